Source: an optimization exercise on an open RTL-to-GDS flow (aim: small area, a short achievable clock period and few clock cycles per item). Production flows keep margins and buffers that such runs may drop.
Function was checked by simulation only, so behaviour that the tests miss may differ from the original.
Order is by start time. A run may have started before the one above it ended, and the first run may already hold edits.
Some runs may be left out. An edit can pass the tests and still lose a function that they never use.

==> flow/design.v <==
package hpid_pkg;
   localparam int ANGLE_FRAC_BITS  = 13;
   localparam int GAIN_FRAC_BITS   = 12;
   localparam int PERIOD_FRAC_BITS = 16;
   localparam int OP_W        = 3;
   localparam int ANGLE_IN_W  = 18;
   localparam int THROTTLE_W  = 15;
   localparam int STEER_W     = 15;
   localparam int HEADING_W   = 16;
   localparam int INTEG_W     = 15;
   localparam int INTEG_SUM_W = 18;
   localparam int DIFF_W      = 17;
   localparam int DERIV_W     = 24;
   localparam int MULT_W      = 16;
   localparam int ACC_W       = 42;
   localparam int GAIN_W     = 16;
   localparam int LIMIT_W    = 14;
   localparam int BAND_W     = 15;
   localparam int PERIOD_W   = 16;
   localparam int RATE_W     = 10;
   localparam int CSR_IDX_W  = 3;
   localparam int CSR_DATA_W = 16;
   localparam logic [OP_W-1:0] OP_YAW      = 3'd0;
   localparam logic [OP_W-1:0] OP_TARGET   = 3'd1;
   localparam logic [OP_W-1:0] OP_ENABLE   = 3'd2;
   localparam logic [OP_W-1:0] OP_TICK     = 3'd3;
   localparam logic [OP_W-1:0] OP_THROTTLE = 3'd4;
   localparam logic [CSR_IDX_W-1:0] CSR_GAIN_P      = 3'd0;
   localparam logic [CSR_IDX_W-1:0] CSR_GAIN_I      = 3'd1;
   localparam logic [CSR_IDX_W-1:0] CSR_GAIN_D      = 3'd2;
   localparam logic [CSR_IDX_W-1:0] CSR_STEER_LIMIT = 3'd3;
   localparam logic [CSR_IDX_W-1:0] CSR_ERROR_BAND  = 3'd4;
   localparam logic [CSR_IDX_W-1:0] CSR_TICK_PERIOD = 3'd5;
   localparam logic [CSR_IDX_W-1:0] CSR_TICK_RATE   = 3'd6;
   localparam longint PI_SCALED_32 = 64'sd13493037705;
   localparam longint PI_Q =
      (PI_SCALED_32 + (64'sd1 <<< (31 - ANGLE_FRAC_BITS))) >>> (32 - ANGLE_FRAC_BITS);
   localparam logic signed [ANGLE_IN_W-1:0] PI_X     = ANGLE_IN_W'(PI_Q);
   localparam logic signed [ANGLE_IN_W-1:0] NEG_PI_X = -PI_X;
   localparam logic signed [ANGLE_IN_W-1:0] TWO_PI_X = ANGLE_IN_W'(2 * PI_Q);
   localparam logic signed [DIFF_W-1:0] TARGET_JUMP_MAX =
      DIFF_W'((1 << ANGLE_FRAC_BITS) / 100);
   localparam logic signed [INTEG_SUM_W-1:0] ONE_X     = INTEG_SUM_W'(1 << ANGLE_FRAC_BITS);
   localparam logic signed [INTEG_SUM_W-1:0] NEG_ONE_X = -ONE_X;
   localparam logic signed [ACC_W-1:0] DERIV_MAX_X = ACC_W'((64'sd1 <<< (DERIV_W - 1)) - 1);
   localparam logic signed [ACC_W-1:0] DERIV_MIN_X = ~DERIV_MAX_X;
   localparam logic signed [ACC_W-1:0] PERIOD_HALF = ACC_W'(1) <<< (PERIOD_FRAC_BITS - 1);
   localparam logic signed [ACC_W-1:0] GAIN_HALF   = ACC_W'(1) <<< (GAIN_FRAC_BITS - 1);
   typedef struct packed {
      logic [GAIN_W-1:0]   gain_p;
      logic [GAIN_W-1:0]   gain_i;
      logic [GAIN_W-1:0]   gain_d;
      logic [LIMIT_W-1:0]  steer_limit;
      logic [BAND_W-1:0]   error_band;
      logic [PERIOD_W-1:0] tick_period;
      logic [RATE_W-1:0]   tick_rate;
   } cfg_type;
   localparam cfg_type CFG_RESET = {
      16'd8192,
      16'd410,
      16'd1229,
      14'd8192,
      15'd410,
      16'd1311,
      10'd50
   };
   typedef struct packed {
      logic                      start;
      logic                      clear;
      logic signed [DERIV_W-1:0] mcand;
      logic [MULT_W-1:0]         mult;
   } smac_cmd_type;
   typedef struct packed {
      logic                         valid;
      logic signed [STEER_W-1:0]    steer;
      logic signed [THROTTLE_W-1:0] throttle;
      logic                         in_band;
   } result_type;
endpackage
import hpid_pkg::*;
module hpid_smac (
   input  logic                     clock,
   input  logic                     reset,
   input  hpid_pkg::smac_cmd_type             cmd,
   output logic                     busy,
   output logic signed [ACC_W-1:0]  acc
);
   logic                    busy_ff, busy_in;
   logic signed [ACC_W-1:0] acc_ff, acc_in;
   logic signed [ACC_W-1:0] mcand_ff, mcand_in;
   logic [MULT_W-1:0]       mult_ff, mult_in;
   always_comb begin
      busy_in  = busy_ff;
      acc_in   = acc_ff;
      mcand_in = mcand_ff;
      mult_in  = mult_ff;
      if (cmd.start) begin
         busy_in  = (cmd.mult != '0);
         mcand_in = ACC_W'($signed(cmd.mcand));
         mult_in  = cmd.mult;
         if (cmd.clear) begin
            acc_in = '0;
         end
      end else if (busy_ff) begin
         if (mult_ff[0]) begin
            acc_in = acc_ff + mcand_ff;
         end
         mcand_in = mcand_ff <<< 1;
         mult_in  = mult_ff >> 1;
         busy_in  = (mult_in != '0);
      end
   end
   always_ff @(posedge clock) begin
      if (reset) begin
         busy_ff <= 1'b0;
      end else begin
         busy_ff <= busy_in;
      end
   end
   always_ff @(posedge clock) begin
      acc_ff   <= acc_in;
      mcand_ff <= mcand_in;
      mult_ff  <= mult_in;
   end
   assign busy = busy_ff;
   assign acc  = acc_ff;
endmodule
import hpid_pkg::*;
module hpid_ctrl (
   input  logic                    clock,
   input  logic                    reset,
   input  hpid_pkg::cfg_type                 cfg,
   input  logic                    req_valid,
   output logic                    req_ready,
   input  logic [OP_W-1:0]         req_op,
   input  logic signed [ANGLE_IN_W-1:0] req_angle_in,
   input  logic signed [THROTTLE_W-1:0] req_throttle_in,
   input  logic                    req_enable_in,
   output hpid_pkg::result_type              res,
   input  logic                    res_take,
   output hpid_pkg::smac_cmd_type            smac_cmd,
   input  logic                    smac_busy,
   input  logic signed [ACC_W-1:0] smac_acc
);
   localparam int S_W = 3;
   localparam logic [S_W-1:0] S_IDLE  = 3'd0;
   localparam logic [S_W-1:0] S_WRAP  = 3'd1;
   localparam logic [S_W-1:0] S_MUL_I = 3'd2;
   localparam logic [S_W-1:0] S_MUL_D = 3'd3;
   localparam logic [S_W-1:0] S_MAC_P = 3'd4;
   localparam logic [S_W-1:0] S_MAC_I = 3'd5;
   localparam logic [S_W-1:0] S_MAC_D = 3'd6;
   localparam logic [S_W-1:0] S_EMIT  = 3'd7;
   localparam logic [1:0] K_YAW    = 2'd0;
   localparam logic [1:0] K_TARGET = 2'd1;
   localparam logic [1:0] K_ERROR  = 2'd2;
   logic [S_W-1:0]               state_ff, state_in;
   logic [1:0]                   kind_ff, kind_in;
   logic signed [ANGLE_IN_W-1:0] x_ff, x_in;
   logic signed [HEADING_W-1:0]  yaw_ff, yaw_in;
   logic                         yaw_seen_ff, yaw_seen_in;
   logic signed [HEADING_W-1:0]  target_ff, target_in;
   logic                         enabled_ff, enabled_in;
   logic signed [HEADING_W-1:0]  prev_ff, prev_in;
   logic signed [INTEG_W-1:0]    integ_ff, integ_in;
   logic signed [THROTTLE_W-1:0] throttle_hold_ff, throttle_hold_in;
   logic signed [HEADING_W-1:0]  err_ff, err_in;
   logic signed [DERIV_W-1:0]    deriv_ff, deriv_in;
   logic signed [STEER_W-1:0]    res_steer_ff, res_steer_in;
   logic signed [THROTTLE_W-1:0] res_throttle_ff, res_throttle_in;
   logic                         res_band_ff, res_band_in;
   logic signed [HEADING_W-1:0]   x_head;
   logic signed [DIFF_W-1:0]      tgt_diff, tgt_mag;
   logic signed [HEADING_W-1:0]   err_mag;
   logic                          err_small;
   logic signed [ACC_W-1:0]       i_rnd;
   logic signed [DIFF_W-1:0]      i_step;
   logic signed [INTEG_SUM_W-1:0] i_sum;
   logic signed [INTEG_W-1:0]     integ_new;
   logic signed [DIFF_W-1:0]      err_diff;
   logic signed [DERIV_W-1:0]     deriv_sat;
   logic signed [ACC_W-1:0]       pid_rnd;
   logic signed [STEER_W-1:0]     steer_lim;
   logic signed [ACC_W-1:0]       lim_x;
   logic signed [STEER_W-1:0]     steer_sat;
   always_comb begin
      x_head    = x_ff[HEADING_W-1:0];
      tgt_diff  = DIFF_W'(x_head) - DIFF_W'(target_ff);
      tgt_mag   = (tgt_diff < 0) ? -tgt_diff : tgt_diff;
      err_mag   = (x_head < 0) ? -x_head : x_head;
      err_small = ($unsigned(err_mag) < HEADING_W'(cfg.error_band));
      i_rnd  = (smac_acc + PERIOD_HALF) >>> PERIOD_FRAC_BITS;
      i_step = i_rnd[DIFF_W-1:0];
      i_sum  = INTEG_SUM_W'(integ_ff) + INTEG_SUM_W'(i_step);
      if (i_sum > ONE_X) begin
         integ_new = ONE_X[INTEG_W-1:0];
      end else if (i_sum < NEG_ONE_X) begin
         integ_new = NEG_ONE_X[INTEG_W-1:0];
      end else begin
         integ_new = i_sum[INTEG_W-1:0];
      end
      err_diff = DIFF_W'(err_ff) - DIFF_W'(prev_ff);
      if (smac_acc > DERIV_MAX_X) begin
         deriv_sat = DERIV_MAX_X[DERIV_W-1:0];
      end else if (smac_acc < DERIV_MIN_X) begin
         deriv_sat = DERIV_MIN_X[DERIV_W-1:0];
      end else begin
         deriv_sat = smac_acc[DERIV_W-1:0];
      end
      pid_rnd   = (smac_acc + GAIN_HALF) >>> GAIN_FRAC_BITS;
      steer_lim = $signed({1'b0, cfg.steer_limit});
      lim_x     = ACC_W'(steer_lim);
      if (pid_rnd > lim_x) begin
         steer_sat = steer_lim;
      end else if (pid_rnd < -lim_x) begin
         steer_sat = -steer_lim;
      end else begin
         steer_sat = pid_rnd[STEER_W-1:0];
      end
   end
   always_comb begin
      state_in         = state_ff;
      kind_in          = kind_ff;
      x_in             = x_ff;
      yaw_in           = yaw_ff;
      yaw_seen_in      = yaw_seen_ff;
      target_in        = target_ff;
      enabled_in       = enabled_ff;
      prev_in          = prev_ff;
      integ_in         = integ_ff;
      throttle_hold_in = throttle_hold_ff;
      err_in           = err_ff;
      deriv_in         = deriv_ff;
      res_steer_in     = res_steer_ff;
      res_throttle_in  = res_throttle_ff;
      res_band_in      = res_band_ff;
      smac_cmd         = '0;
      unique case (state_ff)
         S_IDLE: begin
            if (req_valid) begin
               unique case (req_op)
                  OP_YAW: begin
                     x_in     = req_angle_in;
                     kind_in  = K_YAW;
                     state_in = S_WRAP;
                  end
                  OP_TARGET: begin
                     x_in     = req_angle_in;
                     kind_in  = K_TARGET;
                     state_in = S_WRAP;
                  end
                  OP_ENABLE: begin
                     enabled_in = req_enable_in;
                     if (req_enable_in && !enabled_ff) begin
                        prev_in  = '0;
                        integ_in = '0;
                     end else if (!req_enable_in && enabled_ff) begin
                        throttle_hold_in = '0;
                        res_steer_in     = '0;
                        res_throttle_in  = '0;
                        res_band_in      = 1'b0;
                        state_in         = S_EMIT;
                     end
                  end
                  OP_TICK: begin
                     if (enabled_ff && yaw_seen_ff) begin
                        x_in     = ANGLE_IN_W'(target_ff) - ANGLE_IN_W'(yaw_ff);
                        kind_in  = K_ERROR;
                        state_in = S_WRAP;
                     end
                  end
                  OP_THROTTLE: begin
                     throttle_hold_in = req_throttle_in;
                  end
                  default: begin
                  end
               endcase
            end
         end
         S_WRAP: begin
            if (x_ff > PI_X) begin
               x_in = x_ff - TWO_PI_X;
            end else if (x_ff < NEG_PI_X) begin
               x_in = x_ff + TWO_PI_X;
            end else begin
               unique case (kind_ff)
                  K_YAW: begin
                     yaw_in      = x_head;
                     yaw_seen_in = 1'b1;
                     state_in    = S_IDLE;
                  end
                  K_TARGET: begin
                     if (tgt_mag > TARGET_JUMP_MAX) begin
                        prev_in  = '0;
                        integ_in = '0;
                     end
                     target_in = x_head;
                     state_in  = S_IDLE;
                  end
                  K_ERROR: begin
                     err_in = x_head;
                     if (err_small) begin
                        integ_in        = '0;
                        prev_in         = x_head;
                        res_steer_in    = '0;
                        res_throttle_in = throttle_hold_ff;
                        res_band_in     = 1'b1;
                        state_in        = S_EMIT;
                     end else begin
                        smac_cmd.start = 1'b1;
                        smac_cmd.clear = 1'b1;
                        smac_cmd.mcand = DERIV_W'(x_head);
                        smac_cmd.mult  = cfg.tick_period;
                        state_in       = S_MUL_I;
                     end
                  end
                  default: begin
                     state_in = S_IDLE;
                  end
               endcase
            end
         end
         S_MUL_I: begin
            if (!smac_busy) begin
               integ_in       = integ_new;
               smac_cmd.start = 1'b1;
               smac_cmd.clear = 1'b1;
               smac_cmd.mcand = DERIV_W'(err_diff);
               smac_cmd.mult  = MULT_W'(cfg.tick_rate);
               state_in       = S_MUL_D;
            end
         end
         S_MUL_D: begin
            if (!smac_busy) begin
               deriv_in       = deriv_sat;
               smac_cmd.start = 1'b1;
               smac_cmd.clear = 1'b1;
               smac_cmd.mcand = DERIV_W'(err_ff);
               smac_cmd.mult  = cfg.gain_p;
               state_in       = S_MAC_P;
            end
         end
         S_MAC_P: begin
            if (!smac_busy) begin
               smac_cmd.start = 1'b1;
               smac_cmd.mcand = DERIV_W'(integ_ff);
               smac_cmd.mult  = cfg.gain_i;
               state_in       = S_MAC_I;
            end
         end
         S_MAC_I: begin
            if (!smac_busy) begin
               smac_cmd.start = 1'b1;
               smac_cmd.mcand = deriv_ff;
               smac_cmd.mult  = cfg.gain_d;
               state_in       = S_MAC_D;
            end
         end
         S_MAC_D: begin
            if (!smac_busy) begin
               res_steer_in    = steer_sat;
               res_throttle_in = throttle_hold_ff;
               res_band_in     = 1'b0;
               prev_in         = err_ff;
               state_in        = S_EMIT;
            end
         end
         S_EMIT: begin
            if (res_take) begin
               state_in = S_IDLE;
            end
         end
         default: begin
            state_in = S_IDLE;
         end
      endcase
   end
   always_ff @(posedge clock) begin
      if (reset) begin
         state_ff         <= S_IDLE;
         yaw_ff           <= '0;
         yaw_seen_ff      <= 1'b0;
         target_ff        <= '0;
         enabled_ff       <= 1'b0;
         prev_ff          <= '0;
         integ_ff         <= '0;
         throttle_hold_ff <= '0;
      end else begin
         state_ff         <= state_in;
         yaw_ff           <= yaw_in;
         yaw_seen_ff      <= yaw_seen_in;
         target_ff        <= target_in;
         enabled_ff       <= enabled_in;
         prev_ff          <= prev_in;
         integ_ff         <= integ_in;
         throttle_hold_ff <= throttle_hold_in;
      end
   end
   always_ff @(posedge clock) begin
      kind_ff         <= kind_in;
      x_ff            <= x_in;
      err_ff          <= err_in;
      deriv_ff        <= deriv_in;
      res_steer_ff    <= res_steer_in;
      res_throttle_ff <= res_throttle_in;
      res_band_ff     <= res_band_in;
   end
   assign req_ready = (state_ff == S_IDLE);
   assign res.valid    = (state_ff == S_EMIT);
   assign res.steer    = res_steer_ff;
   assign res.throttle = res_throttle_ff;
   assign res.in_band  = res_band_ff;
endmodule
import hpid_pkg::*;
module heading_pid_steer_controller (
   input  logic                  clock,
   input  logic                  reset,
   input  logic                  req_valid,
   output logic                  req_ready,
   input  logic [OP_W-1:0]       req_op,
   input  logic [ANGLE_IN_W-1:0] req_angle_in,
   input  logic [THROTTLE_W-1:0] req_throttle_in,
   input  logic                  req_enable_in,
   output logic                  rsp_valid,
   input  logic                  rsp_ready,
   output logic [STEER_W-1:0]    rsp_steer_out,
   output logic [THROTTLE_W-1:0] rsp_throttle_out,
   output logic                  rsp_in_band,
   input  logic                  csr_wr_en,
   input  logic [CSR_IDX_W-1:0]  csr_index,
   input  logic [CSR_DATA_W-1:0] csr_wr_data
);
   hpid_pkg::cfg_type cfg_ff, cfg_in;
   always_comb begin
      cfg_in = cfg_ff;
      if (csr_wr_en) begin
         unique case (csr_index)
            CSR_GAIN_P:      cfg_in.gain_p      = csr_wr_data[GAIN_W-1:0];
            CSR_GAIN_I:      cfg_in.gain_i      = csr_wr_data[GAIN_W-1:0];
            CSR_GAIN_D:      cfg_in.gain_d      = csr_wr_data[GAIN_W-1:0];
            CSR_STEER_LIMIT: cfg_in.steer_limit = csr_wr_data[LIMIT_W-1:0];
            CSR_ERROR_BAND:  cfg_in.error_band  = csr_wr_data[BAND_W-1:0];
            CSR_TICK_PERIOD: cfg_in.tick_period = csr_wr_data[PERIOD_W-1:0];
            CSR_TICK_RATE:   cfg_in.tick_rate   = csr_wr_data[RATE_W-1:0];
            default: begin
            end
         endcase
      end
   end
   always_ff @(posedge clock) begin
      if (reset) begin
         cfg_ff <= CFG_RESET;
      end else begin
         cfg_ff <= cfg_in;
      end
   end
   hpid_pkg::result_type              res;
   logic                    res_take;
   hpid_pkg::smac_cmd_type            smac_cmd;
   logic                    smac_busy;
   logic signed [ACC_W-1:0] smac_acc;
   hpid_ctrl u_ctrl (
      .clock     (clock),
      .reset     (reset),
      .cfg       (cfg_ff),
      .req_valid       (req_valid),
      .req_ready       (req_ready),
      .req_op          (req_op),
      .req_angle_in    (req_angle_in),
      .req_throttle_in (req_throttle_in),
      .req_enable_in   (req_enable_in),
      .res       (res),
      .res_take  (res_take),
      .smac_cmd  (smac_cmd),
      .smac_busy (smac_busy),
      .smac_acc  (smac_acc)
   );
   hpid_smac u_smac (
      .clock (clock),
      .reset (reset),
      .cmd   (smac_cmd),
      .busy  (smac_busy),
      .acc   (smac_acc)
   );
   logic                         rsp_valid_ff, rsp_valid_in;
   logic signed [STEER_W-1:0]    rsp_steer_ff;
   logic signed [THROTTLE_W-1:0] rsp_throttle_ff;
   logic                         rsp_band_ff;
   assign res_take = res.valid && (!rsp_valid_ff || rsp_ready);
   always_comb begin
      rsp_valid_in = rsp_valid_ff;
      if (res_take) begin
         rsp_valid_in = 1'b1;
      end else if (rsp_ready) begin
         rsp_valid_in = 1'b0;
      end
   end
   always_ff @(posedge clock) begin
      if (reset) begin
         rsp_valid_ff <= 1'b0;
      end else begin
         rsp_valid_ff <= rsp_valid_in;
      end
   end
   always_ff @(posedge clock) begin
      if (res_take) begin
         rsp_steer_ff    <= res.steer;
         rsp_throttle_ff <= res.throttle;
         rsp_band_ff     <= res.in_band;
      end
   end
   assign rsp_valid        = rsp_valid_ff;
   assign rsp_steer_out    = rsp_steer_ff;
   assign rsp_throttle_out = rsp_throttle_ff;
   assign rsp_in_band      = rsp_band_ff;
endmodule
==> flow/run.sh <==
#!/bin/bash
# synth_recipe.tcl (not shown) runs the flow's synth.tcl, then flattens the netlist and writes it again
# the make line also repeats each setting of config.mk as NAME=value (left out here)
make -C /OpenROAD-flow-scripts/flow DESIGN_CONFIG=/design/flow/config.mk WORK_HOME=/design/flow/orfs CLKGATE_MAP_FILE= SYNTH_SCRIPT=/design/flow/synth_recipe.tcl finish
==> flow/config.mk <==
export PLATFORM = sky130hd
export DESIGN_NAME = heading_pid_steer_controller
export DESIGN_NICKNAME = heading_pid_steer_controller
export VERILOG_FILES = /design/flow/design.v
export SDC_FILE = /design/flow/constraint.sdc
export NUM_CORES = 4
export LEC_CHECK = 0
export CAP_MARGIN = 20
export CORE_MARGIN = 2
export CORE_UTILIZATION = 40
export SLEW_MARGIN = 20
==> flow/constraint.sdc <==
create_clock -name core_clock -period 6.0 [get_ports {clock}]
set_input_delay 1.2000 -clock core_clock [delete_from_list [all_inputs] [get_ports {clock}]]
set_output_delay 1.2000 -clock core_clock [all_outputs]
set_load 0.01 [all_outputs]
==> impl_metrics.toml, run 1 <==
[min_path]
min-delay-start = "u_ctrl.res_throttle_ff[12]"
hold_class = "flop to flop"

[cts]
clock_path_buffers = 3
cts_max_level = 2
cts_tree = "built"
insertion_delay_ns = 0.62
post_cts_buffers = 0
cts-root-buf = "clkbuf_16"
clk_pin_slew_ns = 0.06
numCtsBuffers = 50
ctsHoldBuffers = 0
cts_resized = 0
clock-sinks = 410

[die]
fp.dieH_um = 262
die_x_um = 262
start_util_pct = 40.4
num_rows = 94
die-area_um2 = 68500
core_region_area_um2 = 65700
io_pins = 94

[drt]
ant_nets = 0
routed_wl_um = 76800
first_pass_iters = 6
drc_errors = 0
num_vias = 22400
first_iter_violations = 1810
wl_per_cell_um = 19.6
vias_per_cell = 5.71

[yosys]
synth_fa_ha_area_share_pct = 9.54
ys_top_cells_by_count = "nand2_1 (411), nor2_1 (290), a21oi_1 (223)"
syn_area_um2 = 26600
yosys.area.top_type_share_pct = 25.1
synth_compound_area_share_pct = 18.1
yosys.area.top_type = "edfxtp_1"
ys_seq_area_share_pct = 39.2
synth_edf_count = 222
yosysWarningCount = 3
avgSynthCellArea_um2 = 8.92
synth_seq_cells = 410
yosysUniqueCellTypes = 92
syn_nets = 3241
synth_most_common_cell = "nand2_1"
synth_top_flop_cell = "edfxtp_1"
syn_inst = 2981
synth_comb_area_leader = "simple AND/OR/NAND/NOR gates"
yosys.area_share.simple_pct = 18.7
synthTopCellsByArea = "edfxtp_1 (25%), dfxtp_1 (14%), ha_1 (9.1%)"
async_reset_ff_share_pct = 0
synth_xor_area_share_pct = 5.28
muxShareOfSynthArea_pct = 4.77

[global_routing]
grtUsageMet2_pct = 38.6
overflow = 0
grtUsageTotal_pct = 22.1
antenna_found_initial = 1
grtUsageMet1_pct = 27.9
globalRouteMet3Util_pct = 2.94
grt_max_degree = 112
grt_first_pass_wirelength_um = 120000
grt_pass1_vias = 21700
grt.busiest_layer = "met2"

[timing]
finClkSkew_ns = 0.0584
tns_ns = 0
slew_headroom_pct = 25.2
period_needed_ns = 5.15
rsz0062_at_grt = "false"
slew_viol_final = 0
setup-violations-final = 0
fmax_mhz = 194
timing.final.crit_share_pct = 85.8
setup_ws_ns = 0.852
tightest_slew_ns = 1.09
finalHoldViolCount = 0

[placed_design]
hpwl_um = 56500
dp_cells = 3824
portBuffers = 93
preCtsSetupSlack_ns = 0.929
finalWeightedCongestion = 0.929
placed_area_um2 = 28300

[finish]
final_area_um2 = 30100
syn_to_final_growth_pct = 13.3
drive_gt1_share_pct = 6.42
n_fill_cell = 6346
stdcell_count = 3920
final_nets = 3273

[run]
cap_viol_max_count = 0

[critical_path]
reg2reg_from = "cfg_ff[42]"
r2r_cells = 21
r2r_setup_slack_ns = 0.85
cp.required_ns = 6.44
cp.arrival_ns = 5.59
endpoint = "u_ctrl.res_steer_ff[4]"
cp_max_fo = 28
startpoint = "cfg_ff[42]"
worst_setup_path_start_kind = "flop"
critPathKind = "flop to flop"
reg2reg_to = "u_ctrl.res_steer_ff[4]"
critPathCaptureType = "flop"

[run_status]
status = "timing/DRC/antenna clean"
[metal layers]
| layer | wire [um] | vias to the layer above |
|---|---|---|
| li1 | - | 10800 |
| met1 | 33100 | 10800 |
| met2 | 37600 | 621 |
| met3 | 3620 | 141 |
| met4 | 2490 | 0 |
| met5 | 0 | - |
[worst max-delay path, stage by stage (launching register included)]
cell	delay (ns)
dfxtp_1	0.32
inv_1	0.12
ha_1	0.22
inv_1	0.08
nor3_1	0.35
nand3_1	0.25
nor3_1	0.48
nand2_1	0.36
nor3_1	0.27
xnor2_1	0.17
ha_1	0.27
a21o_1	0.16
a21oi_1	0.14
nor2b_1	0.06
o21ai_0	0.14
a21oi_1	0.08
or3_1	0.35
a211oi_1	0.31
o21ai_2	0.10
buf_4	0.24
o41a_1	0.35
o22ai_1	0.15
[layout by cell type (no fill, tap or decap), types with 10 or more instances in the layout]
cell / Yosys / layout
and2_1: 31 / 31
a31oi_1: 20 / 20
nand3_1: 48 / 48
a22oi_1: 40 / 40
o21a_1: 23 / 23
nor2b_1: 39 / 38
nor3_1: 57 / 56
nor2_1: 290 / 284
nand4_1: 32 / 32
xnor2_1: 94 / 93
mux2_2: 12 / 12
a211oi_1: 29 / 29
and3_1: 22 / 21
inv_1: 144 / 144
clkbuf_1: 127 / 10
nand2b_1: 42 / 42
o21ai_0: 94 / 93
clkbuf_16: 0 / 55
buf_4: 2 / 35
nand2_1: 411 / 411
o21bai_1: 20 / 20
clkdlybuf4s50_1: 0 / 92
edfxtp_1: 222 / 222
nor4_1: 16 / 16
xor2_1: 58 / 58
o31ai_1: 23 / 23
o211ai_1: 16 / 16
a21o_1: 79 / 79
a21oi_1: 223 / 223
or2_2: 15 / 15
dfxtp_1: 188 / 187
mux2_4: 11 / 11
or3_1: 17 / 17
mux2i_1: 90 / 90
o22ai_1: 27 / 27
nand3b_1: 25 / 25
ha_1: 193 / 193
a221o_1: 11 / 11
[sequential cells by signal, summed over array words and instances, names as in the netlist, 16 cells and up]
register and flops:
u_ctrl.prev_ff 16, u_ctrl.target_ff 16, u_smac.mcand_ff 42, u_ctrl.err_ff 16, u_ctrl.x_ff 18, cfg_ff 103, u_smac.mult_ff 16, u_smac.acc_ff 42
u_ctrl.deriv_ff 24, u_ctrl.yaw_ff 16
[layout make-up]
class                           instances  area, um2  area share [%]
Antenna cell                            1       2.50         0.00831
Clock buffer                           69       1470            4.88
Clock inverter                         25        282           0.935
Inverter                              144        541            1.79
Multi-Input combinational cell       2277      15100            50.0
Sequential cell                       410      10400            34.6
Tap cell                              864       1080            3.59
Timing Repair Buffer                  130       1240            4.12
[cell families (layout without fill, tap and decap cells)]
kind of cell	Yosys count	after routing
simple gates	1078	1078
compound gates	726	726
flops	410	410
buf+inv	294	368
fa+ha+maj	199	199
xor+xnor	155	155
mux	119	119
other cells	0	1
[how the worst min path moves through the flow]
stage	cells after the start	to	slack [ns]
2_1_floorplan	0	rsp_band_ff	0.40
3_3_place_gp	0	rsp_band_ff	0.40
3_5_place_dp	0	rsp_steer_ff[4]	0.40
4_1_cts	0	rsp_throttle_ff[12]	0.42
5_1_grt	0	rsp_throttle_ff[12]	0.42
6_report	0	rsp_throttle_ff[12]	0.42
[through the flow]
stage	hold slack (ns)	utilization, %
after floorplan	0.400	-
after global placement	0.402	43.1
after detailed placement	0.405	43.1
after CTS	0.419	45.8
after global routing	0.422	45.8
final	0.418	45.8
Testbench counts, summed over its fixed seeds: cycles 81,048, items 1,961.
Power of run 1 is not shown: the default activity estimate is doubtful for this run.
==> inputs of run 2 (changes only) <==
==> flow/design.v (replaced) <==
package hpid_pkg;
   localparam int OP_W        = 3;
   localparam int ANGLE_IN_W  = 18;
   localparam int THROTTLE_W  = 15;
   localparam int STEER_W     = 15;
   localparam int HEADING_W   = 16;
   localparam int INTEG_W     = 15;
   localparam int DIFF_W      = 17;
   localparam int DERIV_W     = 24;
   localparam int MULT_W      = 16;
   localparam int ACC_W       = 41;
   localparam int GAIN_W     = 16;
   localparam int LIMIT_W    = 14;
   localparam int BAND_W     = 15;
   localparam int PERIOD_W   = 16;
   localparam int RATE_W     = 10;
   localparam int CSR_IDX_W  = 3;
   localparam int CSR_DATA_W = 16;
   localparam logic [OP_W-1:0] OP_YAW      = 3'd0;
   localparam logic [OP_W-1:0] OP_TARGET   = 3'd1;
   localparam logic [OP_W-1:0] OP_ENABLE   = 3'd2;
   localparam logic [OP_W-1:0] OP_TICK     = 3'd3;
   localparam logic [OP_W-1:0] OP_THROTTLE = 3'd4;
   localparam int PI_Q     = 25736;
   localparam int TWO_PI_Q = 51472;
   localparam int TARGET_JUMP_MAX = 81;
endpackage
module hpid_smac (
   input  logic signed [23:0] a,
   input  logic        [15:0] b,
   input  logic signed [40:0] c,
   output logic signed [40:0] y
);
   logic [16:0] bb;
   logic [40:0] rows [0:8];
   logic [40:0] kconst;
   logic [40:0] negv;
   always_comb begin
      bb     = {1'b0, b};
      kconst = '0;
      negv   = '0;
      for (int i = 0; i < 9; i++) begin
         logic        x2, x1, x0, one, two, neg;
         logic [24:0] sel;
         logic [24:0] pp;
         logic [40:0] r;
         x2  = (2*i+1 <= 16) ? bb[2*i+1] : 1'b0;
         x1  = bb[2*i];
         x0  = (i == 0) ? 1'b0 : bb[2*i-1];
         one = x1 ^ x0;
         two = (x2 & ~x1 & ~x0) | (~x2 & x1 & x0);
         neg = x2 & ~(x1 & x0);
         sel = one ? {a[23], a} : (two ? {a, 1'b0} : 25'd0);
         pp  = sel ^ {25{neg}};
         r        = '0;
         r[24:0]  = {~pp[24], pp[23:0]};
         rows[i]  = r << (2*i);
         kconst   = kconst - (41'd1 << (24 + 2*i));
         negv[2*i] = neg;
      end
   end
   assign y = c + kconst + rows[0] + rows[1] + rows[2] + rows[3] + rows[4] + rows[5]
            + rows[6] + rows[7] + rows[8] + negv;
endmodule
import hpid_pkg::*;
module hpid_ctrl (
   input  logic                   clock,
   input  logic                   reset,
   input  logic [GAIN_W-1:0]      gain_p,
   input  logic [GAIN_W-1:0]      gain_i,
   input  logic [GAIN_W-1:0]      gain_d,
   input  logic [LIMIT_W-1:0]     steer_limit,
   input  logic [BAND_W-1:0]      error_band,
   input  logic [PERIOD_W-1:0]    tick_period,
   input  logic [RATE_W-1:0]      tick_rate,
   input  logic                   req_valid,
   output logic                   req_ready,
   input  logic [OP_W-1:0]        req_op,
   input  logic [ANGLE_IN_W-1:0]  req_angle_in,
   input  logic [THROTTLE_W-1:0]  req_throttle_in,
   input  logic                   req_enable_in,
   output logic                   rsp_valid,
   input  logic                   rsp_ready,
   output logic [STEER_W-1:0]     rsp_steer_out,
   output logic [THROTTLE_W-1:0]  rsp_throttle_out,
   output logic                   rsp_in_band
);
   logic                  c_v;
   logic [OP_W-1:0]       c_op;
   logic [ANGLE_IN_W-1:0] c_data;
   logic                  c_en;
   logic signed [HEADING_W-1:0]  yaw, target, prev;
   logic                         yaw_seen, enabled, clr_pend;
   logic signed [THROTTLE_W-1:0] thr;
   logic signed [INTEG_W-1:0]    integ;
   localparam logic [1:0] J_DIS  = 2'd0;
   localparam logic [1:0] J_BAND = 2'd1;
   localparam logic [1:0] J_OOB  = 2'd2;
   logic                         j_v;
   logic [1:0]                   j_kind;
   logic signed [HEADING_W-1:0]  j_err;
   logic signed [DIFF_W-1:0]     j_diff;
   logic signed [THROTTLE_W-1:0] j_thr;
   logic                         j_clr;
   logic                         j_take;
   localparam logic [2:0] B_IDLE = 3'd0;
   localparam logic [2:0] B_M2   = 3'd1;
   localparam logic [2:0] B_M3   = 3'd2;
   localparam logic [2:0] B_M4   = 3'd3;
   localparam logic [2:0] B_M5   = 3'd4;
   localparam logic [2:0] B_E    = 3'd5;
   logic [2:0]                   b_st;
   logic signed [HEADING_W-1:0]  b_err;
   logic signed [DERIV_W-1:0]    b_opa;
   logic signed [THROTTLE_W-1:0] b_thr;
   logic                         b_clr;
   logic signed [ACC_W-1:0]      acc;
   logic signed [HEADING_W-1:0] w;
   logic                        jump;
   logic signed [HEADING_W-1:0] err;
   logic                        inband;
   logic signed [DIFF_W-1:0]    diff;
   logic                        c_isjob, stall_f, f_go;
   always_comb begin
      logic signed [ANGLE_IN_W-1:0] x;
      logic signed [2:0]            k;
      logic signed [DIFF_W-1:0]     td, d;
      logic [HEADING_W-1:0]         eabs;
      x = c_data;
      if (x > ANGLE_IN_W'(5 * PI_Q))        k = 3'sd3;
      else if (x > ANGLE_IN_W'(3 * PI_Q))   k = 3'sd2;
      else if (x > ANGLE_IN_W'(PI_Q))       k = 3'sd1;
      else if (x < -(ANGLE_IN_W'(5 * PI_Q)))  k = -3'sd3;
      else if (x < -(ANGLE_IN_W'(3 * PI_Q)))  k = -3'sd2;
      else if (x < -(ANGLE_IN_W'(PI_Q)))      k = -3'sd1;
      else                                  k = 3'sd0;
      w = x[HEADING_W-1:0] - HEADING_W'(k * TWO_PI_Q);
      td   = DIFF_W'(w) - DIFF_W'(target);
      jump = (td > DIFF_W'(TARGET_JUMP_MAX)) || (td < -(DIFF_W'(TARGET_JUMP_MAX)));
      d = DIFF_W'(target) - DIFF_W'(yaw);
      if (d > DIFF_W'(PI_Q))       err = d[HEADING_W-1:0] - HEADING_W'(TWO_PI_Q);
      else if (d < -(DIFF_W'(PI_Q))) err = d[HEADING_W-1:0] + HEADING_W'(TWO_PI_Q);
      else                         err = d[HEADING_W-1:0];
      eabs   = err[HEADING_W-1] ? -err : err;
      inband = eabs < HEADING_W'(error_band);
      diff   = DIFF_W'(err) - DIFF_W'(prev);
      c_isjob = ((c_op == OP_TICK) && enabled && yaw_seen) ||
                ((c_op == OP_ENABLE) && !c_en && enabled);
      stall_f = c_v && c_isjob && j_v && !j_take;
      f_go    = c_v && !stall_f;
   end
   assign req_ready = !stall_f;
   always_ff @(posedge clock) begin
      if (reset) begin
         c_v <= 1'b0;
      end else if (req_valid && req_ready) begin
         c_v <= 1'b1;
      end else if (f_go) begin
         c_v <= 1'b0;
      end
   end
   always_ff @(posedge clock) begin
      if (req_valid && req_ready) begin
         c_op   <= req_op;
         c_data <= (req_op == OP_THROTTLE) ? ANGLE_IN_W'(req_throttle_in) : req_angle_in;
         c_en   <= req_enable_in;
      end
   end
   logic new_job;
   logic [1:0] new_kind;
   always_comb begin
      new_job  = f_go && c_isjob;
      new_kind = (c_op == OP_ENABLE) ? J_DIS : (inband ? J_BAND : J_OOB);
   end
   always_ff @(posedge clock) begin
      if (reset) begin
         yaw      <= '0;
         yaw_seen <= 1'b0;
         target   <= '0;
         enabled  <= 1'b0;
         prev     <= '0;
         clr_pend <= 1'b0;
         thr      <= '0;
      end else if (f_go) begin
         unique case (c_op)
            OP_YAW: begin
               yaw      <= w;
               yaw_seen <= 1'b1;
            end
            OP_TARGET: begin
               if (jump) begin
                  prev     <= '0;
                  clr_pend <= 1'b1;
               end
               target <= w;
            end
            OP_ENABLE: begin
               if (c_en && !enabled) begin
                  prev     <= '0;
                  clr_pend <= 1'b1;
               end else if (!c_en && enabled) begin
                  thr <= '0;
               end
               enabled <= c_en;
            end
            OP_TICK: begin
               if (enabled && yaw_seen) begin
                  prev     <= err;
                  clr_pend <= 1'b0;
               end
            end
            OP_THROTTLE: begin
               thr <= c_data[THROTTLE_W-1:0];
            end
            default: begin
            end
         endcase
      end
   end
   always_ff @(posedge clock) begin
      if (reset) begin
         j_v <= 1'b0;
      end else if (new_job) begin
         j_v <= 1'b1;
      end else if (j_take) begin
         j_v <= 1'b0;
      end
   end
   always_ff @(posedge clock) begin
      if (new_job) begin
         j_kind <= new_kind;
         j_err  <= err;
         j_diff <= diff;
         j_thr  <= thr;
         j_clr  <= clr_pend;
      end
   end
   logic                      out_free, can_take, take_oob, emit_res, emit_job;
   logic signed [23:0]        mac_a;
   logic [15:0]               mac_b;
   logic signed [ACC_W-1:0]   mac_c, mac_y;
   logic                      mac_on;
   logic signed [INTEG_W-1:0] integ_new;
   logic signed [DERIV_W-1:0] deriv_sat;
   logic signed [STEER_W-1:0] steer_sat;
   hpid_smac u_mac (
      .a (mac_a),
      .b (mac_b),
      .c (mac_c),
      .y (mac_y)
   );
   always_comb begin
      logic signed [16:0]      step;
      logic signed [INTEG_W-1:0] integ_b;
      logic signed [17:0]      i_sum;
      logic signed [28:0]      pid;
      logic signed [28:0]      lim;
      out_free = !rsp_valid || rsp_ready;
      can_take = (b_st == B_IDLE) || ((b_st == B_E) && out_free);
      take_oob = can_take && j_v && (j_kind == J_OOB);
      emit_job = (b_st == B_IDLE) && out_free && j_v && (j_kind != J_OOB);
      j_take   = take_oob || emit_job;
      emit_res = (b_st == B_E) && out_free;
      unique case (b_st)
         B_M2: begin
            mac_a = b_opa;
            mac_b = 16'(tick_rate);
         end
         B_M3: begin
            mac_a = 24'(b_err);
            mac_b = gain_p;
         end
         B_M4: begin
            mac_a = 24'(integ);
            mac_b = gain_i;
         end
         B_M5: begin
            mac_a = b_opa;
            mac_b = gain_d;
         end
         default: begin
            mac_a = 24'(j_err);
            mac_b = tick_period;
         end
      endcase
      mac_c  = ((b_st == B_M4) || (b_st == B_M5)) ? acc : '0;
      mac_on = take_oob || (b_st == B_M2) || (b_st == B_M3) || (b_st == B_M4) ||
               (b_st == B_M5);
      step  = acc[32:16] + 17'(acc[15]);
      integ_b = b_clr ? 15'sd0 : integ;
      i_sum = 18'(integ_b) + 18'(step);
      if (i_sum > 18'sd8192)       integ_new = 15'sd8192;
      else if (i_sum < -18'sd8192) integ_new = -15'sd8192;
      else                         integ_new = i_sum[INTEG_W-1:0];
      if (acc[27:23] != {5{acc[27]}})
         deriv_sat = acc[27] ? 24'sh800000 : 24'sh7FFFFF;
      else
         deriv_sat = acc[23:0];
      pid = acc[40:12] + 29'(acc[11]);
      lim = 29'(steer_limit);
      if (pid > lim)       steer_sat = steer_limit;
      else if (pid < -lim) steer_sat = -(STEER_W'(steer_limit));
      else                 steer_sat = pid[STEER_W-1:0];
   end
   always_ff @(posedge clock) begin
      if (reset) begin
         b_st  <= B_IDLE;
         integ <= '0;
      end else begin
         unique case (b_st)
            B_IDLE: begin
               if (take_oob) b_st <= B_M2;
               if (emit_job && (j_kind == J_BAND)) integ <= '0;
            end
            B_M2: begin
               b_st  <= B_M3;
               integ <= integ_new;
            end
            B_M3: b_st <= B_M4;
            B_M4: b_st <= B_M5;
            B_M5: b_st <= B_E;
            B_E: begin
               if (take_oob)      b_st <= B_M2;
               else if (out_free) b_st <= B_IDLE;
            end
            default: b_st <= B_IDLE;
         endcase
      end
   end
   always_ff @(posedge clock) begin
      if (mac_on) begin
         acc <= mac_y;
      end
      if (take_oob) begin
         b_err <= j_err;
         b_opa <= DERIV_W'(j_diff);
         b_thr <= j_thr;
         b_clr <= j_clr;
      end else if (b_st == B_M3) begin
         b_opa <= deriv_sat;
      end
   end
   always_ff @(posedge clock) begin
      if (reset) begin
         rsp_valid <= 1'b0;
      end else if (emit_res || emit_job) begin
         rsp_valid <= 1'b1;
      end else if (rsp_ready) begin
         rsp_valid <= 1'b0;
      end
   end
   always_ff @(posedge clock) begin
      if (emit_res) begin
         rsp_steer_out    <= steer_sat;
         rsp_throttle_out <= b_thr;
         rsp_in_band      <= 1'b0;
      end else if (emit_job) begin
         rsp_steer_out    <= '0;
         rsp_throttle_out <= (j_kind == J_BAND) ? j_thr : '0;
         rsp_in_band      <= (j_kind == J_BAND);
      end
   end
endmodule
import hpid_pkg::*;
module heading_pid_steer_controller (
   input  logic                  clock,
   input  logic                  reset,
   input  logic                  req_valid,
   output logic                  req_ready,
   input  logic [OP_W-1:0]       req_op,
   input  logic [ANGLE_IN_W-1:0] req_angle_in,
   input  logic [THROTTLE_W-1:0] req_throttle_in,
   input  logic                  req_enable_in,
   output logic                  rsp_valid,
   input  logic                  rsp_ready,
   output logic [STEER_W-1:0]    rsp_steer_out,
   output logic [THROTTLE_W-1:0] rsp_throttle_out,
   output logic                  rsp_in_band,
   input  logic                  csr_wr_en,
   input  logic [CSR_IDX_W-1:0]  csr_index,
   input  logic [CSR_DATA_W-1:0] csr_wr_data
);
   logic [GAIN_W-1:0]   gain_p, gain_i, gain_d;
   logic [LIMIT_W-1:0]  steer_limit;
   logic [BAND_W-1:0]   error_band;
   logic [PERIOD_W-1:0] tick_period;
   logic [RATE_W-1:0]   tick_rate;
   always_ff @(posedge clock) begin
      if (reset) begin
         gain_p      <= 16'd8192;
         gain_i      <= 16'd410;
         gain_d      <= 16'd1229;
         steer_limit <= 14'd8192;
         error_band  <= 15'd410;
         tick_period <= 16'd1311;
         tick_rate   <= 10'd50;
      end else if (csr_wr_en) begin
         unique case (csr_index)
            3'd0: gain_p      <= csr_wr_data[GAIN_W-1:0];
            3'd1: gain_i      <= csr_wr_data[GAIN_W-1:0];
            3'd2: gain_d      <= csr_wr_data[GAIN_W-1:0];
            3'd3: steer_limit <= csr_wr_data[LIMIT_W-1:0];
            3'd4: error_band  <= csr_wr_data[BAND_W-1:0];
            3'd5: tick_period <= csr_wr_data[PERIOD_W-1:0];
            3'd6: tick_rate   <= csr_wr_data[RATE_W-1:0];
            default: begin
            end
         endcase
      end
   end
   hpid_ctrl u_ctrl (
      .clock            (clock),
      .reset            (reset),
      .gain_p           (gain_p),
      .gain_i           (gain_i),
      .gain_d           (gain_d),
      .steer_limit      (steer_limit),
      .error_band       (error_band),
      .tick_period      (tick_period),
      .tick_rate        (tick_rate),
      .req_valid        (req_valid),
      .req_ready        (req_ready),
      .req_op           (req_op),
      .req_angle_in     (req_angle_in),
      .req_throttle_in  (req_throttle_in),
      .req_enable_in    (req_enable_in),
      .rsp_valid        (rsp_valid),
      .rsp_ready        (rsp_ready),
      .rsp_steer_out    (rsp_steer_out),
      .rsp_throttle_out (rsp_throttle_out),
      .rsp_in_band      (rsp_in_band)
   );
endmodule
==> impl_metrics.toml, run 2 <==
[timing]
setup_ws_ns = -1.80
slew_headroom_pct = 31.0
timing.final.crit_share_pct = 130
rsz0062_at_grt = "true"
fmax_mhz = 128
finalHoldViolCount = 0
tns_ns = -37.15
finClkSkew_ns = 0.0461
period_needed_ns = 7.80
slew_viol_final = 0
tightest_slew_ns = 1.04
setup-violations-final = 48

[run_status]
violations = "negative setup slack"
status = "complete, but fails checks"

[global_routing]
grt_max_degree = 64
overflow = 0
grtUsageMet2_pct = 42.3
grt_first_pass_wirelength_um = 177000
antenna_found_initial = 2
grt_pass1_vias = 31500
grtUsageTotal_pct = 24.8
globalRouteMet3Util_pct = 3.27
grt.busiest_layer = "met2"
grtUsageMet1_pct = 31.7

[die]
start_util_pct = 40.4
die-area_um2 = 90000
num_rows = 108
core_region_area_um2 = 86800
io_pins = 94
die_x_um = 300
fp.dieH_um = 300

[drt]
num_vias = 31800
wl_per_cell_um = 19.5
routed_wl_um = 114000
ant_nets = 0
drc_errors = 0
vias_per_cell = 5.47
first_pass_iters = 8
first_iter_violations = 2343

[critical_path]
cp_max_fo = 8
crit_top_cell = "fa_1"
worst_setup_path_start_kind = "flop"
crit_path_top_delay_cell = "or4_4"
slowest_delay_ns = 0.58
critPathKind = "flop to flop"
cp.required_ns = 6.37
critPathCaptureType = "flop"
cp.arrival_ns = 8.17
r2r_cells = 33

[yosys]
ys_top_cells_by_count = "nand2_1 (458), a21oi_1 (415), inv_1 (327)"
yosysWarningCount = 4
async_reset_ff_share_pct = 0
yosys.area.top_type = "edfxtp_1"
synth_edf_count = 200
yosys.area.top_type_share_pct = 17.1
synthTopCellsByArea = "edfxtp_1 (17%), fa_1 (11%), dfxtp_1 (11%)"
syn_area_um2 = 35000
synth_most_common_cell = "nand2_1"
yosysUniqueCellTypes = 95
avgSynthCellArea_um2 = 8.72
synth_seq_cells = 391
syn_nets = 4548
syn_inst = 4019
ys_seq_area_share_pct = 28.0
synth_top_flop_cell = "edfxtp_1"

[cts]
insertion_delay_ns = 0.63
clock_path_buffers = 3
clk_pin_slew_ns = 0.06
clock-sinks = 391
numCtsBuffers = 48
cts_tree = "built"
cts_max_level = 2
cts-root-buf = "clkbuf_16"
ctsHoldBuffers = 0

[finish]
final_nets = 5156
reg_top3 = "u_ctrl.acc: 41 flops, u_ctrl.b_opa: 24 flops, u_ctrl.c_data: 18 flops"
final_area_um2 = 46600
syn_to_final_growth_pct = 32.9
n_fill_cell = 7817
largest-register = "u_ctrl.acc"
drive_gt1_share_pct = 25.8
fin_util_pct = 53.7
stdcell_count = 5822
largest_reg_flops = 41
layout_common_cells = "buf_4 (585), nand2_1 (453), a21oi_1 (349)"
final_common_cell = "buf_4"
n_antenna_cell = 0

[placed_design]
dp_cells = 5616
portBuffers = 93
placed_area_um2 = 41700
hpwl_um = 84700
finalWeightedCongestion = 0.971

[min_path]
hold_class = "flop to flop"
whs_path_depth = 0

[run]
cap_viol_max_count = 0
==> run 2: changes by cell type after synthesis, sizes merged, moves of 21 or more <==
cell | before | now
a21oi | 225 | 423
a22oi | 40 | 80
clkbuf | 127 | 195
edfxtp | 222 | 200
fa | 6 | 198
ha | 193 | 270
inv | 144 | 330
mux2i | 90 | 40
nand2 | 411 | 460
nand3 | 48 | 83
nor2 | 290 | 269
nor3 | 57 | 176
o21ai | 101 | 125
xnor2 | 96 | 299
==> run 2: final timing paths <==
| kind | slack, ns | from | to |
|---|---|---|---|
| worst min register to register | 0.43 | u_ctrl.j_clr | u_ctrl.b_clr |
| worst max register to register | -1.80 | u_ctrl.b_st[2] | u_ctrl.acc[39] |
| worst min-delay path | 0.43 | u_ctrl.j_clr | u_ctrl.b_clr |
| worst max-delay path | -1.80 | u_ctrl.b_st[2] | u_ctrl.acc[39] |
==> run 2: stage by stage <==
step | hold slack [ns] | setup WS [ns]
after global routing | 0.432 | -2.13
after detailed placement | 0.416 | -2.52
final | 0.430 | -1.80
after CTS | 0.430 | -1.75
after floorplan | 0.400 | -1.27
after global placement | 0.402 | -2.51
==> run 2: critical path: cells and delay by family, from the launching register on <==
kind / cells / cell delay, ns
AOI/OAI and AO/OA: 11 / 1.82
buffers and inverters: 8 / 0.90
muxes: 1 / 0.18
and+or+nand+nor: 5 / 1.10
xor gates and xnor gates: 2 / 0.22
DFF: 1 / 0.41
adders and majority gates: 6 / 2.87
==> run 2: logic make-up (layout without fill, tap and decap cells) <==
group	after synthesis	after routing	share of synthesized area, %
mux	78	78	2.86
fa+ha+maj	468	468	21.0
compound gates	947	947	17.1
simple gates	1234	1234	16.3
xor+xnor	351	351	8.86
buf+inv	550	1198	5.94
flops	391	391	28.0
==> run 2: layer usage <==
layer	up-vias	part of all wire, %
met1	15400	42
met4	4	4.2
met2	1008	48
met5	-	0.028
li1	15200	-
met3	251	5.7
==> run 2: area by class of cell <==
type                    count  area (um2)  share of cell area [%]
repair buffers            776        6920                    14.9
well taps                1155        1450                    3.10
clock inverters            27         340                   0.731
multi-input cells        3078       25300                    54.4
clock buffers              63        1430                    3.06
inverters                 332        1250                    2.68
flip-flops and latches    391        9840                    21.1
==> run 2: timing repair <==
| action | 4_1_cts | 5_1_grt |
|---|---|---|
| setup endpoints to repair | 51 | 55 |
| pin swaps | 151 | 165 |
| resized for setup | 183 | 216 |
| setup buffers | 68 | 47 |
| gates cloned | 4 | 2 |
Testbench counts for the RTL of run 2, summed over its fixed seeds: cycles 8,528, items 1,961.
Power of run 2 is not shown: the default activity estimate is doubtful for this run.
==> inputs of run 3 (changes only) <==
--- a/flow/design.v
+++ b/flow/design.v
@@ -30,4 +30,6 @@
    input  logic        [15:0] b,
-   input  logic signed [40:0] c,
-   output logic signed [40:0] y
+   input  logic               add15,
+   input  logic               add11,
+   output logic        [40:0] s,
+   output logic        [40:0] c
 );
@@ -35,12 +37,9 @@
    logic [40:0] rows [0:8];
-   logic [40:0] kconst;
-   logic [40:0] negv;
    always_comb begin
-      bb     = {1'b0, b};
-      kconst = '0;
-      negv   = '0;
+      logic prev_neg;
+      bb       = {1'b0, b};
+      prev_neg = 1'b0;
       for (int i = 0; i < 9; i++) begin
          logic        x2, x1, x0, one, two, neg;
-         logic [24:0] sel;
-         logic [24:0] pp;
+         logic [24:0] sel, pp;
          logic [40:0] r;
@@ -54,11 +53,40 @@
          pp  = sel ^ {25{neg}};
-         r        = '0;
-         r[24:0]  = {~pp[24], pp[23:0]};
-         rows[i]  = r << (2*i);
-         kconst   = kconst - (41'd1 << (24 + 2*i));
-         negv[2*i] = neg;
+         r   = '0;
+         if (i == 0) begin
+            r[23:0]  = pp[23:0];
+            r[24]    = pp[24];
+            r[25]    = pp[24];
+            r[26]    = ~pp[24];
+            for (int j = 27; j < 41; j += 2) r[j] = 1'b1;
+         end else begin
+            r[2*i +: 25] = {~pp[24], pp[23:0]};
+            r[2*i-2] = prev_neg;
+         end
+         if (i == 8) begin
+            r[15] = add15;
+            r[11] = add11;
+         end
+         rows[i]  = r;
+         prev_neg = neg;
       end
    end
-   assign y = c + kconst + rows[0] + rows[1] + rows[2] + rows[3] + rows[4] + rows[5]
-            + rows[6] + rows[7] + rows[8] + negv;
+   function automatic logic [81:0] csa(input logic [40:0] x, input logic [40:0] y,
+                                       input logic [40:0] z);
+      logic [40:0] sum, cy;
+      sum = x ^ y ^ z;
+      cy  = ((x & y) | (x & z) | (y & z)) << 1;
+      csa = {sum, cy};
+   endfunction
+   logic [81:0] t0, t1, t2, t3, t4, t5, t6;
+   always_comb begin
+      t0 = csa(rows[0], rows[1], rows[2]);
+      t1 = csa(rows[3], rows[4], rows[5]);
+      t2 = csa(rows[6], rows[7], rows[8]);
+      t3 = csa(t0[81:41], t0[40:0], t1[81:41]);
+      t4 = csa(t1[40:0], t2[81:41], t2[40:0]);
+      t5 = csa(t3[81:41], t3[40:0], t4[81:41]);
+      t6 = csa(t5[81:41], t5[40:0], t4[40:0]);
+      s  = t6[81:41];
+      c  = t6[40:0];
+   end
 endmodule
@@ -105,12 +133,11 @@
    logic                         j_take;
-   localparam logic [2:0] B_IDLE = 3'd0;
-   localparam logic [2:0] B_M2   = 3'd1;
-   localparam logic [2:0] B_M3   = 3'd2;
-   localparam logic [2:0] B_M4   = 3'd3;
-   localparam logic [2:0] B_M5   = 3'd4;
-   localparam logic [2:0] B_E    = 3'd5;
+   localparam logic [2:0] B_RDY = 3'd0;
+   localparam logic [2:0] B_I2  = 3'd1;
+   localparam logic [2:0] B_I3  = 3'd2;
+   localparam logic [2:0] B_I4  = 3'd3;
+   localparam logic [2:0] B_I5  = 3'd4;
    logic [2:0]                   b_st;
    logic signed [HEADING_W-1:0]  b_err;
-   logic signed [DERIV_W-1:0]    b_opa;
-   logic signed [THROTTLE_W-1:0] b_thr;
+   logic signed [DIFF_W-1:0]     b_diff;
+   logic signed [THROTTLE_W-1:0] b_thr, e_thr;
    logic                         b_clr;
@@ -237,7 +264,5 @@
    end
-   logic                      out_free, can_take, take_oob, emit_res, emit_job;
-   logic signed [23:0]        mac_a;
-   logic [15:0]               mac_b;
-   logic signed [ACC_W-1:0]   mac_c, mac_y;
-   logic                      mac_on;
+   logic                      out_free;
+   logic                      tp_drain, bp_first;
+   logic                      take_oob, take_band, emit_job, fill_bp, e_fire, bp_fire;
    logic signed [INTEG_W-1:0] integ_new;
@@ -245,48 +270,41 @@
    logic signed [STEER_W-1:0] steer_sat;
+   logic                         bp_v, bp_behind, bp_band;
+   logic signed [THROTTLE_W-1:0] bp_thr;
+   logic signed [23:0] x_a, x_a_in;
+   logic [15:0]        x_b, x_b_in;
+   logic               x_v, x_acc, x_gd, x_c15, x_c11;
+   logic               x_v_in, x_acc_in, x_gd_in, x_c15_in, x_c11_in;
+   logic [40:0]        y_s, y_c, mul_s, mul_c;
+   logic               y_v, y_acc, y_gd;
+   logic               e_v;
    hpid_smac u_mac (
-      .a (mac_a),
-      .b (mac_b),
-      .c (mac_c),
-      .y (mac_y)
+      .a     (x_a),
+      .b     (x_b),
+      .add15 (x_c15),
+      .add11 (x_c11),
+      .s     (mul_s),
+      .c     (mul_c)
    );
    always_comb begin
-      logic signed [16:0]      step;
+      logic signed [16:0]        step;
       logic signed [INTEG_W-1:0] integ_b;
-      logic signed [17:0]      i_sum;
-      logic signed [28:0]      pid;
-      logic signed [28:0]      lim;
+      logic signed [17:0]        i_sum;
+      logic [14:0]               hi;
+      logic [13:0]               lo;
+      logic [14:0]               lo_plus;
       out_free = !rsp_valid || rsp_ready;
-      can_take = (b_st == B_IDLE) || ((b_st == B_E) && out_free);
-      take_oob = can_take && j_v && (j_kind == J_OOB);
-      emit_job = (b_st == B_IDLE) && out_free && j_v && (j_kind != J_OOB);
-      j_take   = take_oob || emit_job;
-      emit_res = (b_st == B_E) && out_free;
-      unique case (b_st)
-         B_M2: begin
-            mac_a = b_opa;
-            mac_b = 16'(tick_rate);
-         end
-         B_M3: begin
-            mac_a = 24'(b_err);
-            mac_b = gain_p;
-         end
-         B_M4: begin
-            mac_a = 24'(integ);
-            mac_b = gain_i;
-         end
-         B_M5: begin
-            mac_a = b_opa;
-            mac_b = gain_d;
-         end
-         default: begin
-            mac_a = 24'(j_err);
-            mac_b = tick_period;
-         end
-      endcase
-      mac_c  = ((b_st == B_M4) || (b_st == B_M5)) ? acc : '0;
-      mac_on = take_oob || (b_st == B_M2) || (b_st == B_M3) || (b_st == B_M4) ||
-               (b_st == B_M5);
-      step  = acc[32:16] + 17'(acc[15]);
+      tp_drain = x_gd || y_gd || e_v;
+      bp_first = bp_v && !bp_behind;
+      e_fire  = e_v && out_free && !bp_first;
+      bp_fire = bp_first && out_free;
+      take_oob  = (b_st == B_RDY) && j_v && (j_kind == J_OOB) &&
+                  (!tp_drain || (!rsp_valid && !bp_first));
+      emit_job  = (b_st == B_RDY) && j_v && (j_kind != J_OOB) && !tp_drain && !bp_v &&
+                  out_free;
+      fill_bp   = (b_st == B_RDY) && j_v && (j_kind != J_OOB) && !bp_v && !emit_job;
+      take_band = emit_job || fill_bp;
+      j_take    = take_oob || take_band;
+      step    = acc[32:16];
       integ_b = b_clr ? 15'sd0 : integ;
-      i_sum = 18'(integ_b) + 18'(step);
+      i_sum   = 18'(integ_b) + 18'(step);
       if (i_sum > 18'sd8192)       integ_new = 15'sd8192;
@@ -298,7 +316,49 @@
          deriv_sat = acc[23:0];
-      pid = acc[40:12] + 29'(acc[11]);
-      lim = 29'(steer_limit);
-      if (pid > lim)       steer_sat = steer_limit;
-      else if (pid < -lim) steer_sat = -(STEER_W'(steer_limit));
-      else                 steer_sat = pid[STEER_W-1:0];
+      hi      = acc[40:26];
+      lo      = acc[25:12];
+      lo_plus = 15'(lo) + 15'(steer_limit);
+      if (!acc[40]) begin
+         if ((hi != '0) || (lo > steer_limit)) steer_sat = STEER_W'(steer_limit);
+         else                                  steer_sat = STEER_W'(lo);
+      end else begin
+         if ((hi != '1) || !lo_plus[14])       steer_sat = -(STEER_W'(steer_limit));
+         else                                  steer_sat = {1'b1, lo};
+      end
+      x_a_in   = 24'(j_err);
+      x_b_in   = tick_period;
+      x_v_in   = 1'b0;
+      x_acc_in = 1'b0;
+      x_gd_in  = 1'b0;
+      x_c15_in = 1'b0;
+      x_c11_in = 1'b0;
+      unique case (b_st)
+         B_I2: begin
+            x_a_in = 24'(b_diff);
+            x_b_in = 16'(tick_rate);
+            x_v_in = 1'b1;
+         end
+         B_I3: begin
+            x_a_in   = 24'(b_err);
+            x_b_in   = gain_p;
+            x_v_in   = 1'b1;
+            x_c11_in = 1'b1;
+         end
+         B_I4: begin
+            x_a_in   = 24'(integ_new);
+            x_b_in   = gain_i;
+            x_v_in   = 1'b1;
+            x_acc_in = 1'b1;
+         end
+         B_I5: begin
+            x_a_in   = deriv_sat;
+            x_b_in   = gain_d;
+            x_v_in   = 1'b1;
+            x_acc_in = 1'b1;
+            x_gd_in  = 1'b1;
+         end
+         default: begin
+            x_v_in   = take_oob;
+            x_c15_in = 1'b1;
+         end
+      endcase
    end
@@ -306,23 +366,37 @@
       if (reset) begin
-         b_st  <= B_IDLE;
+         b_st  <= B_RDY;
          integ <= '0;
+         x_v   <= 1'b0;
+         x_gd  <= 1'b0;
+         y_v   <= 1'b0;
+         y_gd  <= 1'b0;
+         e_v   <= 1'b0;
+         bp_v  <= 1'b0;
       end else begin
          unique case (b_st)
-            B_IDLE: begin
-               if (take_oob) b_st <= B_M2;
-               if (emit_job && (j_kind == J_BAND)) integ <= '0;
-            end
-            B_M2: begin
-               b_st  <= B_M3;
-               integ <= integ_new;
-            end
-            B_M3: b_st <= B_M4;
-            B_M4: b_st <= B_M5;
-            B_M5: b_st <= B_E;
-            B_E: begin
-               if (take_oob)      b_st <= B_M2;
-               else if (out_free) b_st <= B_IDLE;
-            end
-            default: b_st <= B_IDLE;
+            B_RDY: if (take_oob) b_st <= B_I2;
+            B_I2:  b_st <= B_I3;
+            B_I3:  b_st <= B_I4;
+            B_I4:  b_st <= B_I5;
+            default: b_st <= B_RDY;
          endcase
+         if (b_st == B_I4) begin
+            integ <= integ_new;
+         end else if (take_band && (j_kind == J_BAND)) begin
+            integ <= '0;
+         end
+         x_v  <= x_v_in;
+         x_gd <= x_gd_in;
+         y_v  <= x_v;
+         y_gd <= x_gd;
+         if (y_gd) begin
+            e_v <= 1'b1;
+         end else if (e_fire) begin
+            e_v <= 1'b0;
+         end
+         if (fill_bp) begin
+            bp_v <= 1'b1;
+         end else if (bp_fire) begin
+            bp_v <= 1'b0;
+         end
       end
@@ -330,12 +404,28 @@
    always_ff @(posedge clock) begin
-      if (mac_on) begin
-         acc <= mac_y;
+      x_a   <= x_a_in;
+      x_b   <= x_b_in;
+      x_acc <= x_acc_in;
+      x_c15 <= x_c15_in;
+      x_c11 <= x_c11_in;
+      y_s   <= mul_s;
+      y_c   <= mul_c;
+      y_acc <= x_acc;
+      if (y_v) begin
+         acc <= y_s + y_c + (y_acc ? acc : '0);
       end
       if (take_oob) begin
-         b_err <= j_err;
-         b_opa <= DERIV_W'(j_diff);
-         b_thr <= j_thr;
-         b_clr <= j_clr;
-      end else if (b_st == B_M3) begin
-         b_opa <= deriv_sat;
+         b_err  <= j_err;
+         b_diff <= j_diff;
+         b_thr  <= j_thr;
+         b_clr  <= j_clr;
+      end
+      if (b_st == B_I5) begin
+         e_thr <= b_thr;
+      end
+      if (fill_bp) begin
+         bp_thr    <= (j_kind == J_BAND) ? j_thr : '0;
+         bp_band   <= (j_kind == J_BAND);
+         bp_behind <= tp_drain && !e_fire;
+      end else if (e_fire) begin
+         bp_behind <= 1'b0;
       end
@@ -345,3 +435,3 @@
          rsp_valid <= 1'b0;
-      end else if (emit_res || emit_job) begin
+      end else if (e_fire || bp_fire || emit_job) begin
          rsp_valid <= 1'b1;
@@ -352,6 +442,10 @@
    always_ff @(posedge clock) begin
-      if (emit_res) begin
+      if (e_fire) begin
          rsp_steer_out    <= steer_sat;
-         rsp_throttle_out <= b_thr;
+         rsp_throttle_out <= e_thr;
          rsp_in_band      <= 1'b0;
+      end else if (bp_fire) begin
+         rsp_steer_out    <= '0;
+         rsp_throttle_out <= bp_thr;
+         rsp_in_band      <= bp_band;
       end else if (emit_job) begin
==> impl_metrics.toml, run 3 <==
[timing]
tns_ns = -6.98
hold_ws_ns = 0.328
slew_headroom_pct = 26.7
rsz0062_at_grt = "true"
setup_ws_ns = -0.432
fmax_mhz = 155
timing.final.crit_share_pct = 107
finalHoldViolCount = 0
tightest_slew_ns = 1.10
period_needed_ns = 6.43
setup-violations-final = 17
finClkSkew_ns = 0.0241
slew_viol_final = 0

[yosys]
async_reset_ff_share_pct = 0
yosys.area.top_type_share_pct = 17.7
ys_top_cells_by_count = "nor2_1 (407), nand2_1 (382), inv_1 (334)"
synth_top_flop_cell = "dfxtp_1"
synthTopCellsByArea = "edfxtp_1 (18%), dfxtp_1 (17%), fa_1 (11%)"
synth_most_common_cell = "nor2_1"
synth_fa_ha_area_share_pct = 17.8
synth_seq_cells = 543
syn_inst = 4084
yosys.area_share.simple_pct = 15.8
synth_xor_area_share_pct = 7.09
synth_comb_area_leader = "adder cells"
synth_compound_area_share_pct = 13.0
muxShareOfSynthArea_pct = 5.97
syn_area_um2 = 38100
avgSynthCellArea_um2 = 9.32
synth_edf_count = 225
yosysUniqueCellTypes = 111
syn_nets = 4564
yosysWarningCount = 4
ys_seq_area_share_pct = 34.5
yosys.area.top_type = "edfxtp_1"

[drt]
first_iter_violations = 2027
first_pass_iters = 5
vias_per_cell = 5.26
routed_wl_um = 102000
ant_nets = 0
num_vias = 29000
drc_errors = 0
wl_per_cell_um = 18.5

[cts]
clk_pin_slew_ns = 0.06
cts-root-buf = "clkbuf_16"
insertion_delay_ns = 0.63
clock-sinks = 543
numCtsBuffers = 59
cts_max_level = 2
cts_tree = "built"
clock_path_buffers = 3

[critical_path]
critPathCaptureType = "flop"
slowest_delay_ns = 0.51
critPathKind = "flop to flop"
cp.arrival_ns = 6.97
crit_path_top_delay_cell = "fa_1"
cp_max_fo = 4
cp.required_ns = 6.53
worst_setup_path_start_kind = "flop"
crit_top_cell = "o21ai_2"

[global_routing]
grt_first_pass_wirelength_um = 162000
grt_max_degree = 104
grt_pass1_vias = 28400
antenna_found_initial = 1
overflow = 0
grtUsageTotal_pct = 20.7

[finish]
reg_top3 = "u_ctrl.acc: 41 flops, u_ctrl.y_s: 41 flops, u_ctrl.y_c: 36 flops"
final_common_cell = "nor2_1"
syn_to_final_growth_pct = 14.3
n_antenna_cell = 0
final_nets = 4676
fin_util_pct = 46.0
layout_common_cells = "nor2_1 (403), nand2_1 (382), inv_1 (329)"
drive_gt1_share_pct = 10.5

[die]
core_region_area_um2 = 94700
fp.dieH_um = 313
die-area_um2 = 97700
die_x_um = 313
start_util_pct = 40.2
io_pins = 94
num_rows = 113

[run_status]
status = "complete, but fails checks"
violations = "negative setup slack"

[placed_design]
preCtsSetupSlack_ns = -0.409
portBuffers = 93
finalWeightedCongestion = 0.845
hpwl_um = 74800

[run]
cap_viol_max_count = 0

[min_path]
hold_class = "flop to flop"
[run 3: critical path: cells and delay by family (launching register included)]
family | cells | cell delay [ns]
XOR/XNOR | 1 | 0.17
AO/OA/AOI/OAI | 15 | 2.60
AND/OR/NAND/NOR | 6 | 1.53
adder cells (fa/ha/maj) | 4 | 1.26
flip-flops | 1 | 0.39
buffers and inverters | 3 | 0.40
[run 3: area by class of cell]
class | instances | area (um2)
tap | 1265 | 1580
clock inverter | 31 | 251
inverter | 338 | 1270
fill | 9121 | 51200
clock buffer | 80 | 1690
sequential | 543 | 13100
timing repair buffer | 278 | 2400
multi-input combinational | 2976 | 23200
[run 3: repair_timing]
item                       in CTS  in global routing
pin swaps                      38                 43
hold buffers                    0                  0
cloned                          5                  0
setup endpoints to repair      18                 20
gates resized for setup        24                 61
setup buffers                   9                 13
[run 3: kinds of logic after synthesis]
group / count (synthesis)
AOI/OAI and AO/OA: 758
xor gates and xnor gates: 296
adders and majority gates: 419
buffers and inverters: 567
DFF: 543
muxes: 224
and+or+nand+nor: 1277
[run 3: through the flow]
stage,instance area (um2),cells
2_1_floorplan,38100,4084
3_3_place_gp,41000,5371
3_5_place_dp,41000,5372
4_1_cts,43200,5497
5_1_grt,43500,5511
6_report,43500,5511
[run 3: final timing paths]
path                                  startpoint        endpoint  slack, ns  cells past startpoint
worst max-delay path            u_ctrl.c_data[2]  u_ctrl.prev[1]      -0.43                     29
worst min-delay path                u_ctrl.x_acc    u_ctrl.y_acc       0.33                      0
worst max register to register  u_ctrl.c_data[2]  u_ctrl.prev[1]      -0.43                     29
worst min register to register      u_ctrl.x_acc    u_ctrl.y_acc       0.33                      0
[run 3: layer usage]
| metal | vias to the layer above | GRT usage (%) | wire (um) |
|---|---|---|---|
| li1 | 14100 | - | - |
| met4 | 0 | 5.25 | 2460 |
| met5 | - | 0 | 0 |
| met3 | 146 | 2.31 | 4240 |
| met2 | 645 | 34.3 | 48300 |
| met1 | 14100 | 28.9 | 46800 |
Testbench counts for the RTL of run 3, summed over its fixed seeds: cycles 8,587, items 1,961.
Power of run 3 is not shown: the default activity estimate is doubtful for this run.
==> inputs of run 4 (changes only) <==
--- a/flow/design.v
+++ b/flow/design.v
@@ -119,2 +119,8 @@
    logic                  c_en;
+   logic                  f1_v;
+   logic [OP_W-1:0]       f1_op;
+   logic [HEADING_W-1:0]  f1_w;
+   logic                  f1_en;
+   logic                        f3_v, f3_dis;
+   logic signed [HEADING_W-1:0] f3_err;
    logic signed [HEADING_W-1:0]  yaw, target, prev;
@@ -145,3 +151,3 @@
    logic signed [HEADING_W-1:0] w;
-   logic                        jump;
+   logic                        jump, tick_on;
    logic signed [HEADING_W-1:0] err;
@@ -149,3 +155,3 @@
    logic signed [DIFF_W-1:0]    diff;
-   logic                        c_isjob, stall_f, f_go;
+   logic                        stall, adv;
    always_comb begin
@@ -156,5 +162,5 @@
       x = c_data;
-      if (x > ANGLE_IN_W'(5 * PI_Q))        k = 3'sd3;
-      else if (x > ANGLE_IN_W'(3 * PI_Q))   k = 3'sd2;
-      else if (x > ANGLE_IN_W'(PI_Q))       k = 3'sd1;
+      if (x > ANGLE_IN_W'(5 * PI_Q))          k = 3'sd3;
+      else if (x > ANGLE_IN_W'(3 * PI_Q))     k = 3'sd2;
+      else if (x > ANGLE_IN_W'(PI_Q))         k = 3'sd1;
       else if (x < -(ANGLE_IN_W'(5 * PI_Q)))  k = -3'sd3;
@@ -162,26 +168,29 @@
       else if (x < -(ANGLE_IN_W'(PI_Q)))      k = -3'sd1;
-      else                                  k = 3'sd0;
+      else                                    k = 3'sd0;
       w = x[HEADING_W-1:0] - HEADING_W'(k * TWO_PI_Q);
-      td   = DIFF_W'(w) - DIFF_W'(target);
+      td   = DIFF_W'($signed(f1_w)) - DIFF_W'(target);
       jump = (td > DIFF_W'(TARGET_JUMP_MAX)) || (td < -(DIFF_W'(TARGET_JUMP_MAX)));
+      tick_on = (f1_op == OP_TICK) && enabled && yaw_seen;
       d = DIFF_W'(target) - DIFF_W'(yaw);
-      if (d > DIFF_W'(PI_Q))       err = d[HEADING_W-1:0] - HEADING_W'(TWO_PI_Q);
+      if (d > DIFF_W'(PI_Q))         err = d[HEADING_W-1:0] - HEADING_W'(TWO_PI_Q);
       else if (d < -(DIFF_W'(PI_Q))) err = d[HEADING_W-1:0] + HEADING_W'(TWO_PI_Q);
-      else                         err = d[HEADING_W-1:0];
-      eabs   = err[HEADING_W-1] ? -err : err;
+      else                           err = d[HEADING_W-1:0];
+      eabs   = f3_err[HEADING_W-1] ? -f3_err : f3_err;
       inband = eabs < HEADING_W'(error_band);
-      diff   = DIFF_W'(err) - DIFF_W'(prev);
-      c_isjob = ((c_op == OP_TICK) && enabled && yaw_seen) ||
-                ((c_op == OP_ENABLE) && !c_en && enabled);
-      stall_f = c_v && c_isjob && j_v && !j_take;
-      f_go    = c_v && !stall_f;
+      diff   = DIFF_W'(f3_err) - DIFF_W'(prev);
+      stall = f3_v && j_v && !j_take;
+      adv   = !stall;
    end
-   assign req_ready = !stall_f;
+   assign req_ready = !c_v || adv;
    always_ff @(posedge clock) begin
       if (reset) begin
-         c_v <= 1'b0;
+         c_v  <= 1'b0;
+         f1_v <= 1'b0;
+         f3_v <= 1'b0;
+      end else if (adv) begin
+         c_v  <= req_valid;
+         f1_v <= c_v;
+         f3_v <= f1_v && (tick_on || ((f1_op == OP_ENABLE) && !f1_en && enabled));
       end else if (req_valid && req_ready) begin
          c_v <= 1'b1;
-      end else if (f_go) begin
-         c_v <= 1'b0;
       end
@@ -194,8 +203,9 @@
       end
-   end
-   logic new_job;
-   logic [1:0] new_kind;
-   always_comb begin
-      new_job  = f_go && c_isjob;
-      new_kind = (c_op == OP_ENABLE) ? J_DIS : (inband ? J_BAND : J_OOB);
+      if (adv) begin
+         f1_op  <= c_op;
+         f1_w   <= (c_op == OP_THROTTLE) ? c_data[HEADING_W-1:0] : w;
+         f1_en  <= c_en;
+         f3_dis <= (f1_op == OP_ENABLE);
+         f3_err <= err;
+      end
    end
@@ -210,36 +220,36 @@
          thr      <= '0;
-      end else if (f_go) begin
-         unique case (c_op)
-            OP_YAW: begin
-               yaw      <= w;
-               yaw_seen <= 1'b1;
-            end
-            OP_TARGET: begin
-               if (jump) begin
-                  prev     <= '0;
-                  clr_pend <= 1'b1;
+      end else if (adv) begin
+         if (f3_v && !f3_dis) begin
+            prev     <= f3_err;
+            clr_pend <= 1'b0;
+         end
+         if (f1_v) begin
+            unique case (f1_op)
+               OP_YAW: begin
+                  yaw      <= f1_w;
+                  yaw_seen <= 1'b1;
+               end
+               OP_TARGET: begin
+                  if (jump) begin
+                     prev     <= '0;
+                     clr_pend <= 1'b1;
+                  end
+                  target <= f1_w;
+               end
+               OP_ENABLE: begin
+                  if (f1_en && !enabled) begin
+                     prev     <= '0;
+                     clr_pend <= 1'b1;
+                  end else if (!f1_en && enabled) begin
+                     thr <= '0;
+                  end
+                  enabled <= f1_en;
                end
-               target <= w;
-            end
-            OP_ENABLE: begin
-               if (c_en && !enabled) begin
-                  prev     <= '0;
-                  clr_pend <= 1'b1;
-               end else if (!c_en && enabled) begin
-                  thr <= '0;
+               OP_THROTTLE: begin
+                  thr <= f1_w[THROTTLE_W-1:0];
                end
-               enabled <= c_en;
-            end
-            OP_TICK: begin
-               if (enabled && yaw_seen) begin
-                  prev     <= err;
-                  clr_pend <= 1'b0;
+               default: begin
                end
-            end
-            OP_THROTTLE: begin
-               thr <= c_data[THROTTLE_W-1:0];
-            end
-            default: begin
-            end
-         endcase
+            endcase
+         end
       end
@@ -249,3 +259,3 @@
          j_v <= 1'b0;
-      end else if (new_job) begin
+      end else if (f3_v && adv) begin
          j_v <= 1'b1;
@@ -256,5 +266,5 @@
    always_ff @(posedge clock) begin
-      if (new_job) begin
-         j_kind <= new_kind;
-         j_err  <= err;
+      if (f3_v && adv) begin
+         j_kind <= f3_dis ? J_DIS : (inband ? J_BAND : J_OOB);
+         j_err  <= f3_err;
          j_diff <= diff;
@@ -301,6 +311,5 @@
                   (!tp_drain || (!rsp_valid && !bp_first));
-      emit_job  = (b_st == B_RDY) && j_v && (j_kind != J_OOB) && !tp_drain && !bp_v &&
-                  out_free;
-      fill_bp   = (b_st == B_RDY) && j_v && (j_kind != J_OOB) && !bp_v && !emit_job;
-      take_band = emit_job || fill_bp;
+      take_band = (b_st == B_RDY) && j_v && (j_kind != J_OOB) && !bp_v;
+      emit_job  = take_band && !tp_drain && out_free;
+      fill_bp   = take_band && !emit_job;
       j_take    = take_oob || take_band;
==> impl_metrics.toml, run 4 <==
[run_status]
status = "timing/DRC/antenna clean"

[cts]
cts_tree = "built"
cts_resized = 0
insertion_delay_ns = 0.63
numCtsBuffers = 69
ctsHoldBuffers = 0
clock_path_buffers = 3
cts-root-buf = "clkbuf_16"
clk_pin_slew_ns = 0.06
cts_max_level = 3
post_cts_buffers = 0
clock-sinks = 582

[timing]
fmax_mhz = 204
timing.final.crit_share_pct = 81.9
slew_headroom_pct = 24.8
finClkSkew_ns = 0.0261
tns_ns = 0
tightest_slew_ns = 1.12
slew_viol_final = 0
rsz0062_at_grt = "false"
period_needed_ns = 4.91
finalHoldViolCount = 0
setup-violations-final = 0

[yosys]
syn_inst = 4095
synth_most_common_cell = "nand2_1"
yosysUniqueCellTypes = 95
synthTopCellsByArea = "edfxtp_1 (20%), dfxtp_1 (17%), fa_1 (11%)"
synth_edf_count = 262
ys_top_cells_by_count = "nand2_1 (455), inv_1 (342), nor2_1 (334)"
yosys.area.top_type_share_pct = 20.3
avgSynthCellArea_um2 = 9.45
syn_area_um2 = 38700
synth_seq_cells = 582
yosysWarningCount = 4
syn_nets = 4575
ys_seq_area_share_pct = 36.9
synth_top_flop_cell = "dfxtp_1"
async_reset_ff_share_pct = 0
yosys.area.top_type = "edfxtp_1"

[global_routing]
grtUsageTotal_pct = 20.4
grt_pass1_vias = 28000
overflow = 0
antenna_found_initial = 4
grt_max_degree = 128
grt_first_pass_wirelength_um = 160000

[critical_path]
r2r_cells = 19
crit_top_cell = "ha_1"
critPathCaptureType = "flop"
slowest_delay_ns = 0.75
crit_chain = "a41oi_1, o21ai_0, a311oi_1, o21ai_0, o21ai_0, ha_1, ha_1, ha_1, nand2_1, xnor2_1, ha_1, nand3_1, nand2_1, a41o_1, nor4_1, nor3_1, xnor2_1, nand2_1, xnor2_1"
cp.arrival_ns = 5.29
cp.required_ns = 6.38
cp_max_fo = 10
crit_path_top_delay_cell = "o21ai_0"
critPathKind = "flop to flop"
worst_setup_path_start_kind = "flop"

[placed_design]
portBuffers = 93
hpwl_um = 73000
finalWeightedCongestion = 0.860

[drt]
wl_per_cell_um = 18.5
num_vias = 28300
routed_wl_um = 101000
first_iter_violations = 1782
ant_nets = 0
first_pass_iters = 5
drc_errors = 0
vias_per_cell = 5.21

[finish]
final_common_cell = "nand2_1"
layout_common_cells = "nand2_1 (454), inv_1 (341), nor2_1 (333)"
drive_gt1_share_pct = 6.07
reg_top3 = "u_ctrl.acc: 41 flops, u_ctrl.y_s: 41 flops, u_ctrl.y_c: 36 flops"
syn_to_final_growth_pct = 12.0
final_nets = 4576
n_antenna_cell = 0

[die]
io_pins = 94
core_region_area_um2 = 96300
die-area_um2 = 99200
die_x_um = 315
fp.dieH_um = 315
start_util_pct = 40.2
num_rows = 114

[min_path]
hold_class = "flop to flop"
whs_path_depth = 0

[run]
cap_viol_max_count = 0
run 4: cell types whose count changed in the layout (fill, tap and decap cells not counted), moves of 17 or more:
cell	delta
buf_4	-124
nand2_1	+72
nor2_1	-70
edfxtp_1	+37
a21oi_1	+22
xnor2_1	+21
o21ai_0	+20
mux2i_1	-19
nand3_1	+17
nand4_1	-17
run 4: stage by stage:
| stage | setup slack, ns | util [%] | hold WS [ns] | cell area [um2] | std cells |
|---|---|---|---|---|---|
| floorplan | 1.76 | - | 0.310 | 38700 | 4095 |
| global placement | 1.23 | 42.5 | 0.391 | 40900 | 5299 |
| detailed placement | 1.15 | 42.5 | 0.391 | 40900 | 5301 |
| CTS | 1.12 | 45.0 | 0.405 | 43300 | 5429 |
| global route | 0.587 | 45.0 | 0.392 | 43300 | 5429 |
| finish | 1.09 | 45.0 | 0.396 | 43300 | 5429 |
run 4: worst max-delay path, delay by kind of cell (launching register included):
family	cells	cell delay (ns)
AOI/OAI and AO/OA	6	1.90
xor gates and xnor gates	3	0.46
DFF	1	0.54
and+or+nand+nor	6	0.64
adders and majority gates	4	1.12
run 4: layer usage:
layer | track usage [%] | part of all wire, % | vias to the layer above
met2 | 33.0 | 46 | 634
met3 | 3.43 | 5.1 | 134
li1 | - | - | 13900
met5 | 0 | 0.047 | -
met4 | 5.49 | 2.3 | 8
met1 | 28.2 | 46 | 13600
run 4: final timing paths:
check | startpoint | endpoint | slack (ns)
worst max-delay path | u_ctrl.c_data[4] | u_ctrl.f1_w[15] | 1.09
worst min-delay path | u_ctrl.x_acc | u_ctrl.y_acc | 0.40
worst max register to register | u_ctrl.c_data[4] | u_ctrl.f1_w[15] | 1.09
worst min register to register | u_ctrl.x_acc | u_ctrl.y_acc | 0.40
run 4: logic make-up (layout without fill, tap and decap cells):
logic type | after synthesis | count (layout) | share of synthesized area (%)
simple gates | 1272 | 1272 | 15.4
buf+inv | 561 | 619 | 5.50
flops | 582 | 582 | 36.9
mux | 214 | 214 | 5.63
xor+xnor | 302 | 302 | 6.89
compound gates | 745 | 745 | 12.2
fa+ha+maj | 419 | 419 | 17.5
run 4: cell type report:
type / instances / area, um2
inverters: 344 / 1290
repair buffers: 147 / 1350
multi-input cells: 2952 / 22400
clock inverters: 39 / 503
fillers: 9161 / 52900
clock buffers: 89 / 1940
well taps: 1276 / 1600
flip-flops and latches: 582 / 14300
Testbench counts for the RTL of run 4, summed over its fixed seeds: cycles 8,619, items 1,961.
Power of run 4 is not shown: the default activity estimate is doubtful for this run.
==> inputs of run 5 (changes only) <==
--- a/flow/config.mk
+++ b/flow/config.mk
@@ -7,2 +7,3 @@
 export LEC_CHECK = 0
+export ABC_CLOCK_PERIOD_IN_PS = 3500
 export CAP_MARGIN = 20
@@ -10,2 +11,3 @@
 export CORE_UTILIZATION = 40
+export SETUP_SLACK_MARGIN = 2.0
 export SLEW_MARGIN = 20
==> impl_metrics.toml, run 5 <==
[run_status]
status = "timing/DRC/antenna clean"

[critical_path]
reg2reg_to = "u_ctrl.f1_w[15]"
crit_chain = "nor4b_4, nand3_1, o22a_1, o21ai_2, a211oi_2, o31ai_1, o21ai_1, ha_2, fa_1, inv_2, xnor2_2, ha_4, nand3_2, nand2_1, a41o_1, nor4_2, nor3_1, xnor2_1, nand2_1, xnor2_1"
r2r_setup_slack_ns = 1.68
reg2reg_from = "u_ctrl.c_data[3]"
startpoint = "u_ctrl.c_data[3]"
crit_path_top_delay_cell = "edfxtp_1"
slowest_delay_ns = 0.55
cp.required_ns = 6.39
worst_setup_path_start_kind = "flop"
cp_max_fo = 8
critPathCaptureType = "flop"
endpoint = "u_ctrl.f1_w[15]"
cp.arrival_ns = 4.71
r2r_cells = 20
critPathKind = "flop to flop"

[yosys]
syn_area_um2 = 38700
synth_xor_area_share_pct = 6.89
synth_most_common_cell = "nand2_1"
syn_inst = 4095
syn_nets = 4575
ys_seq_area_share_pct = 36.9
synth_seq_cells = 582
ys_top_cells_by_count = "nand2_1 (455), inv_1 (342), nor2_1 (334)"
yosysWarningCount = 4
yosysUniqueCellTypes = 95
yosys.area.top_type_share_pct = 20.3
synth_fa_ha_area_share_pct = 17.5
synth_top_flop_cell = "dfxtp_1"
muxShareOfSynthArea_pct = 5.63
avgSynthCellArea_um2 = 9.45
async_reset_ff_share_pct = 0
yosys.area_share.simple_pct = 15.4
synth_compound_area_share_pct = 12.2
synthTopCellsByArea = "edfxtp_1 (20%), dfxtp_1 (17%), fa_1 (11%)"
synth_edf_count = 262
yosys.area.top_type = "edfxtp_1"
synth_comb_area_leader = "adder cells"

[global_routing]
grtUsageTotal_pct = 21.1
overflow = 0
grt_first_pass_wirelength_um = 165000
antenna_found_initial = 6
grt_pass1_vias = 28600
grt_max_degree = 81

[timing]
fmax_mhz = 231
slew_viol_final = 0
finClkSkew_ns = 0.0343
timing.final.crit_share_pct = 72.0
hold_ws_ns = 0.380
tightest_slew_ns = 1.10
slew_headroom_pct = 26.7
period_needed_ns = 4.32
setup-violations-final = 0
finalHoldViolCount = 0
rsz0062_at_grt = "true"
tns_ns = 0

[cts]
cts-root-buf = "clkbuf_16"
clock-sinks = 582
clock_path_buffers = 3
clk_pin_slew_ns = 0.06
insertion_delay_ns = 0.63
cts_max_level = 3
numCtsBuffers = 68
cts_tree = "built"
ctsHoldBuffers = 0

[drt]
drc_errors = 0
routed_wl_um = 108000
wl_met2_um = 50400
wirelength_met1_um = 47900
vias_per_cell = 5.28
dr_wl_met3_um = 6180
ant_nets = 0
num_vias = 29100
routed.top_layer = "met5"
first_pass_iters = 6
first_iter_violations = 2149
wl_per_cell_um = 19.6

[die]
core_region_area_um2 = 96300
fp.dieH_um = 315
die-area_um2 = 99200
start_util_pct = 40.2
die_x_um = 315
io_pins = 94
num_rows = 114

[placed_design]
placed_area_um2 = 40900
portBuffers = 93
finalWeightedCongestion = 0.877
hpwl_um = 73200
dp_cells = 5299

[min_path]
hold_class = "flop to flop"

[finish]
final_nets = 4658
stdcell_count = 5509
final_area_um2 = 44600
layout_common_cells = "nand2_1 (453), inv_1 (337), nor2_1 (331)"
drive_gt1_share_pct = 9.57
final_common_cell = "nand2_1"
reg_top3 = "u_ctrl.acc: 41 flops, u_ctrl.y_s: 41 flops, u_ctrl.y_c: 36 flops"
syn_to_final_growth_pct = 15.3

[run]
cap_viol_max_count = 0
## run 5: worst min path at each step
| stage | cells past startpoint | slack (ns) | from | to |
|---|---|---|---|---|
| 2_1_floorplan | 0 | 0.31 | u_ctrl.x_acc | u_ctrl.y_acc |
| 4_1_cts | 0 | 0.40 | u_ctrl.x_acc | u_ctrl.y_acc |
| 3_3_place_gp | 0 | 0.38 | u_ctrl.x_acc | u_ctrl.y_acc |
| 5_1_grt | 0 | 0.38 | u_ctrl.x_acc | u_ctrl.y_acc |
| 3_5_place_dp | 0 | 0.39 | u_ctrl.x_acc | u_ctrl.y_acc |
| 6_report | 0 | 0.38 | u_ctrl.x_acc | u_ctrl.y_acc |
## run 5: what timing repair did
action / CTS / global route
resized for setup: 86 / 88
pin swaps: 24 / 40
setup endpoints to repair: 96 / 114
gates cloned: 4 / 8
setup buffers: 45 / 28
## run 5: worst max-delay path, delay by kind of cell, from the launching register on
family,cells,cell delay (ns)
buffers and inverters,1,0.08
xor gates and xnor gates,3,0.48
AOI/OAI and AO/OA,6,1.05
and+or+nand+nor,7,0.95
adders and majority gates,3,0.97
DFF,1,0.55
## run 5: kinds of logic after synthesis
logic type / after synthesis
xor gates and xnor gates: 302
buffers and inverters: 561
adders and majority gates: 419
DFF: 582
and+or+nand+nor: 1272
AOI/OAI and AO/OA: 745
muxes: 214
## run 5: area by class of cell
class                           count  area, um2
Tap cell                         1276       1600
Clock inverter                     31        345
Antenna cell                        1       2.50
Clock buffer                       93       1860
Multi-Input combinational cell   2953      22900
Sequential cell                   582      14300
Timing Repair Buffer              229       2340
Inverter                          344       1290
Fill cell                        9091      51700
## run 5: metrics by stage
| step | setup WS (ns) | utilization, % |
|---|---|---|
| after floorplan | 1.89 | - |
| after global placement | 1.48 | 42.5 |
| after detailed placement | 1.39 | 42.5 |
| after CTS | 1.75 | 45.5 |
| after global routing | 1.44 | 46.3 |
| final | 1.68 | 46.3 |
## run 5: routing by layer
| layer | vias up | GRT usage, % |
|---|---|---|
| li1 | 14100 | - |
| met4 | 8 | 6.85 |
| met3 | 176 | 3.31 |
| met1 | 14100 | 28.7 |
| met2 | 728 | 34.5 |
| met5 | - | 0 |
Power of run 5 is not shown: the default activity estimate is doubtful for this run.
==> inputs of run 6 (changes only) <==
--- a/flow/design.v
+++ b/flow/design.v
@@ -27,5 +27,27 @@
 endpackage
+module hpid_benc (
+   input  logic [15:0] b,
+   output logic [8:0]  one,
+   output logic [8:0]  two,
+   output logic [8:0]  neg
+);
+   always_comb begin
+      logic [16:0] bb;
+      bb = {1'b0, b};
+      for (int i = 0; i < 9; i++) begin
+         logic x2, x1, x0;
+         x2     = (2*i+1 <= 16) ? bb[2*i+1] : 1'b0;
+         x1     = bb[2*i];
+         x0     = (i == 0) ? 1'b0 : bb[2*i-1];
+         one[i] = x1 ^ x0;
+         two[i] = (x2 & ~x1 & ~x0) | (~x2 & x1 & x0);
+         neg[i] = x2 & ~(x1 & x0);
+      end
+   end
+endmodule
 module hpid_smac (
    input  logic signed [23:0] a,
-   input  logic        [15:0] b,
+   input  logic        [8:0]  b_one,
+   input  logic        [8:0]  b_two,
+   input  logic        [8:0]  b_neg,
    input  logic               add15,
@@ -35,3 +57,2 @@
 );
-   logic [16:0] bb;
    logic [40:0] rows [0:8];
@@ -39,14 +60,10 @@
       logic prev_neg;
-      bb       = {1'b0, b};
       prev_neg = 1'b0;
       for (int i = 0; i < 9; i++) begin
-         logic        x2, x1, x0, one, two, neg;
+         logic        one, two, neg;
          logic [24:0] sel, pp;
          logic [40:0] r;
-         x2  = (2*i+1 <= 16) ? bb[2*i+1] : 1'b0;
-         x1  = bb[2*i];
-         x0  = (i == 0) ? 1'b0 : bb[2*i-1];
-         one = x1 ^ x0;
-         two = (x2 & ~x1 & ~x0) | (~x2 & x1 & x0);
-         neg = x2 & ~(x1 & x0);
+         one = b_one[i];
+         two = b_two[i];
+         neg = b_neg[i];
          sel = one ? {a[23], a} : (two ? {a, 1'b0} : 25'd0);
@@ -119,2 +136,3 @@
    logic                  c_en;
+   logic signed [2:0]     c_k;
    logic                  f1_v;
@@ -157,15 +175,5 @@
    always_comb begin
-      logic signed [ANGLE_IN_W-1:0] x;
-      logic signed [2:0]            k;
       logic signed [DIFF_W-1:0]     td, d;
       logic [HEADING_W-1:0]         eabs;
-      x = c_data;
-      if (x > ANGLE_IN_W'(5 * PI_Q))          k = 3'sd3;
-      else if (x > ANGLE_IN_W'(3 * PI_Q))     k = 3'sd2;
-      else if (x > ANGLE_IN_W'(PI_Q))         k = 3'sd1;
-      else if (x < -(ANGLE_IN_W'(5 * PI_Q)))  k = -3'sd3;
-      else if (x < -(ANGLE_IN_W'(3 * PI_Q)))  k = -3'sd2;
-      else if (x < -(ANGLE_IN_W'(PI_Q)))      k = -3'sd1;
-      else                                    k = 3'sd0;
-      w = x[HEADING_W-1:0] - HEADING_W'(k * TWO_PI_Q);
+      w = c_data[HEADING_W-1:0] - HEADING_W'(c_k * TWO_PI_Q);
       td   = DIFF_W'($signed(f1_w)) - DIFF_W'(target);
@@ -184,2 +192,15 @@
    assign req_ready = !c_v || adv;
+   logic signed [2:0] in_k;
+   always_comb begin
+      logic signed [ANGLE_IN_W-1:0] x;
+      x = req_angle_in;
+      if (req_op == OP_THROTTLE)              in_k = 3'sd0;
+      else if (x > ANGLE_IN_W'(5 * PI_Q))     in_k = 3'sd3;
+      else if (x > ANGLE_IN_W'(3 * PI_Q))     in_k = 3'sd2;
+      else if (x > ANGLE_IN_W'(PI_Q))         in_k = 3'sd1;
+      else if (x < -(ANGLE_IN_W'(5 * PI_Q)))  in_k = -3'sd3;
+      else if (x < -(ANGLE_IN_W'(3 * PI_Q)))  in_k = -3'sd2;
+      else if (x < -(ANGLE_IN_W'(PI_Q)))      in_k = -3'sd1;
+      else                                    in_k = 3'sd0;
+   end
    always_ff @(posedge clock) begin
@@ -202,2 +223,3 @@
          c_en   <= req_enable_in;
+         c_k    <= in_k;
       end
@@ -205,3 +227,3 @@
          f1_op  <= c_op;
-         f1_w   <= (c_op == OP_THROTTLE) ? c_data[HEADING_W-1:0] : w;
+         f1_w   <= w;
          f1_en  <= c_en;
@@ -283,3 +305,4 @@
    logic signed [23:0] x_a, x_a_in;
-   logic [15:0]        x_b, x_b_in;
+   logic [15:0]        x_b_in;
+   logic [8:0]         x_one, x_two, x_neg, enc_one, enc_two, enc_neg;
    logic               x_v, x_acc, x_gd, x_c15, x_c11;
@@ -289,5 +312,13 @@
    logic               e_v;
+   hpid_benc u_benc (
+      .b   (x_b_in),
+      .one (enc_one),
+      .two (enc_two),
+      .neg (enc_neg)
+   );
    hpid_smac u_mac (
       .a     (x_a),
-      .b     (x_b),
+      .b_one (x_one),
+      .b_two (x_two),
+      .b_neg (x_neg),
       .add15 (x_c15),
@@ -311,4 +342,4 @@
                   (!tp_drain || (!rsp_valid && !bp_first));
-      take_band = (b_st == B_RDY) && j_v && (j_kind != J_OOB) && !bp_v;
-      emit_job  = take_band && !tp_drain && out_free;
+      take_band = ((b_st == B_RDY) || (b_st == B_I5)) && j_v && (j_kind != J_OOB) && !bp_v;
+      emit_job  = take_band && (b_st == B_RDY) && !tp_drain && out_free;
       fill_bp   = take_band && !emit_job;
@@ -414,3 +445,5 @@
       x_a   <= x_a_in;
-      x_b   <= x_b_in;
+      x_one <= enc_one;
+      x_two <= enc_two;
+      x_neg <= enc_neg;
       x_acc <= x_acc_in;
@@ -436,3 +469,3 @@
          bp_band   <= (j_kind == J_BAND);
-         bp_behind <= tp_drain && !e_fire;
+         bp_behind <= (b_st != B_RDY) || (tp_drain && !e_fire);
       end else if (e_fire) begin
==> impl_metrics.toml, run 6 <==
[drt]
ant_nets = 0
drc_errors = 0
vias_per_cell = 5.43
routed_wl_um = 106000
wl_met2_um = 50800
wirelength_met1_um = 47200
routed.top_layer = "met5"
dr_wl_met3_um = 5400
first_pass_iters = 6
first_iter_violations = 2182
wl_per_cell_um = 19.6
num_vias = 29300

[cts]
ctsHoldBuffers = 0
cts_max_level = 3
cts-root-buf = "clkbuf_16"
clock_path_buffers = 3
insertion_delay_ns = 0.64
clk_pin_slew_ns = 0.06
cts_tree = "built"
numCtsBuffers = 69
clock-sinks = 592

[finish]
layout_common_cells = "nand2_1 (475), inv_1 (329), dfxtp_1 (321)"
reg_top3 = "u_ctrl.acc: 41 flops, u_ctrl.y_s: 41 flops, u_ctrl.y_c: 36 flops"
syn_to_final_growth_pct = 12.9
drive_gt1_share_pct = 7.41
final_nets = 4560
n_antenna_cell = 0
stdcell_count = 5395
final_common_cell = "nand2_1"

[yosys]
synth_top_flop_cell = "dfxtp_1"
yosys.area.top_type = "edfxtp_1"
ys_top_cells_by_count = "nand2_1 (476), inv_1 (331), dfxtp_1 (329)"
yosys.area_share.simple_pct = 13.6
synth_seq_cells = 592
syn_inst = 4067
syn_nets = 4552
muxShareOfSynthArea_pct = 2.34
syn_area_um2 = 38500
synth_edf_count = 263
synth_comb_area_leader = "adder cells"
ys_seq_area_share_pct = 37.6
async_reset_ff_share_pct = 0
synth_most_common_cell = "nand2_1"
yosysUniqueCellTypes = 81
synth_compound_area_share_pct = 15.9
yosys.area.top_type_share_pct = 20.5
synth_fa_ha_area_share_pct = 17.7
yosysWarningCount = 5
avgSynthCellArea_um2 = 9.48
synthTopCellsByArea = "edfxtp_1 (20%), dfxtp_1 (17%), fa_1 (11%)"
synth_xor_area_share_pct = 7.22

[critical_path]
critPathKind = "flop to flop"
crit_top_cell = "or4_4"
worst_setup_path_start_kind = "flop"
cp_max_fo = 12
cp.required_ns = 6.57
crit_path_top_delay_cell = "or4_4"
cp.arrival_ns = 4.82
critPathCaptureType = "flop"
slowest_delay_ns = 0.51
crit_chain = "buf_4, nor2b_4, ha_1, a21o_1, a21o_4, xor2_2, nand3b_1, or4_4, or4_1, or4_4, a2111o_1, a21oi_4, buf_12, a22o_1"

[placed_design]
finalWeightedCongestion = 0.873
dp_cells = 5235
hpwl_um = 76900
portBuffers = 93

[die]
fp.dieH_um = 314
core_region_area_um2 = 95300
die-area_um2 = 98800
start_util_pct = 40.4
io_pins = 94
num_rows = 113
die_x_um = 314

[timing]
period_needed_ns = 4.26
finClkSkew_ns = 0.0319
tns_ns = 0
slew_viol_final = 0
timing.final.crit_share_pct = 71.0
fmax_mhz = 235
finalHoldViolCount = 0
tightest_slew_ns = 1.10
slew_headroom_pct = 26.8
rsz0062_at_grt = "true"
setup-violations-final = 0

[run_status]
status = "timing/DRC/antenna clean"

[global_routing]
antenna_found_initial = 3
grt_pass1_vias = 28300
overflow = 0
grt_max_degree = 65
grtUsageTotal_pct = 21.1
grt_first_pass_wirelength_um = 164000

[run]
cap_viol_max_count = 0

[min_path]
hold_class = "flop to flop"
-- run 6: cell count changes after synthesis, moves of 19 or more --
cell / before / now
mux2i_1: 184 / 71
xnor2_1: 168 / 204
o21ai_0: 138 / 211
clkbuf_1: 193 / 221
o21ai_1: 22 / 1
xor2_1: 131 / 112
nand2_1: 455 / 476
nor2_1: 334 / 202
a22oi_1: 20 / 135
nand3b_1: 31 / 8
a21oi_1: 272 / 246
-- run 6: worst max-delay path: cells and delay by family, from the launching register on --
| kind | cells | cell delay (ns) |
|---|---|---|
| and+or+nand+nor | 5 | 1.72 |
| AOI/OAI and AO/OA | 5 | 1.27 |
| DFF | 1 | 0.47 |
| buffers and inverters | 2 | 0.35 |
| adders and majority gates | 1 | 0.23 |
| xor gates and xnor gates | 1 | 0.16 |
-- run 6: path summary, 6_finish.rpt --
| check | from | to | slack [ns] | depth (start not counted) |
|---|---|---|---|---|
| hold reg to reg | u_ctrl.x_acc | u_ctrl.y_acc | 0.37 | 0 |
| hold / removal | u_ctrl.x_acc | u_ctrl.y_acc | 0.37 | 0 |
| setup reg to reg | u_ctrl.b_clr | u_ctrl.integ[7] | 1.74 | 14 |
| setup / recovery | u_ctrl.b_clr | u_ctrl.integ[7] | 1.74 | 14 |
-- run 6: cell families (layout without fill, tap and decap cells) --
group,count (synthesis),in the layout
simple gates,1124,1124
compound gates,945,949
flops,592,592
buf+inv,577,636
fa+ha+maj,424,424
xor+xnor,317,317
mux,88,88
-- run 6: routing by layer --
metal / vias up / GRT usage (%)
met5: - / 0
met4: 6 / 5.13
met3: 156 / 3.19
met2: 770 / 34.9
met1: 14300 / 29.1
li1: 14100 / -
-- run 6: layout make-up --
type	instances	area (um2)
fill	9118	51800
multi-input combinational	2902	22300
sequential	592	14500
clock buffer	90	1860
timing repair buffer	177	1590
tap	1265	1580
inverter	333	1250
clock inverter	36	393
-- run 6: per-stage QoR --
| step | hold slack, ns | instance area, um2 | setup WS (ns) | util, % |
|---|---|---|---|---|
| final | 0.371 | 43500 | 1.74 | 45.6 |
| after global routing | 0.373 | 43500 | 1.61 | 45.6 |
| after detailed placement | 0.367 | 40600 | 1.26 | 42.6 |
| after CTS | 0.374 | 43100 | 1.74 | 45.3 |
| after floorplan | 0.310 | 38500 | 2.00 | - |
| after global placement | 0.362 | 40600 | 1.31 | 42.6 |
-- run 6: what timing repair did --
| item | 4_1_cts | 5_1_grt |
|---|---|---|
| endpoints found under the hold margin | 0 | 0 |
| gates cloned | 1 | 3 |
| setup buffers | 14 | 15 |
| resized for setup | 48 | 47 |
| endpoints found under the setup margin | 118 | 108 |
| pin swaps | 8 | 17 |
Testbench counts for the RTL of run 6, summed over its fixed seeds: cycles 8,571, items 1,961.
Power of run 6 is not shown: the default activity estimate is doubtful for this run.
==> inputs of run 7 (changes only) <==
--- a/flow/config.mk
+++ b/flow/config.mk
@@ -7,7 +7,7 @@
 export LEC_CHECK = 0
-export ABC_CLOCK_PERIOD_IN_PS = 3500
+export ABC_CLOCK_PERIOD_IN_PS = 3000
 export CAP_MARGIN = 20
 export CORE_MARGIN = 2
-export CORE_UTILIZATION = 40
-export SETUP_SLACK_MARGIN = 2.0
+export CORE_UTILIZATION = 50
+export SETUP_SLACK_MARGIN = 2.6
 export SLEW_MARGIN = 20
==> impl_metrics.toml, run 7 <==
[run_status]
status = "timing/DRC/antenna clean"

[yosys]
synthTopCellsByArea = "edfxtp_1 (20%), dfxtp_1 (17%), fa_1 (11%)"
async_reset_ff_share_pct = 0
syn_area_um2 = 38500
synth_edf_count = 263
syn_nets = 4552
synth_most_common_cell = "nand2_1"
ys_seq_area_share_pct = 37.6
yosys.area.top_type = "edfxtp_1"
ys_top_cells_by_count = "nand2_1 (476), inv_1 (331), dfxtp_1 (329)"
avgSynthCellArea_um2 = 9.48
yosys.area.top_type_share_pct = 20.5
synth_seq_cells = 592
yosysUniqueCellTypes = 81
yosysWarningCount = 5
syn_inst = 4067
synth_top_flop_cell = "dfxtp_1"

[timing]
finClkSkew_ns = 0.0234
fmax_mhz = 234
rsz0062_at_grt = "true"
tns_ns = 0
setup-violations-final = 0
period_needed_ns = 4.28
timing.final.crit_share_pct = 71.3
tightest_slew_ns = 0.882
finalHoldViolCount = 0
slew_viol_final = 0
slew_headroom_pct = 41.2

[drt]
routed_wl_um = 114000
ant_nets = 0
first_pass_iters = 6
vias_per_cell = 5.72
first_iter_violations = 2403
wl_per_cell_um = 21.4
drc_errors = 0
num_vias = 30400

[die]
num_rows = 101
start_util_pct = 50.7
die_x_um = 282
core_region_area_um2 = 76100
die-area_um2 = 79300
io_pins = 94
fp.dieH_um = 282

[finish]
reg_top3 = "u_ctrl.acc: 41 flops, u_ctrl.y_s: 41 flops, u_ctrl.y_c: 36 flops"
drive_gt1_share_pct = 17.1
layout_common_cells = "nand2_1 (464), inv_1 (315), dfxtp_1 (284)"
register_area_um2 = 14600
n_antenna_cell = 0
final_common_cell = "nand2_1"
syn_to_final_growth_pct = 21.1
multi_input_area_um2 = 23800
n_fill_cell = 6543
final_nets = 4715

[global_routing]
grtUsageTotal_pct = 27.8
grt_pass1_vias = 28900
grt_first_pass_wirelength_um = 170000
grt_max_degree = 94
antenna_found_initial = 0
overflow = 0

[placed_design]
finalWeightedCongestion = 0.894
portBuffers = 93
hpwl_um = 77500

[critical_path]
critPathCaptureType = "flop"
cp.arrival_ns = 4.83
critPathKind = "flop to flop"
worst_setup_path_start_kind = "flop"
cp_max_fo = 12
cp.required_ns = 6.56

[cts]
clock_path_buffers = 3
clk_pin_slew_ns = 0.06
cts_tree = "built"
ctsHoldBuffers = 0
cts-root-buf = "clkbuf_16"
clock-sinks = 592
insertion_delay_ns = 0.63
cts_max_level = 3
numCtsBuffers = 68

[run]
cap_viol_max_count = 0

[min_path]
hold_class = "flop to flop"
[run 7: cell counts after synthesis]
No cell type changed its count.
[run 7: per-stage QoR]
step	hold slack [ns]	util [%]	cell area, um2	instances	setup WS (ns)
2_1_floorplan	0.310	-	38900	4067	2.03
3_3_place_gp	0.311	53.3	40500	5000	1.43
3_5_place_dp	0.323	53.3	40500	5000	1.37
4_1_cts	0.334	58.6	44600	5216	1.80
5_1_grt	0.344	61.3	46700	5313	1.57
6_report	0.336	61.3	46700	5313	1.72
[run 7: path summary, 6_finish.rpt]
path                      from         endpoint  slack, ns  cells after the start
setup / recovery  u_ctrl.b_clr  u_ctrl.integ[2]       1.72                     14
hold reg to reg   u_ctrl.x_acc     u_ctrl.y_acc       0.34                      0
hold / removal    u_ctrl.x_acc     u_ctrl.y_acc       0.34                      0
setup reg to reg  u_ctrl.b_clr  u_ctrl.integ[2]       1.72                     14
[run 7: area by class of cell]
type	instances	share of cell area, %
multi-input combinational	2901	51.0
sequential	592	31.3
clock inverter	31	0.820
inverter	333	2.71
timing repair buffer	334	7.26
clock buffer	92	4.11
tap	1030	2.76
[run 7: cells by family (layout without fill, tap and decap cells)]
logic type / count (synthesis) / in the layout / share of synthesized area, %
AND/OR/NAND/NOR: 1124 / 1124 / 13.6
AO/OA/AOI/OAI: 945 / 948 / 15.9
flip-flops: 592 / 592 / 37.6
buffers and inverters: 577 / 790 / 5.65
adder cells (fa/ha/maj): 424 / 424 / 17.7
XOR/XNOR: 317 / 317 / 7.22
multiplexers: 88 / 88 / 2.34
[run 7: repair_timing]
action / in CTS / in global routing
pin swaps: 68 / 164
endpoints found under the setup margin: 207 / 180
setup buffers: 86 / 88
gates cloned: 7 / 9
resized for setup: 234 / 254
[run 7: per-layer routing]
metal / track usage, % / part of all wire, %
met1: 39.2 / 45
met2: 45.2 / 47
met4: 7.43 / 2.9
met3: 3.33 / 5.1
met5: 0 / 0
[run 7: critical path, cell delays in order, from the launching register on]
cell      delay [ns]
edfxtp_1        0.48
nor2b_2         0.07
ha_2            0.20
fa_2            0.36
a21o_1          0.20
a21o_1          0.24
a21oi_2         0.21
o311ai_4        0.10
or4_1           0.48
or4_1           0.47
or4_4           0.44
a2111o_1        0.49
a21oi_4         0.19
buf_12          0.16
a22o_1          0.13
Power of run 7 is not shown: the default activity estimate is doubtful for this run.
==> inputs of run 8 (changes only) <==
--- a/flow/design.v
+++ b/flow/design.v
@@ -166,3 +166,2 @@
    logic signed [THROTTLE_W-1:0] b_thr, e_thr;
-   logic                         b_clr;
    logic signed [ACC_W-1:0]      acc;
@@ -310,3 +309,5 @@
    logic [40:0]        y_s, y_c, mul_s, mul_c;
-   logic               y_v, y_acc, y_gd;
+   logic               y_v, y_acc, y_gd, y_int;
+   logic               x_int, x_int_in;
+   logic [ACC_W-1:0]   z_add;
    logic               e_v;
@@ -329,4 +330,2 @@
    always_comb begin
-      logic signed [16:0]        step;
-      logic signed [INTEG_W-1:0] integ_b;
       logic signed [17:0]        i_sum;
@@ -346,5 +345,3 @@
       j_take    = take_oob || take_band;
-      step    = acc[32:16];
-      integ_b = b_clr ? 15'sd0 : integ;
-      i_sum   = 18'(integ_b) + 18'(step);
+      i_sum   = acc[33:16];
       if (i_sum > 18'sd8192)       integ_new = 15'sd8192;
@@ -373,2 +370,3 @@
       x_c11_in = 1'b0;
+      x_int_in = 1'b0;
       unique case (b_st)
@@ -401,2 +399,3 @@
             x_c15_in = 1'b1;
+            x_int_in = !j_clr;
          end
@@ -454,4 +453,6 @@
       y_acc <= x_acc;
+      x_int <= x_int_in;
+      y_int <= x_int;
       if (y_v) begin
-         acc <= y_s + y_c + (y_acc ? acc : '0);
+         acc <= y_s + y_c + z_add;
       end
@@ -461,3 +462,2 @@
          b_thr  <= j_thr;
-         b_clr  <= j_clr;
       end
@@ -474,2 +474,7 @@
    end
+   always_comb begin
+      if (y_acc)      z_add = acc;
+      else if (y_int) z_add = ACC_W'({{(ACC_W-16-INTEG_W){integ[INTEG_W-1]}}, integ, 16'd0});
+      else            z_add = '0;
+   end
    always_ff @(posedge clock) begin
--- a/flow/config.mk
+++ b/flow/config.mk
@@ -7,7 +7,7 @@
 export LEC_CHECK = 0
-export ABC_CLOCK_PERIOD_IN_PS = 3000
+export ABC_CLOCK_PERIOD_IN_PS = 3500
 export CAP_MARGIN = 20
 export CORE_MARGIN = 2
-export CORE_UTILIZATION = 50
-export SETUP_SLACK_MARGIN = 2.6
+export CORE_UTILIZATION = 40
+export SETUP_SLACK_MARGIN = 2.0
 export SLEW_MARGIN = 20
==> impl_metrics.toml, run 8 <==
[run_status]
status = "timing/DRC/antenna clean"

[global_routing]
antenna_found_initial = 3
grtUsageTotal_pct = 21.0
grt_first_pass_wirelength_um = 162000
grt_max_degree = 94
grt_pass1_vias = 28200
overflow = 0

[die]
io_pins = 94
start_util_pct = 40.4
fp.dieH_um = 311
num_rows = 112
die_x_um = 311
core_region_area_um2 = 93500
die-area_um2 = 97000

[yosys]
synth_top_flop_cell = "dfxtp_1"
yosys.area.top_type_share_pct = 20.8
yosysUniqueCellTypes = 82
synth_most_common_cell = "nand2_1"
yosysWarningCount = 5
synth_seq_cells = 593
syn_nets = 4497
synth_edf_count = 262
ys_seq_area_share_pct = 38.3
avgSynthCellArea_um2 = 9.38
ys_top_cells_by_count = "nand2_1 (586), inv_1 (395), dfxtp_1 (331)"
synthTopCellsByArea = "edfxtp_1 (21%), dfxtp_1 (18%), fa_1 (11%)"
yosys.area.top_type = "edfxtp_1"
async_reset_ff_share_pct = 0
syn_inst = 4031
syn_area_um2 = 37800

[critical_path]
crit_chain = "buf_6, and2_1, fa_1, ha_2, a21o_1, a31o_2, a311oi_4, o2111ai_2, nand2_2, o2111ai_2, a31oi_2, a2bb2oi_2, o21ai_0, xor2_1"
crit_path_top_delay_cell = "dfxtp_4"
r2r_cells = 14
cp.arrival_ns = 4.29
cp.required_ns = 6.36
slowest_delay_ns = 0.44
critPathCaptureType = "flop"
critPathKind = "flop to flop"
crit_top_cell = "o2111ai_2"
r2r_setup_slack_ns = 2.07
cp_max_fo = 18
worst_setup_path_start_kind = "flop"

[run]
cap_viol_max_count = 0

[finish]
drive_gt1_share_pct = 7.24
final_common_cell = "nand2_1"
layout_common_cells = "nand2_1 (583), inv_1 (392), dfxtp_1 (324)"
n_antenna_cell = 0
reg_top3 = "u_ctrl.acc: 41 flops, u_ctrl.y_s: 41 flops, u_ctrl.y_c: 36 flops"
final_nets = 4509
syn_to_final_growth_pct = 13.1

[min_path]
whs_path_depth = 0
hold_class = "flop to flop"

[placed_design]
finalWeightedCongestion = 0.943
portBuffers = 93
hpwl_um = 75100

[timing]
finalHoldViolCount = 0
rsz0062_at_grt = "true"
fmax_mhz = 254
tightest_slew_ns = 1.09
timing.final.crit_share_pct = 65.6
finClkSkew_ns = 0.0343
tns_ns = 0
setup-violations-final = 0
period_needed_ns = 3.93
slew_viol_final = 0
slew_headroom_pct = 26.9

[drt]
first_iter_violations = 2200
vias_per_cell = 5.31
wl_per_cell_um = 19.2
ant_nets = 0
drc_errors = 0
first_pass_iters = 5
num_vias = 28400
routed_wl_um = 103000

[cts]
clock-sinks = 593
clock_path_buffers = 3
cts_max_level = 3
cts-root-buf = "clkbuf_16"
numCtsBuffers = 71
insertion_delay_ns = 0.63
cts_tree = "built"
clk_pin_slew_ns = 0.06
## run 8: cell count changes after synthesis, sizes merged, moves of 17 or more
cell,before,now
mux2i,71,31
nor2,203,156
a22oi,135,168
o22ai,38,6
nand2,476,586
nand3b,8,30
inv,331,395
nand2b,47,29
nand3,80,63
and2,81,60
ha,220,202
## run 8: repair_timing
item,4_1_cts,5_1_grt
hold buffers,0,0
gates resized for setup,20,33
gates cloned,0,1
setup endpoints to repair,67,66
pin swaps,4,5
setup buffers,7,21
## run 8: worst max-delay path: cells and delay by family, from the launching register on
family	cells	cell delay, ns
flops	1	0.44
buf+inv	1	0.21
fa+ha+maj	2	0.75
simple gates	2	0.31
xor+xnor	1	0.16
compound gates	8	1.78
## run 8: metal layers
layer	track usage, %	vias up	routed length (um)
met3	2.78	174	4940
li1	-	13700	-
met4	6.94	6	2950
met2	35.2	681	49700
met1	28.0	13800	45100
met5	0	-	34
## run 8: metrics by stage
stage	area, um2	instances	hold slack, ns	util (%)	setup slack, ns
after floorplan	37800	4031	0.310	-	2.02
after global placement	39800	5195	0.313	42.6	1.41
after detailed placement	39800	5195	0.314	42.6	1.23
after CTS	42400	5333	0.325	45.4	1.87
after global routing	42800	5355	0.339	45.7	1.90
final	42800	5355	0.326	45.7	2.07
## run 8: worst paths after layout
check	start	to
max	u_ctrl.y_acc	u_ctrl.acc[39]
min	u_ctrl.x_acc	u_ctrl.y_acc
max reg2reg	u_ctrl.y_acc	u_ctrl.acc[39]
min reg2reg	u_ctrl.x_acc	u_ctrl.y_acc
## run 8: cell type report
type | count | area [um2]
fillers | 8964 | 50700
well taps | 1254 | 1570
multi-input cells | 2807 | 21200
inverters | 396 | 1490
repair buffers | 174 | 1570
clock buffers | 98 | 2050
clock inverters | 33 | 407
flip-flops and latches | 593 | 14500
## run 8: logic make-up (layout without fill, tap and decap cells)
group                    after synthesis  count (layout)  synth area share [%]
adder cells (fa/ha/maj)              405             405                  17.4
buffers and inverters                632             701                  6.30
AND/OR/NAND/NOR                     1121            1122                  13.6
AO/OA/AOI/OAI                        908             908                  15.4
multiplexers                          62              62                  1.74
XOR/XNOR                             310             310                  7.18
flip-flops                           593             593                  38.3
Testbench counts for the RTL of run 8, summed over its fixed seeds: cycles 8,571, items 1,961.
Power of run 8 is not shown: the default activity estimate is doubtful for this run.
==> inputs of run 9 (changes only) <==
--- a/flow/config.mk
+++ b/flow/config.mk
@@ -7,3 +7,3 @@
 export LEC_CHECK = 0
-export ABC_CLOCK_PERIOD_IN_PS = 3500
+export ABC_CLOCK_PERIOD_IN_PS = 3000
 export CAP_MARGIN = 20
@@ -11,3 +11,3 @@
 export CORE_UTILIZATION = 40
-export SETUP_SLACK_MARGIN = 2.0
+export SETUP_SLACK_MARGIN = 2.5
 export SLEW_MARGIN = 20
==> impl_metrics.toml, run 9 <==
[placed_design]
finalWeightedCongestion = 0.933
preCtsSetupSlack_ns = 1.35
portBuffers = 93
hpwl_um = 75200

[critical_path]
crit_chain = "buf_8, buf_6, and2_4, fa_1, ha_4, a21o_1, a31o_2, a311oi_2, o2111ai_2, nand2_2, o2111ai_4, a31oi_4, a2bb2oi_2, o21ai_1, xor2_1"
slowest_delay_ns = 0.54
crit_path_top_delay_cell = "fa_1"
cp.arrival_ns = 4.06
critPathKind = "flop to flop"
r2r_setup_slack_ns = 2.28
critPathTopFamily = "compound AO/OA/AOI/OAI gates"
worst_setup_path_start_kind = "flop"
critPathCaptureType = "flop"
cp.required_ns = 6.34
cp_max_fo = 6
crit_buf_inv = 2

[yosys]
async_reset_ff_share_pct = 0
synth_top_flop_cell = "dfxtp_1"
synth_seq_cells = 593
muxShareOfSynthArea_pct = 1.74
yosysUniqueCellTypes = 82
yosys.area.top_type_share_pct = 20.8
synthTopCellsByArea = "edfxtp_1 (21%), dfxtp_1 (18%), fa_1 (11%)"
synth_comb_area_leader = "adder cells"
yosys.area_share.simple_pct = 13.6
synth_fa_ha_area_share_pct = 17.4
synth_edf_count = 262
yosys.area.top_type = "edfxtp_1"
synth_xor_area_share_pct = 7.18
ys_seq_area_share_pct = 38.3
ys_top_cells_by_count = "nand2_1 (586), inv_1 (395), dfxtp_1 (331)"
syn_nets = 4497
synth_compound_area_share_pct = 15.4
syn_area_um2 = 37800
syn_inst = 4031
yosysWarningCount = 5
avgSynthCellArea_um2 = 9.38
synth_most_common_cell = "nand2_1"

[global_routing]
grt_pass1_vias = 28400
grtUsageTotal_pct = 21.4
grt_first_pass_wirelength_um = 164000
grt_max_degree = 96
overflow = 0
antenna_found_initial = 2

[cts]
cts_tree = "built"
clk_pin_slew_ns = 0.06
numCtsBuffers = 69
cts_max_level = 3
insertion_delay_ns = 0.63
cts-root-buf = "clkbuf_16"
clock-sinks = 593
clock_path_buffers = 3
ctsHoldBuffers = 0

[drt]
first_pass_iters = 7
first_iter_violations = 2235
num_vias = 29100
wl_per_cell_um = 19.5
routed_wl_um = 106000
ant_nets = 0
drc_errors = 0
vias_per_cell = 5.34

[die]
io_pins = 94
core_region_area_um2 = 93500
die_x_um = 311
start_util_pct = 40.4
fp.dieH_um = 311
num_rows = 112
die-area_um2 = 97000

[finish]
final_nets = 4615
layout_common_cells = "nand2_1 (581), inv_1 (385), dfxtp_1 (290)"
reg_top3 = "u_ctrl.acc: 41 flops, u_ctrl.y_s: 41 flops, u_ctrl.y_c: 36 flops"
final_common_cell = "nand2_1"
syn_to_final_growth_pct = 17.9
n_antenna_cell = 0
drive_gt1_share_pct = 13.3

[timing]
finClkSkew_ns = 0.0358
fmax_mhz = 269
setup_ws_ns = 2.28
finalHoldViolCount = 0
tns_ns = 0
setup-violations-final = 0
timing.final.crit_share_pct = 62.0
period_needed_ns = 3.72
rsz0062_at_grt = "true"
tightest_slew_ns = 1.11
slew_viol_final = 0
slew_headroom_pct = 25.6

[run]
cap_viol_max_count = 0

[min_path]
hold_class = "flop to flop"

[run_status]
status = "timing/DRC/antenna clean"
-- run 9: worst reg2reg max path: stages, from the launching register on --
cell	delay, ns
dfxtp_4	0.37
buf_8	0.14
buf_6	0.12
and2_4	0.13
fa_1	0.54
ha_4	0.22
a21o_1	0.18
a31o_2	0.24
a311oi_2	0.32
o2111ai_2	0.21
nand2_2	0.17
o2111ai_4	0.15
a31oi_4	0.25
a2bb2oi_2	0.17
o21ai_1	0.09
xor2_1	0.14
-- run 9: cells by family after synthesis --
kind of cell / Yosys count
buf+inv: 632
compound gates: 908
xor+xnor: 310
flops: 593
simple gates: 1121
fa+ha+maj: 405
mux: 62
-- run 9: routing by layer --
metal  up-vias  global-route usage, %  part of all wire, %
met2       843                   36.2                   48
met1     14100                   27.9                   43
met5         -                      0                0.020
met4         4                   7.28                  3.5
li1      14000                      -                    -
met3       197                   3.29                  5.5
-- run 9: worst paths after layout --
| check | endpoint | cells after the start | from |
|---|---|---|---|
| worst max-delay path | u_ctrl.acc[39] | 15 | u_ctrl.y_acc |
| worst min-delay path | u_ctrl.y_acc | 0 | u_ctrl.x_acc |
| worst max register to register | u_ctrl.acc[39] | 15 | u_ctrl.y_acc |
| worst min register to register | u_ctrl.y_acc | 0 | u_ctrl.x_acc |
-- run 9: what timing repair did --
item / CTS / global route
endpoints found under the setup margin: 139 / 157
cloned: 2 / 6
pin swaps: 52 / 87
resized for setup: 169 / 138
hold endpoints to repair: 0 / 0
setup buffers: 77 / 58
-- run 9: area by class of cell --
class                   instances  area (um2)
fillers                      8690       48900
inverters                     396        1500
clock inverters                28         293
clock buffers                  98        1990
multi-input cells            2808       22000
repair buffers                281        2630
flip-flops and latches        593       14600
well taps                    1254        1570
-- run 9: through the flow --
step	hold WS, ns	std cells	cell area (um2)	utilization [%]
4_1_cts	0.325	5393	43500	46.5
2_1_floorplan	0.310	4031	37900	-
3_5_place_dp	0.313	5188	39800	42.6
3_3_place_gp	0.310	5188	39800	42.6
5_1_grt	0.346	5458	44600	47.7
6_report	0.325	5458	44600	47.7
Power of run 9 is not shown: the default activity estimate is doubtful for this run.
==> inputs of run 10 (changes only) <==
--- a/flow/design.v
+++ b/flow/design.v
@@ -155,3 +155,3 @@
    logic signed [THROTTLE_W-1:0] j_thr;
-   logic                         j_clr;
+   logic                         j_clr, j_dz;
    logic                         j_take;
@@ -166,2 +166,3 @@
    logic signed [THROTTLE_W-1:0] b_thr, e_thr;
+   logic                         b_dz;
    logic signed [ACC_W-1:0]      acc;
@@ -174,12 +175,17 @@
    always_comb begin
-      logic signed [DIFF_W-1:0]     td, d;
+      logic                         d_hi, d_lo;
+      logic signed [HEADING_W-1:0]  e_0, e_m, e_p;
       logic [HEADING_W-1:0]         eabs;
       w = c_data[HEADING_W-1:0] - HEADING_W'(c_k * TWO_PI_Q);
-      td   = DIFF_W'($signed(f1_w)) - DIFF_W'(target);
-      jump = (td > DIFF_W'(TARGET_JUMP_MAX)) || (td < -(DIFF_W'(TARGET_JUMP_MAX)));
+      jump = ((DIFF_W'($signed(f1_w)) - DIFF_W'(target) - DIFF_W'(TARGET_JUMP_MAX + 1)) >= 0) ||
+             ((DIFF_W'(target) - DIFF_W'($signed(f1_w)) - DIFF_W'(TARGET_JUMP_MAX + 1)) >= 0);
       tick_on = (f1_op == OP_TICK) && enabled && yaw_seen;
-      d = DIFF_W'(target) - DIFF_W'(yaw);
-      if (d > DIFF_W'(PI_Q))         err = d[HEADING_W-1:0] - HEADING_W'(TWO_PI_Q);
-      else if (d < -(DIFF_W'(PI_Q))) err = d[HEADING_W-1:0] + HEADING_W'(TWO_PI_Q);
-      else                           err = d[HEADING_W-1:0];
+      d_hi = (DIFF_W'(target) - DIFF_W'(yaw) - DIFF_W'(PI_Q + 1)) >= 0;
+      d_lo = (DIFF_W'(target) - DIFF_W'(yaw) + DIFF_W'(PI_Q)) < 0;
+      e_0  = target - yaw;
+      e_m  = target - yaw - HEADING_W'(TWO_PI_Q);
+      e_p  = target - yaw + HEADING_W'(TWO_PI_Q);
+      if (d_hi)      err = e_m;
+      else if (d_lo) err = e_p;
+      else           err = e_0;
       eabs   = f3_err[HEADING_W-1] ? -f3_err : f3_err;
@@ -293,2 +299,3 @@
          j_clr  <= clr_pend;
+         j_dz   <= (f3_err == prev);
       end
@@ -341,3 +348,4 @@
                   (!tp_drain || (!rsp_valid && !bp_first));
-      take_band = ((b_st == B_RDY) || (b_st == B_I5)) && j_v && (j_kind != J_OOB) && !bp_v;
+      take_band = ((b_st == B_RDY) || (b_st == B_I4) || (b_st == B_I5)) && j_v &&
+                  (j_kind != J_OOB) && !bp_v;
       emit_job  = take_band && (b_st == B_RDY) && !tp_drain && out_free;
@@ -373,4 +381,10 @@
          B_I2: begin
-            x_a_in = 24'(b_diff);
-            x_b_in = 16'(tick_rate);
+            if (b_dz) begin
+               x_a_in   = 24'(b_err);
+               x_b_in   = gain_p;
+               x_c11_in = 1'b1;
+            end else begin
+               x_a_in = 24'(b_diff);
+               x_b_in = 16'(tick_rate);
+            end
             x_v_in = 1'b1;
@@ -380,3 +394,3 @@
             x_b_in   = gain_p;
-            x_v_in   = 1'b1;
+            x_v_in   = !b_dz;
             x_c11_in = 1'b1;
@@ -388,2 +402,3 @@
             x_acc_in = 1'b1;
+            x_gd_in  = b_dz;
          end
@@ -418,9 +433,9 @@
             B_I3:  b_st <= B_I4;
-            B_I4:  b_st <= B_I5;
+            B_I4:  b_st <= b_dz ? B_RDY : B_I5;
             default: b_st <= B_RDY;
          endcase
-         if (b_st == B_I4) begin
-            integ <= integ_new;
-         end else if (take_band && (j_kind == J_BAND)) begin
+         if (take_band && (j_kind == J_BAND)) begin
             integ <= '0;
+         end else if (b_st == B_I4) begin
+            integ <= integ_new;
          end
@@ -462,4 +477,5 @@
          b_thr  <= j_thr;
+         b_dz   <= j_dz;
       end
-      if (b_st == B_I5) begin
+      if (x_gd_in) begin
          e_thr <= b_thr;
==> impl_metrics.toml, run 10 <==
[yosys]
syn_area_um2 = 38900
yosysWarningCount = 5
yosys.area_share.simple_pct = 13.7
synth_edf_count = 264
ys_seq_area_share_pct = 37.4
syn_inst = 4169
synth_top_flop_cell = "dfxtp_1"
synthTopCellsByArea = "edfxtp_1 (20%), dfxtp_1 (17%), fa_1 (10%)"
muxShareOfSynthArea_pct = 1.76
syn_nets = 4654
yosysUniqueCellTypes = 93
async_reset_ff_share_pct = 0
synth_seq_cells = 595
yosys.area.top_type = "edfxtp_1"
synth_fa_ha_area_share_pct = 17.6
synth_xor_area_share_pct = 7.24
synth_comb_area_leader = "adder cells"
ys_top_cells_by_count = "nand2_1 (517), inv_1 (429), dfxtp_1 (331)"
synth_compound_area_share_pct = 15.8
synth_most_common_cell = "nand2_1"
yosys.area.top_type_share_pct = 20.4
avgSynthCellArea_um2 = 9.34

[timing]
slew_headroom_pct = 30.7
timing.final.crit_share_pct = 66.3
finalHoldViolCount = 0
fmax_mhz = 251
period_needed_ns = 3.98
finClkSkew_ns = 0.0265
setup-violations-final = 0
tightest_slew_ns = 1.04
rsz0062_at_grt = "true"
tns_ns = 0
slew_viol_final = 0

[cts]
clock_path_buffers = 3
cts_tree = "built"
numCtsBuffers = 70
clock-sinks = 595
cts_max_level = 3
cts-root-buf = "clkbuf_16"
clk_pin_slew_ns = 0.06
insertion_delay_ns = 0.63

[critical_path]
cp.arrival_ns = 4.36
critPathKind = "flop to flop"
worst_setup_path_start_kind = "flop"
cp_max_fo = 5
cp.required_ns = 6.38
r2r_setup_slack_ns = 2.02
critPathCaptureType = "flop"

[placed_design]
dp_cells = 5345
portBuffers = 93
hpwl_um = 80100
finalWeightedCongestion = 0.884

[finish]
n_fill_cell = 8836
reg_top3 = "u_ctrl.acc: 41 flops, u_ctrl.y_s: 41 flops, u_ctrl.y_c: 36 flops"
stdcell_count = 5614
fin_util_pct = 48.2
n_antenna_cell = 0
drive_gt1_share_pct = 14.9
multi_input_area_um2 = 23400
final_common_cell = "nand2_1"
register_area_um2 = 14700
syn_to_final_growth_pct = 19.6
layout_common_cells = "nand2_1 (511), inv_1 (417), dfxtp_1 (278)"
final_nets = 4769

[die]
core_region_area_um2 = 96600
start_util_pct = 40.3
die_x_um = 316
num_rows = 114
die-area_um2 = 99800
fp.dieH_um = 316
io_pins = 94

[drt]
drc_errors = 0
first_pass_iters = 6
ant_nets = 0
wl_per_cell_um = 20.5
vias_per_cell = 5.45
routed_wl_um = 115000
first_iter_violations = 2235
num_vias = 30600

[global_routing]
grt_first_pass_wirelength_um = 175000
grt_pass1_vias = 29700
antenna_found_initial = 1
grtUsageTotal_pct = 22.4
grt_max_degree = 70
overflow = 0

[run]
cap_viol_max_count = 0

[run_status]
status = "timing/DRC/antenna clean"

[min_path]
hold_class = "flop to flop"
## run 10: through the flow
stage,area (um2),hold WS [ns],worst slack [ns]
2_1_floorplan,39100,0.310,2.36
3_3_place_gp,41000,0.326,1.33
3_5_place_dp,41000,0.324,1.27
4_1_cts,45100,0.325,2.12
5_1_grt,46500,0.334,1.84
6_report,46500,0.330,2.02
## run 10: worst max-delay path: stages (launching register included)
cell and delay [ns]:
dfxtp_4 0.39, buf_12 0.14, buf_6 0.12, and2_4 0.13, fa_1 0.50, ha_4 0.32, o21ai_4 0.06, o211ai_1 0.17
buf_4 0.16, a41oi_4 0.13, buf_12 0.17, nor4_4 0.31, a2111oi_4 0.07, buf_4 0.17, o31ai_4 0.28, a31o_2 0.24
buf_4 0.12, buf_6 0.09, a21oi_2 0.05, xnor2_1 0.13
## run 10: area by class of cell
cell class	instances	share of cell area (%)
Multi-Input combinational cell	2903	50.4
Sequential cell	595	31.5
Tap cell	1276	3.43
Inverter	432	3.53
Timing Repair inverter	2	0.0591
Clock inverter	29	0.728
Timing Repair Buffer	280	5.94
Clock buffer	97	4.40
## run 10: path summary, 6_finish.rpt
kind,from,to,cells past startpoint
max,u_ctrl.y_acc,u_ctrl.acc[37],19
min,u_ctrl.x_acc,u_ctrl.y_acc,0
max reg2reg,u_ctrl.y_acc,u_ctrl.acc[37],19
min reg2reg,u_ctrl.x_acc,u_ctrl.y_acc,0
## run 10: repair_timing
action / in CTS / in global routing
hold buffers: 0 / 0
setup buffers: 66 / 63
hold endpoints to repair: 0 / 0
gates cloned: 5 / 9
resized for setup: 253 / 188
endpoints found under the setup margin: 167 / 121
pin swaps: 71 / 112
## run 10: routing by layer
metal	wire length [um]	vias up	share of wire [%]	global-route usage [%]
met5	0	-	0	0
met1	49300	14900	43	29.8
met4	5110	0	4.4	9.45
met3	6240	235	5.4	2.89
li1	-	14500	-	-
met2	54300	959	47	36.9
## run 10: cell families (layout without fill, tap and decap cells)
group,count (synthesis),count (layout)
XOR/XNOR,321,321
AND/OR/NAND/NOR,1154,1154
multiplexers,65,65
buffers and inverters,671,840
flip-flops,595,595
AO/OA/AOI/OAI,939,939
adder cells (fa/ha/maj),424,424
Testbench counts for the RTL of run 10, summed over its fixed seeds: cycles 8,109, items 1,961.
Power of run 10 is not shown: the default activity estimate is doubtful for this run.
==> inputs of run 11 (changes only) <==
--- a/flow/config.mk
+++ b/flow/config.mk
@@ -10,3 +10,3 @@
 export CORE_MARGIN = 2
-export CORE_UTILIZATION = 40
+export CORE_UTILIZATION = 65
 export SETUP_SLACK_MARGIN = 2.5
==> impl_metrics.toml, run 11 <==
[finish]
reg_top3 = "u_ctrl.acc: 41 flops, u_ctrl.y_s: 41 flops, u_ctrl.y_c: 36 flops"
final_nets = 4747
drive_gt1_share_pct = 13.8
multi_input_area_um2 = 23300
register_area_um2 = 14700
final_common_cell = "nand2_1"
layout_common_cells = "nand2_1 (513), inv_1 (421), dfxtp_1 (280)"
n_fill_cell = 4201
syn_to_final_growth_pct = 16.5

[timing]
rsz0062_at_grt = "true"
finClkSkew_ns = 0.0263
fmax_mhz = 249
finalHoldViolCount = 0
slew_headroom_pct = 27.5
period_needed_ns = 4.02
timing.final.crit_share_pct = 67.0
tns_ns = 0
tightest_slew_ns = 1.09
setup-violations-final = 0
slew_viol_final = 0

[global_routing]
grtUsageTotal_pct = 34.2
overflow = 0
antenna_found_initial = 0
grt_pass1_vias = 29700
grt_max_degree = 93
grt_first_pass_wirelength_um = 168000

[yosys]
yosys.area.top_type_share_pct = 20.4
ys_top_cells_by_count = "nand2_1 (517), inv_1 (429), dfxtp_1 (331)"
syn_area_um2 = 38900
synth_seq_cells = 595
syn_inst = 4169
synth_edf_count = 264
syn_nets = 4654
yosysUniqueCellTypes = 93
async_reset_ff_share_pct = 0
ys_seq_area_share_pct = 37.4
yosysWarningCount = 5
synth_most_common_cell = "nand2_1"
synthTopCellsByArea = "edfxtp_1 (20%), dfxtp_1 (17%), fa_1 (10%)"
yosys.area.top_type = "edfxtp_1"
avgSynthCellArea_um2 = 9.34
synth_top_flop_cell = "dfxtp_1"

[critical_path]
startpoint = "u_ctrl.y_acc"
crit_chain = "buf_4, and2_1, fa_1, ha_4, a211oi_2, o211ai_1, a41oi_4, nor4_4, a2111oi_2, buf_4, o31ai_4, a31o_4, a2111oi_4, nor3_2, xor2_1"
reg2reg_to = "u_ctrl.acc[39]"
cp.arrival_ns = 4.41
crit_path_top_delay_cell = "fa_1"
critPathKind = "flop to flop"
crit_top_cell = "buf_4"
cp.depth = 15
worst_setup_path_start_kind = "flop"
cp.required_ns = 6.39
cp_max_fo = 8
critPathCaptureType = "flop"
slowest_delay_ns = 0.56
r2r_cells = 15
endpoint = "u_ctrl.acc[39]"
crit_buf_inv = 2
r2r_setup_slack_ns = 1.98
reg2reg_from = "u_ctrl.y_acc"
critPathTopFamily = "compound AO/OA/AOI/OAI gates"

[drt]
first_iter_violations = 3221
num_vias = 31300
wl_per_cell_um = 21.7
first_pass_iters = 5
vias_per_cell = 6.16
ant_nets = 0
routed_wl_um = 110000
drc_errors = 0

[die]
io_pins = 94
die_x_um = 249
core_region_area_um2 = 59100
fp.dieH_um = 249
start_util_pct = 65.8
die-area_um2 = 61900
num_rows = 89

[cts]
numCtsBuffers = 60
clock_path_buffers = 3
clk_pin_slew_ns = 0.07
cts_max_level = 2
cts-root-buf = "clkbuf_16"
cts_tree = "built"
ctsHoldBuffers = 0
insertion_delay_ns = 0.65
clock-sinks = 595

[placed_design]
portBuffers = 93
finalWeightedCongestion = 0.938
hpwl_um = 75200

[min_path]
hold_class = "flop to flop"
whs_path_depth = 0

[run]
cap_viol_max_count = 0

[run_status]
status = "timing/DRC/antenna clean"
[run 11: logic make-up (layout without fill, tap and decap cells)]
kind of cell / count (synthesis) / count (layout) / share of synthesized area [%]
muxes: 65 / 65 / 1.76
and+or+nand+nor: 1154 / 1156 / 13.7
AOI/OAI and AO/OA: 939 / 939 / 15.8
buffers and inverters: 671 / 813 / 6.54
adders and majority gates: 424 / 424 / 17.6
DFF: 595 / 595 / 37.4
xor gates and xnor gates: 321 / 321 / 7.24
other: 0 / 1 / 0
[run 11: cell type report]
class / instances / area share (%)
Antenna cell: 1 / 0.00552
Tap cell: 773 / 2.13
Inverter: 432 / 3.62
Sequential cell: 595 / 32.4
Clock buffer: 74 / 3.61
Timing Repair inverter: 1 / 0.0138
Clock inverter: 39 / 0.827
Timing Repair Buffer: 267 / 6.01
Multi-Input combinational cell: 2905 / 51.4
[run 11: timing repair]
item / 4_1_cts / 5_1_grt
setup buffers: 64 / 51
endpoints found under the setup margin: 142 / 116
pin swaps: 31 / 116
gates cloned: 9 / 7
gates resized for setup: 192 / 217
[run 11: stage by stage]
stage	setup slack, ns	std cells	area [um2]	hold slack [ns]	utilization (%)
6_report	1.98	5087	45400	0.321	76.7
4_1_cts	2.05	5028	43900	0.325	74.3
5_1_grt	1.86	5086	45400	0.338	76.7
2_1_floorplan	2.36	4169	39100	0.310	-
3_5_place_dp	1.39	4842	40400	0.313	68.3
3_3_place_gp	1.45	4841	40400	0.313	68.3
[run 11: metal layers]
layer | GRT usage (%) | wire (um) | up-vias
li1 | - | - | 14400
met1 | 48.8 | 45500 | 15100
met2 | 53.4 | 50300 | 1511
met3 | 5.01 | 10200 | 265
met4 | 12.5 | 4340 | 0
met5 | 0 | 0 | -
[run 11: worst min-delay path by stage]
stage	from	to	slack, ns
6_report	u_ctrl.x_int	u_ctrl.y_int	0.32
5_1_grt	u_ctrl.x_int	u_ctrl.y_int	0.34
4_1_cts	u_ctrl.x_int	u_ctrl.y_int	0.32
3_5_place_dp	u_ctrl.x_int	u_ctrl.y_int	0.31
3_3_place_gp	u_ctrl.x_acc	u_ctrl.y_acc	0.31
2_1_floorplan	u_ctrl.x_acc	u_ctrl.y_acc	0.31
Power of run 11 is not shown: the default activity estimate is doubtful for this run.
==> inputs of run 12 (changes only) <==
--- a/flow/config.mk
+++ b/flow/config.mk
@@ -7,7 +7,7 @@
 export LEC_CHECK = 0
-export ABC_CLOCK_PERIOD_IN_PS = 3000
+export ABC_CLOCK_PERIOD_IN_PS = 3500
 export CAP_MARGIN = 20
 export CORE_MARGIN = 2
-export CORE_UTILIZATION = 65
-export SETUP_SLACK_MARGIN = 2.5
+export CORE_UTILIZATION = 40
+export SETUP_SLACK_MARGIN = 2.0
 export SLEW_MARGIN = 20
==> impl_metrics.toml, run 12 <==
[drt]
drc_errors = 0
num_vias = 29600
wl_per_cell_um = 19.7
first_iter_violations = 2187
ant_nets = 0
first_pass_iters = 5
routed_wl_um = 108000
vias_per_cell = 5.38

[yosys]
yosys.area.top_type_share_pct = 20.4
yosysUniqueCellTypes = 93
ys_seq_area_share_pct = 37.4
ys_top_cells_by_count = "nand2_1 (517), inv_1 (429), dfxtp_1 (331)"
synthTopCellsByArea = "edfxtp_1 (20%), dfxtp_1 (17%), fa_1 (10%)"
yosys.area.top_type = "edfxtp_1"
yosysWarningCount = 5
syn_area_um2 = 38900
synth_seq_cells = 595
async_reset_ff_share_pct = 0
synth_edf_count = 264
synth_most_common_cell = "nand2_1"
syn_nets = 4654
avgSynthCellArea_um2 = 9.34
synth_top_flop_cell = "dfxtp_1"
syn_inst = 4169

[cts]
cts_max_level = 3
clock-sinks = 595
clk_pin_slew_ns = 0.06
numCtsBuffers = 68
insertion_delay_ns = 0.62
cts-root-buf = "clkbuf_16"
cts_tree = "built"
clock_path_buffers = 3
ctsHoldBuffers = 0

[critical_path]
critPathKind = "flop to flop"
crit_chain = "buf_12, a21oi_1, fa_1, inv_1, ha_2, and3_1, nand2_1, or3_1, nor4_4, a2111oi_4, buf_4, o31ai_4, a31o_4, a2111oi_4, nor3_2, xor2_1"
critPathTopFamily = "simple AND/OR/NAND/NOR gates"
critPathCaptureType = "flop"
r2r_cells = 16
cp.arrival_ns = 4.36
reg2reg_to = "u_ctrl.acc[39]"
slowest_delay_ns = 0.55
r2r_setup_slack_ns = 2.01
cp_max_fo = 17
worst_setup_path_start_kind = "flop"
crit_path_top_delay_cell = "fa_1"
reg2reg_from = "u_ctrl.y_acc"
crit_buf_inv = 3
cp.required_ns = 6.37
crit_top_cell = "a2111oi_4"

[global_routing]
antenna_found_initial = 1
grt_max_degree = 63
overflow = 0
grtUsageTotal_pct = 21.7
grt_pass1_vias = 29200
grt_first_pass_wirelength_um = 169000

[timing]
fmax_mhz = 251
tightest_slew_ns = 1.04
rsz0062_at_grt = "true"
slew_viol_final = 0
finalHoldViolCount = 0
hold_ws_ns = 0.343
slew_headroom_pct = 30.4
period_needed_ns = 3.99
setup-violations-final = 0
finClkSkew_ns = 0.0203
timing.final.crit_share_pct = 66.4
tns_ns = 0

[finish]
final_nets = 4662
layout_common_cells = "nand2_1 (515), inv_1 (427), dfxtp_1 (322)"
reg_top3 = "u_ctrl.acc: 41 flops, u_ctrl.y_s: 41 flops, u_ctrl.y_c: 36 flops"
drive_gt1_share_pct = 8.22
n_antenna_cell = 0
stdcell_count = 5509
fin_util_pct = 45.6
syn_to_final_growth_pct = 13.1
final_common_cell = "nand2_1"
n_fill_cell = 9184
multi_input_area_um2 = 22300
register_area_um2 = 14600

[placed_design]
portBuffers = 93
dp_cells = 5357
finalWeightedCongestion = 0.904
hpwl_um = 79500

[die]
fp.dieH_um = 316
num_rows = 114
die_x_um = 316
die-area_um2 = 99800
io_pins = 94
start_util_pct = 40.3
core_region_area_um2 = 96600

[min_path]
whs_endpoint = "u_ctrl.y_acc"
whs_path_depth = 0
min-delay-start = "u_ctrl.x_acc"
hold_class = "flop to flop"

[run]
cap_viol_max_count = 0

[run_status]
status = "timing/DRC/antenna clean"
-- run 12: cell counts after synthesis --
Identical to the previous run, type by type.
-- run 12: worst max-delay path by stage --
stage	start	end	cells after the start
after detailed placement	u_ctrl.y_acc	u_ctrl.acc[39]	16
final	u_ctrl.y_acc	u_ctrl.acc[39]	16
after global routing	u_ctrl.y_acc	u_ctrl.acc[39]	16
after global placement	u_ctrl.y_acc	u_ctrl.acc[39]	16
after floorplan	u_ctrl.y_acc	u_ctrl.acc[39]	15
after CTS	u_ctrl.y_acc	u_ctrl.acc[39]	17
-- run 12: repair_timing --
action                     in CTS  in global routing
pin swaps                       5                 28
resized for setup              39                 72
gates cloned                    0                  1
setup buffers                   8                 17
setup endpoints to repair      80                 63
-- run 12: cell families (layout without fill, tap and decap cells) --
kind of cell / after synthesis / count (layout) / share of synthesized area, %
AND/OR/NAND/NOR: 1154 / 1154 / 13.7
adder cells (fa/ha/maj): 424 / 424 / 17.6
multiplexers: 65 / 65 / 1.76
buffers and inverters: 671 / 735 / 6.54
XOR/XNOR: 321 / 321 / 7.24
AO/OA/AOI/OAI: 939 / 939 / 15.8
flip-flops: 595 / 595 / 37.4
-- run 12: per-stage QoR --
stage	area [um2]	setup slack (ns)
finish	44000	2.01
floorplan	38900	2.02
global route	44000	1.87
detailed placement	41000	1.25
global placement	41000	1.25
CTS	43500	1.81
-- run 12: metal layers --
layer	GRT usage, %	up-vias	share of wire (%)
met2	37.0	762	49
met4	7.18	0	3.1
met5	0	-	0
met1	28.6	14500	44
met3	2.39	158	4.2
li1	-	14200	-
-- run 12: final cells by class --
cell class,count,share of cell area [%]
clock buffers,83,4.35
inverters,432,3.71
multi-input cells,2903,50.6
well taps,1276,3.63
clock inverters,43,0.941
repair buffers,176,3.63
repair inverters,1,0.0199
flip-flops and latches,595,33.1
Power of run 12 is not shown: the default activity estimate is doubtful for this run.
==> inputs of run 13 (changes only) <==
--- a/flow/design.v
+++ b/flow/design.v
@@ -167,3 +167,4 @@
    logic                         b_dz;
-   logic signed [ACC_W-1:0]      acc;
+   logic signed [ACC_W-1:0]      acc;         
+   logic [ACC_W-1:0]             zs, zc;      
    logic signed [HEADING_W-1:0] w;
@@ -318,3 +319,2 @@
    logic               x_int, x_int_in;
-   logic [ACC_W-1:0]   z_add;
    logic               e_v;
@@ -471,3 +471,4 @@
       if (y_v) begin
-         acc <= y_s + y_c + z_add;
+         zs <= z_s_in;
+         zc <= z_c_in;
       end
@@ -490,7 +491,20 @@
    end
+   logic [ACC_W-1:0] f_s, f_c, z_s_in, z_c_in, t_s, t_c;
    always_comb begin
-      if (y_acc)      z_add = acc;
-      else if (y_int) z_add = ACC_W'({{(ACC_W-16-INTEG_W){integ[INTEG_W-1]}}, integ, 16'd0});
-      else            z_add = '0;
+      if (y_acc) begin
+         f_s = zs;
+         f_c = zc;
+      end else if (y_int) begin
+         f_s = ACC_W'({{(ACC_W-16-INTEG_W){integ[INTEG_W-1]}}, integ, 16'd0});
+         f_c = '0;
+      end else begin
+         f_s = '0;
+         f_c = '0;
+      end
+      t_s    = y_s ^ y_c ^ f_s;
+      t_c    = ((y_s & y_c) | (y_s & f_s) | (y_c & f_s)) << 1;
+      z_s_in = t_s ^ t_c ^ f_c;
+      z_c_in = ((t_s & t_c) | (t_s & f_c) | (t_c & f_c)) << 1;
    end
+   assign acc = zs + zc;
    always_ff @(posedge clock) begin
--- a/flow/config.mk
+++ b/flow/config.mk
@@ -7,3 +7,3 @@
 export LEC_CHECK = 0
-export ABC_CLOCK_PERIOD_IN_PS = 3500
+export ABC_CLOCK_PERIOD_IN_PS = 3000
 export CAP_MARGIN = 20
@@ -11,3 +11,3 @@
 export CORE_UTILIZATION = 40
-export SETUP_SLACK_MARGIN = 2.0
+export SETUP_SLACK_MARGIN = 2.5
 export SLEW_MARGIN = 20
==> impl_metrics.toml, run 13 <==
[run_status]
status = "timing/DRC/antenna clean"

[timing]
tightest_slew_ns = 1.02
fmax_mhz = 204
finalHoldViolCount = 0
finClkSkew_ns = 0.0616
tns_ns = 0
timing.final.crit_share_pct = 81.7
slew_headroom_pct = 31.7
rsz0062_at_grt = "true"
setup-violations-final = 0
period_needed_ns = 4.90
slew_viol_final = 0

[min_path]
hold_class = "flop to flop"
min-delay-start = "u_ctrl.x_acc"

[global_routing]
grt_max_degree = 94
grtUsageTotal_pct = 22.0
grt_pass1_vias = 31000
antenna_found_initial = 0
grt_first_pass_wirelength_um = 183000
overflow = 0

[drt]
routed_wl_um = 120000
num_vias = 32000
drc_errors = 0
wl_per_cell_um = 20.3
first_iter_violations = 2451
ant_nets = 0
vias_per_cell = 5.42
first_pass_iters = 7

[critical_path]
critPathCaptureType = "flop"
critPathTopFamily = "simple AND/OR/NAND/NOR gates"
worst_setup_path_start_kind = "flop"
crit_buf_inv = 2
cp_max_fo = 6
crit_chain = "ha_2, fa_2, a211oi_4, o21ai_4, and3_4, o31a_1, o211ai_1, nand4bb_1, buf_6, ha_4, and4b_1, a41oi_1, a21oi_1, nand2_1, nand2_2, nand4_1, or4_4, mux2i_4, buf_6, a2111oi_1"
crit_path_top_delay_cell = "or4_4"
startpoint = "u_ctrl.zc[2]"
crit_top_cell = "buf_6"
critPathKind = "flop to flop"
cp.required_ns = 6.32
slowest_delay_ns = 0.52
cp.arrival_ns = 5.22
reg2reg_from = "u_ctrl.zc[2]"

[yosys]
ys_top_cells_by_count = "nand2_1 (540), inv_1 (388), dfxtp_1 (331)"
syn_inst = 4315
synth_edf_count = 303
synth_compound_area_share_pct = 16.0
syn_nets = 4840
yosysWarningCount = 5
muxShareOfSynthArea_pct = 1.26
synth_top_flop_cell = "dfxtp_1"
syn_area_um2 = 41200
synth_fa_ha_area_share_pct = 18.5
synthTopCellsByArea = "edfxtp_1 (22%), dfxtp_1 (16%), fa_1 (12%)"
synth_xor_area_share_pct = 6.50
yosys.area.top_type_share_pct = 22.1
yosysUniqueCellTypes = 86
async_reset_ff_share_pct = 0
ys_seq_area_share_pct = 38.1
synth_seq_cells = 634
yosys.area_share.simple_pct = 13.7
synth_comb_area_leader = "adder cells"
avgSynthCellArea_um2 = 9.55
synth_most_common_cell = "nand2_1"
yosys.area.top_type = "edfxtp_1"

[die]
fp.dieH_um = 325
core_region_area_um2 = 102000
start_util_pct = 40.4
num_rows = 117
die_x_um = 325
io_pins = 94
die-area_um2 = 106000

[finish]
reg_top3 = "u_ctrl.y_s: 41 flops, u_ctrl.zs: 41 flops, u_ctrl.zc: 39 flops"
final_nets = 4992
drive_gt1_share_pct = 15.9
n_antenna_cell = 0
n_fill_cell = 9438
final_common_cell = "nand2_1"
syn_to_final_growth_pct = 20.9
layout_common_cells = "nand2_1 (531), inv_1 (373), edfxtp_1 (303)"

[cts]
insertion_delay_ns = 0.67
clk_pin_slew_ns = 0.06
clock-sinks = 634
numCtsBuffers = 75
ctsHoldBuffers = 0
cts-root-buf = "clkbuf_16"
cts_max_level = 3
cts_tree = "built"
clock_path_buffers = 3

[placed_design]
finalWeightedCongestion = 0.915
hpwl_um = 84900
portBuffers = 93

[run]
cap_viol_max_count = 0
-- run 13: cell types whose count changed after synthesis, moves of 15 or more --
cell      previous run  this run
a22o_1              12        31
a2bb2o_1            16         1
and2_1              61       101
clkbuf_1           211       229
edfxtp_1           264       303
fa_1               204       242
inv_1              429       388
nand2_1            517       540
nor2_1             227       205
o21a_1              23        44
o21ai_0            201       229
xnor2_1            215       192
-- run 13: repair_timing --
action	CTS	global route
setup buffers	98	66
cloned	8	3
resized for setup	336	177
setup endpoints to repair	224	128
pin swaps	106	120
-- run 13: cell type report --
class,count,area (um2),area share (%)
flip-flops and latches,634,15800,31.8
multi-input cells,3035,25100,50.3
clock buffers,97,2050,4.12
repair buffers,332,3220,6.46
well taps,1368,1710,3.44
inverters,389,1460,2.94
clock inverters,42,463,0.929
-- run 13: metrics by stage --
stage | setup WS [ns] | utilization, % | std cells | hold WS [ns] | instance area (um2)
3_5_place_dp | 0.517 | 42.7 | 5582 | 0.316 | 43500
3_3_place_gp | 0.635 | 42.7 | 5582 | 0.315 | 43500
5_1_grt | 0.914 | 48.8 | 5897 | 0.332 | 49800
4_1_cts | 1.13 | 47.5 | 5827 | 0.326 | 48400
2_1_floorplan | 1.59 | - | 4315 | 0.310 | 41400
6_report | 1.10 | 48.8 | 5897 | 0.324 | 49800
-- run 13: logic make-up after synthesis --
| family | count (synthesis) |
|---|---|
| compound gates | 1013 |
| xor+xnor | 306 |
| fa+ha+maj | 464 |
| buf+inv | 647 |
| flops | 634 |
| mux | 49 |
| simple gates | 1202 |
-- run 13: path summary, 6_finish.rpt --
check                       endpoint  slack [ns]  cells past startpoint
max          u_ctrl.rsp_steer_out[8]        1.10                     20
min                     u_ctrl.y_acc        0.32                      0
max reg2reg  u_ctrl.rsp_steer_out[8]        1.10                     20
min reg2reg             u_ctrl.y_acc        0.32                      0
-- run 13: worst reg2reg max path: stages, from the launching register on --
cell,delay [ns]
edfxtp_1,0.39
ha_2,0.22
fa_2,0.38
a211oi_4,0.27
o21ai_4,0.10
and3_4,0.18
o31a_1,0.38
o211ai_1,0.22
nand4bb_1,0.17
buf_6,0.17
ha_4,0.27
and4b_1,0.20
a41oi_1,0.15
a21oi_1,0.15
nand2_1,0.11
nand2_2,0.10
nand4_1,0.10
or4_4,0.52
mux2i_4,0.22
buf_6,0.18
a2111oi_1,0.08
-- run 13: metal layers --
layer	wire length [um]	vias to the layer above	global-route usage, %
met2	57600	866	36.7
met3	5780	183	2.98
met4	3710	0	6.71
met5	0	-	0
li1	-	15200	-
met1	52800	15800	29.7
Testbench counts for the RTL of run 13, summed over its fixed seeds: cycles 8,109, items 1,961.
Power of run 13 is not shown: the default activity estimate is doubtful for this run.
==> inputs of run 14 (changes only) <==
--- a/flow/design.v
+++ b/flow/design.v
@@ -132,7 +132,2 @@
 );
-   logic                  c_v;
-   logic [OP_W-1:0]       c_op;
-   logic [ANGLE_IN_W-1:0] c_data;
-   logic                  c_en;
-   logic signed [2:0]     c_k;
    logic                  f1_v;
@@ -167,4 +162,3 @@
    logic                         b_dz;
-   logic signed [ACC_W-1:0]      acc;         
-   logic [ACC_W-1:0]             zs, zc;      
+   logic signed [ACC_W-1:0]      acc;
    logic signed [HEADING_W-1:0] w;
@@ -179,3 +173,2 @@
       logic [HEADING_W-1:0]         eabs;
-      w = c_data[HEADING_W-1:0] - HEADING_W'(c_k * TWO_PI_Q);
       jump = ((DIFF_W'($signed(f1_w)) - DIFF_W'(target) - DIFF_W'(TARGET_JUMP_MAX + 1)) >= 0) ||
@@ -197,3 +190,3 @@
    end
-   assign req_ready = !c_v || adv;
+   assign req_ready = !f1_v || adv;
    logic signed [2:0] in_k;
@@ -201,2 +194,3 @@
       logic signed [ANGLE_IN_W-1:0] x;
+      logic [HEADING_W-1:0]         d_in;
       x = req_angle_in;
@@ -210,2 +204,4 @@
       else                                    in_k = 3'sd0;
+      d_in = (req_op == OP_THROTTLE) ? HEADING_W'(req_throttle_in) : x[HEADING_W-1:0];
+      w    = d_in - HEADING_W'(in_k * TWO_PI_Q);
    end
@@ -213,3 +209,2 @@
       if (reset) begin
-         c_v  <= 1'b0;
          f1_v <= 1'b0;
@@ -217,7 +212,6 @@
       end else if (adv) begin
-         c_v  <= req_valid;
-         f1_v <= c_v;
+         f1_v <= req_valid;
          f3_v <= f1_v && (tick_on || ((f1_op == OP_ENABLE) && !f1_en && enabled));
       end else if (req_valid && req_ready) begin
-         c_v <= 1'b1;
+         f1_v <= 1'b1;
       end
@@ -226,11 +220,7 @@
       if (req_valid && req_ready) begin
-         c_op   <= req_op;
-         c_data <= (req_op == OP_THROTTLE) ? ANGLE_IN_W'(req_throttle_in) : req_angle_in;
-         c_en   <= req_enable_in;
-         c_k    <= in_k;
+         f1_op  <= req_op;
+         f1_w   <= w;
+         f1_en  <= req_enable_in;
       end
       if (adv) begin
-         f1_op  <= c_op;
-         f1_w   <= w;
-         f1_en  <= c_en;
          f3_dis <= (f1_op == OP_ENABLE);
@@ -319,2 +309,3 @@
    logic               x_int, x_int_in;
+   logic [ACC_W-1:0]   z_add;
    logic               e_v;
@@ -471,4 +462,3 @@
       if (y_v) begin
-         zs <= z_s_in;
-         zc <= z_c_in;
+         acc <= y_s + y_c + z_add;
       end
@@ -491,20 +481,7 @@
    end
-   logic [ACC_W-1:0] f_s, f_c, z_s_in, z_c_in, t_s, t_c;
    always_comb begin
-      if (y_acc) begin
-         f_s = zs;
-         f_c = zc;
-      end else if (y_int) begin
-         f_s = ACC_W'({{(ACC_W-16-INTEG_W){integ[INTEG_W-1]}}, integ, 16'd0});
-         f_c = '0;
-      end else begin
-         f_s = '0;
-         f_c = '0;
-      end
-      t_s    = y_s ^ y_c ^ f_s;
-      t_c    = ((y_s & y_c) | (y_s & f_s) | (y_c & f_s)) << 1;
-      z_s_in = t_s ^ t_c ^ f_c;
-      z_c_in = ((t_s & t_c) | (t_s & f_c) | (t_c & f_c)) << 1;
+      if (y_acc)      z_add = acc;
+      else if (y_int) z_add = ACC_W'({{(ACC_W-16-INTEG_W){integ[INTEG_W-1]}}, integ, 16'd0});
+      else            z_add = '0;
    end
-   assign acc = zs + zc;
    always_ff @(posedge clock) begin
--- a/flow/config.mk
+++ b/flow/config.mk
@@ -7,3 +7,3 @@
 export LEC_CHECK = 0
-export ABC_CLOCK_PERIOD_IN_PS = 3000
+export ABC_CLOCK_PERIOD_IN_PS = 3500
 export CAP_MARGIN = 20
@@ -11,3 +11,3 @@
 export CORE_UTILIZATION = 40
-export SETUP_SLACK_MARGIN = 2.5
+export SETUP_SLACK_MARGIN = 2.0
 export SLEW_MARGIN = 20
==> impl_metrics.toml, run 14 <==
[run_status]
status = "timing/DRC/antenna clean"

[timing]
period_needed_ns = 4.39
tns_ns = 0
timing.final.crit_share_pct = 73.2
tightest_slew_ns = 1.05
finalHoldViolCount = 0
finClkSkew_ns = 0.0387
fmax_mhz = 228
setup-violations-final = 0
slew_headroom_pct = 29.9
rsz0062_at_grt = "true"
slew_viol_final = 0
setup_ws_ns = 1.61

[finish]
multi_input_area_um2 = 22700
fin_util_pct = 46.3
reg_top3 = "u_ctrl.acc: 41 flops, u_ctrl.y_s: 41 flops, u_ctrl.y_c: 36 flops"
syn_to_final_growth_pct = 14.6
register_area_um2 = 13900
final_nets = 4676
layout_common_cells = "nand2_1 (507), inv_1 (410), dfxtp_1 (324)"
n_fill_cell = 9126
drive_gt1_share_pct = 9.82
final_common_cell = "nand2_1"
n_antenna_cell = 0

[drt]
first_iter_violations = 2248
ant_nets = 0
wl_per_cell_um = 19.2
routed_wl_um = 106000
vias_per_cell = 5.36
num_vias = 29500
first_pass_iters = 6
drc_errors = 0

[yosys]
async_reset_ff_share_pct = 0
synth_most_common_cell = "nand2_1"
ys_seq_area_share_pct = 36.1
avgSynthCellArea_um2 = 9.21
synth_seq_cells = 571
syn_inst = 4166
synth_top_flop_cell = "dfxtp_1"
yosysUniqueCellTypes = 99
yosys.area.top_type = "edfxtp_1"
synth_edf_count = 241
yosysWarningCount = 5
ys_top_cells_by_count = "nand2_1 (510), inv_1 (421), dfxtp_1 (330)"
syn_area_um2 = 38400
yosys.area.top_type_share_pct = 18.9
synthTopCellsByArea = "edfxtp_1 (19%), dfxtp_1 (17%), fa_1 (11%)"
syn_nets = 4651

[run]
cap_viol_max_count = 0

[cts]
clk_pin_slew_ns = 0.06
insertion_delay_ns = 0.64
cts-root-buf = "clkbuf_16"
cts_tree = "built"
ctsHoldBuffers = 0
clock_path_buffers = 3
cts_max_level = 3
clock-sinks = 571
numCtsBuffers = 69

[critical_path]
r2r_setup_slack_ns = 1.92
crit_path_top_delay_cell = "fa_2"
worst_setup_path_start_kind = "primary input"
cp.required_ns = 6.37
critPathKind = "primary input to flop"
critPathCaptureType = "flop"
slowest_delay_ns = 0.56
cp_max_fo = 7
r2r_cells = 16
startpoint = "req_angle_in[4]"
reg2reg_to = "u_ctrl.acc[40]"
cp.arrival_ns = 4.76
reg2reg_from = "u_ctrl.y_acc"
crit_chain = "buf_6, nor3_2, o21ai_1, a211o_1, a211o_1, a311oi_2, nor2_2, o31ai_4, a21oi_4, ha_4, fa_2, xnor2_1, ha_1, nand3_1, nand2_1, a41o_1, o41ai_2, xnor2_1"

[die]
core_region_area_um2 = 95000
io_pins = 94
die-area_um2 = 98400
fp.dieH_um = 314
start_util_pct = 40.4
num_rows = 113
die_x_um = 314

[min_path]
whs_endpoint = "u_ctrl.y_acc"
hold_class = "flop to flop"
min-delay-start = "u_ctrl.x_acc"
whs_path_depth = 0

[global_routing]
antenna_found_initial = 4
grt_first_pass_wirelength_um = 165000
grtUsageTotal_pct = 21.2
grt_pass1_vias = 28600
overflow = 0
grt_max_degree = 92

[placed_design]
portBuffers = 93
hpwl_um = 77700
preCtsSetupSlack_ns = 0.328
finalWeightedCongestion = 0.873
[run 14: cell types whose count changed in the layout (fill, tap and decap cells not counted), sizes merged, moves of 13 or more]
cell and change:
buf -128, edfxtp -62, and2 -39, fa -38, a21oi +31, nand2 -30, inv +25, xnor2 +24
a21o +23, mux2i +19, nor2 +18, o21a -18, clkdlybuf4s50 -17, xor2 -13
[run 14: worst max-delay path by stage]
stage	to	slack, ns
after floorplan	u_ctrl.f1_w[15]	1.17
after global placement	u_ctrl.f1_w[15]	0.25
after detailed placement	u_ctrl.f1_w[15]	0.33
after CTS	u_ctrl.f1_w[15]	1.60
after global routing	u_ctrl.f1_w[14]	1.46
final	u_ctrl.f1_w[15]	1.61
[run 14: through the flow]
stage / instances / hold WS, ns / cell area, um2
finish: 5511 / 0.325 / 44000
global route: 5511 / 0.329 / 44000
CTS: 5496 / 0.325 / 43600
detailed placement: 5339 / 0.314 / 40500
global placement: 5339 / 0.310 / 40500
floorplan: 4166 / 0.310 / 38400
[run 14: area by class of cell]
class	instances	area share [%]
Clock buffer	97	4.62
Multi-Input combinational cell	2929	51.6
Inverter	423	3.64
Sequential cell	571	31.5
Tap cell	1265	3.60
Clock inverter	29	0.814
Timing Repair Buffer	197	4.20
[run 14: cells by family (layout without fill, tap and decap cells)]
| group | Yosys count | after routing | synth area share, % |
|---|---|---|---|
| XOR/XNOR | 317 | 317 | 7.27 |
| AO/OA/AOI/OAI | 996 | 996 | 16.9 |
| adder cells (fa/ha/maj) | 424 | 424 | 17.8 |
| flip-flops | 571 | 571 | 36.1 |
| multiplexers | 67 | 67 | 1.82 |
| buffers and inverters | 666 | 746 | 6.65 |
| AND/OR/NAND/NOR | 1125 | 1125 | 13.5 |
[run 14: timing repair]
item,4_1_cts,5_1_grt
endpoints found under the setup margin,87,78
pin swaps,47,49
cloned,3,0
gates resized for setup,145,74
setup buffers,28,15
[run 14: critical path, delay by kind of cell]
family	cells	cell delay, ns
compound gates	8	1.78
xor+xnor	2	0.18
fa+ha+maj	3	1.09
buf+inv	1	0.11
simple gates	4	0.39
[run 14: routing by layer]
layer,global-route usage (%),up-vias,part of all wire (%)
met1,28.1,14300,43
met5,0,-,0.045
met2,36.5,766,50
li1,-,14300,-
met3,3.11,143,5.1
met4,5.23,8,2.0
Testbench counts for the RTL of run 14, summed over its fixed seeds: cycles 8,093, items 1,961.
Power of run 14 is not shown: the default activity estimate is doubtful for this run.
==> inputs of run 15 (changes only) <==
--- a/flow/design.v
+++ b/flow/design.v
@@ -132,2 +132,7 @@
 );
+   logic                  c_v;
+   logic [OP_W-1:0]       c_op;
+   logic [ANGLE_IN_W-1:0] c_data;
+   logic                  c_en;
+   logic signed [2:0]     c_k;
    logic                  f1_v;
@@ -173,2 +178,3 @@
       logic [HEADING_W-1:0]         eabs;
+      w = c_data[HEADING_W-1:0] - HEADING_W'(c_k * TWO_PI_Q);
       jump = ((DIFF_W'($signed(f1_w)) - DIFF_W'(target) - DIFF_W'(TARGET_JUMP_MAX + 1)) >= 0) ||
@@ -190,3 +196,3 @@
    end
-   assign req_ready = !f1_v || adv;
+   assign req_ready = !c_v || adv;
    logic signed [2:0] in_k;
@@ -194,3 +200,2 @@
       logic signed [ANGLE_IN_W-1:0] x;
-      logic [HEADING_W-1:0]         d_in;
       x = req_angle_in;
@@ -204,4 +209,2 @@
       else                                    in_k = 3'sd0;
-      d_in = (req_op == OP_THROTTLE) ? HEADING_W'(req_throttle_in) : x[HEADING_W-1:0];
-      w    = d_in - HEADING_W'(in_k * TWO_PI_Q);
    end
@@ -209,2 +212,3 @@
       if (reset) begin
+         c_v  <= 1'b0;
          f1_v <= 1'b0;
@@ -212,6 +216,7 @@
       end else if (adv) begin
-         f1_v <= req_valid;
+         c_v  <= req_valid;
+         f1_v <= c_v;
          f3_v <= f1_v && (tick_on || ((f1_op == OP_ENABLE) && !f1_en && enabled));
       end else if (req_valid && req_ready) begin
-         f1_v <= 1'b1;
+         c_v <= 1'b1;
       end
@@ -220,7 +225,11 @@
       if (req_valid && req_ready) begin
-         f1_op  <= req_op;
-         f1_w   <= w;
-         f1_en  <= req_enable_in;
+         c_op   <= req_op;
+         c_data <= (req_op == OP_THROTTLE) ? ANGLE_IN_W'(req_throttle_in) : req_angle_in;
+         c_en   <= req_enable_in;
+         c_k    <= in_k;
       end
       if (adv) begin
+         f1_op  <= c_op;
+         f1_w   <= w;
+         f1_en  <= c_en;
          f3_dis <= (f1_op == OP_ENABLE);
--- a/flow/config.mk
+++ b/flow/config.mk
@@ -11,3 +11,3 @@
 export CORE_UTILIZATION = 40
-export SETUP_SLACK_MARGIN = 2.0
+export SETUP_SLACK_MARGIN = 1.5
 export SLEW_MARGIN = 20
==> impl_metrics.toml, run 15 <==
[critical_path]
critPathCaptureType = "flop"
cp.required_ns = 6.37
worst_setup_path_start_kind = "flop"
cp.arrival_ns = 4.70
cp_max_fo = 5
critPathKind = "flop to flop"

[timing]
tns_ns = 0
setup-violations-final = 0
rsz0062_at_grt = "true"
fmax_mhz = 231
period_needed_ns = 4.33
finalHoldViolCount = 0
slew_headroom_pct = 24.3
finClkSkew_ns = 0.0276
tightest_slew_ns = 1.14
slew_viol_final = 0
timing.final.crit_share_pct = 72.1

[yosys]
synth_edf_count = 264
ys_top_cells_by_count = "nand2_1 (517), inv_1 (429), dfxtp_1 (331)"
syn_area_um2 = 38900
syn_nets = 4654
synth_most_common_cell = "nand2_1"
synthTopCellsByArea = "edfxtp_1 (20%), dfxtp_1 (17%), fa_1 (10%)"
synth_seq_cells = 595
yosys.area.top_type = "edfxtp_1"
async_reset_ff_share_pct = 0
ys_seq_area_share_pct = 37.4
yosysUniqueCellTypes = 93
syn_inst = 4169
yosysWarningCount = 5
synth_top_flop_cell = "dfxtp_1"
avgSynthCellArea_um2 = 9.34
yosys.area.top_type_share_pct = 20.4

[cts]
clock_path_buffers = 3
cts_max_level = 3
clk_pin_slew_ns = 0.06
clock-sinks = 595
ctsHoldBuffers = 0
insertion_delay_ns = 0.63
numCtsBuffers = 68
cts-root-buf = "clkbuf_16"
cts_tree = "built"

[die]
start_util_pct = 40.3
fp.dieH_um = 316
io_pins = 94
core_region_area_um2 = 96600
die_x_um = 316
die-area_um2 = 99800
num_rows = 114

[drt]
drc_errors = 0
ant_nets = 0
first_iter_violations = 2088
routed_wl_um = 109000
wl_per_cell_um = 19.8
num_vias = 29600
vias_per_cell = 5.38
first_pass_iters = 5

[global_routing]
grt_pass1_vias = 28900
grt_first_pass_wirelength_um = 170000
grt_max_degree = 65
grtUsageTotal_pct = 21.8
overflow = 0
antenna_found_initial = 2

[placed_design]
finalWeightedCongestion = 0.898
hpwl_um = 80500
portBuffers = 93

[min_path]
hold_class = "flop to flop"

[finish]
final_common_cell = "nand2_1"
final_nets = 4648
layout_common_cells = "nand2_1 (516), inv_1 (428), dfxtp_1 (328)"
syn_to_final_growth_pct = 11.8
drive_gt1_share_pct = 6.45
n_antenna_cell = 0
reg_top3 = "u_ctrl.acc: 41 flops, u_ctrl.y_s: 41 flops, u_ctrl.y_c: 36 flops"

[run_status]
status = "timing/DRC/antenna clean"

[run]
cap_viol_max_count = 0
## run 15: changes by cell type after synthesis, sizes merged, moves of 13 or more
cell,delta
a21oi,-20
a221oi,+13
a22o,-21
a2bb2o,+16
o21ai,-19
edfxtp,+23
## run 15: layer usage
layer,routed length [um],share of wire [%],global-route usage (%)
met3,4870,4.5,2.71
met4,3230,3.0,6.83
met2,53500,49,37.2
met5,13,0.012,0
met1,47100,43,28.7
## run 15: kinds of logic (layout without fill, tap and decap cells)
group	count (synthesis)	after routing	synth area share [%]
AND/OR/NAND/NOR	1154	1154	13.7
AO/OA/AOI/OAI	939	939	15.8
buffers and inverters	671	721	6.54
flip-flops	595	595	37.4
adder cells (fa/ha/maj)	424	424	17.6
XOR/XNOR	321	321	7.24
multiplexers	65	65	1.76
## run 15: area by class of cell
type,count,area [um2]
fillers,9213,53000
clock inverters,29,308
well taps,1276,1600
clock buffers,97,2020
repair buffers,163,1480
multi-input cells,2903,21900
inverters,432,1630
flip-flops and latches,595,14600
## run 15: worst paths after layout
kind / slack [ns] / depth (start not counted) / start / endpoint
worst max-delay path: 1.67 / 14 / u_ctrl.acc[12] / u_ctrl.acc[40]
worst min-delay path: 0.34 / 0 / u_ctrl.x_acc / u_ctrl.y_acc
worst max register to register: 1.67 / 14 / u_ctrl.acc[12] / u_ctrl.acc[40]
worst min register to register: 0.34 / 0 / u_ctrl.x_acc / u_ctrl.y_acc
## run 15: stage by stage
| step | util, % | cells | hold slack, ns | setup WS, ns | cell area [um2] |
|---|---|---|---|---|---|
| floorplan | - | 4169 | 0.310 | 1.67 | 38900 |
| global placement | 42.5 | 5362 | 0.346 | 1.32 | 41000 |
| detailed placement | 42.5 | 5362 | 0.337 | 1.27 | 41000 |
| CTS | 44.9 | 5489 | 0.342 | 1.53 | 43400 |
| global route | 45.1 | 5495 | 0.342 | 1.42 | 43500 |
| finish | 45.1 | 5495 | 0.336 | 1.67 | 43500 |
## run 15: repair_timing
item                       CTS  global route
setup endpoints to repair    4            21
setup buffers                1             5
resized for setup            5            17
pin swaps                    1             3
## run 15: worst max-delay path, stage by stage, from the launching register on
cell and delay (ns):
edfxtp_1 0.50, inv_1 0.24, nor2_1 0.10, fa_1 0.49, ha_1 0.39, nand3_1 0.26, nor2_1 0.19, nand3_1 0.20
a2111oi_1 0.54, nor3_2 0.17, a211oi_2 0.36, nor4b_1 0.12, o31ai_1 0.28, a21oi_1 0.12, xnor2_1 0.13
Testbench counts for the RTL of run 15, summed over its fixed seeds: cycles 8,109, items 1,961.
Power of run 15 is not shown: the default activity estimate is doubtful for this run.
==> inputs of run 16 (changes only) <==
--- a/flow/design.v
+++ b/flow/design.v
@@ -175,17 +175,12 @@
    always_comb begin
-      logic                         d_hi, d_lo;
-      logic signed [HEADING_W-1:0]  e_0, e_m, e_p;
+      logic signed [DIFF_W-1:0]     td, d;
       logic [HEADING_W-1:0]         eabs;
       w = c_data[HEADING_W-1:0] - HEADING_W'(c_k * TWO_PI_Q);
-      jump = ((DIFF_W'($signed(f1_w)) - DIFF_W'(target) - DIFF_W'(TARGET_JUMP_MAX + 1)) >= 0) ||
-             ((DIFF_W'(target) - DIFF_W'($signed(f1_w)) - DIFF_W'(TARGET_JUMP_MAX + 1)) >= 0);
+      td   = DIFF_W'($signed(f1_w)) - DIFF_W'(target);
+      jump = (td > DIFF_W'(TARGET_JUMP_MAX)) || (td < -(DIFF_W'(TARGET_JUMP_MAX)));
       tick_on = (f1_op == OP_TICK) && enabled && yaw_seen;
-      d_hi = (DIFF_W'(target) - DIFF_W'(yaw) - DIFF_W'(PI_Q + 1)) >= 0;
-      d_lo = (DIFF_W'(target) - DIFF_W'(yaw) + DIFF_W'(PI_Q)) < 0;
-      e_0  = target - yaw;
-      e_m  = target - yaw - HEADING_W'(TWO_PI_Q);
-      e_p  = target - yaw + HEADING_W'(TWO_PI_Q);
-      if (d_hi)      err = e_m;
-      else if (d_lo) err = e_p;
-      else           err = e_0;
+      d = DIFF_W'(target) - DIFF_W'(yaw);
+      if (d > DIFF_W'(PI_Q))         err = d[HEADING_W-1:0] - HEADING_W'(TWO_PI_Q);
+      else if (d < -(DIFF_W'(PI_Q))) err = d[HEADING_W-1:0] + HEADING_W'(TWO_PI_Q);
+      else                           err = d[HEADING_W-1:0];
       eabs   = f3_err[HEADING_W-1] ? -f3_err : f3_err;
--- a/flow/config.mk
+++ b/flow/config.mk
@@ -11,3 +11,5 @@
 export CORE_UTILIZATION = 40
-export SETUP_SLACK_MARGIN = 1.5
+export CTS_CLUSTER_DIAMETER = 100
+export CTS_CLUSTER_SIZE = 20
+export SETUP_SLACK_MARGIN = 2.0
 export SLEW_MARGIN = 20
==> impl_metrics.toml, run 16 <==
[run_status]
status = "timing/DRC/antenna clean"

[timing]
finClkSkew_ns = 0.0383
period_needed_ns = 3.86
tns_ns = 0
rsz0062_at_grt = "true"
finalHoldViolCount = 0
fmax_mhz = 259
timing.final.crit_share_pct = 64.3
slew_viol_final = 0
setup-violations-final = 0
tightest_slew_ns = 1.15
slew_headroom_pct = 23.6

[drt]
vias_per_cell = 5.33
routed_wl_um = 100000
wl_per_cell_um = 19.1
drc_errors = 0
ant_nets = 0
first_pass_iters = 6
num_vias = 27900
first_iter_violations = 2283

[critical_path]
crit_chain = "nor2b_1, buf_4, a22oi_1, xor2_1, fa_1, fa_1, fa_1, inv_1, fa_1"
crit_path_top_delay_cell = "dfxtp_1"
crit_top_cell = "fa_1"
cp_max_fo = 14
crit_buf_inv = 2
r2r_cells = 9
reg2reg_to = "u_ctrl.y_s[22]"
cp.required_ns = 6.48
r2r_setup_slack_ns = 2.14
critPathTopFamily = "adder cells"
critPathCaptureType = "flop"
cp.arrival_ns = 4.34
critPathKind = "flop to flop"
reg2reg_from = "u_ctrl.x_two[5]"
worst_setup_path_start_kind = "flop"
slowest_delay_ns = 0.70

[yosys]
ys_top_cells_by_count = "nand2_1 (580), inv_1 (402), dfxtp_1 (331)"
syn_area_um2 = 37600
synth_top_flop_cell = "dfxtp_1"
yosysUniqueCellTypes = 82
syn_inst = 3985
yosys.area.top_type = "edfxtp_1"
yosysWarningCount = 5
synth_seq_cells = 595
yosys.area.top_type_share_pct = 21.1
async_reset_ff_share_pct = 0
syn_nets = 4449
avgSynthCellArea_um2 = 9.43
synth_most_common_cell = "nand2_1"
synth_edf_count = 264
ys_seq_area_share_pct = 38.7
synthTopCellsByArea = "edfxtp_1 (21%), dfxtp_1 (18%), fa_1 (11%)"

[global_routing]
antenna_found_initial = 0
grt_max_degree = 101
overflow = 0
globalRouteMet3Util_pct = 2.68
grtUsageTotal_pct = 20.7
grt.busiest_layer = "met2"
grtUsageMet1_pct = 28.0
grt_first_pass_wirelength_um = 156000
grt_pass1_vias = 27000
grtUsageMet2_pct = 34.4

[finish]
final_nets = 4430
syn_to_final_growth_pct = 10.0
layout_common_cells = "nand2_1 (579), inv_1 (399), dfxtp_1 (325)"
reg_top3 = "u_ctrl.acc: 41 flops, u_ctrl.y_s: 41 flops, u_ctrl.y_c: 36 flops"
stdcell_count = 5245
drive_gt1_share_pct = 5.84
final_common_cell = "nand2_1"
n_fill_cell = 8981
fin_util_pct = 44.4
n_antenna_cell = 0

[die]
num_rows = 112
io_pins = 94
fp.dieH_um = 310
start_util_pct = 40.3
die_x_um = 310
core_region_area_um2 = 93200
die-area_um2 = 96400

[cts]
cts-root-buf = "clkbuf_16"
clock_path_buffers = 3
clk_pin_slew_ns = 0.09
cts_max_level = 2
ctsHoldBuffers = 0
numCtsBuffers = 38
insertion_delay_ns = 0.61
clock-sinks = 595
cts_tree = "built"

[placed_design]
dp_cells = 5157
portBuffers = 93
hpwl_um = 73700
finalWeightedCongestion = 0.903

[run]
cap_viol_max_count = 0

[min_path]
hold_class = "flop to flop"
min-delay-start = "u_ctrl.x_acc"
whs_endpoint = "u_ctrl.y_acc"
whs_path_depth = 0
run 16: cell count changes in the layout (fill, tap and decap cells not counted), sizes merged, moves of 20 or more:
| cell | delta |
|---|---|
| nor2 | -73 |
| nand2 | +63 |
| clkbuf | -43 |
| inv | -26 |
| ha | -20 |
| nor3 | -20 |
run 16: through the flow:
| step | instance area [um2] | hold slack (ns) | worst slack [ns] |
|---|---|---|---|
| 3_5_place_dp | 39600 | 0.321 | 1.26 |
| 3_3_place_gp | 39600 | 0.316 | 1.40 |
| 5_1_grt | 41300 | 0.340 | 1.97 |
| 2_1_floorplan | 37600 | 0.310 | 2.19 |
| 4_1_cts | 41000 | 0.334 | 1.93 |
| 6_report | 41300 | 0.335 | 2.14 |
run 16: final cells by class:
type                    count  area (um2)  area share [%]
well taps                1254        1570            3.80
inverters                 405        1540            3.71
multi-input cells        2760       21000            50.8
clock inverters            10         130           0.315
flip-flops and latches    595       14600            35.2
repair buffers            166        1520            3.68
clock buffers              55        1020            2.48
run 16: worst reg2reg max path, stage by stage, from the launching register on:
cell     delay (ns)
dfxtp_1        0.70
nor2b_1        0.34
buf_4          0.27
a22oi_1        0.11
xor2_1         0.21
fa_1           0.52
fa_1           0.50
fa_1           0.56
inv_1          0.06
fa_1           0.47
run 16: repair_timing:
action	4_1_cts	5_1_grt
pin swaps	3	3
setup endpoints to repair	120	80
setup buffers	10	11
resized for setup	30	48
run 16: worst max path at each step:
stage	slack [ns]	to	startpoint	depth (start not counted)
2_1_floorplan	2.19	u_ctrl.acc[39]	u_ctrl.y_acc	18
3_3_place_gp	1.40	u_ctrl.acc[38]	u_ctrl.y_acc	17
4_1_cts	1.93	req_ready	u_ctrl.b_st[1]	8
5_1_grt	1.97	u_ctrl.f3_err[14]	u_ctrl.target[0]	14
3_5_place_dp	1.26	u_ctrl.acc[40]	u_ctrl.y_acc	17
6_report	2.14	u_ctrl.y_s[22]	u_ctrl.x_two[5]	9
run 16: routing by layer:
layer / part of all wire (%) / vias to the layer above
met4: 3.5 / 0
met1: 44 / 13500
met3: 5.0 / 159
met5: 0 / -
li1: - / 13500
met2: 47 / 742
run 16: cell families (layout without fill, tap and decap cells):
kind of cell             count (synthesis)  count (layout)  share of synthesized area, %
XOR/XNOR                               318             318                          7.41
buffers and inverters                  630             636                          6.32
multiplexers                            59              59                          1.68
AND/OR/NAND/NOR                       1082            1082                          13.0
adder cells (fa/ha/maj)                403             403                          17.5
flip-flops                             595             595                          38.7
AO/OA/AOI/OAI                          898             898                          15.4
Testbench counts for the RTL of run 16, summed over its fixed seeds: cycles 8,109, items 1,961.
Power of run 16 is not shown: the default activity estimate is doubtful for this run.
==> inputs of run 17 (changes only) <==
--- a/flow/config.mk
+++ b/flow/config.mk
@@ -11,5 +11,5 @@
 export CORE_UTILIZATION = 40
-export CTS_CLUSTER_DIAMETER = 100
-export CTS_CLUSTER_SIZE = 20
-export SETUP_SLACK_MARGIN = 2.0
+export CTS_CLUSTER_DIAMETER = 120
+export CTS_CLUSTER_SIZE = 24
+export SETUP_SLACK_MARGIN = 2.2
 export SLEW_MARGIN = 20
==> impl_metrics.toml, run 17 <==
[run_status]
status = "timing/DRC/antenna clean"

[yosys]
synth_edf_count = 264
yosys.area.top_type_share_pct = 21.1
synth_most_common_cell = "nand2_1"
synth_fa_ha_area_share_pct = 17.5
synth_compound_area_share_pct = 15.4
ys_seq_area_share_pct = 38.7
synth_xor_area_share_pct = 7.41
yosys.area.top_type = "edfxtp_1"
avgSynthCellArea_um2 = 9.43
synth_comb_area_leader = "adder cells"
syn_nets = 4449
synthTopCellsByArea = "edfxtp_1 (21%), dfxtp_1 (18%), fa_1 (11%)"
yosysWarningCount = 5
syn_inst = 3985
syn_area_um2 = 37600
muxShareOfSynthArea_pct = 1.68
synth_seq_cells = 595
synth_top_flop_cell = "dfxtp_1"
async_reset_ff_share_pct = 0
ys_top_cells_by_count = "nand2_1 (580), inv_1 (402), dfxtp_1 (331)"
yosysUniqueCellTypes = 82
yosys.area_share.simple_pct = 13.0

[run]
cap_viol_max_count = 0

[die]
die-area_um2 = 96400
core_region_area_um2 = 93200
start_util_pct = 40.3
num_rows = 112
fp.dieH_um = 310
io_pins = 94
die_x_um = 310

[critical_path]
cp.required_ns = 6.38
critPathCaptureType = "flop"
critPathKind = "flop to flop"
critPathTopFamily = "compound AO/OA/AOI/OAI gates"
cp.arrival_ns = 4.17
worst_setup_path_start_kind = "flop"
crit_chain = "buf_4, and2_1, fa_1, ha_1, and2_1, o31a_1, o41ai_2, o21ai_2, o31ai_4, a21oi_2, o221ai_4, o31ai_4, a21oi_2, o21ai_1, xor2_1"
slowest_delay_ns = 0.44
crit_path_top_delay_cell = "fa_1"
crit_buf_inv = 1
cp_max_fo = 6

[timing]
timing.final.crit_share_pct = 63.2
setup-violations-final = 0
slew_viol_final = 0
slew_headroom_pct = 29.9
fmax_mhz = 264
finClkSkew_ns = 0.0619
period_needed_ns = 3.79
tns_ns = 0
tightest_slew_ns = 1.05
finalHoldViolCount = 0
rsz0062_at_grt = "true"

[cts]
insertion_delay_ns = 0.67
numCtsBuffers = 30
clk_pin_slew_ns = 0.10
cts_tree = "built"
cts-root-buf = "clkbuf_16"
cts_max_level = 1
clock-sinks = 595
clock_path_buffers = 3

[drt]
ant_nets = 0
vias_per_cell = 5.32
wl_per_cell_um = 19.1
routed_wl_um = 101000
first_pass_iters = 5
first_iter_violations = 2148
num_vias = 28000
drc_errors = 0

[min_path]
hold_class = "flop to flop"

[global_routing]
grt_max_degree = 94
antenna_found_initial = 0
grt_first_pass_wirelength_um = 157000
overflow = 0
grtUsageTotal_pct = 20.7
grt_pass1_vias = 26900

[finish]
final_common_cell = "nand2_1"
drive_gt1_share_pct = 7.68
reg_top3 = "u_ctrl.acc: 41 flops, u_ctrl.y_s: 41 flops, u_ctrl.y_c: 36 flops"
n_antenna_cell = 0
final_nets = 4455
layout_common_cells = "nand2_1 (577), inv_1 (396), dfxtp_1 (307)"
syn_to_final_growth_pct = 10.8

[placed_design]
hpwl_um = 73700
finalWeightedCongestion = 0.890
portBuffers = 93
## run 17: cell counts after synthesis
Identical to the previous run, type by type.
## run 17: metrics by stage
stage | utilization [%] | area [um2] | hold slack [ns] | worst slack (ns) | std cells
floorplan | - | 37600 | 0.310 | 2.24 | 3985
global placement | 42.6 | 39700 | 0.319 | 1.39 | 5167
detailed placement | 42.6 | 39700 | 0.321 | 1.31 | 5167
CTS | 44.0 | 41000 | 0.349 | 2.18 | 5236
global route | 44.7 | 41600 | 0.357 | 2.09 | 5267
finish | 44.7 | 41600 | 0.348 | 2.21 | 5267
## run 17: final timing paths
path	from	cells after the start	slack, ns	end
worst max register to register	u_ctrl.y_acc	15	2.21	u_ctrl.acc[39]
worst min register to register	u_ctrl.x_int	0	0.35	u_ctrl.y_int
worst min-delay path	u_ctrl.x_int	0	0.35	u_ctrl.y_int
worst max-delay path	u_ctrl.y_acc	15	2.21	u_ctrl.acc[39]
## run 17: worst reg2reg max path: stages, from the launching register on
cell	delay (ns)
dfxtp_4	0.40
buf_4	0.15
and2_1	0.14
fa_1	0.45
ha_1	0.34
and2_1	0.17
o31a_1	0.31
o41ai_2	0.24
o21ai_2	0.18
o31ai_4	0.27
a21oi_2	0.13
o221ai_4	0.26
o31ai_4	0.11
a21oi_2	0.17
o21ai_1	0.10
xor2_1	0.14
## run 17: repair_timing
action / in CTS / in global routing
endpoints found under the setup margin: 188 / 72
resized for setup: 59 / 98
setup buffers: 15 / 27
pin swaps: 7 / 19
cloned: 0 / 3
hold buffers: 0 / 0
## run 17: logic make-up (layout without fill, tap and decap cells)
| group | after synthesis | count (layout) |
|---|---|---|
| XOR/XNOR | 318 | 318 |
| AO/OA/AOI/OAI | 898 | 898 |
| AND/OR/NAND/NOR | 1082 | 1084 |
| buffers and inverters | 630 | 656 |
| multiplexers | 59 | 59 |
| adder cells (fa/ha/maj) | 403 | 403 |
| flip-flops | 595 | 595 |
## run 17: cell type report
| cell class | count | area, um2 |
|---|---|---|
| fill | 8902 | 51600 |
| multi-input combinational | 2762 | 21200 |
| clock inverter | 5 | 90.1 |
| timing repair buffer | 197 | 1780 |
| clock buffer | 49 | 833 |
| tap | 1254 | 1570 |
| inverter | 405 | 1530 |
| sequential | 595 | 14600 |
## run 17: layer usage
metal	global-route usage, %	routed length [um]	up-vias
li1	-	-	13500
met1	28.3	44800	13700
met2	35.3	49000	683
met3	1.79	4240	120
met4	5.02	2640	0
met5	0	0	-
Power of run 17 is not shown: the default activity estimate is doubtful for this run.
==> inputs of run 18 (changes only) <==
--- a/flow/config.mk
+++ b/flow/config.mk
@@ -7,3 +7,3 @@
 export LEC_CHECK = 0
-export ABC_CLOCK_PERIOD_IN_PS = 3500
+export ABC_CLOCK_PERIOD_IN_PS = 3200
 export CAP_MARGIN = 20
@@ -13,3 +13,3 @@
 export CTS_CLUSTER_SIZE = 24
-export SETUP_SLACK_MARGIN = 2.2
+export SETUP_SLACK_MARGIN = 2.4
 export SLEW_MARGIN = 20
==> impl_metrics.toml, run 18 <==
[die]
die-area_um2 = 96400
core_region_area_um2 = 93200
start_util_pct = 40.3
fp.dieH_um = 310
io_pins = 94
die_x_um = 310
num_rows = 112

[yosys]
yosys.area.top_type = "edfxtp_1"
synth_most_common_cell = "nand2_1"
avgSynthCellArea_um2 = 9.43
yosysWarningCount = 5
syn_nets = 4449
yosysUniqueCellTypes = 82
synthTopCellsByArea = "edfxtp_1 (21%), dfxtp_1 (18%), fa_1 (11%)"
async_reset_ff_share_pct = 0
syn_inst = 3985
yosys.area.top_type_share_pct = 21.1
syn_area_um2 = 37600
synth_edf_count = 264
ys_seq_area_share_pct = 38.7
synth_seq_cells = 595
synth_top_flop_cell = "dfxtp_1"
ys_top_cells_by_count = "nand2_1 (580), inv_1 (402), dfxtp_1 (331)"

[cts]
clk_pin_slew_ns = 0.10
insertion_delay_ns = 0.65
clock-sinks = 595
clock_path_buffers = 3
cts-root-buf = "clkbuf_16"
cts_tree = "built"
cts_max_level = 1
numCtsBuffers = 30

[global_routing]
grt_first_pass_wirelength_um = 160000
antenna_found_initial = 2
overflow = 0
grtUsageTotal_pct = 21.1
grt_pass1_vias = 27800
grt_max_degree = 92

[critical_path]
slowest_delay_ns = 0.47
critPathKind = "flop to flop"
worst_setup_path_start_kind = "flop"
crit_path_top_delay_cell = "fa_1"
crit_chain = "buf_6, and2_1, ha_1, ha_1, fa_1, a21o_1, a21oi_4, o21a_2, o21ai_4, o31ai_4, a21oi_4, o221ai_4, o31ai_2, a21oi_2, o21ai_1, xor2_1"
critPathCaptureType = "flop"
cp_max_fo = 7
r2r_setup_slack_ns = 2.31
cp.required_ns = 6.38
cp.arrival_ns = 4.07

[finish]
syn_to_final_growth_pct = 14.8
reg_top3 = "u_ctrl.acc: 41 flops, u_ctrl.y_s: 41 flops, u_ctrl.y_c: 36 flops"
drive_gt1_share_pct = 12.1
n_fill_cell = 8796
n_antenna_cell = 0
layout_common_cells = "nand2_1 (574), inv_1 (393), dfxtp_1 (286)"
final_common_cell = "nand2_1"
register_area_um2 = 14600
multi_input_area_um2 = 21900
final_nets = 4531

[timing]
slew_headroom_pct = 30.5
period_needed_ns = 3.69
slew_viol_final = 0
tns_ns = 0
tightest_slew_ns = 1.04
timing.final.crit_share_pct = 61.4
rsz0062_at_grt = "true"
finClkSkew_ns = 0.0266
setup-violations-final = 0
fmax_mhz = 271
finalHoldViolCount = 0

[drt]
routed.top_layer = "met5"
wirelength_met1_um = 45700
drc_errors = 0
routed_wl_um = 104000
wl_per_cell_um = 19.4
ant_nets = 0
vias_per_cell = 5.35
first_iter_violations = 2102
first_pass_iters = 6
dr_wl_met3_um = 4400
num_vias = 28600
wl_met2_um = 50500

[placed_design]
portBuffers = 93
hpwl_um = 74000
finalWeightedCongestion = 0.900

[run_status]
status = "timing/DRC/antenna clean"

[min_path]
hold_class = "flop to flop"

[run]
cap_viol_max_count = 0
-- run 18: cell counts after synthesis --
Identical to the previous run, type by type.
-- run 18: path summary, 6_finish.rpt --
| path | to | depth (start not counted) | start |
|---|---|---|---|
| worst max-delay path | u_ctrl.acc[39] | 16 | u_ctrl.y_acc |
| worst min register to register | u_ctrl.y_acc | 0 | u_ctrl.x_acc |
| worst min-delay path | u_ctrl.y_acc | 0 | u_ctrl.x_acc |
| worst max register to register | u_ctrl.acc[39] | 16 | u_ctrl.y_acc |
-- run 18: repair_timing --
action | 4_1_cts | 5_1_grt
gates resized for setup | 163 | 182
endpoints found under the hold margin | 0 | 0
endpoints found under the setup margin | 180 | 98
pin swaps | 44 | 59
hold buffers | 0 | 0
cloned | 6 | 6
setup buffers | 53 | 59
-- run 18: metrics by stage --
stage / cells / hold slack [ns] / worst slack [ns] / instance area [um2] / utilization (%)
after CTS: 5276 / 0.358 / 2.30 / 41800 / 44.8
after global placement: 5163 / 0.324 / 1.47 / 39700 / 42.6
after detailed placement: 5163 / 0.343 / 1.38 / 39700 / 42.6
after floorplan: 3985 / 0.310 / 2.36 / 37600 / -
after global routing: 5343 / 0.356 / 2.17 / 43100 / 46.3
final: 5343 / 0.352 / 2.31 / 43100 / 46.3
-- run 18: critical path, delay by kind of cell (launching register included) --
family / cells / cell delay, ns
AO/OA/AOI/OAI: 10 / 1.71
XOR/XNOR: 1 / 0.16
adder cells (fa/ha/maj): 3 / 0.88
buffers and inverters: 1 / 0.14
flip-flops: 1 / 0.40
AND/OR/NAND/NOR: 1 / 0.13
-- run 18: final cells by class --
type / instances / area share [%]
inverters: 405 / 3.56
clock buffers: 48 / 1.90
flip-flops and latches: 595 / 34.0
multi-input cells: 2764 / 50.8
well taps: 1254 / 3.64
repair buffers: 271 / 5.92
clock inverters: 6 / 0.223
-- run 18: cell families (layout without fill, tap and decap cells) --
logic type,count (synthesis),in the layout,synth area share [%]
AND/OR/NAND/NOR,1082,1085,13.0
AO/OA/AOI/OAI,898,899,15.4
buffers and inverters,630,730,6.32
flip-flops,595,595,38.7
adder cells (fa/ha/maj),403,403,17.5
XOR/XNOR,318,318,7.41
multiplexers,59,59,1.68
-- run 18: metal layers --
layer / vias to the layer above / track usage, %
li1: 13700 / -
met1: 14100 / 28.6
met2: 692 / 36.0
met3: 154 / 1.86
met4: 2 / 5.53
met5: - / 0
Power of run 18 is not shown: the default activity estimate is doubtful for this run.
==> inputs of run 19 (changes only) <==
--- a/flow/design.v
+++ b/flow/design.v
@@ -143,3 +143,3 @@
    logic signed [HEADING_W-1:0] f3_err;
-   logic signed [HEADING_W-1:0]  yaw, target, prev;
+   logic signed [HEADING_W-1:0]  yaw, target;
    logic                         yaw_seen, enabled, clr_pend;
@@ -153,5 +153,4 @@
    logic signed [HEADING_W-1:0]  j_err;
-   logic signed [DIFF_W-1:0]     j_diff;
    logic signed [THROTTLE_W-1:0] j_thr;
-   logic                         j_clr, j_dz;
+   logic                         j_clr;
    logic                         j_take;
@@ -164,3 +163,4 @@
    logic signed [HEADING_W-1:0]  b_err;
-   logic signed [DIFF_W-1:0]     b_diff;
+   logic signed [HEADING_W-1:0]  last_err;    
+   logic                         b_clr;
    logic signed [THROTTLE_W-1:0] b_thr, e_thr;
@@ -172,3 +172,2 @@
    logic                        inband;
-   logic signed [DIFF_W-1:0]    diff;
    logic                        stall, adv;
@@ -187,3 +186,2 @@
       inband = eabs < HEADING_W'(error_band);
-      diff   = DIFF_W'(f3_err) - DIFF_W'(prev);
       stall = f3_v && j_v && !j_take;
@@ -239,3 +237,2 @@
          enabled  <= 1'b0;
-         prev     <= '0;
          clr_pend <= 1'b0;
@@ -244,3 +241,2 @@
          if (f3_v && !f3_dis) begin
-            prev     <= f3_err;
             clr_pend <= 1'b0;
@@ -255,3 +251,2 @@
                   if (jump) begin
-                     prev     <= '0;
                      clr_pend <= 1'b1;
@@ -262,3 +257,2 @@
                   if (f1_en && !enabled) begin
-                     prev     <= '0;
                      clr_pend <= 1'b1;
@@ -291,6 +285,4 @@
          j_err  <= f3_err;
-         j_diff <= diff;
          j_thr  <= thr;
          j_clr  <= clr_pend;
-         j_dz   <= (f3_err == prev);
       end
@@ -381,3 +373,3 @@
             end else begin
-               x_a_in = 24'(b_diff);
+               x_a_in = 24'(DIFF_W'(b_err) - (b_clr ? DIFF_W'(0) : DIFF_W'(last_err)));
                x_b_in = 16'(tick_rate);
@@ -415,4 +407,5 @@
       if (reset) begin
-         b_st  <= B_RDY;
-         integ <= '0;
+         b_st     <= B_RDY;
+         integ    <= '0;
+         last_err <= '0;
          x_v   <= 1'b0;
@@ -432,2 +425,7 @@
          if (take_band && (j_kind == J_BAND)) begin
+            last_err <= j_err;
+         end else if (b_st == B_I2) begin
+            last_err <= b_err;
+         end
+         if (take_band && (j_kind == J_BAND)) begin
             integ <= '0;
@@ -470,5 +468,5 @@
          b_err  <= j_err;
-         b_diff <= j_diff;
          b_thr  <= j_thr;
-         b_dz   <= j_dz;
+         b_clr  <= j_clr;
+         b_dz   <= (j_err == (j_clr ? HEADING_W'(0) : last_err));
       end
--- a/flow/config.mk
+++ b/flow/config.mk
@@ -7,3 +7,3 @@
 export LEC_CHECK = 0
-export ABC_CLOCK_PERIOD_IN_PS = 3200
+export ABC_CLOCK_PERIOD_IN_PS = 3500
 export CAP_MARGIN = 20
@@ -13,3 +13,3 @@
 export CTS_CLUSTER_SIZE = 24
-export SETUP_SLACK_MARGIN = 2.4
+export SETUP_SLACK_MARGIN = 2.2
 export SLEW_MARGIN = 20
==> impl_metrics.toml, run 19 <==
[global_routing]
grt_pass1_vias = 26900
grtUsageTotal_pct = 21.1
grt_first_pass_wirelength_um = 158000
overflow = 0
grt_max_degree = 84
antenna_found_initial = 0

[cts]
numCtsBuffers = 28
clock-sinks = 561
cts_tree = "built"
insertion_delay_ns = 0.64
clk_pin_slew_ns = 0.11
cts-root-buf = "clkbuf_16"
cts_max_level = 1
clock_path_buffers = 3
ctsHoldBuffers = 0

[yosys]
synth_seq_cells = 561
synth_compound_area_share_pct = 15.8
yosys.area.top_type = "edfxtp_1"
yosys.area.top_type_share_pct = 18.6
synth_fa_ha_area_share_pct = 17.7
synthTopCellsByArea = "edfxtp_1 (19%), dfxtp_1 (18%), fa_1 (11%)"
syn_area_um2 = 37200
muxShareOfSynthArea_pct = 2.25
syn_inst = 4012
yosysWarningCount = 5
syn_nets = 4477
synth_edf_count = 230
synth_most_common_cell = "nand2_1"
yosysUniqueCellTypes = 87
avgSynthCellArea_um2 = 9.27
synth_top_flop_cell = "dfxtp_1"
ys_top_cells_by_count = "nand2_1 (529), inv_1 (383), dfxtp_1 (331)"
async_reset_ff_share_pct = 0
synth_comb_area_leader = "adder cells"
synth_xor_area_share_pct = 7.89
ys_seq_area_share_pct = 36.4
yosys.area_share.simple_pct = 13.6

[timing]
slew_viol_final = 0
hold_ws_ns = 0.338
setup-violations-final = 0
finalHoldViolCount = 0
rsz0062_at_grt = "true"
finClkSkew_ns = 0.0410
fmax_mhz = 268
tns_ns = 0
timing.final.crit_share_pct = 62.2
slew_headroom_pct = 32.9
tightest_slew_ns = 1.01
period_needed_ns = 3.73

[drt]
vias_per_cell = 5.35
routed_wl_um = 102000
num_vias = 28100
wl_per_cell_um = 19.5
first_iter_violations = 2276
ant_nets = 0
drc_errors = 0
first_pass_iters = 6

[placed_design]
portBuffers = 93
finalWeightedCongestion = 0.923
hpwl_um = 75500
dp_cells = 5160

[finish]
final_common_cell = "nand2_1"
syn_to_final_growth_pct = 10.0
stdcell_count = 5255
n_antenna_cell = 0
drive_gt1_share_pct = 7.15
layout_common_cells = "nand2_1 (525), inv_1 (379), dfxtp_1 (307)"
final_nets = 4459
fin_util_pct = 44.5
reg_top3 = "u_ctrl.acc: 41 flops, u_ctrl.y_s: 41 flops, u_ctrl.y_c: 36 flops"

[critical_path]
cp_max_fo = 7
cp.arrival_ns = 4.09
critPathCaptureType = "flop"
startpoint = "u_ctrl.yaw[0]"
worst_setup_path_start_kind = "flop"
reg2reg_from = "u_ctrl.yaw[0]"
critPathKind = "flop to flop"
r2r_cells = 15
cp.required_ns = 6.36

[die]
num_rows = 111
io_pins = 94
core_region_area_um2 = 91900
start_util_pct = 40.4
fp.dieH_um = 309
die-area_um2 = 95400
die_x_um = 309

[min_path]
hold_class = "flop to flop"
whs_path_depth = 0
min-delay-start = "u_ctrl.x_acc"

[run]
cap_viol_max_count = 0

[run_status]
status = "timing/DRC/antenna clean"
## run 19: cell families (layout without fill, tap and decap cells)
kind of cell	Yosys count	after routing
multiplexers	81	81
AO/OA/AOI/OAI	910	910
AND/OR/NAND/NOR	1097	1098
flip-flops	561	561
buffers and inverters	626	625
XOR/XNOR	333	333
adder cells (fa/ha/maj)	404	404
## run 19: layer usage
layer	GRT usage (%)	part of all wire, %
met5	0	0
met4	5.70	2.8
met3	2.27	4.4
met2	34.9	47
met1	29.3	45
## run 19: worst max-delay path, cell delays in order, from the launching register on
cell and delay (ns):
dfxtp_1 0.39, ha_4 0.15, inv_2 0.03, fa_2 0.38, a211oi_4 0.28, o21bai_4 0.11, a2111oi_4 0.34, or2_4 0.25
xnor2_4 0.09, o31a_1 0.33, o211ai_2 0.19, a21boi_4 0.11, buf_12 0.15, or4b_4 0.48, o21ai_2 0.08, xnor2_1 0.09
## run 19: metrics by stage
stage | area, um2 | setup slack (ns)
2_1_floorplan | 37200 | 2.22
3_3_place_gp | 39200 | 1.54
3_5_place_dp | 39200 | 1.49
4_1_cts | 40300 | 2.20
5_1_grt | 40900 | 2.14
6_report | 40900 | 2.27
## run 19: worst paths after layout
| path | end | slack [ns] |
|---|---|---|
| worst min register to register | u_ctrl.y_acc | 0.34 |
| worst max-delay path | u_ctrl.f3_err[14] | 2.27 |
| worst min-delay path | u_ctrl.y_acc | 0.34 |
| worst max register to register | u_ctrl.f3_err[14] | 2.27 |
## run 19: cell type report
| class | count | area, um2 |
|---|---|---|
| well taps | 1243 | 1560 |
| flip-flops and latches | 561 | 13600 |
| fillers | 8979 | 51000 |
| multi-input cells | 2826 | 21800 |
| inverters | 384 | 1450 |
| repair buffers | 193 | 1730 |
| clock inverters | 4 | 58.8 |
| clock buffers | 44 | 761 |
## run 19: repair_timing
action                     in CTS  in global routing
gates cloned                    0                  2
setup endpoints to repair     101                 84
hold endpoints to repair        0                  0
pin swaps                       9                 21
resized for setup              48                 78
setup buffers                  15                 30
Testbench counts for the RTL of run 19, summed over its fixed seeds: cycles 8,109, items 1,961.
Power of run 19 is not shown: the default activity estimate is doubtful for this run.
==> inputs of run 20 (changes only) <==
--- a/flow/config.mk
+++ b/flow/config.mk
@@ -7,9 +7,9 @@
 export LEC_CHECK = 0
-export ABC_CLOCK_PERIOD_IN_PS = 3500
+export ABC_CLOCK_PERIOD_IN_PS = 3300
 export CAP_MARGIN = 20
 export CORE_MARGIN = 2
-export CORE_UTILIZATION = 40
-export CTS_CLUSTER_DIAMETER = 120
-export CTS_CLUSTER_SIZE = 24
-export SETUP_SLACK_MARGIN = 2.2
+export CORE_UTILIZATION = 45
+export CTS_CLUSTER_DIAMETER = 130
+export CTS_CLUSTER_SIZE = 26
+export SETUP_SLACK_MARGIN = 2.3
 export SLEW_MARGIN = 20
==> impl_metrics.toml, run 20 <==
[critical_path]
cp.required_ns = 6.39
crit_top_cell = "buf_4"
critPathKind = "flop to flop"
critPathTopFamily = "compound AO/OA/AOI/OAI gates"
cp_max_fo = 8
cp.arrival_ns = 4.12
crit_chain = "buf_12, nor2b_1, buf_4, a22oi_2, fa_1, inv_2, ha_4, nand4_1, or2_4, nor2_4, a221oi_4, a31oi_4, a21oi_2, o221ai_2, buf_4, o21a_1, nor2_1, xnor2_1"
worst_setup_path_start_kind = "flop"
critPathCaptureType = "flop"
crit_path_top_delay_cell = "fa_1"
slowest_delay_ns = 0.57
crit_buf_inv = 4

[finish]
final_common_cell = "nand2_1"
fin_util_pct = 49.7
n_antenna_cell = 0
final_nets = 4455
reg_top3 = "u_ctrl.acc: 41 flops, u_ctrl.y_s: 41 flops, u_ctrl.y_c: 36 flops"
stdcell_count = 5076
layout_common_cells = "nand2_1 (527), inv_1 (380), dfxtp_1 (301)"
drive_gt1_share_pct = 7.31
n_fill_cell = 7710
syn_to_final_growth_pct = 9.52

[timing]
hold_ws_ns = 0.335
fmax_mhz = 269
finalHoldViolCount = 0
tightest_slew_ns = 1.08
timing.final.crit_share_pct = 62.1
slew_viol_final = 0
setup-violations-final = 0
rsz0062_at_grt = "true"
slew_headroom_pct = 27.6
period_needed_ns = 3.72
finClkSkew_ns = 0.0445
tns_ns = 0

[cts]
cts_max_level = 1
ctsHoldBuffers = 0
clock_path_buffers = 3
clk_pin_slew_ns = 0.12
cts-root-buf = "clkbuf_16"
insertion_delay_ns = 0.62
cts_tree = "built"
clock-sinks = 561
numCtsBuffers = 26

[yosys]
ys_top_cells_by_count = "nand2_1 (529), inv_1 (383), dfxtp_1 (331)"
synth_most_common_cell = "nand2_1"
avgSynthCellArea_um2 = 9.27
yosysUniqueCellTypes = 87
synth_top_flop_cell = "dfxtp_1"
async_reset_ff_share_pct = 0
synth_edf_count = 230
ys_seq_area_share_pct = 36.4
yosys.area.top_type = "edfxtp_1"
syn_inst = 4012
yosysWarningCount = 5
yosys.area.top_type_share_pct = 18.6
syn_nets = 4477
synth_seq_cells = 561
synthTopCellsByArea = "edfxtp_1 (19%), dfxtp_1 (18%), fa_1 (11%)"
syn_area_um2 = 37200

[die]
core_region_area_um2 = 82000
io_pins = 94
start_util_pct = 45.4
die_x_um = 291
die-area_um2 = 84900
fp.dieH_um = 291
num_rows = 105

[global_routing]
overflow = 0
grtUsageMet2_pct = 40.7
globalRouteMet3Util_pct = 1.77
grt_first_pass_wirelength_um = 159000
grtUsageTotal_pct = 23.5
grt_max_degree = 74
antenna_found_initial = 0
grtUsageMet1_pct = 31.5
grt_pass1_vias = 27100
grt.busiest_layer = "met2"

[drt]
wl_per_cell_um = 20.0
drc_errors = 0
num_vias = 28200
first_pass_iters = 5
vias_per_cell = 5.55
ant_nets = 0
routed_wl_um = 102000
first_iter_violations = 1938

[min_path]
hold_class = "flop to flop"

[placed_design]
hpwl_um = 75400
portBuffers = 93
dp_cells = 4988
finalWeightedCongestion = 0.929

[run_status]
status = "timing/DRC/antenna clean"

[run]
cap_viol_max_count = 0
==> run 20: cell counts after synthesis <==
No cell type changed its count.
==> run 20: per-layer routing <==
layer | vias up | share of wire (%)
met3 | 135 | 3.8
met5 | - | 0
met4 | 0 | 3.3
met1 | 13800 | 44
met2 | 663 | 49
li1 | 13600 | -
==> run 20: cells by family after synthesis <==
group | count (synthesis) | synth area share [%]
simple gates | 1097 | 13.6
buf+inv | 626 | 6.39
compound gates | 910 | 15.8
xor+xnor | 333 | 7.89
mux | 81 | 2.25
flops | 561 | 36.4
fa+ha+maj | 404 | 17.7
==> run 20: stage by stage <==
stage / setup WS, ns / area, um2
CTS: 2.27 / 40300
floorplan: 2.32 / 37200
detailed placement: 1.59 / 39000
global route: 2.13 / 40700
finish: 2.28 / 40700
global placement: 1.67 / 39000
==> run 20: worst paths after layout <==
kind                                    from              to  slack [ns]  cells past startpoint
worst max-delay path            u_ctrl.y_acc  u_ctrl.acc[37]        2.28                     18
worst min-delay path            u_ctrl.x_acc    u_ctrl.y_acc        0.34                      0
worst min register to register  u_ctrl.x_acc    u_ctrl.y_acc        0.34                      0
worst max register to register  u_ctrl.y_acc  u_ctrl.acc[37]        2.28                     18
==> run 20: what timing repair did <==
action / in CTS / in global routing
resized for setup: 79 / 66
setup buffers: 19 / 24
pin swaps: 19 / 36
setup endpoints to repair: 96 / 77
==> run 20: area by class of cell <==
cell class	instances	area (um2)	area share (%)
repair buffers	192	1770	4.34
inverters	384	1450	3.55
clock buffers	42	732	1.80
multi-input cells	2825	21800	53.6
clock inverters	2	46.3	0.114
well taps	1070	1340	3.29
flip-flops and latches	561	13600	33.3
Power of run 20 is not shown: the default activity estimate is doubtful for this run.
==> inputs of run 21 (changes only) <==
--- a/flow/design.v
+++ b/flow/design.v
@@ -186,3 +186,3 @@
       inband = eabs < HEADING_W'(error_band);
-      stall = f3_v && j_v && !j_take;
+      stall = f3_v && q_v && !j_take;
       adv   = !stall;
@@ -272,2 +272,14 @@
    end
+   logic                         q_v;
+   logic [1:0]                   q_kind;
+   logic signed [HEADING_W-1:0]  q_err;
+   logic signed [THROTTLE_W-1:0] q_thr;
+   logic                         q_clr;
+   logic                         push, j_load;
+   logic [1:0]                   f3_kind;
+   always_comb begin
+      push    = f3_v && adv;
+      j_load  = !j_v || j_take;
+      f3_kind = f3_dis ? J_DIS : (inband ? J_BAND : J_OOB);
+   end
    always_ff @(posedge clock) begin
@@ -275,6 +287,8 @@
          j_v <= 1'b0;
-      end else if (f3_v && adv) begin
-         j_v <= 1'b1;
-      end else if (j_take) begin
-         j_v <= 1'b0;
+         q_v <= 1'b0;
+      end else if (j_load) begin
+         j_v <= q_v || push;
+         q_v <= q_v && push;
+      end else begin
+         q_v <= q_v || push;
       end
@@ -282,7 +296,20 @@
    always_ff @(posedge clock) begin
-      if (f3_v && adv) begin
-         j_kind <= f3_dis ? J_DIS : (inband ? J_BAND : J_OOB);
-         j_err  <= f3_err;
-         j_thr  <= thr;
-         j_clr  <= clr_pend;
+      if (j_load) begin
+         if (q_v) begin
+            j_kind <= q_kind;
+            j_err  <= q_err;
+            j_thr  <= q_thr;
+            j_clr  <= q_clr;
+         end else begin
+            j_kind <= f3_kind;
+            j_err  <= f3_err;
+            j_thr  <= thr;
+            j_clr  <= clr_pend;
+         end
+      end
+      if (push && (q_v || !j_load)) begin
+         q_kind <= f3_kind;
+         q_err  <= f3_err;
+         q_thr  <= thr;
+         q_clr  <= clr_pend;
       end
==> impl_metrics.toml, run 21 <==
[yosys]
ys_top_cells_by_count = "nand2_1 (544), inv_1 (407), dfxtp_1 (332)"
yosysUniqueCellTypes = 87
yosys.area.top_type = "edfxtp_1"
synth_most_common_cell = "nand2_1"
syn_area_um2 = 38900
syn_inst = 4132
ys_seq_area_share_pct = 37.5
yosys.area.top_type_share_pct = 20.4
synth_top_flop_cell = "dfxtp_1"
synth_seq_cells = 596
async_reset_ff_share_pct = 0
yosysWarningCount = 5
syn_nets = 4598
avgSynthCellArea_um2 = 9.41
synth_edf_count = 264
synthTopCellsByArea = "edfxtp_1 (20%), dfxtp_1 (17%), fa_1 (10%)"

[critical_path]
critPathCaptureType = "flop"
critPathTopFamily = "compound AO/OA/AOI/OAI gates"
crit_top_cell = "buf_4"
cp.arrival_ns = 4.07
crit_path_top_delay_cell = "fa_1"
crit_chain = "buf_12, inv_1, nor2_2, fa_1, ha_4, o21ai_1, nand2b_1, a41oi_2, o21ba_4, a211oi_2, buf_4, a41oi_4, o41ai_4, o31ai_2, buf_4, xnor2_2"
crit_buf_inv = 4
critPathKind = "flop to flop"
r2r_setup_slack_ns = 2.31
r2r_cells = 16
worst_setup_path_start_kind = "flop"
reg2reg_from = "u_ctrl.y_acc"
reg2reg_to = "u_ctrl.acc[36]"
cp_max_fo = 9
slowest_delay_ns = 0.53
cp.required_ns = 6.38

[timing]
finalHoldViolCount = 0
tightest_slew_ns = 1.04
tns_ns = 0
timing.final.crit_share_pct = 61.5
fmax_mhz = 271
slew_viol_final = 0
slew_headroom_pct = 30.4
rsz0062_at_grt = "true"
hold_ws_ns = 0.331
period_needed_ns = 3.69
setup-violations-final = 0
finClkSkew_ns = 0.0298

[die]
core_region_area_um2 = 85400
die_x_um = 298
die-area_um2 = 88800
start_util_pct = 45.5
io_pins = 94
num_rows = 107
fp.dieH_um = 298

[cts]
cts_tree = "built"
cts-root-buf = "clkbuf_16"
clock_path_buffers = 3
numCtsBuffers = 27
cts_max_level = 1
ctsHoldBuffers = 0
clk_pin_slew_ns = 0.11
insertion_delay_ns = 0.64
clock-sinks = 596

[global_routing]
grt_max_degree = 99
grtUsageTotal_pct = 23.6
grt_pass1_vias = 28600
antenna_found_initial = 1
overflow = 0
grt_first_pass_wirelength_um = 167000

[placed_design]
finalWeightedCongestion = 0.936
hpwl_um = 77600
portBuffers = 93
dp_cells = 5195

[finish]
layout_common_cells = "nand2_1 (541), inv_1 (404), dfxtp_1 (299)"
syn_to_final_growth_pct = 10.4
fin_util_pct = 50.2
final_common_cell = "nand2_1"
register_area_um2 = 14600
drive_gt1_share_pct = 9.28
n_fill_cell = 8089
stdcell_count = 5316
reg_top3 = "u_ctrl.acc: 41 flops, u_ctrl.y_s: 41 flops, u_ctrl.y_c: 36 flops"
multi_input_area_um2 = 22500
n_antenna_cell = 0
final_nets = 4619

[min_path]
min-delay-start = "u_ctrl.x_acc"
hold_class = "flop to flop"
whs_endpoint = "u_ctrl.y_acc"
whs_path_depth = 0

[drt]
wl_per_cell_um = 20.1
vias_per_cell = 5.56
ant_nets = 0
drc_errors = 0
first_pass_iters = 7
num_vias = 29500
routed_wl_um = 107000
first_iter_violations = 2395

[run_status]
status = "timing/DRC/antenna clean"

[run]
cap_viol_max_count = 0
run 21: changes by cell type in the layout (fill, tap and decap cells not counted), moves of 18 or more:
cell / change
mux2_2: +27
xnor2_1: -18
a21o_1: -20
inv_1: +24
edfxtp_1: +34
buf_4: +30
run 21: per-layer routing:
metal,track usage [%],up-vias,wire (um),share of wire [%]
met4,5.26,0,2440,2.3
met5,0,-,0,0
met3,3.62,131,7020,6.6
met2,36.8,854,47800,45
met1,34.6,14400,49800,46
li1,-,14200,-,-
run 21: worst max-delay path by stage:
stage                    from        endpoint  slack, ns  cells after the start
2_1_floorplan    u_ctrl.y_acc  u_ctrl.acc[34]       2.32                     16
3_3_place_gp     u_ctrl.y_acc  u_ctrl.acc[39]       1.28                     15
3_5_place_dp     u_ctrl.y_acc  u_ctrl.acc[39]       1.34                     15
4_1_cts        u_ctrl.b_st[2]       req_ready       2.25                      7
5_1_grt          u_ctrl.y_acc  u_ctrl.acc[40]       2.16                     15
6_report         u_ctrl.y_acc  u_ctrl.acc[36]       2.31                     16
run 21: cell families (layout without fill, tap and decap cells):
group,after synthesis,after routing,synth area share (%)
simple gates,1149,1150,13.7
compound gates,904,905,15.2
buf+inv,644,682,6.33
flops,596,596,37.5
fa+ha+maj,405,405,17.0
xor+xnor,320,320,7.29
mux,114,114,3.09
run 21: final cells by class:
cell class / count / area share (%)
clock buffer: 44 / 1.72
timing repair buffer: 225 / 4.74
tap: 1144 / 3.34
multi-input combinational: 2894 / 52.4
inverter: 409 / 3.60
sequential: 596 / 34.1
clock inverter: 4 / 0.0991
run 21: stage by stage:
step | area, um2 | setup WS, ns
2_1_floorplan | 38900 | 2.32
3_3_place_gp | 40800 | 1.28
3_5_place_dp | 40800 | 1.34
4_1_cts | 42000 | 2.25
5_1_grt | 42900 | 2.16
6_report | 42900 | 2.31
run 21: timing repair:
| action | 4_1_cts | 5_1_grt |
|---|---|---|
| endpoints found under the setup margin | 166 | 97 |
| cloned | 3 | 0 |
| setup buffers | 14 | 56 |
| pin swaps | 9 | 40 |
| resized for setup | 68 | 105 |
run 21: worst reg2reg max path: stages (launching register included):
cell,delay (ns)
dfxtp_4,0.39
buf_12,0.15
inv_1,0.08
nor2_2,0.05
fa_1,0.53
ha_4,0.32
o21ai_1,0.09
nand2b_1,0.12
a41oi_2,0.16
o21ba_4,0.22
a211oi_2,0.19
buf_4,0.18
a41oi_4,0.16
o41ai_4,0.40
o31ai_2,0.13
buf_4,0.16
xnor2_2,0.12
Testbench counts for the RTL of run 21, summed over its fixed seeds: cycles 7,635, items 1,961.
Power of run 21 is not shown: the default activity estimate is doubtful for this run.
==> inputs of run 22 (changes only) <==
--- a/flow/config.mk
+++ b/flow/config.mk
@@ -7,3 +7,3 @@
 export LEC_CHECK = 0
-export ABC_CLOCK_PERIOD_IN_PS = 3300
+export ABC_CLOCK_PERIOD_IN_PS = 3000
 export CAP_MARGIN = 20
@@ -11,5 +11,5 @@
 export CORE_UTILIZATION = 45
-export CTS_CLUSTER_DIAMETER = 130
-export CTS_CLUSTER_SIZE = 26
-export SETUP_SLACK_MARGIN = 2.3
+export CTS_CLUSTER_DIAMETER = 120
+export CTS_CLUSTER_SIZE = 24
+export SETUP_SLACK_MARGIN = 2.8
 export SLEW_MARGIN = 20
==> impl_metrics.toml, run 22 <==
[finish]
drive_gt1_share_pct = 19.0
final_nets = 4756
layout_common_cells = "nand2_1 (536), inv_1 (352), dfxtp_1 (276)"
stdcell_count = 5457
final_common_cell = "nand2_1"
final_area_um2 = 46000
reg_top3 = "u_ctrl.acc: 41 flops, u_ctrl.y_s: 41 flops, u_ctrl.y_c: 36 flops"
syn_to_final_growth_pct = 18.2

[die]
die-area_um2 = 88800
core_region_area_um2 = 85400
io_pins = 94
start_util_pct = 45.5
die_x_um = 298
fp.dieH_um = 298
num_rows = 107

[yosys]
syn_area_um2 = 38900
avgSynthCellArea_um2 = 9.41
synth_seq_cells = 596
synth_top_flop_cell = "dfxtp_1"
syn_nets = 4598
yosys.area.top_type_share_pct = 20.4
ys_seq_area_share_pct = 37.5
ys_top_cells_by_count = "nand2_1 (544), inv_1 (407), dfxtp_1 (332)"
async_reset_ff_share_pct = 0
synth_edf_count = 264
synthTopCellsByArea = "edfxtp_1 (20%), dfxtp_1 (17%), fa_1 (10%)"
yosysUniqueCellTypes = 87
syn_inst = 4132
synth_most_common_cell = "nand2_1"
yosysWarningCount = 5
yosys.area.top_type = "edfxtp_1"

[global_routing]
grtUsageTotal_pct = 24.6
grt_max_degree = 111
grt_first_pass_wirelength_um = 173000
overflow = 0
grt_pass1_vias = 29500
antenna_found_initial = 2

[drt]
num_vias = 30500
first_iter_violations = 2386
ant_nets = 0
drc_errors = 0
wl_per_cell_um = 20.7
first_pass_iters = 6
vias_per_cell = 5.60
routed_wl_um = 113000

[timing]
timing.final.crit_share_pct = 62.4
hold_ws_ns = 0.330
finClkSkew_ns = 0.0396
tightest_slew_ns = 0.868
rsz0062_at_grt = "true"
slew_viol_final = 0
period_needed_ns = 3.75
finalHoldViolCount = 0
fmax_mhz = 267
setup-violations-final = 0
tns_ns = 0
slew_headroom_pct = 41.9

[critical_path]
cp.required_ns = 6.38
cp_max_fo = 8
cp.arrival_ns = 4.13
reg2reg_from = "u_ctrl.y_acc"
reg2reg_to = "u_ctrl.acc[36]"
r2r_cells = 15
critPathKind = "flop to flop"
r2r_setup_slack_ns = 2.25
worst_setup_path_start_kind = "flop"
critPathCaptureType = "flop"

[cts]
ctsHoldBuffers = 0
clk_pin_slew_ns = 0.10
cts_tree = "built"
cts_max_level = 1
numCtsBuffers = 29
clock-sinks = 596
cts-root-buf = "clkbuf_16"
insertion_delay_ns = 0.66
clock_path_buffers = 3

[placed_design]
finalWeightedCongestion = 0.896
hpwl_um = 77500
placed_area_um2 = 41100
dp_cells = 5186
portBuffers = 93

[min_path]
whs_endpoint = "u_ctrl.y_acc"
hold_class = "flop to flop"
whs_path_depth = 0
min-delay-start = "u_ctrl.x_acc"

[run_status]
status = "timing/DRC/antenna clean"

[run]
cap_viol_max_count = 0
-- run 22: cell types whose count changed in the layout (fill, tap and decap cells not counted), moves of 51 or more --
| cell | previous run | this run |
|---|---|---|
| fa_1 | 201 | 144 |
| inv_2 | 3 | 54 |
| fa_2 | 2 | 59 |
| a22oi_2 | 3 | 54 |
| a22oi_1 | 153 | 102 |
| buf_6 | 5 | 57 |
| buf_4 | 119 | 178 |
| inv_1 | 404 | 352 |
-- run 22: area by class of cell --
type / count / area, um2
clock buffer: 49 / 801
sequential: 596 / 14700
timing repair buffer: 356 / 3490
inverter: 409 / 1570
clock inverter: 4 / 52.6
antenna: 1 / 2.50
tap: 1144 / 1430
fill: 7706 / 39500
multi-input combinational: 2898 / 23900
-- run 22: per-stage QoR --
step	setup WS (ns)	utilization, %
finish	2.25	53.8
global route	2.15	53.8
CTS	2.35	52.1
global placement	1.59	48.1
detailed placement	1.52	48.1
floorplan	2.67	-
-- run 22: worst max path at each step --
stage | from | slack [ns] | endpoint | cells after the start
final | u_ctrl.y_acc | 2.25 | u_ctrl.acc[36] | 15
after global routing | u_ctrl.y_acc | 2.15 | u_ctrl.acc[36] | 15
after CTS | u_ctrl.y_acc | 2.35 | u_ctrl.acc[36] | 15
after detailed placement | u_ctrl.b_st[0] | 1.52 | u_ctrl.thr[2] | 10
after global placement | u_ctrl.b_st[0] | 1.59 | u_ctrl.thr[6] | 10
after floorplan | u_ctrl.y_acc | 2.67 | u_ctrl.acc[40] | 14
-- run 22: kinds of logic after synthesis --
family | after synthesis | share of synthesized area (%)
xor+xnor | 320 | 7.29
simple gates | 1149 | 13.7
mux | 114 | 3.09
buf+inv | 644 | 6.33
flops | 596 | 37.5
compound gates | 904 | 15.2
fa+ha+maj | 405 | 17.0
-- run 22: routing by layer --
| layer | share of wire, % | wire length [um] | track usage, % |
|---|---|---|---|
| met1 | 45 | 50400 | 34.7 |
| met5 | 0.012 | 13 | 0 |
| met2 | 47 | 53600 | 40.5 |
| met4 | 2.2 | 2520 | 5.61 |
| met3 | 5.7 | 6500 | 2.92 |
-- run 22: timing repair --
item | 4_1_cts | 5_1_grt
gates cloned | 14 | 1
gates resized for setup | 348 | 196
endpoints found under the setup margin | 393 | 180
setup buffers | 135 | 67
pin swaps | 195 | 155
-- run 22: critical path: stages (launching register included) --
cell and delay (ns):
dfxtp_4 0.39, nor2b_4 0.27, a22oi_2 0.12, fa_1 0.51
inv_2 0.05, ha_4 0.27, a21oi_2 0.06, o21bai_1 0.14
a21o_1 0.19, o21ba_4 0.17, a211oi_4 0.28, a41oi_4 0.22
o41ai_4 0.43, o31ai_2 0.13, buf_4 0.15, xnor2_1 0.11
Power of run 22 is not shown: the default activity estimate is doubtful for this run.
==> inputs of run 23 (changes only) <==
--- a/flow/config.mk
+++ b/flow/config.mk
@@ -7,3 +7,3 @@
 export LEC_CHECK = 0
-export ABC_CLOCK_PERIOD_IN_PS = 3000
+export ABC_CLOCK_PERIOD_IN_PS = 3500
 export CAP_MARGIN = 20
@@ -13,3 +13,3 @@
 export CTS_CLUSTER_SIZE = 24
-export SETUP_SLACK_MARGIN = 2.8
+export SETUP_SLACK_MARGIN = 2.0
 export SLEW_MARGIN = 20
==> impl_metrics.toml, run 23 <==
[run_status]
status = "timing/DRC/antenna clean"

[yosys]
syn_nets = 4598
yosysUniqueCellTypes = 87
synth_most_common_cell = "nand2_1"
muxShareOfSynthArea_pct = 3.09
yosysWarningCount = 5
synth_top_flop_cell = "dfxtp_1"
async_reset_ff_share_pct = 0
synth_compound_area_share_pct = 15.2
synth_comb_area_leader = "adder cells"
yosys.area_share.simple_pct = 13.7
yosys.area.top_type = "edfxtp_1"
avgSynthCellArea_um2 = 9.41
syn_area_um2 = 38900
ys_seq_area_share_pct = 37.5
synth_seq_cells = 596
synthTopCellsByArea = "edfxtp_1 (20%), dfxtp_1 (17%), fa_1 (10%)"
syn_inst = 4132
ys_top_cells_by_count = "nand2_1 (544), inv_1 (407), dfxtp_1 (332)"
synth_xor_area_share_pct = 7.29
yosys.area.top_type_share_pct = 20.4
synth_fa_ha_area_share_pct = 17.0
synth_edf_count = 264

[die]
num_rows = 107
start_util_pct = 45.5
core_region_area_um2 = 85400
die-area_um2 = 88800
io_pins = 94
fp.dieH_um = 298
die_x_um = 298

[critical_path]
cp_max_fo = 17
crit_path_top_delay_cell = "clkdlybuf4s50_1"
critPathKind = "flop to output port"
r2r_setup_slack_ns = 2.13
critPathTopFamily = "buffers and inverters"
cp.arrival_ns = 2.68
slowest_delay_ns = 0.54
cp.depth = 6
crit_buf_inv = 2
worst_setup_path_start_kind = "flop"
critPathCaptureType = "output port"
crit_chain = "buf_4, or2_4, a2111oi_4, nor3_4, nand2_1, clkdlybuf4s50_1"
startpoint = "u_ctrl.b_st[1]"
endpoint = "req_ready"
reg2reg_from = "u_ctrl.x_two[3]"
r2r_cells = 8
reg2reg_to = "u_ctrl.y_s[16]"
cp.required_ns = 4.80

[global_routing]
antenna_found_initial = 0
grt_pass1_vias = 28300
grt_first_pass_wirelength_um = 166000
grt_max_degree = 93
grtUsageTotal_pct = 23.4
overflow = 0

[cts]
clock-sinks = 596
cts_max_level = 1
clock_path_buffers = 3
ctsHoldBuffers = 0
numCtsBuffers = 30
clk_pin_slew_ns = 0.11
insertion_delay_ns = 0.65
cts-root-buf = "clkbuf_16"
cts_tree = "built"

[finish]
layout_common_cells = "nand2_1 (543), inv_1 (407), dfxtp_1 (326)"
final_nets = 4563
n_antenna_cell = 0
fin_util_pct = 49.2
n_fill_cell = 8127
reg_top3 = "u_ctrl.acc: 41 flops, u_ctrl.y_s: 41 flops, u_ctrl.y_c: 36 flops"
final_common_cell = "nand2_1"
syn_to_final_growth_pct = 8.19
final_area_um2 = 42100
drive_gt1_share_pct = 6.10

[timing]
period_needed_ns = 3.88
fmax_mhz = 258
hold_ws_ns = 0.340
timing.final.crit_share_pct = 64.7
rsz0062_at_grt = "true"
slew_viol_final = 0
tns_ns = 0
tightest_slew_ns = 1.11
finalHoldViolCount = 0
slew_headroom_pct = 25.2
setup-violations-final = 0
finClkSkew_ns = 0.0445

[drt]
ant_nets = 0
drc_errors = 0
num_vias = 29300
vias_per_cell = 5.57
routed_wl_um = 106000
first_pass_iters = 5
wl_per_cell_um = 20.1
first_iter_violations = 2253

[placed_design]
portBuffers = 93
finalWeightedCongestion = 0.904
placed_area_um2 = 40800
hpwl_um = 77200

[run]
cap_viol_max_count = 0

[min_path]
hold_class = "flop to flop"
==> run 23: timing repair <==
item                                    CTS  global route
setup buffers                             7             8
resized for setup                        26            19
pin swaps                                 5             5
endpoints found under the setup margin   93            56
==> run 23: worst min path at each step <==
stage,from,endpoint,slack (ns),cells after the start
final,u_ctrl.x_acc,u_ctrl.y_acc,0.34,0
after CTS,u_ctrl.x_acc,u_ctrl.y_acc,0.34,0
after detailed placement,u_ctrl.x_acc,u_ctrl.y_acc,0.32,0
after global placement,u_ctrl.x_acc,u_ctrl.y_acc,0.31,0
after global routing,u_ctrl.x_acc,u_ctrl.y_acc,0.35,0
after floorplan,u_ctrl.x_acc,u_ctrl.y_acc,0.31,0
==> run 23: routing by layer <==
layer,vias to the layer above,global-route usage [%],part of all wire [%]
li1,14100,-,-
met1,14300,35.2,48
met2,807,36.6,45
met3,112,2.36,5.5
met4,0,4.71,2.0
met5,-,0,0
==> run 23: per-stage QoR <==
| stage | worst slack [ns] | std cells |
|---|---|---|
| after global placement | 1.12 | 5194 |
| after detailed placement | 1.08 | 5194 |
| after CTS | 2.00 | 5254 |
| final | 2.12 | 5262 |
| after floorplan | 2.13 | 4132 |
| after global routing | 2.00 | 5262 |
==> run 23: layout make-up <==
| class | count | area (um2) | area share (%) |
|---|---|---|---|
| timing repair buffer | 168 | 1520 | 3.61 |
| multi-input combinational | 2892 | 22100 | 52.5 |
| sequential | 596 | 14600 | 34.7 |
| inverter | 409 | 1540 | 3.65 |
| clock inverter | 8 | 110 | 0.262 |
| clock buffer | 45 | 807 | 1.92 |
| tap | 1144 | 1430 | 3.40 |
==> run 23: cell families (layout without fill, tap and decap cells) <==
group / Yosys count / in the layout
xor gates and xnor gates: 320 / 320
muxes: 114 / 114
adders and majority gates: 405 / 405
AOI/OAI and AO/OA: 904 / 904
DFF: 596 / 596
and+or+nand+nor: 1149 / 1149
buffers and inverters: 644 / 630
Power of run 23 is not shown: the default activity estimate is doubtful for this run.
==> inputs of run 24 (changes only) <==
--- a/flow/design.v
+++ b/flow/design.v
@@ -137,6 +137,2 @@
    logic signed [2:0]     c_k;
-   logic                  f1_v;
-   logic [OP_W-1:0]       f1_op;
-   logic [HEADING_W-1:0]  f1_w;
-   logic                  f1_en;
    logic                        f3_v, f3_dis;
@@ -177,5 +173,5 @@
       w = c_data[HEADING_W-1:0] - HEADING_W'(c_k * TWO_PI_Q);
-      td   = DIFF_W'($signed(f1_w)) - DIFF_W'(target);
+      td   = c_data[DIFF_W-1:0] - DIFF_W'(c_k * TWO_PI_Q) - DIFF_W'(target);
       jump = (td > DIFF_W'(TARGET_JUMP_MAX)) || (td < -(DIFF_W'(TARGET_JUMP_MAX)));
-      tick_on = (f1_op == OP_TICK) && enabled && yaw_seen;
+      tick_on = (c_op == OP_TICK) && enabled && yaw_seen;
       d = DIFF_W'(target) - DIFF_W'(yaw);
@@ -206,3 +202,2 @@
          c_v  <= 1'b0;
-         f1_v <= 1'b0;
          f3_v <= 1'b0;
@@ -210,4 +205,3 @@
          c_v  <= req_valid;
-         f1_v <= c_v;
-         f3_v <= f1_v && (tick_on || ((f1_op == OP_ENABLE) && !f1_en && enabled));
+         f3_v <= c_v && (tick_on || ((c_op == OP_ENABLE) && !c_en && enabled));
       end else if (req_valid && req_ready) begin
@@ -224,6 +218,3 @@
       if (adv) begin
-         f1_op  <= c_op;
-         f1_w   <= w;
-         f1_en  <= c_en;
-         f3_dis <= (f1_op == OP_ENABLE);
+         f3_dis <= (c_op == OP_ENABLE);
          f3_err <= err;
@@ -243,6 +234,6 @@
          end
-         if (f1_v) begin
-            unique case (f1_op)
+         if (c_v) begin
+            unique case (c_op)
                OP_YAW: begin
-                  yaw      <= f1_w;
+                  yaw      <= w;
                   yaw_seen <= 1'b1;
@@ -253,14 +244,14 @@
                   end
-                  target <= f1_w;
+                  target <= w;
                end
                OP_ENABLE: begin
-                  if (f1_en && !enabled) begin
+                  if (c_en && !enabled) begin
                      clr_pend <= 1'b1;
-                  end else if (!f1_en && enabled) begin
+                  end else if (!c_en && enabled) begin
                      thr <= '0;
                   end
-                  enabled <= f1_en;
+                  enabled <= c_en;
                end
                OP_THROTTLE: begin
-                  thr <= f1_w[THROTTLE_W-1:0];
+                  thr <= c_data[THROTTLE_W-1:0];
                end
--- a/flow/config.mk
+++ b/flow/config.mk
@@ -7,3 +7,3 @@
 export LEC_CHECK = 0
-export ABC_CLOCK_PERIOD_IN_PS = 3500
+export ABC_CLOCK_PERIOD_IN_PS = 3300
 export CAP_MARGIN = 20
@@ -13,3 +13,3 @@
 export CTS_CLUSTER_SIZE = 24
-export SETUP_SLACK_MARGIN = 2.0
+export SETUP_SLACK_MARGIN = 2.3
 export SLEW_MARGIN = 20
==> impl_metrics.toml, run 24 <==
[run_status]
status = "timing/DRC/antenna clean"

[yosys]
synth_edf_count = 245
synth_comb_area_leader = "adder cells"
yosys.area.top_type = "edfxtp_1"
synthTopCellsByArea = "edfxtp_1 (19%), dfxtp_1 (17%), fa_1 (11%)"
yosysWarningCount = 5
yosys.area_share.simple_pct = 14.0
syn_area_um2 = 38400
yosys.area.top_type_share_pct = 19.2
avgSynthCellArea_um2 = 9.26
ys_seq_area_share_pct = 36.5
yosysUniqueCellTypes = 88
synth_compound_area_share_pct = 15.9
synth_most_common_cell = "nand2_1"
synth_top_flop_cell = "dfxtp_1"
syn_inst = 4141
synth_xor_area_share_pct = 7.49
async_reset_ff_share_pct = 0
syn_nets = 4622
synth_seq_cells = 576
ys_top_cells_by_count = "nand2_1 (594), inv_1 (407), dfxtp_1 (331)"
synth_fa_ha_area_share_pct = 17.9
muxShareOfSynthArea_pct = 1.90

[timing]
setup-violations-final = 0
hold_ws_ns = 0.332
timing.final.crit_share_pct = 63.8
setup_ws_ns = 2.17
tns_ns = 0
slew_headroom_pct = 25.6
finClkSkew_ns = 0.0267
tightest_slew_ns = 1.12
rsz0062_at_grt = "true"
period_needed_ns = 3.83
fmax_mhz = 261
finalHoldViolCount = 0
slew_viol_final = 0

[run]
cap_viol_max_count = 0

[cts]
insertion_delay_ns = 0.62
cts_max_level = 1
clk_pin_slew_ns = 0.11
clock-sinks = 576
cts-root-buf = "clkbuf_16"
ctsHoldBuffers = 0
numCtsBuffers = 29
clock_path_buffers = 3
cts_tree = "built"

[finish]
n_fill_cell = 8055
reg_top3 = "u_ctrl.acc: 41 flops, u_ctrl.y_s: 41 flops, u_ctrl.y_c: 36 flops"
layout_common_cells = "nand2_1 (590), inv_1 (395), dfxtp_1 (296)"
final_common_cell = "nand2_1"
stdcell_count = 5319
n_antenna_cell = 0
syn_to_final_growth_pct = 11.3
drive_gt1_share_pct = 9.77
final_nets = 4636

[drt]
first_pass_iters = 8
routed_wl_um = 107000
num_vias = 29200
ant_nets = 0
first_iter_violations = 2307
vias_per_cell = 5.49
drc_errors = 0
wl_per_cell_um = 20.2

[critical_path]
critPathCaptureType = "flop"
critPathKind = "flop to flop"
worst_setup_path_start_kind = "flop"
cp_max_fo = 4
cp.required_ns = 6.51
cp.arrival_ns = 4.34

[placed_design]
hpwl_um = 78300
preCtsSetupSlack_ns = 1.69
portBuffers = 93
dp_cells = 5200
finalWeightedCongestion = 0.901

[global_routing]
antenna_found_initial = 3
grt_first_pass_wirelength_um = 164000
overflow = 0
grt_pass1_vias = 28000
grtUsageTotal_pct = 24.0
grt_max_degree = 112

[die]
num_rows = 107
start_util_pct = 45.2
io_pins = 94
die_x_um = 296
core_region_area_um2 = 84900
fp.dieH_um = 296
die-area_um2 = 87600

[min_path]
hold_class = "flop to flop"
## run 24: changes by cell type after synthesis, sizes merged, moves of 12 or more
cell	delta
nand3	-15
fa	+12
clkbuf	+13
buf	-14
mux2i	-45
nor3	-13
edfxtp	-19
a311oi	+14
o22ai	-12
nand2	+50
a21oi	+20
nand2b	+12
## run 24: worst paths after layout
kind	from	to	cells after the start	slack, ns
min	u_ctrl.x_acc	u_ctrl.y_acc	0	0.33
max reg2reg	u_ctrl.c_k[2]	u_ctrl.clr_pend	15	2.17
max	u_ctrl.c_k[2]	u_ctrl.clr_pend	15	2.17
min reg2reg	u_ctrl.x_acc	u_ctrl.y_acc	0	0.33
## run 24: what timing repair did
action / 4_1_cts / 5_1_grt
setup buffers: 23 / 39
resized for setup: 97 / 116
cloned: 3 / 3
pin swaps: 26 / 52
endpoints found under the setup margin: 153 / 74
## run 24: kinds of logic after synthesis
| kind of cell | count (synthesis) |
|---|---|
| and+or+nand+nor | 1167 |
| AOI/OAI and AO/OA | 941 |
| buffers and inverters | 643 |
| DFF | 576 |
| adders and majority gates | 420 |
| xor gates and xnor gates | 327 |
| muxes | 67 |
## run 24: worst max-delay path, cell delays in order (launching register included)
cell      delay (ns)
edfxtp_1        0.48
ha_4            0.18
inv_2           0.04
fa_2            0.66
inv_2           0.06
fa_1            0.49
inv_2           0.05
ha_4            0.16
nor3_2          0.23
a21boi_4        0.25
o31ai_1         0.09
xnor2_1         0.18
nand4_1         0.11
or4_1           0.51
mux2i_1         0.15
o31ai_1         0.08
## run 24: final cells by class
| class | count | area, um2 | area share, % |
|---|---|---|---|
| clock buffers | 43 | 778 | 1.82 |
| clock inverters | 8 | 97.6 | 0.229 |
| inverters | 409 | 1540 | 3.61 |
| multi-input cells | 2924 | 22800 | 53.4 |
| flip-flops and latches | 576 | 14000 | 32.9 |
| well taps | 1144 | 1430 | 3.35 |
| repair buffers | 215 | 2010 | 4.71 |
## run 24: metal layers
layer | track usage, % | part of all wire, % | wire (um)
met1 | 33.3 | 45 | 48000
met2 | 40.6 | 49 | 52100
met3 | 2.45 | 4.6 | 4930
met4 | 5.33 | 2.1 | 2250
met5 | 0 | 0.017 | 18
## run 24: metrics by stage
step,cell area [um2],util [%]
final,42700,50.3
after global routing,42700,50.3
after detailed placement,40400,47.6
after floorplan,38500,-
after CTS,41900,49.3
after global placement,40400,47.6
Testbench counts for the RTL of run 24, summed over its fixed seeds: cycles 7,619, items 1,961.
Power of run 24 is not shown: the default activity estimate is doubtful for this run.
==> inputs of run 25 (changes only) <==
--- a/flow/design.v
+++ b/flow/design.v
@@ -137,2 +137,6 @@
    logic signed [2:0]     c_k;
+   logic                  f1_v;
+   logic [OP_W-1:0]       f1_op;
+   logic [HEADING_W-1:0]  f1_w;
+   logic                  f1_en;
    logic                        f3_v, f3_dis;
@@ -173,5 +177,5 @@
       w = c_data[HEADING_W-1:0] - HEADING_W'(c_k * TWO_PI_Q);
-      td   = c_data[DIFF_W-1:0] - DIFF_W'(c_k * TWO_PI_Q) - DIFF_W'(target);
+      td   = DIFF_W'($signed(f1_w)) - DIFF_W'(target);
       jump = (td > DIFF_W'(TARGET_JUMP_MAX)) || (td < -(DIFF_W'(TARGET_JUMP_MAX)));
-      tick_on = (c_op == OP_TICK) && enabled && yaw_seen;
+      tick_on = (f1_op == OP_TICK) && enabled && yaw_seen;
       d = DIFF_W'(target) - DIFF_W'(yaw);
@@ -202,2 +206,3 @@
          c_v  <= 1'b0;
+         f1_v <= 1'b0;
          f3_v <= 1'b0;
@@ -205,3 +210,4 @@
          c_v  <= req_valid;
-         f3_v <= c_v && (tick_on || ((c_op == OP_ENABLE) && !c_en && enabled));
+         f1_v <= c_v;
+         f3_v <= f1_v && (tick_on || ((f1_op == OP_ENABLE) && !f1_en && enabled));
       end else if (req_valid && req_ready) begin
@@ -218,3 +224,6 @@
       if (adv) begin
-         f3_dis <= (c_op == OP_ENABLE);
+         f1_op  <= c_op;
+         f1_w   <= w;
+         f1_en  <= c_en;
+         f3_dis <= (f1_op == OP_ENABLE);
          f3_err <= err;
@@ -234,6 +243,6 @@
          end
-         if (c_v) begin
-            unique case (c_op)
+         if (f1_v) begin
+            unique case (f1_op)
                OP_YAW: begin
-                  yaw      <= w;
+                  yaw      <= f1_w;
                   yaw_seen <= 1'b1;
@@ -244,14 +253,14 @@
                   end
-                  target <= w;
+                  target <= f1_w;
                end
                OP_ENABLE: begin
-                  if (c_en && !enabled) begin
+                  if (f1_en && !enabled) begin
                      clr_pend <= 1'b1;
-                  end else if (!c_en && enabled) begin
+                  end else if (!f1_en && enabled) begin
                      thr <= '0;
                   end
-                  enabled <= c_en;
+                  enabled <= f1_en;
                end
                OP_THROTTLE: begin
-                  thr <= c_data[THROTTLE_W-1:0];
+                  thr <= f1_w[THROTTLE_W-1:0];
                end
==> impl_metrics.toml, run 25 <==
[yosys]
ys_seq_area_share_pct = 37.5
ys_top_cells_by_count = "nand2_1 (544), inv_1 (407), dfxtp_1 (332)"
synthTopCellsByArea = "edfxtp_1 (20%), dfxtp_1 (17%), fa_1 (10%)"
synth_top_flop_cell = "dfxtp_1"
yosysWarningCount = 5
synth_most_common_cell = "nand2_1"
yosys.area.top_type = "edfxtp_1"
syn_area_um2 = 38900
synth_seq_cells = 596
yosysUniqueCellTypes = 87
syn_inst = 4132
yosys.area.top_type_share_pct = 20.4
syn_nets = 4598
avgSynthCellArea_um2 = 9.41
async_reset_ff_share_pct = 0
synth_edf_count = 264

[finish]
layout_common_cells = "nand2_1 (541), inv_1 (405), dfxtp_1 (299)"
stdcell_count = 5323
final_area_um2 = 43100
reg_top3 = "u_ctrl.acc: 41 flops, u_ctrl.y_s: 41 flops, u_ctrl.y_c: 36 flops"
n_antenna_cell = 0
drive_gt1_share_pct = 9.31
syn_to_final_growth_pct = 10.8
n_fill_cell = 8069
final_nets = 4625
final_common_cell = "nand2_1"

[critical_path]
worst_setup_path_start_kind = "flop"
cp.required_ns = 6.38
crit_buf_inv = 4
slowest_delay_ns = 0.51
crit_path_top_delay_cell = "fa_1"
crit_top_cell = "buf_4"
cp_max_fo = 8
cp.arrival_ns = 4.09
critPathTopFamily = "compound AO/OA/AOI/OAI gates"
crit_chain = "nor2b_4, buf_6, a22oi_1, fa_1, inv_1, ha_4, nand4_1, o21ba_4, a211oi_2, buf_4, a41oi_4, o41ai_4, o31ai_2, buf_4, xnor2_1"
critPathCaptureType = "flop"
critPathKind = "flop to flop"

[cts]
cts-root-buf = "clkbuf_16"
clock-sinks = 596
insertion_delay_ns = 0.65
cts_max_level = 1
clk_pin_slew_ns = 0.11
clock_path_buffers = 3
cts_tree = "built"
numCtsBuffers = 29
ctsHoldBuffers = 0

[placed_design]
portBuffers = 93
dp_cells = 5195
placed_area_um2 = 40800
finalWeightedCongestion = 0.936
hpwl_um = 77600

[die]
fp.dieH_um = 298
io_pins = 94
die_x_um = 298
die-area_um2 = 88800
core_region_area_um2 = 85400
num_rows = 107
start_util_pct = 45.5

[drt]
first_iter_violations = 2258
drc_errors = 0
routed_wl_um = 107000
vias_per_cell = 5.56
wl_per_cell_um = 20.1
ant_nets = 0
first_pass_iters = 6
num_vias = 29600

[timing]
tns_ns = 0
finalHoldViolCount = 0
rsz0062_at_grt = "true"
fmax_mhz = 270
tightest_slew_ns = 1.29
slew_viol_final = 0
finClkSkew_ns = 0.0411
setup-violations-final = 0
period_needed_ns = 3.71
slew_headroom_pct = 12.7
timing.final.crit_share_pct = 61.8

[global_routing]
overflow = 0
grt_max_degree = 99
antenna_found_initial = 1
grt_first_pass_wirelength_um = 167000
grtUsageTotal_pct = 23.6
grt_pass1_vias = 28600

[min_path]
hold_class = "flop to flop"

[run]
cap_viol_max_count = 0

[run_status]
status = "timing/DRC/antenna clean"
==> run 25: worst reg2reg max path: stages, from the launching register on <==
cell,delay [ns]
dfxtp_4,0.40
nor2b_4,0.21
buf_6,0.16
a22oi_1,0.10
fa_1,0.51
inv_1,0.07
ha_4,0.29
nand4_1,0.13
o21ba_4,0.25
a211oi_2,0.19
buf_4,0.18
a41oi_4,0.17
o41ai_4,0.41
o31ai_2,0.14
buf_4,0.15
xnor2_1,0.11
==> run 25: repair_timing <==
item | in CTS | in global routing
gates resized for setup | 69 | 101
setup buffers | 14 | 60
pin swaps | 9 | 31
endpoints found under the setup margin | 165 | 96
cloned | 3 | 0
==> run 25: metal layers <==
| layer | share of wire (%) | wire [um] | GRT usage [%] | vias to the layer above |
|---|---|---|---|---|
| li1 | - | - | - | 14200 |
| met1 | 46 | 49300 | 34.6 | 14400 |
| met2 | 45 | 47700 | 36.8 | 879 |
| met3 | 6.8 | 7250 | 3.66 | 144 |
| met4 | 2.5 | 2720 | 5.26 | 0 |
| met5 | 0 | 0 | 0 | - |
==> run 25: layout make-up <==
cell class	instances	area (um2)	area share, %
clock inverters	3	53.8	0.125
clock buffers	48	818	1.90
flip-flops and latches	596	14600	34.0
well taps	1144	1430	3.32
inverters	409	1540	3.58
repair buffers	229	2080	4.84
multi-input cells	2894	22500	52.3
==> run 25: worst paths after layout <==
check / from / to / slack (ns) / cells after the start
max: u_ctrl.y_acc / u_ctrl.acc[36] / 2.29 / 15
min: u_ctrl.x_acc / u_ctrl.y_acc / 0.33 / 0
max reg2reg: u_ctrl.y_acc / u_ctrl.acc[36] / 2.29 / 15
min reg2reg: u_ctrl.x_acc / u_ctrl.y_acc / 0.33 / 0
==> run 25: cell families (layout without fill, tap and decap cells) <==
| group | count (synthesis) | in the layout | share of synthesized area (%) |
|---|---|---|---|
| and+or+nand+nor | 1149 | 1150 | 13.7 |
| AOI/OAI and AO/OA | 904 | 905 | 15.2 |
| buffers and inverters | 644 | 689 | 6.33 |
| DFF | 596 | 596 | 37.5 |
| adders and majority gates | 405 | 405 | 17.0 |
| xor gates and xnor gates | 320 | 320 | 7.29 |
| muxes | 114 | 114 | 3.09 |
==> run 25: through the flow <==
step | utilization [%] | hold WS, ns | setup WS, ns
after floorplan | - | 0.310 | 2.32
after global placement | 47.8 | 0.312 | 1.28
after detailed placement | 47.8 | 0.312 | 1.34
after CTS | 49.3 | 0.333 | 2.24
after global routing | 50.4 | 0.351 | 2.11
final | 50.4 | 0.333 | 2.29
Testbench counts for the RTL of run 25, summed over its fixed seeds: cycles 7,635, items 1,961.
Power of run 25 is not shown: the default activity estimate is doubtful for this run.
==> inputs of run 26 (changes only) <==
--- a/flow/config.mk
+++ b/flow/config.mk
@@ -7,9 +7,9 @@
 export LEC_CHECK = 0
-export ABC_CLOCK_PERIOD_IN_PS = 3300
+export ABC_CLOCK_PERIOD_IN_PS = 3500
 export CAP_MARGIN = 20
 export CORE_MARGIN = 2
-export CORE_UTILIZATION = 45
+export CORE_UTILIZATION = 40
 export CTS_CLUSTER_DIAMETER = 120
 export CTS_CLUSTER_SIZE = 24
-export SETUP_SLACK_MARGIN = 2.3
+export SETUP_SLACK_MARGIN = 2.2
 export SLEW_MARGIN = 20
==> impl_metrics.toml, run 26 <==
[run_status]
status = "timing/DRC/antenna clean"

[global_routing]
grt_first_pass_wirelength_um = 167000
grt.busiest_layer = "met2"
grt_max_degree = 88
grtUsageMet2_pct = 32.7
grtUsageMet1_pct = 31.0
grt_pass1_vias = 28400
antenna_found_initial = 3
grtUsageTotal_pct = 21.3
overflow = 0
globalRouteMet3Util_pct = 3.63

[die]
start_util_pct = 40.3
die_x_um = 316
core_region_area_um2 = 96600
io_pins = 94
fp.dieH_um = 316
num_rows = 114
die-area_um2 = 99700

[yosys]
yosysUniqueCellTypes = 87
avgSynthCellArea_um2 = 9.41
synth_top_flop_cell = "dfxtp_1"
ys_top_cells_by_count = "nand2_1 (544), inv_1 (407), dfxtp_1 (332)"
synth_edf_count = 264
synth_seq_cells = 596
async_reset_ff_share_pct = 0
syn_nets = 4598
yosys.area.top_type = "edfxtp_1"
synth_most_common_cell = "nand2_1"
yosys.area.top_type_share_pct = 20.4
synthTopCellsByArea = "edfxtp_1 (20%), dfxtp_1 (17%), fa_1 (10%)"
ys_seq_area_share_pct = 37.5
syn_inst = 4132
yosysWarningCount = 5
syn_area_um2 = 38900

[finish]
final_nets = 4590
multi_input_area_um2 = 22200
drive_gt1_share_pct = 7.48
n_antenna_cell = 0
n_fill_cell = 9348
reg_top3 = "u_ctrl.acc: 41 flops, u_ctrl.y_s: 41 flops, u_ctrl.y_c: 36 flops"
syn_to_final_growth_pct = 9.75
register_area_um2 = 14600
final_common_cell = "nand2_1"
layout_common_cells = "nand2_1 (543), inv_1 (406), dfxtp_1 (314)"

[cts]
numCtsBuffers = 30
clock_path_buffers = 3
insertion_delay_ns = 0.65
clk_pin_slew_ns = 0.10
cts-root-buf = "clkbuf_16"
cts_tree = "built"
clock-sinks = 596
cts_max_level = 1

[drt]
first_pass_iters = 6
wl_per_cell_um = 19.9
routed_wl_um = 108000
ant_nets = 0
vias_per_cell = 5.44
first_iter_violations = 2335
num_vias = 29500
drc_errors = 0

[timing]
setup-violations-final = 0
slew_headroom_pct = 25.9
tightest_slew_ns = 1.11
rsz0062_at_grt = "true"
period_needed_ns = 3.74
timing.final.crit_share_pct = 62.3
tns_ns = 0
finClkSkew_ns = 0.0405
finalHoldViolCount = 0
fmax_mhz = 268
slew_viol_final = 0

[critical_path]
cp.arrival_ns = 4.12
reg2reg_to = "u_ctrl.acc[40]"
worst_setup_path_start_kind = "flop"
critPathKind = "flop to flop"
reg2reg_from = "u_ctrl.y_int"
cp.required_ns = 6.38
critPathCaptureType = "flop"
r2r_cells = 16
r2r_setup_slack_ns = 2.26
cp_max_fo = 8

[min_path]
whs_endpoint = "u_ctrl.y_acc"
min-delay-start = "u_ctrl.x_acc"
whs_path_depth = 0
hold_class = "flop to flop"

[placed_design]
portBuffers = 93
hpwl_um = 78800
finalWeightedCongestion = 0.898

[run]
cap_viol_max_count = 0
==> run 26: changes by cell type in the layout (fill, tap and decap cells not counted), moves of 4 or more <==
cell and delta:
buf_4 -32, dfxtp_1 +15, dfxtp_2 -11, dfxtp_4 -4
ha_1 +7, ha_4 -9
==> run 26: cell type report <==
class                   count  area share [%]
repair buffers            193            4.10
clock buffers              47            1.94
multi-input cells        2894            52.1
clock inverters             7           0.249
inverters                 409            3.60
flip-flops and latches    596            34.2
well taps                1276            3.74
==> run 26: kinds of logic after synthesis <==
family | Yosys count | synth area share (%)
simple gates | 1149 | 13.7
flops | 596 | 37.5
compound gates | 904 | 15.2
mux | 114 | 3.09
xor+xnor | 320 | 7.29
fa+ha+maj | 405 | 17.0
buf+inv | 644 | 6.33
==> run 26: worst max path at each step <==
stage | from | end | slack, ns | cells past startpoint
6_report | u_ctrl.y_int | u_ctrl.acc[40] | 2.26 | 16
5_1_grt | u_ctrl.y_acc | u_ctrl.acc[39] | 2.09 | 16
4_1_cts | u_ctrl.b_st[1] | req_ready | 2.15 | 8
3_5_place_dp | u_ctrl.y_acc | u_ctrl.acc[39] | 1.43 | 15
3_3_place_gp | u_ctrl.y_acc | u_ctrl.acc[34] | 1.45 | 14
2_1_floorplan | u_ctrl.y_acc | u_ctrl.acc[34] | 2.24 | 16
==> run 26: worst max-delay path, stage by stage (launching register included) <==
cell and delay [ns]:
dfxtp_1 0.35, nor2b_2 0.18, buf_6 0.15, a22oi_1 0.09, fa_1 0.49, inv_1 0.06, ha_4 0.28, inv_1 0.06
o21bai_1 0.13, a21o_1 0.18, o21ba_2 0.19, a211oi_4 0.32, a41oi_4 0.20, o41ai_4 0.45, o31ai_4 0.13, o21ai_1 0.17
xnor2_1 0.08
==> run 26: through the flow <==
stage               util, %  instances  hold WS [ns]  worst slack (ns)  instance area [um2]
global placement       42.5       5332         0.312              1.45                41000
global route           44.2       5422         0.341              2.09                42700
floorplan                 -       4132         0.310              2.24                38900
detailed placement     42.5       5332         0.313              1.43                41000
finish                 44.2       5422         0.328              2.26                42700
CTS                    43.7       5396         0.329              2.15                42200
==> run 26: what timing repair did <==
action,4_1_cts,5_1_grt
pin swaps,6,16
setup buffers,10,23
hold buffers,0,0
resized for setup,39,59
cloned,0,3
setup endpoints to repair,133,69
==> run 26: routing by layer <==
layer,wire (um),up-vias
met5,13,-
met4,2760,2
met3,7200,151
met2,47500,877
met1,50300,14300
li1,-,14100
Power of run 26 is not shown: the default activity estimate is doubtful for this run.
==> inputs of run 27 (changes only) <==
--- a/flow/design.v
+++ b/flow/design.v
@@ -162,6 +162,4 @@
    logic [2:0]                   b_st;
-   logic signed [HEADING_W-1:0]  b_err;
    logic signed [HEADING_W-1:0]  last_err;    
-   logic                         b_clr;
-   logic signed [THROTTLE_W-1:0] b_thr, e_thr;
+   logic signed [THROTTLE_W-1:0] e_thr;
    logic                         b_dz;
@@ -366,3 +364,3 @@
       fill_bp   = take_band && !emit_job;
-      j_take    = take_oob || take_band;
+      j_take    = (b_st == B_I3) || take_band;
       i_sum   = acc[33:16];
@@ -396,3 +394,3 @@
             if (b_dz) begin
-               x_a_in   = 24'(b_err);
+               x_a_in   = 24'(j_err);
                x_b_in   = gain_p;
@@ -400,3 +398,3 @@
             end else begin
-               x_a_in = 24'(DIFF_W'(b_err) - (b_clr ? DIFF_W'(0) : DIFF_W'(last_err)));
+               x_a_in = 24'(DIFF_W'(j_err) - (j_clr ? DIFF_W'(0) : DIFF_W'(last_err)));
                x_b_in = 16'(tick_rate);
@@ -406,3 +404,3 @@
          B_I3: begin
-            x_a_in   = 24'(b_err);
+            x_a_in   = 24'(j_err);
             x_b_in   = gain_p;
@@ -454,3 +452,3 @@
          end else if (b_st == B_I2) begin
-            last_err <= b_err;
+            last_err <= j_err;
          end
@@ -494,9 +492,6 @@
       if (take_oob) begin
-         b_err  <= j_err;
-         b_thr  <= j_thr;
-         b_clr  <= j_clr;
          b_dz   <= (j_err == (j_clr ? HEADING_W'(0) : last_err));
       end
-      if (x_gd_in) begin
-         e_thr <= b_thr;
+      if (b_st == B_I3) begin
+         e_thr <= j_thr;
       end
--- a/flow/config.mk
+++ b/flow/config.mk
@@ -7,9 +7,9 @@
 export LEC_CHECK = 0
-export ABC_CLOCK_PERIOD_IN_PS = 3500
+export ABC_CLOCK_PERIOD_IN_PS = 3300
 export CAP_MARGIN = 20
 export CORE_MARGIN = 2
-export CORE_UTILIZATION = 40
+export CORE_UTILIZATION = 45
 export CTS_CLUSTER_DIAMETER = 120
 export CTS_CLUSTER_SIZE = 24
-export SETUP_SLACK_MARGIN = 2.2
+export SETUP_SLACK_MARGIN = 2.3
 export SLEW_MARGIN = 20
==> impl_metrics.toml, run 27 <==
[cts]
cts_max_level = 1
ctsHoldBuffers = 0
cts_tree = "built"
cts-root-buf = "clkbuf_16"
clk_pin_slew_ns = 0.11
clock-sinks = 564
numCtsBuffers = 28
insertion_delay_ns = 0.63
clock_path_buffers = 3

[timing]
timing.final.crit_share_pct = 61.3
slew_viol_final = 0
rsz0062_at_grt = "true"
finClkSkew_ns = 0.0372
period_needed_ns = 3.68
tightest_slew_ns = 0.978
slew_headroom_pct = 34.8
setup-violations-final = 0
finalHoldViolCount = 0
setup_ws_ns = 2.32
fmax_mhz = 272
tns_ns = 0

[critical_path]
crit_buf_inv = 3
r2r_setup_slack_ns = 2.32
critPathCaptureType = "flop"
cp_max_fo = 6
critPathTopFamily = "compound AO/OA/AOI/OAI gates"
crit_top_cell = "a21o_1"
reg2reg_to = "u_ctrl.acc[35]"
r2r_cells = 15
reg2reg_from = "u_ctrl.y_acc"
crit_path_top_delay_cell = "or4_4"
critPathKind = "flop to flop"
worst_setup_path_start_kind = "flop"
crit_chain = "buf_12, nor2b_4, buf_6, a22oi_2, fa_1, inv_2, ha_4, a21o_1, a21o_1, or4_4, o311ai_4, a21oi_2, a21o_1, a21oi_2, xnor2_1"
cp.arrival_ns = 4.04
slowest_delay_ns = 0.52
cp.required_ns = 6.36

[drt]
num_vias = 28100
first_pass_iters = 6
drc_errors = 0
wl_per_cell_um = 19.6
routed_wl_um = 99200
vias_per_cell = 5.53
ant_nets = 0
first_iter_violations = 2264

[yosys]
synth_seq_cells = 564
yosysUniqueCellTypes = 88
ys_seq_area_share_pct = 36.5
synth_fa_ha_area_share_pct = 17.7
synth_comb_area_leader = "adder cells"
yosysWarningCount = 5
yosys.area.top_type_share_pct = 18.7
avgSynthCellArea_um2 = 9.30
yosys.area_share.simple_pct = 13.8
synth_top_flop_cell = "dfxtp_1"
yosys.area.top_type = "edfxtp_1"
synth_compound_area_share_pct = 15.5
syn_inst = 4007
synthTopCellsByArea = "edfxtp_1 (19%), dfxtp_1 (18%), fa_1 (11%)"
async_reset_ff_share_pct = 0
syn_area_um2 = 37200
muxShareOfSynthArea_pct = 2.67
synth_edf_count = 232
syn_nets = 4474
ys_top_cells_by_count = "nand2_1 (543), inv_1 (385), dfxtp_1 (332)"
synth_most_common_cell = "nand2_1"
synth_xor_area_share_pct = 7.40

[die]
core_region_area_um2 = 82000
start_util_pct = 45.4
die_x_um = 292
io_pins = 94
num_rows = 105
fp.dieH_um = 292
die-area_um2 = 85100

[run]
cap_viol_max_count = 0

[min_path]
hold_class = "flop to flop"
whs_endpoint = "u_ctrl.y_acc"
min-delay-start = "u_ctrl.x_acc"
whs_path_depth = 0

[finish]
n_fill_cell = 7747
register_area_um2 = 13700
reg_top3 = "u_ctrl.acc: 41 flops, u_ctrl.y_s: 41 flops, u_ctrl.y_c: 36 flops"
syn_to_final_growth_pct = 9.41
drive_gt1_share_pct = 7.85
final_common_cell = "nand2_1"
multi_input_area_um2 = 21800
n_antenna_cell = 0
fin_util_pct = 49.7
layout_common_cells = "nand2_1 (541), inv_1 (383), dfxtp_1 (299)"
final_nets = 4447

[global_routing]
grt_pass1_vias = 27200
grt_first_pass_wirelength_um = 156000
overflow = 0
grtUsageTotal_pct = 23.0
antenna_found_initial = 1
grt_max_degree = 99

[run_status]
status = "timing/DRC/antenna clean"

[placed_design]
finalWeightedCongestion = 0.935
hpwl_um = 73900
portBuffers = 93
preCtsSetupSlack_ns = 1.33
==> run 27: cell types whose count changed after synthesis, moves of 13 or more <==
cell	delta
o21ai_0	+17
inv_1	-22
a222oi_1	+16
a21oi_1	+20
nor2_1	-48
clkbuf_1	+15
mux2i_1	-22
a21o_1	+26
a31oi_1	-17
a211oi_1	-14
buf_2	-13
edfxtp_1	-32
a221oi_1	-17
==> run 27: worst max path at each step <==
| stage | start | to | slack (ns) | cells after the start |
|---|---|---|---|---|
| floorplan | u_ctrl.y_acc | u_ctrl.acc[38] | 2.31 | 16 |
| global placement | u_ctrl.y_acc | u_ctrl.acc[38] | 1.35 | 17 |
| detailed placement | u_ctrl.y_acc | u_ctrl.acc[38] | 1.33 | 14 |
| CTS | u_ctrl.y_acc | u_ctrl.acc[38] | 2.26 | 16 |
| global route | u_ctrl.y_acc | u_ctrl.acc[35] | 2.17 | 15 |
| finish | u_ctrl.y_acc | u_ctrl.acc[35] | 2.32 | 15 |
==> run 27: timing repair <==
action                     4_1_cts  5_1_grt
setup buffers                   10       21
cloned                           2        2
resized for setup               75       85
setup endpoints to repair      132       95
pin swaps                        8       23
==> run 27: cell families after synthesis <==
group           Yosys count
xor+xnor                314
mux                      93
fa+ha+maj               406
flops                   564
simple gates           1113
compound gates          896
buf+inv                 621
==> run 27: cell type report <==
| class | count | area share, % |
|---|---|---|
| Inverter | 387 | 3.59 |
| Clock buffer | 44 | 1.87 |
| Clock inverter | 6 | 0.181 |
| Tap cell | 1070 | 3.29 |
| Sequential cell | 564 | 33.6 |
| Timing Repair Buffer | 174 | 3.92 |
| Multi-Input combinational cell | 2825 | 53.6 |
==> run 27: worst reg2reg max path, cell delays in order, from the launching register on <==
cell	delay, ns
dfxtp_4	0.39
buf_12	0.14
nor2b_4	0.14
buf_6	0.14
a22oi_2	0.06
fa_1	0.51
inv_2	0.06
ha_4	0.23
a21o_1	0.19
a21o_1	0.21
or4_4	0.52
o311ai_4	0.31
a21oi_2	0.13
a21o_1	0.18
a21oi_2	0.13
xnor2_1	0.09
==> run 27: metal layers <==
metal | up-vias | track usage (%) | routed length, um
met4 | 0 | 5.43 | 2240
met3 | 112 | 2.42 | 4400
met2 | 647 | 39.2 | 48700
met5 | - | 0 | 0
met1 | 13700 | 31.4 | 43900
li1 | 13600 | - | -
==> run 27: per-stage QoR <==
| step | cells | hold slack (ns) | cell area [um2] |
|---|---|---|---|
| after detailed placement | 4985 | 0.316 | 39000 |
| after CTS | 5047 | 0.320 | 40300 |
| after global routing | 5070 | 0.315 | 40700 |
| after floorplan | 4007 | 0.310 | 37200 |
| after global placement | 4985 | 0.315 | 39000 |
| final | 5070 | 0.315 | 40700 |
Testbench counts for the RTL of run 27, summed over its fixed seeds: cycles 7,740, items 1,961.
Power of run 27 is not shown: the default activity estimate is doubtful for this run.
==> inputs of run 28 (changes only) <==
--- a/flow/config.mk
+++ b/flow/config.mk
@@ -7,9 +7,9 @@
 export LEC_CHECK = 0
-export ABC_CLOCK_PERIOD_IN_PS = 3300
+export ABC_CLOCK_PERIOD_IN_PS = 3500
 export CAP_MARGIN = 20
 export CORE_MARGIN = 2
-export CORE_UTILIZATION = 45
+export CORE_UTILIZATION = 40
 export CTS_CLUSTER_DIAMETER = 120
 export CTS_CLUSTER_SIZE = 24
-export SETUP_SLACK_MARGIN = 2.3
+export SETUP_SLACK_MARGIN = 2.2
 export SLEW_MARGIN = 20
==> impl_metrics.toml, run 28 <==
[timing]
finalHoldViolCount = 0
finClkSkew_ns = 0.0434
slew_viol_final = 0
slew_headroom_pct = 28.8
fmax_mhz = 272
rsz0062_at_grt = "true"
setup-violations-final = 0
period_needed_ns = 3.68
tns_ns = 0
timing.final.crit_share_pct = 61.3
tightest_slew_ns = 1.07

[finish]
reg_top3 = "u_ctrl.acc: 41 flops, u_ctrl.y_s: 41 flops, u_ctrl.y_c: 36 flops"
drive_gt1_share_pct = 7.06
layout_common_cells = "nand2_1 (542), inv_1 (385), dfxtp_1 (306)"
final_area_um2 = 40700
final_common_cell = "nand2_1"
syn_to_final_growth_pct = 9.33
final_nets = 4443

[die]
io_pins = 94
num_rows = 111
start_util_pct = 40.5
core_region_area_um2 = 91900
die_x_um = 309
fp.dieH_um = 309
die-area_um2 = 95600

[drt]
drc_errors = 0
first_iter_violations = 1993
dr_wl_met3_um = 4120
first_pass_iters = 8
routed_wl_um = 98700
wl_per_cell_um = 18.8
vias_per_cell = 5.35
wl_met2_um = 47400
ant_nets = 0
routed.top_layer = "met5"
wirelength_met1_um = 45200
num_vias = 28000

[critical_path]
crit_path_top_delay_cell = "dfxtp_1"
reg2reg_from = "u_ctrl.x_a[7]"
critPathTopFamily = "adder cells"
critPathKind = "flop to flop"
crit_chain = "a22oi_1, xnor2_1, fa_1, inv_1, fa_1, inv_1, fa_1, fa_1"
cp.required_ns = 6.55
crit_top_cell = "fa_1"
cp_max_fo = 17
worst_setup_path_start_kind = "flop"
critPathCaptureType = "flop"
startpoint = "u_ctrl.x_a[7]"
crit_buf_inv = 2
slowest_delay_ns = 0.97
cp.arrival_ns = 4.23

[yosys]
syn_area_um2 = 37200
synth_edf_count = 232
yosys.area.top_type_share_pct = 18.7
synth_seq_cells = 564
ys_seq_area_share_pct = 36.5
yosysUniqueCellTypes = 88
ys_top_cells_by_count = "nand2_1 (543), inv_1 (385), dfxtp_1 (332)"
synth_top_flop_cell = "dfxtp_1"
synthTopCellsByArea = "edfxtp_1 (19%), dfxtp_1 (18%), fa_1 (11%)"
syn_inst = 4007
yosysWarningCount = 5
syn_nets = 4474
synth_most_common_cell = "nand2_1"
avgSynthCellArea_um2 = 9.30
yosys.area.top_type = "edfxtp_1"
async_reset_ff_share_pct = 0

[placed_design]
finalWeightedCongestion = 0.907
hpwl_um = 73800
placed_area_um2 = 39300
portBuffers = 93

[cts]
clock-sinks = 564
cts-root-buf = "clkbuf_16"
ctsHoldBuffers = 0
numCtsBuffers = 28
clock_path_buffers = 3
insertion_delay_ns = 0.64
clk_pin_slew_ns = 0.11
cts_tree = "built"
cts_max_level = 1

[min_path]
min-delay-start = "u_ctrl.x_int"
hold_class = "flop to flop"

[global_routing]
grt_first_pass_wirelength_um = 156000
grtUsageTotal_pct = 20.5
antenna_found_initial = 2
grt_pass1_vias = 27300
overflow = 0
grt_max_degree = 142

[run_status]
status = "timing/DRC/antenna clean"

[run]
cap_viol_max_count = 0
run 28: cell counts after synthesis:
No cell type changed its count.
run 28: cells by family after synthesis:
group / Yosys count / synth area share (%)
AOI/OAI and AO/OA: 896 / 15.5
muxes: 93 / 2.67
adders and majority gates: 406 / 17.7
buffers and inverters: 621 / 6.33
xor gates and xnor gates: 314 / 7.40
DFF: 564 / 36.5
and+or+nand+nor: 1113 / 13.8
run 28: final timing paths:
path | endpoint | slack [ns] | cells after the start
max | u_ctrl.y_s[11] | 2.32 | 8
min | u_ctrl.y_int | 0.29 | 0
max reg2reg | u_ctrl.y_s[11] | 2.32 | 8
min reg2reg | u_ctrl.y_int | 0.29 | 0
run 28: cell type report:
cell class              count  area (um2)
well taps                1243        1560
repair buffers            170        1530
clock inverters             4        56.3
flip-flops and latches    564       13700
diodes                      2        5.00
fillers                  8967       51200
inverters                 387        1460
multi-input cells        2825       21700
clock buffers              44         771
run 28: through the flow:
step                utilization, %  instances  hold WS, ns  worst slack (ns)
global placement              42.7       5162        0.320              1.19
floorplan                        -       4007        0.310              2.26
global route                  44.3       5237        0.296              2.16
detailed placement            42.7       5162        0.312              1.22
finish                        44.3       5239        0.291              2.32
CTS                           43.8       5217        0.279              2.16
run 28: what timing repair did:
action / CTS / global route
endpoints found under the setup margin: 119 / 90
gates resized for setup: 38 / 75
setup buffers: 7 / 17
pin swaps: 4 / 11
gates cloned: 0 / 3
run 28: per-layer routing:
metal,GRT usage (%),up-vias
met5,0,-
met4,4.26,4
met3,2.14,107
met2,34.6,630
met1,28.4,13700
li1,-,13600
Power of run 28 is not shown: the default activity estimate is doubtful for this run.
==> inputs of run 29 (changes only) <==
--- a/flow/design.v
+++ b/flow/design.v
@@ -429,2 +429,8 @@
       endcase
+      if (!x_v_in) begin
+         x_a_in   = '0;
+         x_acc_in = 1'b1;
+         x_c15_in = 1'b0;
+         x_c11_in = 1'b0;
+      end
    end
@@ -488,5 +494,3 @@
       y_int <= x_int;
-      if (y_v) begin
-         acc <= y_s + y_c + z_add;
-      end
+      acc <= y_s + y_c + z_add;
       if (take_oob) begin
--- a/flow/config.mk
+++ b/flow/config.mk
@@ -7,9 +7,9 @@
 export LEC_CHECK = 0
-export ABC_CLOCK_PERIOD_IN_PS = 3500
+export ABC_CLOCK_PERIOD_IN_PS = 3300
 export CAP_MARGIN = 20
 export CORE_MARGIN = 2
-export CORE_UTILIZATION = 40
+export CORE_UTILIZATION = 45
 export CTS_CLUSTER_DIAMETER = 120
 export CTS_CLUSTER_SIZE = 24
-export SETUP_SLACK_MARGIN = 2.2
+export SETUP_SLACK_MARGIN = 2.3
 export SLEW_MARGIN = 20
==> impl_metrics.toml, run 29 <==
[drt]
routed_wl_um = 97900
ant_nets = 0
wl_per_cell_um = 19.4
first_iter_violations = 2030
first_pass_iters = 8
num_vias = 27600
vias_per_cell = 5.46
drc_errors = 0

[yosys]
async_reset_ff_share_pct = 0
syn_nets = 4453
synth_top_flop_cell = "dfxtp_1"
syn_area_um2 = 36600
yosys.area.top_type_share_pct = 20.3
yosysUniqueCellTypes = 81
yosys.area.top_type = "dfxtp_1"
ys_seq_area_share_pct = 36.0
syn_inst = 3988
yosysWarningCount = 5
synth_most_common_cell = "nand2_1"
synth_edf_count = 191
synth_seq_cells = 562
synthTopCellsByArea = "dfxtp_1 (20%), edfxtp_1 (16%), fa_1 (11%)"
ys_top_cells_by_count = "nand2_1 (546), inv_1 (388), dfxtp_1 (371)"
avgSynthCellArea_um2 = 9.17

[finish]
syn_to_final_growth_pct = 9.74
layout_common_cells = "nand2_1 (545), inv_1 (386), dfxtp_1 (343)"
final_nets = 4438
drive_gt1_share_pct = 7.77
reg_top3 = "u_ctrl.acc: 41 flops, u_ctrl.y_s: 41 flops, u_ctrl.y_c: 36 flops"
final_common_cell = "nand2_1"
n_antenna_cell = 0

[global_routing]
grt_max_degree = 98
antenna_found_initial = 0
grt_first_pass_wirelength_um = 154000
grtUsageTotal_pct = 23.3
grt_pass1_vias = 26600
overflow = 0

[critical_path]
cp.depth = 17
crit_chain = "buf_12, nor2b_4, buf_6, a22oi_2, fa_1, inv_2, ha_4, a21o_1, a21o_1, a21oi_2, o211ai_1, a211oi_2, a21oi_4, a21oi_4, o21a_1, o31ai_2, xor2_1"
r2r_setup_slack_ns = 2.35
cp.arrival_ns = 4.15
reg2reg_from = "u_ctrl.y_acc"
r2r_cells = 17
worst_setup_path_start_kind = "flop"
critPathCaptureType = "flop"
critPathKind = "flop to flop"
cp_max_fo = 6
startpoint = "u_ctrl.y_acc"
slowest_delay_ns = 0.55
reg2reg_to = "u_ctrl.acc[36]"
endpoint = "u_ctrl.acc[36]"
critPathTopFamily = "compound AO/OA/AOI/OAI gates"
crit_path_top_delay_cell = "fa_1"
crit_buf_inv = 3
cp.required_ns = 6.49

[timing]
setup-violations-final = 0
period_needed_ns = 3.65
slew_headroom_pct = 29.6
tightest_slew_ns = 1.04
rsz0062_at_grt = "true"
finalHoldViolCount = 0
slew_viol_final = 0
fmax_mhz = 274
timing.final.crit_share_pct = 60.9
tns_ns = 0
finClkSkew_ns = 0.0193

[cts]
insertion_delay_ns = 0.62
ctsHoldBuffers = 0
clk_pin_slew_ns = 0.10
cts_tree = "built"
clock_path_buffers = 3
numCtsBuffers = 28
cts-root-buf = "clkbuf_16"
clock-sinks = 562
cts_max_level = 1

[die]
start_util_pct = 45.5
num_rows = 104
fp.dieH_um = 289
die_x_um = 289
io_pins = 94
die-area_um2 = 83500
core_region_area_um2 = 80400

[run_status]
status = "timing/DRC/antenna clean"

[placed_design]
portBuffers = 93
finalWeightedCongestion = 0.884
hpwl_um = 72300

[min_path]
hold_class = "flop to flop"

[run]
cap_viol_max_count = 0
## run 29: cell count changes in the layout (fill, tap and decap cells not counted), sizes merged, moves of 10 or more
cell	change
dfxtp	+39
mux2i	+11
a21oi	-16
a21o	-16
nand3	-13
nor3	+11
nor2	+51
edfxtp	-41
and3	-13
xnor2	-10
## run 29: final cells by class
type / count / area [um2]
repair buffers: 178 / 1700
fillers: 7627 / 40300
well taps: 1060 / 1330
clock inverters: 6 / 103
inverters: 389 / 1470
clock buffers: 40 / 756
flip-flops and latches: 562 / 13200
multi-input cells: 2814 / 21600
## run 29: kinds of logic (layout without fill, tap and decap cells)
logic type               count (synthesis)  after routing  synth area share, %
flip-flops                             562            562                 36.0
AND/OR/NAND/NOR                       1140           1140                 14.3
adder cells (fa/ha/maj)                404            404                 18.0
multiplexers                           103            103                 2.99
buffers and inverters                  612            613                 6.34
XOR/XNOR                               308            308                 7.40
AO/OA/AOI/OAI                          859            859                 15.0
## run 29: worst min-delay path by stage
stage / start / end / slack [ns] / cells after the start
floorplan: u_ctrl.x_acc / u_ctrl.y_acc / 0.31 / 0
global placement: u_ctrl.x_acc / u_ctrl.y_acc / 0.31 / 0
detailed placement: u_ctrl.x_int / u_ctrl.y_int / 0.31 / 0
CTS: u_ctrl.x_int / u_ctrl.y_int / 0.34 / 0
global route: u_ctrl.x_acc / u_ctrl.y_acc / 0.34 / 0
finish: u_ctrl.x_acc / u_ctrl.y_acc / 0.33 / 0
## run 29: routing by layer
layer	track usage, %	wire (um)	share of wire [%]	up-vias
li1	-	-	-	13400
met1	32.5	44600	46	13500
met2	39.4	47100	48	588
met3	1.96	4030	4.1	91
met4	4.92	2160	2.2	0
met5	0	0	0	-
## run 29: repair_timing
action | in CTS | in global routing
gates cloned | 0 | 3
gates resized for setup | 47 | 96
pin swaps | 7 | 27
setup endpoints to repair | 84 | 81
setup buffers | 7 | 24
## run 29: through the flow
step	instance area [um2]	hold slack (ns)	util (%)	setup slack (ns)	std cells
detailed placement	38400	0.314	47.7	1.65	4969
floorplan	36600	0.310	-	2.41	3988
finish	40100	0.331	49.9	2.35	5049
CTS	39500	0.340	49.1	2.30	5022
global placement	38400	0.311	47.7	1.69	4969
global route	40100	0.340	49.9	2.18	5049
Testbench counts for the RTL of run 29, summed over its fixed seeds: cycles 7,740, items 1,961.
Power of run 29 is not shown: the default activity estimate is doubtful for this run.
==> inputs of run 30 (changes only) <==
--- a/flow/config.mk
+++ b/flow/config.mk
@@ -7,9 +7,9 @@
 export LEC_CHECK = 0
-export ABC_CLOCK_PERIOD_IN_PS = 3300
+export ABC_CLOCK_PERIOD_IN_PS = 3500
 export CAP_MARGIN = 20
 export CORE_MARGIN = 2
-export CORE_UTILIZATION = 45
+export CORE_UTILIZATION = 40
 export CTS_CLUSTER_DIAMETER = 120
 export CTS_CLUSTER_SIZE = 24
-export SETUP_SLACK_MARGIN = 2.3
+export SETUP_SLACK_MARGIN = 2.2
 export SLEW_MARGIN = 20
==> impl_metrics.toml, run 30 <==
[run_status]
status = "timing/DRC/antenna clean"

[critical_path]
cp.required_ns = 4.80
slowest_delay_ns = 0.51
critPathKind = "flop to output port"
critPathCaptureType = "output port"
crit_path_top_delay_cell = "clkdlybuf4s50_1"
crit_chain = "nor2b_4, o21ai_1, a211oi_4, nand2_1, clkdlybuf4s50_1"
critPathTopFamily = "compound AO/OA/AOI/OAI gates"
r2r_setup_slack_ns = 2.34
crit_buf_inv = 1
worst_setup_path_start_kind = "flop"
cp_max_fo = 5
cp.arrival_ns = 2.50

[cts]
cts-root-buf = "clkbuf_16"
clk_pin_slew_ns = 0.11
cts_max_level = 1
clock_path_buffers = 3
clock-sinks = 562
insertion_delay_ns = 0.63
cts_tree = "built"
numCtsBuffers = 27

[timing]
slew_headroom_pct = 32.2
tns_ns = 0
finalHoldViolCount = 0
rsz0062_at_grt = "false"
setup_ws_ns = 2.30
period_needed_ns = 3.70
slew_viol_final = 0
hold_ws_ns = 0.335
fmax_mhz = 270
finClkSkew_ns = 0.0168
setup-violations-final = 0
timing.final.crit_share_pct = 61.6
tightest_slew_ns = 1.01

[drt]
num_vias = 27400
ant_nets = 0
wl_per_cell_um = 18.5
vias_per_cell = 5.32
first_iter_violations = 2480
first_pass_iters = 7
routed_wl_um = 95400
drc_errors = 0

[yosys]
async_reset_ff_share_pct = 0
synth_seq_cells = 562
yosysWarningCount = 5
syn_nets = 4453
yosys.area.top_type_share_pct = 20.3
synthTopCellsByArea = "dfxtp_1 (20%), edfxtp_1 (16%), fa_1 (11%)"
synth_edf_count = 191
synth_top_flop_cell = "dfxtp_1"
syn_inst = 3988
ys_seq_area_share_pct = 36.0
yosysUniqueCellTypes = 81
synth_most_common_cell = "nand2_1"
ys_top_cells_by_count = "nand2_1 (546), inv_1 (388), dfxtp_1 (371)"
yosys.area.top_type = "dfxtp_1"
avgSynthCellArea_um2 = 9.17
syn_area_um2 = 36600

[die]
fp.dieH_um = 306
num_rows = 110
io_pins = 94
die-area_um2 = 93800
die_x_um = 306
core_region_area_um2 = 90300
start_util_pct = 40.5

[placed_design]
hpwl_um = 70900
finalWeightedCongestion = 0.903
portBuffers = 93
preCtsSetupSlack_ns = 1.14

[global_routing]
grtUsageTotal_pct = 20.1
grt_first_pass_wirelength_um = 151000
overflow = 0
grtUsageMet2_pct = 32.9
antenna_found_initial = 1
grtUsageMet1_pct = 28.7
globalRouteMet3Util_pct = 2.36
grt_pass1_vias = 26700
grt_max_degree = 96
grt.busiest_layer = "met2"

[finish]
drive_gt1_share_pct = 6.14
layout_common_cells = "nand2_1 (545), inv_1 (387), dfxtp_1 (351)"
n_antenna_cell = 0
final_common_cell = "nand2_1"
reg_top3 = "u_ctrl.acc: 41 flops, u_ctrl.y_s: 41 flops, u_ctrl.y_c: 36 flops"
final_nets = 4424
syn_to_final_growth_pct = 8.98

[min_path]
hold_class = "flop to flop"

[run]
cap_viol_max_count = 0
run 30: cell types whose count changed in the layout (fill, tap and decap cells not counted), moves of 7 or more:
cell     delta
dfxtp_2     -9
a21oi_1     +8
buf_4       -7
ha_1       +11
dfxtp_1     +8
a21oi_2     -8
ha_2        -7
run 30: repair_timing:
action | in CTS | in global routing
gates cloned | 0 | 1
hold buffers | 0 | 0
pin swaps | 3 | 4
setup endpoints to repair | 99 | 74
setup buffers | 6 | 14
resized for setup | 30 | 48
run 30: final cells by class:
| cell class | instances | area [um2] |
|---|---|---|
| clock inverter | 2 | 31.3 |
| sequential | 562 | 13200 |
| timing repair buffer | 164 | 1520 |
| inverter | 389 | 1470 |
| multi-input combinational | 2815 | 21400 |
| tap | 1176 | 1470 |
| clock buffer | 42 | 753 |
| fill | 8756 | 50400 |
run 30: cells by family after synthesis:
logic type | synth area share [%]
mux | 2.99
fa+ha+maj | 18.0
compound gates | 15.0
buf+inv | 6.34
simple gates | 14.3
xor+xnor | 7.40
flops | 36.0
run 30: per-stage QoR:
step / cell area, um2 / instances / util [%]
2_1_floorplan: 36600 / 3988 / -
3_3_place_gp: 38500 / 5085 / 42.7
3_5_place_dp: 38500 / 5085 / 42.7
4_1_cts: 39500 / 5135 / 43.7
5_1_grt: 39800 / 5150 / 44.1
6_report: 39800 / 5150 / 44.1
run 30: per-layer routing:
layer  up-vias  wire (um)
li1      13400          -
met1     13200      44400
met2       639      44600
met3        85       4800
met4         0       1610
met5         -          0
run 30: path summary, 6_finish.rpt:
kind,endpoint,cells past startpoint,startpoint
min reg2reg,u_ctrl.y_acc,0,u_ctrl.x_acc
max reg2reg,u_ctrl.x_a[16],14,u_ctrl.j_clr
max,req_ready,5,u_ctrl.j_kind[0]
min,u_ctrl.y_acc,0,u_ctrl.x_acc
Power of run 30 is not shown: the default activity estimate is doubtful for this run.
==> inputs of run 31 (changes only) <==
--- a/flow/config.mk
+++ b/flow/config.mk
@@ -7,9 +7,9 @@
 export LEC_CHECK = 0
-export ABC_CLOCK_PERIOD_IN_PS = 3500
+export ABC_CLOCK_PERIOD_IN_PS = 3300
 export CAP_MARGIN = 20
 export CORE_MARGIN = 2
-export CORE_UTILIZATION = 40
+export CORE_UTILIZATION = 50
 export CTS_CLUSTER_DIAMETER = 120
 export CTS_CLUSTER_SIZE = 24
-export SETUP_SLACK_MARGIN = 2.2
+export SETUP_SLACK_MARGIN = 2.4
 export SLEW_MARGIN = 20
==> impl_metrics.toml, run 31 <==
[yosys]
yosysUniqueCellTypes = 81
yosys.area.top_type_share_pct = 20.3
ys_top_cells_by_count = "nand2_1 (546), inv_1 (388), dfxtp_1 (371)"
synthTopCellsByArea = "dfxtp_1 (20%), edfxtp_1 (16%), fa_1 (11%)"
syn_area_um2 = 36600
synth_edf_count = 191
ys_seq_area_share_pct = 36.0
syn_inst = 3988
synth_most_common_cell = "nand2_1"
yosysWarningCount = 5
synth_top_flop_cell = "dfxtp_1"
syn_nets = 4453
avgSynthCellArea_um2 = 9.17
async_reset_ff_share_pct = 0
yosys.area.top_type = "dfxtp_1"
synth_seq_cells = 562

[placed_design]
finalWeightedCongestion = 0.890
preCtsSetupSlack_ns = 1.70
portBuffers = 93
hpwl_um = 73100

[critical_path]
cp_max_fo = 8
crit_chain = "buf_12, nor2b_4, buf_6, buf_4, a22oi_2, fa_1, inv_1, ha_4, nand4_1, o211ai_1, a211oi_2, a21oi_2, a21oi_4, o21a_1, o31ai_2, xor2_1"
cp.required_ns = 6.56
critPathTopFamily = "compound AO/OA/AOI/OAI gates"
crit_path_top_delay_cell = "fa_1"
crit_buf_inv = 4
cp.arrival_ns = 4.16
r2r_setup_slack_ns = 2.40
critPathKind = "flop to flop"
worst_setup_path_start_kind = "flop"
slowest_delay_ns = 0.49
critPathCaptureType = "flop"

[cts]
cts_max_level = 1
insertion_delay_ns = 0.63
cts_tree = "built"
cts-root-buf = "clkbuf_16"
clk_pin_slew_ns = 0.10
clock_path_buffers = 3
clock-sinks = 562
ctsHoldBuffers = 0
numCtsBuffers = 28

[run_status]
status = "timing/DRC/antenna clean"

[finish]
n_antenna_cell = 0
syn_to_final_growth_pct = 10.6
drive_gt1_share_pct = 9.05
reg_top3 = "u_ctrl.acc: 41 flops, u_ctrl.y_s: 41 flops, u_ctrl.y_c: 36 flops"
layout_common_cells = "nand2_1 (544), inv_1 (385), dfxtp_1 (332)"
fin_util_pct = 55.6
final_common_cell = "nand2_1"
final_nets = 4462

[drt]
routed_wl_um = 99200
num_vias = 27700
ant_nets = 0
first_iter_violations = 2043
vias_per_cell = 5.57
wl_per_cell_um = 20.0
drc_errors = 0
first_pass_iters = 6

[timing]
tightest_slew_ns = 1.01
tns_ns = 0
fmax_mhz = 278
slew_headroom_pct = 33.0
hold_ws_ns = 0.330
finalHoldViolCount = 0
rsz0062_at_grt = "true"
period_needed_ns = 3.60
setup-violations-final = 0
slew_viol_final = 0
finClkSkew_ns = 0.0488
timing.final.crit_share_pct = 60.0
setup_ws_ns = 2.40

[global_routing]
overflow = 0
grt_pass1_vias = 27100
grtUsageTotal_pct = 26.2
grt_first_pass_wirelength_um = 156000
grt_max_degree = 96
antenna_found_initial = 2

[die]
fp.dieH_um = 274
num_rows = 99
die-area_um2 = 75300
io_pins = 94
core_region_area_um2 = 72700
start_util_pct = 50.3
die_x_um = 274

[run]
cap_viol_max_count = 0

[min_path]
hold_class = "flop to flop"
run 31: worst reg2reg max path: stages, from the launching register on:
cell      delay (ns)
dfxtp_4         0.38
buf_12          0.14
nor2b_4         0.14
buf_6           0.15
buf_4           0.13
a22oi_2         0.06
fa_1            0.49
inv_1           0.07
ha_4            0.28
nand4_1         0.21
o211ai_1        0.35
a211oi_2        0.13
a21oi_2         0.26
a21oi_4         0.11
o21a_1          0.23
o31ai_2         0.24
xor2_1          0.17
run 31: final timing paths:
kind,start,to,depth (start not counted)
worst min register to register,u_ctrl.x_acc,u_ctrl.y_acc,0
worst max register to register,u_ctrl.y_acc,u_ctrl.acc[36],16
worst max-delay path,u_ctrl.y_acc,u_ctrl.acc[36],16
worst min-delay path,u_ctrl.x_acc,u_ctrl.y_acc,0
run 31: logic make-up (layout without fill, tap and decap cells):
| family | count (synthesis) | count (layout) | share of synthesized area [%] |
|---|---|---|---|
| muxes | 103 | 103 | 2.99 |
| and+or+nand+nor | 1140 | 1141 | 14.3 |
| AOI/OAI and AO/OA | 859 | 859 | 15.0 |
| xor gates and xnor gates | 308 | 308 | 7.40 |
| adders and majority gates | 404 | 404 | 18.0 |
| DFF | 562 | 562 | 36.0 |
| buffers and inverters | 612 | 635 | 6.34 |
run 31: area by class of cell:
type	count	area, um2
Sequential cell	562	13200
Multi-Input combinational cell	2815	21800
Tap cell	959	1200
Inverter	389	1470
Fill cell	6606	32300
Timing Repair Buffer	201	1900
Clock inverter	5	93.8
Clock buffer	40	746
run 31: stage by stage:
stage / cell area [um2] / cells
5_1_grt: 40400 / 4971
4_1_cts: 39600 / 4935
3_3_place_gp: 38300 / 4869
6_report: 40400 / 4971
3_5_place_dp: 38300 / 4869
2_1_floorplan: 36600 / 3988
run 31: timing repair:
action                                  4_1_cts  5_1_grt
endpoints found under the setup margin       96       98
pin swaps                                    11       42
setup buffers                                20       32
resized for setup                            83      120
gates cloned                                  1        4
run 31: per-layer routing:
layer	global-route usage, %	share of wire (%)
met1	36.4	45
met2	44.9	49
met3	1.85	4.1
met4	5.74	2.2
met5	0	0
Power of run 31 is not shown: the default activity estimate is doubtful for this run.
==> inputs of run 32 (changes only) <==
--- a/flow/design.v
+++ b/flow/design.v
@@ -434,2 +434,3 @@
          x_c11_in = 1'b0;
+         x_int_in = 1'b0;
       end
@@ -510,5 +511,4 @@
    always_comb begin
-      if (y_acc)      z_add = acc;
-      else if (y_int) z_add = ACC_W'({{(ACC_W-16-INTEG_W){integ[INTEG_W-1]}}, integ, 16'd0});
-      else            z_add = '0;
+      z_add = (acc & {ACC_W{y_acc}}) |
+              (ACC_W'({{(ACC_W-16-INTEG_W){integ[INTEG_W-1]}}, integ, 16'd0}) & {ACC_W{y_int}});
    end
--- a/flow/config.mk
+++ b/flow/config.mk
@@ -10,6 +10,6 @@
 export CORE_MARGIN = 2
-export CORE_UTILIZATION = 50
+export CORE_UTILIZATION = 45
 export CTS_CLUSTER_DIAMETER = 120
 export CTS_CLUSTER_SIZE = 24
-export SETUP_SLACK_MARGIN = 2.4
+export SETUP_SLACK_MARGIN = 2.3
 export SLEW_MARGIN = 20
==> impl_metrics.toml, run 32 <==
[run_status]
status = "timing/DRC/antenna clean"

[finish]
drive_gt1_share_pct = 8.23
final_nets = 4379
reg_top3 = "u_ctrl.acc: 41 flops, u_ctrl.y_s: 41 flops, u_ctrl.y_c: 36 flops"
n_antenna_cell = 0
final_common_cell = "nand2_1"
n_fill_cell = 7663
syn_to_final_growth_pct = 9.32
layout_common_cells = "nand2_1 (505), inv_1 (393), dfxtp_1 (337)"
multi_input_area_um2 = 21400
register_area_um2 = 13200
fin_util_pct = 49.6

[cts]
cts_max_level = 1
insertion_delay_ns = 0.62
ctsHoldBuffers = 0
clock-sinks = 562
cts_tree = "built"
numCtsBuffers = 28
clock_path_buffers = 3
clk_pin_slew_ns = 0.10
cts-root-buf = "clkbuf_16"

[timing]
tns_ns = 0
slew_viol_final = 0
fmax_mhz = 275
period_needed_ns = 3.63
tightest_slew_ns = 1.07
slew_headroom_pct = 28.6
timing.final.crit_share_pct = 60.5
rsz0062_at_grt = "false"
setup_ws_ns = 2.37
finalHoldViolCount = 0
setup-violations-final = 0
finClkSkew_ns = 0.0443

[global_routing]
grtUsageMet2_pct = 39.5
antenna_found_initial = 1
grt.busiest_layer = "met2"
grtUsageMet1_pct = 31.7
overflow = 0
grt_first_pass_wirelength_um = 153000
grtUsageTotal_pct = 23.1
grt_max_degree = 93
globalRouteMet3Util_pct = 1.72
grt_pass1_vias = 26400

[yosys]
synth_top_flop_cell = "dfxtp_1"
async_reset_ff_share_pct = 0
synth_most_common_cell = "nand2_1"
ys_seq_area_share_pct = 36.1
syn_nets = 4392
syn_area_um2 = 36500
ys_top_cells_by_count = "nand2_1 (506), inv_1 (395), dfxtp_1 (371)"
avgSynthCellArea_um2 = 9.30
yosysWarningCount = 5
synth_seq_cells = 562
yosys.area.top_type_share_pct = 20.3
syn_inst = 3925
synth_edf_count = 191
synthTopCellsByArea = "dfxtp_1 (20%), edfxtp_1 (16%), fa_1 (11%)"
yosys.area.top_type = "dfxtp_1"
yosysUniqueCellTypes = 98

[critical_path]
reg2reg_from = "u_ctrl.y_acc"
critPathCaptureType = "flop"
reg2reg_to = "u_ctrl.acc[28]"
r2r_cells = 14
cp.arrival_ns = 4.19
critPathKind = "flop to flop"
startpoint = "u_ctrl.y_acc"
cp.required_ns = 6.56
cp_max_fo = 9
r2r_setup_slack_ns = 2.37
worst_setup_path_start_kind = "flop"

[drt]
drc_errors = 0
first_pass_iters = 6
num_vias = 27400
first_iter_violations = 1865
wl_per_cell_um = 19.4
ant_nets = 0
routed_wl_um = 96900
vias_per_cell = 5.49

[die]
die_x_um = 289
fp.dieH_um = 289
die-area_um2 = 83400
start_util_pct = 45.4
num_rows = 104
io_pins = 94
core_region_area_um2 = 80400

[min_path]
min-delay-start = "u_ctrl.x_acc"
whs_path_depth = 0
whs_endpoint = "u_ctrl.y_acc"
hold_class = "flop to flop"

[placed_design]
hpwl_um = 72700
preCtsSetupSlack_ns = 1.61
finalWeightedCongestion = 0.908
portBuffers = 93

[run]
cap_viol_max_count = 0
-- run 32: per-layer routing --
metal | wire (um) | share of wire [%] | up-vias
met1 | 43200 | 45 | 13400
met4 | 2710 | 2.8 | 0
met3 | 3880 | 4.0 | 127
li1 | - | - | 13300
met2 | 47200 | 49 | 598
met5 | 0 | 0 | -
-- run 32: cell families after synthesis --
logic type                 Yosys count  share of synthesized area [%]
and+or+nand+nor                   1049                           13.2
buffers and inverters              622                           6.42
xor gates and xnor gates           306                           7.43
AOI/OAI and AO/OA                  885                           16.0
adders and majority gates          406                           18.1
DFF                                562                           36.1
muxes                               95                           2.77
-- run 32: per-stage QoR --
stage          hold WS, ns  area (um2)  cells
6_report             0.323       39900   4987
4_1_cts              0.325       39300   4955
5_1_grt              0.325       39900   4987
3_5_place_dp         0.314       38300   4900
3_3_place_gp         0.311       38300   4900
2_1_floorplan        0.310       36500   3925
-- run 32: cell type report --
class | instances | area share, %
clock buffers | 40 | 1.92
clock inverters | 5 | 0.204
inverters | 397 | 3.75
multi-input cells | 2741 | 53.6
flip-flops and latches | 562 | 33.1
well taps | 1060 | 3.32
repair buffers | 182 | 4.05
-- run 32: worst max-delay path by stage --
stage / depth (start not counted) / to
global placement: 14 / u_ctrl.acc[37]
detailed placement: 14 / u_ctrl.acc[40]
floorplan: 11 / u_ctrl.y_s[13]
global route: 14 / u_ctrl.acc[28]
CTS: 12 / u_ctrl.x_a[15]
finish: 14 / u_ctrl.acc[28]
-- run 32: critical path: stages, from the launching register on --
cell	delay (ns)
dfxtp_4	0.40
buf_6	0.15
and2_1	0.14
fa_1	0.50
ha_2	0.32
a211oi_2	0.21
o21ai_0	0.11
o211ai_1	0.10
o211ai_1	0.19
a211oi_2	0.39
o21bai_1	0.15
a311o_1	0.40
a21o_1	0.19
a21oi_1	0.16
xnor2_1	0.14
-- run 32: what timing repair did --
| item | CTS | global route |
|---|---|---|
| pin swaps | 6 | 20 |
| endpoints found under the hold margin | 0 | 0 |
| setup endpoints to repair | 119 | 95 |
| gates resized for setup | 45 | 75 |
| setup buffers | 10 | 32 |
Testbench counts for the RTL of run 32, summed over its fixed seeds: cycles 7,740, items 1,961.
Power of run 32 is not shown: the default activity estimate is doubtful for this run.
==> inputs of run 33 (changes only) <==
--- a/flow/config.mk
+++ b/flow/config.mk
@@ -7,3 +7,3 @@
 export LEC_CHECK = 0
-export ABC_CLOCK_PERIOD_IN_PS = 3300
+export ABC_CLOCK_PERIOD_IN_PS = 3200
 export CAP_MARGIN = 20
@@ -13,3 +13,3 @@
 export CTS_CLUSTER_SIZE = 24
-export SETUP_SLACK_MARGIN = 2.3
+export SETUP_SLACK_MARGIN = 2.5
 export SLEW_MARGIN = 20
==> impl_metrics.toml, run 33 <==
[finish]
final_common_cell = "nand2_1"
final_nets = 4429
layout_common_cells = "nand2_1 (504), inv_1 (379), dfxtp_1 (315)"
syn_to_final_growth_pct = 12.6
n_fill_cell = 7418
reg_top3 = "u_ctrl.acc: 41 flops, u_ctrl.y_s: 41 flops, u_ctrl.y_c: 36 flops"
drive_gt1_share_pct = 12.1

[critical_path]
cp_max_fo = 10
critPathCaptureType = "flop"
worst_setup_path_start_kind = "flop"
critPathKind = "flop to flop"
r2r_setup_slack_ns = 2.44
startpoint = "u_ctrl.y_acc"
endpoint = "u_ctrl.acc[40]"
cp.required_ns = 6.53
reg2reg_to = "u_ctrl.acc[40]"
cp.arrival_ns = 4.09
r2r_cells = 16
reg2reg_from = "u_ctrl.y_acc"

[global_routing]
grtUsageTotal_pct = 23.4
overflow = 0
grt_first_pass_wirelength_um = 154000
grt_max_degree = 94
antenna_found_initial = 0
grt_pass1_vias = 26400

[yosys]
synth_most_common_cell = "nand2_1"
synth_fa_ha_area_share_pct = 18.1
synth_top_flop_cell = "dfxtp_1"
yosys.area.top_type = "dfxtp_1"
synth_xor_area_share_pct = 7.43
yosys.area_share.simple_pct = 13.2
avgSynthCellArea_um2 = 9.30
ys_seq_area_share_pct = 36.1
muxShareOfSynthArea_pct = 2.77
syn_area_um2 = 36500
synth_compound_area_share_pct = 16.0
synth_comb_area_leader = "adder cells"
synth_seq_cells = 562
syn_inst = 3925
synth_edf_count = 191
yosys.area.top_type_share_pct = 20.3
async_reset_ff_share_pct = 0
yosysWarningCount = 5
ys_top_cells_by_count = "nand2_1 (506), inv_1 (395), dfxtp_1 (371)"
synthTopCellsByArea = "dfxtp_1 (20%), edfxtp_1 (16%), fa_1 (11%)"
yosysUniqueCellTypes = 98
syn_nets = 4392

[timing]
slew_headroom_pct = 26.6
finalHoldViolCount = 0
fmax_mhz = 281
rsz0062_at_grt = "true"
finClkSkew_ns = 0.0215
timing.final.crit_share_pct = 59.3
period_needed_ns = 3.56
tns_ns = 0
slew_viol_final = 0
setup-violations-final = 0
tightest_slew_ns = 1.10

[cts]
numCtsBuffers = 29
clock-sinks = 562
cts_tree = "built"
insertion_delay_ns = 0.64
clock_path_buffers = 3
cts_max_level = 1
clk_pin_slew_ns = 0.10
cts-root-buf = "clkbuf_16"
ctsHoldBuffers = 0

[die]
start_util_pct = 45.4
die_x_um = 289
die-area_um2 = 83400
core_region_area_um2 = 80400
num_rows = 104
io_pins = 94
fp.dieH_um = 289

[drt]
num_vias = 27700
drc_errors = 0
first_pass_iters = 8
first_iter_violations = 1919
vias_per_cell = 5.51
ant_nets = 0
routed_wl_um = 100000
wl_per_cell_um = 19.9

[min_path]
hold_class = "flop to flop"

[placed_design]
finalWeightedCongestion = 0.909
hpwl_um = 73500
portBuffers = 93

[run]
cap_viol_max_count = 0

[run_status]
status = "timing/DRC/antenna clean"
==> run 33: cell counts after synthesis <==
No cell type changed its count.
==> run 33: critical path: stages (launching register included) <==
cell and delay [ns]:
dfxtp_4 0.38, buf_8 0.15, and2_4 0.14, fa_1 0.51, ha_4 0.31, and3_4 0.20
nand3_4 0.09, nand4bb_1 0.20, o211ai_1 0.17, a211oi_2 0.11, buf_4 0.18, o41ai_4 0.27
buf_4 0.19, a21boi_2 0.07, o31ai_1 0.23, a21oi_1 0.12, xnor2_1 0.13
==> run 33: layer usage <==
layer,up-vias,GRT usage [%],share of wire (%)
li1,13400,-,-
met1,13600,31.5,44
met2,685,40.2,49
met3,111,2.43,4.7
met4,0,6.28,2.7
met5,-,0,0
==> run 33: cells by family after synthesis <==
| group | count (synthesis) |
|---|---|
| AND/OR/NAND/NOR | 1049 |
| AO/OA/AOI/OAI | 885 |
| buffers and inverters | 622 |
| flip-flops | 562 |
| adder cells (fa/ha/maj) | 406 |
| XOR/XNOR | 306 |
| multiplexers | 95 |
==> run 33: what timing repair did <==
action / 4_1_cts / 5_1_grt
pin swaps: 26 / 121
resized for setup: 118 / 178
endpoints found under the setup margin: 144 / 92
gates cloned: 0 / 6
setup buffers: 34 / 49
==> run 33: how the worst min path moves through the flow <==
stage,end,slack [ns],start,depth (start not counted)
floorplan,u_ctrl.y_acc,0.31,u_ctrl.x_acc,0
global placement,u_ctrl.y_int,0.31,u_ctrl.x_int,0
detailed placement,u_ctrl.y_int,0.31,u_ctrl.x_int,0
CTS,u_ctrl.y_int,0.33,u_ctrl.x_int,0
global route,u_ctrl.y_int,0.32,u_ctrl.x_int,0
finish,u_ctrl.y_int,0.32,u_ctrl.x_int,0
==> run 33: cell type report <==
cell class	count	area [um2]	area share [%]
diodes	1	2.50	0.00609
flip-flops and latches	562	13300	32.3
repair buffers	229	2200	5.36
clock buffers	41	792	1.93
clock inverters	6	78.8	0.192
well taps	1060	1330	3.23
inverters	397	1500	3.65
multi-input cells	2743	21900	53.3
==> run 33: stage by stage <==
stage	setup WS, ns	hold WS (ns)	instances	instance area, um2	util, %
2_1_floorplan	2.50	0.310	3925	36500	-
3_3_place_gp	1.63	0.310	4901	38300	47.6
3_5_place_dp	1.59	0.313	4901	38300	47.6
4_1_cts	2.43	0.325	4982	39900	49.6
5_1_grt	2.30	0.324	5038	41100	51.1
6_report	2.44	0.323	5039	41100	51.1
Power of run 33 is not shown: the default activity estimate is doubtful for this run.

## static timing again, ports no longer ideal
How much do the figures lean on ideal ports? The routed layouts below were timed once more, with nothing changed but the port constraints.
Step 1 sets driving cells, clkbuf_16 on the clock port and buf_2 on the other inputs (assumed; they add their load-dependent delay and slew).
Step 2 also shifts input and output timing later by t, the mid clock arrival at the registers, as if the neighbouring blocks saw the same clock.
a / b / c = no drivers / after step 1 / after step 2; a / b = the first two.
run | t (ns) | setup slack, ns | worst data-port slew with drivers (ns)
run 1 | 0.655 | 0.852 / 0.852 / 0.852 | 0.10
run 2 | 0.678 | -1.798 / -1.798 / -1.798 | 0.05
run 3 | 0.684 | -0.432 / -0.432 / -0.432 | 0.10
run 4 | 0.683 | 1.087 / 1.087 / 1.087 | 0.08
run 5 | 0.679 | 1.678 / 1.678 / 1.678 | 0.07
run 6 | 0.694 | 1.743 / 1.743 / 1.743 | 0.08
run 7 | 0.681 | 1.724 / 1.724 / 1.724 | 0.05
run 8 | 0.678 | 2.066 / 2.066 / 2.066 | 0.07
run 9 | 0.675 | 2.281 / 2.281 / 2.281 | 0.07
run 10 | 0.675 | 2.023 / 2.023 / 1.935 | 0.21
run 11 | 0.697 | 1.979 / 1.979 / 1.968 | 0.04
run 12 | 0.680 | 2.013 / 2.013 / 1.956 | 0.19
run 13 | 0.711 | 1.096 / 1.096 / 1.096 | 0.06
run 14 | 0.679 | 1.606 / 1.637 / 0.957 | 0.16
run 15 | 0.679 | 1.673 / 1.625 / 1.673 | 0.18
run 16 | 0.663 | 2.143 / 2.143 / 2.143 | 0.04
run 17 | 0.700 | 2.208 / 2.208 / 2.142 | 0.04
run 18 | 0.698 | 2.314 / 2.314 / 2.213 | 0.05
run 19 | 0.679 | 2.270 / 2.270 / 2.002 | 0.06
run 20 | 0.663 | 2.277 / 2.277 / 2.165 | 0.05
run 21 | 0.682 | 2.307 / 2.307 / 2.307 | 0.06
run 22 | 0.708 | 2.255 / 2.255 / 2.255 | 0.04
run 23 | 0.691 | 2.121 / 2.059 / 2.126 | 0.05
run 24 | 0.681 | 2.172 / 2.172 / 2.172 | 0.07
run 25 | 0.691 | 2.294 / 2.294 / 2.294 | 0.05
run 26 | 0.686 | 2.264 / 2.264 / 2.264 | 0.05
run 27 | 0.681 | 2.324 / 2.324 / 2.324 | 0.05
run 28 | 0.680 | 2.322 / 2.322 / 2.322 | 0.08
run 29 | 0.672 | 2.348 / 2.348 / 1.852 | 0.04
run 30 | 0.675 | 2.301 / 2.247 / 1.855 | 0.05
run 31 | 0.673 | 2.401 / 2.401 / 2.039 | 0.05
run 32 | 0.673 | 2.369 / 2.369 / 1.999 | 0.05
run 33 | 0.685 | 2.440 / 2.440 / 2.024 | 0.07
For run 14, which loses most, drivers alone change the setup slack by +0.031 ns; drivers and shift together by -0.649 ns.
